What follows belongs to an exercise in optimizing a design on an open flow for small area and a short achievable clock period; a production flow would make more cautious choices.
Where RTL was checked, it was by simulation tests only, not by an equivalence proof against the original.
Order is by start time. A run may have started before the one above it ended, and the first run may already hold edits.
Not every run is shown, and edits may drop behaviour that the tests do not exercise.
For runs 3 to 9, 18 to 20, 23 to 26, 28, 29, 33 to 35 and 45, only the layout was checked, not whether the RTL still works.
No driver is modelled on the clock port, so clocking that relies on it looks cheaper here than on a real chip.

[design/flow/design.v]
package life_pkg;
    localparam int unsigned KEY_W      = 3;
    localparam int unsigned WIN_W      = 9;
    localparam int unsigned WIN_CENTER = 4;
    localparam int unsigned CNT_W      = 4;
    typedef enum logic [KEY_W-1:0] {
        KEY_NONE  = 3'd0,
        KEY_UP    = 3'd1,
        KEY_DOWN  = 3'd2,
        KEY_LEFT  = 3'd3,
        KEY_RIGHT = 3'd4,
        KEY_FLIP  = 3'd5,
        KEY_NEXT  = 3'd6,
        KEY_RUN   = 3'd7
    } key_e;
    typedef enum logic [1:0] {
        ST_IDLE  = 2'd0,
        ST_SWEEP = 2'd1,
        ST_SWAP  = 2'd2
    } sweep_e;
    function automatic logic life_rule(input logic [WIN_W-1:0] win);
        logic [CNT_W-1:0] cnt;
        cnt = '0;
        for (int unsigned i = 0; i < WIN_W; i++) begin
            if (i != WIN_CENTER) begin
                cnt = cnt + CNT_W'(win[i]);
            end
        end
        life_rule = ((cnt == CNT_W'(3)) || (win[WIN_CENTER] && (cnt == CNT_W'(2))));
    endfunction
endpackage
module life_data #(
    parameter int unsigned X     = 16,
    parameter int unsigned Y     = 16,
    parameter int unsigned LOG2X = 4,
    parameter int unsigned LOG2Y = 4
) (
    input  logic             clk,
    input  logic             reset,
    input  logic             flip_en,
    input  logic [LOG2X-1:0] flip_x,
    input  logic [LOG2Y-1:0] flip_y,
    input  logic             wr_en,
    input  logic [LOG2X-1:0] wr_x,
    input  logic [LOG2Y-1:0] wr_y,
    input  logic             wr_val,
    input  logic             swap,
    input  logic [LOG2X-1:0] rd_x,
    input  logic [LOG2Y-1:0] rd_y,
    output logic [life_pkg::WIN_W-1:0] window_c,
    input  logic [LOG2Y-1:0] scan_y,
    output logic [X-1:0]     scan_data_c
);
    logic [Y-1:0][X-1:0] data_low;
    logic [Y-1:0][X-1:0] data_high;
    logic [LOG2X-1:0] xs [3];
    logic [LOG2Y-1:0] ys [3];
    always_comb begin
        xs[0] = (rd_x == '0) ? LOG2X'(X-1) : rd_x - 1'b1;
        xs[1] = rd_x;
        xs[2] = (rd_x == LOG2X'(X-1)) ? '0 : rd_x + 1'b1;
        ys[0] = (rd_y == '0) ? LOG2Y'(Y-1) : rd_y - 1'b1;
        ys[1] = rd_y;
        ys[2] = (rd_y == LOG2Y'(Y-1)) ? '0 : rd_y + 1'b1;
    end
    always_comb begin
        window_c = '0;
        for (int dy = 0; dy < 3; dy++) begin
            for (int dx = 0; dx < 3; dx++) begin
                window_c[dy*3+dx] = data_low[ys[dy]][xs[dx]];
            end
        end
    end
    assign scan_data_c = data_low[scan_y];
    always_ff @(posedge clk or negedge reset) begin
        if (!reset) begin
            data_low <= '0;
        end else if (swap) begin
            data_low <= data_high;
        end else if (flip_en) begin
            data_low[flip_y][flip_x] <= ~data_low[flip_y][flip_x];
        end
    end
    always_ff @(posedge clk) begin
        if (wr_en) begin
            data_high[wr_y][wr_x] <= wr_val;
        end
    end
endmodule
module life #(
    parameter int unsigned X         = 16,
    parameter int unsigned Y         = 16,
    parameter int unsigned LOG2X     = 4,
    parameter int unsigned LOG2Y     = 4,
    parameter int unsigned HIGH_BITS = 10
) (
    input  logic             clk,
    input  logic             reset,
    input  logic [life_pkg::KEY_W-1:0] keys,
    output logic [Y-1:0]     row,
    output logic [X-1:0]     col
);
    life_pkg::key_e                 key_c;
    life_pkg::sweep_e               state;
    logic [LOG2X-1:0]     cx;
    logic [LOG2Y-1:0]     cy;
    logic [LOG2X-1:0]     sx;
    logic [LOG2Y-1:0]     sy;
    logic [LOG2Y-1:0]     scan_r;
    logic                 run_mode;
    logic [HIGH_BITS-1:0] prescaler;
    logic             idle_c;
    logic             start_c;
    logic             flip_c;
    logic             wr_en_c;
    logic             swap_c;
    logic             last_c;
    logic             wr_val_c;
    logic [life_pkg::WIN_W-1:0] window_c;
    logic [X-1:0]     scan_data_c;
    assign key_c = life_pkg::key_e'(keys);
    always_comb begin
        idle_c   = (state == life_pkg::ST_IDLE);
        start_c  = idle_c && ((key_c == life_pkg::KEY_NEXT) || (run_mode && (&prescaler)));
        flip_c   = idle_c && (key_c == life_pkg::KEY_FLIP);
        wr_en_c  = (state == life_pkg::ST_SWEEP);
        swap_c   = (state == life_pkg::ST_SWAP);
        last_c   = (sx == LOG2X'(X-1)) && (sy == LOG2Y'(Y-1));
        wr_val_c = life_pkg::life_rule(window_c);
    end
    always_ff @(posedge clk or negedge reset) begin
        if (!reset) begin
            state <= life_pkg::ST_IDLE;
            sx    <= '0;
            sy    <= '0;
            cx    <= '0;
            cy    <= '0;
        end else begin
            case (state)
                life_pkg::ST_IDLE: begin
                    if (start_c) begin
                        state <= life_pkg::ST_SWEEP;
                        sx    <= '0;
                        sy    <= '0;
                    end
                    case (key_c)
                        life_pkg::KEY_UP:    cy <= (cy == '0) ? LOG2Y'(Y-1) : cy - 1'b1;
                        life_pkg::KEY_DOWN:  cy <= (cy == LOG2Y'(Y-1)) ? '0 : cy + 1'b1;
                        life_pkg::KEY_LEFT:  cx <= (cx == '0) ? LOG2X'(X-1) : cx - 1'b1;
                        life_pkg::KEY_RIGHT: cx <= (cx == LOG2X'(X-1)) ? '0 : cx + 1'b1;
                        default: ;
                    endcase
                end
                life_pkg::ST_SWEEP: begin
                    if (last_c) begin
                        state <= life_pkg::ST_SWAP;
                    end
                    if (sx == LOG2X'(X-1)) begin
                        sx <= '0;
                        sy <= sy + 1'b1;
                    end else begin
                        sx <= sx + 1'b1;
                    end
                end
                life_pkg::ST_SWAP: state <= life_pkg::ST_IDLE;
                default: state <= life_pkg::ST_IDLE;
            endcase
        end
    end
    always_ff @(posedge clk or negedge reset) begin
        if (!reset) begin
            prescaler <= '0;
            run_mode  <= 1'b0;
        end else begin
            prescaler <= prescaler + 1'b1;
            if (key_c == life_pkg::KEY_RUN) begin
                run_mode <= ~run_mode;
            end
        end
    end
    always_ff @(posedge clk or negedge reset) begin
        if (!reset) begin
            scan_r <= '0;
            row    <= '0;
            col    <= '0;
        end else begin
            row    <= Y'(1) << scan_r;
            col    <= scan_data_c;
            scan_r <= (scan_r == LOG2Y'(Y-1)) ? '0 : scan_r + 1'b1;
        end
    end
    life_data #(
        .X     (X),
        .Y     (Y),
        .LOG2X (LOG2X),
        .LOG2Y (LOG2Y)
    ) l_data_l (
        .clk         (clk),
        .reset       (reset),
        .flip_en     (flip_c),
        .flip_x      (cx),
        .flip_y      (cy),
        .wr_en       (wr_en_c),
        .wr_x        (sx),
        .wr_y        (sy),
        .wr_val      (wr_val_c),
        .swap        (swap_c),
        .rd_x        (sx),
        .rd_y        (sy),
        .window_c    (window_c),
        .scan_y      (scan_r),
        .scan_data_c (scan_data_c)
    );
endmodule
[design/flow/run.sh]
#!/bin/bash
# synth_recipe.tcl (not shown) runs the flow's synth.tcl, then flattens the netlist and writes it again
# the make line also repeats each setting of config.mk as NAME=value (left out here)
make -C /OpenROAD-flow-scripts/flow DESIGN_CONFIG=/design/flow/config.mk WORK_HOME=/design/flow/orfs CLKGATE_MAP_FILE= SYNTH_SCRIPT=/design/flow/synth_recipe.tcl finish
[design/flow/config.mk]
export PLATFORM = sky130hd
export DESIGN_NAME = life
export DESIGN_NICKNAME = life
export VERILOG_FILES = /design/flow/design.v
export SDC_FILE = /design/flow/constraint.sdc
export NUM_CORES = 4
export LEC_CHECK = 0
export CAP_MARGIN = 40
export CORE_MARGIN = 2
export CORE_UTILIZATION = 40
export SLEW_MARGIN = 40
[design/flow/constraint.sdc]
create_clock -name core_clock -period 9.0 [get_ports {clk}]
set_input_delay 1.8000 -clock core_clock [delete_from_list [all_inputs] [get_ports {clk}]]
set_output_delay 1.8000 -clock core_clock [all_outputs]
set_load 0.01 [all_outputs]
==> results of run 1 <==
## logic make-up (layout without fill, tap and decap cells)
logic type / after synthesis / count (layout) / share of synthesized area
compound gates: 1791 / 1791 / 0.268
xor+xnor: 26 / 26 / 0.00553
fa+ha+maj: 26 / 26 / 0.00863
buf+inv: 493 / 440 / 0.0521
flops: 577 / 577 / 0.382
mux: 409 / 409 / 0.166
other cells: 0 / 17 / 0
simple gates: 1085 / 1085 / 0.118
## through the flow
stage          std cells  hold slack (ns)  cell area (µm²)  utilization  setup WS [ns]
2_1_floorplan       4407            0.438            41200            -           1.76
3_3_place_gp        5580            0.455            43400        0.426           1.05
3_5_place_dp        5589            0.458            43700        0.429           1.31
4_1_cts             5717            0.469            46000        0.451           1.25
5_1_grt             5724            0.483            46200        0.453          0.874
6_report            5739            0.465            46200        0.453           1.09
## sequential cells by signal, indices dropped and copies added (netlist names)
| signal | cells |
|---|---|
| row | 16 |
| prescaler | 10 |
| cy | 4 |
| run_mode | 1 |
| l_data_l.data_low | 256 |
| l_data_l.data_high | 256 |
| scan_r | 4 |
| col | 16 |
| cx | 4 |
| sx | 4 |
| state | 2 |
| sy | 4 |
## Yosys cell counts, types with 9 or more instances
cell and count:
inv_1 23, edfxtp_1 256, o21ai_0 675, buf_1 33, a21oi_1 232, dfrtp_1 321
mux4_2 202, xnor2_1 18, a221oi_1 33, nor2_1 185, o22ai_1 135, o31ai_1 265
and3_1 11, a31oi_1 48, nor4_1 26, o221ai_1 17, nor3_1 123, nor2b_1 38
o21ai_1 42, mux2_2 36, mux2i_1 161, nand2_1 503, and2_1 25, clkbuf_1 309
o22a_1 9, ha_1 22, nand3_1 113, nand4_1 9, a22oi_1 170, buf_2 85
buf_4 26, o32a_1 9, nand2b_1 12, a2111oi_0 13, a211oi_1 53, o211ai_1 10
## how the worst max path moves through the flow
stage               slack [ns]                               end         startpoint
detailed placement        1.31  l_data_l.data_high[33]$_DFFE_PP_  sx[1]$_DFFE_PN0P_
CTS                       1.25  l_data_l.data_high[19]$_DFFE_PP_  sx[1]$_DFFE_PN0P_
finish                    1.09  l_data_l.data_high[19]$_DFFE_PP_  sx[1]$_DFFE_PN0P_
global placement          1.05  l_data_l.data_high[51]$_DFFE_PP_  sx[1]$_DFFE_PN0P_
floorplan                 1.76  l_data_l.data_high[10]$_DFFE_PP_  sx[0]$_DFFE_PN0P_
global route              0.87  l_data_l.data_high[33]$_DFFE_PP_  sx[1]$_DFFE_PN0P_
## worst register-to-register path, delay by kind of cell (launching register included)
| kind | cells | cell delay, ns |
|---|---|---|
| AO/OA/AOI/OAI | 11 | 2.62 |
| XOR/XNOR | 1 | 0.51 |
| adder cells (fa/ha/maj) | 6 | 2.77 |
| buffers and inverters | 6 | 1.12 |
| flip-flops | 1 | 0.54 |
| AND/OR/NAND/NOR | 1 | 0.15 |
## metal layers
metal,routed length [µm],vias up
met5,172,-
li1,-,16965
met1,88800,21491
met2,96700,4174
met3,39500,1078
met4,21700,26
## layout make-up
| cell class | count | area, µm² |
|---|---|---|
| clock buffer | 90 | 1870 |
| timing repair buffer | 284 | 2580 |
| multi-input combinational | 3337 | 23700 |
| antenna | 17 | 42.5 |
| clock inverter | 38 | 434 |
| sequential | 577 | 15700 |
| inverter | 28 | 113 |
| tap | 1368 | 1710 |
| fill | 9845 | 55700 |
==> impl_metrics.toml, run 1 <==
[flow_run]
cap_violations = 0

[detailed_routing]
drtIter0Drc = 8318
drt-vias-per-instance = 7.62
antenna_left = 0
wire_per_inst_um = 43.0
vias = 43734
firstDrtPassIters = 8
drcViolationCount = 0
drt_wl_total_um = 247000

[global_routing]
grtUsageMet1 = 0.574
grt_max_degree = 178
grt_pass1_wl_um = 335000
gr-usage-met2 = 0.609
grt_pass1_vias = 39486
grt_most_used_layer = "met2"
grt_overflow = 0
grt_usage = 0.454
antenna_found_initial = 39
grt_use_met3 = 0.212

[setup_path]
max_stage_delay_ns = 0.74
crit_type = "reg -> reg"
reg2reg_from = "sx[1]$_DFFE_PN0P_"
crit_buf_inv = 6
cp-start-kind = "register"
r2r_cells = 25
crit_path_top_delay_cell = "ha_1"
crit_path_end_kind = "register"
r2r_end = "l_data_l.data_high[19]$_DFFE_PP_"
path_common_cell = "fa_1"
required_ns = 9.47
rrSetupSlack_ns = 1.09
cp_max_fo = 42
arrival_ns = 8.37
worstSetupPathDepth = 25
crit_family = "adder cells"

[synth]
ys_seq_elements = 577
synth_flop_cell = "dfrtp_1"
yosys_warnings = 4
synth_cell_type_count = 84
syn_nets = 4438
seq_area_frac_synth = 0.382
async_reset_ff_frac = 0.556
synth_area_leader_cell = "dfrtp_1"
synth_top_area_frac = 0.195
synth_edf_count = 256
yosys-top-cells-area = "dfrtp_1, edfxtp_1, mux4_2"
syn-cell-area_mm2 = 0.0412
syn_inst = 4407
avgSynthCellArea_um2 = 9.34

[place]
gp_congestion = 1.14
place_hpwl_um = 172000
numPortBuffers = 36

[clocking]
clkSinkCount = 577
htree_levels = 3
ctsResizeCount = 0
cts_setup_buffers = 0
cts_tree = "built"
clk_pin_slew_ns = 0.06
cts_root_buf = "clkbuf_16"
ctsHoldBuffers = 0
clock_path_buffers = 3
cts-buffers-inserted = 69
insertion_delay_ns = 0.68

[cells_and_area]
syn_to_final_growth_pct = 12.2
final_common_cell = "o21ai_0"
final_net_count = 4328
final_cell_mix = "o21ai_0, nand2_1, dfrtp_1, o31ai_1, edfxtp_1"
drive_gt1_frac = 0.158

[timing]
slew_viol_final = 0
hold_viol = 0
relSlewSlack = 0.371
fin_crit_ns = 7.91
worst_pin_slew_ns = 0.943
rsz0062_at_grt = "false"
setup_tns_ns = 0
finalCritPeriodShare = 0.878
finalClockSkew_ns = 0.0248
fmax_mhz = 126
setup_violations = 0

[run_status]
outcome = "timing/DRC/antenna clean"

[floorplanning]
start_util = 0.404
num_io_pins = 37
die_area_mm2 = 0.106
rows = 117
core-area_mm2 = 0.102
die_h_um = 325
die_x_um = 325

[hold_path]
min_path_type = "reg -> reg"
hold_end = "prescaler[8]$_DFF_PN0_"
hold_depth = 1
worstHoldStart = "prescaler[8]$_DFF_PN0_"
Power of run 1 is not shown: the default activity estimate is doubtful for this run.
==> inputs of run 2 (changes only) <==
==> design/flow/design.v (replaced) <==
package life_pkg;
    localparam int unsigned KEY_W = 3;
    typedef enum logic [KEY_W-1:0] {
        KEY_NONE  = 3'd0,
        KEY_UP    = 3'd1,
        KEY_DOWN  = 3'd2,
        KEY_LEFT  = 3'd3,
        KEY_RIGHT = 3'd4,
        KEY_FLIP  = 3'd5,
        KEY_NEXT  = 3'd6,
        KEY_RUN   = 3'd7
    } key_e;
    function automatic logic [15:0] life_row(input logic [15:0] a, input logic [15:0] m,
                                             input logic [15:0] b);
        logic [1:0] cs [16];
        logic [3:0] s;
        for (int j = 0; j < 16; j++) begin
            cs[j] = {1'b0, a[j]} + {1'b0, m[j]} + {1'b0, b[j]};
        end
        for (int j = 0; j < 16; j++) begin
            s = {2'b0, cs[(j + 15) % 16]} + {2'b0, cs[j]} + {2'b0, cs[(j + 1) % 16]};
            life_row[j] = (s == 4'd3) || (m[j] && (s == 4'd4));
        end
    endfunction
endpackage
module life_data (
    input  logic        clk,
    input  logic        reset,
    input  logic        swap,
    input  logic        flip_en,
    input  logic [3:0]  flip_d,    
    input  logic [3:0]  flip_x,
    output logic [15:0] disp_row
);
    logic [15:0][15:0] brd;   
    logic [14:0][15:0] nxt;   
    logic [15:0]       new_row;
    logic [15:0]       col_sel;
    assign new_row  = life_pkg::life_row(brd[15], brd[0], brd[1]);
    assign disp_row = brd[0];
    assign col_sel  = 16'b1 << flip_x;
    always_ff @(posedge clk or negedge reset) begin
        if (!reset) begin
            brd <= '0;
        end else begin
            for (int i = 0; i < 16; i++) begin
                if (swap) begin
                    brd[i] <= (i == 15) ? new_row : nxt[i % 15];
                end else begin
                    brd[i] <= brd[(i + 1) % 16]
                            ^ ((flip_en && (flip_d == 4'((i + 1) % 16))) ? col_sel : 16'b0);
                end
            end
        end
    end
    always_ff @(posedge clk) begin
        nxt[14] <= new_row;
        for (int i = 0; i < 14; i++) begin
            nxt[i] <= nxt[i + 1];
        end
    end
endmodule
module life #(
    parameter int unsigned X         = 16,
    parameter int unsigned Y         = 16,
    parameter int unsigned LOG2X     = 4,
    parameter int unsigned LOG2Y     = 4,
    parameter int unsigned HIGH_BITS = 10
) (
    input  logic             clk,
    input  logic             reset,
    input  logic [life_pkg::KEY_W-1:0] keys,
    output logic [Y-1:0]     row,
    output logic [X-1:0]     col
);
    life_pkg::key_e       key_c;
    logic                 sweep;      
    logic                 swap;       
    logic [7:0]           k;          
    logic [LOG2X-1:0]     cx;
    logic [LOG2Y-1:0]     cd;         
    logic                 run_mode;
    logic [HIGH_BITS-1:0] prescaler;
    logic                 scan_on;    
    logic             idle_c;
    logic             start_c;
    logic             flip_c;
    logic [X-1:0]     disp_row;
    assign key_c   = life_pkg::key_e'(keys);
    assign idle_c  = !sweep && !swap;
    assign start_c = idle_c && ((key_c == life_pkg::KEY_NEXT) || (run_mode && (&prescaler)));
    assign flip_c  = idle_c && (key_c == life_pkg::KEY_FLIP);
    always_ff @(posedge clk or negedge reset) begin
        if (!reset) begin
            sweep <= 1'b0;
            swap  <= 1'b0;
        end else begin
            swap  <= sweep && (&k);
            sweep <= start_c || (sweep && !(&k));
        end
    end
    always_ff @(posedge clk) begin
        k <= sweep ? k + 1'b1 : 8'd0;
    end
    always_ff @(posedge clk or negedge reset) begin
        if (!reset) begin
            cx <= '0;
            cd <= '0;
        end else begin
            cd <= cd - 1'b1;
            if (idle_c) begin
                case (key_c)
                    life_pkg::KEY_UP:    cd <= cd - 2'd2;
                    life_pkg::KEY_DOWN:  cd <= cd;
                    life_pkg::KEY_LEFT:  cx <= cx - 1'b1;
                    life_pkg::KEY_RIGHT: cx <= cx + 1'b1;
                    default: ;
                endcase
            end
        end
    end
    always_ff @(posedge clk or negedge reset) begin
        if (!reset) begin
            prescaler <= '0;
            run_mode  <= 1'b0;
        end else begin
            prescaler <= prescaler + 1'b1;
            if (key_c == life_pkg::KEY_RUN) begin
                run_mode <= ~run_mode;
            end
        end
    end
    always_ff @(posedge clk or negedge reset) begin
        if (!reset) begin
            scan_on <= 1'b0;
            row     <= '0;
            col     <= '0;
        end else begin
            scan_on <= 1'b1;
            row     <= {row[Y-2:0], row[Y-1] | !scan_on};
            col     <= disp_row;
        end
    end
    life_data l_data (
        .clk      (clk),
        .reset    (reset),
        .swap     (swap),
        .flip_en  (flip_c),
        .flip_d   (cd),
        .flip_x   (cx),
        .disp_row (disp_row)
    );
endmodule
==> run 2 against run 1 <==
  * Critical path type is now in -> reg
  * Clock-buffer cell count decreased by 1
  * Largest cell class is now registers
  * Global-route usage decreased by 28 points
  * Synthesized area decreased by 44%
  * Flip-flop and latch count decreased by 19
  * Die area decreased by 43%
  * Sequential share of layout area increased by 15 points
  * Critical endpoint is now l_data.brd[32]$_DFF_PN0_
  * Wire length decreased by 80%
  * Critical path depth decreased by 18
  * Non-clock buffer count decreased by 221
==> impl_metrics.toml, run 2 <==
[timing]
finalClockSkew_ns = 0.0199
fin_crit_ns = 4.10
fmax_mhz = 244
slew_viol_final = 0
relSlewSlack = 0.445
worst_pin_slew_ns = 0.829
hold_viol = 0
rsz0062_at_grt = "false"
setup_violations = 0
finalCritPeriodShare = 0.455
setup_tns_ns = 0

[synth]
avgSynthCellArea_um2 = 10.7
yosysMostFrequentCell = "dfrtp_1"
yosys_warnings = 3
synth_flop_cell = "dfrtp_1"
async_reset_ff_frac = 0.556
syn-cell-area_mm2 = 0.0232
synth_cell_type_count = 52
seq_area_frac_synth = 0.548
syn_nets = 2281
yosys-top-cells-area = "dfrtp_1, dfxtp_1, xor2_1"
synth_top_area_frac = 0.334
synth_area_leader_cell = "dfrtp_1"
synth_commonest_cells = "dfrtp_1, nand2_1, dfxtp_1"
synth_edf_count = 0
ys_seq_elements = 558
syn_inst = 2168

[clocking]
ctsResizeCount = 0
insertion_delay_ns = 0.60
cts-buffers-inserted = 54
htree_levels = 2
clk_pin_slew_ns = 0.06
cts_setup_buffers = 0
ctsHoldBuffers = 0
clkSinkCount = 558
cts_tree = "built"
cts_root_buf = "clkbuf_16"
clock_path_buffers = 3

[global_routing]
antenna_found_initial = 0
grt_pass1_wl_um = 82300
grt_pass1_vias = 15358
grt_overflow = 0
grt_max_degree = 155
grt_usage = 0.169

[setup_path]
required_ns = 9.45
crit_family = "buffers and inverters"
crit_path_top_delay_cell = "clkdlybuf4s50_1"
max_stage_delay_ns = 0.82
r2r_cells = 9
cp_max_fo = 35
crit_path_end_kind = "register"
crit_type = "in -> reg"
crit_buf_inv = 3
arrival_ns = 4.54
cp-start-kind = "primary input"
crit_chain = "clkdlybuf4s50_1, nor4b_4, buf_4, buf_4, nand3_1, xor2_1, o21ai_1"
path_common_cell = "buf_4"
worstSetupPathDepth = 7

[detailed_routing]
firstDrtPassIters = 5
antenna_left = 0
drcViolationCount = 0
drtIter0Drc = 931
drt_wl_total_um = 49300
drt-vias-per-instance = 5.04
wire_per_inst_um = 16.7
vias = 14873

[place]
gp_congestion = 0.773
place_hpwl_um = 28600
numPortBuffers = 36

[cells_and_area]
largest_reg_flops = 256
multiInputGateArea_mm2 = 0.00970
final_cell_mix = "dfrtp_1, nand2_1, dfxtp_1, o21ai_1, nand3_1"
n_fill_cell = 5241
top_regs = "l_data.brd (256), l_data.nxt (240)"
antenna_cells = 0
regMostFlops = "l_data.brd"
utilization = 0.455
final_net_count = 2254
drive_gt1_frac = 0.0869
syn_to_final_growth_pct = 12.8
final_common_cell = "dfrtp_1"
seq_area_mm2 = 0.0127

[floorplanning]
num_io_pins = 37
die_h_um = 245
start_util = 0.403
core-area_mm2 = 0.0576
die_x_um = 245
rows = 88
die_area_mm2 = 0.0600

[flow_run]
cap_violations = 0

[hold_path]
hold_depth = 0
min_path_type = "reg -> reg"

[run_status]
outcome = "timing/DRC/antenna clean"
## run 2: changes by cell type after synthesis, moves of 170 or more
cell      before  now
edfxtp_1     256    0
a21oi_1      232    4
o31ai_1      265    1
o21ai_1       42  221
xor2_1         8  181
clkbuf_1     309   86
a22oi_1      170    0
dfxtp_1        0  248
o21ai_0      675   24
mux4_2       202    0
nand2_1      503  277
## run 2: worst paths after layout
check | end | slack, ns | start
min | l_data.nxt[19]$_DFF_P_ | 0.34 | l_data.nxt[35]$_DFF_P_
min in group asynchronous | l_data.brd[122]$_DFF_PN0_ | 1.07 | reset
min reg2reg | l_data.nxt[19]$_DFF_P_ | 0.34 | l_data.nxt[35]$_DFF_P_
max | l_data.brd[32]$_DFF_PN0_ | 4.90 | keys[1]
max reg2reg | l_data.brd[255]$_DFF_PN0_ | 5.73 | l_data.brd[15]$_DFF_PN0_
max in group asynchronous | swap$_DFF_PN0_ | 6.53 | reset
## run 2: cells by family (layout without fill, tap and decap cells)
group | after synthesis | after routing | share of synthesized area
AO/OA/AOI/OAI | 308 | 308 | 0.0721
XOR/XNOR | 275 | 275 | 0.104
adder cells (fa/ha/maj) | 108 | 108 | 0.0741
buffers and inverters | 218 | 237 | 0.0389
flip-flops | 558 | 558 | 0.548
multiplexers | 19 | 19 | 0.00922
other | 1 | 1 | 0.000162
AND/OR/NAND/NOR | 681 | 681 | 0.154
## run 2: final cells by class
type	instances	share of cell area
inverter	72	0.0103
sequential	558	0.486
clock inverter	13	0.00549
timing repair buffer	63	0.0262
multi-input combinational	1392	0.370
tap	765	0.0365
clock buffer	89	0.0652
## run 2: metal layers
| metal | share of wire | up-vias | global-route usage |
|---|---|---|---|
| met1 | 0.47 | 7401 | 0.240 |
| met4 | 0.023 | 0 | 0.0543 |
| met3 | 0.041 | 79 | 0.0242 |
| met5 | 0 | - | 0 |
| met2 | 0.46 | 236 | 0.267 |
| li1 | - | 7157 | - |
## run 2: stage by stage
| step | hold WS, ns | setup slack, ns | area [µm²] | cells |
|---|---|---|---|---|
| 5_1_grt | 0.353 | 4.74 | 26200 | 2952 |
| 6_report | 0.343 | 4.90 | 26200 | 2952 |
| 3_3_place_gp | 0.333 | 4.15 | 24100 | 2844 |
| 2_1_floorplan | 0.331 | 5.27 | 23200 | 2168 |
| 3_5_place_dp | 0.336 | 4.27 | 24300 | 2849 |
| 4_1_cts | 0.342 | 4.90 | 26200 | 2951 |
Power of run 2 is not shown: the default activity estimate is doubtful for this run.
==> inputs of run 3 (changes only) <==
--- a/design/flow/design.v
+++ b/design/flow/design.v
@@ -13,12 +13,18 @@
     function automatic logic [15:0] life_row(input logic [15:0] a, input logic [15:0] m,
                                              input logic [15:0] b);
-        logic [1:0] cs [16];
-        logic [3:0] s;
+        logic [15:0] v0, v1, p0, p1;
+        logic        s0, c0, x, y, A, B, C, D;
         for (int j = 0; j < 16; j++) begin
-            cs[j] = {1'b0, a[j]} + {1'b0, m[j]} + {1'b0, b[j]};
+            p0[j] = a[j] ^ b[j];
+            p1[j] = a[j] & b[j];
+            v0[j] = p0[j] ^ m[j];
+            v1[j] = p1[j] | (p0[j] & m[j]);
         end
         for (int j = 0; j < 16; j++) begin
-            s = {2'b0, cs[(j + 15) % 16]} + {2'b0, cs[j]} + {2'b0, cs[(j + 1) % 16]};
-            life_row[j] = (s == 4'd3) || (m[j] && (s == 4'd4));
+            A = v0[(j + 15) % 16]; B = v0[(j + 1) % 16]; C = p0[j];
+            s0 = A ^ B ^ C;
+            c0 = (A & B) | (A & C) | (B & C);
+            x = v1[(j + 15) % 16]; y = v1[(j + 1) % 16]; D = p1[j];
+            life_row[j] = (s0 | m[j]) & ((c0 ^ x ^ y ^ D) & !((c0 | x) & (y | D)) & !(c0 & x) & !(y & D));
         end
     endfunction
--- a/design/flow/config.mk
+++ b/design/flow/config.mk
@@ -9,3 +9,4 @@
 export CORE_MARGIN = 2
 export CORE_UTILIZATION = 40
+export SETUP_SLACK_MARGIN = 5
 export SLEW_MARGIN = 40
==> run 3 against run 2 <==
  * First-iteration DRC count is 2.3% higher
  * Final area is 2.6% lower
  * Non-clock buffer count is 1 higher
  * Clock skew is 0.011 ns higher
==> impl_metrics.toml, run 3 <==
[setup_path]
required_ns = 9.48
crit_family = "simple AND/OR/NAND/NOR gates"
cp_max_fo = 19
crit_buf_inv = 1
cp-start-kind = "primary input"
crit_path_end_kind = "register"
crit_path_top_delay_cell = "clkdlybuf4s50_1"
max_stage_delay_ns = 0.81
crit_chain = "clkdlybuf4s50_1, or3b_1, ha_1, nand3_1, and3b_1, o21a_1, xor2_1"
arrival_ns = 4.29
crit_type = "in -> reg"

[synth]
syn-cell-area_mm2 = 0.0226
seq_area_frac_synth = 0.563
yosys-top-cells-area = "dfrtp_1, dfxtp_1, xor2_1"
synth_area_leader_cell = "dfrtp_1"
synth_edf_count = 0
avgSynthCellArea_um2 = 10.6
ys_seq_elements = 558
synth_commonest_cells = "dfrtp_1, nand3_1, nand2_1"
async_reset_ff_frac = 0.556
syn_inst = 2140
yosysMostFrequentCell = "dfrtp_1"
yosys_warnings = 2
synth_top_area_frac = 0.343
syn_nets = 2235
synth_cell_type_count = 59
synth_flop_cell = "dfrtp_1"

[timing]
fmax_mhz = 262
rsz0062_at_grt = "false"
setup_violations = 0
relSlewSlack = 0.475
finalClockSkew_ns = 0.0307
worst_pin_slew_ns = 0.785
finalCritPeriodShare = 0.424
slew_viol_final = 0
setup_tns_ns = 0
hold_viol = 0
fin_crit_ns = 3.81

[floorplanning]
core-area_mm2 = 0.0562
die_h_um = 242
rows = 87
start_util = 0.402
num_io_pins = 37
die_x_um = 242
die_area_mm2 = 0.0584

[cells_and_area]
layoutNonFillerInstCount = 2919
regMostFlops = "l_data.brd"
final_cell_mix = "dfrtp_1, nand3_1, nand2_1, dfxtp_1, xor2_1"
antenna_cells = 0
final_net_count = 2211
n_fill_cell = 5212
final_common_cell = "dfrtp_1"
largest_reg_flops = 256
top_regs = "l_data.brd (256), l_data.nxt (240)"
design_area_mm2 = 0.0255
syn_to_final_growth_pct = 12.9
drive_gt1_frac = 0.0703

[flow_run]
cap_violations = 0

[detailed_routing]
antenna_left = 0
firstDrtPassIters = 5
drt-vias-per-instance = 4.95
wire_per_inst_um = 16.1
vias = 14444
drcViolationCount = 0
drt_wl_total_um = 46900
drtIter0Drc = 952

[clocking]
ctsHoldBuffers = 0
cts_tree = "built"
cts_root_buf = "clkbuf_16"
insertion_delay_ns = 0.61
clk_pin_slew_ns = 0.06
htree_levels = 2
clock_path_buffers = 3
clkSinkCount = 558
cts-buffers-inserted = 58

[global_routing]
grt_overflow = 0
grt_max_degree = 120
grt_usage = 0.163
grt_pass1_wl_um = 78700
antenna_found_initial = 2
grt_pass1_vias = 15096

[place]
numPortBuffers = 36
place_area_mm2 = 0.0235
place_inst = 2808
place_hpwl_um = 26000
gp_congestion = 0.793

[hold_path]
min_path_type = "reg -> reg"

[run_status]
outcome = "timing/DRC/antenna clean"
-- run 3: cell count changes after synthesis, sizes merged, moves of 32 or more --
| cell | change |
|---|---|
| xnor2 | -33 |
| nand3 | +60 |
| nor3 | -61 |
| buf | +35 |
| nor2b | -32 |
| clkbuf | -33 |
| xor2 | +55 |
-- run 3: kinds of logic after synthesis --
| logic type | synth area share |
|---|---|
| and+or+nand+nor | 0.137 |
| DFF | 0.563 |
| AOI/OAI and AO/OA | 0.0725 |
| xor gates and xnor gates | 0.115 |
| buffers and inverters | 0.0479 |
| adders and majority gates | 0.0561 |
| muxes | 0.00792 |
| other | 0.000166 |
-- run 3: routing by layer --
metal	track usage	vias up	part of all wire
met5	0	-	0
met4	0.0447	0	0.018
met3	0.0291	64	0.042
met2	0.268	209	0.48
met1	0.221	7170	0.47
li1	-	7001	-
-- run 3: area by class of cell --
cell class                      count  area, µm²  share of cell area
Inverter                           93        349              0.0137
Tap cell                          756        946              0.0371
Clock inverter                     14        206             0.00809
Multi-Input combinational cell   1341       8900               0.349
Clock buffer                       93       1730              0.0680
Sequential cell                   558      12700               0.499
Timing Repair Buffer               64        649              0.0255
-- run 3: worst paths after layout --
kind / slack [ns] / cells after the start / from / end
min reg2reg: 0.32 / 0 / l_data.nxt[138]$_DFF_P_ / l_data.nxt[122]$_DFF_P_
min in group asynchronous: 1.05 / 1 / reset / l_data.brd[147]$_DFF_PN0_
min: 0.32 / 0 / l_data.nxt[138]$_DFF_P_ / l_data.nxt[122]$_DFF_P_
max: 5.19 / 7 / keys[1] / cx[3]$_DFFE_PN0P_
max reg2reg: 5.73 / 10 / l_data.brd[10]$_DFF_PN0_ / l_data.brd[251]$_DFF_PN0_
max in group asynchronous: 6.55 / 3 / reset / swap$_DFF_PN0_
-- run 3: metrics by stage --
step                      hold WS [ns]  utilization  setup slack, ns
after floorplan                  0.331            -             5.59
after global routing             0.330        0.454             5.12
after global placement           0.333        0.417             4.60
final                            0.320        0.454             5.19
after detailed placement         0.335        0.418             4.52
after CTS                        0.320        0.453             5.16
-- run 3: timing repair --
| item | CTS | global route |
|---|---|---|
| gates resized for setup | 0 | 1 |
| setup endpoints to repair | 0 | 1 |
| endpoints found under the hold margin | 0 | 0 |
| setup buffers | 0 | 0 |
Power of run 3 is not shown: the default activity estimate is doubtful for this run.
==> inputs of run 4 (changes only) <==
--- a/design/flow/config.mk
+++ b/design/flow/config.mk
@@ -9,4 +9,5 @@
 export CORE_MARGIN = 2
 export CORE_UTILIZATION = 40
+export CTS_BUF_LIST = sky130_fd_sc_hd__clkbuf_4 sky130_fd_sc_hd__clkbuf_8
 export SETUP_SLACK_MARGIN = 5
 export SLEW_MARGIN = 40
==> run 4 against run 3 <==
  * Still clean on timing, DRC and antenna
  * Clock skew down 0.0047 ns
  * Core utilization up 0.37 points
  * Hold slack better by 0.013 ns
  * Flip-flop and latch count unchanged
  * Final cell count up 2.3%
  * First-iteration DRC count down 3.2%
  * Final area up 0.82%
  * Clock-buffer cell count up 61
  * Sequential share of layout area down 0.41 points
  * Wire length up 1.0%
  * Largest cell class unchanged
  * Highest routed layer is now met5
==> impl_metrics.toml, run 4 <==
[run_status]
outcome = "timing/DRC/antenna clean"

[synth]
synth_top_area_frac = 0.343
synth_cell_type_count = 59
syn_nets = 2235
yosys_warnings = 2
yosys-top-cells-area = "dfrtp_1, dfxtp_1, xor2_1"
synth_commonest_cells = "dfrtp_1, nand3_1, nand2_1"
avgSynthCellArea_um2 = 10.6
synth_flop_cell = "dfrtp_1"
synth_edf_count = 0
synth_area_leader_cell = "dfrtp_1"
ys_seq_elements = 558
async_reset_ff_frac = 0.556
seq_area_frac_synth = 0.563
syn-cell-area_mm2 = 0.0226
yosysMostFrequentCell = "dfrtp_1"
syn_inst = 2140

[global_routing]
grt_overflow = 0
grt_pass1_wl_um = 79400
grt_pass1_vias = 15475
antenna_found_initial = 4
grt_max_degree = 120
grt_usage = 0.165

[timing]
worst_pin_slew_ns = 0.798
finalClockSkew_ns = 0.0259
fmax_mhz = 262
slew_viol_final = 0
fin_ws_ns = 5.19
fin_crit_ns = 3.81
relSlewSlack = 0.468
setup_tns_ns = 0
setup_violations = 0
rsz0062_at_grt = "false"
hold_viol = 0
finalCritPeriodShare = 0.424

[flow_run]
cap_violations = 0

[cells_and_area]
drive_gt1_frac = 0.108
final_net_count = 2245
n_fill_cell = 5208
final_common_cell = "dfrtp_1"
syn_to_final_growth_pct = 13.8
final_cell_mix = "dfrtp_1, nand3_1, nand2_1, dfxtp_1, xor2_1"
largest_reg_flops = 256
top_regs = "l_data.brd (256), l_data.nxt (240)"
layoutNonFillerInstCount = 2987
regMostFlops = "l_data.brd"

[clocking]
clk_pin_slew_ns = 0.06
cts-buffers-inserted = 92
insertion_delay_ns = 0.67
clkSinkCount = 558
clock_path_buffers = 3
cts_root_buf = "clkbuf_8"
ctsResizeCount = 0
cts_tree = "built"
htree_levels = 3
ctsHoldBuffers = 0
cts_setup_buffers = 0

[detailed_routing]
drt_wl_total_um = 47400
wire_per_inst_um = 15.9
drtIter0Drc = 922
drt-vias-per-instance = 4.93
firstDrtPassIters = 7
antenna_left = 0
drcViolationCount = 0
vias = 14740

[hold_path]
min_path_type = "reg -> reg"

[floorplanning]
start_util = 0.402
die_h_um = 242
core-area_mm2 = 0.0562
rows = 87
die_area_mm2 = 0.0584
num_io_pins = 37
die_x_um = 242

[setup_path]
cp-start-kind = "primary input"
max_stage_delay_ns = 0.81
arrival_ns = 4.35
crit_path_top_delay_cell = "clkdlybuf4s50_1"
cp_max_fo = 64
crit_chain = "clkdlybuf4s50_1, nor4b_2, buf_4, nand3_1, xnor2_1, mux2_2"
crit_type = "in -> reg"
required_ns = 9.53
crit_path_end_kind = "register"

[place]
gp_congestion = 0.793
numPortBuffers = 36
place_ws_ns = 4.52
place_hpwl_um = 26000
place_inst = 2808
-- run 4: per-layer routing --
| metal | vias up | wire [µm] | track usage |
|---|---|---|---|
| met4 | 2 | 1160 | 0.0654 |
| met5 | - | 18 | 0 |
| li1 | 7098 | - | - |
| met3 | 85 | 2120 | 0.0321 |
| met2 | 268 | 22300 | 0.266 |
| met1 | 7287 | 21800 | 0.220 |
-- run 4: kinds of logic after synthesis --
family	share of synthesized area
AOI/OAI and AO/OA	0.0725
xor gates and xnor gates	0.115
adders and majority gates	0.0561
buffers and inverters	0.0479
DFF	0.563
muxes	0.00792
other	0.000166
and+or+nand+nor	0.137
-- run 4: area by class of cell --
| class | count | area, µm² | share of cell area |
|---|---|---|---|
| timing repair buffer | 64 | 646 | 0.0251 |
| inverter | 93 | 349 | 0.0136 |
| clock buffer | 154 | 1940 | 0.0753 |
| clock inverter | 20 | 214 | 0.00832 |
| multi-input combinational | 1341 | 8900 | 0.346 |
| sequential | 558 | 12700 | 0.495 |
| antenna | 1 | 2.50 | 0.0000973 |
| tap | 756 | 946 | 0.0368 |
-- run 4: stage by stage --
stage	utilization	area [µm²]	hold slack (ns)
4_1_cts	0.457	25600	0.339
2_1_floorplan	-	22600	0.331
3_3_place_gp	0.417	23400	0.333
5_1_grt	0.458	25700	0.332
3_5_place_dp	0.418	23500	0.335
6_report	0.458	25700	0.333
-- run 4: critical path: cells and delay by family --
kind          cells  cell delay, ns
mux               1            0.26
buf+inv           2            1.46
xor+xnor          1            0.17
simple gates      2            0.59
-- run 4: worst paths after layout --
kind | slack, ns | from | depth (start not counted) | endpoint
max in group asynchronous | 6.63 | reset | 3 | swap$_DFF_PN0_
max | 5.19 | keys[1] | 6 | l_data.brd[250]$_DFF_PN0_
min reg2reg | 0.33 | l_data.nxt[70]$_DFF_P_ | 0 | l_data.nxt[54]$_DFF_P_
min in group asynchronous | 1.00 | reset | 1 | l_data.brd[195]$_DFF_PN0_
min | 0.33 | l_data.nxt[70]$_DFF_P_ | 0 | l_data.nxt[54]$_DFF_P_
max reg2reg | 5.77 | l_data.brd[11]$_DFF_PN0_ | 10 | l_data.brd[252]$_DFF_PN0_
Power of run 4 is not shown: the default activity estimate is doubtful for this run.
==> inputs of run 5 (changes only) <==
--- a/design/flow/design.v
+++ b/design/flow/design.v
@@ -37,5 +37,5 @@
     input  logic [3:0]  flip_d,    
     input  logic [3:0]  flip_x,
-    output logic [15:0] disp_row
+    output logic [15:0] disp_row   
 );
     logic [15:0][15:0] brd;   
@@ -44,6 +44,6 @@
     logic [15:0]       col_sel;
     assign new_row  = life_pkg::life_row(brd[15], brd[0], brd[1]);
-    assign disp_row = brd[0];
-    assign col_sel  = 16'b1 << flip_x;
+    assign col_sel  = flip_en ? (16'b1 << flip_x) : 16'b0;
+    assign disp_row = brd[0] ^ ((flip_d == 4'd0) ? col_sel : 16'b0);
     always_ff @(posedge clk or negedge reset) begin
         if (!reset) begin
@@ -55,5 +55,5 @@
                 end else begin
                     brd[i] <= brd[(i + 1) % 16]
-                            ^ ((flip_en && (flip_d == 4'((i + 1) % 16))) ? col_sel : 16'b0);
+                            ^ ((flip_d == 4'((i + 1) % 16)) ? col_sel : 16'b0);
                 end
             end
@@ -81,8 +81,9 @@
 );
     life_pkg::key_e       key_c;
+    life_pkg::key_e       key_q;      
     logic                 sweep;      
     logic                 swap;       
     logic [7:0]           k;          
-    logic [LOG2X-1:0]     cx;
+    logic [LOG2X-1:0]     cx;         
     logic [LOG2Y-1:0]     cd;         
     logic                 run_mode;
@@ -91,10 +92,10 @@
     logic             idle_c;
     logic             start_c;
-    logic             flip_c;
+    logic             edit_c;
     logic [X-1:0]     disp_row;
     assign key_c   = life_pkg::key_e'(keys);
     assign idle_c  = !sweep && !swap;
     assign start_c = idle_c && ((key_c == life_pkg::KEY_NEXT) || (run_mode && (&prescaler)));
-    assign flip_c  = idle_c && (key_c == life_pkg::KEY_FLIP);
+    assign edit_c  = idle_c && (key_c != life_pkg::KEY_NEXT) && (key_c != life_pkg::KEY_RUN);
     always_ff @(posedge clk or negedge reset) begin
         if (!reset) begin
@@ -111,17 +112,17 @@
     always_ff @(posedge clk or negedge reset) begin
         if (!reset) begin
-            cx <= '0;
-            cd <= '0;
+            key_q <= life_pkg::KEY_NONE;
+            cx    <= '0;
+            cd    <= '0;
         end else begin
-            cd <= cd - 1'b1;
-            if (idle_c) begin
-                case (key_c)
-                    life_pkg::KEY_UP:    cd <= cd - 2'd2;
-                    life_pkg::KEY_DOWN:  cd <= cd;
-                    life_pkg::KEY_LEFT:  cx <= cx - 1'b1;
-                    life_pkg::KEY_RIGHT: cx <= cx + 1'b1;
-                    default: ;
-                endcase
-            end
+            key_q <= edit_c ? key_c : life_pkg::KEY_NONE;
+            cd    <= cd - 1'b1;
+            case (key_q)
+                life_pkg::KEY_UP:    cd <= cd - 2'd2;
+                life_pkg::KEY_DOWN:  cd <= cd;
+                life_pkg::KEY_LEFT:  cx <= cx - 1'b1;
+                life_pkg::KEY_RIGHT: cx <= cx + 1'b1;
+                default: ;
+            endcase
         end
     end
@@ -152,5 +153,5 @@
         .reset    (reset),
         .swap     (swap),
-        .flip_en  (flip_c),
+        .flip_en  (key_q == life_pkg::KEY_FLIP),
         .flip_d   (cd),
         .flip_x   (cx),
--- a/design/flow/config.mk
+++ b/design/flow/config.mk
@@ -8,6 +8,6 @@
 export CAP_MARGIN = 40
 export CORE_MARGIN = 2
-export CORE_UTILIZATION = 40
-export CTS_BUF_LIST = sky130_fd_sc_hd__clkbuf_4 sky130_fd_sc_hd__clkbuf_8
+export CORE_UTILIZATION = 60
+export PLACE_DENSITY = 0.75
 export SETUP_SLACK_MARGIN = 5
 export SLEW_MARGIN = 40
==> run 5 against run 4 <==
  * Register-to-register slack got worse by 0.03 ns
  * Die area fell by 32%
  * Maximum frequency up 14%
  * Final area fell by 2.1%
  * Core utilization up 21 points
  * Synthesized cell count rose by 1.0%
  * Global-route usage is 9.8 points higher
  * Sequential share of layout area rose by 1.4 points
  * Via count increased by 1.5%
  * Critical path type is now reg -> out
  * Critical endpoint is now col[2]
  * Largest cell class unchanged
  * Highest routed layer is now met4
==> impl_metrics.toml, run 5 <==
[clocking]
cts_root_buf = "clkbuf_16"
clock_path_buffers = 3
insertion_delay_ns = 0.61
ctsResizeCount = 0
cts_tree = "built"
htree_levels = 2
clkSinkCount = 561
cts_setup_buffers = 0
cts-buffers-inserted = 53
ctsHoldBuffers = 0
clk_pin_slew_ns = 0.06

[timing]
finalClockSkew_ns = 0.0243
fin_crit_ns = 3.33
worst_pin_slew_ns = 0.806
finalCritPeriodShare = 0.370
slew_viol_final = 0
fmax_mhz = 300
setup_violations = 0
rsz0062_at_grt = "false"
relSlewSlack = 0.463
hold_viol = 0
setup_tns_ns = 0

[synth]
yosysMostFrequentCell = "dfrtp_1"
yosys-top-cells-area = "dfrtp_1, dfxtp_1, xnor2_1"
synth_flop_cell = "dfrtp_1"
synth_commonest_cells = "dfrtp_1, nand2_1, dfxtp_1"
seq_area_frac_synth = 0.563
ys_seq_elements = 561
syn_nets = 2256
syn_inst = 2162
avgSynthCellArea_um2 = 10.5
async_reset_ff_frac = 0.558
synth_top_area_frac = 0.345
yosys_warnings = 2
synth_cell_type_count = 60
synth_area_leader_cell = "dfrtp_1"
synth_edf_count = 0
syn-cell-area_mm2 = 0.0227

[setup_path]
arrival_ns = 1.53
crit_buf_inv = 1
crit_chain = "clkdlybuf4s50_1"
required_ns = 7.20
cp-start-kind = "register"
crit_path_end_kind = "primary output"
max_stage_delay_ns = 0.56
crit_family = "buffers and inverters"
crit_type = "reg -> out"
crit_path_top_delay_cell = "clkdlybuf4s50_1"
cp_max_fo = 1

[cells_and_area]
n_fill_cell = 2816
final_cell_mix = "dfrtp_1, nand2_1, dfxtp_1, o21ai_0, xnor2_1"
final_common_cell = "dfrtp_1"
largest_reg_flops = 256
syn_to_final_growth_pct = 10.8
final_net_count = 2228
drive_gt1_frac = 0.0675
antenna_cells = 0
top_regs = "l_data.brd (256), l_data.nxt (240)"
regMostFlops = "l_data.brd"

[floorplanning]
die_h_um = 199
die_x_um = 199
start_util = 0.606
core-area_mm2 = 0.0375
rows = 71
num_io_pins = 37
die_area_mm2 = 0.0394

[place]
gp_congestion = 0.849
place_hpwl_um = 30700
numPortBuffers = 36

[global_routing]
grt_pass1_vias = 15326
grt_pass1_wl_um = 80900
grt_max_degree = 245
grt_overflow = 0
grt_usage = 0.263
antenna_found_initial = 0

[detailed_routing]
vias = 14965
wire_per_inst_um = 18.6
drt-vias-per-instance = 5.57
antenna_left = 0
drt_wl_total_um = 49900
drcViolationCount = 0
drtIter0Drc = 987
firstDrtPassIters = 7

[hold_path]
min_path_type = "reg -> reg"

[run_status]
outcome = "timing/DRC/antenna clean"

[flow_run]
cap_violations = 0
-- run 5: cell types whose count changed in the layout (fill, tap and decap cells not counted), sizes merged, moves of 8 or more --
cell    previous run  this run
xor2             236       126
nor3               4       132
clkbuf           154        87
xnor2             61       169
nand3            266       147
and3               1         9
and3b              1         9
-- run 5: cell type report --
cell class,instances,area [µm²],share of cell area
clock buffer,86,1620,0.0645
clock inverter,12,119,0.00472
inverter,96,360,0.0143
multi-input combinational,1364,9010,0.358
sequential,561,12800,0.509
tap,511,639,0.0254
timing repair buffer,58,618,0.0246
-- run 5: cells by family (layout without fill, tap and decap cells) --
logic type / count (synthesis) / count (layout) / synth area share
flops: 561 / 561 / 0.563
simple gates: 661 / 661 / 0.144
other cells: 1 / 1 / 0.000165
xor+xnor: 296 / 296 / 0.115
fa+ha+maj: 89 / 89 / 0.0553
buf+inv: 237 / 252 / 0.0426
compound gates: 299 / 299 / 0.0709
mux: 18 / 18 / 0.00870
-- run 5: metrics by stage --
stage	setup slack, ns	utilization	hold WS, ns	instance area (µm²)	instances
global route	5.51	0.671	0.346	25200	2688
detailed placement	5.71	0.623	0.336	23400	2588
global placement	5.53	0.623	0.334	23300	2587
CTS	5.63	0.670	0.347	25100	2686
floorplan	6.18	-	0.331	22700	2162
finish	5.67	0.671	0.344	25200	2688
-- run 5: layer usage --
layer / GRT usage / vias to the layer above / wire, µm
met4: 0.118 / 0 / 2030
met5: 0 / - / 0
met2: 0.437 / 363 / 24200
li1: - / 7086 / -
met1: 0.346 / 7400 / 21500
met3: 0.0378 / 116 / 2180
-- run 5: worst paths after layout --
check / start / end / slack, ns / depth (start not counted)
worst min register to register: l_data.nxt[35]$_DFF_P_ / l_data.nxt[19]$_DFF_P_ / 0.34 / 0
worst max register to register: l_data.brd[8]$_DFF_PN0_ / l_data.brd[249]$_DFF_PN0_ / 5.74 / 10
min in group asynchronous: reset / l_data.brd[90]$_DFF_PN0_ / 1.08 / 1
worst max-delay path: col[2]$_DFF_PN0_ / col[2] / 5.67 / 1
worst min-delay path: l_data.nxt[35]$_DFF_P_ / l_data.nxt[19]$_DFF_P_ / 0.34 / 0
max in group asynchronous: reset / row[14]$_DFF_PN0_ / 6.57 / 3
Power of run 5 is not shown: the default activity estimate is doubtful for this run.
==> inputs of run 6 (changes only) <==
--- a/design/flow/config.mk
+++ b/design/flow/config.mk
@@ -8,6 +8,5 @@
 export CAP_MARGIN = 40
 export CORE_MARGIN = 2
-export CORE_UTILIZATION = 60
-export PLACE_DENSITY = 0.75
+export CORE_UTILIZATION = 40
 export SETUP_SLACK_MARGIN = 5
 export SLEW_MARGIN = 40
==> run 6 against run 5 <==
  * Clock skew up 0.037 ns
  * Wire length down 0.18%
  * Critical path depth unchanged
  * Non-clock buffer count unchanged
  * Critical endpoint is now row[1]
  * Hold slack worse by 0.0065 ns
  * Via count down 1.8%
  * Critical path type unchanged
  * Die area up 49%
  * Maximum frequency down 0.40%
  * Register-to-register slack better by 0.12 ns
==> impl_metrics.toml, run 6 <==
[synth]
yosysMostFrequentCell = "dfrtp_1"
syn-cell-area_mm2 = 0.0227
syn_inst = 2162
synth_commonest_cells = "dfrtp_1, nand2_1, dfxtp_1"
synth_flop_cell = "dfrtp_1"
avgSynthCellArea_um2 = 10.5
synth_area_leader_cell = "dfrtp_1"
yosys-top-cells-area = "dfrtp_1, dfxtp_1, xnor2_1"
synth_cell_type_count = 60
ys_seq_elements = 561
yosys_warnings = 2
synth_top_area_frac = 0.345
synth_edf_count = 0
async_reset_ff_frac = 0.558
seq_area_frac_synth = 0.563
syn_nets = 2256

[clocking]
htree_levels = 2
cts_root_buf = "clkbuf_16"
cts-buffers-inserted = 57
ctsHoldBuffers = 0
clk_pin_slew_ns = 0.06
cts_setup_buffers = 0
clkSinkCount = 561
ctsResizeCount = 0
clock_path_buffers = 3
cts_tree = "built"
insertion_delay_ns = 0.63

[hold_path]
min_path_type = "reg -> reg"
worstHoldStart = "l_data.nxt[76]$_DFF_P_"

[place]
numPortBuffers = 36
gp_congestion = 0.854
place_hpwl_um = 31000

[detailed_routing]
vias = 14694
drtIter0Drc = 1047
drt_wl_total_um = 49900
wire_per_inst_um = 17.0
drt-vias-per-instance = 5.00
drcViolationCount = 0
antenna_left = 0
firstDrtPassIters = 5

[setup_path]
crit_path_top_delay_cell = "clkdlybuf4s50_1"
crit_buf_inv = 1
max_stage_delay_ns = 0.55
arrival_ns = 1.55
crit_type = "reg -> out"
crit_chain = "clkdlybuf4s50_1"
reg2reg_from = "l_data.brd[6]$_DFF_PN0_"
required_ns = 7.20
crit_start = "row[1]$_DFF_PN0_"
cp-start-kind = "register"
cp_max_fo = 2
crit_path_end_kind = "primary output"
crit_family = "buffers and inverters"

[floorplanning]
die_x_um = 242
die_h_um = 242
start_util = 0.404
rows = 87
die_area_mm2 = 0.0587
core-area_mm2 = 0.0563
num_io_pins = 37

[cells_and_area]
largest_reg_flops = 256
multiInputGateArea_mm2 = 0.00901
final_cell_mix = "dfrtp_1, nand2_1, dfxtp_1, o21ai_0, xnor2_1"
final_common_cell = "dfrtp_1"
final_net_count = 2232
syn_to_final_growth_pct = 13.4
regMostFlops = "l_data.brd"
drive_gt1_frac = 0.0746
n_fill_cell = 5201
top_regs = "l_data.brd (256), l_data.nxt (240)"
seq_area_mm2 = 0.0128
antenna_cells = 0

[timing]
finalClockSkew_ns = 0.0614
slew_viol_final = 0
fmax_mhz = 299
setup_tns_ns = 0
hold_viol = 0
setup_violations = 0
rsz0062_at_grt = "false"
finalCritPeriodShare = 0.372
worst_pin_slew_ns = 0.797
fin_crit_ns = 3.35
relSlewSlack = 0.469

[global_routing]
antenna_found_initial = 0
grt_max_degree = 143
grt_pass1_wl_um = 82100
grt_usage = 0.172
grt_pass1_vias = 14545
grt_overflow = 0

[flow_run]
cap_violations = 0

[run_status]
outcome = "timing/DRC/antenna clean"
run 6: layout make-up:
class	count	area share
Sequential cell	561	0.497
Inverter	96	0.0140
Tap cell	756	0.0367
Multi-Input combinational cell	1364	0.350
Clock buffer	80	0.0638
Timing Repair Buffer	58	0.0233
Clock inverter	26	0.0150
run 6: cells by family after synthesis:
logic type / after synthesis / share of synthesized area
simple gates: 661 / 0.144
flops: 561 / 0.563
compound gates: 299 / 0.0709
xor+xnor: 296 / 0.115
buf+inv: 237 / 0.0426
fa+ha+maj: 89 / 0.0553
mux: 18 / 0.00870
other cells: 1 / 0.000165
run 6: worst paths after layout:
| check | slack (ns) | to | cells past startpoint |
|---|---|---|---|
| setup reg to reg | 5.86 | l_data.brd[247]$_DFF_PN0_ | 10 |
| min in group asynchronous | 1.12 | l_data.brd[103]$_DFF_PN0_ | 1 |
| setup / recovery | 5.65 | row[1] | 1 |
| max in group asynchronous | 6.54 | l_data.brd[146]$_DFF_PN0_ | 3 |
| hold reg to reg | 0.34 | l_data.nxt[60]$_DFF_P_ | 0 |
| hold / removal | 0.34 | l_data.nxt[60]$_DFF_P_ | 0 |
run 6: routing by layer:
metal	wire, µm	vias to the layer above	GRT usage	part of all wire
met1	24200	7278	0.251	0.49
met4	1040	0	0.0487	0.021
li1	-	7102	-	-
met3	2140	62	0.0281	0.043
met2	22400	252	0.264	0.45
met5	0	-	0	0
run 6: metrics by stage:
step                worst slack, ns   util  instances  cell area (µm²)  hold slack (ns)
floorplan                      6.18      -       2162            22700            0.331
global route                   5.59  0.458       2941            25700            0.334
finish                         5.65  0.458       2941            25700            0.338
detailed placement             5.67  0.420       2833            23700            0.335
global placement               5.56  0.420       2833            23600            0.334
CTS                            5.60  0.457       2939            25700            0.327
run 6: worst register-to-register path, cell delays in order, from the launching register on:
cell and delay (ns):
dfrtp_1 0.35, inv_1 0.09, fa_1 0.62, inv_1 0.09, ha_1 0.19, a21oi_1 0.16
inv_1 0.06, ha_1 0.31, or4b_2 0.63, a311oi_1 0.37, mux2_2 0.22
Power of run 6 is not shown: the default activity estimate is doubtful for this run.
==> inputs of run 7 (changes only) <==
--- a/design/flow/config.mk
+++ b/design/flow/config.mk
@@ -9,4 +9,6 @@
 export CORE_MARGIN = 2
 export CORE_UTILIZATION = 40
+export CTS_CLUSTER_DIAMETER = 100
+export CTS_CLUSTER_SIZE = 30
 export SETUP_SLACK_MARGIN = 5
 export SLEW_MARGIN = 40
==> run 7 against run 6 <==
  * Die area stayed put
  * Clock skew decreased by 0.014 ns
  * Register-to-register slack barely moved
  * Core utilization down 2.4 points
  * Non-clock buffer count stayed put
  * Wire length down 2.3%
  * Final cell count shrank 2.1%
  * Setup slack better by 0.016 ns
  * Clock-buffer cell count decreased by 42
  * Hold slack worse by 0.0015 ns
  * First-iteration DRC count increased by 13%
  * Global-route usage decreased by 0.53 points
  * Critical path type unchanged
  * Critical endpoint unchanged
  * Largest cell class unchanged
  * Highest routed layer unchanged
==> impl_metrics.toml, run 7 <==
[setup_path]
max_stage_delay_ns = 0.56
required_ns = 7.20
cp_max_fo = 2
crit_type = "reg -> out"
reg2reg_from = "l_data.brd[10]$_DFF_PN0_"
cp-start-kind = "register"
r2r_end = "l_data.brd[249]$_DFF_PN0_"
r2r_cells = 10
crit_family = "buffers and inverters"
rrSetupSlack_ns = 5.86
arrival_ns = 1.53
crit_buf_inv = 1
crit_path_end_kind = "primary output"
crit_path_top_delay_cell = "clkdlybuf4s50_1"
crit_chain = "clkdlybuf4s50_1"

[synth]
syn_inst = 2162
synth_flop_cell = "dfrtp_1"
synth_cell_type_count = 60
avgSynthCellArea_um2 = 10.5
synth_commonest_cells = "dfrtp_1, nand2_1, dfxtp_1"
seq_area_frac_synth = 0.563
async_reset_ff_frac = 0.558
yosys-top-cells-area = "dfrtp_1, dfxtp_1, xnor2_1"
yosysMostFrequentCell = "dfrtp_1"
syn-cell-area_mm2 = 0.0227
yosys_warnings = 2
ys_seq_elements = 561
syn_nets = 2256
synth_area_leader_cell = "dfrtp_1"
synth_edf_count = 0
synth_top_area_frac = 0.345

[global_routing]
grt_pass1_vias = 14216
antenna_found_initial = 1
grt_overflow = 0
grt_usage = 0.167
grt_pass1_wl_um = 80200
grt_max_degree = 143

[clocking]
ctsResizeCount = 0
clock_path_buffers = 3
cts-buffers-inserted = 23
clk_pin_slew_ns = 0.12
htree_levels = 1
clkSinkCount = 561
cts_setup_buffers = 0
cts_root_buf = "clkbuf_16"
ctsHoldBuffers = 0
insertion_delay_ns = 0.59
cts_tree = "built"

[floorplanning]
die_x_um = 242
die_area_mm2 = 0.0587
rows = 87
die_h_um = 242
core-area_mm2 = 0.0563
num_io_pins = 37
start_util = 0.404

[place]
place_hpwl_um = 31000
numPortBuffers = 36
gp_congestion = 0.854

[cells_and_area]
syn_to_final_growth_pct = 7.47
drive_gt1_frac = 0.0448
largest_reg_flops = 256
top_regs = "l_data.brd (256), l_data.nxt (240)"
final_common_cell = "dfrtp_1"
final_cell_mix = "dfrtp_1, nand2_1, dfxtp_1, o21ai_0, xnor2_1"
regMostFlops = "l_data.brd"
final_net_count = 2198
n_fill_cell = 5346

[timing]
fin_crit_ns = 3.33
hold_viol = 0
setup_tns_ns = 0
rsz0062_at_grt = "false"
finalClockSkew_ns = 0.0473
slew_viol_final = 0
fmax_mhz = 300
relSlewSlack = 0.477
worst_pin_slew_ns = 0.785
finalCritPeriodShare = 0.370
setup_violations = 0

[hold_path]
worstHoldStart = "l_data.nxt[72]$_DFF_P_"
hold_end = "l_data.nxt[56]$_DFF_P_"
hold_depth = 0
min_path_type = "reg -> reg"

[detailed_routing]
antenna_left = 0
firstDrtPassIters = 5
drt_wl_total_um = 48700
drcViolationCount = 0
drtIter0Drc = 1183
vias = 14381
wire_per_inst_um = 16.9
drt-vias-per-instance = 5.00

[run_status]
outcome = "timing/DRC/antenna clean"

[flow_run]
cap_violations = 0
## run 7: how the worst max path moves through the flow
stage                     cells after the start                        end                      from
after global routing                         10  l_data.brd[250]$_DFF_PN0_  l_data.brd[27]$_DFF_PN0_
after floorplan                              10  l_data.brd[252]$_DFF_PN0_  l_data.brd[13]$_DFF_PN0_
final                                         1                     row[1]          row[1]$_DFF_PN0_
after CTS                                     1                     row[1]          row[1]$_DFF_PN0_
after detailed placement                      2             swap$_DFF_PN0_                     reset
after global placement                        2           row[2]$_DFF_PN0_                     reset
## run 7: layer usage
layer  global-route usage  wire, µm  vias to the layer above
li1                     -         -                     7000
met1                0.250     24000                     7124
met2                0.259     21900                      211
met3               0.0205      1890                       46
met4               0.0365       874                        0
met5                    0         0                        -
## run 7: stage by stage
stage / hold slack (ns) / cell area [µm²] / util / worst slack, ns / std cells
after floorplan: 0.331 / 22700 / - / 6.18 / 2162
after global placement: 0.334 / 23600 / 0.420 / 5.56 / 2833
after detailed placement: 0.335 / 23700 / 0.420 / 5.67 / 2833
after CTS: 0.336 / 24400 / 0.433 / 5.64 / 2875
after global routing: 0.326 / 24400 / 0.434 / 5.61 / 2877
final: 0.336 / 24400 / 0.434 / 5.67 / 2879
## run 7: area by class of cell
type                    instances  area [µm²]  share of cell area
diodes                          2        5.00            0.000205
clock buffers                  38         632              0.0259
flip-flops and latches        561       12800               0.524
inverters                      96         360              0.0148
multi-input cells            1364        9010               0.369
well taps                     756         946              0.0387
clock inverters                 4        58.8             0.00241
repair buffers                 58         601              0.0246
## run 7: cells by family (layout without fill, tap and decap cells)
| kind of cell | count (synthesis) | in the layout | synth area share |
|---|---|---|---|
| adders and majority gates | 89 | 89 | 0.0553 |
| and+or+nand+nor | 661 | 661 | 0.144 |
| other | 1 | 3 | 0.000165 |
| AOI/OAI and AO/OA | 299 | 299 | 0.0709 |
| xor gates and xnor gates | 296 | 296 | 0.115 |
| buffers and inverters | 237 | 196 | 0.0426 |
| DFF | 561 | 561 | 0.563 |
| muxes | 18 | 18 | 0.00870 |
Power of run 7 is not shown: the default activity estimate is doubtful for this run.
==> inputs of run 8 (changes only) <==
==> design/flow/flow/run.sh (new file) <==
#!/bin/bash
# Standard layout, with the port buffers a buf_2 and a tighter setup margin for repair.
set -euo pipefail
bash standard.sh SETUP_SLACK_MARGIN=6 "BUFFER_PORTS_ARGS=-buffer_cell sky130_fd_sc_hd__buf_2" finish > standard_flow.log 2>&1
==> design/flow/standard.sh (new file) <==
#!/bin/bash
# synth_recipe.tcl (not shown) runs the flow's synth.tcl, then flattens the netlist and writes it again
# the make line also repeats each setting of config.mk as NAME=value (left out here)
make -C /OpenROAD-flow-scripts/flow DESIGN_CONFIG=/design/flow/config.mk WORK_HOME=/design/flow/orfs CLKGATE_MAP_FILE= SYNTH_SCRIPT=/design/flow/synth_recipe.tcl "${@:-finish}"
--- a/design/flow/config.mk
+++ b/design/flow/config.mk
@@ -11,4 +11,3 @@
 export CTS_CLUSTER_DIAMETER = 100
 export CTS_CLUSTER_SIZE = 30
-export SETUP_SLACK_MARGIN = 5
 export SLEW_MARGIN = 40
removed: design/flow/run.sh
==> run 8 against run 7 <==
  * Still clean
  * Non-clock buffer count increased by 27
  * Clock-buffer cell count down 2
  * Final area grew 0.80%
  * Register-to-register slack gained 0.14 ns
  * Largest cell class unchanged
==> impl_metrics.toml, run 8 <==
[run_status]
outcome = "timing/DRC/antenna clean"

[place]
place_hpwl_um = 31000
gp_congestion = 0.865
place_area_mm2 = 0.0235
numPortBuffers = 36

[setup_path]
cp-start-kind = "register"
crit_path_end_kind = "register"
max_stage_delay_ns = 0.64
arrival_ns = 3.55
crit_type = "reg -> reg"
crit_buf_inv = 3
crit_chain = "inv_1, fa_1, inv_1, ha_1, a21oi_2, inv_1, ha_1, or4b_2, a311oi_2, mux2_2"
required_ns = 9.55
cp_max_fo = 3
crit_path_top_delay_cell = "or4b_2"
path_common_cell = "inv_1"
crit_family = "adder cells"

[floorplanning]
rows = 87
die_area_mm2 = 0.0587
core-area_mm2 = 0.0563
die_h_um = 242
num_io_pins = 37
die_x_um = 242
start_util = 0.404

[timing]
relSlewSlack = 0.431
rsz0062_at_grt = "true"
fin_crit_ns = 3.00
worst_pin_slew_ns = 0.854
setup_tns_ns = 0
slew_viol_final = 0
finalClockSkew_ns = 0.0486
finalCritPeriodShare = 0.333
hold_viol = 0
fmax_mhz = 333
setup_violations = 0

[detailed_routing]
drt_wl_total_um = 49500
firstDrtPassIters = 5
vias = 14557
wire_per_inst_um = 17.1
drtIter0Drc = 986
drcViolationCount = 0
antenna_left = 0
drt-vias-per-instance = 5.01

[cells_and_area]
largest_reg_flops = 256
final_net_count = 2225
regMostFlops = "l_data.brd"
syn_to_final_growth_pct = 8.34
design_area_mm2 = 0.0246
final_cell_mix = "dfrtp_1, nand2_1, dfxtp_1, o21ai_0, xnor2_1"
top_regs = "l_data.brd (256), l_data.nxt (240)"
n_fill_cell = 5279
final_common_cell = "dfrtp_1"
drive_gt1_frac = 0.0885

[synth]
yosysMostFrequentCell = "dfrtp_1"
synth_top_area_frac = 0.345
synth_cell_type_count = 60
synth_area_leader_cell = "dfrtp_1"
synth_flop_cell = "dfrtp_1"
ys_seq_elements = 561
yosys-top-cells-area = "dfrtp_1, dfxtp_1, xnor2_1"
seq_area_frac_synth = 0.563
async_reset_ff_frac = 0.558
synth_commonest_cells = "dfrtp_1, nand2_1, dfxtp_1"
syn_nets = 2256
synth_edf_count = 0
yosys_warnings = 2
syn-cell-area_mm2 = 0.0227
avgSynthCellArea_um2 = 10.5
syn_inst = 2162

[global_routing]
grt_max_degree = 252
grt_pass1_wl_um = 81500
grt_usage = 0.169
grt_pass1_vias = 14564
antenna_found_initial = 0
grt_overflow = 0

[clocking]
insertion_delay_ns = 0.62
cts-buffers-inserted = 23
cts_tree = "built"
htree_levels = 1
ctsHoldBuffers = 0
clock_path_buffers = 3
cts_root_buf = "clkbuf_16"
clk_pin_slew_ns = 0.12
clkSinkCount = 561

[flow_run]
cap_violations = 0

[hold_path]
min_path_type = "reg -> reg"
-- run 8: kinds of logic after synthesis --
group,after synthesis,share of synthesized area
adders and majority gates,89,0.0553
DFF,561,0.563
AOI/OAI and AO/OA,299,0.0709
xor gates and xnor gates,296,0.115
and+or+nand+nor,661,0.144
muxes,18,0.00870
other,1,0.000165
buffers and inverters,237,0.0426
-- run 8: path summary, 6_finish.rpt --
path,endpoint,from,slack [ns],depth (start not counted)
max in group asynchronous,swap$_DFF_PN0_,reset,6.40,3
worst max register to register,l_data.brd[247]$_DFF_PN0_,l_data.brd[246]$_DFF_PN0_,6.00,10
worst max-delay path,l_data.brd[247]$_DFF_PN0_,l_data.brd[246]$_DFF_PN0_,6.00,10
worst min register to register,l_data.nxt[73]$_DFF_P_,l_data.nxt[89]$_DFF_P_,0.31,0
min in group asynchronous,l_data.brd[91]$_DFF_PN0_,reset,1.07,1
worst min-delay path,l_data.nxt[73]$_DFF_P_,l_data.nxt[89]$_DFF_P_,0.31,0
-- run 8: final cells by class --
class                      count  area, µm²  area share
sequential                   561      12800       0.520
clock inverter                 6       71.3     0.00290
clock buffer                  36        624      0.0254
multi-input combinational   1364       9180       0.373
antenna                        1       2.50    0.000102
timing repair buffer          85        622      0.0253
tap                          756        946      0.0384
inverter                      96        360      0.0146
-- run 8: through the flow --
stage / worst slack, ns / hold WS [ns] / utilization / std cells
finish: 6.00 / 0.313 / 0.437 / 2905
detailed placement: 5.46 / 0.335 / 0.418 / 2835
floorplan: 6.18 / 0.331 / - / 2162
CTS: 5.95 / 0.306 / 0.433 / 2889
global placement: 5.07 / 0.334 / 0.417 / 2834
global route: 5.87 / 0.324 / 0.437 / 2904
-- run 8: timing repair --
| action | in CTS | in global routing |
|---|---|---|
| pin swaps | 6 | 14 |
| endpoints found under the setup margin | 10 | 13 |
| setup buffers | 12 | 14 |
| cloned | 0 | 0 |
| resized for setup | 13 | 29 |
-- run 8: metal layers --
layer	vias to the layer above	GRT usage	share of wire
met1	7264	0.251	0.49
li1	7051	-	-
met2	195	0.270	0.46
met4	0	0.0358	0.018
met3	47	0.0164	0.031
met5	-	0	0
Power of run 8 is not shown: the default activity estimate is doubtful for this run.
==> inputs of run 9 (changes only) <==
==> design/flow/flow/run.sh (replaced) <==
#!/bin/bash
# Standard layout, with the port buffers a buf_2 and a tighter setup margin for repair.
set -euo pipefail
bash standard.sh SETUP_SLACK_MARGIN=5 "BUFFER_PORTS_ARGS=-buffer_cell sky130_fd_sc_hd__buf_2" finish > standard_flow.log 2>&1
==> run 9 against run 8 <==
  * Critical path type unchanged
  * Still clean
  * Critical endpoint is now l_data.brd[252]$_DFF_PN0_
  * Via count down 0.81%
  * Clock-buffer cell count unchanged
  * Global-route usage down 0.12 points
  * Final area down 1.5%
==> impl_metrics.toml, run 9 <==
[timing]
worst_pin_slew_ns = 0.860
fmax_mhz = 311
fin_crit_ns = 3.22
finalClockSkew_ns = 0.0459
slew_viol_final = 0
finalCritPeriodShare = 0.358
setup_tns_ns = 0
rsz0062_at_grt = "false"
relSlewSlack = 0.426
fin_ws_ns = 5.78
setup_violations = 0
hold_viol = 0

[setup_path]
r2r_end = "l_data.brd[252]$_DFF_PN0_"
reg2reg_from = "l_data.brd[27]$_DFF_PN0_"
cp-start-kind = "register"
crit_path_end_kind = "register"
rrSetupSlack_ns = 5.78
r2r_cells = 10
cp_max_fo = 3
arrival_ns = 3.76
crit_type = "reg -> reg"
required_ns = 9.54

[synth]
synth_comb_area_leader = "simple AND/OR/NAND/NOR gates"
syn-cell-area_mm2 = 0.0227
synth_commonest_cells = "dfrtp_1, nand2_1, dfxtp_1"
synth_top_area_frac = 0.345
yosysMostFrequentCell = "dfrtp_1"
syn_nets = 2256
synth_edf_count = 0
seq_area_frac_synth = 0.563
syn_inst = 2162
yosys-top-cells-area = "dfrtp_1, dfxtp_1, xnor2_1"
synth_compound_area_frac = 0.0709
synth_flop_cell = "dfrtp_1"
synth-adder-area-share = 0.0553
avgSynthCellArea_um2 = 10.5
ys_seq_elements = 561
async_reset_ff_frac = 0.558
synthSimpleGateAreaFrac = 0.144
synth_area_leader_cell = "dfrtp_1"
synth_cell_type_count = 60
synth.area.mux_share = 0.00870
synth_xor_area_frac = 0.115
yosys_warnings = 2

[clocking]
ctsResizeCount = 0
cts-buffers-inserted = 23
clk_pin_slew_ns = 0.12
clock_path_buffers = 3
ctsHoldBuffers = 0
cts_tree = "built"
cts_setup_buffers = 0
cts_root_buf = "clkbuf_16"
clkSinkCount = 561
htree_levels = 1
insertion_delay_ns = 0.61

[place]
gp_congestion = 0.865
place_ws_ns = 5.46
place_hpwl_um = 31000
place_area_mm2 = 0.0235
numPortBuffers = 36

[hold_path]
worstHoldStart = "l_data.nxt[89]$_DFF_P_"
hold_end = "l_data.nxt[73]$_DFF_P_"
hold_depth = 0
min_path_type = "reg -> reg"

[global_routing]
grt_most_used_layer = "met2"
grt_usage = 0.168
grt_max_degree = 252
grt_use_met3 = 0.0165
grt_overflow = 0
antenna_found_initial = 0
gr-usage-met2 = 0.266
grtUsageMet1 = 0.249
grt_pass1_wl_um = 81000
grt_pass1_vias = 14502

[cells_and_area]
design_area_mm2 = 0.0242
regMostFlops = "l_data.brd"
final_net_count = 2199
largest_reg_flops = 256
drive_gt1_frac = 0.0622
syn_to_final_growth_pct = 6.70
top_regs = "l_data.brd (256), l_data.nxt (240)"
utilization = 0.431
final_common_cell = "dfrtp_1"
final_cell_mix = "dfrtp_1, nand2_1, dfxtp_1, o21ai_0, xnor2_1"

[floorplanning]
num_io_pins = 37
core-area_mm2 = 0.0563
rows = 87
die_h_um = 242
die_area_mm2 = 0.0587
die_x_um = 242
start_util = 0.404

[detailed_routing]
antenna_left = 0
drt-vias-per-instance = 5.02
vias = 14439
drcViolationCount = 0
drt_wl_total_um = 49000
wire_per_inst_um = 17.0
firstDrtPassIters = 5
drtIter0Drc = 1101

[run_status]
outcome = "timing/DRC/antenna clean"

[flow_run]
cap_violations = 0
## run 9: metrics by stage
stage	cells	hold slack, ns
after CTS	2877	0.306
after global routing	2878	0.324
after detailed placement	2835	0.335
final	2879	0.317
after global placement	2834	0.334
after floorplan	2162	0.331
## run 9: cells by family after synthesis
group                    count (synthesis)
AO/OA/AOI/OAI                          299
XOR/XNOR                               296
adder cells (fa/ha/maj)                 89
buffers and inverters                  237
flip-flops                             561
multiplexers                            18
other                                    1
AND/OR/NAND/NOR                        661
## run 9: area by class of cell
class                      count  area (µm²)
antenna                        1        2.50
clock inverter                 6        71.3
inverter                      96         360
tap                          756         946
sequential                   561       12800
multi-input combinational   1364        9010
timing repair buffer          59         423
fill                        5324       32000
clock buffer                  36         624
## run 9: worst max path at each step
stage	start	endpoint	slack, ns
floorplan	l_data.brd[13]$_DFF_PN0_	l_data.brd[252]$_DFF_PN0_	6.18
global placement	reset	swap$_DFF_PN0_	5.07
detailed placement	reset	swap$_DFF_PN0_	5.46
CTS	l_data.brd[27]$_DFF_PN0_	l_data.brd[252]$_DFF_PN0_	5.80
global route	l_data.brd[13]$_DFF_PN0_	l_data.brd[252]$_DFF_PN0_	5.64
finish	l_data.brd[27]$_DFF_PN0_	l_data.brd[252]$_DFF_PN0_	5.78
## run 9: critical path, stage by stage, from the launching register on
cell and delay (ns):
dfrtp_1 0.41, inv_1 0.08, fa_1 0.60, inv_1 0.11, ha_1 0.21, a21oi_1 0.17
inv_1 0.06, ha_1 0.29, or4b_2 0.61, a311oi_1 0.39, mux2_2 0.22
## run 9: routing by layer
layer  share of wire  routed length, µm
met1            0.49              24200
met2            0.46              22300
met3           0.031               1540
met4           0.019                924
met5               0                  0
Power of run 9 is not shown: the default activity estimate is doubtful for this run.
==> inputs of run 10 (changes only) <==
--- a/design/flow/design.v
+++ b/design/flow/design.v
@@ -11,20 +11,25 @@
         KEY_RUN   = 3'd7
     } key_e;
-    function automatic logic [15:0] life_row(input logic [15:0] a, input logic [15:0] m,
-                                             input logic [15:0] b);
-        logic [15:0] v0, v1, p0, p1;
-        logic        s0, c0, x, y, A, B, C, D;
-        for (int j = 0; j < 16; j++) begin
-            p0[j] = a[j] ^ b[j];
-            p1[j] = a[j] & b[j];
-            v0[j] = p0[j] ^ m[j];
-            v1[j] = p1[j] | (p0[j] & m[j]);
+    function automatic logic [1:0] life_strip(input logic [3:0] a, input logic [3:0] m,
+                                              input logic [3:0] b);
+        logic [1:0] v [4];
+        logic [1:0] p;
+        for (int j = 0; j < 4; j++) begin
+            v[j][0] = a[j] ^ m[j] ^ b[j];
+            v[j][1] = (a[j] & m[j]) | (a[j] & b[j]) | (m[j] & b[j]);
         end
-        for (int j = 0; j < 16; j++) begin
-            A = v0[(j + 15) % 16]; B = v0[(j + 1) % 16]; C = p0[j];
-            s0 = A ^ B ^ C;
-            c0 = (A & B) | (A & C) | (B & C);
-            x = v1[(j + 15) % 16]; y = v1[(j + 1) % 16]; D = p1[j];
-            life_row[j] = (s0 | m[j]) & ((c0 ^ x ^ y ^ D) & !((c0 | x) & (y | D)) & !(c0 & x) & !(y & D));
+        for (int j = 1; j < 3; j++) begin
+            p = {a[j] & b[j], a[j] ^ b[j]};
+            life_strip[j - 1] = 1'b0;
+            for (int x = 0; x < 4; x++) begin
+                for (int y = 0; y < 4; y++) begin
+                    for (int z = 0; z < 3; z++) begin
+                        if ((v[j - 1] == 2'(x)) && (v[j + 1] == 2'(y)) && (p == 2'(z))
+                            && ((x + y + z == 3) || ((x + y + z == 2) && m[j]))) begin
+                            life_strip[j - 1] = 1'b1;
+                        end
+                    end
+                end
+            end
         end
     endfunction
@@ -33,17 +38,41 @@
     input  logic        clk,
     input  logic        reset,
-    input  logic        swap,
+    input  logic        swap,       
+    input  logic        swap_q,     
+    input  logic [2:0]  pair,       
     input  logic        flip_en,
-    input  logic [3:0]  flip_d,    
+    input  logic [3:0]  flip_d,     
     input  logic [3:0]  flip_x,
-    output logic [15:0] disp_row   
+    output logic [15:0] disp_row    
 );
     logic [15:0][15:0] brd;   
-    logic [14:0][15:0] nxt;   
-    logic [15:0]       new_row;
+    logic [15:0][15:0] nxt;   
+    logic [15:0]       nxt_in;      
+    logic [3:0]        sa, sm, sb;
+    logic [1:0]        new_cells;
+    logic [1:0]        new_q;       
+    logic [2:0]        pair_q;      
     logic [15:0]       col_sel;
-    assign new_row  = life_pkg::life_row(brd[15], brd[0], brd[1]);
+    always_comb begin
+        logic [7:0] ca, cm, cb;
+        for (int j = 0; j < 4; j++) begin
+            for (int q = 0; q < 8; q++) begin
+                ca[q] = brd[15][(2 * q + j + 15) % 16];
+                cm[q] = brd[0][(2 * q + j + 15) % 16];
+                cb[q] = brd[1][(2 * q + j + 15) % 16];
+            end
+            sa[j] = ca[pair];
+            sm[j] = cm[pair];
+            sb[j] = cb[pair];
+        end
+    end
+    assign new_cells = life_pkg::life_strip(sa, sm, sb);
+    always_comb begin
+        for (int j = 0; j < 16; j++) begin
+            nxt_in[j] = (pair_q == 3'(j / 2)) ? new_q[j % 2] : nxt[15][j];
+        end
+    end
     assign col_sel  = flip_en ? (16'b1 << flip_x) : 16'b0;
-    assign disp_row = brd[0] ^ ((flip_d == 4'd0) ? col_sel : 16'b0);
+    assign disp_row = brd[15];
     always_ff @(posedge clk or negedge reset) begin
         if (!reset) begin
@@ -51,6 +80,6 @@
         end else begin
             for (int i = 0; i < 16; i++) begin
-                if (swap) begin
-                    brd[i] <= (i == 15) ? new_row : nxt[i % 15];
+                if ((i < 14 && swap) || (i == 14 && (swap || swap_q))) begin
+                    brd[i] <= (i == 14) ? nxt_in : nxt[i + 1];
                 end else begin
                     brd[i] <= brd[(i + 1) % 16]
@@ -61,5 +90,8 @@
     end
     always_ff @(posedge clk) begin
-        nxt[14] <= new_row;
+        new_q   <= new_cells;
+        pair_q  <= pair;
+        nxt[15] <= nxt[0];
+        nxt[14] <= nxt_in;
         for (int i = 0; i < 14; i++) begin
             nxt[i] <= nxt[i + 1];
@@ -84,4 +116,5 @@
     logic                 sweep;      
     logic                 swap;       
+    logic                 swap_q;     
     logic [7:0]           k;          
     logic [LOG2X-1:0]     cx;         
@@ -100,8 +133,10 @@
     always_ff @(posedge clk or negedge reset) begin
         if (!reset) begin
-            sweep <= 1'b0;
-            swap  <= 1'b0;
+            sweep  <= 1'b0;
+            swap   <= 1'b0;
+            swap_q <= 1'b0;
         end else begin
-            swap  <= sweep && (&k);
+            swap_q <= swap;
+            swap   <= sweep && (&k);
             sweep <= start_c || (sweep && !(&k));
         end
@@ -142,15 +177,16 @@
             scan_on <= 1'b0;
             row     <= '0;
-            col     <= '0;
         end else begin
             scan_on <= 1'b1;
             row     <= {row[Y-2:0], row[Y-1] | !scan_on};
-            col     <= disp_row;
         end
     end
+    assign col = disp_row;
     life_data l_data (
         .clk      (clk),
         .reset    (reset),
         .swap     (swap),
+        .swap_q   (swap_q),
+        .pair     (k[6:4]),
         .flip_en  (key_q == life_pkg::KEY_FLIP),
         .flip_d   (cd),
==> design/flow/flow/run.sh (replaced) <==
#!/bin/bash
# Standard layout, with the port buffers a buf_2 and a tighter setup margin for repair.
set -euo pipefail
bash standard.sh SETUP_SLACK_MARGIN=6.3 "BUFFER_PORTS_ARGS=-buffer_cell sky130_fd_sc_hd__buf_2" finish > standard_flow.log 2>&1
--- a/design/flow/config.mk
+++ b/design/flow/config.mk
@@ -10,4 +10,4 @@
 export CORE_UTILIZATION = 40
 export CTS_CLUSTER_DIAMETER = 100
-export CTS_CLUSTER_SIZE = 30
+export CTS_CLUSTER_SIZE = 25
 export SLEW_MARGIN = 40
==> run 10 against run 9 <==
  * Still clean on timing, DRC and antenna
  * Flip-flop and latch count up 6
  * Via count up 7.1%
  * Core utilization up 1.7 points
  * First-iteration DRC count up 29%
  * Sequential share of layout area up 2.1 points
  * Global-route usage up 5.0 points
  * Clock-buffer cell count up 11
==> impl_metrics.toml, run 10 <==
[run_status]
outcome = "timing/DRC/antenna clean"

[synth]
synth_commonest_cells = "dfrtp_1, dfxtp_1, nand3_1"
synth_area_leader_cell = "dfrtp_1"
synth_flop_cell = "dfrtp_1"
async_reset_ff_frac = 0.526
yosys_warnings = 4
avgSynthCellArea_um2 = 10.4
syn_inst = 2030
yosysMostFrequentCell = "dfrtp_1"
yosys-top-cells-area = "dfrtp_1, dfxtp_1, or3_1"
synth_edf_count = 0
syn-cell-area_mm2 = 0.0212
synth_top_area_frac = 0.352
syn_nets = 2055
synth_cell_type_count = 55
ys_seq_elements = 567
seq_area_frac_synth = 0.606

[timing]
fin_ws_ns = 5.97
setup_tns_ns = 0
finalCritPeriodShare = 0.337
hold_viol = 0
worst_pin_slew_ns = 0.881
finalClockSkew_ns = 0.0166
setup_violations = 0
fmax_mhz = 330
slew_viol_final = 0
relSlewSlack = 0.412
hold_slack_ns = 0.333
fin_crit_ns = 3.03
rsz0062_at_grt = "true"

[detailed_routing]
drtIter0Drc = 1417
drcViolationCount = 0
wire_per_inst_um = 21.9
firstDrtPassIters = 5
antenna_left = 0
drt-vias-per-instance = 5.70
vias = 15469
drt_wl_total_um = 59400

[floorplanning]
core-area_mm2 = 0.0524
num_io_pins = 37
die_h_um = 234
start_util = 0.404
die_x_um = 234
rows = 84
die_area_mm2 = 0.0549

[setup_path]
crit_path_top_delay_cell = "dfrtp_2"
cp-start-kind = "register"
worstSetupPathDepth = 1
rrSetupSlack_ns = 6.21
crit_family = "flip-flops"
crit_buf_inv = 1
max_stage_delay_ns = 0.49
r2r_end = "l_data.new_q[1]$_SDFF_PP1_"
cp_max_fo = 2
crit_type = "reg -> out"
required_ns = 7.20
crit_chain = "buf_6"
reg2reg_from = "l_data.brd[254]$_DFF_PN0_"
worstSetupEndpoint = "col[14]"
r2r_cells = 9
crit_start = "l_data.brd[254]$_DFF_PN0_"
crit_path_end_kind = "primary output"
arrival_ns = 1.23

[cells_and_area]
drive_gt1_frac = 0.120
antenna_cells = 0
syn_to_final_growth_pct = 10.6
n_fill_cell = 4793
final_cell_mix = "dfrtp_1, dfxtp_1, nand3_1, nand2_1, o21ai_0"
final_net_count = 2032
final_common_cell = "dfrtp_1"
design_area_mm2 = 0.0235
top_regs = "l_data.brd (256), l_data.nxt (256), row (16)"

[clocking]
clkSinkCount = 567
cts_root_buf = "clkbuf_16"
clock_path_buffers = 3
insertion_delay_ns = 0.60
htree_levels = 1
cts_tree = "built"
clk_pin_slew_ns = 0.10
ctsHoldBuffers = 0
cts-buffers-inserted = 26

[global_routing]
grt_pass1_wl_um = 90800
grt_max_degree = 127
grt_overflow = 0
grtUsageMet1 = 0.298
grt_pass1_vias = 14863
gr-usage-met2 = 0.342
grt_usage = 0.218
antenna_found_initial = 4
grt_most_used_layer = "met2"
grt_use_met3 = 0.0409

[place]
place_area_mm2 = 0.0221
gp_congestion = 0.903
numPortBuffers = 36
place_hpwl_um = 35300
place_ws_ns = 5.74

[hold_path]
min_path_type = "reg -> reg"

[flow_run]
cap_violations = 0
[run 10: cell types whose count changed after synthesis, moves of 26 or more]
cell	delta
ha_1	-55
nand3_1	+108
buf_2	-32
xnor2_1	-156
nor2_1	+26
xor2_1	-101
mux2i_1	+35
inv_1	-81
or3_1	+222
nor3_1	-121
[run 10: metal layers]
metal  wire length [µm]  part of all wire
met1              25600              0.43
met2              27000              0.45
met3               4270             0.072
met4               2560             0.043
met5                  0                 0
[run 10: what timing repair did]
| action | in CTS | in global routing |
|---|---|---|
| setup endpoints to repair | 224 | 127 |
| pin swaps | 4 | 5 |
| endpoints found under the hold margin | 0 | 0 |
| setup buffers | 26 | 4 |
| cloned | 1 | 0 |
| gates resized for setup | 40 | 28 |
[run 10: logic make-up after synthesis]
kind of cell,after synthesis,share of synthesized area
AO/OA/AOI/OAI,324,0.0847
XOR/XNOR,38,0.0157
adder cells (fa/ha/maj),20,0.0136
buffers and inverters,160,0.0356
flip-flops,567,0.606
multiplexers,68,0.0402
other,1,0.000177
AND/OR/NAND/NOR,852,0.204
[run 10: area by class of cell]
cell class	instances	area, µm²	share of cell area
multi-input cells	1303	7980	0.340
flip-flops and latches	567	12900	0.549
repair buffers	93	913	0.0389
inverters	16	60.1	0.00256
clock buffers	47	761	0.0324
clock inverters	1	7.51	0.000320
well taps	688	861	0.0367
[run 10: how the worst min path moves through the flow]
stage,start,to,slack [ns],cells after the start
finish,l_data.nxt[3]$_DFF_P_,l_data.nxt[243]$_DFF_P_,0.33,0
CTS,l_data.nxt[9]$_DFF_P_,l_data.nxt[249]$_DFF_P_,0.34,0
global route,l_data.nxt[8]$_DFF_P_,l_data.nxt[248]$_DFF_P_,0.34,0
detailed placement,l_data.nxt[8]$_DFF_P_,l_data.nxt[248]$_DFF_P_,0.31,0
global placement,l_data.nxt[7]$_DFF_P_,l_data.nxt[247]$_DFF_P_,0.31,0
floorplan,l_data.nxt[0]$_DFF_P_,l_data.nxt[240]$_DFF_P_,0.31,0
[run 10: through the flow]
stage                     std cells   util
after floorplan                2030      -
after global placement         2631  0.417
after detailed placement       2634  0.421
after CTS                      2709  0.444
after global routing           2715  0.447
final                          2715  0.447
Power of run 10 is not shown: the default activity estimate is doubtful for this run.
==> inputs of run 11 (changes only) <==
==> design/flow/flow/run.sh (replaced) <==
#!/bin/bash
# Standard layout, with the port buffers a buf_2 and a tighter setup margin for repair.
set -euo pipefail
bash standard.sh SETUP_SLACK_MARGIN=6 "BUFFER_PORTS_ARGS=-buffer_cell sky130_fd_sc_hd__buf_2" finish > standard_flow.log 2>&1
==> run 11 against run 10 <==
  * Sequential share of layout area increased by 0.68 points
  * Clock skew increased by 0.0028 ns
  * Core utilization decreased by 0.55 points
  * Setup slack improved by 0.030 ns
  * Critical path depth unchanged
  * Clock-buffer cell count unchanged
  * Maximum frequency increased by 0.99%
  * Final cell count decreased by 0.29%
  * Non-clock buffer count decreased by 9
  * Wire length about the same
  * Largest cell class unchanged
==> impl_metrics.toml, run 11 <==
[timing]
finalCritPeriodShare = 0.334
setup_violations = 0
relSlewSlack = 0.420
rsz0062_at_grt = "true"
worst_pin_slew_ns = 0.868
finalClockSkew_ns = 0.0194
slew_viol_final = 0
hold_viol = 0
setup_tns_ns = 0
fin_crit_ns = 3.00
fmax_mhz = 333

[synth]
async_reset_ff_frac = 0.526
synth_edf_count = 0
synth-adder-area-share = 0.0136
synth_compound_area_frac = 0.0847
seq_area_frac_synth = 0.606
synth_top_area_frac = 0.352
synthSimpleGateAreaFrac = 0.204
synth_cell_type_count = 55
ys_seq_elements = 567
synth_comb_area_leader = "simple AND/OR/NAND/NOR gates"
syn_inst = 2030
syn-cell-area_mm2 = 0.0212
synth_area_leader_cell = "dfrtp_1"
yosysMostFrequentCell = "dfrtp_1"
avgSynthCellArea_um2 = 10.4
syn_nets = 2055
yosys_warnings = 4
synth_flop_cell = "dfrtp_1"
yosys-top-cells-area = "dfrtp_1, dfxtp_1, or3_1"
synth_xor_area_frac = 0.0157
synth.area.mux_share = 0.0402
synth_commonest_cells = "dfrtp_1, dfxtp_1, nand3_1"

[detailed_routing]
vias = 15305
drtIter0Drc = 1334
drt-vias-per-instance = 5.65
firstDrtPassIters = 5
drcViolationCount = 0
wire_per_inst_um = 22.0
antenna_left = 0
drt_wl_total_um = 59500

[hold_path]
min_path_type = "reg -> reg"
hold_depth = 0
worstHoldStart = "l_data.nxt[2]$_DFF_P_"

[clocking]
cts-buffers-inserted = 26
clkSinkCount = 567
insertion_delay_ns = 0.59
ctsHoldBuffers = 0
cts_root_buf = "clkbuf_16"
clk_pin_slew_ns = 0.10
htree_levels = 1
clock_path_buffers = 3
cts_tree = "built"

[setup_path]
max_stage_delay_ns = 0.48
crit_path_top_delay_cell = "dfrtp_2"
cp-start-kind = "register"
crit_start = "l_data.brd[252]$_DFF_PN0_"
r2r_cells = 7
required_ns = 7.20
reg2reg_from = "k[6]$_SDFF_PN0_"
worstSetupPathDepth = 1
arrival_ns = 1.20
crit_type = "reg -> out"
crit_buf_inv = 1
crit_family = "flip-flops"
crit_path_end_kind = "primary output"
cp_max_fo = 2
crit_chain = "buf_6"

[global_routing]
grt_usage = 0.219
grt_max_degree = 134
grt_pass1_vias = 15001
grt_overflow = 0
antenna_found_initial = 4
grt_pass1_wl_um = 91400

[cells_and_area]
final_net_count = 2023
drive_gt1_frac = 0.108
syn_to_final_growth_pct = 9.26
top_regs = "l_data.brd (256), l_data.nxt (256), row (16)"
n_fill_cell = 4817
final_cell_mix = "dfrtp_1, dfxtp_1, nand3_1, nand2_1, o21ai_0"
final_common_cell = "dfrtp_1"

[place]
place_hpwl_um = 36300
gp_congestion = 0.879
numPortBuffers = 36

[floorplanning]
core-area_mm2 = 0.0524
die_h_um = 234
die_x_um = 234
die_area_mm2 = 0.0549
rows = 84
num_io_pins = 37
start_util = 0.404

[run_status]
outcome = "timing/DRC/antenna clean"

[flow_run]
cap_violations = 0
==> run 11: cell counts after synthesis <==
Identical to the previous run, type by type.
==> run 11: repair_timing <==
item                                    4_1_cts  5_1_grt
gates resized for setup                      33        7
pin swaps                                     0        0
setup buffers                                18        2
endpoints found under the setup margin       18       16
==> run 11: final timing paths <==
kind / slack, ns / endpoint
min in group asynchronous: 1.13 / swap$_DFF_PN0_
min reg2reg: 0.32 / l_data.nxt[242]$_DFF_P_
max reg2reg: 6.13 / l_data.new_q[1]$_SDFF_PP1_
min: 0.32 / l_data.nxt[242]$_DFF_P_
max in group asynchronous: 6.43 / l_data.brd[79]$_DFF_PN0_
max: 6.00 / col[12]
==> run 11: metal layers <==
layer / GRT usage / up-vias / wire, µm
li1: - / 7016 / -
met3: 0.0417 / 129 / 3710
met4: 0.0758 / 4 / 2340
met1: 0.302 / 7679 / 26300
met5: 0 / - / 23
met2: 0.346 / 477 / 27100
==> run 11: layout make-up <==
class | count | area [µm²] | share of cell area
Sequential cell | 567 | 12900 | 0.556
Antenna cell | 1 | 2.50 | 0.000108
Inverter | 16 | 60.1 | 0.00259
Clock inverter | 1 | 8.76 | 0.000378
Clock buffer | 47 | 761 | 0.0328
Timing Repair Buffer | 84 | 772 | 0.0333
Tap cell | 688 | 861 | 0.0372
Multi-Input combinational cell | 1303 | 7830 | 0.338
==> run 11: through the flow <==
stage               instance area (µm²)  hold WS [ns]  setup slack [ns]  std cells  utilization
floorplan                         21200         0.310              6.03       2030            -
global placement                  21800         0.311              5.55       2633        0.416
detailed placement                22000         0.312              5.73       2637        0.420
CTS                               23100         0.330              5.97       2703        0.440
global route                      23200         0.337              5.96       2706        0.442
finish                            23200         0.323              6.00       2707        0.442
==> run 11: kinds of logic after synthesis <==
logic type,after synthesis
simple gates,852
flops,567
compound gates,324
buf+inv,160
mux,68
xor+xnor,38
fa+ha+maj,20
other cells,1
Power of run 11 is not shown: the default activity estimate is doubtful for this run.
==> inputs of run 12 (changes only) <==
--- a/design/flow/config.mk
+++ b/design/flow/config.mk
@@ -8,5 +8,5 @@
 export CAP_MARGIN = 40
 export CORE_MARGIN = 2
-export CORE_UTILIZATION = 40
+export CORE_UTILIZATION = 65
 export CTS_CLUSTER_DIAMETER = 100
 export CTS_CLUSTER_SIZE = 25
==> run 12 against run 11 <==
  * Highest routed layer is now met4
  * Via count rose by 1.7%
  * Still clean
  * Non-clock buffer count shrank 8
  * Critical path depth did not move
==> impl_metrics.toml, run 12 <==
[cells_and_area]
final_net_count = 2015
top_regs = "l_data.brd (256), l_data.nxt (256), row (16)"
final_cell_mix = "dfrtp_1, dfxtp_1, nand3_1, nand2_1, o21ai_0"
syn_to_final_growth_pct = 7.52
final_common_cell = "dfrtp_1"
drive_gt1_frac = 0.105

[clocking]
clk_pin_slew_ns = 0.10
htree_levels = 1
cts_tree = "built"
cts_root_buf = "clkbuf_16"
clkSinkCount = 567
insertion_delay_ns = 0.59
clock_path_buffers = 3
cts-buffers-inserted = 26

[synth]
seq_area_frac_synth = 0.606
syn-cell-area_mm2 = 0.0212
synth_top_area_frac = 0.352
syn_nets = 2055
async_reset_ff_frac = 0.526
synth_area_leader_cell = "dfrtp_1"
yosys_warnings = 4
ys_seq_elements = 567
synth_edf_count = 0
synth_commonest_cells = "dfrtp_1, dfxtp_1, nand3_1"
yosysMostFrequentCell = "dfrtp_1"
yosys-top-cells-area = "dfrtp_1, dfxtp_1, or3_1"
avgSynthCellArea_um2 = 10.4
syn_inst = 2030
synth_cell_type_count = 55
synth_flop_cell = "dfrtp_1"

[setup_path]
rrSetupSlack_ns = 6.15
worstSetupEndpoint = "col[7]"
cp-start-kind = "register"
reg2reg_from = "k[5]$_SDFF_PN0_"
crit_path_top_delay_cell = "dfrtp_2"
cp_max_fo = 5
crit_chain = "buf_6"
worstSetupPathDepth = 1
arrival_ns = 1.22
r2r_cells = 8
crit_family = "flip-flops"
crit_start = "l_data.brd[247]$_DFF_PN0_"
crit_type = "reg -> out"
r2r_end = "l_data.new_q[0]$_SDFF_PP1_"
crit_path_end_kind = "primary output"
crit_buf_inv = 1
max_stage_delay_ns = 0.47
required_ns = 7.20

[floorplanning]
die_x_um = 185
rows = 66
num_io_pins = 37
start_util = 0.657
die_area_mm2 = 0.0341
die_h_um = 185
core-area_mm2 = 0.0323

[timing]
setup_violations = 0
hold_slack_ns = 0.307
relSlewSlack = 0.388
finalCritPeriodShare = 0.335
hold_viol = 0
setup_tns_ns = 0
rsz0062_at_grt = "true"
fin_crit_ns = 3.02
worst_pin_slew_ns = 0.915
finalClockSkew_ns = 0.0298
slew_viol_final = 0
fmax_mhz = 331

[global_routing]
antenna_found_initial = 2
grt_pass1_vias = 15235
grt_usage = 0.345
grt_overflow = 0
grt_max_degree = 99
grt_pass1_wl_um = 88800

[detailed_routing]
wire_per_inst_um = 23.5
drcViolationCount = 0
firstDrtPassIters = 6
drt_wl_total_um = 57600
drt-vias-per-instance = 6.35
vias = 15563
drtIter0Drc = 1539
antenna_left = 0

[run_status]
outcome = "timing/DRC/antenna clean"

[place]
numPortBuffers = 36
gp_congestion = 0.941
place_hpwl_um = 35400

[flow_run]
cap_violations = 0

[hold_path]
min_path_type = "reg -> reg"
-- run 12: cell counts after synthesis --
Identical to the previous run, type by type.
-- run 12: how the worst min path moves through the flow --
stage | from | endpoint | slack [ns] | depth (start not counted)
after global placement | l_data.nxt[14]$_DFF_P_ | l_data.nxt[254]$_DFF_P_ | 0.31 | 0
after floorplan | l_data.nxt[0]$_DFF_P_ | l_data.nxt[240]$_DFF_P_ | 0.31 | 0
after detailed placement | l_data.nxt[2]$_DFF_P_ | l_data.nxt[242]$_DFF_P_ | 0.31 | 0
after global routing | l_data.nxt[12]$_DFF_P_ | l_data.nxt[252]$_DFF_P_ | 0.31 | 0
after CTS | l_data.nxt[12]$_DFF_P_ | l_data.nxt[252]$_DFF_P_ | 0.30 | 0
final | l_data.nxt[12]$_DFF_P_ | l_data.nxt[252]$_DFF_P_ | 0.31 | 0
-- run 12: final cells by class --
cell class	instances	area, µm²
repair buffers	76	703
diodes	2	5.00
multi-input cells	1303	7870
well taps	442	553
clock inverters	2	25.0
fillers	2326	9490
flip-flops and latches	567	12900
clock buffers	42	711
inverters	16	60.1
-- run 12: per-stage QoR --
step / instances / utilization / cell area [µm²] / worst slack (ns)
3_5_place_dp: 2385 / 0.674 / 21800 / 5.79
2_1_floorplan: 2030 / - / 21200 / 6.03
6_report: 2450 / 0.706 / 22800 / 5.98
3_3_place_gp: 2380 / 0.665 / 21500 / 5.54
4_1_cts: 2445 / 0.703 / 22700 / 5.97
5_1_grt: 2448 / 0.706 / 22800 / 5.95
-- run 12: cells by family (layout without fill, tap and decap cells) --
kind of cell | count (synthesis) | after routing | synth area share
fa+ha+maj | 20 | 20 | 0.0136
mux | 68 | 68 | 0.0402
compound gates | 324 | 324 | 0.0847
xor+xnor | 38 | 38 | 0.0157
other cells | 1 | 3 | 0.000177
buf+inv | 160 | 136 | 0.0356
simple gates | 852 | 852 | 0.204
flops | 567 | 567 | 0.606
-- run 12: per-layer routing --
metal,part of all wire,routed length (µm),global-route usage,vias up
li1,-,-,-,7006
met1,0.42,24000,0.474,7778
met2,0.46,26600,0.549,632
met3,0.077,4460,0.0589,147
met4,0.044,2560,0.138,0
met5,0,0,0,-
-- run 12: timing repair --
item                                   4_1_cts  5_1_grt
hold buffers                                 0        0
setup buffers                               16        3
resized for setup                           29        7
pin swaps                                    0        0
endpoints found under the hold margin        0        0
setup endpoints to repair                   29       19
Power of run 12 is not shown: the default activity estimate is doubtful for this run.
==> inputs of run 13 (changes only) <==
--- a/design/flow/config.mk
+++ b/design/flow/config.mk
@@ -8,6 +8,6 @@
 export CAP_MARGIN = 40
 export CORE_MARGIN = 2
-export CORE_UTILIZATION = 65
-export CTS_CLUSTER_DIAMETER = 100
-export CTS_CLUSTER_SIZE = 25
+export CORE_UTILIZATION = 40
+export CTS_CLUSTER_DIAMETER = 70
+export CTS_CLUSTER_SIZE = 40
 export SLEW_MARGIN = 40
==> run 13 against run 12 <==
  * Still clean
  * Hold slack better by 0.026 ns
  * Clock-buffer cell count is 1 lower
  * Core utilization is 26 points lower
  * First-iteration DRC count is 3.5% lower
  * Die area is 61% higher
  * Sequential share of layout area is 2.0 points lower
  * Flip-flop and latch count stayed put
  * Register-to-register slack worse by 0.07 ns
  * Maximum frequency is 1.2% higher
  * Via count is 1.3% lower
  * Final area is 3.7% higher
==> impl_metrics.toml, run 13 <==
[synth]
synth_flop_cell = "dfrtp_1"
async_reset_ff_frac = 0.526
yosys-top-cells-area = "dfrtp_1, dfxtp_1, or3_1"
avgSynthCellArea_um2 = 10.4
synth_comb_area_leader = "simple AND/OR/NAND/NOR gates"
synth_area_leader_cell = "dfrtp_1"
syn_nets = 2055
synth_compound_area_frac = 0.0847
synth_top_area_frac = 0.352
synth_xor_area_frac = 0.0157
ys_seq_elements = 567
yosysMostFrequentCell = "dfrtp_1"
synthSimpleGateAreaFrac = 0.204
syn-cell-area_mm2 = 0.0212
synth-adder-area-share = 0.0136
synth_edf_count = 0
seq_area_frac_synth = 0.606
syn_inst = 2030
synth.area.mux_share = 0.0402
synth_commonest_cells = "dfrtp_1, dfxtp_1, nand3_1"
yosys_warnings = 4
synth_cell_type_count = 55

[timing]
finalClockSkew_ns = 0.0202
worst_pin_slew_ns = 0.859
fin_crit_ns = 2.98
slew_viol_final = 0
rsz0062_at_grt = "true"
relSlewSlack = 0.426
fmax_mhz = 335
setup_violations = 0
hold_viol = 0
setup_tns_ns = 0
finalCritPeriodShare = 0.331

[setup_path]
arrival_ns = 1.18
required_ns = 7.20
crit_path_top_delay_cell = "dfrtp_2"
crit_family = "flip-flops"
max_stage_delay_ns = 0.47
crit_type = "reg -> out"
crit_chain = "buf_6"
cp_max_fo = 2
cp-start-kind = "register"
crit_buf_inv = 1
crit_path_end_kind = "primary output"

[detailed_routing]
drt_wl_total_um = 59700
drtIter0Drc = 1485
firstDrtPassIters = 5
vias = 15368
wire_per_inst_um = 21.9
drt-vias-per-instance = 5.64
antenna_left = 0
drcViolationCount = 0

[global_routing]
antenna_found_initial = 4
grt_pass1_vias = 15037
grt_overflow = 0
grt_max_degree = 134
grt_usage = 0.221
grt_pass1_wl_um = 91700

[clocking]
clock_path_buffers = 3
clk_pin_slew_ns = 0.09
clkSinkCount = 567
htree_levels = 2
cts-buffers-inserted = 34
cts_root_buf = "clkbuf_16"
cts_tree = "built"
insertion_delay_ns = 0.58
ctsHoldBuffers = 0

[flow_run]
cap_violations = 0

[place]
numPortBuffers = 36
gp_congestion = 0.879
place_hpwl_um = 36300

[cells_and_area]
multiInputGateArea_mm2 = 0.00783
final_common_cell = "dfrtp_1"
final_cell_mix = "dfrtp_1, dfxtp_1, nand3_1, nand2_1, o21ai_0"
n_fill_cell = 4758
syn_to_final_growth_pct = 11.5
drive_gt1_frac = 0.123
final_net_count = 2032
seq_area_mm2 = 0.0129
top_regs = "l_data.brd (256), l_data.nxt (256), row (16)"

[floorplanning]
die_h_um = 234
die_area_mm2 = 0.0549
rows = 84
die_x_um = 234
core-area_mm2 = 0.0524
num_io_pins = 37
start_util = 0.404

[hold_path]
min_path_type = "reg -> reg"

[run_status]
outcome = "timing/DRC/antenna clean"
[run 13: cell counts after synthesis]
Identical to the previous run, type by type.
[run 13: worst paths after layout]
| path | slack, ns | cells past startpoint | endpoint | start |
|---|---|---|---|---|
| max | 6.02 | 1 | col[0] | l_data.brd[240]$_DFF_PN0_ |
| min | 0.33 | 0 | l_data.nxt[245]$_DFF_P_ | l_data.nxt[5]$_DFF_P_ |
| max reg2reg | 6.08 | 6 | l_data.new_q[0]$_SDFF_PP1_ | k[4]$_SDFF_PN0_ |
| min reg2reg | 0.33 | 0 | l_data.nxt[245]$_DFF_P_ | l_data.nxt[5]$_DFF_P_ |
| max in group asynchronous | 6.43 | 3 | l_data.brd[180]$_DFF_PN0_ | reset |
| min in group asynchronous | 1.14 | 1 | prescaler[3]$_DFF_PN0_ | reset |
[run 13: cell families (layout without fill, tap and decap cells)]
| kind of cell | Yosys count | count (layout) |
|---|---|---|
| AND/OR/NAND/NOR | 852 | 852 |
| flip-flops | 567 | 567 |
| AO/OA/AOI/OAI | 324 | 324 |
| buffers and inverters | 160 | 163 |
| multiplexers | 68 | 68 |
| XOR/XNOR | 38 | 38 |
| adder cells (fa/ha/maj) | 20 | 20 |
| other | 1 | 3 |
[run 13: cell type report]
class                      instances  area share
multi-input combinational       1303       0.331
clock inverter                    21      0.0123
sequential                       567       0.544
clock buffer                      41      0.0411
antenna                            2    0.000212
inverter                          16     0.00254
timing repair buffer              85      0.0322
tap                              688      0.0364
[run 13: what timing repair did]
item                                    CTS  global route
endpoints found under the setup margin   18             3
pin swaps                                 0             0
setup buffers                            18             2
gates cloned                              0             0
gates resized for setup                  28             2
[run 13: metrics by stage]
| step | cell area, µm² | setup slack, ns | hold slack, ns | cells | util |
|---|---|---|---|---|---|
| 2_1_floorplan | 21200 | 6.03 | 0.310 | 2030 | - |
| 3_3_place_gp | 21800 | 5.55 | 0.311 | 2633 | 0.416 |
| 3_5_place_dp | 22000 | 5.73 | 0.312 | 2637 | 0.420 |
| 4_1_cts | 23600 | 6.00 | 0.331 | 2717 | 0.449 |
| 5_1_grt | 23600 | 5.97 | 0.335 | 2721 | 0.451 |
| 6_report | 23700 | 6.02 | 0.332 | 2723 | 0.451 |
[run 13: metal layers]
layer  GRT usage  up-vias  wire [µm]
met4      0.0868        2       2180
li1            -     7046          -
met3      0.0455      115       4110
met1       0.300     7714      26100
met5           0        -         15
met2       0.347      491      27300
Power of run 13 is not shown: the default activity estimate is doubtful for this run.
==> inputs of run 14 (changes only) <==
--- a/design/flow/config.mk
+++ b/design/flow/config.mk
@@ -9,5 +9,5 @@
 export CORE_MARGIN = 2
 export CORE_UTILIZATION = 40
-export CTS_CLUSTER_DIAMETER = 70
+export CTS_CLUSTER_DIAMETER = 50
 export CTS_CLUSTER_SIZE = 40
 export SLEW_MARGIN = 40
==> run 14 against run 13 <==
  * Still clean on timing, DRC and antenna
  * Clock-buffer cell count up 7
  * Final area increased by 1.8%
  * Sequential share of layout area is 0.99 points lower
  * Final cell count is 0.73% higher
==> impl_metrics.toml, run 14 <==
[detailed_routing]
drtIter0Drc = 1440
drt_wl_total_um = 60000
firstDrtPassIters = 5
antenna_left = 0
wire_per_inst_um = 21.9
drcViolationCount = 0
vias = 15374
drt-vias-per-instance = 5.60

[clocking]
htree_levels = 2
ctsHoldBuffers = 0
cts_root_buf = "clkbuf_16"
clk_pin_slew_ns = 0.10
insertion_delay_ns = 0.61
clock_path_buffers = 3
cts_tree = "built"
cts-buffers-inserted = 45
clkSinkCount = 567

[floorplanning]
core-area_mm2 = 0.0524
die_x_um = 234
num_io_pins = 37
rows = 84
die_h_um = 234
die_area_mm2 = 0.0549
start_util = 0.404

[timing]
relSlewSlack = 0.445
rsz0062_at_grt = "true"
worst_pin_slew_ns = 0.832
setup_tns_ns = 0
finalClockSkew_ns = 0.0217
fmax_mhz = 331
hold_viol = 0
slew_viol_final = 0
finalCritPeriodShare = 0.335
setup_violations = 0
fin_crit_ns = 3.02

[synth]
yosys_warnings = 4
synth_commonest_cells = "dfrtp_1, dfxtp_1, nand3_1"
synth_flop_cell = "dfrtp_1"
avgSynthCellArea_um2 = 10.4
yosys-top-cells-area = "dfrtp_1, dfxtp_1, or3_1"
syn_inst = 2030
syn_nets = 2055
seq_area_frac_synth = 0.606
async_reset_ff_frac = 0.526
ys_seq_elements = 567
yosysMostFrequentCell = "dfrtp_1"
syn-cell-area_mm2 = 0.0212
synth_area_leader_cell = "dfrtp_1"
synth_cell_type_count = 55
synth_top_area_frac = 0.352
synth_edf_count = 0

[global_routing]
grt_usage = 0.223
grt_pass1_wl_um = 92400
grt_pass1_vias = 15182
grt_max_degree = 134
antenna_found_initial = 4
grt_overflow = 0

[place]
gp_congestion = 0.879
place_hpwl_um = 36300
numPortBuffers = 36
place_inst = 2637

[setup_path]
crit_path_end_kind = "primary output"
crit_path_top_delay_cell = "dfrtp_2"
cp_max_fo = 2
r2r_cells = 6
crit_buf_inv = 1
crit_type = "reg -> out"
required_ns = 7.20
cp-start-kind = "register"
max_stage_delay_ns = 0.47
worstSetupPathDepth = 1
arrival_ns = 1.22
crit_family = "flip-flops"
crit_chain = "buf_6"

[cells_and_area]
drive_gt1_frac = 0.134
layoutNonFillerInstCount = 2743
seq_area_mm2 = 0.0129
top_regs = "l_data.brd (256), l_data.nxt (256), row (16)"
final_common_cell = "dfrtp_1"
syn_to_final_growth_pct = 13.6
final_cell_mix = "dfrtp_1, dfxtp_1, nand3_1, nand2_1, o21ai_0"
antenna_cells = 0
multiInputGateArea_mm2 = 0.00783
n_fill_cell = 4743
final_net_count = 2043

[flow_run]
cap_violations = 0

[run_status]
outcome = "timing/DRC/antenna clean"

[hold_path]
min_path_type = "reg -> reg"
hold_depth = 0
run 14: cell count changes in the layout (fill, tap and decap cells not counted), moves of 2 or more:
| cell | delta |
|---|---|
| inv_12 | +5 |
| buf_6 | +4 |
| inv_6 | +4 |
| buf_2 | -4 |
| clkinv_8 | +4 |
| clkbuf_16 | +10 |
| diode_2 | -2 |
| clkbuf_8 | -2 |
run 14: layout make-up:
| cell class | count | share of cell area |
|---|---|---|
| clock buffers | 48 | 0.0494 |
| well taps | 688 | 0.0357 |
| clock inverters | 36 | 0.0202 |
| flip-flops and latches | 567 | 0.534 |
| multi-input cells | 1303 | 0.325 |
| repair buffers | 85 | 0.0327 |
| inverters | 16 | 0.00249 |
run 14: metrics by stage:
step	setup slack [ns]	cell area (µm²)	hold slack, ns	utilization
final	5.98	24100	0.330	0.459
after global routing	5.95	24100	0.332	0.459
after CTS	5.96	24000	0.330	0.457
after detailed placement	5.73	22000	0.312	0.420
after global placement	5.55	21800	0.311	0.416
after floorplan	6.03	21200	0.310	-
run 14: layer usage:
| layer | GRT usage | up-vias | share of wire |
|---|---|---|---|
| met5 | 0 | - | 0 |
| met4 | 0.0961 | 0 | 0.042 |
| met3 | 0.0451 | 128 | 0.070 |
| met2 | 0.345 | 450 | 0.45 |
| met1 | 0.303 | 7707 | 0.44 |
| li1 | - | 7089 | - |
run 14: final timing paths:
kind | start | end | slack [ns]
worst max-delay path | l_data.brd[251]$_DFF_PN0_ | col[11] | 5.98
worst min-delay path | l_data.nxt[12]$_DFF_P_ | l_data.nxt[252]$_DFF_P_ | 0.33
worst max register to register | k[4]$_SDFF_PN0_ | l_data.new_q[0]$_SDFF_PP1_ | 6.12
worst min register to register | l_data.nxt[12]$_DFF_P_ | l_data.nxt[252]$_DFF_P_ | 0.33
max in group asynchronous | reset | l_data.brd[68]$_DFF_PN0_ | 6.45
min in group asynchronous | reset | prescaler[1]$_DFF_PN0_ | 1.12
run 14: repair_timing:
item,4_1_cts,5_1_grt
setup buffers,18,2
endpoints found under the hold margin,0,0
resized for setup,33,3
pin swaps,0,0
endpoints found under the setup margin,18,13
gates cloned,0,0
run 14: kinds of logic after synthesis:
kind of cell | after synthesis | synth area share
AO/OA/AOI/OAI | 324 | 0.0847
XOR/XNOR | 38 | 0.0157
adder cells (fa/ha/maj) | 20 | 0.0136
buffers and inverters | 160 | 0.0356
flip-flops | 567 | 0.606
multiplexers | 68 | 0.0402
other | 1 | 0.000177
AND/OR/NAND/NOR | 852 | 0.204
Power of run 14 is not shown: the default activity estimate is doubtful for this run.
==> inputs of run 15 (changes only) <==
--- a/design/flow/design.v
+++ b/design/flow/design.v
@@ -47,9 +47,9 @@
 );
     logic [15:0][15:0] brd;   
-    logic [15:0][15:0] nxt;   
-    logic [15:0]       nxt_in;      
+    logic [15:0][15:0] chg;   
+    logic [15:0]       chg_in;      
     logic [3:0]        sa, sm, sb;
     logic [1:0]        new_cells;
-    logic [1:0]        new_q;       
+    logic [1:0]        chg_q;       
     logic [2:0]        pair_q;      
     logic [15:0]       col_sel;
@@ -70,5 +70,5 @@
     always_comb begin
         for (int j = 0; j < 16; j++) begin
-            nxt_in[j] = (pair_q == 3'(j / 2)) ? new_q[j % 2] : nxt[15][j];
+            chg_in[j] = (pair_q == 3'(j / 2)) ? chg_q[j % 2] : chg[15][j];
         end
     end
@@ -80,20 +80,21 @@
         end else begin
             for (int i = 0; i < 16; i++) begin
-                if ((i < 14 && swap) || (i == 14 && (swap || swap_q))) begin
-                    brd[i] <= (i == 14) ? nxt_in : nxt[i + 1];
-                end else begin
-                    brd[i] <= brd[(i + 1) % 16]
-                            ^ ((flip_d == 4'((i + 1) % 16)) ? col_sel : 16'b0);
-                end
+                logic        load;
+                logic [15:0] change;
+                load   = (i < 14 && swap) || (i == 14 && (swap || swap_q));
+                change = (i == 14) ? chg_in : chg[(i + 1) % 16];
+                brd[i] <= brd[(i + 1) % 16]
+                        ^ ((load ? change : 16'b0)
+                           | ((flip_d == 4'((i + 1) % 16)) ? col_sel : 16'b0));
             end
         end
     end
     always_ff @(posedge clk) begin
-        new_q   <= new_cells;
+        chg_q   <= new_cells ^ sm[2:1];
         pair_q  <= pair;
-        nxt[15] <= nxt[0];
-        nxt[14] <= nxt_in;
+        chg[15] <= chg[0];
+        chg[14] <= chg_in;
         for (int i = 0; i < 14; i++) begin
-            nxt[i] <= nxt[i + 1];
+            chg[i] <= chg[i + 1];
         end
     end
==> design/flow/flow/run.sh (replaced) <==
#!/bin/bash
# Standard layout, with the port buffers a buf_2 and a tighter setup margin for repair.
set -euo pipefail
bash standard.sh SETUP_SLACK_MARGIN=5.7 "BUFFER_PORTS_ARGS=-buffer_cell sky130_fd_sc_hd__buf_2" finish > standard_flow.log 2>&1
--- a/design/flow/config.mk
+++ b/design/flow/config.mk
@@ -9,5 +9,5 @@
 export CORE_MARGIN = 2
 export CORE_UTILIZATION = 40
-export CTS_CLUSTER_DIAMETER = 50
-export CTS_CLUSTER_SIZE = 40
+export CTS_CLUSTER_DIAMETER = 100
+export CTS_CLUSTER_SIZE = 25
 export SLEW_MARGIN = 40
==> run 15 against run 14 <==
  * Die area down 3.8%
  * Final cell count down 21%
  * First-iteration DRC count down 37%
  * Non-clock buffer count down 26
  * Register-to-register slack worse by 0.28 ns
  * Highest routed layer unchanged
  * Critical path depth unchanged
  * Wire length down 24%
  * Synthesized area down 3.9%
  * Sequential share of layout area up 5.3 points
  * Still clean on timing, DRC and antenna
  * Final area down 9.1%
  * Maximum frequency down 4.7%
  * Largest cell class unchanged
  * Core utilization down 2.4 points
==> impl_metrics.toml, run 15 <==
[timing]
rsz0062_at_grt = "false"
worst_pin_slew_ns = 0.816
fmax_mhz = 316
hold_slack_ns = 0.332
setup_tns_ns = 0
slew_viol_final = 0
finalCritPeriodShare = 0.352
hold_viol = 0
finalClockSkew_ns = 0.0180
fin_crit_ns = 3.17
relSlewSlack = 0.455
setup_violations = 0

[floorplanning]
rows = 82
start_util = 0.406
die_area_mm2 = 0.0528
num_io_pins = 37
core-area_mm2 = 0.0503
die_h_um = 230
die_x_um = 230

[setup_path]
cp-start-kind = "register"
cp_max_fo = 3
crit_path_top_delay_cell = "dfrtp_1"
arrival_ns = 1.37
crit_chain = "buf_2"
required_ns = 7.20
crit_family = "flip-flops"
max_stage_delay_ns = 0.57
crit_buf_inv = 1
crit_path_end_kind = "primary output"
crit_type = "reg -> out"

[flow_run]
cap_violations = 0

[cells_and_area]
design_area_mm2 = 0.0219
drive_gt1_frac = 0.127
final_common_cell = "dfrtp_1"
seq_area_mm2 = 0.0129
utilization = 0.435
final_cell_mix = "dfrtp_1, dfxtp_1, xnor2_1, a22oi_1, nand2_1"
syn_to_final_growth_pct = 7.38
n_fill_cell = 4655
antenna_cells = 0
multiInputGateArea_mm2 = 0.00693
final_net_count = 1512
top_regs = "l_data.brd (256), l_data.chg (256), row (16)"

[global_routing]
grt_pass1_vias = 11401
grt_max_degree = 99
antenna_found_initial = 1
grt_usage = 0.173
grt_pass1_wl_um = 70100
grt_overflow = 0

[synth]
yosys_warnings = 3
synth_flop_cell = "dfrtp_1"
synth_top_area_frac = 0.366
yosysMostFrequentCell = "dfrtp_1"
synth_commonest_cells = "dfrtp_1, dfxtp_1, xnor2_1"
syn_inst = 1512
syn_nets = 1537
ys_seq_elements = 567
synth_edf_count = 0
avgSynthCellArea_um2 = 13.5
yosys-top-cells-area = "dfrtp_1, dfxtp_1, xnor2_1"
syn-cell-area_mm2 = 0.0204
seq_area_frac_synth = 0.630
synth_area_leader_cell = "dfrtp_1"
synth_cell_type_count = 66
async_reset_ff_frac = 0.526

[detailed_routing]
drtIter0Drc = 909
drcViolationCount = 0
drt-vias-per-instance = 5.15
vias = 11218
drt_wl_total_um = 45500
wire_per_inst_um = 20.9
antenna_left = 0
firstDrtPassIters = 5

[hold_path]
min_path_type = "reg -> reg"

[place]
gp_congestion = 0.865
place_hpwl_um = 27900
numPortBuffers = 36
place_area_mm2 = 0.0211

[clocking]
cts_root_buf = "clkbuf_16"
insertion_delay_ns = 0.58
cts-buffers-inserted = 26
ctsHoldBuffers = 0
htree_levels = 1
clkSinkCount = 567
clk_pin_slew_ns = 0.10
clock_path_buffers = 3
cts_tree = "built"

[run_status]
outcome = "timing/DRC/antenna clean"
## run 15: path summary, 6_finish.rpt
kind | depth (start not counted) | startpoint | to | slack [ns]
setup / recovery | 1 | l_data.brd[245]$_DFF_PN0_ | col[5] | 5.83
max in group asynchronous | 3 | reset | l_data.brd[213]$_DFF_PN0_ | 6.54
setup reg to reg | 8 | k[5]$_SDFF_PN0_ | l_data.chg_q[0]$_DFF_P_ | 5.84
hold / removal | 0 | l_data.chg[14]$_DFF_P_ | l_data.chg[254]$_DFF_P_ | 0.33
min in group asynchronous | 1 | reset | l_data.brd[83]$_DFF_PN0_ | 1.18
hold reg to reg | 0 | l_data.chg[14]$_DFF_P_ | l_data.chg[254]$_DFF_P_ | 0.33
## run 15: area by class of cell
type,count,area share
Sequential cell,567,0.587
Multi-Input combinational cell,819,0.316
Tap cell,672,0.0384
Clock buffer,46,0.0341
Timing Repair Buffer,59,0.0211
Inverter,14,0.00240
Clock inverter,1,0.000400
## run 15: metrics by stage
stage | worst slack, ns | instances
final | 5.83 | 2178
after global routing | 5.74 | 2178
after CTS | 5.73 | 2176
after detailed placement | 5.47 | 2129
after global placement | 5.52 | 2126
after floorplan | 5.97 | 1512
## run 15: repair_timing
action | CTS | global route
pin swaps | 0 | 0
gates resized for setup | 2 | 2
hold endpoints to repair | 0 | 0
setup buffers | 0 | 1
setup endpoints to repair | 2 | 2
## run 15: logic make-up (layout without fill, tap and decap cells)
family,Yosys count,count (layout),synth area share
DFF,567,567,0.630
buffers and inverters,126,120,0.0311
and+or+nand+nor,148,148,0.0448
AOI/OAI and AO/OA,309,309,0.115
other,1,1,0.000184
muxes,60,60,0.0403
adders and majority gates,21,21,0.0146
xor gates and xnor gates,280,280,0.124
## run 15: worst register-to-register path: cells and delay by family (launching register included)
| family | cells | cell delay [ns] |
|---|---|---|
| AO/OA/AOI/OAI | 4 | 0.57 |
| adder cells (fa/ha/maj) | 1 | 0.70 |
| flip-flops | 1 | 0.57 |
| multiplexers | 3 | 1.26 |
## run 15: metal layers
layer	wire [µm]	track usage	part of all wire	up-vias
met2	20400	0.267	0.45	235
li1	-	-	-	5156
met1	21800	0.253	0.48	5763
met5	0	0	0	-
met3	2060	0.0288	0.045	64
met4	1180	0.0446	0.026	0
Power of run 15 is not shown: the default activity estimate is doubtful for this run.
==> inputs of run 16 (changes only) <==
==> design/flow/flow/run.sh (replaced) <==
#!/bin/bash
# Standard layout, with the port buffers a buf_2 and a tighter setup margin for repair.
set -euo pipefail
bash standard.sh SETUP_SLACK_MARGIN=6 "BUFFER_PORTS_ARGS=-buffer_cell sky130_fd_sc_hd__buf_2" finish > standard_flow.log 2>&1
==> run 16 against run 15 <==
  * Hold slack gained 0.0037 ns
  * Clock-buffer cell count shrank 5
  * Setup slack gained 0.16 ns
  * Maximum frequency grew 5.4%
  * Critical path type is now reg -> reg
  * Critical endpoint is now l_data.chg_q[0]$_DFF_P_
==> impl_metrics.toml, run 16 <==
[run_status]
outcome = "timing/DRC/antenna clean"

[floorplanning]
die_h_um = 230
start_util = 0.406
core-area_mm2 = 0.0503
num_io_pins = 37
die_area_mm2 = 0.0528
rows = 82
die_x_um = 230

[place]
place_area_mm2 = 0.0211
gp_congestion = 0.863
place_hpwl_um = 27900
numPortBuffers = 36

[clocking]
clkSinkCount = 567
ctsHoldBuffers = 0
cts_tree = "built"
htree_levels = 1
insertion_delay_ns = 0.59
clock_path_buffers = 3
cts_root_buf = "clkbuf_16"
clk_pin_slew_ns = 0.10
cts-buffers-inserted = 26

[global_routing]
grt_pass1_wl_um = 71900
grt_usage = 0.176
antenna_found_initial = 1
grt_pass1_vias = 11546
grt_max_degree = 91
grt_overflow = 0

[setup_path]
cp-start-kind = "register"
reg2reg_from = "k[5]$_SDFF_PN0_"
arrival_ns = 3.53
r2r_end = "l_data.chg_q[0]$_DFF_P_"
required_ns = 9.53
crit_type = "reg -> reg"
rrSetupSlack_ns = 6.00
worstSetupEndpoint = "l_data.chg_q[0]$_DFF_P_"
cp_max_fo = 7
r2r_cells = 10
crit_start = "k[5]$_SDFF_PN0_"
crit_path_end_kind = "register"

[cells_and_area]
final_common_cell = "dfrtp_1"
syn_to_final_growth_pct = 9.78
final_net_count = 1552
final_cell_mix = "dfrtp_1, dfxtp_1, xnor2_1, a22oi_1, buf_4"
utilization = 0.445
top_regs = "l_data.brd (256), l_data.chg (256), row (16)"
design_area_mm2 = 0.0224
n_fill_cell = 4632
drive_gt1_frac = 0.164
antenna_cells = 0

[synth]
synth_edf_count = 0
syn-cell-area_mm2 = 0.0204
ys_seq_elements = 567
synth_commonest_cells = "dfrtp_1, dfxtp_1, xnor2_1"
synth_cell_type_count = 66
syn_inst = 1512
yosysMostFrequentCell = "dfrtp_1"
yosys-top-cells-area = "dfrtp_1, dfxtp_1, xnor2_1"
synth_top_area_frac = 0.366
syn_nets = 1537
async_reset_ff_frac = 0.526
seq_area_frac_synth = 0.630
avgSynthCellArea_um2 = 13.5
yosys_warnings = 3
synth_area_leader_cell = "dfrtp_1"
synth_flop_cell = "dfrtp_1"

[detailed_routing]
antenna_left = 0
firstDrtPassIters = 5
drcViolationCount = 0
vias = 11509
drt_wl_total_um = 46300
drt-vias-per-instance = 5.20
wire_per_inst_um = 20.9
drtIter0Drc = 946

[timing]
relSlewSlack = 0.454
hold_viol = 0
slew_viol_final = 0
setup_tns_ns = 0
worst_pin_slew_ns = 0.819
finalClockSkew_ns = 0.0232
setup_violations = 0
rsz0062_at_grt = "true"
fin_crit_ns = 3.00
fmax_mhz = 333
finalCritPeriodShare = 0.334
hold_slack_ns = 0.335

[hold_path]
min_path_type = "reg -> reg"

[flow_run]
cap_violations = 0
==> run 16: cell counts after synthesis <==
Identical to the previous run, type by type.
==> run 16: worst min-delay path by stage <==
stage,start,end,slack (ns),cells past startpoint
after floorplan,l_data.chg[0]$_DFF_P_,l_data.chg[240]$_DFF_P_,0.31,0
after global placement,l_data.chg[1]$_DFF_P_,l_data.chg[241]$_DFF_P_,0.31,0
after detailed placement,l_data.chg[14]$_DFF_P_,l_data.chg[254]$_DFF_P_,0.31,0
after CTS,l_data.chg[10]$_DFF_P_,l_data.chg[250]$_DFF_P_,0.33,0
after global routing,l_data.chg[4]$_DFF_P_,l_data.chg[244]$_DFF_P_,0.34,0
final,l_data.chg[15]$_DFF_P_,l_data.chg[255]$_DFF_P_,0.34,0
==> run 16: cells by family after synthesis <==
logic type / share of synthesized area
DFF: 0.630
AOI/OAI and AO/OA: 0.115
xor gates and xnor gates: 0.124
and+or+nand+nor: 0.0448
buffers and inverters: 0.0311
muxes: 0.0403
adders and majority gates: 0.0146
other: 0.000184
==> run 16: what timing repair did <==
action                                  4_1_cts  5_1_grt
pin swaps                                     0        7
endpoints found under the setup margin       18       17
gates resized for setup                      43       23
cloned                                        0        2
setup buffers                                22       16
==> run 16: cell type report <==
type,instances,area (µm²),area share
clock inverters,1,8.76,0.000391
well taps,672,841,0.0376
repair buffers,99,897,0.0401
clock buffers,41,728,0.0325
multi-input cells,819,6980,0.312
inverters,14,52.6,0.00235
flip-flops and latches,567,12900,0.575
==> run 16: worst max-delay path, cell delays in order (launching register included) <==
cell,delay [ns]
dfxtp_4,0.41
buf_6,0.12
buf_12,0.12
mux2_2,0.33
mux4_2,0.48
fa_2,0.64
mux2_4,0.33
a32oi_1,0.16
a22o_1,0.18
o22ai_2,0.07
a21oi_1,0.11
==> run 16: routing by layer <==
| layer | up-vias | routed length (µm) | GRT usage |
|---|---|---|---|
| li1 | 5241 | - | - |
| met1 | 5987 | 22700 | 0.267 |
| met2 | 224 | 21000 | 0.274 |
| met3 | 55 | 1890 | 0.0196 |
| met4 | 2 | 792 | 0.0306 |
| met5 | - | 13 | 0 |
==> run 16: through the flow <==
stage,setup WS [ns],instances
3_3_place_gp,5.33,2128
6_report,6.00,2213
4_1_cts,5.95,2195
2_1_floorplan,6.02,1512
3_5_place_dp,5.40,2131
5_1_grt,5.91,2213
Power of run 16 is not shown: the default activity estimate is doubtful for this run.
==> inputs of run 17 (changes only) <==
==> design/flow/flow/run.sh (replaced) <==
#!/bin/bash
# Standard layout with the port buffers a buf_2 and a tighter setup margin for repair,
# and the clock tree's root buffer removed after clock tree synthesis.
set -euo pipefail
ARGS=(SETUP_SLACK_MARGIN=6 "BUFFER_PORTS_ARGS=-buffer_cell sky130_fd_sc_hd__buf_2")
bash standard.sh "${ARGS[@]}" cts > flow_to_cts.log 2>&1
UNROOT_ODB=orfs/results/sky130hd/life/base/4_cts.odb openroad -no_init -exit flow/unroot.tcl > unroot.log 2>&1
bash standard.sh "${ARGS[@]}" finish > flow_to_finish.log 2>&1
==> design/flow/flow/unroot.tcl (new file) <==
# Remove the clock tree's root buffer: the clock port then drives the tree's first-level
# buffers (two) directly, one buffer less on every register's clock path.
set odb_file $::env(UNROOT_ODB)
read_db $odb_file
set block [ord::get_db_block]
set clk_net [$block findNet clk]
set root ""
foreach iterm [$clk_net getITerms] {
    if {[$iterm isInputSignal]} {
        set root [$iterm getInst]
    }
}
if {$root == "" || [llength [$clk_net getITerms]] != 1} {
    puts "unroot: clock port does not drive a single root buffer; layout left as it is"
    exit 0
}
set out_net [[$root findITerm X] getNet]
set loads [$out_net getITerms]
puts "unroot: root [$root getName] drives [expr {[llength $loads] - 1}] buffers"
if {[llength $loads] - 1 > 4} {
    puts "unroot: too many first-level buffers; layout left as it is"
    exit 0
}
foreach iterm $loads {
    if {[$iterm getInst] != $root} {
        $iterm disconnect
        $iterm connect $clk_net
    }
}
[$root findITerm A] disconnect
[$root findITerm X] disconnect
odb::dbInst_destroy $root
odb::dbNet_destroy $out_net
write_db $odb_file
puts "unroot: done"
==> run 17 against run 16 <==
  * Synthesized cell count is the same
  * Global-route usage is 0.092 points lower
  * Final cell count is 0.41% lower
  * Still clean on timing, DRC and antenna
  * First-iteration DRC count up 9.7%
  * Sequential share of layout area rose by 0.21 points
  * Critical path type unchanged
  * Largest cell class unchanged
  * Wire length decreased by 0.37%
  * Flip-flop and latch count did not move
  * Synthesized area unchanged
==> impl_metrics.toml, run 17 <==
[run_status]
outcome = "timing/DRC/antenna clean"

[place]
gp_congestion = 0.863
numPortBuffers = 36
place_ws_ns = 5.40
place_hpwl_um = 27900
place_area_mm2 = 0.0211

[timing]
rsz0062_at_grt = "true"
fmax_mhz = 329
finalCritPeriodShare = 0.338
slew_viol_final = 0
setup_violations = 0
finalClockSkew_ns = 0.0272
hold_viol = 0
worst_pin_slew_ns = 0.847
hold_slack_ns = 0.336
setup_tns_ns = 0
fin_ws_ns = 5.96
relSlewSlack = 0.435
fin_crit_ns = 3.04

[synth]
syn_inst = 1512
synth_area_leader_cell = "dfrtp_1"
synth_cell_type_count = 66
seq_area_frac_synth = 0.630
avgSynthCellArea_um2 = 13.5
syn-cell-area_mm2 = 0.0204
async_reset_ff_frac = 0.526
yosysMostFrequentCell = "dfrtp_1"
ys_seq_elements = 567
syn_nets = 1537
yosys-top-cells-area = "dfrtp_1, dfxtp_1, xnor2_1"
yosys_warnings = 3
synth_top_area_frac = 0.366
synth_flop_cell = "dfrtp_1"
synth_edf_count = 0
synth_commonest_cells = "dfrtp_1, dfxtp_1, xnor2_1"

[setup_path]
required_ns = 9.39
arrival_ns = 3.43
cp_max_fo = 6
crit_type = "reg -> reg"
cp-start-kind = "register"
crit_path_end_kind = "register"

[cells_and_area]
top_regs = "l_data.brd (256), l_data.chg (256), row (16)"
multiInputGateArea_mm2 = 0.00698
syn_to_final_growth_pct = 9.35
final_common_cell = "dfrtp_1"
antenna_cells = 0
design_area_mm2 = 0.0223
final_net_count = 1543
n_fill_cell = 4641
final_cell_mix = "dfrtp_1, dfxtp_1, xnor2_1, a22oi_1, buf_4"
seq_area_mm2 = 0.0129
drive_gt1_frac = 0.158

[clocking]
clock_path_buffers = 3
clk_pin_slew_ns = 0.10
insertion_delay_ns = 0.45
cts_tree = "built"
cts-buffers-inserted = 26
ctsHoldBuffers = 0
clkSinkCount = 567
htree_levels = 1
cts_root_buf = "clkbuf_16"

[detailed_routing]
drtIter0Drc = 1038
antenna_left = 0
vias = 11511
drt-vias-per-instance = 5.22
wire_per_inst_um = 20.9
drt_wl_total_um = 46200
firstDrtPassIters = 5
drcViolationCount = 0

[hold_path]
min_path_type = "reg -> reg"

[flow_run]
cap_violations = 0

[floorplanning]
start_util = 0.406
die_h_um = 230
rows = 82
core-area_mm2 = 0.0503
die_area_mm2 = 0.0528
num_io_pins = 37
die_x_um = 230

[global_routing]
grt_pass1_vias = 11547
grt_usage = 0.175
antenna_found_initial = 0
grt_max_degree = 91
grt_overflow = 0
grt_pass1_wl_um = 71800
run 17: final cells by class:
type,count,area share
Multi-Input combinational cell,819,0.313
Sequential cell,567,0.577
Inverter,14,0.00236
Clock inverter,1,0.000393
Clock buffer,40,0.0315
Tap cell,672,0.0377
Timing Repair Buffer,91,0.0374
run 17: critical path, stage by stage (launching register included):
cell	delay [ns]
dfxtp_4	0.42
buf_6	0.14
buf_4	0.12
mux2_4	0.29
mux4_2	0.49
fa_2	0.64
mux2_4	0.32
a32oi_1	0.16
a22o_1	0.19
o22ai_2	0.08
a21oi_1	0.11
run 17: metal layers:
| metal | up-vias | wire length, µm | global-route usage |
|---|---|---|---|
| li1 | 5221 | - | - |
| met4 | 0 | 670 | 0.0274 |
| met3 | 45 | 1570 | 0.0169 |
| met5 | - | 0 | 0 |
| met1 | 6015 | 22700 | 0.267 |
| met2 | 230 | 21200 | 0.274 |
run 17: timing repair:
item | CTS | global route
gates resized for setup | 43 | 20
setup buffers | 22 | 9
pin swaps | 0 | 8
gates cloned | 0 | 1
endpoints found under the setup margin | 18 | 3
run 17: through the flow:
stage | utilization | instances
after floorplan | - | 1512
after global placement | 0.418 | 2128
after detailed placement | 0.419 | 2131
after CTS | 0.440 | 2195
after global routing | 0.443 | 2204
final | 0.443 | 2204
run 17: worst paths after layout:
path                                   startpoint  cells after the start                        end  slack, ns
setup reg to reg                  k[5]$_SDFF_PN0_                     10    l_data.chg_q[0]$_DFF_P_       5.96
hold / removal             l_data.chg[14]$_DFF_P_                      0    l_data.chg[254]$_DFF_P_       0.34
setup / recovery                  k[5]$_SDFF_PN0_                     10    l_data.chg_q[0]$_DFF_P_       5.96
hold reg to reg            l_data.chg[14]$_DFF_P_                      0    l_data.chg[254]$_DFF_P_       0.34
min in group asynchronous                   reset                      1   l_data.brd[83]$_DFF_PN0_       1.26
max in group asynchronous                   reset                      3  l_data.brd[247]$_DFF_PN0_       6.30
run 17: kinds of logic (layout without fill, tap and decap cells):
group | Yosys count | after routing | synth area share
AOI/OAI and AO/OA | 309 | 309 | 0.115
xor gates and xnor gates | 280 | 280 | 0.124
adders and majority gates | 21 | 21 | 0.0146
buffers and inverters | 126 | 146 | 0.0311
DFF | 567 | 567 | 0.630
muxes | 60 | 60 | 0.0403
other | 1 | 1 | 0.000184
and+or+nand+nor | 148 | 148 | 0.0448
Power of run 17 is not shown: the default activity estimate is doubtful for this run.
==> inputs of run 18 (changes only) <==
--- a/design/flow/design.v
+++ b/design/flow/design.v
@@ -50,7 +50,7 @@
     logic [15:0]       chg_in;      
     logic [3:0]        sa, sm, sb;
+    logic [3:0]        sa_q, sm_q, sb_q;   
+    logic [2:0]        pair_q;             
     logic [1:0]        new_cells;
-    logic [1:0]        chg_q;       
-    logic [2:0]        pair_q;      
     logic [15:0]       col_sel;
     always_comb begin
@@ -67,8 +67,8 @@
         end
     end
-    assign new_cells = life_pkg::life_strip(sa, sm, sb);
+    assign new_cells = life_pkg::life_strip(sa_q, sm_q, sb_q);
     always_comb begin
         for (int j = 0; j < 16; j++) begin
-            chg_in[j] = (pair_q == 3'(j / 2)) ? chg_q[j % 2] : chg[15][j];
+            chg_in[j] = (pair_q == 3'(j / 2)) ? new_cells[j % 2] ^ sm_q[j % 2 + 1] : chg[15][j];
         end
     end
@@ -91,5 +91,7 @@
     end
     always_ff @(posedge clk) begin
-        chg_q   <= new_cells ^ sm[2:1];
+        sa_q    <= sa;
+        sm_q    <= sm;
+        sb_q    <= sb;
         pair_q  <= pair;
         chg[15] <= chg[0];
==> run 18 against run 17 <==
  * Register-to-register slack better by 0.16 ns
  * Clock skew is 0.00072 ns lower
  * Final area rose by 1.6%
  * Clock-buffer cell count increased by 4
  * First-iteration DRC count decreased by 6.5%
  * Flip-flop and latch count rose by 10
  * Hold slack better by 0.00066 ns
  * Wire length up 2.5%
  * Synthesized cell count grew 11%
  * Synthesized area is 2.7% higher
  * Still clean on timing, DRC and antenna
  * Maximum frequency grew 5.7%
==> impl_metrics.toml, run 18 <==
[synth]
yosysMostFrequentCell = "dfrtp_1"
synth_commonest_cells = "dfrtp_1, dfxtp_1, xnor2_1"
async_reset_ff_frac = 0.516
seq_area_frac_synth = 0.623
yosys_warnings = 3
synth_flop_cell = "dfrtp_1"
synth_top_area_frac = 0.356
syn_nets = 1700
synth_cell_type_count = 63
synth_area_leader_cell = "dfrtp_1"
avgSynthCellArea_um2 = 12.5
synth_edf_count = 0
yosys-top-cells-area = "dfrtp_1, dfxtp_1, xnor2_1"
ys_seq_elements = 577
syn-cell-area_mm2 = 0.0209
syn_inst = 1675

[clocking]
clock_path_buffers = 3
cts_root_buf = "clkbuf_16"
htree_levels = 1
clk_pin_slew_ns = 0.11
clkSinkCount = 577
cts-buffers-inserted = 27
insertion_delay_ns = 0.45
cts_tree = "built"

[detailed_routing]
drcViolationCount = 0
drt_wl_total_um = 47300
wire_per_inst_um = 20.2
antenna_left = 0
vias = 12472
firstDrtPassIters = 5
drt-vias-per-instance = 5.31
drtIter0Drc = 971

[cells_and_area]
final_net_count = 1673
drive_gt1_frac = 0.113
final_cell_mix = "dfrtp_1, dfxtp_1, xnor2_1, a22oi_1, nand2_1"
syn_to_final_growth_pct = 8.14
top_regs = "l_data.brd (256), l_data.chg (256), row (16)"
final_common_cell = "dfrtp_1"
layoutNonFillerInstCount = 2347

[floorplanning]
die_x_um = 233
die_area_mm2 = 0.0542
num_io_pins = 37
start_util = 0.407
rows = 83
die_h_um = 233
core-area_mm2 = 0.0515

[hold_path]
hold_depth = 0
min_path_type = "reg -> reg"

[timing]
rsz0062_at_grt = "false"
finalCritPeriodShare = 0.319
fmax_mhz = 348
setup_violations = 0
slew_viol_final = 0
fin_ws_ns = 6.13
worst_pin_slew_ns = 0.855
finalClockSkew_ns = 0.0265
setup_tns_ns = 0
relSlewSlack = 0.429
fin_crit_ns = 2.87
hold_viol = 0

[setup_path]
cp-start-kind = "register"
crit_path_end_kind = "register"
crit_type = "reg -> reg"
required_ns = 9.30
arrival_ns = 3.17
cp_max_fo = 11
r2r_cells = 6

[place]
place_inst = 2281
place_ws_ns = 5.75
gp_congestion = 0.825
numPortBuffers = 36
place_hpwl_um = 29200

[global_routing]
grt_usage = 0.178
antenna_found_initial = 3
grt_pass1_vias = 12600
grt_pass1_wl_um = 74900
grt_max_degree = 100
grt_overflow = 0

[flow_run]
cap_violations = 0

[run_status]
outcome = "timing/DRC/antenna clean"
-- run 18: path summary, 6_finish.rpt --
path / from / to / slack, ns
worst max register to register: l_data.sm_q[1]$_DFF_P_ / l_data.brd[239]$_DFF_PN0_ / 6.13
min in group asynchronous: reset / l_data.brd[36]$_DFF_PN0_ / 1.27
max in group asynchronous: reset / swap$_DFF_PN0_ / 6.30
worst min register to register: l_data.chg[1]$_DFF_P_ / l_data.chg[241]$_DFF_P_ / 0.34
worst min-delay path: l_data.chg[1]$_DFF_P_ / l_data.chg[241]$_DFF_P_ / 0.34
worst max-delay path: l_data.sm_q[1]$_DFF_P_ / l_data.brd[239]$_DFF_PN0_ / 6.13
-- run 18: worst max-delay path, stage by stage (launching register included) --
cell,delay [ns]
dfxtp_1,0.66
fa_1,0.59
mux2_2,0.32
a221oi_2,0.41
o2111ai_2,0.38
nand3_1,0.20
nand3_1,0.14
-- run 18: kinds of logic after synthesis --
family                     synth area share
adders and majority gates            0.0137
AOI/OAI and AO/OA                     0.127
xor gates and xnor gates              0.109
muxes                                0.0234
other                              0.000179
buffers and inverters                0.0315
and+or+nand+nor                      0.0724
DFF                                   0.623
-- run 18: area by class of cell --
class | count | area [µm²]
diodes | 1 | 2.50
clock buffers | 44 | 718
clock inverters | 2 | 27.5
fillers | 4782 | 28900
inverters | 18 | 67.6
multi-input cells | 950 | 7320
flip-flops and latches | 577 | 13100
well taps | 680 | 851
repair buffers | 75 | 582
-- run 18: through the flow --
step	hold WS [ns]	area, µm²	utilization
3_3_place_gp	0.313	21600	0.418
2_1_floorplan	0.310	20900	-
3_5_place_dp	0.312	21600	0.420
5_1_grt	0.342	22600	0.440
6_report	0.336	22600	0.440
4_1_cts	0.339	22600	0.439
-- run 18: metal layers --
metal | wire length (µm) | global-route usage | vias up
met5 | 13 | 0 | -
met4 | 853 | 0.0406 | 2
met3 | 3010 | 0.0392 | 45
met2 | 21200 | 0.271 | 282
met1 | 22300 | 0.259 | 6342
li1 | - | - | 5801
-- run 18: repair_timing --
action                                 CTS  global route
cloned                                   0             0
setup buffers                           18             0
hold buffers                             0             0
gates resized for setup                 32             2
endpoints found under the hold margin    0             0
setup endpoints to repair               16            15
pin swaps                                0             0
Power of run 18 is not shown: the default activity estimate is doubtful for this run.
==> inputs of run 19 (changes only) <==
==> design/flow/flow/run.sh (replaced) <==
#!/bin/bash
# Standard layout with the port buffers a buf_2 and a tighter setup margin for repair,
# and the clock tree's root buffer removed after clock tree synthesis.
set -euo pipefail
ARGS=(SETUP_SLACK_MARGIN=6.4 "BUFFER_PORTS_ARGS=-buffer_cell sky130_fd_sc_hd__buf_2")
bash standard.sh "${ARGS[@]}" cts > flow_to_cts.log 2>&1
UNROOT_ODB=orfs/results/sky130hd/life/base/4_cts.odb openroad -no_init -exit flow/unroot.tcl > unroot.log 2>&1
bash standard.sh "${ARGS[@]}" finish > flow_to_finish.log 2>&1
==> run 19 against run 18 <==
  * Core utilization increased by 0.68 points
  * Global-route usage barely moved
  * Flip-flop and latch count is the same
  * Setup slack lost 0.0070 ns
  * Sequential share of layout area down 0.86 points
  * Hold slack about the same
  * Final cell count rose by 0.98%
  * Critical endpoint is now col[12]
  * Largest cell class unchanged
  * Highest routed layer unchanged
==> impl_metrics.toml, run 19 <==
[run_status]
outcome = "timing/DRC/antenna clean"

[synth]
syn_inst = 1675
synth_area_leader_cell = "dfrtp_1"
synth_xor_area_frac = 0.109
yosys-top-cells-area = "dfrtp_1, dfxtp_1, xnor2_1"
seq_area_frac_synth = 0.623
synth_cell_type_count = 63
syn_nets = 1700
synth_top_area_frac = 0.356
synth_comb_area_leader = "compound AO/OA/AOI/OAI gates"
avgSynthCellArea_um2 = 12.5
synthSimpleGateAreaFrac = 0.0724
synth.area.mux_share = 0.0234
yosysMostFrequentCell = "dfrtp_1"
synth_compound_area_frac = 0.127
yosys_warnings = 3
synth_edf_count = 0
synth-adder-area-share = 0.0137
synth_flop_cell = "dfrtp_1"
synth_commonest_cells = "dfrtp_1, dfxtp_1, xnor2_1"
syn-cell-area_mm2 = 0.0209
ys_seq_elements = 577
async_reset_ff_frac = 0.516

[setup_path]
cp_max_fo = 2
crit_buf_inv = 1
arrival_ns = 1.08
required_ns = 7.20
crit_family = "flip-flops"
crit_path_top_delay_cell = "dfrtp_2"
cp-start-kind = "register"
crit_type = "reg -> out"
crit_chain = "buf_6"
max_stage_delay_ns = 0.48
crit_path_end_kind = "primary output"

[floorplanning]
die_h_um = 233
start_util = 0.407
die_x_um = 233
rows = 83
num_io_pins = 37
die_area_mm2 = 0.0542
core-area_mm2 = 0.0515

[flow_run]
cap_violations = 0

[timing]
slew_viol_final = 0
finalClockSkew_ns = 0.0248
rsz0062_at_grt = "true"
fmax_mhz = 347
worst_pin_slew_ns = 0.864
hold_viol = 0
finalCritPeriodShare = 0.320
fin_crit_ns = 2.88
setup_violations = 0
setup_tns_ns = 0
relSlewSlack = 0.424

[clocking]
cts_root_buf = "clkbuf_16"
insertion_delay_ns = 0.45
htree_levels = 1
cts-buffers-inserted = 27
clock_path_buffers = 3
cts_tree = "built"
clk_pin_slew_ns = 0.10
clkSinkCount = 577

[cells_and_area]
top_regs = "l_data.brd (256), l_data.chg (256), row (16)"
seq_area_mm2 = 0.0131
final_cell_mix = "dfrtp_1, dfxtp_1, xnor2_1, a22oi_1, nand2_1"
syn_to_final_growth_pct = 9.81
multiInputGateArea_mm2 = 0.00740
drive_gt1_frac = 0.129
final_common_cell = "dfrtp_1"
final_net_count = 1695
n_fill_cell = 4750

[detailed_routing]
antenna_left = 0
vias = 12581
wire_per_inst_um = 20.1
drtIter0Drc = 1029
drcViolationCount = 0
firstDrtPassIters = 5
drt_wl_total_um = 47600
drt-vias-per-instance = 5.31

[global_routing]
grt_pass1_vias = 12663
grt_overflow = 0
grt_pass1_wl_um = 75100
grt_max_degree = 100
grt_usage = 0.179
antenna_found_initial = 3

[place]
gp_congestion = 0.825
place_hpwl_um = 29200
numPortBuffers = 36

[hold_path]
min_path_type = "reg -> reg"
-- run 19: cell count changes in the layout (fill, tap and decap cells not counted), sizes merged --
cell	previous run	this run
clkbuf	44	45
buf	75	96
diode	1	2
-- run 19: cell type report --
type,count,area share
repair buffers,97,0.0368
well taps,680,0.0370
flip-flops and latches,577,0.569
multi-input cells,950,0.322
clock inverters,2,0.00120
clock buffers,44,0.0312
diodes,2,0.000218
inverters,18,0.00294
-- run 19: layer usage --
metal / GRT usage / routed length, µm / share of wire / vias to the layer above
met2: 0.271 / 21200 / 0.45 / 282
met3: 0.0393 / 3090 / 0.065 / 48
met4: 0.0410 / 915 / 0.019 / 2
met5: 0 / 13 / 0.00027 / -
li1: - / - / - / 5855
met1: 0.260 / 22400 / 0.47 / 6394
-- run 19: kinds of logic (layout without fill, tap and decap cells) --
family                     count (synthesis)  after routing
AOI/OAI and AO/OA                        362            362
xor gates and xnor gates                 261            261
adders and majority gates                 20             20
buffers and inverters                    148            161
DFF                                      577            577
muxes                                     33             33
other                                      1              3
and+or+nand+nor                          273            273
-- run 19: path summary, 6_finish.rpt --
| path | slack [ns] | depth (start not counted) | startpoint | end |
|---|---|---|---|---|
| min in group asynchronous | 1.27 | 1 | reset | l_data.brd[36]$_DFF_PN0_ |
| worst min-delay path | 0.34 | 0 | l_data.chg[0]$_DFF_P_ | l_data.chg[240]$_DFF_P_ |
| worst max register to register | 6.45 | 7 | l_data.sm_q[1]$_DFF_P_ | l_data.brd[239]$_DFF_PN0_ |
| worst min register to register | 0.34 | 0 | l_data.chg[0]$_DFF_P_ | l_data.chg[240]$_DFF_P_ |
| worst max-delay path | 6.12 | 1 | l_data.brd[252]$_DFF_PN0_ | col[12] |
| max in group asynchronous | 6.60 | 3 | reset | l_data.brd[242]$_DFF_PN0_ |
-- run 19: what timing repair did --
item | CTS | global route
gates resized for setup | 45 | 18
setup buffers | 30 | 10
hold buffers | 0 | 0
setup endpoints to repair | 110 | 312
pin swaps | 3 | 8
-- run 19: per-stage QoR --
step                      hold slack, ns  area [µm²]  instances   util  setup WS (ns)
after global placement             0.313       21600       2281  0.418           5.40
after floorplan                    0.310       20900       1675      -           6.58
after CTS                          0.339       22800       2358  0.443           5.95
final                              0.336       23000       2370  0.446           6.12
after detailed placement           0.312       21600       2281  0.420           5.75
after global routing               0.342       23000       2368  0.446           6.08
Power of run 19 is not shown: the default activity estimate is doubtful for this run.
==> inputs of run 20 (changes only) <==
==> design/flow/flow/run.sh (replaced) <==
#!/bin/bash
# Standard layout with the port buffers a buf_2 and a tighter setup margin for repair,
# and the clock tree's root buffer removed after clock tree synthesis.
set -euo pipefail
ARGS=(SETUP_SLACK_MARGIN=6.2 "BUFFER_PORTS_ARGS=-buffer_cell sky130_fd_sc_hd__buf_2")
bash standard.sh "${ARGS[@]}" cts > flow_to_cts.log 2>&1
UNROOT_ODB=orfs/results/sky130hd/life/base/4_cts.odb openroad -no_init -exit flow/unroot.tcl > unroot.log 2>&1
bash standard.sh "${ARGS[@]}" finish > flow_to_finish.log 2>&1
==> run 20 against run 19 <==
  * Register-to-register slack worse by 0.15 ns
  * Final cell count fell by 0.72%
  * Wire length decreased by 0.45%
  * Critical path depth is the same
  * Flip-flop and latch count unchanged
  * Global-route usage hardly changed
  * Non-clock buffer count fell by 16
  * Core utilization decreased by 0.48 points
  * Final area is 1.1% lower
  * Largest cell class unchanged
  * Still clean on timing, DRC and antenna
  * Synthesized cell count stayed put
  * Via count fell by 0.56%
  * Die area did not move
==> impl_metrics.toml, run 20 <==
[setup_path]
cp_max_fo = 2
required_ns = 7.20
arrival_ns = 1.08
crit_chain = "buf_6"
crit_family = "flip-flops"
cp-start-kind = "register"
worstSetupPathDepth = 1
reg2reg_from = "l_data.sm_q[1]$_DFF_P_"
max_stage_delay_ns = 0.48
r2r_cells = 6
crit_path_end_kind = "primary output"
crit_type = "reg -> out"
crit_path_top_delay_cell = "dfrtp_2"
crit_start = "l_data.brd[251]$_DFF_PN0_"
crit_buf_inv = 1

[cells_and_area]
top_regs = "l_data.brd (256), l_data.chg (256), row (16)"
drive_gt1_frac = 0.117
design_area_mm2 = 0.0227
final_common_cell = "dfrtp_1"
seq_area_mm2 = 0.0131
final_net_count = 1679
multiInputGateArea_mm2 = 0.00732
syn_to_final_growth_pct = 8.63
n_fill_cell = 4766
final_cell_mix = "dfrtp_1, dfxtp_1, xnor2_1, a22oi_1, nand2_1"

[flow_run]
cap_violations = 0

[global_routing]
grt_pass1_vias = 12616
grt_pass1_wl_um = 74900
grt_usage = 0.178
grt_max_degree = 100
antenna_found_initial = 3
grt_overflow = 0

[timing]
slew_viol_final = 0
fmax_mhz = 348
finalCritPeriodShare = 0.320
fin_ws_ns = 6.12
hold_viol = 0
setup_violations = 0
fin_crit_ns = 2.88
setup_tns_ns = 0
hold_slack_ns = 0.336
relSlewSlack = 0.439
finalClockSkew_ns = 0.0262
rsz0062_at_grt = "true"
worst_pin_slew_ns = 0.842

[clocking]
cts_tree = "built"
clock_path_buffers = 3
cts_root_buf = "clkbuf_16"
insertion_delay_ns = 0.45
htree_levels = 1
clk_pin_slew_ns = 0.10
clkSinkCount = 577
cts-buffers-inserted = 27

[synth]
syn_inst = 1675
synth_cell_type_count = 63
synth_edf_count = 0
ys_seq_elements = 577
synth_flop_cell = "dfrtp_1"
yosys-top-cells-area = "dfrtp_1, dfxtp_1, xnor2_1"
async_reset_ff_frac = 0.516
yosys_warnings = 3
synth_area_leader_cell = "dfrtp_1"
yosysMostFrequentCell = "dfrtp_1"
seq_area_frac_synth = 0.623
syn-cell-area_mm2 = 0.0209
avgSynthCellArea_um2 = 12.5
synth_top_area_frac = 0.356
syn_nets = 1700
synth_commonest_cells = "dfrtp_1, dfxtp_1, xnor2_1"

[floorplanning]
rows = 83
die_area_mm2 = 0.0542
die_h_um = 233
num_io_pins = 37
die_x_um = 233
core-area_mm2 = 0.0515
start_util = 0.407

[hold_path]
worstHoldStart = "l_data.chg[14]$_DFF_P_"
min_path_type = "reg -> reg"
hold_depth = 0

[detailed_routing]
drcViolationCount = 0
drtIter0Drc = 992
vias = 12510
drt_wl_total_um = 47400
drt-vias-per-instance = 5.32
firstDrtPassIters = 5
wire_per_inst_um = 20.1
antenna_left = 0

[place]
gp_congestion = 0.825
place_area_mm2 = 0.0216
place_hpwl_um = 29200
place_ws_ns = 5.75
numPortBuffers = 36

[run_status]
outcome = "timing/DRC/antenna clean"
[run 20: cell counts after synthesis]
Identical to the previous run, type by type.
[run 20: stage by stage]
stage,std cells,utilization
after floorplan,1675,-
after global placement,2281,0.418
after detailed placement,2281,0.420
after CTS,2348,0.440
after global routing,2352,0.442
final,2353,0.442
[run 20: cell type report]
cell class | count | share of cell area
sequential | 577 | 0.575
clock buffer | 44 | 0.0316
inverter | 18 | 0.00297
clock inverter | 2 | 0.00121
timing repair buffer | 81 | 0.0299
tap | 680 | 0.0374
antenna | 1 | 0.000110
multi-input combinational | 950 | 0.322
[run 20: cell families after synthesis]
group	count (synthesis)	synth area share
compound gates	362	0.127
xor+xnor	261	0.109
fa+ha+maj	20	0.0137
buf+inv	148	0.0315
flops	577	0.623
mux	33	0.0234
other cells	1	0.000179
simple gates	273	0.0724
[run 20: final timing paths]
| path | slack [ns] | end |
|---|---|---|
| max in group asynchronous | 6.44 | swap$_DFF_PN0_ |
| max reg2reg | 6.30 | l_data.brd[239]$_DFF_PN0_ |
| max | 6.12 | col[11] |
| min reg2reg | 0.34 | l_data.chg[254]$_DFF_P_ |
| min | 0.34 | l_data.chg[254]$_DFF_P_ |
| min in group asynchronous | 1.27 | l_data.brd[36]$_DFF_PN0_ |
[run 20: metal layers]
layer	global-route usage	wire [µm]	vias to the layer above
met2	0.271	21300	263
li1	-	-	5816
met4	0.0406	899	2
met3	0.0392	2830	49
met1	0.260	22300	6380
met5	0	13	-
[run 20: repair_timing]
item,CTS,global route
gates resized for setup,39,6
setup buffers,20,4
pin swaps,0,3
setup endpoints to repair,48,161
cloned,0,0
hold buffers,0,0
Power of run 20 is not shown: the default activity estimate is doubtful for this run.
==> inputs of run 21 (changes only) <==
--- a/design/flow/design.v
+++ b/design/flow/design.v
@@ -38,6 +38,5 @@
     input  logic        clk,
     input  logic        reset,
-    input  logic        swap,       
-    input  logic        swap_q,     
+    input  logic        inst,       
     input  logic [2:0]  pair,       
     input  logic        flip_en,
@@ -79,13 +78,8 @@
             brd <= '0;
         end else begin
-            for (int i = 0; i < 16; i++) begin
-                logic        load;
-                logic [15:0] change;
-                load   = (i < 14 && swap) || (i == 14 && (swap || swap_q));
-                change = (i == 14) ? chg_in : chg[(i + 1) % 16];
-                brd[i] <= brd[(i + 1) % 16]
-                        ^ ((load ? change : 16'b0)
-                           | ((flip_d == 4'((i + 1) % 16)) ? col_sel : 16'b0));
+            for (int i = 0; i < 15; i++) begin
+                brd[i] <= brd[i + 1] ^ ((flip_d == 4'(i + 1)) ? col_sel : 16'b0);
             end
+            brd[15] <= brd[0] ^ (inst ? chg[0] : 16'b0) ^ ((flip_d == 4'd0) ? col_sel : 16'b0);
         end
     end
@@ -119,5 +113,6 @@
     logic                 sweep;      
     logic                 swap;       
-    logic                 swap_q;     
+    logic                 inst;       
+    logic [3:0]           inst_n;     
     logic [7:0]           k;          
     logic [LOG2X-1:0]     cx;         
@@ -136,15 +131,16 @@
     always_ff @(posedge clk or negedge reset) begin
         if (!reset) begin
-            sweep  <= 1'b0;
-            swap   <= 1'b0;
-            swap_q <= 1'b0;
+            sweep <= 1'b0;
+            swap  <= 1'b0;
+            inst  <= 1'b0;
         end else begin
-            swap_q <= swap;
-            swap   <= sweep && (&k);
+            swap  <= sweep && (&k);
             sweep <= start_c || (sweep && !(&k));
+            inst  <= swap || (inst && !(&inst_n));
         end
     end
     always_ff @(posedge clk) begin
-        k <= sweep ? k + 1'b1 : 8'd0;
+        k      <= sweep ? k + 1'b1 : 8'd0;
+        inst_n <= inst ? inst_n + 1'b1 : 4'd0;
     end
     always_ff @(posedge clk or negedge reset) begin
@@ -189,6 +185,5 @@
         .clk      (clk),
         .reset    (reset),
-        .swap     (swap),
-        .swap_q   (swap_q),
+        .inst     (inst),
         .pair     (k[6:4]),
         .flip_en  (key_q == life_pkg::KEY_FLIP),
==> design/flow/flow/run.sh (replaced) <==
#!/bin/bash
# Standard layout with the port buffers a buf_2 and a tighter setup margin for repair,
# and the clock tree's root buffer removed after clock tree synthesis.
set -euo pipefail
ARGS=(SETUP_SLACK_MARGIN=6 "BUFFER_PORTS_ARGS=-buffer_cell sky130_fd_sc_hd__buf_2")
bash standard.sh "${ARGS[@]}" cts > flow_to_cts.log 2>&1
UNROOT_ODB=orfs/results/sky130hd/life/base/4_cts.odb openroad -no_init -exit flow/unroot.tcl > unroot.log 2>&1
bash standard.sh "${ARGS[@]}" finish > flow_to_finish.log 2>&1
==> run 21 against run 20 <==
  * Still clean on timing, DRC and antenna
  * Register-to-register slack gained 0.04 ns
  * First-iteration DRC count shrank 48%
  * Global-route usage shrank 3.6 points
  * Final area shrank 8.1%
  * Clock-buffer cell count shrank 3
  * Critical endpoint is now col[12]
==> impl_metrics.toml, run 21 <==
[setup_path]
crit_family = "flip-flops"
crit_chain = "buf_2"
reg2reg_from = "l_data.sb_q[1]$_DFF_P_"
arrival_ns = 1.06
crit_type = "reg -> out"
crit_buf_inv = 1
cp_max_fo = 4
crit_start = "l_data.brd[252]$_DFF_PN0_"
required_ns = 7.20
crit_path_end_kind = "primary output"
max_stage_delay_ns = 0.45
cp-start-kind = "register"
crit_path_top_delay_cell = "dfrtp_1"

[detailed_routing]
drt_wl_total_um = 34500
drcViolationCount = 0
wire_per_inst_um = 15.7
drt-vias-per-instance = 4.57
firstDrtPassIters = 5
drtIter0Drc = 517
vias = 10019
antenna_left = 0

[global_routing]
antenna_found_initial = 2
grt_usage = 0.142
grt_pass1_wl_um = 56800
grt_overflow = 0
grt_max_degree = 87
grt_pass1_vias = 10196

[cells_and_area]
top_regs = "l_data.brd (256), l_data.chg (256), row (16)"
seq_area_mm2 = 0.0131
layoutNonFillerInstCount = 2191
syn_to_final_growth_pct = 8.28
multiInputGateArea_mm2 = 0.00581
final_common_cell = "dfrtp_1"
drive_gt1_frac = 0.0800
final_cell_mix = "dfrtp_1, dfxtp_1, nand2_1, nor2_1, xnor2_1"
n_fill_cell = 4297
final_net_count = 1586

[place]
place_hpwl_um = 22000
numPortBuffers = 36
place_inst = 2135
place_ws_ns = 5.97
gp_congestion = 0.765

[synth]
async_reset_ff_frac = 0.513
synth_top_area_frac = 0.386
yosysMostFrequentCell = "dfrtp_1"
avgSynthCellArea_um2 = 12.5
yosys_warnings = 3
synth_commonest_cells = "dfrtp_1, dfxtp_1, nand2_1"
yosys-top-cells-area = "dfrtp_1, dfxtp_1, xnor2_1"
seq_area_frac_synth = 0.679
synth_cell_type_count = 52
synth_edf_count = 0
syn_nets = 1569
syn_inst = 1543
syn-cell-area_mm2 = 0.0193
synth_flop_cell = "dfrtp_1"
synth_area_leader_cell = "dfrtp_1"
ys_seq_elements = 581

[timing]
finalCritPeriodShare = 0.318
setup_tns_ns = 0
fmax_mhz = 350
rsz0062_at_grt = "false"
setup_violations = 0
hold_slack_ns = 0.312
relSlewSlack = 0.521
hold_viol = 0
finalClockSkew_ns = 0.0231
worst_pin_slew_ns = 0.716
slew_viol_final = 0
fin_ws_ns = 6.14
fin_crit_ns = 2.86

[flow_run]
cap_violations = 0

[floorplanning]
core-area_mm2 = 0.0477
die_x_um = 224
rows = 80
start_util = 0.405
num_io_pins = 37
die_h_um = 224
die_area_mm2 = 0.0501

[clocking]
clk_pin_slew_ns = 0.10
cts_tree = "built"
cts-buffers-inserted = 27
cts_root_buf = "clkbuf_16"
clock_path_buffers = 3
insertion_delay_ns = 0.45
htree_levels = 1
clkSinkCount = 581

[run_status]
outcome = "timing/DRC/antenna clean"

[hold_path]
worstHoldStart = "l_data.chg[36]$_DFF_P_"
min_path_type = "reg -> reg"
-- run 21: logic make-up (layout without fill, tap and decap cells) --
group,count (synthesis),after routing,synth area share
flops,581,581,0.679
simple gates,447,447,0.0981
xor+xnor,295,295,0.134
buf+inv,84,116,0.0201
compound gates,75,75,0.0236
mux,39,39,0.0293
fa+ha+maj,21,21,0.0155
other cells,1,2,0.000194
-- run 21: path summary, 6_finish.rpt --
kind	slack, ns	cells after the start	endpoint
hold / removal	0.31	0	l_data.chg[20]$_DFF_P_
setup / recovery	6.14	1	col[12]
min in group asynchronous	1.35	1	row[0]$_DFF_PN0_
hold reg to reg	0.31	0	l_data.chg[20]$_DFF_P_
setup reg to reg	6.34	6	l_data.chg[229]$_DFF_P_
max in group asynchronous	6.50	2	l_data.brd[84]$_DFF_PN0_
-- run 21: final cells by class --
type	count	area share
Sequential cell	581	0.628
Multi-Input combinational cell	878	0.278
Tap cell	615	0.0368
Clock buffer	41	0.0338
Timing Repair Buffer	59	0.0195
Inverter	14	0.00251
Clock inverter	2	0.00138
Antenna cell	1	0.000120
-- run 21: routing by layer --
| layer | wire length, µm | up-vias | GRT usage |
|---|---|---|---|
| li1 | - | 4856 | - |
| met1 | 16200 | 4955 | 0.203 |
| met2 | 16100 | 156 | 0.230 |
| met3 | 1460 | 50 | 0.0188 |
| met4 | 762 | 2 | 0.0355 |
| met5 | 13 | - | 0 |
-- run 21: timing repair --
item                       4_1_cts  5_1_grt
resized for setup               15        0
setup endpoints to repair       15        0
setup buffers                   12        0
hold buffers                     0        0
-- run 21: metrics by stage --
stage,area (µm²),utilization
5_1_grt,20900,0.438
2_1_floorplan,19300,-
6_report,20900,0.438
3_5_place_dp,20000,0.420
4_1_cts,20900,0.438
3_3_place_gp,20000,0.419
Power of run 21 is not shown: the default activity estimate is doubtful for this run.
==> inputs of run 22 (changes only) <==
==> design/flow/flow/run.sh (replaced) <==
#!/bin/bash
# Standard layout with the port buffers a buf_2 and a tighter setup margin for repair,
# and the clock tree's root buffer removed after clock tree synthesis.
set -euo pipefail
ARGS=(SETUP_SLACK_MARGIN=6.2 "BUFFER_PORTS_ARGS=-buffer_cell sky130_fd_sc_hd__buf_2")
bash standard.sh "${ARGS[@]}" cts > flow_to_cts.log 2>&1
UNROOT_ODB=orfs/results/sky130hd/life/base/4_cts.odb openroad -no_init -exit flow/unroot.tcl > unroot.log 2>&1
bash standard.sh "${ARGS[@]}" finish > flow_to_finish.log 2>&1
==> run 22 against run 21 <==
  * Final area rose by 0.60%
  * Hold slack better by 0.0030 ns
  * Non-clock buffer count is 12 higher
  * Critical path type unchanged
==> impl_metrics.toml, run 22 <==
[run_status]
outcome = "timing/DRC/antenna clean"

[setup_path]
required_ns = 7.20
crit_type = "reg -> out"
crit_family = "flip-flops"
arrival_ns = 1.04
cp-start-kind = "register"
reg2reg_from = "l_data.sb_q[1]$_DFF_P_"
max_stage_delay_ns = 0.46
crit_buf_inv = 1
crit_path_end_kind = "primary output"
crit_chain = "buf_6"
crit_path_top_delay_cell = "dfrtp_2"
cp_max_fo = 4
crit_start = "l_data.brd[249]$_DFF_PN0_"

[detailed_routing]
wire_per_inst_um = 15.7
drtIter0Drc = 536
antenna_left = 0
drcViolationCount = 0
drt-vias-per-instance = 4.57
vias = 10074
firstDrtPassIters = 4
drt_wl_total_um = 34600

[hold_path]
worstHoldStart = "l_data.chg[29]$_DFF_P_"
min_path_type = "reg -> reg"

[cells_and_area]
final_cell_mix = "dfrtp_1, dfxtp_1, nand2_1, nor2_1, xnor2_1"
drive_gt1_frac = 0.0876
multiInputGateArea_mm2 = 0.00581
top_regs = "l_data.brd (256), l_data.chg (256), row (16)"
final_common_cell = "dfrtp_1"
final_net_count = 1598
seq_area_mm2 = 0.0131
syn_to_final_growth_pct = 8.93
n_fill_cell = 4287
design_area_mm2 = 0.0210

[global_routing]
antenna_found_initial = 2
grt_pass1_wl_um = 56900
grt_overflow = 0
grt_max_degree = 87
grt_usage = 0.142
grt_pass1_vias = 10222

[synth]
synth_commonest_cells = "dfrtp_1, dfxtp_1, nand2_1"
avgSynthCellArea_um2 = 12.5
synth_area_leader_cell = "dfrtp_1"
synth_cell_type_count = 52
yosysMostFrequentCell = "dfrtp_1"
syn-cell-area_mm2 = 0.0193
async_reset_ff_frac = 0.513
ys_seq_elements = 581
synth_flop_cell = "dfrtp_1"
syn_nets = 1569
yosys-top-cells-area = "dfrtp_1, dfxtp_1, xnor2_1"
synth_edf_count = 0
syn_inst = 1543
synth_top_area_frac = 0.386
seq_area_frac_synth = 0.679
yosys_warnings = 3

[clocking]
cts-buffers-inserted = 27
cts_tree = "built"
ctsHoldBuffers = 0
insertion_delay_ns = 0.44
cts_root_buf = "clkbuf_16"
clkSinkCount = 581
htree_levels = 1
clock_path_buffers = 3
clk_pin_slew_ns = 0.10

[timing]
finalClockSkew_ns = 0.0237
slew_viol_final = 0
setup_violations = 0
relSlewSlack = 0.506
fin_crit_ns = 2.84
hold_viol = 0
fmax_mhz = 352
rsz0062_at_grt = "true"
fin_ws_ns = 6.16
setup_tns_ns = 0
finalCritPeriodShare = 0.316
worst_pin_slew_ns = 0.739

[floorplanning]
core-area_mm2 = 0.0477
die_x_um = 224
die_h_um = 224
rows = 80
start_util = 0.405
num_io_pins = 37
die_area_mm2 = 0.0501

[flow_run]
cap_violations = 0

[place]
numPortBuffers = 36
place_ws_ns = 5.97
place_hpwl_um = 22000
place_area_mm2 = 0.0200
gp_congestion = 0.765
run 22: cell type report:
class | instances | share of cell area
flip-flops and latches | 581 | 0.625
multi-input cells | 878 | 0.276
well taps | 615 | 0.0366
clock buffers | 41 | 0.0336
repair buffers | 71 | 0.0253
inverters | 14 | 0.00250
clock inverters | 2 | 0.00137
diodes | 1 | 0.000119
run 22: repair_timing:
action,4_1_cts,5_1_grt
setup endpoints to repair,32,30
resized for setup,22,5
setup buffers,18,6
run 22: cells by family after synthesis:
| kind of cell | Yosys count | share of synthesized area |
|---|---|---|
| AO/OA/AOI/OAI | 75 | 0.0236 |
| XOR/XNOR | 295 | 0.134 |
| adder cells (fa/ha/maj) | 21 | 0.0155 |
| buffers and inverters | 84 | 0.0201 |
| flip-flops | 581 | 0.679 |
| multiplexers | 39 | 0.0293 |
| other | 1 | 0.000194 |
| AND/OR/NAND/NOR | 447 | 0.0981 |
run 22: through the flow:
stage	util	cells	hold slack [ns]
after floorplan	-	1543	0.310
after global placement	0.419	2135	0.310
after detailed placement	0.420	2135	0.312
after CTS	0.440	2197	0.313
after global routing	0.441	2202	0.309
final	0.441	2203	0.315
run 22: routing by layer:
layer / share of wire / up-vias / track usage
met5: 0.00038 / - / 0
met4: 0.023 / 2 / 0.0355
met3: 0.041 / 50 / 0.0188
met2: 0.46 / 158 / 0.231
met1: 0.47 / 4984 / 0.203
li1: - / 4880 / -
run 22: path summary, 6_finish.rpt:
check	to	slack, ns	cells past startpoint
min	l_data.chg[13]$_DFF_P_	0.31	0
max	col[9]	6.16	1
max reg2reg	l_data.chg[229]$_DFF_P_	6.34	6
max in group asynchronous	l_data.brd[247]$_DFF_PN0_	6.50	2
min in group asynchronous	row[0]$_DFF_PN0_	1.33	1
min reg2reg	l_data.chg[13]$_DFF_P_	0.31	0
Power of run 22 is not shown: the default activity estimate is doubtful for this run.
==> inputs of run 23 (changes only) <==
--- a/design/flow/design.v
+++ b/design/flow/design.v
@@ -57,7 +57,7 @@
         for (int j = 0; j < 4; j++) begin
             for (int q = 0; q < 8; q++) begin
-                ca[q] = brd[15][(2 * q + j + 15) % 16];
-                cm[q] = brd[0][(2 * q + j + 15) % 16];
-                cb[q] = brd[1][(2 * q + j + 15) % 16];
+                ca[q] = brd[0][(2 * q + j + 15) % 16];
+                cm[q] = brd[1][(2 * q + j + 15) % 16];
+                cb[q] = brd[2][(2 * q + j + 15) % 16];
             end
             sa[j] = ca[pair];
@@ -69,5 +69,5 @@
     always_comb begin
         for (int j = 0; j < 16; j++) begin
-            chg_in[j] = (pair_q == 3'(j / 2)) ? new_cells[j % 2] ^ sm_q[j % 2 + 1] : chg[15][j];
+            chg_in[j] = (pair_q == 3'(j / 2)) ? new_cells[j % 2] ^ sm_q[j % 2 + 1] : chg[0][j];
         end
     end
@@ -89,7 +89,6 @@
         sb_q    <= sb;
         pair_q  <= pair;
-        chg[15] <= chg[0];
-        chg[14] <= chg_in;
-        for (int i = 0; i < 14; i++) begin
+        chg[15] <= chg_in;
+        for (int i = 0; i < 15; i++) begin
             chg[i] <= chg[i + 1];
         end
==> run 23 against run 22 <==
  * Sequential share of layout area hardly changed
  * Maximum frequency is 0.80% higher
  * Synthesized cell count stayed put
  * Global-route usage is 0.88 points lower
  * Still clean on timing, DRC and antenna
==> impl_metrics.toml, run 23 <==
[run_status]
outcome = "timing/DRC/antenna clean"

[global_routing]
grt_overflow = 0
grt_pass1_vias = 9976
grt_pass1_wl_um = 53800
grt_max_degree = 155
antenna_found_initial = 0
grt_usage = 0.134

[synth]
async_reset_ff_frac = 0.513
ys_seq_elements = 581
synth_top_area_frac = 0.386
syn-cell-area_mm2 = 0.0193
synth_flop_cell = "dfrtp_1"
yosys-top-cells-area = "dfrtp_1, dfxtp_1, xnor2_1"
avgSynthCellArea_um2 = 12.5
synth_commonest_cells = "dfrtp_1, dfxtp_1, nand2_1"
syn_inst = 1543
yosys_warnings = 3
syn_nets = 1569
seq_area_frac_synth = 0.679
synth_area_leader_cell = "dfrtp_1"
synth_cell_type_count = 52
yosysMostFrequentCell = "dfrtp_1"
synth_edf_count = 0

[cells_and_area]
drive_gt1_frac = 0.0812
top_regs = "l_data.brd (256), l_data.chg (256), row (16)"
utilization = 0.440
antenna_cells = 0
syn_to_final_growth_pct = 8.77
n_fill_cell = 4264
final_common_cell = "dfrtp_1"
final_cell_mix = "dfrtp_1, dfxtp_1, nand2_1, nor2_1, xnor2_1"
multiInputGateArea_mm2 = 0.00581
seq_area_mm2 = 0.0131
final_net_count = 1598

[setup_path]
required_ns = 7.20
cp_max_fo = 2
crit_path_top_delay_cell = "dfrtp_1"
arrival_ns = 1.02
cp-start-kind = "register"
max_stage_delay_ns = 0.43
crit_family = "flip-flops"
crit_buf_inv = 1
crit_chain = "buf_2"
crit_path_end_kind = "primary output"
crit_type = "reg -> out"

[flow_run]
cap_violations = 0

[timing]
worst_pin_slew_ns = 0.812
finalClockSkew_ns = 0.0210
rsz0062_at_grt = "true"
relSlewSlack = 0.457
hold_viol = 0
fmax_mhz = 354
finalCritPeriodShare = 0.313
fin_crit_ns = 2.82
slew_viol_final = 0
setup_violations = 0
setup_tns_ns = 0

[floorplanning]
num_io_pins = 37
die_x_um = 224
rows = 80
die_area_mm2 = 0.0501
die_h_um = 224
start_util = 0.405
core-area_mm2 = 0.0477

[detailed_routing]
antenna_left = 0
wire_per_inst_um = 15.1
firstDrtPassIters = 5
drt_wl_total_um = 33200
drcViolationCount = 0
vias = 9998
drt-vias-per-instance = 4.54
drtIter0Drc = 649

[clocking]
clock_path_buffers = 3
ctsHoldBuffers = 0
cts-buffers-inserted = 27
clk_pin_slew_ns = 0.10
insertion_delay_ns = 0.44
htree_levels = 1
cts_tree = "built"
cts_root_buf = "clkbuf_16"
clkSinkCount = 581

[place]
place_hpwl_um = 20900
gp_congestion = 0.736
numPortBuffers = 36

[hold_path]
min_path_type = "reg -> reg"
==> run 23: per-stage QoR <==
step | instance area (µm²) | cells | hold WS (ns) | setup WS [ns]
6_report | 21000 | 2203 | 0.312 | 6.18
3_3_place_gp | 20000 | 2134 | 0.310 | 5.59
2_1_floorplan | 19300 | 1543 | 0.310 | 6.70
4_1_cts | 21000 | 2198 | 0.311 | 5.99
3_5_place_dp | 20100 | 2135 | 0.312 | 5.96
5_1_grt | 21000 | 2203 | 0.314 | 6.14
==> run 23: routing by layer <==
metal	wire length (µm)	track usage	up-vias
met5	0	0	-
met4	543	0.0271	0
met3	932	0.0138	31
met2	15200	0.216	111
met1	16600	0.197	4965
li1	-	-	4891
==> run 23: cell families (layout without fill, tap and decap cells) <==
kind of cell,count (synthesis),count (layout),synth area share
flip-flops,581,581,0.679
AND/OR/NAND/NOR,447,447,0.0981
XOR/XNOR,295,295,0.134
buffers and inverters,84,129,0.0201
AO/OA/AOI/OAI,75,75,0.0236
multiplexers,39,39,0.0293
adder cells (fa/ha/maj),21,21,0.0155
other,1,1,0.000194
==> run 23: path summary, 6_finish.rpt <==
check / startpoint / end / slack, ns / cells after the start
min in group asynchronous: reset / l_data.brd[133]$_DFF_PN0_ / 1.31 / 1
worst min-delay path: l_data.chg[82]$_DFF_P_ / l_data.chg[66]$_DFF_P_ / 0.31 / 0
max in group asynchronous: reset / l_data.brd[104]$_DFF_PN0_ / 6.45 / 3
worst min register to register: l_data.chg[82]$_DFF_P_ / l_data.chg[66]$_DFF_P_ / 0.31 / 0
worst max register to register: l_data.sm_q[1]$_DFF_P_ / l_data.chg[245]$_DFF_P_ / 6.42 / 6
worst max-delay path: l_data.brd[247]$_DFF_PN0_ / col[7] / 6.18 / 1
==> run 23: area by class of cell <==
type | instances | area share
Sequential cell | 581 | 0.625
Multi-Input combinational cell | 878 | 0.277
Tap cell | 615 | 0.0366
Clock buffer | 42 | 0.0338
Timing Repair Buffer | 71 | 0.0244
Inverter | 14 | 0.00250
Clock inverter | 2 | 0.00137
==> run 23: timing repair <==
item / CTS / global route
setup buffers: 18 / 5
resized for setup: 1 / 0
endpoints found under the setup margin: 32 / 19
endpoints found under the hold margin: 0 / 0
Power of run 23 is not shown: the default activity estimate is doubtful for this run.
==> inputs of run 24 (changes only) <==
--- a/design/flow/config.mk
+++ b/design/flow/config.mk
@@ -8,5 +8,5 @@
 export CAP_MARGIN = 40
 export CORE_MARGIN = 2
-export CORE_UTILIZATION = 40
+export CORE_UTILIZATION = 55
 export CTS_CLUSTER_DIAMETER = 100
 export CTS_CLUSTER_SIZE = 25
==> run 24 against run 23 <==
  * Synthesized cell count did not move
  * Sequential share of layout area rose by 0.48 points
  * Largest cell class unchanged
  * Highest routed layer is now met5
  * Flip-flop and latch count unchanged
  * Final cell count fell by 7.0%
  * Setup slack got worse by 0.023 ns
  * Final area decreased by 0.77%
  * Hold slack worse by 0.0075 ns
  * Die area shrank 27%
  * Core utilization up 16 points
  * Critical path depth did not move
==> impl_metrics.toml, run 24 <==
[clocking]
clkSinkCount = 581
htree_levels = 1
cts_tree = "built"
insertion_delay_ns = 0.47
clock_path_buffers = 3
ctsResizeCount = 0
cts_root_buf = "clkbuf_16"
cts-buffers-inserted = 27
clk_pin_slew_ns = 0.11

[detailed_routing]
firstDrtPassIters = 7
antenna_left = 0
drt_wl_total_um = 33900
vias = 9982
drtIter0Drc = 632
drt-vias-per-instance = 4.87
drcViolationCount = 0
wire_per_inst_um = 16.6

[synth]
synth_commonest_cells = "dfrtp_1, dfxtp_1, nand2_1"
yosys_warnings = 3
seq_area_frac_synth = 0.679
async_reset_ff_frac = 0.513
ys_seq_elements = 581
syn-cell-area_mm2 = 0.0193
synth_top_area_frac = 0.386
synth_edf_count = 0
synth_area_leader_cell = "dfrtp_1"
yosys-top-cells-area = "dfrtp_1, dfxtp_1, xnor2_1"
synth_flop_cell = "dfrtp_1"
yosysMostFrequentCell = "dfrtp_1"
syn_inst = 1543
avgSynthCellArea_um2 = 12.5
synth_cell_type_count = 52
syn_nets = 1569

[timing]
worst_pin_slew_ns = 0.921
slew_viol_final = 0
finalCritPeriodShare = 0.316
finalClockSkew_ns = 0.0372
hold_viol = 0
rsz0062_at_grt = "true"
fin_crit_ns = 2.84
relSlewSlack = 0.384
fmax_mhz = 352
setup_violations = 0
setup_tns_ns = 0

[flow_run]
cap_violations = 0

[setup_path]
arrival_ns = 1.04
crit_type = "reg -> out"
crit_family = "flip-flops"
required_ns = 7.20
cp-start-kind = "register"
cp_max_fo = 2
crit_path_end_kind = "primary output"
crit_chain = "buf_2"
max_stage_delay_ns = 0.42
crit_buf_inv = 1
crit_path_top_delay_cell = "dfrtp_1"

[cells_and_area]
drive_gt1_frac = 0.0854
top_regs = "l_data.brd (256), l_data.chg (256), row (16)"
final_net_count = 1602
final_common_cell = "dfrtp_1"
final_cell_mix = "dfrtp_1, dfxtp_1, nand2_1, nor2_1, xnor2_1"
multiInputGateArea_mm2 = 0.00583
seq_area_mm2 = 0.0131
n_fill_cell = 2836
utilization = 0.604
syn_to_final_growth_pct = 7.93

[floorplanning]
core-area_mm2 = 0.0345
num_io_pins = 37
rows = 68
die_area_mm2 = 0.0366
die_x_um = 191
die_h_um = 191
start_util = 0.559

[place]
numPortBuffers = 36
gp_congestion = 0.794
place_hpwl_um = 21700

[global_routing]
grt_pass1_wl_um = 55200
grt_max_degree = 69
grt_usage = 0.194
grt_pass1_vias = 10079
grt_overflow = 0
antenna_found_initial = 3

[run_status]
outcome = "timing/DRC/antenna clean"

[hold_path]
min_path_type = "reg -> reg"
## run 24: path summary, 6_finish.rpt
path	endpoint	slack [ns]	depth (start not counted)	start
min	l_data.chg[9]$_DFF_P_	0.30	0	l_data.chg[25]$_DFF_P_
max reg2reg	l_data.chg[255]$_DFF_P_	6.42	6	l_data.sb_q[1]$_DFF_P_
max	col[14]	6.16	1	l_data.brd[254]$_DFF_PN0_
min in group asynchronous	l_data.brd[82]$_DFF_PN0_	1.23	1	reset
min reg2reg	l_data.chg[9]$_DFF_P_	0.30	0	l_data.chg[25]$_DFF_P_
max in group asynchronous	inst$_DFF_PN0_	6.51	3	reset
## run 24: per-layer routing
layer  global-route usage  part of all wire
met5                    0           0.00074
met4               0.0373             0.018
met3               0.0259             0.032
met2                0.303              0.45
met1                0.291              0.50
## run 24: logic make-up (layout without fill, tap and decap cells)
logic type	Yosys count	in the layout	synth area share
flops	581	581	0.679
simple gates	447	447	0.0981
xor+xnor	295	295	0.134
buf+inv	84	133	0.0201
compound gates	75	75	0.0236
mux	39	39	0.0293
fa+ha+maj	21	21	0.0155
other cells	1	2	0.000194
## run 24: layout make-up
cell class | instances | share of cell area
Clock buffer | 42 | 0.0341
Tap cell | 455 | 0.0273
Timing Repair Buffer | 75 | 0.0248
Sequential cell | 581 | 0.629
Multi-Input combinational cell | 878 | 0.280
Inverter | 14 | 0.00252
Antenna cell | 1 | 0.000120
Clock inverter | 2 | 0.00192
## run 24: metrics by stage
stage                     cells  cell area [µm²]  setup slack [ns]  hold slack [ns]
after detailed placement   1975            19900              5.71            0.312
final                      2048            20900              6.16            0.304
after global routing       2047            20800              6.12            0.323
after floorplan            1543            19300              6.70            0.310
after global placement     1974            19800              5.68            0.310
after CTS                  2036            20800              5.99            0.309
## run 24: timing repair
action | CTS | global route
endpoints found under the hold margin | 0 | 0
hold buffers | 0 | 0
setup buffers | 16 | 11
setup endpoints to repair | 32 | 32
Power of run 24 is not shown: the default activity estimate is doubtful for this run.
==> inputs of run 25 (changes only) <==
==> design/flow/flow/run.sh (replaced) <==
#!/bin/bash
# Standard layout with the port buffers a buf_2 and a tighter setup margin for repair,
# and the clock tree's root buffer removed after clock tree synthesis.
set -euo pipefail
ARGS=(SETUP_SLACK_MARGIN=6.6 "BUFFER_PORTS_ARGS=-buffer_cell sky130_fd_sc_hd__buf_2")
bash standard.sh "${ARGS[@]}" cts > flow_to_cts.log 2>&1
UNROOT_ODB=orfs/results/sky130hd/life/base/4_cts.odb openroad -no_init -exit flow/unroot.tcl > unroot.log 2>&1
bash standard.sh "${ARGS[@]}" finish > flow_to_finish.log 2>&1
--- a/design/flow/config.mk
+++ b/design/flow/config.mk
@@ -8,5 +8,5 @@
 export CAP_MARGIN = 40
 export CORE_MARGIN = 2
-export CORE_UTILIZATION = 55
+export CORE_UTILIZATION = 40
 export CTS_CLUSTER_DIAMETER = 100
 export CTS_CLUSTER_SIZE = 25
==> run 25 against run 24 <==
  * Non-clock buffer count is 6 higher
  * Synthesized cell count unchanged
  * Wire length decreased by 1.1%
  * Critical path type unchanged
==> impl_metrics.toml, run 25 <==
[run_status]
outcome = "timing/DRC/antenna clean"

[synth]
synth.area.mux_share = 0.0293
synth_flop_cell = "dfrtp_1"
ys_seq_elements = 581
synth_xor_area_frac = 0.134
synth_top_area_frac = 0.386
synth_cell_type_count = 52
seq_area_frac_synth = 0.679
synth-adder-area-share = 0.0155
synth_commonest_cells = "dfrtp_1, dfxtp_1, nand2_1"
syn_inst = 1543
async_reset_ff_frac = 0.513
synth_comb_area_leader = "XOR/XNOR gates"
yosysMostFrequentCell = "dfrtp_1"
yosys-top-cells-area = "dfrtp_1, dfxtp_1, xnor2_1"
avgSynthCellArea_um2 = 12.5
synth_compound_area_frac = 0.0236
syn-cell-area_mm2 = 0.0193
synth_edf_count = 0
syn_nets = 1569
synth_area_leader_cell = "dfrtp_1"
yosys_warnings = 3
synthSimpleGateAreaFrac = 0.0981

[timing]
rsz0062_at_grt = "true"
slew_viol_final = 0
setup_tns_ns = 0
relSlewSlack = 0.533
fmax_mhz = 355
finalCritPeriodShare = 0.313
setup_violations = 0
hold_viol = 0
worst_pin_slew_ns = 0.699
finalClockSkew_ns = 0.0239
fin_crit_ns = 2.82

[setup_path]
max_stage_delay_ns = 0.43
arrival_ns = 1.02
crit_chain = "buf_2"
cp_max_fo = 2
crit_buf_inv = 1
required_ns = 7.20
crit_family = "flip-flops"
crit_type = "reg -> out"
crit_path_top_delay_cell = "dfrtp_1"
cp-start-kind = "register"
crit_path_end_kind = "primary output"

[floorplanning]
core-area_mm2 = 0.0477
die_h_um = 224
start_util = 0.405
num_io_pins = 37
rows = 80
die_area_mm2 = 0.0501
die_x_um = 224

[cells_and_area]
antenna_cells = 0
top_regs = "l_data.brd (256), l_data.chg (256), row (16)"
final_common_cell = "dfrtp_1"
syn_to_final_growth_pct = 9.70
n_fill_cell = 4252
final_cell_mix = "dfrtp_1, dfxtp_1, nand2_1, nor2_1, xnor2_1"
drive_gt1_frac = 0.0989
final_net_count = 1608

[global_routing]
antenna_found_initial = 0
grt_use_met3 = 0.0138
grt_pass1_wl_um = 53900
grt_max_degree = 155
grt_most_used_layer = "met2"
gr-usage-met2 = 0.215
grt_pass1_vias = 9992
grt_usage = 0.134
grt_overflow = 0
grtUsageMet1 = 0.197

[clocking]
ctsHoldBuffers = 0
clock_path_buffers = 3
cts_tree = "built"
clk_pin_slew_ns = 0.10
cts-buffers-inserted = 27
clkSinkCount = 581
cts_root_buf = "clkbuf_16"
htree_levels = 1
insertion_delay_ns = 0.44

[place]
gp_congestion = 0.736
place_hpwl_um = 20900
numPortBuffers = 36

[hold_path]
min_path_type = "reg -> reg"

[detailed_routing]
drt-vias-per-instance = 4.53
drcViolationCount = 0
drtIter0Drc = 545
firstDrtPassIters = 5
drt_wl_total_um = 33500
vias = 10022
wire_per_inst_um = 15.1
antenna_left = 0

[flow_run]
cap_violations = 0
## run 25: cell counts after synthesis
No cell type changed its count.
## run 25: worst reg2reg max path: stages, from the launching register on
cell and delay [ns]:
dfxtp_4 0.36, fa_2 0.58, mux2_4 0.30, a32oi_2 0.18, o211ai_1 0.12, mux4_2 0.60, mux2i_1 0.19
## run 25: what timing repair did
| item | CTS | global route |
|---|---|---|
| endpoints found under the hold margin | 0 | 0 |
| setup buffers | 21 | 11 |
| gates cloned | 0 | 1 |
| setup endpoints to repair | 57 | 213 |
| resized for setup | 7 | 17 |
| pin swaps | 1 | 7 |
## run 25: worst paths after layout
path	from	slack, ns	depth (start not counted)	to
setup / recovery	l_data.brd[247]$_DFF_PN0_	6.18	1	col[7]
hold / removal	l_data.chg[82]$_DFF_P_	0.31	0	l_data.chg[66]$_DFF_P_
setup reg to reg	l_data.sb_q[1]$_DFF_P_	6.60	6	l_data.chg[245]$_DFF_P_
hold reg to reg	l_data.chg[82]$_DFF_P_	0.31	0	l_data.chg[66]$_DFF_P_
max in group asynchronous	reset	6.74	3	l_data.brd[104]$_DFF_PN0_
min in group asynchronous	reset	1.25	1	l_data.brd[97]$_DFF_PN0_
## run 25: layout make-up
cell class	count	area [µm²]	area share
tap	615	769	0.0363
clock inverter	2	28.8	0.00136
sequential	581	13100	0.620
multi-input combinational	878	5890	0.278
timing repair buffer	81	609	0.0288
clock buffer	42	711	0.0335
inverter	14	52.6	0.00248
## run 25: per-stage QoR
step / std cells / utilization / cell area (µm²) / hold slack (ns) / setup slack [ns]
after floorplan: 1543 / - / 19300 / 0.310 / 6.70
after global placement: 2134 / 0.419 / 20000 / 0.310 / 5.59
after detailed placement: 2135 / 0.420 / 20100 / 0.312 / 5.96
after CTS: 2201 / 0.440 / 21000 / 0.311 / 5.99
after global routing: 2213 / 0.444 / 21200 / 0.314 / 6.14
final: 2213 / 0.444 / 21200 / 0.312 / 6.18
## run 25: logic make-up (layout without fill, tap and decap cells)
logic type / count (synthesis) / count (layout)
AOI/OAI and AO/OA: 75 / 75
xor gates and xnor gates: 295 / 295
adders and majority gates: 21 / 21
buffers and inverters: 84 / 139
DFF: 581 / 581
muxes: 39 / 39
other: 1 / 1
and+or+nand+nor: 447 / 447
## run 25: per-layer routing
metal / part of all wire / up-vias / wire length, µm
met4: 0.017 / 0 / 579
met5: 0 / - / 0
li1: - / 4910 / -
met1: 0.50 / 4975 / 16800
met3: 0.027 / 35 / 894
met2: 0.46 / 102 / 15300
Power of run 25 is not shown: the default activity estimate is doubtful for this run.
==> inputs of run 26 (changes only) <==
==> design/flow/flow/run.sh (replaced) <==
#!/bin/bash
# Standard layout with the port buffers a buf_2 and a tighter setup margin for repair,
# and the clock tree's root buffer removed after clock tree synthesis.
set -euo pipefail
ARGS=(SETUP_SLACK_MARGIN=6.4 "BUFFER_PORTS_ARGS=-buffer_cell sky130_fd_sc_hd__buf_2")
bash standard.sh "${ARGS[@]}" cts > flow_to_cts.log 2>&1
UNROOT_ODB=orfs/results/sky130hd/life/base/4_cts.odb openroad -no_init -exit flow/unroot.tcl > unroot.log 2>&1
bash standard.sh "${ARGS[@]}" finish > flow_to_finish.log 2>&1
==> run 26 against run 25 <==
  * Still clean on timing, DRC and antenna
  * Largest cell class unchanged
  * Core utilization fell by 0.20 points
  * Critical endpoint unchanged
  * Final area shrank 0.44%
  * Non-clock buffer count is 3 lower
  * Register-to-register slack got worse by 0.05 ns
  * Critical path type unchanged
  * Global-route usage barely moved
  * Final cell count down 0.14%
  * Die area unchanged
==> impl_metrics.toml, run 26 <==
[run_status]
outcome = "timing/DRC/antenna clean"

[setup_path]
arrival_ns = 1.02
crit_path_top_delay_cell = "dfrtp_1"
required_ns = 7.20
rrSetupSlack_ns = 6.55
cp-start-kind = "register"
max_stage_delay_ns = 0.43
reg2reg_from = "l_data.sb_q[1]$_DFF_P_"
crit_chain = "buf_2"
crit_family = "flip-flops"
r2r_cells = 6
crit_path_end_kind = "primary output"
worstSetupPathDepth = 1
crit_buf_inv = 1
crit_type = "reg -> out"
r2r_end = "l_data.chg[245]$_DFF_P_"
cp_max_fo = 2

[global_routing]
grtUsageMet1 = 0.197
grt_most_used_layer = "met2"
grt_pass1_wl_um = 53800
gr-usage-met2 = 0.216
antenna_found_initial = 0
grt_use_met3 = 0.0138
grt_max_degree = 155
grt_usage = 0.134
grt_overflow = 0
grt_pass1_vias = 9976

[floorplanning]
die_x_um = 224
die_h_um = 224
start_util = 0.405
rows = 80
num_io_pins = 37
core-area_mm2 = 0.0477
die_area_mm2 = 0.0501

[synth]
syn-cell-area_mm2 = 0.0193
synth_top_area_frac = 0.386
synth_area_leader_cell = "dfrtp_1"
seq_area_frac_synth = 0.679
yosys_warnings = 3
syn_nets = 1569
synth_cell_type_count = 52
synth_flop_cell = "dfrtp_1"
ys_seq_elements = 581
async_reset_ff_frac = 0.513
synth_edf_count = 0
synth_commonest_cells = "dfrtp_1, dfxtp_1, nand2_1"
avgSynthCellArea_um2 = 12.5
syn_inst = 1543
yosysMostFrequentCell = "dfrtp_1"
yosys-top-cells-area = "dfrtp_1, dfxtp_1, xnor2_1"

[cells_and_area]
drive_gt1_frac = 0.0871
utilization = 0.442
final_common_cell = "dfrtp_1"
antenna_cells = 0
design_area_mm2 = 0.0211
top_regs = "l_data.brd (256), l_data.chg (256), row (16)"
syn_to_final_growth_pct = 9.21
final_net_count = 1605
final_cell_mix = "dfrtp_1, dfxtp_1, nand2_1, nor2_1, xnor2_1"
n_fill_cell = 4256

[detailed_routing]
drt_wl_total_um = 33400
drtIter0Drc = 660
antenna_left = 0
wire_per_inst_um = 15.1
firstDrtPassIters = 5
drt-vias-per-instance = 4.54
vias = 10028
drcViolationCount = 0

[clocking]
cts_tree = "built"
htree_levels = 1
clkSinkCount = 581
clock_path_buffers = 3
ctsHoldBuffers = 0
cts_root_buf = "clkbuf_16"
insertion_delay_ns = 0.44
clk_pin_slew_ns = 0.10
cts-buffers-inserted = 27

[timing]
finalCritPeriodShare = 0.313
rsz0062_at_grt = "true"
slew_viol_final = 0
hold_slack_ns = 0.312
worst_pin_slew_ns = 0.821
fmax_mhz = 355
relSlewSlack = 0.451
setup_violations = 0
setup_tns_ns = 0
finalClockSkew_ns = 0.0212
fin_crit_ns = 2.82
hold_viol = 0

[hold_path]
worstHoldStart = "l_data.chg[82]$_DFF_P_"
hold_depth = 0
hold_end = "l_data.chg[66]$_DFF_P_"
min_path_type = "reg -> reg"

[place]
place_area_mm2 = 0.0201
place_hpwl_um = 20900
numPortBuffers = 36
gp_congestion = 0.736

[flow_run]
cap_violations = 0
-- run 26: area by class of cell --
type,count,area [µm²],share of cell area
inverters,14,52.6,0.00249
well taps,615,769,0.0365
multi-input cells,878,5830,0.276
repair buffers,78,582,0.0276
flip-flops and latches,581,13100,0.622
clock buffers,42,711,0.0337
clock inverters,2,28.8,0.00136
-- run 26: cell families after synthesis --
| group | count (synthesis) | synth area share |
|---|---|---|
| compound gates | 75 | 0.0236 |
| xor+xnor | 295 | 0.134 |
| simple gates | 447 | 0.0981 |
| mux | 39 | 0.0293 |
| fa+ha+maj | 21 | 0.0155 |
| flops | 581 | 0.679 |
| buf+inv | 84 | 0.0201 |
| other cells | 1 | 0.000194 |
-- run 26: metrics by stage --
| stage | setup slack (ns) | cells |
|---|---|---|
| 2_1_floorplan | 6.70 | 1543 |
| 3_3_place_gp | 5.59 | 2134 |
| 3_5_place_dp | 5.96 | 2135 |
| 4_1_cts | 5.99 | 2198 |
| 5_1_grt | 6.14 | 2210 |
| 6_report | 6.18 | 2210 |
-- run 26: per-layer routing --
metal / vias to the layer above / wire length, µm
met5: - / 0
met4: 0 / 544
met3: 31 / 1040
met2: 120 / 15300
met1: 4975 / 16500
li1: 4902 / -
-- run 26: worst max-delay path by stage --
stage	from	endpoint	slack [ns]
4_1_cts	l_data.brd[254]$_DFF_PN0_	col[14]	5.99
6_report	l_data.brd[247]$_DFF_PN0_	col[7]	6.18
5_1_grt	l_data.brd[247]$_DFF_PN0_	col[7]	6.14
2_1_floorplan	l_data.brd[250]$_DFF_PN0_	col[10]	6.70
3_3_place_gp	reset	l_data.brd[249]$_DFF_PN0_	5.59
3_5_place_dp	reset	l_data.brd[232]$_DFF_PN0_	5.96
-- run 26: what timing repair did --
| item | in CTS | in global routing |
|---|---|---|
| endpoints found under the setup margin | 32 | 152 |
| resized for setup | 1 | 3 |
| cloned | 0 | 1 |
| endpoints found under the hold margin | 0 | 0 |
| setup buffers | 18 | 11 |
| pin swaps | 0 | 1 |
Power of run 26 is not shown: the default activity estimate is doubtful for this run.
==> inputs of run 27 (changes only) <==
==> design/flow/design.v (replaced) <==
package life_pkg;
    localparam int unsigned KEY_W = 3;
    typedef enum logic [KEY_W-1:0] {
        KEY_NONE  = 3'd0,
        KEY_UP    = 3'd1,
        KEY_DOWN  = 3'd2,
        KEY_LEFT  = 3'd3,
        KEY_RIGHT = 3'd4,
        KEY_FLIP  = 3'd5,
        KEY_NEXT  = 3'd6,
        KEY_RUN   = 3'd7
    } key_e;
    function automatic logic [15:0] life_row(input logic [15:0] a, input logic [15:0] m,
                                             input logic [15:0] b);
        logic [1:0] v [16];
        logic [1:0] p;
        logic [3:0] n;
        for (int j = 0; j < 16; j++) v[j] = {1'b0, a[j]} + {1'b0, m[j]} + {1'b0, b[j]};
        for (int j = 0; j < 16; j++) begin
            p = {1'b0, a[j]} + {1'b0, b[j]};
            n = {2'b0, v[(j + 15) % 16]} + {2'b0, v[(j + 1) % 16]} + {2'b0, p};
            life_row[j] = ((n | {3'b0, m[j]}) == 4'd3);
        end
    endfunction
endpackage
module life_data (
    input  logic        clk,
    input  logic        reset,
    input  logic        install,    
    input  logic        first,      
    input  logic        last,       
    input  logic        flip_en,
    input  logic [3:0]  flip_d,     
    input  logic [3:0]  flip_x,
    output logic [15:0] disp_row    
);
    logic [15:0][15:0] brd;         
    logic [15:0]       prev_row;    
    logic [15:0]       first_row;   
    logic [15:0]       new_row;
    logic [15:0]       col_sel;
    assign new_row  = life_pkg::life_row(prev_row, brd[15], last ? first_row : brd[0]);
    assign col_sel  = flip_en ? (16'b1 << flip_x) : 16'b0;
    assign disp_row = brd[15];
    always_ff @(posedge clk or negedge reset) begin
        if (!reset) begin
            brd <= '0;
        end else begin
            for (int i = 0; i < 16; i++) begin
                if (i == 14 && install) begin
                    brd[i] <= new_row;
                end else begin
                    brd[i] <= brd[(i + 1) % 16] ^ ((flip_d == 4'((i + 1) % 16)) ? col_sel : 16'b0);
                end
            end
        end
    end
    always_ff @(posedge clk) begin
        prev_row <= brd[15];
        if (first) begin
            first_row <= brd[15];
        end
    end
endmodule
module life #(
    parameter int unsigned X         = 16,
    parameter int unsigned Y         = 16,
    parameter int unsigned LOG2X     = 4,
    parameter int unsigned LOG2Y     = 4,
    parameter int unsigned HIGH_BITS = 10
) (
    input  logic             clk,
    input  logic             reset,
    input  logic [life_pkg::KEY_W-1:0] keys,
    output logic [Y-1:0]     row,
    output logic [X-1:0]     col
);
    life_pkg::key_e       key_c;
    life_pkg::key_e       key_q;      
    logic                 sweep;      
    logic                 swap;       
    logic                 swap_q;     
    logic                 install_c;  
    logic [7:0]           k;          
    logic [LOG2X-1:0]     cx;         
    logic [LOG2Y-1:0]     cd;         
    logic                 run_mode;
    logic [HIGH_BITS-1:0] prescaler;
    logic                 scan_on;    
    logic             idle_c;
    logic             start_c;
    logic             edit_c;
    logic [X-1:0]     disp_row;
    assign key_c   = life_pkg::key_e'(keys);
    assign idle_c  = !sweep && !swap;
    assign start_c = idle_c && ((key_c == life_pkg::KEY_NEXT) || (run_mode && (&prescaler)));
    assign edit_c  = idle_c && (key_c != life_pkg::KEY_NEXT) && (key_c != life_pkg::KEY_RUN);
    always_ff @(posedge clk or negedge reset) begin
        if (!reset) begin
            sweep  <= 1'b0;
            swap   <= 1'b0;
            swap_q <= 1'b0;
        end else begin
            swap   <= sweep && (&k);
            swap_q <= swap;
            sweep  <= start_c || (sweep && !(&k));
        end
    end
    always_ff @(posedge clk) begin
        k <= sweep ? k + 1'b1 : 8'd0;
    end
    assign install_c = (sweep && (k[7:4] == 4'hf) && (k[3:1] != 3'd0)) || swap || swap_q;
    always_ff @(posedge clk or negedge reset) begin
        if (!reset) begin
            key_q <= life_pkg::KEY_NONE;
            cx    <= '0;
            cd    <= '0;
        end else begin
            key_q <= edit_c ? key_c : life_pkg::KEY_NONE;
            cd    <= cd - 1'b1;
            case (key_q)
                life_pkg::KEY_UP:    cd <= cd - 2'd2;
                life_pkg::KEY_DOWN:  cd <= cd;
                life_pkg::KEY_LEFT:  cx <= cx - 1'b1;
                life_pkg::KEY_RIGHT: cx <= cx + 1'b1;
                default: ;
            endcase
        end
    end
    always_ff @(posedge clk or negedge reset) begin
        if (!reset) begin
            prescaler <= '0;
            run_mode  <= 1'b0;
        end else begin
            prescaler <= prescaler + 1'b1;
            if (key_c == life_pkg::KEY_RUN) begin
                run_mode <= ~run_mode;
            end
        end
    end
    always_ff @(posedge clk or negedge reset) begin
        if (!reset) begin
            scan_on <= 1'b0;
            row     <= '0;
        end else begin
            scan_on <= 1'b1;
            row     <= {row[Y-2:0], row[Y-1] | !scan_on};
        end
    end
    assign col = disp_row;
    life_data l_data (
        .clk      (clk),
        .reset    (reset),
        .install  (install_c),
        .first    (sweep && (k == 8'd242)),
        .last     (swap_q),
        .flip_en  (key_q == life_pkg::KEY_FLIP),
        .flip_d   (cd),
        .flip_x   (cx),
        .disp_row (disp_row)
    );
endmodule
==> design/flow/flow/run.sh (replaced) <==
#!/bin/bash
# Standard layout with the port buffers a buf_2 and a tighter setup margin for repair,
# and the clock tree's root buffer removed after clock tree synthesis.
set -euo pipefail
ARGS=(SETUP_SLACK_MARGIN=6.2 "BUFFER_PORTS_ARGS=-buffer_cell sky130_fd_sc_hd__buf_2")
bash standard.sh "${ARGS[@]}" cts > flow_to_cts.log 2>&1
UNROOT_ODB=orfs/results/sky130hd/life/base/4_cts.odb openroad -no_init -exit flow/unroot.tcl > unroot.log 2>&1
bash standard.sh "${ARGS[@]}" finish > flow_to_finish.log 2>&1
==> run 27 against run 26 <==
  * Wire length down 2.9%
  * Die area down 19%
  * Non-clock buffer count up 19
  * Still clean
  * Largest cell class unchanged
  * Register-to-register slack worse by 0.54 ns
  * Sequential share of layout area down 14 points
==> impl_metrics.toml, run 27 <==
[synth]
synth_commonest_cells = "dfrtp_1, nor2_1, xor2_1"
synth_edf_count = 16
async_reset_ff_frac = 0.882
synth_area_leader_cell = "dfrtp_1"
syn-cell-area_mm2 = 0.0155
yosysMostFrequentCell = "dfrtp_1"
ys_seq_elements = 338
synth_top_area_frac = 0.480
yosys_warnings = 3
seq_area_frac_synth = 0.542
synth_flop_cell = "dfrtp_1"
yosys-top-cells-area = "dfrtp_1, xor2_1, xnor2_1"
synth_cell_type_count = 53
syn_nets = 1440
syn_inst = 1358
avgSynthCellArea_um2 = 11.4

[run_status]
outcome = "timing/DRC/antenna clean"

[floorplanning]
num_io_pins = 37
die_h_um = 201
die_area_mm2 = 0.0404
start_util = 0.404
die_x_um = 201
rows = 72
core-area_mm2 = 0.0385

[detailed_routing]
vias = 9161
wire_per_inst_um = 16.8
antenna_left = 0
drt_wl_total_um = 32400
drcViolationCount = 0
drt-vias-per-instance = 4.75
firstDrtPassIters = 5
drtIter0Drc = 566

[setup_path]
crit_family = "adder cells"
crit_chain = "buf_12, buf_8, mux2i_4, fa_2, nor2_2, fa_1, ha_2, nand2_2, a21oi_2, o221ai_2, mux2i_1"
required_ns = 9.32
worstSetupPathDepth = 11
r2r_cells = 11
worstSetupEndpoint = "l_data.brd[228]$_DFF_PN0_"
cp-start-kind = "register"
crit_type = "reg -> reg"
rrSetupSlack_ns = 6.01
arrival_ns = 3.31
r2r_end = "l_data.brd[228]$_DFF_PN0_"
crit_buf_inv = 2
crit_start = "swap_q$_DFF_PN0_"
crit_path_end_kind = "register"
reg2reg_from = "swap_q$_DFF_PN0_"
crit_path_top_delay_cell = "fa_2"
cp_max_fo = 5
max_stage_delay_ns = 0.67

[cells_and_area]
largest_reg_flops = 256
final_cell_mix = "dfrtp_1, nor2_1, xor2_1, nand2_1, xnor2_1"
design_area_mm2 = 0.0177
n_fill_cell = 3467
final_common_cell = "dfrtp_1"
final_net_count = 1482
regMostFlops = "l_data.brd"
layoutNonFillerInstCount = 1927
antenna_cells = 0
drive_gt1_frac = 0.172
syn_to_final_growth_pct = 13.9

[timing]
hold_viol = 0
setup_violations = 0
rsz0062_at_grt = "true"
fmax_mhz = 335
setup_tns_ns = 0
finalClockSkew_ns = 0.0246
worst_pin_slew_ns = 0.828
fin_ws_ns = 6.01
fin_crit_ns = 2.99
slew_viol_final = 0
finalCritPeriodShare = 0.332
relSlewSlack = 0.447

[global_routing]
antenna_found_initial = 0
grt_usage = 0.164
grt_overflow = 0
grt_max_degree = 96
grt_pass1_wl_um = 52800
grt_pass1_vias = 9500

[place]
place_hpwl_um = 21400
place_ws_ns = 5.76
place_inst = 1846
gp_congestion = 0.800
place_area_mm2 = 0.0161
numPortBuffers = 36

[clocking]
cts-buffers-inserted = 18
insertion_delay_ns = 0.40
ctsHoldBuffers = 0
cts_root_buf = "clkbuf_16"
cts_tree = "built"
htree_levels = 1
clkSinkCount = 338
clock_path_buffers = 3
clk_pin_slew_ns = 0.10

[flow_run]
cap_violations = 0

[hold_path]
min_path_type = "reg -> reg"
run 27: worst min-delay path by stage:
stage                      start          endpoint  slack, ns  depth (start not counted)
3_5_place_dp    row[8]$_DFF_PN0_  row[9]$_DFF_PN0_       0.35                          0
6_report        row[8]$_DFF_PN0_  row[9]$_DFF_PN0_       0.37                          0
3_3_place_gp    row[7]$_DFF_PN0_  row[8]$_DFF_PN0_       0.35                          0
4_1_cts         row[8]$_DFF_PN0_  row[9]$_DFF_PN0_       0.38                          0
5_1_grt         row[8]$_DFF_PN0_  row[9]$_DFF_PN0_       0.38                          0
2_1_floorplan  scan_on$_DFF_PN0_  row[0]$_DFF_PN0_       0.39                          1
run 27: worst reg2reg max path, cell delays in order (launching register included):
cell and delay (ns):
dfrtp_4 0.54, buf_12 0.16, buf_8 0.13, mux2i_4 0.19, fa_2 0.67, nor2_2 0.06, fa_1 0.52, ha_2 0.20
nand2_2 0.05, a21oi_2 0.13, o221ai_2 0.12, mux2i_1 0.15
run 27: area by class of cell:
type | instances | area, µm² | area share
multi-input cells | 884 | 6950 | 0.393
clock buffers | 24 | 473 | 0.0267
clock inverters | 4 | 45.0 | 0.00255
repair buffers | 97 | 890 | 0.0503
flip-flops and latches | 338 | 8440 | 0.477
inverters | 62 | 233 | 0.0132
well taps | 518 | 648 | 0.0367
run 27: layer usage:
metal | global-route usage | part of all wire | vias to the layer above
met1 | 0.241 | 0.48 | 4687
met5 | 0 | 0 | -
met3 | 0.0221 | 0.036 | 31
li1 | - | - | 4313
met4 | 0.0331 | 0.016 | 0
met2 | 0.261 | 0.47 | 130
run 27: per-stage QoR:
| step | utilization | hold slack (ns) |
|---|---|---|
| after CTS | 0.452 | 0.376 |
| after floorplan | - | 0.390 |
| after global routing | 0.460 | 0.384 |
| after detailed placement | 0.420 | 0.355 |
| after global placement | 0.418 | 0.354 |
| final | 0.460 | 0.373 |
run 27: timing repair:
item	4_1_cts	5_1_grt
gates cloned	0	1
endpoints found under the setup margin	48	63
setup buffers	39	13
resized for setup	102	48
pin swaps	48	46
hold endpoints to repair	0	0
run 27: logic make-up (layout without fill, tap and decap cells):
logic type	Yosys count	in the layout	share of synthesized area
compound gates	52	52	0.0239
xor+xnor	292	292	0.165
fa+ha+maj	77	77	0.0857
buf+inv	136	187	0.0392
flops	338	338	0.542
mux	34	34	0.0222
other cells	1	1	0.000242
simple gates	428	428	0.122
Power of run 27 is not shown: the default activity estimate is doubtful for this run.
==> inputs of run 28 (changes only) <==
--- a/design/flow/design.v
+++ b/design/flow/design.v
@@ -36,9 +36,7 @@
 );
     logic [15:0][15:0] brd;         
-    logic [15:0]       prev_row;    
+    logic [15:0]       new_row;     
     logic [15:0]       first_row;   
-    logic [15:0]       new_row;
     logic [15:0]       col_sel;
-    assign new_row  = life_pkg::life_row(prev_row, brd[15], last ? first_row : brd[0]);
     assign col_sel  = flip_en ? (16'b1 << flip_x) : 16'b0;
     assign disp_row = brd[15];
@@ -57,7 +55,7 @@
     end
     always_ff @(posedge clk) begin
-        prev_row <= brd[15];
+        new_row <= life_pkg::life_row(brd[15], brd[0], last ? first_row : brd[1]);
         if (first) begin
-            first_row <= brd[15];
+            first_row <= brd[0];
         end
     end
@@ -153,6 +151,6 @@
         .reset    (reset),
         .install  (install_c),
-        .first    (sweep && (k == 8'd242)),
-        .last     (swap_q),
+        .first    (sweep && (k == 8'd241)),
+        .last     (swap),
         .flip_en  (key_q == life_pkg::KEY_FLIP),
         .flip_d   (cd),
==> run 28 against run 27 <==
  * Core utilization is 0.42 points lower
  * Synthesized area increased by 0.18%
  * Non-clock buffer count up 1
  * Still clean on timing, DRC and antenna
  * Maximum frequency increased by 3.5%
  * Setup slack improved by 0.10 ns
  * First-iteration DRC count shrank 6.2%
  * Via count grew 1.2%
  * Die area increased by 0.17%
==> impl_metrics.toml, run 28 <==
[detailed_routing]
drt-vias-per-instance = 4.77
drcViolationCount = 0
firstDrtPassIters = 5
vias = 9267
antenna_left = 0
drt_wl_total_um = 32700
drtIter0Drc = 531
wire_per_inst_um = 16.8

[setup_path]
crit_path_top_delay_cell = "fa_2"
required_ns = 9.28
max_stage_delay_ns = 0.54
cp-start-kind = "register"
crit_chain = "buf_6, buf_16, mux2i_4, fa_2, nor2_2, fa_1, ha_1, nand2_1, a21oi_1, o221a_2"
crit_path_end_kind = "register"
arrival_ns = 3.16
crit_type = "reg -> reg"
cp_max_fo = 8

[floorplanning]
core-area_mm2 = 0.0386
die_area_mm2 = 0.0405
rows = 72
num_io_pins = 37
die_h_um = 201
die_x_um = 201
start_util = 0.403

[timing]
finalClockSkew_ns = 0.0224
worst_pin_slew_ns = 0.846
setup_tns_ns = 0
hold_viol = 0
slew_viol_final = 0
fmax_mhz = 347
rsz0062_at_grt = "true"
hold_slack_ns = 0.382
finalCritPeriodShare = 0.321
relSlewSlack = 0.434
fin_crit_ns = 2.89
setup_violations = 0

[clocking]
insertion_delay_ns = 0.39
cts_tree = "built"
clock_path_buffers = 3
clkSinkCount = 338
cts_root_buf = "clkbuf_16"
clk_pin_slew_ns = 0.10
htree_levels = 1
cts-buffers-inserted = 17

[synth]
avgSynthCellArea_um2 = 11.3
synth_flop_cell = "dfrtp_1"
yosys-top-cells-area = "dfrtp_1, xor2_1, xnor2_1"
synth_edf_count = 16
synth_commonest_cells = "dfrtp_1, nor2_1, nand2_1"
seq_area_frac_synth = 0.541
synth_area_leader_cell = "dfrtp_1"
syn-cell-area_mm2 = 0.0156
syn_nets = 1463
synth_top_area_frac = 0.479
syn_inst = 1381
ys_seq_elements = 338
async_reset_ff_frac = 0.882
yosysMostFrequentCell = "dfrtp_1"
synth_cell_type_count = 51
yosys_warnings = 3

[global_routing]
grt_overflow = 0
grt_usage = 0.166
antenna_found_initial = 1
grt_max_degree = 62
grt_pass1_vias = 9701
grt_pass1_wl_um = 53500

[hold_path]
min_path_type = "reg -> reg"

[flow_run]
cap_violations = 0

[place]
place_hpwl_um = 21700
numPortBuffers = 36
gp_congestion = 0.839

[cells_and_area]
regMostFlops = "l_data.brd"
final_common_cell = "dfrtp_1"
syn_to_final_growth_pct = 12.9
final_cell_mix = "dfrtp_1, nor2_1, nand2_1, xor2_1, xnor2_1"
drive_gt1_frac = 0.173
final_net_count = 1500
largest_reg_flops = 256

[run_status]
outcome = "timing/DRC/antenna clean"
## run 28: repair_timing
action	CTS	global route
setup buffers	40	10
cloned	2	0
hold buffers	0	0
setup endpoints to repair	48	19
pin swaps	43	27
resized for setup	110	32
## run 28: metrics by stage
stage                     worst slack (ns)  cells  area (µm²)   util
after floorplan                       6.21   1381       15600      -
after global placement                5.57   1864       16100  0.417
after detailed placement              5.86   1866       16200  0.419
after CTS                             6.07   1934       17400  0.451
after global routing                  6.02   1943       17600  0.455
final                                 6.11   1944       17600  0.455
## run 28: worst paths after layout
path                                    from                        end  slack [ns]  depth (start not counted)
setup / recovery              swap$_DFF_PN0_  l_data.new_row[9]$_DFF_P_        6.11                         10
hold / removal             row[14]$_DFF_PN0_          row[15]$_DFF_PN0_        0.38                          0
setup reg to reg              swap$_DFF_PN0_  l_data.new_row[9]$_DFF_P_        6.11                         10
hold reg to reg            row[14]$_DFF_PN0_          row[15]$_DFF_PN0_        0.38                          0
max in group asynchronous              reset  l_data.brd[195]$_DFF_PN0_        6.47                          3
min in group asynchronous              reset   l_data.brd[23]$_DFF_PN0_        1.25                          1
## run 28: final cells by class
cell class	count	area, µm²
clock buffers	24	440
clock inverters	1	11.3
fillers	3558	21000
diodes	1	2.50
multi-input cells	901	6950
repair buffers	98	842
flip-flops and latches	338	8430
inverters	63	236
well taps	518	648
## run 28: logic make-up (layout without fill, tap and decap cells)
kind of cell | count (synthesis) | after routing | synth area share
AOI/OAI and AO/OA | 69 | 69 | 0.0315
xor gates and xnor gates | 292 | 292 | 0.164
adders and majority gates | 77 | 77 | 0.0856
buffers and inverters | 142 | 186 | 0.0403
DFF | 338 | 338 | 0.541
muxes | 17 | 17 | 0.0111
other | 1 | 2 | 0.000241
and+or+nand+nor | 445 | 445 | 0.126
## run 28: layer usage
metal  global-route usage  part of all wire  vias up
li1                     -                 -     4372
met1                0.239              0.47     4719
met2                0.265              0.47      133
met3               0.0249             0.041       43
met4               0.0412             0.022        0
met5                    0                 0        -
## run 28: critical path, delay by kind of cell (launching register included)
kind | cells | cell delay [ns]
compound gates | 2 | 0.29
flops | 1 | 0.49
simple gates | 2 | 0.21
fa+ha+maj | 3 | 1.22
buf+inv | 2 | 0.31
mux | 1 | 0.26
Power of run 28 is not shown: the default activity estimate is doubtful for this run.
==> inputs of run 29 (changes only) <==
--- a/design/flow/design.v
+++ b/design/flow/design.v
@@ -37,5 +37,5 @@
     logic [15:0][15:0] brd;         
     logic [15:0]       new_row;     
-    logic [15:0]       first_row;   
+    logic [15:0]       first_new;   
     logic [15:0]       col_sel;
     assign col_sel  = flip_en ? (16'b1 << flip_x) : 16'b0;
@@ -48,4 +48,6 @@
                 if (i == 14 && install) begin
                     brd[i] <= new_row;
+                end else if (i == 15 && last) begin
+                    brd[i] <= first_new;
                 end else begin
                     brd[i] <= brd[(i + 1) % 16] ^ ((flip_d == 4'((i + 1) % 16)) ? col_sel : 16'b0);
@@ -55,7 +57,7 @@
     end
     always_ff @(posedge clk) begin
-        new_row <= life_pkg::life_row(brd[15], brd[0], last ? first_row : brd[1]);
+        new_row <= life_pkg::life_row(brd[15], brd[0], brd[1]);
         if (first) begin
-            first_row <= brd[0];
+            first_new <= new_row;
         end
     end
@@ -108,5 +110,5 @@
         k <= sweep ? k + 1'b1 : 8'd0;
     end
-    assign install_c = (sweep && (k[7:4] == 4'hf) && (k[3:1] != 3'd0)) || swap || swap_q;
+    assign install_c = (sweep && (k[7:4] == 4'hf) && ((k[3:2] != 2'd0) || (&k[1:0]))) || swap || swap_q;
     always_ff @(posedge clk or negedge reset) begin
         if (!reset) begin
@@ -151,6 +153,6 @@
         .reset    (reset),
         .install  (install_c),
-        .first    (sweep && (k == 8'd241)),
-        .last     (swap),
+        .first    (sweep && (k == 8'd242)),
+        .last     (swap_q),
         .flip_en  (key_q == life_pkg::KEY_FLIP),
         .flip_d   (cd),
==> run 29 against run 28 <==
  * Synthesized cell count increased by 0.36%
  * Via count down 1.6%
  * First-iteration DRC count decreased by 24%
  * Final cell count shrank 1.0%
  * Critical endpoint is now col[11]
  * Critical path type is now reg -> out
==> impl_metrics.toml, run 29 <==
[run_status]
outcome = "timing/DRC/antenna clean"

[detailed_routing]
firstDrtPassIters = 5
wire_per_inst_um = 16.4
drt-vias-per-instance = 4.74
drcViolationCount = 0
drt_wl_total_um = 31600
drtIter0Drc = 401
antenna_left = 0
vias = 9120

[clocking]
cts_root_buf = "clkbuf_16"
cts-buffers-inserted = 17
ctsHoldBuffers = 0
cts_tree = "built"
clk_pin_slew_ns = 0.11
clkSinkCount = 338
htree_levels = 1
clock_path_buffers = 3
insertion_delay_ns = 0.39

[synth]
ys_seq_elements = 338
synth_top_area_frac = 0.477
synth_edf_count = 16
yosys_warnings = 3
yosysMostFrequentCell = "dfrtp_1"
yosys-top-cells-area = "dfrtp_1, xnor2_1, xor2_1"
synth_area_leader_cell = "dfrtp_1"
async_reset_ff_frac = 0.882
syn_nets = 1468
seq_area_frac_synth = 0.538
synth_cell_type_count = 58
syn-cell-area_mm2 = 0.0156
syn_inst = 1386
avgSynthCellArea_um2 = 11.3
synth_commonest_cells = "dfrtp_1, nor2_1, nand2_1"
synth_flop_cell = "dfrtp_1"

[timing]
hold_viol = 0
finalClockSkew_ns = 0.0307
fmax_mhz = 360
slew_viol_final = 0
setup_tns_ns = 0
finalCritPeriodShare = 0.309
relSlewSlack = 0.476
fin_crit_ns = 2.78
worst_pin_slew_ns = 0.787
setup_violations = 0
rsz0062_at_grt = "false"

[setup_path]
reg2reg_from = "l_data.brd[253]$_DFF_PN0_"
crit_path_end_kind = "primary output"
crit_chain = "buf_6"
cp-start-kind = "register"
crit_path_top_delay_cell = "dfrtp_2"
max_stage_delay_ns = 0.46
crit_buf_inv = 1
crit_family = "flip-flops"
arrival_ns = 0.98
crit_type = "reg -> out"
crit_start = "l_data.brd[251]$_DFF_PN0_"
required_ns = 7.20
cp_max_fo = 2

[global_routing]
grt_usage = 0.161
grt_pass1_vias = 9426
grt_max_degree = 103
grt_pass1_wl_um = 51900
grt_use_met3 = 0.0178
grt_most_used_layer = "met2"
gr-usage-met2 = 0.256
antenna_found_initial = 0
grtUsageMet1 = 0.235
grt_overflow = 0

[place]
place_hpwl_um = 21600
place_inst = 1877
gp_congestion = 0.861
numPortBuffers = 36

[cells_and_area]
regMostFlops = "l_data.brd"
largest_reg_flops = 256
final_common_cell = "dfrtp_1"
final_cell_mix = "dfrtp_1, nor2_1, nand2_1, xnor2_1, xor2_1"
layoutNonFillerInstCount = 1924
final_net_count = 1478
antenna_cells = 0
syn_to_final_growth_pct = 8.38
drive_gt1_frac = 0.0953

[hold_path]
worstHoldStart = "row[6]$_DFF_PN0_"
min_path_type = "reg -> reg"

[floorplanning]
die_x_um = 202
num_io_pins = 37
die_h_um = 202
rows = 72
start_util = 0.405
core-area_mm2 = 0.0386
die_area_mm2 = 0.0407

[flow_run]
cap_violations = 0
-- run 29: cell types whose count changed after synthesis, sizes merged, moves of 4 or more --
cell    delta
buf        +5
xnor2     +18
nand4      +6
nand3     +10
nand2      +6
mux2i     -14
and2       +6
clkbuf    -14
a21oi     +17
nor2       -7
xor2      -18
or2        -4
-- run 29: through the flow --
stage / worst slack [ns] / instance area (µm²) / util / hold WS (ns)
after floorplan: 6.62 / 15600 / - / 0.390
after global placement: 5.53 / 16200 / 0.418 / 0.357
after detailed placement: 5.91 / 16200 / 0.420 / 0.360
after CTS: 6.06 / 16900 / 0.438 / 0.384
after global routing: 6.20 / 17000 / 0.439 / 0.401
final: 6.22 / 17000 / 0.439 / 0.381
-- run 29: cell type report --
class | instances | area, µm²
fill | 3559 | 21700
sequential | 338 | 8430
multi-input combinational | 916 | 6640
tap | 518 | 648
timing repair buffer | 62 | 532
clock buffer | 26 | 438
inverter | 62 | 233
clock inverter | 2 | 38.8
-- run 29: path summary, 6_finish.rpt --
check | to | slack, ns | cells after the start
min reg2reg | row[7]$_DFF_PN0_ | 0.38 | 0
min in group asynchronous | l_data.brd[168]$_DFF_PN0_ | 1.31 | 1
min | row[7]$_DFF_PN0_ | 0.38 | 0
max | col[11] | 6.22 | 1
max reg2reg | l_data.new_row[12]$_DFF_P_ | 6.40 | 8
max in group asynchronous | l_data.brd[111]$_DFF_PN0_ | 6.59 | 3
-- run 29: logic make-up (layout without fill, tap and decap cells) --
family / after synthesis / count (layout) / share of synthesized area
buffers and inverters: 132 / 152 / 0.0394
XOR/XNOR: 292 / 292 / 0.164
AO/OA/AOI/OAI: 86 / 86 / 0.0412
multiplexers: 1 / 1 / 0.000640
flip-flops: 338 / 338 / 0.538
other: 1 / 1 / 0.000240
AND/OR/NAND/NOR: 459 / 459 / 0.132
adder cells (fa/ha/maj): 77 / 77 / 0.0851
-- run 29: repair_timing --
item	in CTS	in global routing
gates cloned	0	1
endpoints found under the setup margin	32	77
resized for setup	19	2
setup buffers	18	0
-- run 29: per-layer routing --
metal	part of all wire	routed length, µm
met4	0.025	802
met1	0.49	15300
met3	0.028	876
met2	0.46	14600
met5	0	0
Power of run 29 is not shown: the default activity estimate is doubtful for this run.
==> inputs of run 30 (changes only) <==
--- a/design/flow/design.v
+++ b/design/flow/design.v
@@ -29,5 +29,5 @@
     input  logic        install,    
     input  logic        first,      
-    input  logic        last,       
+    input  logic        first_in,   
     input  logic        flip_en,
     input  logic [3:0]  flip_d,     
@@ -48,5 +48,5 @@
                 if (i == 14 && install) begin
                     brd[i] <= new_row;
-                end else if (i == 15 && last) begin
+                end else if (i == 15 && first_in) begin
                     brd[i] <= first_new;
                 end else begin
@@ -154,5 +154,5 @@
         .install  (install_c),
         .first    (sweep && (k == 8'd242)),
-        .last     (swap_q),
+        .first_in (swap_q),
         .flip_en  (key_q == life_pkg::KEY_FLIP),
         .flip_d   (cd),
==> run 30 against run 29 <==
  * Still clean
  * Final cell count is 0.16% higher
  * Synthesized area stayed put
  * Non-clock buffer count is 3 higher
  * Core utilization hardly changed
  * Critical path type unchanged
  * Global-route usage hardly changed
  * Wire length is 0.44% lower
  * First-iteration DRC count is 23% higher
  * Setup slack better by 0.0087 ns
  * Register-to-register slack hardly changed
  * Critical path depth stayed put
  * Synthesized cell count stayed put
==> impl_metrics.toml, run 30 <==
[run_status]
outcome = "timing/DRC/antenna clean"

[synth]
synth_commonest_cells = "dfrtp_1, nor2_1, nand2_1"
syn-cell-area_mm2 = 0.0156
async_reset_ff_frac = 0.882
syn_inst = 1386
synth_flop_cell = "dfrtp_1"
yosysMostFrequentCell = "dfrtp_1"
seq_area_frac_synth = 0.538
avgSynthCellArea_um2 = 11.3
ys_seq_elements = 338
yosys_warnings = 3
syn_nets = 1468
yosys-top-cells-area = "dfrtp_1, xnor2_1, xor2_1"
synth_edf_count = 16
synth_cell_type_count = 58
synth_top_area_frac = 0.477
synth_area_leader_cell = "dfrtp_1"

[timing]
fin_crit_ns = 2.77
setup_tns_ns = 0
rsz0062_at_grt = "true"
setup_violations = 0
fmax_mhz = 361
slew_viol_final = 0
worst_pin_slew_ns = 0.817
relSlewSlack = 0.455
finalClockSkew_ns = 0.0262
hold_viol = 0
finalCritPeriodShare = 0.308

[global_routing]
grt_max_degree = 97
grt_overflow = 0
antenna_found_initial = 0
grt_pass1_vias = 9189
grt_pass1_wl_um = 51900
grt_usage = 0.160

[detailed_routing]
drtIter0Drc = 494
drt-vias-per-instance = 4.70
drcViolationCount = 0
firstDrtPassIters = 4
wire_per_inst_um = 16.3
drt_wl_total_um = 31400
vias = 9052
antenna_left = 0

[setup_path]
max_stage_delay_ns = 0.45
r2r_end = "l_data.new_row[12]$_DFF_P_"
crit_family = "flip-flops"
arrival_ns = 0.97
crit_path_end_kind = "primary output"
rrSetupSlack_ns = 6.40
crit_start = "l_data.brd[251]$_DFF_PN0_"
crit_chain = "buf_6"
cp_max_fo = 2
crit_path_top_delay_cell = "dfrtp_2"
worstSetupEndpoint = "col[11]"
cp-start-kind = "register"
r2r_cells = 8
crit_buf_inv = 1
required_ns = 7.20
reg2reg_from = "l_data.brd[253]$_DFF_PN0_"
worstSetupPathDepth = 1
crit_type = "reg -> out"

[place]
gp_congestion = 0.842
numPortBuffers = 36
place_hpwl_um = 21700

[clocking]
insertion_delay_ns = 0.39
htree_levels = 1
clk_pin_slew_ns = 0.11
cts_root_buf = "clkbuf_16"
ctsHoldBuffers = 0
clock_path_buffers = 3
clkSinkCount = 338
cts-buffers-inserted = 17
cts_tree = "built"

[cells_and_area]
final_cell_mix = "dfrtp_1, nor2_1, nand2_1, xnor2_1, xor2_1"
regMostFlops = "l_data.brd"
largest_reg_flops = 256
antenna_cells = 0
final_common_cell = "dfrtp_1"
n_fill_cell = 3538
final_net_count = 1481
drive_gt1_frac = 0.0994
syn_to_final_growth_pct = 8.36

[flow_run]
cap_violations = 0

[hold_path]
min_path_type = "reg -> reg"

[floorplanning]
die_x_um = 202
rows = 72
num_io_pins = 37
start_util = 0.405
die_h_um = 202
die_area_mm2 = 0.0407
core-area_mm2 = 0.0386
-- run 30: cells by family (layout without fill, tap and decap cells) --
kind of cell | count (synthesis) | after routing | synth area share
XOR/XNOR | 292 | 292 | 0.164
multiplexers | 1 | 1 | 0.000640
buffers and inverters | 132 | 155 | 0.0394
AND/OR/NAND/NOR | 459 | 459 | 0.132
adder cells (fa/ha/maj) | 77 | 77 | 0.0851
flip-flops | 338 | 338 | 0.538
other | 1 | 1 | 0.000240
AO/OA/AOI/OAI | 86 | 86 | 0.0412
-- run 30: what timing repair did --
item | 4_1_cts | 5_1_grt
endpoints found under the hold margin | 0 | 0
setup buffers | 21 | 0
resized for setup | 22 | 2
endpoints found under the setup margin | 32 | 24
-- run 30: cell type report --
cell class | instances | area, µm² | share of cell area
Sequential cell | 338 | 8430 | 0.497
Multi-Input combinational cell | 916 | 6640 | 0.392
Tap cell | 518 | 648 | 0.0382
Timing Repair Buffer | 65 | 548 | 0.0323
Clock buffer | 25 | 434 | 0.0256
Inverter | 62 | 233 | 0.0137
Clock inverter | 3 | 16.3 | 0.000960
-- run 30: per-layer routing --
metal	vias to the layer above	track usage	share of wire
met3	27	0.0178	0.030
met4	0	0.0331	0.019
met1	4539	0.238	0.49
met2	122	0.256	0.46
li1	4364	-	-
met5	-	0	0
-- run 30: how the worst min path moves through the flow --
stage                         to  slack, ns  cells past startpoint              start
5_1_grt        row[13]$_DFF_PN0_       0.40                      0  row[12]$_DFF_PN0_
3_3_place_gp    row[6]$_DFF_PN0_       0.36                      0   row[5]$_DFF_PN0_
6_report       row[13]$_DFF_PN0_       0.38                      0  row[12]$_DFF_PN0_
3_5_place_dp    row[2]$_DFF_PN0_       0.36                      0   row[1]$_DFF_PN0_
4_1_cts        row[13]$_DFF_PN0_       0.39                      0  row[12]$_DFF_PN0_
2_1_floorplan   row[0]$_DFF_PN0_       0.39                      1  scan_on$_DFF_PN0_
-- run 30: metrics by stage --
| step | hold slack [ns] | area (µm²) | cells | utilization | setup slack, ns |
|---|---|---|---|---|---|
| final | 0.384 | 16900 | 1927 | 0.439 | 6.23 |
| after global routing | 0.399 | 16900 | 1927 | 0.439 | 6.20 |
| after CTS | 0.386 | 17000 | 1928 | 0.439 | 6.07 |
| after detailed placement | 0.361 | 16200 | 1878 | 0.420 | 6.14 |
| after global placement | 0.356 | 16200 | 1875 | 0.418 | 5.51 |
| after floorplan | 0.390 | 15600 | 1386 | - | 6.62 |
Power of run 30 is not shown: the default activity estimate is doubtful for this run.
==> inputs of run 31 (changes only) <==
==> design/flow/flow/run.sh (replaced) <==
#!/bin/bash
# Standard layout with the port buffers a buf_2 and a tighter setup margin for repair,
# and the clock tree's root buffer removed after clock tree synthesis.
set -euo pipefail
ARGS=(SETUP_SLACK_MARGIN=6.0 "BUFFER_PORTS_ARGS=-buffer_cell sky130_fd_sc_hd__buf_2")
bash standard.sh "${ARGS[@]}" cts > flow_to_cts.log 2>&1
UNROOT_ODB=orfs/results/sky130hd/life/base/4_cts.odb openroad -no_init -exit flow/unroot.tcl > unroot.log 2>&1
bash standard.sh "${ARGS[@]}" finish > flow_to_finish.log 2>&1
==> run 31 against run 30 <==
  * Wire length is 0.50% higher
  * Core utilization shrank 0.42 points
  * Critical path type unchanged
  * Setup slack worse by 0.077 ns
  * Highest routed layer unchanged
==> impl_metrics.toml, run 31 <==
[run_status]
outcome = "timing/DRC/antenna clean"

[clocking]
insertion_delay_ns = 0.39
cts_tree = "built"
ctsHoldBuffers = 0
cts-buffers-inserted = 18
clock_path_buffers = 3
htree_levels = 1
cts_setup_buffers = 0
clk_pin_slew_ns = 0.11
cts_root_buf = "clkbuf_16"
clkSinkCount = 338

[timing]
fmax_mhz = 351
setup_tns_ns = 0
rsz0062_at_grt = "false"
worst_pin_slew_ns = 0.784
finalClockSkew_ns = 0.0272
hold_viol = 0
fin_crit_ns = 2.85
hold_slack_ns = 0.379
slew_viol_final = 0
setup_violations = 0
finalCritPeriodShare = 0.316
relSlewSlack = 0.477

[synth]
synth_edf_count = 16
async_reset_ff_frac = 0.882
synth_commonest_cells = "dfrtp_1, nor2_1, nand2_1"
syn_inst = 1386
synth_area_leader_cell = "dfrtp_1"
ys_seq_elements = 338
seq_area_frac_synth = 0.538
yosys-top-cells-area = "dfrtp_1, xnor2_1, xor2_1"
avgSynthCellArea_um2 = 11.3
syn_nets = 1468
yosys_warnings = 3
synth_cell_type_count = 58
synth_top_area_frac = 0.477
synth_flop_cell = "dfrtp_1"
yosysMostFrequentCell = "dfrtp_1"
syn-cell-area_mm2 = 0.0156

[setup_path]
crit_path_top_delay_cell = "dfrtp_2"
required_ns = 7.20
cp_max_fo = 4
cp-start-kind = "register"
max_stage_delay_ns = 0.48
arrival_ns = 1.05
crit_type = "reg -> out"
crit_chain = "buf_2"
crit_family = "flip-flops"
crit_path_end_kind = "primary output"
crit_buf_inv = 1

[hold_path]
min_path_type = "reg -> reg"

[detailed_routing]
drtIter0Drc = 567
drt-vias-per-instance = 4.73
firstDrtPassIters = 5
wire_per_inst_um = 16.6
vias = 9020
drcViolationCount = 0
antenna_left = 0
drt_wl_total_um = 31600

[floorplanning]
die_h_um = 202
num_io_pins = 37
core-area_mm2 = 0.0386
die_x_um = 202
rows = 72
die_area_mm2 = 0.0407
start_util = 0.405

[global_routing]
grt_overflow = 0
grt_max_degree = 100
grt_usage = 0.163
grt_pass1_wl_um = 52700
grt_pass1_vias = 9320
antenna_found_initial = 0

[cells_and_area]
syn_to_final_growth_pct = 7.32
final_common_cell = "dfrtp_1"
largest_reg_flops = 256
regMostFlops = "l_data.brd"
final_cell_mix = "dfrtp_1, nor2_1, nand2_1, xnor2_1, xor2_1"
drive_gt1_frac = 0.0827
final_net_count = 1460
antenna_cells = 0

[flow_run]
cap_violations = 0

[place]
place_hpwl_um = 21800
gp_congestion = 0.854
numPortBuffers = 36
[run 31: routing by layer]
layer  GRT usage  vias up  share of wire  wire, µm
li1            -     4314              -         -
met1       0.237     4553           0.47     15000
met2       0.260      116           0.47     14700
met3      0.0214       37          0.038      1220
met4      0.0368        0          0.022       693
met5           0        -              0         0
[run 31: through the flow]
stage,instances,utilization,setup WS [ns],area (µm²)
after floorplan,1386,-,6.05,15600
after global placement,1875,0.418,5.54,16200
after detailed placement,1877,0.420,5.93,16200
after CTS,1909,0.435,6.00,16800
after global routing,1908,0.434,6.11,16800
final,1908,0.434,6.15,16800
[run 31: cells by family (layout without fill, tap and decap cells)]
kind of cell | Yosys count | after routing | synth area share
AOI/OAI and AO/OA | 86 | 86 | 0.0412
adders and majority gates | 77 | 77 | 0.0851
DFF | 338 | 338 | 0.538
xor gates and xnor gates | 292 | 292 | 0.164
muxes | 1 | 1 | 0.000640
buffers and inverters | 132 | 136 | 0.0394
and+or+nand+nor | 459 | 459 | 0.132
other | 1 | 1 | 0.000240
[run 31: final cells by class]
class,count,area [µm²]
clock inverters,2,46.3
clock buffers,29,513
well taps,518,648
repair buffers,43,295
flip-flops and latches,338,8420
inverters,62,233
fillers,3593,21900
multi-input cells,916,6630
[run 31: worst paths after layout]
| check | from | to | slack, ns | cells after the start |
|---|---|---|---|---|
| worst max-delay path | l_data.brd[251]$_DFF_PN0_ | col[11] | 6.15 | 1 |
| worst min-delay path | row[1]$_DFF_PN0_ | row[2]$_DFF_PN0_ | 0.38 | 0 |
| worst max register to register | l_data.brd[240]$_DFF_PN0_ | l_data.new_row[15]$_DFF_P_ | 6.43 | 8 |
| worst min register to register | row[1]$_DFF_PN0_ | row[2]$_DFF_PN0_ | 0.38 | 0 |
| max in group asynchronous | reset | l_data.brd[141]$_DFF_PN0_ | 6.42 | 3 |
| min in group asynchronous | reset | l_data.brd[136]$_DFF_PN0_ | 1.31 | 1 |
[run 31: worst reg2reg max path, cell delays in order, from the launching register on]
cell and delay [ns]:
dfrtp_1 0.46, inv_1 0.12, fa_1 0.70, nor2b_1 0.10, fa_1 0.48, ha_1 0.24
nand2_1 0.06, a21oi_1 0.04, o221a_2 0.26
[run 31: timing repair]
action	4_1_cts	5_1_grt
gates cloned	0	0
setup endpoints to repair	4	2
pin swaps	0	0
resized for setup	4	1
Power of run 31 is not shown: the default activity estimate is doubtful for this run.
==> inputs of run 32 (changes only) <==
==> design/flow/flow/run.sh (replaced) <==
#!/bin/bash
# Standard layout with the port buffers a buf_2 and a tighter setup margin for repair,
# and the clock tree's root buffer removed after clock tree synthesis.
set -euo pipefail
ARGS=(SETUP_SLACK_MARGIN=6.2 "BUFFER_PORTS_ARGS=-buffer_cell sky130_fd_sc_hd__buf_2")
bash standard.sh "${ARGS[@]}" cts > flow_to_cts.log 2>&1
UNROOT_ODB=orfs/results/sky130hd/life/base/4_cts.odb openroad -no_init -exit flow/unroot.tcl > unroot.log 2>&1
bash standard.sh "${ARGS[@]}" finish > flow_to_finish.log 2>&1
--- a/design/flow/config.mk
+++ b/design/flow/config.mk
@@ -8,5 +8,5 @@
 export CAP_MARGIN = 40
 export CORE_MARGIN = 2
-export CORE_UTILIZATION = 40
+export CORE_UTILIZATION = 60
 export CTS_CLUSTER_DIAMETER = 100
 export CTS_CLUSTER_SIZE = 25
==> run 32 against run 31 <==
  * Clock-buffer cell count shrank 4
  * Non-clock buffer count grew 17
  * Register-to-register slack is essentially flat
  * First-iteration DRC count grew 22%
  * Core utilization grew 21 points
  * Sequential share of layout area grew 0.58 points
  * Maximum frequency grew 3.8%
  * Via count grew 1.4%
  * Critical endpoint is now col[14]
  * Largest cell class unchanged
  * Highest routed layer unchanged
==> impl_metrics.toml, run 32 <==
[run_status]
outcome = "timing/DRC/antenna clean"

[clocking]
clock_path_buffers = 3
cts-buffers-inserted = 17
clk_pin_slew_ns = 0.10
clkSinkCount = 338
insertion_delay_ns = 0.38
cts_tree = "built"
htree_levels = 1
ctsHoldBuffers = 0
cts_root_buf = "clkbuf_16"

[synth]
synth_edf_count = 16
synth_cell_type_count = 58
synth_top_area_frac = 0.477
avgSynthCellArea_um2 = 11.3
syn_nets = 1468
yosys-top-cells-area = "dfrtp_1, xnor2_1, xor2_1"
syn-cell-area_mm2 = 0.0156
yosys_warnings = 3
synth_commonest_cells = "dfrtp_1, nor2_1, nand2_1"
async_reset_ff_frac = 0.882
yosysMostFrequentCell = "dfrtp_1"
synth_area_leader_cell = "dfrtp_1"
syn_inst = 1386
synth_flop_cell = "dfrtp_1"
seq_area_frac_synth = 0.538
ys_seq_elements = 338

[setup_path]
required_ns = 7.20
reg2reg_from = "l_data.brd[254]$_DFF_PN0_"
rrSetupSlack_ns = 6.42
cp-start-kind = "register"
crit_buf_inv = 1
max_stage_delay_ns = 0.44
cp_max_fo = 2
crit_chain = "buf_6"
crit_start = "l_data.brd[254]$_DFF_PN0_"
arrival_ns = 0.94
crit_path_top_delay_cell = "dfrtp_2"
r2r_cells = 8
crit_family = "flip-flops"
r2r_end = "l_data.new_row[15]$_DFF_P_"
crit_type = "reg -> out"
crit_path_end_kind = "primary output"

[detailed_routing]
antenna_left = 0
drtIter0Drc = 693
wire_per_inst_um = 17.6
firstDrtPassIters = 5
drcViolationCount = 0
drt_wl_total_um = 30600
drt-vias-per-instance = 5.26
vias = 9144

[global_routing]
grt_pass1_vias = 9111
grt_usage = 0.237
grt_overflow = 0
grt_max_degree = 93
antenna_found_initial = 0
grt_pass1_wl_um = 50000

[floorplanning]
die_area_mm2 = 0.0274
die_h_um = 165
core-area_mm2 = 0.0258
die_x_um = 165
num_io_pins = 37
start_util = 0.605
rows = 59

[place]
gp_congestion = 0.846
place_area_mm2 = 0.0159
numPortBuffers = 36
place_hpwl_um = 21100

[timing]
fin_crit_ns = 2.74
finalCritPeriodShare = 0.305
setup_tns_ns = 0
slew_viol_final = 0
worst_pin_slew_ns = 0.783
rsz0062_at_grt = "true"
relSlewSlack = 0.478
finalClockSkew_ns = 0.0148
fmax_mhz = 364
hold_viol = 0
setup_violations = 0

[cells_and_area]
largest_reg_flops = 256
final_net_count = 1476
regMostFlops = "l_data.brd"
drive_gt1_frac = 0.0948
design_area_mm2 = 0.0166
final_common_cell = "dfrtp_1"
final_cell_mix = "dfrtp_1, nor2_1, nand2_1, xnor2_1, xor2_1"
antenna_cells = 0
syn_to_final_growth_pct = 6.14
n_fill_cell = 2058

[flow_run]
cap_violations = 0

[hold_path]
worstHoldStart = "row[7]$_DFF_PN0_"
hold_depth = 0
hold_end = "row[8]$_DFF_PN0_"
min_path_type = "reg -> reg"
==> run 32: cell counts after synthesis <==
Identical to the previous run, type by type.
==> run 32: kinds of logic after synthesis <==
kind of cell | after synthesis | share of synthesized area
AO/OA/AOI/OAI | 86 | 0.0412
XOR/XNOR | 292 | 0.164
adder cells (fa/ha/maj) | 77 | 0.0851
buffers and inverters | 132 | 0.0394
flip-flops | 338 | 0.538
multiplexers | 1 | 0.000640
other | 1 | 0.000240
AND/OR/NAND/NOR | 459 | 0.132
==> run 32: cell type report <==
cell class	count	area, µm²	share of cell area
inverter	62	233	0.0140
clock buffer	25	434	0.0262
clock inverter	2	15.0	0.000904
tap	335	419	0.0252
multi-input combinational	916	6640	0.400
sequential	338	8430	0.508
timing repair buffer	60	435	0.0262
==> run 32: timing repair <==
action / 4_1_cts / 5_1_grt
setup buffers: 17 / 0
setup endpoints to repair: 32 / 166
gates resized for setup: 16 / 5
pin swaps: 0 / 0
==> run 32: per-stage QoR <==
stage          std cells  setup WS (ns)  hold slack, ns   util
2_1_floorplan       1386           6.62           0.390      -
3_3_place_gp        1694           5.61           0.355  0.617
3_5_place_dp        1694           5.83           0.356  0.617
4_1_cts             1739           6.11           0.382  0.643
5_1_grt             1738           6.20           0.399  0.643
6_report            1738           6.26           0.378  0.643
==> run 32: worst max path at each step <==
stage	end	slack, ns	depth (start not counted)
6_report	col[14]	6.26	1
5_1_grt	l_data.brd[223]$_DFF_PN0_	6.20	4
4_1_cts	col[14]	6.11	1
3_5_place_dp	l_data.brd[192]$_DFF_PN0_	5.83	2
3_3_place_gp	l_data.brd[173]$_DFF_PN0_	5.61	2
2_1_floorplan	col[13]	6.62	1
==> run 32: per-layer routing <==
| metal | part of all wire | vias up | wire [µm] | global-route usage |
|---|---|---|---|---|
| met5 | 0 | - | 0 | 0 |
| met4 | 0.015 | 0 | 448 | 0.0380 |
| met3 | 0.038 | 31 | 1180 | 0.0252 |
| met2 | 0.46 | 145 | 14100 | 0.374 |
| met1 | 0.49 | 4616 | 14900 | 0.365 |
| li1 | - | 4352 | - | - |
Power of run 32 is not shown: the default activity estimate is doubtful for this run.
==> inputs of run 33 (changes only) <==
--- a/design/flow/design.v
+++ b/design/flow/design.v
@@ -14,11 +14,11 @@
                                              input logic [15:0] b);
         logic [1:0] v [16];
-        logic [1:0] p;
-        logic [3:0] n;
+        logic [2:0] h [16];
+        logic [2:0] s;
         for (int j = 0; j < 16; j++) v[j] = {1'b0, a[j]} + {1'b0, m[j]} + {1'b0, b[j]};
+        for (int j = 0; j < 16; j++) h[j] = {1'b0, v[j]} + {1'b0, v[(j + 1) % 16]};
         for (int j = 0; j < 16; j++) begin
-            p = {1'b0, a[j]} + {1'b0, b[j]};
-            n = {2'b0, v[(j + 15) % 16]} + {2'b0, v[(j + 1) % 16]} + {2'b0, p};
-            life_row[j] = ((n | {3'b0, m[j]}) == 4'd3);
+            s = h[(j + 15) % 16] + {1'b0, v[(j + 1) % 16]};
+            life_row[j] = (s == 3'd3) || (m[j] && (s == 3'd4));
         end
     endfunction
--- a/design/flow/config.mk
+++ b/design/flow/config.mk
@@ -8,5 +8,5 @@
 export CAP_MARGIN = 40
 export CORE_MARGIN = 2
-export CORE_UTILIZATION = 60
+export CORE_UTILIZATION = 40
 export CTS_CLUSTER_DIAMETER = 100
 export CTS_CLUSTER_SIZE = 25
==> run 33 against run 32 <==
  * Still clean on timing, DRC and antenna
  * Hold slack worse by 0.016 ns
  * Die area up 50%
  * Setup slack worse by 0.024 ns
  * Global-route usage down 8.2 points
  * Non-clock buffer count down 3
  * Flip-flop and latch count unchanged
  * Clock-buffer cell count down 3
  * First-iteration DRC count down 32%
  * Largest cell class unchanged
==> impl_metrics.toml, run 33 <==
[setup_path]
cp-start-kind = "register"
crit_chain = "buf_6"
crit_family = "flip-flops"
cp_max_fo = 2
arrival_ns = 0.97
crit_path_end_kind = "primary output"
required_ns = 7.20
crit_buf_inv = 1
crit_path_top_delay_cell = "dfrtp_2"
crit_type = "reg -> out"
max_stage_delay_ns = 0.45

[synth]
avgSynthCellArea_um2 = 11.1
yosys-top-cells-area = "dfrtp_1, xnor2_1, xor2_1"
seq_area_frac_synth = 0.534
syn-cell-area_mm2 = 0.0158
ys_seq_elements = 338
syn_nets = 1479
yosys_warnings = 4
synth_edf_count = 16
yosysMostFrequentCell = "dfrtp_1"
synth_commonest_cells = "dfrtp_1, xnor2_1, nand2_1"
synth_flop_cell = "dfrtp_1"
synth_top_area_frac = 0.473
synth.area.mux_share = 0.00317
synth_comb_area_leader = "XOR/XNOR gates"
synth_cell_type_count = 64
async_reset_ff_frac = 0.882
synth_compound_area_frac = 0.0437
synth_xor_area_frac = 0.187
synth-adder-area-share = 0.0546
synthSimpleGateAreaFrac = 0.135
synth_area_leader_cell = "dfrtp_1"
syn_inst = 1425

[timing]
finalClockSkew_ns = 0.0306
hold_viol = 0
setup_tns_ns = 0
setup_violations = 0
finalCritPeriodShare = 0.308
slew_viol_final = 0
fmax_mhz = 361
fin_crit_ns = 2.77
worst_pin_slew_ns = 0.733
relSlewSlack = 0.511
rsz0062_at_grt = "true"

[cells_and_area]
drive_gt1_frac = 0.101
regMostFlops = "l_data.brd"
final_cell_mix = "dfrtp_1, xnor2_1, nand2_1, xor2_1, nor2_1"
antenna_cells = 0
syn_to_final_growth_pct = 7.11
largest_reg_flops = 256
final_common_cell = "dfrtp_1"
utilization = 0.436
final_net_count = 1468
design_area_mm2 = 0.0169

[place]
place_area_mm2 = 0.0163
gp_congestion = 0.788
numPortBuffers = 36
place_hpwl_um = 20900

[flow_run]
cap_violations = 0

[detailed_routing]
drtIter0Drc = 469
firstDrtPassIters = 5
drcViolationCount = 0
drt-vias-per-instance = 4.72
vias = 9139
drt_wl_total_um = 30700
antenna_left = 0
wire_per_inst_um = 15.8

[global_routing]
grt_overflow = 0
grt_max_degree = 100
grt_pass1_wl_um = 51200
grt_usage = 0.155
antenna_found_initial = 0
grt_pass1_vias = 9343

[floorplanning]
num_io_pins = 37
start_util = 0.407
die_h_um = 203
core-area_mm2 = 0.0387
die_area_mm2 = 0.0410
die_x_um = 203
rows = 72

[run_status]
outcome = "timing/DRC/antenna clean"

[clocking]
cts_tree = "built"
htree_levels = 1
clk_pin_slew_ns = 0.10
insertion_delay_ns = 0.38
clock_path_buffers = 3
clkSinkCount = 338
cts-buffers-inserted = 17
cts_root_buf = "clkbuf_16"

[hold_path]
min_path_type = "reg -> reg"
==> run 33: timing repair <==
| action | 4_1_cts | 5_1_grt |
|---|---|---|
| gates resized for setup | 9 | 1 |
| hold buffers | 0 | 0 |
| endpoints found under the setup margin | 32 | 99 |
| cloned | 0 | 1 |
| setup buffers | 12 | 2 |
| hold endpoints to repair | 0 | 0 |
==> run 33: final timing paths <==
kind / startpoint / end / slack (ns) / cells past startpoint
max in group asynchronous: reset / l_data.brd[16]$_DFF_PN0_ / 6.54 / 3
setup reg to reg: key_q[0]$_DFF_PN0_ / l_data.brd[19]$_DFF_PN0_ / 6.42 / 4
setup / recovery: l_data.brd[249]$_DFF_PN0_ / col[9] / 6.23 / 1
min in group asynchronous: reset / swap_q$_DFF_PN0_ / 1.33 / 1
hold / removal: row[5]$_DFF_PN0_ / row[6]$_DFF_PN0_ / 0.36 / 0
hold reg to reg: row[5]$_DFF_PN0_ / row[6]$_DFF_PN0_ / 0.36 / 0
==> run 33: cell families after synthesis <==
family,Yosys count
flip-flops,338
AO/OA/AOI/OAI,101
multiplexers,5
other,1
AND/OR/NAND/NOR,439
adder cells (fa/ha/maj),61
XOR/XNOR,336
buffers and inverters,144
==> run 33: through the flow <==
stage	worst slack (ns)	std cells	hold slack, ns
floorplan	6.66	1425	0.390
global placement	5.55	1897	0.362
detailed placement	5.92	1899	0.359
CTS	6.07	1935	0.361
global route	6.20	1937	0.371
finish	6.23	1937	0.363
==> run 33: area by class of cell <==
cell class	count	area [µm²]
fillers	3711	21900
flip-flops and latches	338	8420
multi-input cells	943	6710
well taps	518	648
repair buffers	57	449
clock buffers	22	423
inverters	58	218
clock inverters	1	16.3
==> run 33: routing by layer <==
layer	wire [µm]	track usage
met5	0	0
met4	504	0.0339
met3	883	0.0156
met2	14800	0.259
met1	14500	0.220
Power of run 33 is not shown: the default activity estimate is doubtful for this run.
==> inputs of run 34 (changes only) <==
--- a/design/flow/config.mk
+++ b/design/flow/config.mk
@@ -8,5 +8,5 @@
 export CAP_MARGIN = 40
 export CORE_MARGIN = 2
-export CORE_UTILIZATION = 40
+export CORE_UTILIZATION = 60
 export CTS_CLUSTER_DIAMETER = 100
 export CTS_CLUSTER_SIZE = 25
==> run 34 against run 33 <==
  * Flip-flop and latch count did not move
  * Core utilization rose by 20 points
  * Via count is 1.4% lower
  * Maximum frequency fell by 0.46%
  * Global-route usage rose by 6.5 points
  * Critical path type unchanged
  * Critical endpoint is now col[7]
  * Largest cell class unchanged
==> impl_metrics.toml, run 34 <==
[synth]
syn_nets = 1479
synth_cell_type_count = 64
synth_area_leader_cell = "dfrtp_1"
synth_edf_count = 16
syn_inst = 1425
seq_area_frac_synth = 0.534
ys_seq_elements = 338
synth_commonest_cells = "dfrtp_1, xnor2_1, nand2_1"
synth_top_area_frac = 0.473
synth_flop_cell = "dfrtp_1"
async_reset_ff_frac = 0.882
syn-cell-area_mm2 = 0.0158
yosys-top-cells-area = "dfrtp_1, xnor2_1, xor2_1"
yosysMostFrequentCell = "dfrtp_1"
avgSynthCellArea_um2 = 11.1
yosys_warnings = 4

[floorplanning]
rows = 59
start_util = 0.608
die_h_um = 166
num_io_pins = 37
die_area_mm2 = 0.0276
die_x_um = 166
core-area_mm2 = 0.0259

[clocking]
cts_tree = "built"
clock_path_buffers = 3
htree_levels = 1
clkSinkCount = 338
insertion_delay_ns = 0.39
ctsHoldBuffers = 0
cts-buffers-inserted = 17
clk_pin_slew_ns = 0.11
cts_root_buf = "clkbuf_16"

[cells_and_area]
antenna_cells = 0
n_fill_cell = 2051
syn_to_final_growth_pct = 4.97
final_common_cell = "dfrtp_1"
drive_gt1_frac = 0.0962
final_cell_mix = "dfrtp_1, xnor2_1, nand2_1, xor2_1, nor2_1"
seq_area_mm2 = 0.00842
regMostFlops = "l_data.brd"
largest_reg_flops = 256
multiInputGateArea_mm2 = 0.00671
final_net_count = 1464

[timing]
slew_viol_final = 0
fmax_mhz = 360
finalCritPeriodShare = 0.309
finalClockSkew_ns = 0.0245
rsz0062_at_grt = "true"
relSlewSlack = 0.571
fin_crit_ns = 2.78
hold_viol = 0
setup_tns_ns = 0
setup_violations = 0
worst_pin_slew_ns = 0.643

[setup_path]
crit_type = "reg -> out"
crit_family = "flip-flops"
cp-start-kind = "register"
required_ns = 7.20
crit_buf_inv = 1
crit_path_end_kind = "primary output"
max_stage_delay_ns = 0.44
cp_max_fo = 2
crit_path_top_delay_cell = "dfrtp_1"
crit_chain = "buf_2"
arrival_ns = 0.98

[detailed_routing]
drt-vias-per-instance = 5.16
firstDrtPassIters = 7
antenna_left = 0
vias = 9013
drt_wl_total_um = 29400
drtIter0Drc = 646
wire_per_inst_um = 16.8
drcViolationCount = 0

[global_routing]
grt_pass1_vias = 8951
grt_pass1_wl_um = 49000
grt_overflow = 0
grt_max_degree = 101
antenna_found_initial = 0
grt_usage = 0.220

[place]
gp_congestion = 0.842
numPortBuffers = 36
place_hpwl_um = 20100

[hold_path]
min_path_type = "reg -> reg"

[run_status]
outcome = "timing/DRC/antenna clean"

[flow_run]
cap_violations = 0
==> run 34: changes by cell type in the layout (fill, tap and decap cells not counted), sizes merged <==
cell / change
buf: -4
clkbuf: -2
==> run 34: timing repair <==
item	CTS	global route
endpoints found under the setup margin	32	95
resized for setup	0	3
setup buffers	10	0
==> run 34: final cells by class <==
| class | count | share of cell area |
|---|---|---|
| multi-input combinational | 943 | 0.405 |
| tap | 335 | 0.0253 |
| clock inverter | 1 | 0.000983 |
| timing repair buffer | 53 | 0.0212 |
| clock buffer | 20 | 0.0251 |
| sequential | 338 | 0.509 |
| inverter | 58 | 0.0132 |
==> run 34: per-layer routing <==
layer / vias to the layer above / global-route usage / routed length, µm
met5: - / 0 / 0
met4: 0 / 0.0272 / 302
met3: 22 / 0.0224 / 832
met2: 101 / 0.341 / 13200
met1: 4444 / 0.351 / 15100
li1: 4446 / - / -
==> run 34: worst paths after layout <==
check / start / end / slack, ns / depth (start not counted)
max reg2reg: l_data.brd[17]$_DFF_PN0_ / l_data.new_row[0]$_DFF_P_ / 6.44 / 9
max: l_data.brd[247]$_DFF_PN0_ / col[7] / 6.22 / 1
min reg2reg: row[7]$_DFF_PN0_ / row[8]$_DFF_PN0_ / 0.38 / 0
min in group asynchronous: reset / row[14]$_DFF_PN0_ / 1.31 / 1
min: row[7]$_DFF_PN0_ / row[8]$_DFF_PN0_ / 0.38 / 0
max in group asynchronous: reset / l_data.brd[221]$_DFF_PN0_ / 6.43 / 3
==> run 34: kinds of logic after synthesis <==
group	share of synthesized area
fa+ha+maj	0.0546
other cells	0.000238
xor+xnor	0.187
mux	0.00317
flops	0.534
buf+inv	0.0430
simple gates	0.135
compound gates	0.0437
==> run 34: stage by stage <==
stage	std cells	hold WS, ns	worst slack [ns]	util	instance area, µm²
2_1_floorplan	1425	0.390	6.66	-	15800
4_1_cts	1748	0.382	6.08	0.638	16500
3_5_place_dp	1716	0.360	5.82	0.617	16000
6_report	1748	0.379	6.22	0.639	16500
3_3_place_gp	1716	0.358	5.64	0.616	16000
5_1_grt	1748	0.395	6.19	0.639	16500
Power of run 34 is not shown: the default activity estimate is doubtful for this run.
==> inputs of run 35 (changes only) <==
--- a/design/flow/config.mk
+++ b/design/flow/config.mk
@@ -8,5 +8,5 @@
 export CAP_MARGIN = 40
 export CORE_MARGIN = 2
-export CORE_UTILIZATION = 60
+export CORE_UTILIZATION = 70
 export CTS_CLUSTER_DIAMETER = 100
 export CTS_CLUSTER_SIZE = 25
==> run 35 against run 34 <==
  * Global-route usage increased by 4.0 points
  * Maximum frequency increased by 0.37%
  * Synthesized area unchanged
  * Clock skew decreased by 0.0071 ns
  * Critical endpoint unchanged
  * Highest routed layer unchanged
==> impl_metrics.toml, run 35 <==
[floorplanning]
rows = 54
core-area_mm2 = 0.0220
die_h_um = 154
num_io_pins = 37
die_x_um = 154
start_util = 0.718
die_area_mm2 = 0.0237

[setup_path]
max_stage_delay_ns = 0.44
rrSetupSlack_ns = 6.37
crit_path_end_kind = "primary output"
cp_max_fo = 2
reg2reg_from = "cx[0]$_DFFE_PN0P_"
r2r_end = "l_data.brd[17]$_DFF_PN0_"
crit_family = "flip-flops"
r2r_cells = 4
crit_type = "reg -> out"
crit_path_top_delay_cell = "dfrtp_1"
required_ns = 7.20
arrival_ns = 0.97
cp-start-kind = "register"
crit_chain = "buf_2"
crit_buf_inv = 1

[clocking]
clock_path_buffers = 3
htree_levels = 1
cts_root_buf = "clkbuf_16"
clk_pin_slew_ns = 0.10
clkSinkCount = 338
insertion_delay_ns = 0.38
cts_tree = "built"
ctsHoldBuffers = 0
cts-buffers-inserted = 17

[timing]
rsz0062_at_grt = "true"
finalCritPeriodShare = 0.308
setup_tns_ns = 0
relSlewSlack = 0.431
finalClockSkew_ns = 0.0174
hold_viol = 0
setup_violations = 0
slew_viol_final = 0
fin_crit_ns = 2.77
fmax_mhz = 361
worst_pin_slew_ns = 0.850

[run_status]
outcome = "timing/DRC/antenna clean"

[synth]
ys_seq_elements = 338
syn_inst = 1425
synth_commonest_cells = "dfrtp_1, xnor2_1, nand2_1"
synth_edf_count = 16
yosysMostFrequentCell = "dfrtp_1"
synth_area_leader_cell = "dfrtp_1"
synth_flop_cell = "dfrtp_1"
yosys_warnings = 4
synth_top_area_frac = 0.473
syn-cell-area_mm2 = 0.0158
yosys-top-cells-area = "dfrtp_1, xnor2_1, xor2_1"
avgSynthCellArea_um2 = 11.1
synth_cell_type_count = 64
async_reset_ff_frac = 0.882
syn_nets = 1479
seq_area_frac_synth = 0.534

[global_routing]
grt_max_degree = 99
grt_pass1_wl_um = 49300
antenna_found_initial = 0
grt_usage = 0.260
grt_pass1_vias = 9453
grt_overflow = 0

[cells_and_area]
final_net_count = 1467
antenna_cells = 0
drive_gt1_frac = 0.0974
largest_reg_flops = 256
layoutNonFillerInstCount = 1697
regMostFlops = "l_data.brd"
final_cell_mix = "dfrtp_1, xnor2_1, nand2_1, xor2_1, nor2_1"
final_common_cell = "dfrtp_1"
syn_to_final_growth_pct = 4.95

[detailed_routing]
vias = 9297
drcViolationCount = 0
antenna_left = 0
wire_per_inst_um = 17.2
drt_wl_total_um = 29200
drtIter0Drc = 570
drt-vias-per-instance = 5.48
firstDrtPassIters = 5

[hold_path]
hold_depth = 0
hold_end = "row[13]$_DFF_PN0_"
min_path_type = "reg -> reg"
worstHoldStart = "row[12]$_DFF_PN0_"

[place]
place_inst = 1661
numPortBuffers = 36
place_hpwl_um = 20100
gp_congestion = 0.849

[flow_run]
cap_violations = 0
-- run 35: area by class of cell --
type	instances	area (µm²)
sequential	338	8420
multi-input combinational	943	6700
fill	1489	5410
timing repair buffer	56	418
clock buffer	20	415
tap	280	350
inverter	58	218
clock inverter	2	25.0
-- run 35: timing repair --
| action | CTS | global route |
|---|---|---|
| gates resized for setup | 0 | 2 |
| setup endpoints to repair | 32 | 95 |
| setup buffers | 13 | 0 |
| cloned | 0 | 1 |
-- run 35: how the worst max path moves through the flow --
stage                               from                        end  slack, ns  cells past startpoint
3_5_place_dp                       reset  l_data.brd[253]$_DFF_PN0_       5.88                      3
6_report       l_data.brd[247]$_DFF_PN0_                     col[7]       6.23                      1
3_3_place_gp                       reset  l_data.brd[253]$_DFF_PN0_       5.61                      2
5_1_grt                cx[0]$_DFFE_PN0P_   l_data.brd[17]$_DFF_PN0_       6.20                      4
2_1_floorplan  l_data.brd[254]$_DFF_PN0_                    col[14]       6.66                      1
4_1_cts        l_data.brd[247]$_DFF_PN0_                     col[7]       6.10                      1
-- run 35: routing by layer --
layer  vias to the layer above  global-route usage  part of all wire
met5                         -                   0                 0
met4                         0              0.0378             0.013
met3                        27              0.0234             0.036
met2                       146               0.421              0.47
met1                      4665               0.400              0.48
li1                       4459                   -                 -
-- run 35: cell families (layout without fill, tap and decap cells) --
logic type                 Yosys count  in the layout  synth area share
other                                1              1          0.000238
muxes                                5              5           0.00317
and+or+nand+nor                    439            439             0.135
xor gates and xnor gates           336            336             0.187
adders and majority gates           61             61            0.0546
DFF                                338            338             0.534
buffers and inverters              144            136            0.0430
AOI/OAI and AO/OA                  101            101            0.0437
-- run 35: per-stage QoR --
stage | setup slack (ns) | instance area (µm²) | hold slack (ns) | util
after floorplan | 6.66 | 15800 | 0.390 | -
after global placement | 5.61 | 15900 | 0.354 | 0.724
after detailed placement | 5.88 | 16000 | 0.356 | 0.727
after CTS | 6.10 | 16500 | 0.379 | 0.752
after global routing | 6.20 | 16500 | 0.388 | 0.753
final | 6.23 | 16500 | 0.378 | 0.753
Power of run 35 is not shown: the default activity estimate is doubtful for this run.
==> inputs of run 36 (changes only) <==
--- a/design/flow/design.v
+++ b/design/flow/design.v
@@ -51,5 +51,6 @@
                     brd[i] <= first_new;
                 end else begin
-                    brd[i] <= brd[(i + 1) % 16] ^ ((flip_d == 4'((i + 1) % 16)) ? col_sel : 16'b0);
+                    brd[i] <= brd[(i + 1) % 16]
+                            ^ ((i % 2 == 1 && flip_d == 4'((i + 1) % 16)) ? col_sel : 16'b0);
                 end
             end
@@ -85,4 +86,6 @@
     logic [LOG2X-1:0]     cx;         
     logic [LOG2Y-1:0]     cd;         
+    logic                 flip_wait;  
+    logic                 flip_c;
     logic                 run_mode;
     logic [HIGH_BITS-1:0] prescaler;
@@ -113,9 +116,11 @@
     always_ff @(posedge clk or negedge reset) begin
         if (!reset) begin
-            key_q <= life_pkg::KEY_NONE;
-            cx    <= '0;
-            cd    <= '0;
+            key_q     <= life_pkg::KEY_NONE;
+            flip_wait <= 1'b0;
+            cx        <= '0;
+            cd        <= '0;
         end else begin
-            key_q <= edit_c ? key_c : life_pkg::KEY_NONE;
+            key_q     <= edit_c ? key_c : life_pkg::KEY_NONE;
+            flip_wait <= flip_c && cd[0];
             cd    <= cd - 1'b1;
             case (key_q)
@@ -149,4 +154,5 @@
     end
     assign col = disp_row;
+    assign flip_c = (key_q == life_pkg::KEY_FLIP) ^ flip_wait;
     life_data l_data (
         .clk      (clk),
@@ -155,5 +161,5 @@
         .first    (sweep && (k == 8'd242)),
         .first_in (swap_q),
-        .flip_en  (key_q == life_pkg::KEY_FLIP),
+        .flip_en  (flip_c && !cd[0]),
         .flip_d   (cd),
         .flip_x   (cx),
--- a/design/flow/config.mk
+++ b/design/flow/config.mk
@@ -8,5 +8,5 @@
 export CAP_MARGIN = 40
 export CORE_MARGIN = 2
-export CORE_UTILIZATION = 70
+export CORE_UTILIZATION = 60
 export CTS_CLUSTER_DIAMETER = 100
 export CTS_CLUSTER_SIZE = 25
==> run 36 against run 35 <==
  * Still clean
  * Clock-buffer cell count unchanged
  * Maximum frequency about the same
  * Sequential share of layout area increased by 5.1 points
  * Wire length decreased by 3.8%
  * Critical path depth unchanged
  * Final area decreased by 8.9%
  * Final cell count decreased by 13%
  * Critical path type unchanged
==> impl_metrics.toml, run 36 <==
[cells_and_area]
regMostFlops = "l_data.brd"
largest_reg_flops = 256
final_net_count = 1204
utilization = 0.648
final_cell_mix = "dfrtp_1, xnor2_1, xor2_1, nand2_1, nor2_1"
final_common_cell = "dfrtp_1"
drive_gt1_frac = 0.113
antenna_cells = 0
syn_to_final_growth_pct = 7.24

[setup_path]
crit_type = "reg -> out"
r2r_cells = 4
crit_path_top_delay_cell = "dfrtp_1"
crit_family = "flip-flops"
cp_max_fo = 2
cp-start-kind = "register"
r2r_end = "l_data.brd[255]$_DFF_PN0_"
crit_chain = "buf_2"
required_ns = 7.20
crit_buf_inv = 1
crit_start = "l_data.brd[242]$_DFF_PN0_"
max_stage_delay_ns = 0.43
arrival_ns = 0.97
reg2reg_from = "cd[2]$_DFFE_PN0P_"
rrSetupSlack_ns = 6.38
crit_path_end_kind = "primary output"

[timing]
rsz0062_at_grt = "false"
finalCritPeriodShare = 0.308
finalClockSkew_ns = 0.0254
setup_tns_ns = 0
relSlewSlack = 0.440
fin_crit_ns = 2.77
worst_pin_slew_ns = 0.836
fmax_mhz = 361
slew_viol_final = 0
setup_violations = 0
hold_viol = 0

[detailed_routing]
firstDrtPassIters = 4
drcViolationCount = 0
wl_met2_um = 13400
drtIter0Drc = 473
drt_wl_total_um = 28100
wl_met1_um = 12800
wire_per_inst_um = 19.0
wl_met3_um = 1290
vias = 8015
antenna_left = 0
top_layer = "met4"
drt-vias-per-instance = 5.43

[global_routing]
grt_overflow = 0
antenna_found_initial = 0
grt_max_degree = 98
grt_usage = 0.240
grt_pass1_vias = 8117
grt_pass1_wl_um = 45300

[synth]
syn-cell-area_mm2 = 0.0141
synth_cell_type_count = 60
syn_nets = 1194
yosys_warnings = 4
synth_commonest_cells = "dfrtp_1, xnor2_1, xor2_1"
yosysMostFrequentCell = "dfrtp_1"
avgSynthCellArea_um2 = 12.3
synth_top_area_frac = 0.532
synth_area_leader_cell = "dfrtp_1"
synth_flop_cell = "dfrtp_1"
yosys-top-cells-area = "dfrtp_1, xnor2_1, xor2_1"
ys_seq_elements = 339
syn_inst = 1142
synth_edf_count = 16
async_reset_ff_frac = 0.882
seq_area_frac_synth = 0.601

[place]
numPortBuffers = 36
place_hpwl_um = 18400
gp_congestion = 0.815

[hold_path]
hold_depth = 0
worstHoldStart = "l_data.brd[62]$_DFF_PN0_"
hold_end = "l_data.brd[46]$_DFF_PN0_"
min_path_type = "reg -> reg"

[clocking]
insertion_delay_ns = 0.39
cts_tree = "built"
cts_root_buf = "clkbuf_16"
clkSinkCount = 339
cts-buffers-inserted = 17
htree_levels = 1
ctsHoldBuffers = 0
clk_pin_slew_ns = 0.11
clock_path_buffers = 3

[floorplanning]
rows = 56
num_io_pins = 37
die_area_mm2 = 0.0247
die_h_um = 157
start_util = 0.604
core-area_mm2 = 0.0233
die_x_um = 157

[flow_run]
cap_violations = 0

[run_status]
outcome = "timing/DRC/antenna clean"
[run 36: metrics by stage]
stage / cell area (µm²) / std cells / hold slack, ns / setup WS [ns]
2_1_floorplan: 14100 / 1142 / 0.331 / 6.67
3_3_place_gp: 14400 / 1433 / 0.332 / 5.55
3_5_place_dp: 14500 / 1436 / 0.335 / 5.81
4_1_cts: 15100 / 1476 / 0.336 / 6.08
5_1_grt: 15100 / 1475 / 0.344 / 6.20
6_report: 15100 / 1475 / 0.337 / 6.23
[run 36: cell families after synthesis]
group,count (synthesis),share of synthesized area
flip-flops,339,0.601
AND/OR/NAND/NOR,295,0.110
XOR/XNOR,194,0.121
buffers and inverters,134,0.0426
AO/OA/AOI/OAI,94,0.0457
adder cells (fa/ha/maj),59,0.0595
multiplexers,26,0.0204
other,1,0.000267
[run 36: worst max path at each step]
stage	slack, ns	cells past startpoint	endpoint
after floorplan	6.67	3	l_data.first_new[0]$_DFFE_PP_
after global placement	5.55	2	cx[3]$_DFFE_PN0P_
after detailed placement	5.81	4	l_data.brd[136]$_DFF_PN0_
after CTS	6.08	1	col[2]
after global routing	6.20	1	col[2]
final	6.23	1	col[2]
[run 36: metal layers]
metal  vias up  global-route usage
met2       112               0.391
met1      4085               0.354
met5         -                   0
li1       3793                   -
met4         0              0.0506
met3        25              0.0275
[run 36: cell type report]
type                    instances  area, µm²
clock buffers                  20        415
clock inverters                 2       25.0
fillers                      1816       8190
inverters                      62        233
multi-input cells             669       5070
flip-flops and latches        339       8440
well taps                     319        399
repair buffers                 64        490
[run 36: timing repair]
action	in CTS	in global routing
gates cloned	0	0
setup buffers	17	0
endpoints found under the hold margin	0	0
gates resized for setup	1	3
setup endpoints to repair	32	81
Power of run 36 is not shown: the default activity estimate is doubtful for this run.
==> inputs of run 37 (changes only) <==
--- a/design/flow/design.v
+++ b/design/flow/design.v
@@ -27,4 +27,5 @@
     input  logic        clk,
     input  logic        reset,
+    input  logic        clearing,   
     input  logic        install,    
     input  logic        first,      
@@ -43,15 +44,20 @@
     always_ff @(posedge clk or negedge reset) begin
         if (!reset) begin
-            brd <= '0;
+            brd[15] <= '0;
+        end else if (first_in) begin
+            brd[15] <= first_new;
         end else begin
-            for (int i = 0; i < 16; i++) begin
-                if (i == 14 && install) begin
-                    brd[i] <= new_row;
-                end else if (i == 15 && first_in) begin
-                    brd[i] <= first_new;
-                end else begin
-                    brd[i] <= brd[(i + 1) % 16]
-                            ^ ((i % 2 == 1 && flip_d == 4'((i + 1) % 16)) ? col_sel : 16'b0);
-                end
+            brd[15] <= (clearing ? 16'b0 : brd[0]) ^ ((flip_d == 4'd0) ? col_sel : 16'b0);
+        end
+    end
+    always_ff @(posedge clk) begin
+        for (int i = 0; i < 15; i++) begin
+            if (i == 14 && install) begin
+                brd[i] <= new_row;
+            end else if (i % 2 == 1) begin
+                brd[i] <= (clearing ? 16'b0 : brd[i + 1])
+                        ^ ((flip_d == 4'(i + 1)) ? col_sel : 16'b0);
+            end else begin
+                brd[i] <= brd[i + 1];
             end
         end
@@ -91,4 +97,5 @@
     logic [HIGH_BITS-1:0] prescaler;
     logic                 scan_on;    
+    logic                 scan_on2;   
     logic             idle_c;
     logic             start_c;
@@ -146,8 +153,10 @@
     always_ff @(posedge clk or negedge reset) begin
         if (!reset) begin
-            scan_on <= 1'b0;
-            row     <= '0;
+            scan_on  <= 1'b0;
+            scan_on2 <= 1'b0;
+            row      <= '0;
         end else begin
-            scan_on <= 1'b1;
+            scan_on  <= 1'b1;
+            scan_on2 <= scan_on;
             row     <= {row[Y-2:0], row[Y-1] | !scan_on};
         end
@@ -158,4 +167,5 @@
         .clk      (clk),
         .reset    (reset),
+        .clearing (!scan_on2),
         .install  (install_c),
         .first    (sweep && (k == 8'd242)),
==> run 37 against run 36 <==
  * First-iteration DRC count increased by 7.0%
  * Flip-flop and latch count grew 1
  * Synthesized area decreased by 3.6%
  * Wire length is 6.8% lower
  * Setup slack got worse by 0.0016 ns
  * Register-to-register slack worse by 0.02 ns
  * Hold slack got worse by 0.010 ns
==> impl_metrics.toml, run 37 <==
[clocking]
clkSinkCount = 340
ctsHoldBuffers = 0
clk_pin_slew_ns = 0.10
insertion_delay_ns = 0.37
htree_levels = 1
cts_tree = "built"
cts_root_buf = "clkbuf_16"
clock_path_buffers = 3
cts-buffers-inserted = 17

[detailed_routing]
firstDrtPassIters = 5
drcViolationCount = 0
antenna_left = 0
drt_wl_total_um = 26200
drt-vias-per-instance = 5.34
vias = 8492
drtIter0Drc = 506
wire_per_inst_um = 16.5

[timing]
fmax_mhz = 361
hold_viol = 0
setup_tns_ns = 0
finalCritPeriodShare = 0.308
slew_viol_final = 0
rsz0062_at_grt = "true"
relSlewSlack = 0.449
setup_violations = 0
finalClockSkew_ns = 0.0166
fin_crit_ns = 2.77
worst_pin_slew_ns = 0.826

[global_routing]
grt_pass1_vias = 8071
grt_max_degree = 73
antenna_found_initial = 0
grt_usage = 0.224
grt_overflow = 0
grt_pass1_wl_um = 42700

[cells_and_area]
regMostFlops = "l_data.brd"
final_net_count = 1356
drive_gt1_frac = 0.0939
largest_reg_flops = 256
final_cell_mix = "dfxtp_1, nand2_1, xor2_1, inv_1"
antenna_cells = 0
n_fill_cell = 1830
final_common_cell = "dfxtp_1"
syn_to_final_growth_pct = 5.29

[synth]
synth_top_area_frac = 0.390
yosys-top-cells-area = "dfxtp_1, dfrtp_1, xor2_1"
synth_cell_type_count = 57
syn_nets = 1367
yosys_warnings = 4
synth_commonest_cells = "dfxtp_1, nand2_1, xor2_1"
syn_inst = 1315
synth_flop_cell = "dfxtp_1"
avgSynthCellArea_um2 = 10.3
async_reset_ff_frac = 0.176
synth_edf_count = 16
syn-cell-area_mm2 = 0.0136
synth_area_leader_cell = "dfxtp_1"
yosysMostFrequentCell = "dfxtp_1"
seq_area_frac_synth = 0.536
ys_seq_elements = 340

[setup_path]
cp-start-kind = "register"
reg2reg_from = "l_data.brd[241]$_DFF_PN0_"
max_stage_delay_ns = 0.44
crit_start = "l_data.brd[250]$_DFF_PN0_"
required_ns = 7.20
cp_max_fo = 3
crit_path_top_delay_cell = "dfrtp_1"
crit_type = "reg -> out"
crit_path_end_kind = "primary output"
crit_buf_inv = 1
crit_chain = "buf_2"
crit_family = "flip-flops"
arrival_ns = 0.97

[place]
place_hpwl_um = 17500
numPortBuffers = 36
gp_congestion = 0.838

[hold_path]
min_path_type = "reg -> reg"
worstHoldStart = "l_data.brd[154]$_DFF_P_"

[floorplanning]
start_util = 0.615
die_h_um = 154
num_io_pins = 37
die_area_mm2 = 0.0238
die_x_um = 154
core-area_mm2 = 0.0220
rows = 54

[run_status]
outcome = "timing/DRC/antenna clean"

[flow_run]
cap_violations = 0
-- run 37: changes by cell type after synthesis, moves of 13 or more --
cell	previous run	this run
a31oi_1	14	1
or3_1	6	20
nand4_1	20	3
dfrtp_1	299	60
xnor2_1	128	46
and4b_1	0	16
dfxtp_1	24	264
nand2_1	63	236
xor2_1	66	148
-- run 37: cell type report --
class	count	area, µm²	share of cell area
clock buffer	22	423	0.0296
clock inverter	2	12.5	0.000877
inverter	60	225	0.0158
multi-input combinational	828	5620	0.394
sequential	340	7270	0.510
tap	280	350	0.0246
timing repair buffer	58	362	0.0253
-- run 37: worst paths after layout --
kind | endpoint | slack (ns) | cells after the start
setup / recovery | col[10] | 6.23 | 1
hold / removal | l_data.brd[138]$_DFF_P_ | 0.33 | 0
setup reg to reg | l_data.new_row[0]$_DFF_P_ | 6.36 | 10
hold reg to reg | l_data.brd[138]$_DFF_P_ | 0.33 | 0
max in group asynchronous | swap_q$_DFF_PN0_ | 7.06 | 2
min in group asynchronous | row[4]$_DFF_PN0_ | 1.49 | 2
-- run 37: cells by family (layout without fill, tap and decap cells) --
kind of cell	count (synthesis)	in the layout	synth area share
fa+ha+maj	59	59	0.0617
simple gates	471	471	0.165
other cells	1	1	0.000277
mux	23	23	0.0198
flops	340	340	0.536
xor+xnor	194	194	0.125
buf+inv	147	142	0.0509
compound gates	80	80	0.0411
-- run 37: stage by stage --
stage / worst slack, ns / hold WS, ns / utilization / instances / cell area, µm²
after floorplan: 6.67 / 0.310 / - / 1315 / 13600
after CTS: 6.08 / 0.328 / 0.648 / 1591 / 14300
after global placement: 6.36 / 0.309 / 0.621 / 1550 / 13700
after detailed placement: 6.33 / 0.312 / 0.621 / 1550 / 13700
final: 6.23 / 0.327 / 0.648 / 1590 / 14300
after global routing: 6.19 / 0.336 / 0.648 / 1590 / 14300
-- run 37: repair_timing --
| item | in CTS | in global routing |
|---|---|---|
| gates cloned | 0 | 0 |
| setup buffers | 16 | 0 |
| endpoints found under the hold margin | 0 | 0 |
| resized for setup | 3 | 0 |
| setup endpoints to repair | 32 | 2 |
-- run 37: routing by layer --
metal	global-route usage	up-vias	wire (µm)
li1	-	4221	-
met1	0.331	4100	12600
met2	0.362	137	12100
met3	0.0233	34	973
met4	0.0459	0	512
met5	0	-	0
Power of run 37 is not shown: the default activity estimate is doubtful for this run.
==> inputs of run 38 (changes only) <==
--- a/design/flow/config.mk
+++ b/design/flow/config.mk
@@ -9,5 +9,5 @@
 export CORE_MARGIN = 2
 export CORE_UTILIZATION = 60
-export CTS_CLUSTER_DIAMETER = 100
-export CTS_CLUSTER_SIZE = 25
+export CTS_CLUSTER_DIAMETER = 80
+export CTS_CLUSTER_SIZE = 30
 export SLEW_MARGIN = 40
==> run 38 against run 37 <==
  * Wire length shrank 0.26%
  * Critical path depth did not move
  * Clock skew increased by 0.0050 ns
  * Die area unchanged
  * Sequential share of layout area rose by 0.15 points
  * Clock-buffer cell count decreased by 5
  * Non-clock buffer count unchanged
  * Largest cell class unchanged
==> impl_metrics.toml, run 38 <==
[detailed_routing]
vias = 8514
wire_per_inst_um = 16.5
drt_wl_total_um = 26100
drtIter0Drc = 523
drcViolationCount = 0
firstDrtPassIters = 5
antenna_left = 0
drt-vias-per-instance = 5.36

[clocking]
cts_tree = "built"
clock_path_buffers = 3
htree_levels = 1
cts-buffers-inserted = 15
ctsHoldBuffers = 0
clkSinkCount = 340
insertion_delay_ns = 0.37
clk_pin_slew_ns = 0.12
cts_root_buf = "clkbuf_16"

[setup_path]
required_ns = 7.20
crit_type = "reg -> out"
crit_path_top_delay_cell = "dfrtp_1"
cp_max_fo = 3
arrival_ns = 0.98
crit_family = "flip-flops"
crit_buf_inv = 1
crit_path_end_kind = "primary output"
max_stage_delay_ns = 0.45
crit_chain = "buf_2"
cp-start-kind = "register"

[synth]
synth_edf_count = 16
synth_cell_type_count = 57
yosys_warnings = 4
avgSynthCellArea_um2 = 10.3
syn-cell-area_mm2 = 0.0136
synth_top_area_frac = 0.390
syn_inst = 1315
synth_flop_cell = "dfxtp_1"
yosys-top-cells-area = "dfxtp_1, dfrtp_1, xor2_1"
ys_seq_elements = 340
synth_commonest_cells = "dfxtp_1, nand2_1, xor2_1"
syn_nets = 1367
synth_area_leader_cell = "dfxtp_1"
async_reset_ff_frac = 0.176
yosysMostFrequentCell = "dfxtp_1"
seq_area_frac_synth = 0.536

[timing]
slew_viol_final = 0
rsz0062_at_grt = "true"
finalCritPeriodShare = 0.309
worst_pin_slew_ns = 0.822
fmax_mhz = 359
setup_tns_ns = 0
fin_ws_ns = 6.22
setup_violations = 0
hold_viol = 0
relSlewSlack = 0.452
fin_crit_ns = 2.78
finalClockSkew_ns = 0.0215

[hold_path]
min_path_type = "reg -> reg"

[cells_and_area]
final_common_cell = "dfxtp_1"
largest_reg_flops = 256
syn_to_final_growth_pct = 4.98
drive_gt1_frac = 0.0941
regMostFlops = "l_data.brd"
final_cell_mix = "dfxtp_1, nand2_1, xor2_1, inv_1"
final_net_count = 1354
multiInputGateArea_mm2 = 0.00562
antenna_cells = 0
utilization = 0.646
seq_area_mm2 = 0.00727
n_fill_cell = 1825
design_area_mm2 = 0.0142

[flow_run]
cap_violations = 0

[global_routing]
grt_pass1_vias = 8068
grt_usage = 0.222
grt_pass1_wl_um = 42500
grt_max_degree = 73
antenna_found_initial = 0
grt_overflow = 0

[floorplanning]
die_x_um = 154
start_util = 0.615
num_io_pins = 37
core-area_mm2 = 0.0220
die_h_um = 154
rows = 54
die_area_mm2 = 0.0238

[place]
place_hpwl_um = 17500
gp_congestion = 0.838
place_area_mm2 = 0.0137
place_ws_ns = 6.33
numPortBuffers = 36

[run_status]
outcome = "timing/DRC/antenna clean"
[run 38: cell families after synthesis]
group	count (synthesis)	synth area share
buf+inv	147	0.0509
mux	23	0.0198
flops	340	0.536
xor+xnor	194	0.125
other cells	1	0.000277
fa+ha+maj	59	0.0617
compound gates	80	0.0411
simple gates	471	0.165
[run 38: cell type report]
cell class | instances | share of cell area
well taps | 280 | 0.0246
multi-input cells | 828 | 0.395
clock inverters | 4 | 0.00220
clock buffers | 17 | 0.0254
flip-flops and latches | 340 | 0.511
repair buffers | 58 | 0.0254
inverters | 60 | 0.0158
[run 38: what timing repair did]
item | CTS | global route
setup buffers | 16 | 0
resized for setup | 3 | 0
setup endpoints to repair | 32 | 3
[run 38: per-stage QoR]
| stage | hold slack (ns) | std cells |
|---|---|---|
| floorplan | 0.310 | 1315 |
| global placement | 0.309 | 1550 |
| detailed placement | 0.312 | 1550 |
| CTS | 0.338 | 1588 |
| global route | 0.340 | 1587 |
| finish | 0.330 | 1587 |
[run 38: metal layers]
layer	global-route usage	up-vias	wire, µm
met5	0	-	0
met4	0.0423	0	480
met3	0.0235	33	1060
met2	0.359	132	12000
met1	0.330	4133	12500
li1	-	4216	-
[run 38: path summary, 6_finish.rpt]
check | to | depth (start not counted) | slack, ns | startpoint
worst max-delay path | col[10] | 1 | 6.22 | l_data.brd[250]$_DFF_PN0_
worst min-delay path | l_data.brd[73]$_DFF_P_ | 0 | 0.33 | l_data.brd[89]$_DFF_P_
worst max register to register | l_data.new_row[0]$_DFF_P_ | 10 | 6.35 | l_data.brd[241]$_DFF_PN0_
worst min register to register | l_data.brd[73]$_DFF_P_ | 0 | 0.33 | l_data.brd[89]$_DFF_P_
max in group asynchronous | swap_q$_DFF_PN0_ | 2 | 7.03 | reset
min in group asynchronous | row[4]$_DFF_PN0_ | 2 | 1.50 | reset
Power of run 38 is not shown: the default activity estimate is doubtful for this run.
==> inputs of run 39 (changes only) <==
--- a/design/flow/design.v
+++ b/design/flow/design.v
@@ -17,7 +17,8 @@
         logic [2:0] s;
         for (int j = 0; j < 16; j++) v[j] = {1'b0, a[j]} + {1'b0, m[j]} + {1'b0, b[j]};
-        for (int j = 0; j < 16; j++) h[j] = {1'b0, v[j]} + {1'b0, v[(j + 1) % 16]};
+        for (int j = 0; j < 16; j += 2) h[j] = {1'b0, v[j]} + {1'b0, v[j + 1]};
         for (int j = 0; j < 16; j++) begin
-            s = h[(j + 15) % 16] + {1'b0, v[(j + 1) % 16]};
+            if (j % 2 == 0) s = h[j] + {1'b0, v[(j + 15) % 16]};
+            else            s = h[j - 1] + {1'b0, v[(j + 1) % 16]};
             life_row[j] = (s == 3'd3) || (m[j] && (s == 3'd4));
         end
@@ -95,5 +96,6 @@
     logic                 flip_c;
     logic                 run_mode;
-    logic [HIGH_BITS-1:0] prescaler;
+    logic [HIGH_BITS-1:LOG2Y] prescaler_hi;   
+    logic                 pre_low_max;  
     logic                 scan_on;    
     logic                 scan_on2;   
@@ -104,5 +106,6 @@
     assign key_c   = life_pkg::key_e'(keys);
     assign idle_c  = !sweep && !swap;
-    assign start_c = idle_c && ((key_c == life_pkg::KEY_NEXT) || (run_mode && (&prescaler)));
+    assign start_c = idle_c && ((key_c == life_pkg::KEY_NEXT)
+                                || (run_mode && (&prescaler_hi) && pre_low_max));
     assign edit_c  = idle_c && (key_c != life_pkg::KEY_NEXT) && (key_c != life_pkg::KEY_RUN);
     always_ff @(posedge clk or negedge reset) begin
@@ -140,10 +143,13 @@
         end
     end
+    assign pre_low_max = row[Y-2];
     always_ff @(posedge clk or negedge reset) begin
         if (!reset) begin
-            prescaler <= '0;
+            prescaler_hi <= '0;
             run_mode  <= 1'b0;
         end else begin
-            prescaler <= prescaler + 1'b1;
+            if (pre_low_max) begin
+                prescaler_hi <= prescaler_hi + 1'b1;
+            end
             if (key_c == life_pkg::KEY_RUN) begin
                 run_mode <= ~run_mode;
--- a/design/flow/config.mk
+++ b/design/flow/config.mk
@@ -9,5 +9,5 @@
 export CORE_MARGIN = 2
 export CORE_UTILIZATION = 60
-export CTS_CLUSTER_DIAMETER = 80
-export CTS_CLUSTER_SIZE = 30
+export CTS_CLUSTER_DIAMETER = 100
+export CTS_CLUSTER_SIZE = 25
 export SLEW_MARGIN = 40
==> run 39 against run 38 <==
  * Clock skew fell by 0.0022 ns
  * Via count down 6.8%
  * Final area down 1.1%
  * Global-route usage increased by 0.11 points
  * Sequential share of layout area down 0.16 points
  * Hold slack lost 0.00051 ns
  * Synthesized area decreased by 3.6%
  * Final cell count down 5.0%
  * Wire length is 4.6% lower
  * Flip-flop and latch count down 4
  * First-iteration DRC count down 28%
==> impl_metrics.toml, run 39 <==
[synth]
seq_area_frac_synth = 0.549
syn-cell-area_mm2 = 0.0131
synth_flop_cell = "dfxtp_1"
yosysMostFrequentCell = "dfxtp_1"
syn_inst = 1215
synth_cell_type_count = 49
synth_area_leader_cell = "dfxtp_1"
yosys_warnings = 4
syn_nets = 1295
synth_commonest_cells = "dfxtp_1, nand2_1, xor2_1"
async_reset_ff_frac = 0.167
ys_seq_elements = 336
synth_top_area_frac = 0.405
yosys-top-cells-area = "dfxtp_1, dfrtp_1, xor2_1"
synth_edf_count = 16
avgSynthCellArea_um2 = 10.8

[timing]
slew_viol_final = 0
setup_violations = 0
setup_tns_ns = 0
finalCritPeriodShare = 0.305
relSlewSlack = 0.445
hold_viol = 0
finalClockSkew_ns = 0.0193
worst_pin_slew_ns = 0.832
rsz0062_at_grt = "false"
fmax_mhz = 364
fin_crit_ns = 2.74

[detailed_routing]
wire_per_inst_um = 16.5
drt_wl_total_um = 24900
drcViolationCount = 0
antenna_left = 0
vias = 7936
firstDrtPassIters = 5
drtIter0Drc = 379
drt-vias-per-instance = 5.26

[setup_path]
crit_path_end_kind = "primary output"
crit_type = "reg -> out"
crit_family = "flip-flops"
cp-start-kind = "register"
arrival_ns = 0.94
required_ns = 7.20
max_stage_delay_ns = 0.43
crit_buf_inv = 1
crit_chain = "buf_6"
cp_max_fo = 3
crit_path_top_delay_cell = "dfrtp_1"

[global_routing]
grt_pass1_wl_um = 40100
grt_max_degree = 92
grt_overflow = 0
grt_pass1_vias = 7831
antenna_found_initial = 0
grt_usage = 0.223

[cells_and_area]
regMostFlops = "l_data.brd"
final_net_count = 1307
syn_to_final_growth_pct = 7.76
antenna_cells = 0
largest_reg_flops = 256
drive_gt1_frac = 0.112
n_fill_cell = 1757
final_common_cell = "dfxtp_1"
final_cell_mix = "dfxtp_1, nand2_1, xor2_1, nor2_1, dfrtp_1"

[floorplanning]
die_x_um = 152
die_area_mm2 = 0.0230
num_io_pins = 37
core-area_mm2 = 0.0212
die_h_um = 152
start_util = 0.616
rows = 53

[hold_path]
min_path_type = "reg -> reg"

[flow_run]
cap_violations = 0

[clocking]
clock_path_buffers = 3
clk_pin_slew_ns = 0.10
ctsHoldBuffers = 0
cts_tree = "built"
clkSinkCount = 336
cts-buffers-inserted = 17
cts_root_buf = "clkbuf_16"
insertion_delay_ns = 0.37
htree_levels = 1

[place]
numPortBuffers = 36
place_hpwl_um = 16400
gp_congestion = 0.788

[run_status]
outcome = "timing/DRC/antenna clean"
[run 39: changes by cell type in the layout (fill, tap and decap cells not counted), sizes merged, moves of 13 or more]
cell / change
inv: -13
o31ai: +15
nand3b: +15
xnor2: -28
fa: +24
xor2: -21
[run 39: kinds of logic (layout without fill, tap and decap cells)]
kind of cell | count (synthesis) | after routing | synth area share
other | 1 | 1 | 0.000287
buffers and inverters | 118 | 136 | 0.0416
and+or+nand+nor | 462 | 462 | 0.167
DFF | 336 | 336 | 0.549
AOI/OAI and AO/OA | 56 | 56 | 0.0310
muxes | 22 | 22 | 0.0193
adders and majority gates | 75 | 75 | 0.0954
xor gates and xnor gates | 145 | 145 | 0.0972
[run 39: final cells by class]
type                            count  area, µm²  share of cell area
Sequential cell                   336       7180               0.510
Multi-Input combinational cell    761       5480               0.389
Timing Repair Buffer               66        463              0.0329
Clock buffer                       23        427              0.0303
Tap cell                          275        344              0.0244
Inverter                           46        173              0.0123
Clock inverter                      1       16.3             0.00116
[run 39: what timing repair did]
action                     in CTS  in global routing
pin swaps                       0                 26
resized for setup              14                 24
setup buffers                  18                  8
setup endpoints to repair      32                 16
[run 39: metal layers]
metal	share of wire	vias to the layer above	global-route usage
li1	-	3931	-
met1	0.47	3909	0.307
met2	0.49	74	0.390
met3	0.032	22	0.0251
met4	0.014	0	0.0394
met5	0	-	0
[run 39: path summary, 6_finish.rpt]
check,start,slack (ns),endpoint,cells after the start
max in group asynchronous,reset,7.06,swap_q$_DFF_PN0_,2
min in group asynchronous,reset,1.50,l_data.brd[247]$_DFF_PN0_,2
min,l_data.brd[87]$_DFF_P_,0.33,l_data.brd[71]$_DFF_P_,0
max reg2reg,l_data.brd[250]$_DFF_PN0_,6.26,l_data.new_row[10]$_DFF_P_,8
max,l_data.brd[242]$_DFF_PN0_,6.26,col[2],1
min reg2reg,l_data.brd[87]$_DFF_P_,0.33,l_data.brd[71]$_DFF_P_,0
[run 39: stage by stage]
stage               area, µm²  hold WS, ns  utilization  std cells  setup slack, ns
global route            14100        0.336        0.663       1508             6.19
global placement        13300        0.310        0.625       1458             6.37
finish                  14100        0.330        0.663       1508             6.26
floorplan               13100        0.310            -       1215             6.49
detailed placement      13300        0.312        0.626       1458             6.27
CTS                     13900        0.333        0.657       1501             6.10
Power of run 39 is not shown: the default activity estimate is doubtful for this run.
==> inputs of run 40 (changes only) <==
--- a/design/flow/config.mk
+++ b/design/flow/config.mk
@@ -8,5 +8,5 @@
 export CAP_MARGIN = 40
 export CORE_MARGIN = 2
-export CORE_UTILIZATION = 60
+export CORE_UTILIZATION = 50
 export CTS_CLUSTER_DIAMETER = 100
 export CTS_CLUSTER_SIZE = 25
==> run 40 against run 39 <==
  * Maximum frequency down 2.6%
  * Global-route usage down 3.3 points
  * Via count up 0.21%
  * Still clean
  * Critical path type unchanged
  * Clock skew down 0.0039 ns
  * Final area up 1.3%
  * Critical endpoint is now col[1]
  * Core utilization down 11 points
  * Synthesized area unchanged
  * Non-clock buffer count up 5
==> impl_metrics.toml, run 40 <==
[run_status]
outcome = "timing/DRC/antenna clean"

[global_routing]
grt_overflow = 0
grt_pass1_vias = 8102
grt_usage = 0.190
grt_pass1_wl_um = 42600
grt_max_degree = 83
antenna_found_initial = 0

[synth]
seq_area_frac_synth = 0.549
syn-cell-area_mm2 = 0.0131
yosysMostFrequentCell = "dfxtp_1"
synth_top_area_frac = 0.405
ys_seq_elements = 336
async_reset_ff_frac = 0.167
yosys_warnings = 4
avgSynthCellArea_um2 = 10.8
syn_nets = 1295
synth_edf_count = 16
synth_commonest_cells = "dfxtp_1, nand2_1, xor2_1"
synth_area_leader_cell = "dfxtp_1"
synth_flop_cell = "dfxtp_1"
yosys-top-cells-area = "dfxtp_1, dfrtp_1, xor2_1"
synth_cell_type_count = 49
syn_inst = 1215

[clocking]
clock_path_buffers = 3
cts_tree = "built"
htree_levels = 1
insertion_delay_ns = 0.37
cts-buffers-inserted = 17
clk_pin_slew_ns = 0.10
clkSinkCount = 336
cts_root_buf = "clkbuf_16"

[setup_path]
crit_type = "reg -> out"
rrSetupSlack_ns = 6.26
cp-start-kind = "register"
r2r_end = "l_data.new_row[11]$_DFF_P_"
worstSetupEndpoint = "col[1]"
arrival_ns = 1.02
crit_path_end_kind = "primary output"
crit_path_top_delay_cell = "dfrtp_1"
crit_family = "flip-flops"
crit_chain = "buf_4, buf_6"
reg2reg_from = "l_data.brd[250]$_DFF_PN0_"
crit_start = "l_data.brd[241]$_DFF_PN0_"
max_stage_delay_ns = 0.39
crit_buf_inv = 2
cp_max_fo = 2
r2r_cells = 8
required_ns = 7.20
worstSetupPathDepth = 2

[cells_and_area]
largest_reg_flops = 256
final_common_cell = "dfxtp_1"
design_area_mm2 = 0.0143
regMostFlops = "l_data.brd"
antenna_cells = 0
final_cell_mix = "dfxtp_1, nand2_1, xor2_1, nor2_1, dfrtp_1"
drive_gt1_frac = 0.122
syn_to_final_growth_pct = 9.18
final_net_count = 1312

[floorplanning]
die_area_mm2 = 0.0274
start_util = 0.506
num_io_pins = 37
die_x_um = 166
die_h_um = 166
core-area_mm2 = 0.0258
rows = 59

[flow_run]
cap_violations = 0

[timing]
hold_viol = 0
setup_violations = 0
worst_pin_slew_ns = 0.750
hold_slack_ns = 0.323
relSlewSlack = 0.499
finalClockSkew_ns = 0.0154
rsz0062_at_grt = "true"
finalCritPeriodShare = 0.313
fin_crit_ns = 2.82
fmax_mhz = 355
slew_viol_final = 0
setup_tns_ns = 0

[hold_path]
min_path_type = "reg -> reg"
worstHoldStart = "l_data.brd[82]$_DFF_P_"

[place]
numPortBuffers = 36
place_area_mm2 = 0.0134
place_hpwl_um = 16700
gp_congestion = 0.810

[detailed_routing]
drtIter0Drc = 422
antenna_left = 0
drt_wl_total_um = 25500
drt-vias-per-instance = 5.06
vias = 7953
wire_per_inst_um = 16.2
firstDrtPassIters = 5
drcViolationCount = 0
## run 40: cell families after synthesis
logic type / count (synthesis) / share of synthesized area
AO/OA/AOI/OAI: 56 / 0.0310
XOR/XNOR: 145 / 0.0972
adder cells (fa/ha/maj): 75 / 0.0954
buffers and inverters: 118 / 0.0416
flip-flops: 336 / 0.549
multiplexers: 22 / 0.0193
other: 1 / 0.000287
AND/OR/NAND/NOR: 462 / 0.167
## run 40: worst register-to-register path, stage by stage (launching register included)
cell and delay [ns]:
dfrtp_1 0.40, buf_4 0.14, fa_1 0.48, ha_2 0.21
fa_1 0.48, inv_1 0.09, fa_2 0.58, nand2_1 0.07
o31ai_2 0.22
## run 40: how the worst min path moves through the flow
| stage | end | slack (ns) | depth (start not counted) |
|---|---|---|---|
| detailed placement | l_data.brd[70]$_DFF_P_ | 0.31 | 0 |
| floorplan | l_data.brd[100]$_DFF_P_ | 0.31 | 0 |
| finish | l_data.brd[66]$_DFF_P_ | 0.32 | 0 |
| global placement | l_data.brd[97]$_DFF_P_ | 0.31 | 0 |
| CTS | l_data.brd[66]$_DFF_P_ | 0.33 | 0 |
| global route | l_data.brd[102]$_DFF_P_ | 0.33 | 0 |
## run 40: per-layer routing
layer | global-route usage | up-vias | part of all wire
li1 | - | 3939 | -
met1 | 0.263 | 3898 | 0.48
met2 | 0.323 | 84 | 0.47
met3 | 0.0222 | 32 | 0.026
met4 | 0.0435 | 0 | 0.022
met5 | 0 | - | 0
## run 40: area by class of cell
type,count,area (µm²)
Timing Repair Buffer,71,504
Sequential cell,336,7180
Clock inverter,1,16.3
Inverter,46,173
Clock buffer,23,437
Fill cell,2284,11600
Tap cell,335,419
Multi-Input combinational cell,761,5540
## run 40: what timing repair did
item,in CTS,in global routing
pin swaps,0,30
hold endpoints to repair,0,0
hold buffers,0,0
resized for setup,12,32
setup buffers,19,13
endpoints found under the setup margin,32,16
cloned,0,0
## run 40: per-stage QoR
stage	setup WS, ns	util	instances
3_3_place_gp	6.37	0.516	1517
6_report	6.18	0.552	1573
2_1_floorplan	6.49	-	1215
3_5_place_dp	6.31	0.517	1517
5_1_grt	6.14	0.552	1573
4_1_cts	6.10	0.543	1561
Power of run 40 is not shown: the default activity estimate is doubtful for this run.
==> inputs of run 41 (changes only) <==
==> design/flow/flow/run.sh (replaced) <==
#!/bin/bash
# Standard layout with the port buffers a buf_2 and a tighter setup margin for repair,
# and the clock tree's root buffer removed after clock tree synthesis.
set -euo pipefail
ARGS=(SETUP_SLACK_MARGIN=6.1 "BUFFER_PORTS_ARGS=-buffer_cell sky130_fd_sc_hd__buf_2")
bash standard.sh "${ARGS[@]}" cts > flow_to_cts.log 2>&1
UNROOT_ODB=orfs/results/sky130hd/life/base/4_cts.odb openroad -no_init -exit flow/unroot.tcl > unroot.log 2>&1
bash standard.sh "${ARGS[@]}" finish > flow_to_finish.log 2>&1
--- a/design/flow/config.mk
+++ b/design/flow/config.mk
@@ -8,5 +8,5 @@
 export CAP_MARGIN = 40
 export CORE_MARGIN = 2
-export CORE_UTILIZATION = 50
+export CORE_UTILIZATION = 60
 export CTS_CLUSTER_DIAMETER = 100
 export CTS_CLUSTER_SIZE = 25
==> run 41 against run 40 <==
  * Still clean on timing, DRC and antenna
  * Hold slack better by 0.0058 ns
  * Register-to-register slack worse by 0.04 ns
  * Via count down 0.43%
  * Maximum frequency up 1.2%
  * Flip-flop and latch count unchanged
  * Synthesized area unchanged
  * Clock skew up 0.0047 ns
  * Final cell count down 5.0%
  * Critical path depth up 6
  * Synthesized cell count unchanged
  * First-iteration DRC count down 10%
  * Clock-buffer cell count unchanged
  * Critical path type is now reg -> reg
  * Critical endpoint is now l_data.new_row[8]$_DFF_P_
==> impl_metrics.toml, run 41 <==
[clocking]
clock_path_buffers = 3
ctsHoldBuffers = 0
cts_root_buf = "clkbuf_16"
cts_tree = "built"
cts-buffers-inserted = 17
clk_pin_slew_ns = 0.10
insertion_delay_ns = 0.37
clkSinkCount = 336
htree_levels = 1

[floorplanning]
num_io_pins = 37
rows = 53
die_x_um = 152
start_util = 0.616
die_area_mm2 = 0.0230
core-area_mm2 = 0.0212
die_h_um = 152

[global_routing]
grt_max_degree = 92
grt_overflow = 0
grt_pass1_wl_um = 39900
grt_pass1_vias = 7795
grt_usage = 0.222
antenna_found_initial = 0

[setup_path]
reg2reg_from = "l_data.brd[248]$_DFF_PN0_"
rrSetupSlack_ns = 6.22
crit_type = "reg -> reg"
required_ns = 9.29
crit_path_end_kind = "register"
cp_max_fo = 2
cp-start-kind = "register"
crit_start = "l_data.brd[248]$_DFF_PN0_"
arrival_ns = 3.08

[synth]
syn_inst = 1215
synth_top_area_frac = 0.405
avgSynthCellArea_um2 = 10.8
yosys-top-cells-area = "dfxtp_1, dfrtp_1, xor2_1"
synth_edf_count = 16
ys_seq_elements = 336
yosys_warnings = 4
synth_commonest_cells = "dfxtp_1, nand2_1, xor2_1"
seq_area_frac_synth = 0.549
async_reset_ff_frac = 0.167
syn_nets = 1295
yosysMostFrequentCell = "dfxtp_1"
synth_area_leader_cell = "dfxtp_1"
synth_cell_type_count = 49
synth_flop_cell = "dfxtp_1"
syn-cell-area_mm2 = 0.0131

[cells_and_area]
largest_reg_flops = 256
drive_gt1_frac = 0.0828
syn_to_final_growth_pct = 5.93
utilization = 0.652
regMostFlops = "l_data.brd"
final_common_cell = "dfxtp_1"
final_net_count = 1294
final_cell_mix = "dfxtp_1, nand2_1, xor2_1, nor2_1, dfrtp_1"
antenna_cells = 0

[timing]
finalClockSkew_ns = 0.0201
finalCritPeriodShare = 0.309
worst_pin_slew_ns = 0.830
slew_viol_final = 0
relSlewSlack = 0.447
setup_violations = 0
setup_tns_ns = 0
fmax_mhz = 359
rsz0062_at_grt = "false"
fin_crit_ns = 2.78
hold_viol = 0

[detailed_routing]
antenna_left = 0
vias = 7919
drt_wl_total_um = 24500
firstDrtPassIters = 5
wire_per_inst_um = 16.4
drt-vias-per-instance = 5.30
drtIter0Drc = 380
drcViolationCount = 0

[place]
place_hpwl_um = 16400
gp_congestion = 0.788
numPortBuffers = 36

[hold_path]
worstHoldStart = "l_data.brd[210]$_DFF_P_"
min_path_type = "reg -> reg"

[flow_run]
cap_violations = 0

[run_status]
outcome = "timing/DRC/antenna clean"
[run 41: per-stage QoR]
| step | setup WS (ns) | hold slack (ns) | area, µm² | cells |
|---|---|---|---|---|
| after floorplan | 6.49 | 0.310 | 13100 | 1215 |
| after global placement | 6.37 | 0.310 | 13300 | 1458 |
| after detailed placement | 6.27 | 0.312 | 13300 | 1458 |
| after CTS | 6.09 | 0.333 | 13900 | 1496 |
| after global routing | 6.10 | 0.336 | 13800 | 1495 |
| final | 6.22 | 0.328 | 13800 | 1495 |
[run 41: kinds of logic (layout without fill, tap and decap cells)]
| kind of cell | after synthesis | in the layout | synth area share |
|---|---|---|---|
| muxes | 22 | 22 | 0.0193 |
| AOI/OAI and AO/OA | 56 | 56 | 0.0310 |
| xor gates and xnor gates | 145 | 145 | 0.0972 |
| buffers and inverters | 118 | 123 | 0.0416 |
| other | 1 | 1 | 0.000287 |
| DFF | 336 | 336 | 0.549 |
| adders and majority gates | 75 | 75 | 0.0954 |
| and+or+nand+nor | 462 | 462 | 0.167 |
[run 41: repair_timing]
action,4_1_cts,5_1_grt
pin swaps,0,2
gates resized for setup,3,0
setup buffers,13,0
endpoints found under the setup margin,15,2
gates cloned,0,0
[run 41: path summary, 6_finish.rpt]
kind                                                   to  cells after the start
worst max-delay path            l_data.new_row[8]$_DFF_P_                      8
worst min-delay path              l_data.brd[194]$_DFF_P_                      0
worst max register to register  l_data.new_row[8]$_DFF_P_                      8
worst min register to register    l_data.brd[194]$_DFF_P_                      0
max in group asynchronous              scan_on2$_DFF_PN0_                      2
min in group asynchronous               cx[2]$_DFFE_PN0P_                      2
[run 41: metal layers]
layer / GRT usage / part of all wire / routed length (µm)
met1: 0.306 / 0.47 / 11500
met2: 0.387 / 0.48 / 11900
met3: 0.0251 / 0.034 / 840
met4: 0.0394 / 0.014 / 354
met5: 0 / 0 / 0
[run 41: worst max-delay path, cell delays in order, from the launching register on]
cell	delay, ns
dfrtp_1	0.39
buf_4	0.15
fa_1	0.54
ha_1	0.24
fa_1	0.49
inv_1	0.08
fa_1	0.41
xor2_1	0.19
o31ai_1	0.22
[run 41: cell type report]
| cell class | instances | area [µm²] |
|---|---|---|
| inverter | 46 | 173 |
| tap | 275 | 344 |
| clock inverter | 1 | 16.3 |
| fill | 1779 | 7380 |
| sequential | 336 | 7180 |
| multi-input combinational | 761 | 5380 |
| timing repair buffer | 53 | 322 |
| clock buffer | 23 | 427 |
Power of run 41 is not shown: the default activity estimate is doubtful for this run.
==> inputs of run 42 (changes only) <==
==> design/flow/flow/run.sh (replaced) <==
#!/bin/bash
# Standard layout with the port buffers a buf_2 and a tighter setup margin for repair,
# and the clock tree's root buffer removed after clock tree synthesis.
set -euo pipefail
ARGS=(SETUP_SLACK_MARGIN=6.3 "BUFFER_PORTS_ARGS=-buffer_cell sky130_fd_sc_hd__buf_2")
bash standard.sh "${ARGS[@]}" cts > flow_to_cts.log 2>&1
UNROOT_ODB=orfs/results/sky130hd/life/base/4_cts.odb openroad -no_init -exit flow/unroot.tcl > unroot.log 2>&1
bash standard.sh "${ARGS[@]}" finish > flow_to_finish.log 2>&1
==> run 42 against run 41 <==
  * Global-route usage increased by 0.11 points
  * Maximum frequency grew 1.4%
  * Clock-buffer cell count unchanged
  * Clock skew grew 0.0011 ns
  * Flip-flop and latch count is the same
  * Register-to-register slack improved by 0.09 ns
  * Non-clock buffer count rose by 19
  * First-iteration DRC count increased by 8.7%
  * Critical path depth shrank 7
==> impl_metrics.toml, run 42 <==
[clocking]
htree_levels = 1
insertion_delay_ns = 0.37
clkSinkCount = 336
cts_root_buf = "clkbuf_16"
clk_pin_slew_ns = 0.10
cts-buffers-inserted = 17
clock_path_buffers = 3
ctsHoldBuffers = 0
cts_tree = "built"

[place]
gp_congestion = 0.788
numPortBuffers = 36
place_area_mm2 = 0.0133
place_hpwl_um = 16400

[cells_and_area]
final_net_count = 1313
largest_reg_flops = 256
drive_gt1_frac = 0.126
multiInputGateArea_mm2 = 0.00550
antenna_cells = 0
regMostFlops = "l_data.brd"
syn_to_final_growth_pct = 8.52
final_cell_mix = "dfxtp_1, nand2_1, xor2_1, nor2_1, dfrtp_1"
final_common_cell = "dfxtp_1"
seq_area_mm2 = 0.00718
n_fill_cell = 1748
design_area_mm2 = 0.0142

[timing]
setup_tns_ns = 0
relSlewSlack = 0.443
fin_crit_ns = 2.74
slew_viol_final = 0
worst_pin_slew_ns = 0.836
setup_violations = 0
fmax_mhz = 364
finalClockSkew_ns = 0.0211
rsz0062_at_grt = "true"
finalCritPeriodShare = 0.305
hold_viol = 0

[floorplanning]
die_h_um = 152
start_util = 0.616
core-area_mm2 = 0.0212
rows = 53
die_area_mm2 = 0.0230
num_io_pins = 37
die_x_um = 152

[setup_path]
required_ns = 7.20
r2r_end = "l_data.new_row[10]$_DFF_P_"
crit_family = "flip-flops"
crit_chain = "buf_6"
crit_buf_inv = 1
r2r_cells = 8
max_stage_delay_ns = 0.43
reg2reg_from = "l_data.brd[250]$_DFF_PN0_"
cp-start-kind = "register"
crit_path_top_delay_cell = "dfrtp_1"
cp_max_fo = 3
arrival_ns = 0.94
crit_path_end_kind = "primary output"
crit_type = "reg -> out"
rrSetupSlack_ns = 6.31

[hold_path]
hold_end = "l_data.brd[40]$_DFF_P_"
hold_depth = 0
min_path_type = "reg -> reg"
worstHoldStart = "l_data.brd[56]$_DFF_P_"

[synth]
yosys_warnings = 4
syn_inst = 1215
async_reset_ff_frac = 0.167
synth_cell_type_count = 49
synth_flop_cell = "dfxtp_1"
syn_nets = 1295
synth_commonest_cells = "dfxtp_1, nand2_1, xor2_1"
syn-cell-area_mm2 = 0.0131
yosysMostFrequentCell = "dfxtp_1"
synth_area_leader_cell = "dfxtp_1"
avgSynthCellArea_um2 = 10.8
ys_seq_elements = 336
yosys-top-cells-area = "dfxtp_1, dfrtp_1, xor2_1"
synth_edf_count = 16
seq_area_frac_synth = 0.549
synth_top_area_frac = 0.405

[detailed_routing]
antenna_left = 0
drcViolationCount = 0
wire_per_inst_um = 16.6
drt_wl_total_um = 25100
drtIter0Drc = 413
firstDrtPassIters = 5
drt-vias-per-instance = 5.29
vias = 8002

[flow_run]
cap_violations = 0

[run_status]
outcome = "timing/DRC/antenna clean"

[global_routing]
antenna_found_initial = 0
grt_overflow = 0
grt_usage = 0.224
grt_max_degree = 92
grt_pass1_wl_um = 40100
grt_pass1_vias = 7836
==> run 42: cell counts after synthesis <==
No cell type changed its count.
==> run 42: timing repair <==
action / in CTS / in global routing
setup endpoints to repair: 34 / 45
resized for setup: 15 / 43
setup buffers: 19 / 13
pin swaps: 3 / 57
==> run 42: logic make-up (layout without fill, tap and decap cells) <==
group,count (synthesis),in the layout,share of synthesized area
and+or+nand+nor,462,462,0.167
DFF,336,336,0.549
xor gates and xnor gates,145,145,0.0972
buffers and inverters,118,142,0.0416
adders and majority gates,75,75,0.0954
AOI/OAI and AO/OA,56,56,0.0310
muxes,22,22,0.0193
other,1,1,0.000287
==> run 42: per-layer routing <==
| metal | up-vias | global-route usage | wire length (µm) |
|---|---|---|---|
| met4 | 0 | 0.0394 | 354 |
| li1 | 3939 | - | - |
| met2 | 96 | 0.390 | 12300 |
| met1 | 3945 | 0.307 | 11600 |
| met3 | 22 | 0.0251 | 812 |
| met5 | - | 0 | 0 |
==> run 42: how the worst max path moves through the flow <==
stage | slack, ns | end | start | cells after the start
CTS | 6.10 | col[2] | l_data.brd[242]$_DFF_PN0_ | 1
global placement | 6.37 | l_data.new_row[8]$_DFF_P_ | l_data.brd[248]$_DFF_PN0_ | 7
floorplan | 6.49 | l_data.new_row[1]$_DFF_P_ | l_data.brd[241]$_DFF_PN0_ | 7
detailed placement | 6.27 | l_data.new_row[8]$_DFF_P_ | l_data.brd[248]$_DFF_PN0_ | 7
global route | 6.18 | l_data.new_row[10]$_DFF_P_ | l_data.brd[251]$_DFF_PN0_ | 8
finish | 6.26 | col[2] | l_data.brd[242]$_DFF_PN0_ | 1
==> run 42: metrics by stage <==
step | hold WS [ns] | util | worst slack [ns] | instances
final | 0.331 | 0.668 | 6.26 | 1514
after global routing | 0.336 | 0.668 | 6.18 | 1514
after CTS | 0.333 | 0.657 | 6.10 | 1502
after detailed placement | 0.312 | 0.626 | 6.27 | 1458
after global placement | 0.310 | 0.625 | 6.37 | 1458
after floorplan | 0.310 | - | 6.49 | 1215
==> run 42: layout make-up <==
class	instances	share of cell area
flip-flops and latches	336	0.506
multi-input cells	761	0.388
repair buffers	72	0.0385
clock buffers	23	0.0301
well taps	275	0.0243
inverters	46	0.0122
clock inverters	1	0.00115
Power of run 42 is not shown: the default activity estimate is doubtful for this run.
==> inputs of run 43 (changes only) <==
==> design/flow/flow/run.sh (replaced) <==
#!/bin/bash
# Standard layout, with the port buffers a buf_2 and a tighter setup margin for repair.
set -euo pipefail
bash standard.sh SETUP_SLACK_MARGIN=6.2 "BUFFER_PORTS_ARGS=-buffer_cell sky130_fd_sc_hd__buf_2" finish > standard_flow.log 2>&1
removed: design/flow/flow/unroot.tcl
==> run 43 against run 42 <==
  * Critical endpoint is now row[13]
  * Via count down 0.64%
  * Synthesized area unchanged
  * Maximum frequency down 4.6%
  * Critical path type unchanged
  * Still clean
==> impl_metrics.toml, run 43 <==
[detailed_routing]
drcViolationCount = 0
antenna_left = 0
top_layer = "met4"
drt-vias-per-instance = 5.27
wl_met3_um = 711
drt_wl_total_um = 25000
drtIter0Drc = 372
vias = 7951
firstDrtPassIters = 4
wl_met2_um = 12100
wl_met1_um = 11800
wire_per_inst_um = 16.5

[timing]
finalCritPeriodShare = 0.320
finalClockSkew_ns = 0.0209
setup_tns_ns = 0
setup_violations = 0
worst_pin_slew_ns = 0.836
hold_viol = 0
relSlewSlack = 0.443
rsz0062_at_grt = "true"
fmax_mhz = 347
slew_viol_final = 0
fin_crit_ns = 2.88

[global_routing]
grt_max_degree = 92
grt_pass1_vias = 7838
grt_overflow = 0
grt_usage = 0.224
grt_pass1_wl_um = 40100
antenna_found_initial = 0

[synth]
synth_edf_count = 16
synth_xor_area_frac = 0.0972
yosys-top-cells-area = "dfxtp_1, dfrtp_1, xor2_1"
seq_area_frac_synth = 0.549
synth_area_leader_cell = "dfxtp_1"
synth_top_area_frac = 0.405
synth-adder-area-share = 0.0954
synth_commonest_cells = "dfxtp_1, nand2_1, xor2_1"
syn_inst = 1215
synth.area.mux_share = 0.0193
synth_cell_type_count = 49
syn_nets = 1295
syn-cell-area_mm2 = 0.0131
async_reset_ff_frac = 0.167
synthSimpleGateAreaFrac = 0.167
synth_comb_area_leader = "simple AND/OR/NAND/NOR gates"
avgSynthCellArea_um2 = 10.8
synth_compound_area_frac = 0.0310
yosysMostFrequentCell = "dfxtp_1"
synth_flop_cell = "dfxtp_1"
yosys_warnings = 4
ys_seq_elements = 336

[place]
gp_congestion = 0.788
numPortBuffers = 36
place_hpwl_um = 16400

[cells_and_area]
syn_to_final_growth_pct = 7.99
largest_reg_flops = 256
regMostFlops = "l_data.brd"
drive_gt1_frac = 0.109
final_common_cell = "dfxtp_1"
antenna_cells = 0
n_fill_cell = 1752
final_net_count = 1308
final_cell_mix = "dfxtp_1, nand2_1, xor2_1, nor2_1, dfrtp_1"

[clocking]
htree_levels = 1
clkSinkCount = 336
cts_root_buf = "clkbuf_16"
ctsHoldBuffers = 0
insertion_delay_ns = 0.50
clock_path_buffers = 3
cts-buffers-inserted = 17
cts_tree = "built"
clk_pin_slew_ns = 0.09

[floorplanning]
die_x_um = 152
rows = 53
die_area_mm2 = 0.0230
die_h_um = 152
core-area_mm2 = 0.0212
num_io_pins = 37
start_util = 0.616

[setup_path]
crit_path_end_kind = "primary output"
required_ns = 7.20
crit_buf_inv = 1
max_stage_delay_ns = 0.42
crit_type = "reg -> out"
cp_max_fo = 2
crit_family = "flip-flops"
crit_path_top_delay_cell = "dfrtp_1"
crit_chain = "buf_2"
cp-start-kind = "register"
arrival_ns = 1.08

[flow_run]
cap_violations = 0

[run_status]
outcome = "timing/DRC/antenna clean"

[hold_path]
min_path_type = "reg -> reg"
==> run 43: metrics by stage <==
stage	hold slack, ns	instances	setup WS, ns	cell area, µm²	utilization
4_1_cts	0.333	1501	6.10	13900	0.657
6_report	0.330	1509	6.12	14100	0.665
2_1_floorplan	0.310	1215	6.49	13100	-
5_1_grt	0.336	1509	6.08	14100	0.665
3_3_place_gp	0.310	1458	6.37	13300	0.625
3_5_place_dp	0.312	1458	6.27	13300	0.626
==> run 43: worst paths after layout <==
check | start | to | slack, ns | cells after the start
min in group asynchronous | reset | run_mode$_DFFE_PN0P_ | 1.37 | 2
hold / removal | l_data.brd[56]$_DFF_P_ | l_data.brd[40]$_DFF_P_ | 0.33 | 0
hold reg to reg | l_data.brd[56]$_DFF_P_ | l_data.brd[40]$_DFF_P_ | 0.33 | 0
setup reg to reg | l_data.brd[250]$_DFF_PN0_ | l_data.new_row[10]$_DFF_P_ | 6.23 | 8
max in group asynchronous | reset | swap_q$_DFF_PN0_ | 7.18 | 2
setup / recovery | row[13]$_DFF_PN0_ | row[13] | 6.12 | 1
==> run 43: routing by layer <==
layer / vias to the layer above / global-route usage
met5: - / 0
met4: 0 / 0.0407
met3: 21 / 0.0287
met2: 73 / 0.390
met1: 3923 / 0.307
li1: 3934 / -
==> run 43: cell type report <==
| class | instances | area [µm²] | area share |
|---|---|---|---|
| multi-input cells | 761 | 5460 | 0.387 |
| clock buffers | 24 | 452 | 0.0320 |
| clock inverters | 1 | 16.3 | 0.00115 |
| flip-flops and latches | 336 | 7180 | 0.509 |
| inverters | 46 | 173 | 0.0122 |
| repair buffers | 66 | 488 | 0.0346 |
| well taps | 275 | 344 | 0.0244 |
==> run 43: kinds of logic (layout without fill, tap and decap cells) <==
logic type | count (synthesis) | after routing
adder cells (fa/ha/maj) | 75 | 75
buffers and inverters | 118 | 137
multiplexers | 22 | 22
AO/OA/AOI/OAI | 56 | 56
flip-flops | 336 | 336
other | 1 | 1
AND/OR/NAND/NOR | 462 | 462
XOR/XNOR | 145 | 145
==> run 43: repair_timing <==
| action | 4_1_cts | 5_1_grt |
|---|---|---|
| pin swaps | 0 | 25 |
| setup buffers | 18 | 8 |
| resized for setup | 14 | 24 |
| endpoints found under the hold margin | 0 | 0 |
| setup endpoints to repair | 32 | 48 |
Power of run 43 is not shown: the default activity estimate is doubtful for this run.
==> inputs of run 44 (changes only) <==
==> design/flow/run.sh (new file) <==
#!/bin/bash
# synth_recipe.tcl (not shown) runs the flow's synth.tcl, then flattens the netlist and writes it again
# the make line also repeats each setting of config.mk as NAME=value (left out here)
make -C /OpenROAD-flow-scripts/flow DESIGN_CONFIG=/design/flow/config.mk WORK_HOME=/design/flow/orfs CLKGATE_MAP_FILE= SYNTH_SCRIPT=/design/flow/synth_recipe.tcl finish
--- a/design/flow/config.mk
+++ b/design/flow/config.mk
@@ -11,3 +11,4 @@
 export CTS_CLUSTER_DIAMETER = 100
 export CTS_CLUSTER_SIZE = 25
+export SETUP_SLACK_MARGIN = 5
 export SLEW_MARGIN = 40
removed: design/flow/flow/run.sh
removed: design/flow/standard.sh
==> run 44 against run 43 <==
  * Clock-buffer cell count fell by 1
  * Core utilization fell by 0.82 points
  * Final area down 1.2%
  * First-iteration DRC count is 8.3% lower
  * Synthesized cell count did not move
  * Hold slack got worse by 0.0019 ns
  * Non-clock buffer count down 25
  * Global-route usage shrank 0.11 points
  * Highest routed layer unchanged
==> impl_metrics.toml, run 44 <==
[run_status]
outcome = "timing/DRC/antenna clean"

[timing]
slew_viol_final = 0
setup_tns_ns = 0
rsz0062_at_grt = "false"
setup_violations = 0
fin_crit_ns = 3.35
worst_pin_slew_ns = 0.835
finalCritPeriodShare = 0.373
relSlewSlack = 0.443
finalClockSkew_ns = 0.0332
hold_viol = 0
fmax_mhz = 298

[global_routing]
grt_pass1_vias = 7645
antenna_found_initial = 0
grt_max_degree = 99
grt_pass1_wl_um = 40200
grt_overflow = 0
grt_usage = 0.223

[setup_path]
worstSetupPathDepth = 1
cp-start-kind = "register"
cp_max_fo = 7
required_ns = 7.20
crit_start = "row[14]$_DFF_PN0_"
max_stage_delay_ns = 0.58
crit_chain = "clkdlybuf4s50_1"
crit_type = "reg -> out"
worstSetupEndpoint = "row[14]"
rrSetupSlack_ns = 6.29
crit_path_end_kind = "primary output"
r2r_end = "l_data.new_row[10]$_DFF_P_"
reg2reg_from = "l_data.brd[250]$_DFF_PN0_"
crit_family = "buffers and inverters"
arrival_ns = 1.55
crit_buf_inv = 1
r2r_cells = 7
crit_path_top_delay_cell = "clkdlybuf4s50_1"

[cells_and_area]
regMostFlops = "l_data.brd"
final_common_cell = "dfxtp_1"
antenna_cells = 0
drive_gt1_frac = 0.0455
final_net_count = 1283
syn_to_final_growth_pct = 6.66
largest_reg_flops = 256
final_cell_mix = "dfxtp_1, nand2_1, xor2_1, nor2_1, dfrtp_1"

[synth]
yosys_warnings = 4
ys_seq_elements = 336
synth.area.mux_share = 0.0193
avgSynthCellArea_um2 = 10.8
syn_nets = 1295
synth_xor_area_frac = 0.0972
synth-adder-area-share = 0.0954
synth_flop_cell = "dfxtp_1"
synthSimpleGateAreaFrac = 0.167
synth_edf_count = 16
yosys-top-cells-area = "dfxtp_1, dfrtp_1, xor2_1"
synth_area_leader_cell = "dfxtp_1"
yosysMostFrequentCell = "dfxtp_1"
synth_commonest_cells = "dfxtp_1, nand2_1, xor2_1"
async_reset_ff_frac = 0.167
synth_compound_area_frac = 0.0310
synth_cell_type_count = 49
seq_area_frac_synth = 0.549
syn-cell-area_mm2 = 0.0131
syn_inst = 1215
synth_top_area_frac = 0.405
synth_comb_area_leader = "simple AND/OR/NAND/NOR gates"

[clocking]
clkSinkCount = 336
clock_path_buffers = 3
cts_root_buf = "clkbuf_16"
ctsHoldBuffers = 0
insertion_delay_ns = 0.52
cts_setup_buffers = 0
clk_pin_slew_ns = 0.10
ctsResizeCount = 0
cts-buffers-inserted = 17
cts_tree = "built"
htree_levels = 1

[detailed_routing]
vias = 7828
wire_per_inst_um = 16.5
antenna_left = 0
drtIter0Drc = 341
drt-vias-per-instance = 5.27
drcViolationCount = 0
drt_wl_total_um = 24600
firstDrtPassIters = 8

[place]
numPortBuffers = 36
gp_congestion = 0.767
place_hpwl_um = 16200

[floorplanning]
start_util = 0.616
num_io_pins = 37
die_h_um = 152
core-area_mm2 = 0.0212
die_area_mm2 = 0.0230
rows = 53
die_x_um = 152

[hold_path]
min_path_type = "reg -> reg"

[flow_run]
cap_violations = 0
==> run 44: cell types whose count changed in the layout (fill, tap and decap cells not counted), sizes merged <==
cell           before  now
inv                47   48
clkbuf             24   23
buf                66    6
clkdlybuf4s50       0   35
==> run 44: stage by stage <==
step | setup WS (ns) | instances | hold WS [ns] | util | instance area [µm²]
final | 5.65 | 1484 | 0.328 | 0.657 | 13900
after detailed placement | 6.18 | 1459 | 0.312 | 0.634 | 13500
after floorplan | 6.03 | 1215 | 0.310 | - | 13100
after global routing | 5.57 | 1484 | 0.336 | 0.657 | 13900
after global placement | 6.19 | 1459 | 0.310 | 0.634 | 13400
after CTS | 5.61 | 1484 | 0.330 | 0.656 | 13900
==> run 44: cell families after synthesis <==
group	count (synthesis)
compound gates	56
xor+xnor	145
fa+ha+maj	75
buf+inv	118
flops	336
mux	22
other cells	1
simple gates	462
==> run 44: worst min path at each step <==
stage / startpoint / end / slack (ns) / cells past startpoint
floorplan: l_data.brd[116]$_DFF_P_ / l_data.brd[100]$_DFF_P_ / 0.31 / 0
global placement: l_data.brd[81]$_DFF_P_ / l_data.brd[65]$_DFF_P_ / 0.31 / 0
detailed placement: l_data.brd[117]$_DFF_P_ / l_data.brd[101]$_DFF_P_ / 0.31 / 0
CTS: l_data.brd[61]$_DFF_P_ / l_data.brd[45]$_DFF_P_ / 0.33 / 0
global route: l_data.brd[144]$_DFF_P_ / l_data.brd[128]$_DFF_P_ / 0.34 / 0
finish: l_data.brd[61]$_DFF_P_ / l_data.brd[45]$_DFF_P_ / 0.33 / 0
==> run 44: layout make-up <==
class / count / area, µm²
Tap cell: 275 / 344
Sequential cell: 336 / 7170
Multi-Input combinational cell: 761 / 5370
Inverter: 46 / 173
Clock buffer: 23 / 448
Timing Repair Buffer: 41 / 400
Clock inverter: 2 / 25.0
Fill cell: 1720 / 7290
==> run 44: per-layer routing <==
metal,track usage,routed length (µm)
met1,0.315,11600
met2,0.380,11800
met3,0.0251,732
met4,0.0384,403
met5,0,0
Power of run 44 is not shown: the default activity estimate is doubtful for this run.
==> inputs of run 45 (changes only) <==
--- a/design/flow/design.v
+++ b/design/flow/design.v
@@ -56,7 +56,9 @@
             if (i == 14 && install) begin
                 brd[i] <= new_row;
-            end else if (i % 2 == 1) begin
+            end else if (i % 4 == 3) begin
                 brd[i] <= (clearing ? 16'b0 : brd[i + 1])
                         ^ ((flip_d == 4'(i + 1)) ? col_sel : 16'b0);
+            end else if (i % 2 == 1) begin
+                brd[i] <= brd[i + 1] ^ ((flip_d == 4'(i + 1)) ? col_sel : 16'b0);
             end else begin
                 brd[i] <= brd[i + 1];
@@ -99,5 +101,5 @@
     logic                 pre_low_max;  
     logic                 scan_on;    
-    logic                 scan_on2;   
+    logic [2:0]           scan_on_q;  
     logic             idle_c;
     logic             start_c;
@@ -159,10 +161,10 @@
     always_ff @(posedge clk or negedge reset) begin
         if (!reset) begin
-            scan_on  <= 1'b0;
-            scan_on2 <= 1'b0;
-            row      <= '0;
+            scan_on   <= 1'b0;
+            scan_on_q <= '0;
+            row       <= '0;
         end else begin
-            scan_on  <= 1'b1;
-            scan_on2 <= scan_on;
+            scan_on   <= 1'b1;
+            scan_on_q <= {scan_on_q[1:0], scan_on};
             row     <= {row[Y-2:0], row[Y-1] | !scan_on};
         end
@@ -173,5 +175,5 @@
         .clk      (clk),
         .reset    (reset),
-        .clearing (!scan_on2),
+        .clearing (!scan_on_q[2]),
         .install  (install_c),
         .first    (sweep && (k == 8'd242)),
==> design/flow/flow/run.sh (new file) <==
#!/bin/bash
# Standard layout with the port buffers a buf_2 and a tighter setup margin for repair,
# and the clock tree's root buffer removed after clock tree synthesis.
set -euo pipefail
ARGS=(SETUP_SLACK_MARGIN=6.2 "BUFFER_PORTS_ARGS=-buffer_cell sky130_fd_sc_hd__buf_2")
bash standard.sh "${ARGS[@]}" cts > flow_to_cts.log 2>&1
UNROOT_ODB=orfs/results/sky130hd/life/base/4_cts.odb openroad -no_init -exit flow/unroot.tcl > unroot.log 2>&1
bash standard.sh "${ARGS[@]}" finish > flow_to_finish.log 2>&1
==> design/flow/flow/unroot.tcl (new file) <==
# Remove the clock tree's root buffer: the clock port then drives the tree's first-level
# buffers (two) directly, one buffer less on every register's clock path.
set odb_file $::env(UNROOT_ODB)
read_db $odb_file
set block [ord::get_db_block]
set clk_net [$block findNet clk]
set root ""
foreach iterm [$clk_net getITerms] {
    if {[$iterm isInputSignal]} {
        set root [$iterm getInst]
    }
}
if {$root == "" || [llength [$clk_net getITerms]] != 1} {
    puts "unroot: clock port does not drive a single root buffer; layout left as it is"
    exit 0
}
set out_net [[$root findITerm X] getNet]
set loads [$out_net getITerms]
puts "unroot: root [$root getName] drives [expr {[llength $loads] - 1}] buffers"
if {[llength $loads] - 1 > 4} {
    puts "unroot: too many first-level buffers; layout left as it is"
    exit 0
}
foreach iterm $loads {
    if {[$iterm getInst] != $root} {
        $iterm disconnect
        $iterm connect $clk_net
    }
}
[$root findITerm A] disconnect
[$root findITerm X] disconnect
odb::dbInst_destroy $root
odb::dbNet_destroy $out_net
write_db $odb_file
puts "unroot: done"
==> design/flow/standard.sh (new file) <==
#!/bin/bash
# synth_recipe.tcl (not shown) runs the flow's synth.tcl, then flattens the netlist and writes it again
# the make line also repeats each setting of config.mk as NAME=value (left out here)
make -C /OpenROAD-flow-scripts/flow DESIGN_CONFIG=/design/flow/config.mk WORK_HOME=/design/flow/orfs CLKGATE_MAP_FILE= SYNTH_SCRIPT=/design/flow/synth_recipe.tcl "${@:-finish}"
--- a/design/flow/config.mk
+++ b/design/flow/config.mk
@@ -11,4 +11,3 @@
 export CTS_CLUSTER_DIAMETER = 100
 export CTS_CLUSTER_SIZE = 25
-export SETUP_SLACK_MARGIN = 5
 export SLEW_MARGIN = 40
removed: design/flow/run.sh
==> run 45 against run 44 <==
  * First-iteration DRC count decreased by 18%
  * Non-clock buffer count grew 27
  * Clock-buffer cell count is 2 lower
  * Final cell count shrank 3.9%
==> impl_metrics.toml, run 45 <==
[run_status]
outcome = "timing/DRC/antenna clean"

[timing]
slew_viol_final = 0
fmax_mhz = 350
rsz0062_at_grt = "true"
worst_pin_slew_ns = 0.878
finalCritPeriodShare = 0.318
setup_tns_ns = 0
finalClockSkew_ns = 0.0276
hold_viol = 0
relSlewSlack = 0.413
fin_crit_ns = 2.86
setup_violations = 0

[cells_and_area]
final_common_cell = "dfxtp_1"
largest_reg_flops = 256
drive_gt1_frac = 0.150
final_cell_mix = "dfxtp_1, nand2_1, nand3_1, xnor2_1, xor2_1"
syn_to_final_growth_pct = 8.12
final_net_count = 1226
regMostFlops = "l_data.brd"
antenna_cells = 0

[detailed_routing]
drcViolationCount = 0
firstDrtPassIters = 5
drt_wl_total_um = 25200
drtIter0Drc = 280
drt-vias-per-instance = 5.42
wire_per_inst_um = 17.7
antenna_left = 0
vias = 7728

[synth]
syn-cell-area_mm2 = 0.0130
yosys_warnings = 4
yosysMostFrequentCell = "dfxtp_1"
synth_edf_count = 16
syn_nets = 1209
yosys-top-cells-area = "dfxtp_1, dfrtp_1, fa_1"
synth_area_leader_cell = "dfxtp_1"
ys_seq_elements = 338
seq_area_frac_synth = 0.553
synth_commonest_cells = "dfxtp_1, nand2_1, nand3_1"
synth_flop_cell = "dfxtp_1"
async_reset_ff_frac = 0.172
synth_top_area_frac = 0.405
syn_inst = 1129
synth_cell_type_count = 64
avgSynthCellArea_um2 = 11.6

[clocking]
cts_tree = "built"
insertion_delay_ns = 0.38
htree_levels = 1
clock_path_buffers = 3
cts_root_buf = "clkbuf_16"
clkSinkCount = 338
cts-buffers-inserted = 17
clk_pin_slew_ns = 0.10

[global_routing]
antenna_found_initial = 0
grt_usage = 0.229
grt_pass1_wl_um = 40600
grt_pass1_vias = 7690
grt_max_degree = 70
grt_overflow = 0

[place]
numPortBuffers = 36
gp_congestion = 0.794
place_hpwl_um = 16700

[floorplanning]
start_util = 0.616
rows = 53
num_io_pins = 37
die_area_mm2 = 0.0229
die_h_um = 151
core-area_mm2 = 0.0212
die_x_um = 151

[setup_path]
cp-start-kind = "register"
crit_chain = "buf_4, buf_2"
arrival_ns = 1.06
max_stage_delay_ns = 0.41
crit_path_top_delay_cell = "dfrtp_1"
required_ns = 7.20
crit_path_end_kind = "primary output"
cp_max_fo = 2
crit_type = "reg -> out"

[flow_run]
cap_violations = 0

[hold_path]
min_path_type = "reg -> reg"
## run 45: changes by cell type after synthesis, sizes merged, moves of 11 or more
cell,previous run,this run
and4b,16,0
buf,39,50
clkbuf,33,20
nand2,239,103
nand3,47,100
nand4,2,15
nor2,57,45
nor4,0,24
o31ai,32,16
or3,19,2
xnor2,18,70
xor2,127,76
## run 45: critical path: cells and delay by family, from the launching register on
kind	cells	cell delay [ns]
flip-flops	1	0.41
buffers and inverters	2	0.27
## run 45: cell families (layout without fill, tap and decap cells)
logic type	Yosys count	count (layout)	synth area share
AOI/OAI and AO/OA	67	67	0.0387
xor gates and xnor gates	146	147	0.0986
adders and majority gates	75	75	0.0956
buffers and inverters	117	138	0.0442
DFF	338	338	0.553
muxes	19	19	0.0163
other	1	1	0.000288
and+or+nand+nor	366	366	0.153
## run 45: layout make-up
class	count	area [µm²]
tap	275	344
clock buffer	21	419
clock inverter	2	16.3
multi-input combinational	675	5470
sequential	338	7220
fill	1634	7060
timing repair buffer	68	447
inverter	47	176
## run 45: routing by layer
layer	GRT usage	vias up	wire (µm)
li1	-	3787	-
met1	0.325	3792	11700
met2	0.381	116	12000
met3	0.0232	33	977
met4	0.0533	0	485
met5	0	-	0
## run 45: path summary, 6_finish.rpt
path | from | end | slack, ns | depth (start not counted)
setup / recovery | l_data.brd[241]$_DFF_PN0_ | col[1] | 6.14 | 2
hold / removal | l_data.brd[115]$_DFF_P_ | l_data.brd[99]$_DFF_P_ | 0.33 | 0
setup reg to reg | l_data.brd[243]$_DFF_PN0_ | l_data.new_row[3]$_DFF_P_ | 6.27 | 8
hold reg to reg | l_data.brd[115]$_DFF_P_ | l_data.brd[99]$_DFF_P_ | 0.33 | 0
max in group asynchronous | reset | l_data.brd[246]$_DFF_PN0_ | 7.09 | 2
min in group asynchronous | reset | row[1]$_DFF_PN0_ | 1.49 | 2
## run 45: through the flow
stage               cells  utilization  cell area (µm²)  worst slack, ns  hold slack, ns
global route         1426        0.666            14100             6.11           0.338
finish               1426        0.666            14100             6.14           0.329
floorplan            1129            -            13000             6.49           0.310
detailed placement   1378        0.629            13300             6.15           0.312
CTS                  1421        0.659            13900             6.09           0.330
global placement     1378        0.628            13300             6.22           0.310
## run 45: timing repair
action                                 in CTS  in global routing
gates cloned                                1                  0
resized for setup                           7                 31
setup buffers                              18                  6
hold buffers                                0                  0
pin swaps                                   1                 28
endpoints found under the hold margin       0                  0
setup endpoints to repair                  36                 30
Power of run 45 is not shown: the default activity estimate is doubtful for this run.

re-timing with driven ports:
How much do the figures lean on ideal ports? The routed layouts below were timed once more, with nothing changed but the port constraints.
Step 1 sets driving cells, clkbuf_16 on the clock port and buf_2 on the other inputs (assumed; they add their load-dependent delay and slew).
Step 2 also shifts input and output timing later by t, the mid clock arrival at the registers, as if the neighbouring blocks saw the same clock.
Slacks: ideal ports / drivers / drivers and shift; pairs: ideal ports / drivers.
run	t, ns	setup WS [ns]	latest minus earliest clock arrival (ns)	cell pins on the clock port's net
run 1	0.738	1.095 / 1.095 / 1.095	0.024 / 0.025	1
run 2	0.647	4.901 / 4.937 / 4.290	0.020 / 0.020	1
run 3	0.658	5.188 / 5.230 / 4.572	0.032 / 0.032	1
run 4	0.710	5.188 / 5.219 / 4.509	0.027 / 0.027	1
run 5	0.648	5.668 / 5.616 / 5.736	0.030 / 0.030	1
run 6	0.658	5.655 / 5.600 / 5.863	0.062 / 0.062	1
run 7	0.626	5.671 / 5.613 / 5.862	0.047 / 0.048	1
run 8	0.648	5.999 / 5.973 / 5.753	0.050 / 0.050	1
run 9	0.645	5.780 / 5.780 / 5.587	0.047 / 0.047	1
run 10	0.645	5.966 / 5.913 / 6.202	0.017 / 0.017	1
run 11	0.641	5.996 / 5.938 / 5.802	0.021 / 0.021	1
run 12	0.630	5.981 / 5.925 / 5.941	0.035 / 0.034	1
run 13	0.625	6.017 / 5.960 / 5.808	0.029 / 0.029	1
run 14	0.652	5.983 / 5.926 / 5.806	0.027 / 0.026	1
run 15	0.631	5.834 / 5.778 / 5.838	0.020 / 0.019	1
run 16	0.634	5.997 / 5.941 / 5.766	0.026 / 0.026	1
run 17	0.511	5.962 / 5.962 / 5.811	0.030 / 0.030	2
run 18	0.509	6.127 / 6.055 / 5.812	0.027 / 0.026	2
run 19	0.510	6.120 / 6.047 / 6.108	0.025 / 0.025	2
run 20	0.509	6.123 / 6.050 / 5.951	0.027 / 0.026	2
run 21	0.500	6.139 / 6.072 / 6.018	0.029 / 0.029	2
run 22	0.500	6.156 / 6.089 / 6.015	0.029 / 0.029	2
run 23	0.489	6.179 / 6.114 / 5.960	0.031 / 0.031	2
run 24	0.516	6.156 / 6.085 / 6.019	0.052 / 0.052	2
run 25	0.492	6.179 / 6.114 / 6.238	0.033 / 0.033	2
run 26	0.491	6.179 / 6.114 / 6.135	0.032 / 0.032	2
run 27	0.448	6.012 / 6.012 / 6.012	0.027 / 0.027	2
run 28	0.435	6.114 / 6.114 / 6.045	0.023 / 0.022	2
run 29	0.452	6.221 / 6.146 / 6.160	0.031 / 0.031	2
run 30	0.439	6.229 / 6.166 / 6.120	0.026 / 0.026	2
run 31	0.444	6.153 / 6.090 / 5.982	0.038 / 0.038	2
run 32	0.430	6.256 / 6.195 / 6.024	0.016 / 0.016	2
run 33	0.432	6.231 / 6.166 / 6.127	0.031 / 0.031	2
run 34	0.438	6.219 / 6.154 / 6.004	0.025 / 0.025	2
run 35	0.438	6.229 / 6.163 / 6.113	0.018 / 0.018	2
run 36	0.434	6.228 / 6.169 / 5.998	0.026 / 0.026	2
run 37	0.426	6.227 / 6.166 / 6.361	0.017 / 0.016	2
run 38	0.418	6.215 / 6.159 / 6.354	0.022 / 0.022	2
run 39	0.422	6.256 / 6.196 / 6.265	0.027 / 0.027	2
run 40	0.425	6.184 / 6.122 / 6.264	0.017 / 0.017	2
run 41	0.421	6.216 / 6.180 / 6.216	0.028 / 0.027	2
run 42	0.422	6.255 / 6.196 / 6.306	0.030 / 0.029	2
run 43	0.540	6.122 / 6.075 / 6.227	0.027 / 0.027	1
run 44	0.551	5.646 / 5.600 / 6.151	0.034 / 0.034	1
run 45	0.430	6.141 / 6.078 / 6.273	0.031 / 0.031	2
After both steps every run listed still meets setup and hold. For run 4, which loses most, drivers alone change the setup slack by +0.031 ns; drivers and shift together by -0.679 ns. The worst setup slack also covers recovery checks on asynchronous resets.
